This design comes from an exercise in tuning for small area and a short achievable clock period on the open sky130 flow, not from production work.
Where RTL was checked, it was by simulation tests only, not by an equivalence proof against the original.
Runs are listed by start time; runs that overlapped did not see each other's results, and the first one shown may already differ from the original design.
Some runs may be left out. An edit can pass the tests and still lose a function that they never use.
No functional check of the RTL was part of runs 1 to 14, 17, 18, 20, 21 and 34.
No activity file was given, so power comes from the tool's default toggle rates.

==> flow/design.v <==
`default_nettype none
package fairq_pkg;
   typedef logic [64-1:0]              data_word_t;
   typedef logic [8-1:0]              ctrl_t;
   typedef logic [$clog2(8)-1:0]      queue_idx_t;
   typedef logic [8-1:0]              queue_mask_t;
   typedef logic [19-1:0]         sram_addr_t;
   typedef logic [15:0]                            flow_count_t;
   typedef logic [15:0]                            share_t;
   typedef logic [15:0]                            window_t;
   typedef enum logic [8:0] {
      CTRL_WORD = 9'b0_0000_0001,
      WORD_1    = 9'b0_0000_0010,
      WORD_2    = 9'b0_0000_0100,
      WORD_3    = 9'b0_0000_1000,
      WORD_4    = 9'b0_0001_0000,
      WORD_5    = 9'b0_0010_0000,
      WORD_6    = 9'b0_0100_0000,
      WORD_7    = 9'b0_1000_0000,
      WAIT_EOP  = 9'b1_0000_0000
   } parse_state_t;
   function automatic window_t ones_add(input window_t a, input window_t b);
      logic [16:0] sum;
      sum = {1'b0, a} + {1'b0, b};
      ones_add = sum[15:0] + {15'b0, sum[16]};
   endfunction
endpackage
`default_nettype wire
`timescale 1ns/1ps
`default_nettype none
module fairq_header_parser (
   input  logic                    clk,
   input  logic                    reset,
   input  logic                    in_wr,
   input  fairq_pkg::ctrl_t        in_ctrl,
   input  fairq_pkg::data_word_t   in_data,
   output fairq_pkg::queue_mask_t  flow_open_src,
   output fairq_pkg::queue_mask_t  flow_open_dst,
   output fairq_pkg::queue_mask_t  flow_close,
   output logic                    header_word,
   output logic                    rewrite_word,
   output fairq_pkg::queue_idx_t   src_queue
);
   localparam logic [3:0] S_CTRL = 4'd0;
   localparam logic [3:0] S_W1   = 4'd1;
   localparam logic [3:0] S_W2   = 4'd2;
   localparam logic [3:0] S_W3   = 4'd3;
   localparam logic [3:0] S_W4   = 4'd4;
   localparam logic [3:0] S_W5   = 4'd5;
   localparam logic [3:0] S_W6   = 4'd6;
   localparam logic [3:0] S_W7   = 4'd7;
   localparam logic [3:0] S_EOP  = 4'd8;
   logic [3:0]    state;
   logic [3:0]    state_next;
   fairq_pkg::queue_idx_t dst_queue;
   logic          single_dest;
   logic          web_port;
   logic          word_6_seen;
   logic          hdr_single;
   logic [15:0]   ether_type;
   logic [7:0]    ip_proto;
   logic [15:0]   tcp_src_port;
   logic [15:0]   tcp_dst_port;
   logic          tcp_fin;
   logic          tcp_syn;
   logic          tcp_rst;
   logic          tcp_ack;
   assign ether_type   = in_data[31:16];
   assign ip_proto     = in_data[7:0];
   assign tcp_src_port = in_data[47:32];
   assign tcp_dst_port = in_data[31:16];
   assign tcp_fin      = in_data[0];
   assign tcp_syn      = in_data[1];
   assign tcp_rst      = in_data[2];
   assign tcp_ack      = in_data[4];
   assign web_port = (tcp_src_port == 16'd80) || (tcp_src_port == 16'd5001) ||
                     (tcp_dst_port == 16'd80) || (tcp_dst_port == 16'd5001);
   assign hdr_single = (in_data[7:0] != 8'd0) &&
                       ((in_data[7:0] & (in_data[7:0] - 8'd1)) == 8'd0);
   assign header_word = in_wr && (state == S_CTRL) && (in_ctrl == 8'hFF);
   always_comb begin
      state_next = state;
      if (in_wr) begin
         case (state)
            S_CTRL: if (in_ctrl == 8'hFF) state_next = S_W1;
            S_W1:   state_next = S_W2;
            S_W2:   state_next = (ether_type == 16'h0800) ? S_W3 : S_EOP;
            S_W3:   state_next = (ip_proto == 8'd6) ? S_W4 : S_EOP;
            S_W4:   state_next = S_W5;
            S_W5:   state_next = web_port ? S_W6 : S_EOP;
            S_W6:   state_next = (tcp_ack && !tcp_syn && !tcp_fin && !tcp_rst) ? S_W7 : S_EOP;
            default: state_next = S_EOP;
         endcase
         if (state != S_CTRL && in_ctrl != 8'd0) state_next = S_CTRL;
      end
   end
   always_ff @(posedge clk) begin
      if (reset) state <= S_CTRL;
      else       state <= state_next;
   end
   always_ff @(posedge clk) begin
      if (header_word) begin
         src_queue   <= in_data[16 +: 3];
         single_dest <= hdr_single;
         dst_queue   <= {|(in_data[7:0] & 8'b1111_0000),
                         |(in_data[7:0] & 8'b1100_1100),
                         |(in_data[7:0] & 8'b1010_1010)};
      end
   end
   assign word_6_seen = in_wr && (state == S_W6) && single_dest;
   assign flow_open_src = (word_6_seen && tcp_syn && tcp_ack) ? (8'd1 << src_queue) : 8'd0;
   assign flow_open_dst = (word_6_seen && tcp_syn && tcp_ack) ? (8'd1 << dst_queue) : 8'd0;
   assign flow_close    = (word_6_seen && tcp_fin) ? (8'd1 << dst_queue) : 8'd0;
   assign rewrite_word = in_wr && (state == S_W7);
endmodule
`default_nettype wire
`timescale 1ns/1ps
`default_nettype none
module fairq_queue_lane (
   input  logic                   clk,
   input  logic                   reset,
   input  logic                   cap_write,
   input  logic [16:0]            new_cap4,
   input  logic                   new_cap_nz,
   input  logic                   flow_open_src,
   input  logic                   flow_open_dst,
   input  logic                   flow_close,
   output logic                   live,
   output logic [16:0]            cap4,
   output fairq_pkg::flow_count_t open_count,
   output fairq_pkg::flow_count_t close_count
);
   always_ff @(posedge clk) begin
      if (reset) begin
         live        <= 1'b0;
         cap4        <= '0;
         open_count  <= '0;
         close_count <= '0;
      end else begin
         if (cap_write) cap4 <= new_cap4;
         if ((cap_write && new_cap_nz) || flow_open_src || flow_open_dst || flow_close)
            live <= 1'b1;
         if (flow_open_src || flow_open_dst)
            open_count <= open_count +
                          {14'd0, flow_open_src & flow_open_dst, flow_open_src ^ flow_open_dst};
         if (flow_close) close_count <= close_count + 16'd1;
      end
   end
endmodule
`default_nettype wire
`timescale 1ns/1ps
`default_nettype none
module fairq_window_rewriter (
   input  logic                    clk,
   input  logic                    reset,
   input  logic                    in_wr,
   input  fairq_pkg::ctrl_t        in_ctrl,
   input  fairq_pkg::data_word_t   in_data,
   input  logic                    rewrite_word,
   input  logic                    load,
   input  logic                    src_live,
   input  logic [16:0]             src_cap4,
   input  fairq_pkg::flow_count_t  src_open,
   input  fairq_pkg::flow_count_t  src_close,
   output logic                    out_wr,
   output fairq_pkg::ctrl_t        out_ctrl,
   output fairq_pkg::data_word_t   out_data
);
   localparam int STEPS = 3;
   localparam logic [2:0] LAST = 3'd5;
   logic [16:0]   flow_diff;
   logic [15:0]   flow_count;
   logic [15:0]   divisor;
   logic [15:0]   remainder;
   logic [14:0]   quotient;
   logic [2:0]    step_count;
   logic          live_s;
   logic          sat;
   logic          done;
   logic [15:0]   rem_step [STEPS+1];
   logic [14:0]   quo_step [STEPS+1];
   logic [16:0]   partial  [STEPS];
   logic [16:0]   trial    [STEPS];
   assign flow_diff  = {1'b0, src_open} - {1'b0, src_close};
   assign flow_count = (!flow_diff[16] && flow_diff[15:0] != 16'd0) ? flow_diff[15:0] : 16'd1;
   always_comb begin
      rem_step[0] = remainder;
      quo_step[0] = quotient;
      for (int i = 0; i < STEPS; i++) begin
         partial[i] = {rem_step[i], quo_step[i][14]};
         trial[i]   = partial[i] - {1'b0, divisor};
         if (!trial[i][16]) begin
            rem_step[i+1] = trial[i][15:0];
            quo_step[i+1] = {quo_step[i][13:0], 1'b1};
         end else begin
            rem_step[i+1] = partial[i][15:0];
            quo_step[i+1] = {quo_step[i][13:0], 1'b0};
         end
      end
   end
   assign done = (step_count == LAST);
   always_ff @(posedge clk) begin
      if (load) begin
         divisor    <= flow_count;
         remainder  <= {14'd0, src_cap4[16:15]};
         quotient   <= src_cap4[14:0];
         live_s     <= src_live;
         step_count <= 3'd0;
      end else if (!done) begin
         remainder  <= rem_step[STEPS];
         quotient   <= quo_step[STEPS];
         step_count <= step_count + 3'd1;
         if (step_count == 3'd0)
            sat <= (divisor[15:4] == 12'd0) && (divisor[3:0] <= {remainder[1:0], quotient[14:13]});
      end
   end
   logic [12:0]   share_lo;
   fairq_pkg::window_t new_window;
   fairq_pkg::window_t old_window;
   fairq_pkg::window_t old_checksum;
   fairq_pkg::window_t window_diff;
   fairq_pkg::window_t new_checksum;
   fairq_pkg::data_word_t data_next;
   assign share_lo   = (quotient[12:8] == 5'd0) ? 13'h100 : quotient[12:0];
   assign new_window = sat ? 16'hFFFF : {share_lo, 3'b000};
   assign old_window   = in_data[63:48];
   assign old_checksum = in_data[47:32];
   assign window_diff  = fairq_pkg::ones_add(~old_window, new_window);
   assign new_checksum = ~fairq_pkg::ones_add(window_diff, ~old_checksum);
   assign data_next = (rewrite_word && done && live_s) ?
                      {new_window, new_checksum, in_data[31:0]} : in_data;
   always_ff @(posedge clk) begin
      if (reset) out_wr <= 1'b0;
      else       out_wr <= in_wr;
   end
   always_ff @(posedge clk) begin
      out_ctrl <= in_ctrl;
      out_data <= data_next;
   end
endmodule
`default_nettype wire
`timescale 1ns/1ps
`default_nettype none
module fairq_top (
   input  logic                   clk,
   input  logic                   reset,
   input  logic                   in_wr,
   input  fairq_pkg::ctrl_t       in_ctrl,
   input  fairq_pkg::data_word_t  in_data,
   input  logic                   rd_dst_addr,
   input  fairq_pkg::queue_idx_t  dst_oq,
   input  fairq_pkg::sram_addr_t  dst_oq_high_addr,
   input  fairq_pkg::sram_addr_t  dst_oq_low_addr,
   output logic                   out_wr,
   output fairq_pkg::ctrl_t       out_ctrl,
   output fairq_pkg::data_word_t  out_data
);
   fairq_pkg::queue_mask_t    flow_open_src;
   fairq_pkg::queue_mask_t    flow_open_dst;
   fairq_pkg::queue_mask_t    flow_close;
   logic                      header_word;
   logic                      rewrite_word;
   fairq_pkg::queue_idx_t     src_queue;
   fairq_pkg::sram_addr_t     new_capacity;
   logic                      new_cap_nz;
   logic [8-1:0] lane_live;
   logic [16:0]               lane_cap4  [8];
   fairq_pkg::flow_count_t    lane_open  [8];
   fairq_pkg::flow_count_t    lane_close [8];
   logic                      src_live;
   logic [16:0]               src_cap4;
   fairq_pkg::flow_count_t    src_open;
   fairq_pkg::flow_count_t    src_close;
   logic                      src_change;
   logic                      load;
   fairq_header_parser u_parser (
      .clk           (clk),
      .reset         (reset),
      .in_wr         (in_wr),
      .in_ctrl       (in_ctrl),
      .in_data       (in_data),
      .flow_open_src (flow_open_src),
      .flow_open_dst (flow_open_dst),
      .flow_close    (flow_close),
      .header_word   (header_word),
      .rewrite_word  (rewrite_word),
      .src_queue     (src_queue)
   );
   assign new_capacity = dst_oq_high_addr - dst_oq_low_addr;
   assign new_cap_nz   = (new_capacity != 19'd0);
   for (genvar q = 0; q < 8; q++) begin : g_lane
      fairq_queue_lane u_lane (
         .clk           (clk),
         .reset         (reset),
         .cap_write     (rd_dst_addr && dst_oq == 3'(q)),
         .new_cap4      (new_capacity[18:2]),
         .new_cap_nz    (new_cap_nz),
         .flow_open_src (flow_open_src[q]),
         .flow_open_dst (flow_open_dst[q]),
         .flow_close    (flow_close[q]),
         .live          (lane_live[q]),
         .cap4          (lane_cap4[q]),
         .open_count    (lane_open[q]),
         .close_count   (lane_close[q])
      );
   end
   assign src_live  = lane_live[src_queue];
   assign src_cap4  = lane_cap4[src_queue];
   assign src_open  = lane_open[src_queue];
   assign src_close = lane_close[src_queue];
   assign src_change = rd_dst_addr && (dst_oq == src_queue) &&
                       (src_live ? (new_capacity[18:2] != src_cap4) : new_cap_nz);
   always_ff @(posedge clk) begin
      load <= header_word || src_change;
   end
   fairq_window_rewriter u_rewriter (
      .clk          (clk),
      .reset        (reset),
      .in_wr        (in_wr),
      .in_ctrl      (in_ctrl),
      .in_data      (in_data),
      .rewrite_word (rewrite_word),
      .load         (load),
      .src_live     (src_live),
      .src_cap4     (src_cap4),
      .src_open     (src_open),
      .src_close    (src_close),
      .out_wr       (out_wr),
      .out_ctrl     (out_ctrl),
      .out_data     (out_data)
   );
endmodule
`default_nettype wire
==> flow/run.sh <==
#!/bin/bash
# synth_recipe.tcl (not shown) runs the flow's synth.tcl, then flattens the netlist and writes it again
# the make line also repeats each setting of config.mk as NAME=value (left out here)
make -C /OpenROAD-flow-scripts/flow DESIGN_CONFIG=/design/flow/config.mk WORK_HOME=/design/flow/orfs CLKGATE_MAP_FILE= SYNTH_SCRIPT=/design/flow/synth_recipe.tcl finish
==> flow/config.mk <==
export PLATFORM = sky130hd
export DESIGN_NAME = fairq_top
export DESIGN_NICKNAME = fairq_top
export VERILOG_FILES = /design/flow/design.v
export SDC_FILE = /design/flow/constraint.sdc
export NUM_CORES = 4
export LEC_CHECK = 0
export CAP_MARGIN = 20
export CORE_MARGIN = 2
export CORE_UTILIZATION = 40
export SLEW_MARGIN = 20
==> flow/constraint.sdc <==
create_clock -name core_clock -period 8.5 [get_ports {clk}]
set_input_delay 1.7000 -clock core_clock [delete_from_list [all_inputs] [get_ports {clk}]]
set_output_delay 1.7000 -clock core_clock [all_outputs]
set_load 0.01 [all_outputs]
==> impl_metrics.tcl, run 1 <==
set metrics [dict create \
    whs_endpoint "g_lane[1].u_lane.cap4[15]" \
    cts.sinks 537 \
    gp_congestion 0.893 \
    die_height_um 283 \
    ys_ff_latch 537 \
    ys.flop_type "dfxtp_1" \
    cp_data_required_time_ns 8.88 \
    cts_tree "built" \
    fin_area_mm2 0.0363 \
    critPathArrivalTime_ns 8.43 \
    finalHoldViolations 0 \
    r2r_slack_ns 0.45 \
    hp-class "reg -> reg" \
    hold_start "g_lane[1].u_lane.cap4[15]" \
    synth_edf_count 42 \
    syn_area_per_cell_um2 8.32 \
    grtUsageTotal_pct 22.9 \
    vias_per_cell 5.46 \
    rr_endpoint "u_rewriter.remainder[0]" \
    final-setup-viol-count 0 \
    grt_start_max_net_pins 163 \
    dr.first_iter.drc_count 1998 \
    htreeDepth 2 \
    pin_count 190 \
    clk_path_buf_depth 3 \
    relSlewSlack_pct 16.3 \
    ys_types 86 \
    initial_core_util_pct 40.3 \
    grt_pass1_wl_mm 148 \
    first_pass_iters 6 \
    synth-seq-area-share_pct 35.9 \
    synthesis.area_mm2 0.0311 \
    fp-row-count 102 \
    finalCritPeriodShare_pct 94.7 \
    holdWs_ns 0.451 \
    fin_crit_ns 8.05 \
    core-area_mm2 0.0772 \
    worstSetupPathType "reg -> reg" \
    start_kind "flop" \
    maxSlewViolCount 0 \
    hold_depth 2 \
    maxCapViolCount 0 \
    final_nets 4196 \
    fillers 7547 \
    grt_pass1_vias 26100 \
    diodes 0 \
    power_mw 12.1 \
    r2r_start "u_rewriter.quotient[14]" \
    synth_nets 4039 \
    vias 27300 \
    cts_setup_buffers 0 \
    antenna_found_initial 1 \
    synthCells 3742 \
    dp_hpwl_mm 67.6 \
    drc_errors 0 \
    final_cell_mix "dfxtp_1 (494), nor2_1 (492), nand2_1 (452)" \
    max_freq_mhz 124 \
    die-width_um 283 \
    drt-wirelength-per-cell_um 18.9 \
    drt_wl_total_mm 94.1 \
    fin_ws_ns 0.450 \
    synthArstFlopShare_pct 0 \
    placed_area_mm2 0.0343 \
    root_buffer "clkbuf_16" \
    critPathSlowestCell "or4_1" \
    ant_nets 0 \
    p_per_area_mw_per_mm2 332 \
    dp_slack_ns -0.0615 \
    clk_pin_slew_worst_paths_ns 0.06 \
    layout_commonest_cell "dfxtp_1" \
    dieArea_mm2 0.0801 \
    syn2layout_area_growth_pct 16.7 \
    path_max_fanout 16 \
    fin_setup_tns_ns 0 \
    worstMarginPinSlew_ns 1.25 \
    status "finished clean" \
    max_stage_delay_ns 0.45 \
    synth-warning-count 11 \
    p_leak_nw 13.9 \
    cp-end-kind "flop" \
    irDropWorstVdd_mv 0.472 \
    numCtsBuffers 60 \
    port_buffers 189 \
    drive_gt1_share_pct 7.47 \
    finClkSkew_ns 0.0221 \
    clock_latency_ns 0.64 \
    r2r_cells 31 \
    overflow 0 \
]
## critical path: cells and delay by family (launching register included)
kind | cells | cell delay, ns
muxes | 4 | 1.10
buffers and inverters | 3 | 0.30
and+or+nand+nor | 7 | 1.70
DFF | 1 | 0.39
adders and majority gates | 4 | 1.24
AOI/OAI and AO/OA | 13 | 3.04
## kinds of logic after synthesis
kind of cell | synth area share (%)
mux | 7.04
simple gates | 21.4
xor+xnor | 9.26
fa+ha+maj | 7.60
compound gates | 14.8
buf+inv | 4.05
flops | 35.9
## per-stage QoR
stage / cells / util [%]
floorplan: 3742 / -
global placement: 4877 / 44.4
detailed placement: 4877 / 44.4
CTS: 4989 / 47.0
global route: 4989 / 47.1
finish: 4989 / 47.1
## cell usage after synthesis, types with 11 or more instances
cell type / n / area share, %
inv_1: 174 / 2.1
nand2b_1: 30 / 0.60
buf_1: 20 / 0.24
clkbuf_1: 117 / 1.4
mux2_2: 51 / 1.8
nor3b_1: 18 / 0.43
or3_1: 39 / 0.78
o22ai_1: 25 / 0.50
a21o_1: 30 / 0.72
nor2_1: 497 / 6.0
nand4_1: 62 / 1.2
mux2i_1: 79 / 2.5
o21a_1: 20 / 0.48
edfxtp_1: 42 / 4.1
xnor2_1: 137 / 3.9
nor4_1: 28 / 0.56
or2_2: 13 / 0.26
nand2_1: 452 / 5.4
mux4_2: 36 / 2.6
o21ai_0: 138 / 2.2
o221ai_1: 14 / 0.39
o211ai_1: 11 / 0.27
and3_1: 54 / 1.1
a211oi_1: 51 / 1.2
o21bai_1: 14 / 0.34
o22a_1: 12 / 0.34
a21boi_0: 11 / 0.27
fa_1: 15 / 0.96
nor2b_1: 29 / 0.58
xor2_1: 192 / 5.4
and2_1: 11 / 0.22
nor3_1: 59 / 0.95
a21oi_1: 303 / 4.9
nand3_1: 120 / 1.9
a221oi_1: 11 / 0.31
a31oi_1: 15 / 0.30
dfxtp_1: 495 / 32
and4_1: 16 / 0.45
ha_1: 165 / 6.6
## registers in the layout, indices dropped and copies added, names as in the netlist, 3 cells and up
| name | flops |
|---|---|
| g_lane.u_lane.cap4 | 136 |
| g_lane.u_lane.close_count | 128 |
| g_lane.u_lane.open_count | 128 |
| u_rewriter.out_data | 64 |
| u_rewriter.divisor | 16 |
| u_rewriter.remainder | 16 |
| u_rewriter.quotient | 15 |
| g_lane.u_lane.live | 8 |
| u_rewriter.out_ctrl | 8 |
| u_parser.state | 4 |
| u_parser.dst_queue | 3 |
| u_parser.src_queue | 3 |
| u_rewriter.step_count | 3 |
## report_power, final
group | switching (mW) | internal [mW] | leakage [nW]
clock | 1.10 | 1.56 | 1.01
sequential | 0.0874 | 2.76 | 4.44
combinational | 3.50 | 3.04 | 8.43
## per-layer routing
metal,global-route usage [%],vias up,routed length [µm]
li1,-,13400,-
met1,30.7,13000,42600
met2,38.4,714,44000
met3,3.02,151,4910
met4,6.78,2,2580
met5,0,-,11
## final cells by class
type	instances	area [µm²]	area share [%]
clock buffer	86	1730	4.76
clock inverter	26	279	0.768
inverter	176	661	1.82
multi-input combinational	2879	18800	51.8
sequential	537	11200	30.7
tap	1040	1300	3.58
timing repair buffer	245	2380	6.55
## worst max path at each step
stage                            startpoint                       end  slack [ns]  cells past startpoint
floorplan                       in_data[48]   u_rewriter.out_data[47]        0.68                     38
global placement                in_data[48]   u_rewriter.out_data[47]        0.06                     38
detailed placement              in_data[48]   u_rewriter.out_data[46]       -0.06                     39
CTS                 u_rewriter.quotient[14]   u_rewriter.remainder[0]        0.07                     31
global route        u_rewriter.quotient[14]  u_rewriter.remainder[13]       -0.03                     32
finish              u_rewriter.quotient[14]   u_rewriter.remainder[0]        0.45                     31
## timing repair
| item | 4_1_cts | 5_1_grt |
|---|---|---|
| endpoints found under the hold margin | 0 | 0 |
| resized for setup | 0 | 7 |
| hold buffers | 0 | 0 |
| endpoints found under the setup margin | 0 | 18 |
==> run 2, diff against run 1 <==
--- a/flow/config.mk
+++ b/flow/config.mk
@@ -5,7 +5,9 @@
 export SDC_FILE = /design/flow/constraint.sdc
 export NUM_CORES = 4
 export LEC_CHECK = 0
+export ABC_CLOCK_PERIOD_IN_PS = 3500
 export CAP_MARGIN = 20
 export CORE_MARGIN = 2
 export CORE_UTILIZATION = 40
+export SETUP_SLACK_MARGIN = 4.5
 export SLEW_MARGIN = 20
==> run 2 against run 1 <==
Against the previous run:
- register-to-register slack better by 0.50 ns
- power is 14% higher
- via count is 5.1% higher
- hold slack better by 0.0011 ns
- core utilization is 5.3 points higher
- non-clock buffer count is 171 higher
- clock power is 4% higher
- die area stayed put
- global-route usage is 2.0 points higher
==> impl_metrics.tcl, run 2 <==
set metrics [dict create \
    drt-wirelength-per-cell_um 19.9 \
    placed_area_mm2 0.0347 \
    finClkSkew_ns 0.0208 \
    yosys-top-cells-count "nor2_1 (497), dfxtp_1 (495), nand2_1 (452), a21oi_1 (303), xor2_1 (192)" \
    die_height_um 283 \
    synth-seq-area-share_pct 35.9 \
    final-setup-viol-count 0 \
    swShare_pct 39.1 \
    fin_crit_ns 7.55 \
    numCtsBuffers 66 \
    reg.largest.list "g_lane.u_lane.cap4: 136 flops, g_lane.u_lane.close_count: 128 flops, g_lane.u_lane.open_count: 128 flops" \
    overflow 0 \
    synth.most_common_cell "nor2_1" \
    ant_nets 0 \
    maxSlewViolCount 0 \
    synthCells 3742 \
    p_leak_nw 15.5 \
    relSlewSlack_pct 19.9 \
    p_per_area_mw_per_mm2 340 \
    yosysTopAreaCell "dfxtp_1" \
    fin_area_mm2 0.0404 \
    gp_congestion 0.872 \
    die-width_um 283 \
    syn_area_per_cell_um2 8.32 \
    synthesis.area_mm2 0.0311 \
    cts.hold.buffers_added 0 \
    pin_count 190 \
    grtUsageTotal_pct 24.9 \
    grt_pass1_wl_mm 158 \
    cts_tree "built" \
    critPathSlowestCell "or4_4" \
    p_switching_mw 5.36 \
    cp-end-kind "flop" \
    synthTopCellsByArea "dfxtp_1 (32%), ha_1 (6.6%), nor2_1 (6.0%)" \
    irDropWorstVdd_mv 0.372 \
    worstSetupPathType "reg -> reg" \
    start_kind "flop" \
    ys_ff_latch 537 \
    synth_edf_count 42 \
    root_buffer "clkbuf_16" \
    synth_top_area_share_pct 31.8 \
    fin_ws_ns 0.952 \
    synth-warning-count 11 \
    port_buffers 189 \
    dp_hpwl_mm 68.1 \
    largest_reg_flops 136 \
    power_frac_comb_pct 58.8 \
    finalCritPeriodShare_pct 88.8 \
    clk_path_buf_depth 3 \
    largest_register "g_lane.u_lane.cap4" \
    status "finished clean" \
    dp_slack_ns 0.195 \
    htreeDepth 3 \
    hp-class "reg -> reg" \
    synthArstFlopShare_pct 0 \
    drt_wl_total_mm 103 \
    fin_setup_tns_ns 0 \
    final_nets 4376 \
    dieArea_mm2 0.0801 \
    rsz0062_at_grt "true" \
    seqPwrFrac_pct 20.9 \
    layout_commonest_cell "dfxtp_1" \
    clk_pin_slew_worst_paths_ns 0.06 \
    core-area_mm2 0.0772 \
    p_clk_share_pct 20.3 \
    drc_errors 0 \
    finalHoldViolations 0 \
    first_pass_iters 5 \
    max_stage_delay_ns 0.48 \
    initial_core_util_pct 40.3 \
    dr.first_iter.drc_count 2137 \
    p_int_mw 8.37 \
    ys.flop_type "dfxtp_1" \
    cts.sinks 537 \
    antenna_found_initial 2 \
    path_max_fanout 8 \
    final_cell_mix "dfxtp_1 (494), nor2_1 (445), nand2_1 (433)" \
    grt_start_max_net_pins 132 \
    grt_pass1_vias 27200 \
    vias_per_cell 5.54 \
    clock_latency_ns 0.62 \
    drive_gt1_share_pct 18.4 \
    syn2layout_area_growth_pct 29.9 \
    vias 28700 \
    finish.utilization_pct 52.4 \
    ys_types 86 \
    cp_common_cell "o31a_1" \
    critPathArrivalTime_ns 7.91 \
    max_freq_mhz 132 \
    cp_data_required_time_ns 8.87 \
    maxCapViolCount 0 \
    fp-row-count 102 \
    worstMarginPinSlew_ns 1.20 \
    synth_nets 4039 \
]
==> run 2: changes by cell type in the layout (fill, tap and decap cells not counted), moves of 26 or more <==
cell	before	now
nor2_1	492	445
ha_4	0	30
o21ai_0	138	109
nor2_4	1	27
buf_4	51	167
ha_1	165	128
buf_6	0	30
==> run 2: power by group through the flow <==
stage               Sequential (mW)  Combinational [mW]  Clock (mW)
detailed placement             2.91                6.55           0
global placement               2.91                6.49           0
floorplan                      2.88                5.25           0
CTS                            2.86                7.39        2.84
global route                   2.88                8.75        2.94
finish                         2.87                8.07        2.79
==> run 2: worst max-delay path, delay by kind of cell, from the launching register on <==
kind / cells / cell delay [ns]
adders and majority gates: 4 / 0.99
muxes: 4 / 0.98
DFF: 1 / 0.40
AOI/OAI and AO/OA: 13 / 3.15
and+or+nand+nor: 7 / 1.64
buffers and inverters: 2 / 0.13
==> run 2: stage by stage <==
step / cells / hold WS [ns] / power (mW)
floorplan: 3742 / 0.431 / 8.13
global placement: 4864 / 0.437 / 9.40
detailed placement: 4864 / 0.445 / 9.47
CTS: 5105 / 0.453 / 13.1
global route: 5171 / 0.471 / 14.6
finish: 5171 / 0.453 / 13.7
==> run 2: worst paths after layout <==
check                            start                   endpoint  slack [ns]  depth (start not counted)
max reg2reg    u_rewriter.quotient[14]    u_rewriter.remainder[0]        0.95                         30
min reg2reg  g_lane[4].u_lane.cap4[14]  g_lane[4].u_lane.cap4[14]        0.45                          2
max            u_rewriter.quotient[14]    u_rewriter.remainder[0]        0.95                         30
min          g_lane[4].u_lane.cap4[14]  g_lane[4].u_lane.cap4[14]        0.45                          2
==> run 2: cells by family after synthesis <==
| kind of cell | Yosys count | synth area share [%] |
|---|---|---|
| and+or+nand+nor | 1458 | 21.4 |
| adders and majority gates | 180 | 7.60 |
| DFF | 537 | 35.9 |
| muxes | 167 | 7.04 |
| AOI/OAI and AO/OA | 745 | 14.8 |
| buffers and inverters | 326 | 4.05 |
| xor gates and xnor gates | 329 | 9.26 |
==> run 2: layer usage <==
layer	share of wire (%)	wire, µm	global-route usage [%]
met1	43	44300	32.7
met2	46	47700	40.8
met3	6.8	7000	3.99
met4	3.9	4050	9.49
met5	0	0	0
==> run 2: final cells by class <==
class	instances	area [µm²]
antenna	2	5.00
clock buffer	93	1920
clock inverter	25	205
fill	7051	36800
inverter	176	697
multi-input combinational	2882	20900
sequential	537	11200
tap	1040	1300
timing repair buffer	416	4260
==> run 2: what timing repair did <==
item | CTS | global route
resized for setup | 288 | 154
setup endpoints to repair | 267 | 162
pin swaps | 126 | 112
setup buffers | 109 | 63
gates cloned | 14 | 1
==> run 3, diff against run 2 <==
--- a/flow/design.v
+++ b/flow/design.v
@@ -34,9 +34,9 @@
    input  logic                    in_wr,
    input  fairq_pkg::ctrl_t        in_ctrl,
    input  fairq_pkg::data_word_t   in_data,
-   output fairq_pkg::queue_mask_t  flow_open_src,
-   output fairq_pkg::queue_mask_t  flow_open_dst,
-   output fairq_pkg::queue_mask_t  flow_close,
+   output logic                    ev_open,
+   output logic                    ev_close,
+   output fairq_pkg::queue_idx_t   dst_queue,
    output logic                    header_word,
    output logic                    rewrite_word,
    output fairq_pkg::queue_idx_t   src_queue
@@ -52,7 +52,6 @@
    localparam logic [3:0] S_EOP  = 4'd8;
    logic [3:0]    state;
    logic [3:0]    state_next;
-   fairq_pkg::queue_idx_t dst_queue;
    logic          single_dest;
    logic          web_port;
    logic          word_6_seen;
@@ -108,9 +107,8 @@
       end
    end
    assign word_6_seen = in_wr && (state == S_W6) && single_dest;
-   assign flow_open_src = (word_6_seen && tcp_syn && tcp_ack) ? (8'd1 << src_queue) : 8'd0;
-   assign flow_open_dst = (word_6_seen && tcp_syn && tcp_ack) ? (8'd1 << dst_queue) : 8'd0;
-   assign flow_close    = (word_6_seen && tcp_fin) ? (8'd1 << dst_queue) : 8'd0;
+   assign ev_open  = word_6_seen && tcp_syn && tcp_ack;
+   assign ev_close = word_6_seen && tcp_fin;
    assign rewrite_word = in_wr && (state == S_W7);
 endmodule
 `default_nettype wire
@@ -119,32 +117,26 @@
 module fairq_queue_lane (
    input  logic                   clk,
    input  logic                   reset,
-   input  logic                   cap_write,
-   input  logic [16:0]            new_cap4,
-   input  logic                   new_cap_nz,
-   input  logic                   flow_open_src,
-   input  logic                   flow_open_dst,
-   input  logic                   flow_close,
+   input  logic                   cap_en,
+   input  logic [16:0]            cap_bus,
+   input  logic                   open_en,
+   input  fairq_pkg::flow_count_t open_bus,
+   input  logic                   close_en,
+   input  fairq_pkg::flow_count_t close_bus,
+   input  logic                   set_live,
    output logic                   live,
    output logic [16:0]            cap4,
    output fairq_pkg::flow_count_t open_count,
    output fairq_pkg::flow_count_t close_count
 );
    always_ff @(posedge clk) begin
-      if (reset) begin
-         live        <= 1'b0;
-         cap4        <= '0;
-         open_count  <= '0;
-         close_count <= '0;
-      end else begin
-         if (cap_write) cap4 <= new_cap4;
-         if ((cap_write && new_cap_nz) || flow_open_src || flow_open_dst || flow_close)
-            live <= 1'b1;
-         if (flow_open_src || flow_open_dst)
-            open_count <= open_count +
-                          {14'd0, flow_open_src & flow_open_dst, flow_open_src ^ flow_open_dst};
-         if (flow_close) close_count <= close_count + 16'd1;
-      end
+      if (cap_en)   cap4        <= cap_bus;
+      if (open_en)  open_count  <= open_bus;
+      if (close_en) close_count <= close_bus;
+   end
+   always_ff @(posedge clk) begin
+      if (reset)         live <= 1'b0;
+      else if (set_live) live <= 1'b1;
    end
 endmodule
 `default_nettype wire
@@ -218,15 +210,18 @@
    fairq_pkg::window_t new_window;
    fairq_pkg::window_t old_window;
    fairq_pkg::window_t old_checksum;
-   fairq_pkg::window_t window_diff;
+   fairq_pkg::window_t csa_sum;
+   fairq_pkg::window_t csa_carry;
    fairq_pkg::window_t new_checksum;
    fairq_pkg::data_word_t data_next;
    assign share_lo   = (quotient[12:8] == 5'd0) ? 13'h100 : quotient[12:0];
    assign new_window = sat ? 16'hFFFF : {share_lo, 3'b000};
    assign old_window   = in_data[63:48];
    assign old_checksum = in_data[47:32];
-   assign window_diff  = fairq_pkg::ones_add(~old_window, new_window);
-   assign new_checksum = ~fairq_pkg::ones_add(window_diff, ~old_checksum);
+   assign csa_sum      = old_window ^ old_checksum ^ new_window;
+   assign csa_carry    = (~old_window & ~old_checksum) | (~old_window & new_window) |
+                         (~old_checksum & new_window);
+   assign new_checksum = ~fairq_pkg::ones_add(csa_sum, {csa_carry[14:0], csa_carry[15]});
    assign data_next = (rewrite_word && done && live_s) ?
                       {new_window, new_checksum, in_data[31:0]} : in_data;
    always_ff @(posedge clk) begin
@@ -255,22 +250,32 @@
    output fairq_pkg::ctrl_t       out_ctrl,
    output fairq_pkg::data_word_t  out_data
 );
-   fairq_pkg::queue_mask_t    flow_open_src;
-   fairq_pkg::queue_mask_t    flow_open_dst;
-   fairq_pkg::queue_mask_t    flow_close;
+   logic                      ev_open;
+   logic                      ev_close;
    logic                      header_word;
    logic                      rewrite_word;
    fairq_pkg::queue_idx_t     src_queue;
+   fairq_pkg::queue_idx_t     dst_queue;
    fairq_pkg::sram_addr_t     new_capacity;
    logic                      new_cap_nz;
    logic [8-1:0] lane_live;
    logic [16:0]               lane_cap4  [8];
    fairq_pkg::flow_count_t    lane_open  [8];
    fairq_pkg::flow_count_t    lane_close [8];
-   logic                      src_live;
-   logic [16:0]               src_cap4;
-   fairq_pkg::flow_count_t    src_open;
-   fairq_pkg::flow_count_t    src_close;
+   fairq_pkg::queue_idx_t     sel_queue;
+   logic                      sel_live;
+   logic [16:0]               sel_cap4;
+   fairq_pkg::flow_count_t    sel_open;
+   fairq_pkg::flow_count_t    sel_close;
+   logic                      same_queue;
+   logic                      pend_open;
+   logic                      pend_close;
+   logic                      do_open;
+   logic                      do_close;
+   logic [1:0]                open_inc;
+   logic [16:0]               cap_bus;
+   fairq_pkg::flow_count_t    open_bus;
+   fairq_pkg::flow_count_t    close_bus;
    logic                      src_change;
    logic                      load;
    fairq_header_parser u_parser (
@@ -279,37 +284,59 @@
       .in_wr         (in_wr),
       .in_ctrl       (in_ctrl),
       .in_data       (in_data),
-      .flow_open_src (flow_open_src),
-      .flow_open_dst (flow_open_dst),
-      .flow_close    (flow_close),
+      .ev_open       (ev_open),
+      .ev_close      (ev_close),
+      .dst_queue     (dst_queue),
       .header_word   (header_word),
       .rewrite_word  (rewrite_word),
       .src_queue     (src_queue)
    );
+   assign same_queue = (src_queue == dst_queue);
+   always_ff @(posedge clk) begin
+      if (reset) begin
+         pend_open  <= 1'b0;
+         pend_close <= 1'b0;
+      end else begin
+         pend_open  <= ev_open && !same_queue;
+         pend_close <= ev_close && !same_queue;
+      end
+   end
+   assign sel_queue = (pend_open || pend_close) ? dst_queue : src_queue;
+   assign sel_live  = lane_live[sel_queue];
+   assign sel_cap4  = lane_cap4[sel_queue];
+   assign sel_open  = lane_open[sel_queue];
+   assign sel_close = lane_close[sel_queue];
+   assign do_open  = pend_open || ev_open;
+   assign do_close = pend_close || (ev_close && same_queue);
+   assign open_inc = (!pend_open && same_queue) ? 2'd2 : 2'd1;
    assign new_capacity = dst_oq_high_addr - dst_oq_low_addr;
    assign new_cap_nz   = (new_capacity != 19'd0);
+   assign cap_bus   = reset ? 17'd0 : new_capacity[18:2];
+   assign open_bus  = reset ? 16'd0 : sel_open + {14'd0, open_inc};
+   assign close_bus = reset ? 16'd0 : sel_close + 16'd1;
    for (genvar q = 0; q < 8; q++) begin : g_lane
+      logic cap_hit, open_hit, close_hit;
+      assign cap_hit   = rd_dst_addr && (dst_oq == 3'(q));
+      assign open_hit  = do_open && (sel_queue == 3'(q));
+      assign close_hit = do_close && (sel_queue == 3'(q));
       fairq_queue_lane u_lane (
-         .clk           (clk),
-         .reset         (reset),
-         .cap_write     (rd_dst_addr && dst_oq == 3'(q)),
-         .new_cap4      (new_capacity[18:2]),
-         .new_cap_nz    (new_cap_nz),
-         .flow_open_src (flow_open_src[q]),
-         .flow_open_dst (flow_open_dst[q]),
-         .flow_close    (flow_close[q]),
-         .live          (lane_live[q]),
-         .cap4          (lane_cap4[q]),
-         .open_count    (lane_open[q]),
-         .close_count   (lane_close[q])
+         .clk         (clk),
+         .reset       (reset),
+         .cap_en      (reset || cap_hit),
+         .cap_bus     (cap_bus),
+         .open_en     (reset || open_hit),
+         .open_bus    (open_bus),
+         .close_en    (reset || close_hit),
+         .close_bus   (close_bus),
+         .set_live    ((cap_hit && new_cap_nz) || open_hit || close_hit),
+         .live        (lane_live[q]),
+         .cap4        (lane_cap4[q]),
+         .open_count  (lane_open[q]),
+         .close_count (lane_close[q])
       );
    end
-   assign src_live  = lane_live[src_queue];
-   assign src_cap4  = lane_cap4[src_queue];
-   assign src_open  = lane_open[src_queue];
-   assign src_close = lane_close[src_queue];
    assign src_change = rd_dst_addr && (dst_oq == src_queue) &&
-                       (src_live ? (new_capacity[18:2] != src_cap4) : new_cap_nz);
+                       (sel_live ? (new_capacity[18:2] != sel_cap4) : new_cap_nz);
    always_ff @(posedge clk) begin
       load <= header_word || src_change;
    end
@@ -321,10 +348,10 @@
       .in_data      (in_data),
       .rewrite_word (rewrite_word),
       .load         (load),
-      .src_live     (src_live),
-      .src_cap4     (src_cap4),
-      .src_open     (src_open),
-      .src_close    (src_close),
+      .src_live     (sel_live),
+      .src_cap4     (sel_cap4),
+      .src_open     (sel_open),
+      .src_close    (sel_close),
       .out_wr       (out_wr),
       .out_ctrl     (out_ctrl),
       .out_data     (out_data)
--- a/flow/config.mk
+++ b/flow/config.mk
@@ -5,9 +5,8 @@
 export SDC_FILE = /design/flow/constraint.sdc
 export NUM_CORES = 4
 export LEC_CHECK = 0
-export ABC_CLOCK_PERIOD_IN_PS = 3500
 export CAP_MARGIN = 20
 export CORE_MARGIN = 2
 export CORE_UTILIZATION = 40
-export SETUP_SLACK_MARGIN = 4.5
+export SETUP_SLACK_MARGIN = 3.5
 export SLEW_MARGIN = 20
==> run 3 against run 2 <==
Against the previous run:
- clock power fell by 9.3%
- sequential share of layout area up 17 points
- non-clock buffer count is 76 lower
- hold slack improved by 0.041 ns
- largest power group unchanged
- via count decreased by 26%
- wire length is 20% lower
- maximum frequency up 6.2%
- worst setup slack improved by 0.44 ns
- highest routed layer unchanged
- critical path type unchanged
==> impl_metrics.tcl, run 3 <==
set metrics [dict create \
    max_freq_mhz 141 \
    clk_path_buf_depth 3 \
    placed_area_mm2 0.0307 \
    root_buffer "clkbuf_16" \
    fillers 5907 \
    vias_per_cell 5.72 \
    path_buf_inv 8 \
    synth_comb_area_leader "compound AO/OA/AOI/OAI gates" \
    final_nets 3049 \
    dr.first_iter.drc_count 1796 \
    irDropWorstVdd_mv 0.810 \
    syn_area_per_cell_um2 11.0 \
    critPathArrivalTime_ns 7.61 \
    r2r_start "u_rewriter.quotient[14]" \
    yosysTopAreaCell "edfxtp_1" \
    synthesis.area_mm2 0.0274 \
    rsz0062_at_grt "true" \
    initial_core_util_pct 40.6 \
    synth.area.mux_share_pct 2.33 \
    drive_gt1_share_pct 15.8 \
    cp-end-kind "flop" \
    crit_end "u_rewriter.remainder[11]" \
    rr_endpoint "u_rewriter.remainder[11]" \
    ys_types 86 \
    dieArea_mm2 0.0706 \
    layout_commonest_cell "edfxtp_1" \
    maxCapViolCount 0 \
    clock_latency_ns 0.65 \
    fin_area_mm2 0.0342 \
    synth_nets 2744 \
    cts.hold.buffers_added 0 \
    dp_hpwl_mm 53.6 \
    final_cell_mix "edfxtp_1 (434), nand2_1 (261), nor2_1 (194)" \
    htreeDepth 2 \
    overflow 0 \
    synth_xor_area_share_pct 4.33 \
    fp-row-count 95 \
    hp-class "reg -> reg" \
    die_height_um 266 \
    r2r_cells 37 \
    ant_nets 0 \
    synth_adder_area_share_pct 6.78 \
    diodes 0 \
    first_pass_iters 7 \
    finalHoldViolations 0 \
    cts_tree "built" \
    final-setup-viol-count 0 \
    grt_pass1_wl_mm 124 \
    antenna_found_initial 0 \
    drc_errors 0 \
    largest_reg_flops 136 \
    critPathSlowestCell "edfxtp_1" \
    synthCells 2494 \
    max_stage_delay_ns 0.41 \
    synth-seq-area-share_pct 55.3 \
    r2r_slack_ns 1.39 \
    clk_pin_slew_worst_paths_ns 0.07 \
    port_buffers 189 \
    ys.flop_type "edfxtp_1" \
    hold_depth 2 \
    holdWs_ns 0.493 \
    crit_start "u_rewriter.quotient[14]" \
    cp_common_cell "a21o_1" \
    grt_pass1_vias 21000 \
    finClkSkew_ns 0.0462 \
    grt_start_max_net_pins 70 \
    yosys.area_share.simple_pct 13.1 \
    yosys-top-cells-count "edfxtp_1 (434), nand2_1 (269), nor2_1 (206), a21oi_1 (155), o21ai_0 (146)" \
    synthArstFlopShare_pct 0 \
    ys_ff_latch 539 \
    critPathTopFamily "compound AO/OA/AOI/OAI gates" \
    maxSlewViolCount 0 \
    synthTopCellsByArea "edfxtp_1 (48%), dfxtp_1 (7.7%), ha_1 (5.0%)" \
    cp_data_required_time_ns 9.00 \
    relSlewSlack_pct 26.4 \
    synth-compound-area-share_pct 15.0 \
    worstMarginPinSlew_ns 1.09 \
    synth_edf_count 434 \
    cts.sinks 539 \
    largest_register "g_lane.u_lane.cap4" \
    synth.most_common_cell "edfxtp_1" \
    path_max_fanout 7 \
    die-width_um 266 \
    vias 21300 \
    gp_congestion 0.866 \
    fin_crit_ns 7.11 \
    worstSetupPathType "reg -> reg" \
    synth_top_area_share_pct 47.6 \
    start_kind "flop" \
    syn2layout_area_growth_pct 24.7 \
    pin_count 190 \
    fin_setup_tns_ns 0 \
    grtUsageTotal_pct 22.7 \
    drt_wl_total_mm 82.1 \
    reg.largest.list "g_lane.u_lane.cap4: 136 flops, g_lane.u_lane.close_count: 128 flops, g_lane.u_lane.open_count: 128 flops" \
    hold_start "u_rewriter.remainder[6]" \
    status "finished clean" \
    core-area_mm2 0.0675 \
    synth-warning-count 11 \
    drt-wirelength-per-cell_um 22.1 \
    crit_cells 37 \
    p_leak_nw 13.0 \
    numCtsBuffers 57 \
    p_per_area_mw_per_mm2 426 \
    finalCritPeriodShare_pct 83.6 \
]
-- run 3: cell count changes after synthesis, moves of 62 or more --
cell and change:
nor2_1 -291, a21oi_1 -148, nand2_1 -183, dfxtp_1 -390, nand3_1 -62, xor2_1 -146, edfxtp_1 +392
-- run 3: what timing repair did --
item	in CTS	in global routing
setup buffers	55	36
cloned	7	1
endpoints found under the setup margin	115	58
hold endpoints to repair	0	0
resized for setup	142	71
pin swaps	62	35
-- run 3: worst min-delay path by stage --
stage	slack [ns]	endpoint
after floorplan	0.44	u_rewriter.remainder[6]
after global placement	0.47	u_rewriter.step_count[1]
after detailed placement	0.48	u_rewriter.remainder[6]
after CTS	0.49	u_rewriter.remainder[6]
after global routing	0.51	u_rewriter.remainder[6]
final	0.49	u_rewriter.remainder[6]
-- run 3: worst min-delay path, cell delays in order (launching register included) --
cell and delay, ns:
dfxtp_1 0.33, nand2_1 0.06, o21ai_1 0.05
-- run 3: layout make-up --
| type | instances | area [µm²] | share of cell area (%) |
|---|---|---|---|
| flip-flops and latches | 539 | 15100 | 44.3 |
| multi-input cells | 1728 | 12300 | 36.1 |
| repair buffers | 340 | 3190 | 9.34 |
| clock buffers | 76 | 1550 | 4.53 |
| well taps | 873 | 1090 | 3.20 |
| inverters | 133 | 509 | 1.49 |
| clock inverters | 32 | 344 | 1.01 |
-- run 3: cells by family (layout without fill, tap and decap cells) --
logic type / count (synthesis) / count (layout)
xor+xnor: 131 / 132
mux: 58 / 58
flops: 539 / 539
buf+inv: 233 / 581
fa+ha+maj: 135 / 135
simple gates: 774 / 779
compound gates: 624 / 624
-- run 3: through the flow --
stage	power, mW	util [%]	setup WS (ns)	instances
floorplan	8.59	-	1.67	2494
global placement	9.77	45.4	0.496	3513
detailed placement	9.93	45.4	0.314	3513
CTS	13.9	49.7	1.45	3683
global route	15.4	50.6	1.11	3721
finish	14.6	50.6	1.39	3721
-- run 3: metal layers --
metal  global-route usage [%]  wire, µm  up-vias  share of wire [%]
li1                         -         -     9878                  -
met1                     30.0     34400    10500                 42
met2                     38.9     40400      719                 49
met3                     3.23      5330      133                6.5
met4                     6.50      2090        0                2.5
met5                        0         0        -                  0
-- run 3: report_power, final --
group,internal (mW),switching (mW)
sequential,3.25,0.132
combinational,4.36,4.29
clock,1.44,1.08
==> run 4, diff against run 3 <==
--- a/flow/config.mk
+++ b/flow/config.mk
@@ -8,5 +8,5 @@
 export CAP_MARGIN = 20
 export CORE_MARGIN = 2
 export CORE_UTILIZATION = 40
-export SETUP_SLACK_MARGIN = 3.5
+export SETUP_SLACK_MARGIN = 5
 export SLEW_MARGIN = 20
==> run 4 against run 3 <==
Against the previous run:
- maximum frequency fell by 0.15%
- sequential share of layout area fell by 5.1 points
- wire length rose by 12%
- design area rose by 13%
- first-iteration DRC count rose by 10%
- hold slack barely moved
- largest power group unchanged
==> impl_metrics.tcl, run 4 <==
set metrics [dict create \
    status "finished clean" \
    synth_top_area_share_pct 47.6 \
    crit_end "u_rewriter.remainder[11]" \
    layout_commonest_cell "edfxtp_1" \
    synth.most_common_cell "edfxtp_1" \
    synth.area.mux_share_pct 2.33 \
    syn_area_per_cell_um2 11.0 \
    worstSetupPathType "reg -> reg" \
    finClkSkew_ns 0.0695 \
    fp-row-count 95 \
    first_pass_iters 5 \
    ys_ff_latch 539 \
    reg.largest.list "g_lane.u_lane.cap4: 136 flops, g_lane.u_lane.close_count: 128 flops, g_lane.u_lane.open_count: 128 flops" \
    synth-compound-area-share_pct 15.0 \
    synth-warning-count 11 \
    drive_gt1_share_pct 30.6 \
    core-area_mm2 0.0675 \
    vias_per_cell 5.79 \
    vias 22800 \
    p_int_mw 9.58 \
    met3_wirelength_mm 6.93 \
    synthCells 2494 \
    synthTopCellsByArea "edfxtp_1 (48%), dfxtp_1 (7.7%), ha_1 (5.0%)" \
    initial_core_util_pct 40.6 \
    top_layer "met5" \
    finalHoldViolations 0 \
    grt_pass1_wl_mm 135 \
    numCtsBuffers 58 \
    met2_length_mm 44.4 \
    seqPwrFrac_pct 22.2 \
    path_max_fanout 8 \
    cp-end-kind "flop" \
    r2r_slack_ns 1.38 \
    cts.hold.buffers_added 0 \
    ant_nets 0 \
    cts_tree "built" \
    max_stage_delay_ns 0.41 \
    yosys-top-cells-count "edfxtp_1 (434), nand2_1 (269), nor2_1 (206), a21oi_1 (155), o21ai_0 (146)" \
    wl_met1_mm 37.0 \
    maxCapViolCount 0 \
    drt-wirelength-per-cell_um 23.3 \
    rsz0062_at_grt "true" \
    htreeDepth 2 \
    grt_pass1_vias 22400 \
    power_frac_comb_pct 60.8 \
    final-setup-viol-count 0 \
    synth_adder_area_share_pct 6.78 \
    fin_setup_tns_ns 0 \
    synth_xor_area_share_pct 4.33 \
    overflow 0 \
    yosys.area_share.simple_pct 13.1 \
    crit_start "u_rewriter.quotient[14]" \
    clk_path_buf_depth 3 \
    p_switching_mw 5.66 \
    syn2layout_area_growth_pct 40.9 \
    root_buffer "clkbuf_16" \
    r2r_start "u_rewriter.quotient[14]" \
    dr.first_iter.drc_count 1978 \
    start_kind "flop" \
    synth-seq-area-share_pct 55.3 \
    p_leak_nw 14.9 \
    irDropWorstVdd_mv 0.614 \
    synth_edf_count 434 \
    p_per_area_mw_per_mm2 395 \
    fin_crit_ns 7.12 \
    yosysTopAreaCell "edfxtp_1" \
    finalCritPeriodShare_pct 83.8 \
    largest_reg_flops 136 \
    rr_endpoint "u_rewriter.remainder[11]" \
    drc_errors 0 \
    die-width_um 266 \
    p_clk_share_pct 17.0 \
    grtUsageTotal_pct 25.0 \
    synthArstFlopShare_pct 0 \
    pin_count 190 \
    worstMarginPinSlew_ns 1.08 \
    antenna_found_initial 2 \
    port_buffers 189 \
    r2r_cells 36 \
    finish.utilization_pct 57.2 \
    clock_latency_ns 0.67 \
    cp_common_cell "a21o_1" \
    ys_types 86 \
    hp-class "reg -> reg" \
    clk_pin_slew_worst_paths_ns 0.06 \
    final_nets 3265 \
    synth_nets 2744 \
    max_freq_mhz 140 \
    synthesis.area_mm2 0.0274 \
    relSlewSlack_pct 27.7 \
    dp_hpwl_mm 54.8 \
    die_height_um 266 \
    diodes 0 \
    synth_comb_area_leader "compound AO/OA/AOI/OAI gates" \
    dieArea_mm2 0.0706 \
    critPathSlowestCell "edfxtp_1" \
    swShare_pct 37.2 \
    grt_start_max_net_pins 55 \
    critPathArrivalTime_ns 7.62 \
    power_mw 15.2 \
    gp_congestion 0.877 \
    cp_data_required_time_ns 9.00 \
    cts.sinks 539 \
    ys.flop_type "edfxtp_1" \
    final_cell_mix "edfxtp_1 (434), buf_4 (257), nand2_1 (249)" \
    drt_wl_total_mm 91.8 \
    largest_register "g_lane.u_lane.cap4" \
    maxSlewViolCount 0 \
]
run 4: cell types whose count changed in the layout (fill, tap and decap cells not counted), moves of 21 or more:
cell and delta:
buf_4 +128, nor2_1 -54, buf_6 +52, nor2_4 +39, clkdlybuf4s50_1 -38, ha_1 -22
ha_4 +22, inv_1 -21, o21ai_0 -21
run 4: repair_timing:
item / CTS / global route
gates cloned: 16 / 2
setup buffers: 245 / 56
resized for setup: 479 / 183
endpoints found under the setup margin: 684 / 494
pin swaps: 181 / 124
run 4: power groups by stage:
stage               Clock [mW]  Combinational [mW]  Sequential, mW
finish                    2.59                9.27            3.38
global route              2.73                10.0            3.41
CTS                       2.63                8.45            3.38
detailed placement           0                6.37            3.43
global placement             0                6.22            3.42
floorplan                    0                5.23            3.39
run 4: critical path, delay by kind of cell, from the launching register on:
kind | cells | cell delay, ns
DFF | 1 | 0.41
adders and majority gates | 4 | 1.04
and+or+nand+nor | 4 | 0.81
muxes | 2 | 0.62
AOI/OAI and AO/OA | 16 | 2.87
buffers and inverters | 8 | 0.94
xor gates and xnor gates | 2 | 0.32
run 4: cells by family after synthesis:
family,Yosys count
AO/OA/AOI/OAI,624
XOR/XNOR,131
adder cells (fa/ha/maj),135
buffers and inverters,233
flip-flops,539
multiplexers,58
AND/OR/NAND/NOR,774
run 4: layout make-up:
| class | count | area (µm²) |
|---|---|---|
| clock buffer | 78 | 1620 |
| fill | 5378 | 28900 |
| timing repair buffer | 557 | 5610 |
| inverter | 133 | 534 |
| sequential | 539 | 15100 |
| multi-input combinational | 1726 | 14300 |
| tap | 873 | 1090 |
| clock inverter | 31 | 335 |
run 4: layer usage:
layer  track usage, %  up-vias
met5                0        -
met4             9.25        4
met3             4.09      224
met2             42.4      957
met1             32.3    11300
li1                 -    10300
run 4: how the worst min path moves through the flow:
stage                                         from                  endpoint  slack (ns)  cells after the start
after floorplan            u_rewriter.remainder[6]   u_rewriter.remainder[6]        0.44                      2
after global placement    u_rewriter.step_count[1]  u_rewriter.step_count[1]        0.47                      2
after detailed placement   u_rewriter.remainder[8]   u_rewriter.remainder[8]        0.49                      2
after CTS                  u_rewriter.remainder[8]   u_rewriter.remainder[8]        0.50                      2
after global routing       u_rewriter.remainder[2]   u_rewriter.remainder[2]        0.54                      2
final                      u_rewriter.remainder[8]   u_rewriter.remainder[8]        0.49                      2
run 4: metrics by stage:
stage / hold slack [ns] / area (µm²) / setup WS (ns) / instances
final: 0.493 / 38600 / 1.38 / 3937
after global routing: 0.540 / 38600 / 1.05 / 3937
after CTS: 0.497 / 37300 / 1.46 / 3879
after detailed placement: 0.487 / 31100 / 0.409 / 3509
after global placement: 0.469 / 31000 / 0.461 / 3508
after floorplan: 0.443 / 28300 / 1.67 / 2494
==> run 5, diff against run 4 <==
--- a/flow/design.v
+++ b/flow/design.v
@@ -121,18 +121,18 @@
    input  logic [16:0]            cap_bus,
    input  logic                   open_en,
    input  fairq_pkg::flow_count_t open_bus,
-   input  logic                   close_en,
-   input  fairq_pkg::flow_count_t close_bus,
+   input  logic                   diff_en,
+   input  fairq_pkg::flow_count_t diff_bus,
    input  logic                   set_live,
    output logic                   live,
    output logic [16:0]            cap4,
    output fairq_pkg::flow_count_t open_count,
-   output fairq_pkg::flow_count_t close_count
+   output fairq_pkg::flow_count_t flow_diff
 );
    always_ff @(posedge clk) begin
-      if (cap_en)   cap4        <= cap_bus;
-      if (open_en)  open_count  <= open_bus;
-      if (close_en) close_count <= close_bus;
+      if (cap_en)  cap4       <= cap_bus;
+      if (open_en) open_count <= open_bus;
+      if (diff_en) flow_diff  <= diff_bus;
    end
    always_ff @(posedge clk) begin
       if (reset)         live <= 1'b0;
@@ -153,59 +153,75 @@
    input  logic                    src_live,
    input  logic [16:0]             src_cap4,
    input  fairq_pkg::flow_count_t  src_open,
-   input  fairq_pkg::flow_count_t  src_close,
+   input  fairq_pkg::flow_count_t  src_diff,
    output logic                    out_wr,
    output fairq_pkg::ctrl_t        out_ctrl,
    output fairq_pkg::data_word_t   out_data
 );
-   localparam int STEPS = 3;
    localparam logic [2:0] LAST = 3'd5;
-   logic [16:0]   flow_diff;
-   logic [15:0]   flow_count;
+   logic          diff_ok;
+   logic          sat_d;
+   logic [4:0]    p12;
+   logic          q12_d;
+   logic [4:0]    r1;
+   logic [5:0]    p11;
+   logic          q11_d;
+   logic [5:0]    r2;
    logic [15:0]   divisor;
    logic [15:0]   remainder;
-   logic [14:0]   quotient;
+   logic [12:0]   quotient;
    logic [2:0]    step_count;
    logic          live_s;
    logic          sat;
    logic          done;
-   logic [15:0]   rem_step [STEPS+1];
-   logic [14:0]   quo_step [STEPS+1];
-   logic [16:0]   partial  [STEPS];
-   logic [16:0]   trial    [STEPS];
-   assign flow_diff  = {1'b0, src_open} - {1'b0, src_close};
-   assign flow_count = (!flow_diff[16] && flow_diff[15:0] != 16'd0) ? flow_diff[15:0] : 16'd1;
-   always_comb begin
-      rem_step[0] = remainder;
-      quo_step[0] = quotient;
-      for (int i = 0; i < STEPS; i++) begin
-         partial[i] = {rem_step[i], quo_step[i][14]};
-         trial[i]   = partial[i] - {1'b0, divisor};
-         if (!trial[i][16]) begin
-            rem_step[i+1] = trial[i][15:0];
-            quo_step[i+1] = {quo_step[i][13:0], 1'b1};
-         end else begin
-            rem_step[i+1] = partial[i][15:0];
-            quo_step[i+1] = {quo_step[i][13:0], 1'b0};
-         end
-      end
-   end
+   logic [16:0]   part_a;
+   logic          ge_a;
+   logic [15:0]   rem_a;
+   logic [16:0]   part_b;
+   logic          ge_b;
+   logic [15:0]   rem_b;
+   logic [16:0]   part_c;
+   logic          q0;
+   logic [12:0]   share_q;
+   assign diff_ok = (src_diff != 16'd0) && (src_diff <= src_open);
+   assign sat_d = (src_diff[15:4] == 12'd0) && (src_diff[3:0] <= src_cap4[16:13]);
+   assign p12   = src_cap4[16:12];
+   assign q12_d = (src_diff[15:5] == 11'd0) && (p12 >= src_diff[4:0]);
+   assign r1    = q12_d ? (p12 - src_diff[4:0]) : p12;
+   assign p11   = {r1, src_cap4[11]};
+   assign q11_d = (src_diff[15:6] == 10'd0) && (p11 >= src_diff[5:0]);
+   assign r2    = q11_d ? (p11 - src_diff[5:0]) : p11;
+   assign part_a = {remainder, quotient[12]};
+   assign ge_a   = (part_a >= {1'b0, divisor});
+   assign rem_a  = ge_a ? 16'(part_a - {1'b0, divisor}) : part_a[15:0];
+   assign part_b = {rem_a, quotient[11]};
+   assign ge_b   = (part_b >= {1'b0, divisor});
+   assign rem_b  = ge_b ? 16'(part_b - {1'b0, divisor}) : part_b[15:0];
    assign done = (step_count == LAST);
    always_ff @(posedge clk) begin
       if (load) begin
-         divisor    <= flow_count;
-         remainder  <= {14'd0, src_cap4[16:15]};
-         quotient   <= src_cap4[14:0];
          live_s     <= src_live;
          step_count <= 3'd0;
+         if (diff_ok) begin
+            divisor   <= src_diff;
+            sat       <= sat_d;
+            remainder <= {10'd0, r2};
+            quotient  <= {src_cap4[10:0], q12_d, q11_d};
+         end else begin
+            divisor   <= 16'd1;
+            sat       <= (src_cap4[16:13] != 4'd0);
+            remainder <= 16'd0;
+            quotient  <= {src_cap4[10:0], src_cap4[12:11]};
+         end
       end else if (!done) begin
-         remainder  <= rem_step[STEPS];
-         quotient   <= quo_step[STEPS];
+         remainder  <= rem_b;
+         quotient   <= {quotient[10:0], ge_a, ge_b};
          step_count <= step_count + 3'd1;
-         if (step_count == 3'd0)
-            sat <= (divisor[15:4] == 12'd0) && (divisor[3:0] <= {remainder[1:0], quotient[14:13]});
       end
    end
+   assign part_c  = {remainder, quotient[12]};
+   assign q0      = (part_c >= {1'b0, divisor});
+   assign share_q = {quotient[11:0], q0};
    logic [12:0]   share_lo;
    fairq_pkg::window_t new_window;
    fairq_pkg::window_t old_window;
@@ -214,7 +230,7 @@
    fairq_pkg::window_t csa_carry;
    fairq_pkg::window_t new_checksum;
    fairq_pkg::data_word_t data_next;
-   assign share_lo   = (quotient[12:8] == 5'd0) ? 13'h100 : quotient[12:0];
+   assign share_lo   = (share_q[12:8] == 5'd0) ? 13'h100 : share_q;
    assign new_window = sat ? 16'hFFFF : {share_lo, 3'b000};
    assign old_window   = in_data[63:48];
    assign old_checksum = in_data[47:32];
@@ -261,21 +277,25 @@
    logic [8-1:0] lane_live;
    logic [16:0]               lane_cap4  [8];
    fairq_pkg::flow_count_t    lane_open  [8];
-   fairq_pkg::flow_count_t    lane_close [8];
+   fairq_pkg::flow_count_t    lane_diff  [8];
    fairq_pkg::queue_idx_t     sel_queue;
    logic                      sel_live;
    logic [16:0]               sel_cap4;
    fairq_pkg::flow_count_t    sel_open;
-   fairq_pkg::flow_count_t    sel_close;
+   fairq_pkg::flow_count_t    sel_diff;
    logic                      same_queue;
    logic                      pend_open;
    logic                      pend_close;
    logic                      do_open;
    logic                      do_close;
-   logic [1:0]                open_inc;
+   logic                      open_two;
    logic [16:0]               cap_bus;
    fairq_pkg::flow_count_t    open_bus;
-   fairq_pkg::flow_count_t    close_bus;
+   fairq_pkg::flow_count_t    diff_bus;
+   fairq_pkg::flow_count_t    diff_dec;
+   fairq_pkg::flow_count_t    diff_inc;
+   fairq_pkg::flow_count_t    diff_inc2;
+   fairq_pkg::flow_count_t    diff_next;
    logic                      src_change;
    logic                      load;
    fairq_header_parser u_parser (
@@ -305,15 +325,23 @@
    assign sel_live  = lane_live[sel_queue];
    assign sel_cap4  = lane_cap4[sel_queue];
    assign sel_open  = lane_open[sel_queue];
-   assign sel_close = lane_close[sel_queue];
+   assign sel_diff  = lane_diff[sel_queue];
    assign do_open  = pend_open || ev_open;
    assign do_close = pend_close || (ev_close && same_queue);
-   assign open_inc = (!pend_open && same_queue) ? 2'd2 : 2'd1;
+   assign open_two = !pend_open && !pend_close && same_queue;
    assign new_capacity = dst_oq_high_addr - dst_oq_low_addr;
    assign new_cap_nz   = (new_capacity != 19'd0);
    assign cap_bus   = reset ? 17'd0 : new_capacity[18:2];
-   assign open_bus  = reset ? 16'd0 : sel_open + {14'd0, open_inc};
-   assign close_bus = reset ? 16'd0 : sel_close + 16'd1;
+   assign open_bus  = reset ? 16'd0 : sel_open + {14'd0, open_two, !open_two};
+   assign diff_dec  = sel_diff - 16'd1;
+   assign diff_inc  = sel_diff + 16'd1;
+   assign diff_inc2 = sel_diff + 16'd2;
+   always_comb begin
+      if (do_open && do_close) diff_next = open_two ? diff_inc : sel_diff;
+      else if (do_open)        diff_next = open_two ? diff_inc2 : diff_inc;
+      else                     diff_next = diff_dec;
+   end
+   assign diff_bus = reset ? 16'd0 : diff_next;
    for (genvar q = 0; q < 8; q++) begin : g_lane
       logic cap_hit, open_hit, close_hit;
       assign cap_hit   = rd_dst_addr && (dst_oq == 3'(q));
@@ -326,13 +354,13 @@
          .cap_bus     (cap_bus),
          .open_en     (reset || open_hit),
          .open_bus    (open_bus),
-         .close_en    (reset || close_hit),
-         .close_bus   (close_bus),
+         .diff_en     (reset || open_hit || close_hit),
+         .diff_bus    (diff_bus),
          .set_live    ((cap_hit && new_cap_nz) || open_hit || close_hit),
          .live        (lane_live[q]),
          .cap4        (lane_cap4[q]),
          .open_count  (lane_open[q]),
-         .close_count (lane_close[q])
+         .flow_diff   (lane_diff[q])
       );
    end
    assign src_change = rd_dst_addr && (dst_oq == src_queue) &&
@@ -351,7 +379,7 @@
       .src_live     (sel_live),
       .src_cap4     (sel_cap4),
       .src_open     (sel_open),
-      .src_close    (sel_close),
+      .src_diff     (sel_diff),
       .out_wr       (out_wr),
       .out_ctrl     (out_ctrl),
       .out_data     (out_data)
--- a/flow/config.mk
+++ b/flow/config.mk
@@ -8,5 +8,5 @@
 export CAP_MARGIN = 20
 export CORE_MARGIN = 2
 export CORE_UTILIZATION = 40
-export SETUP_SLACK_MARGIN = 5
+export SETUP_SLACK_MARGIN = 4
 export SLEW_MARGIN = 20
==> run 5 against run 4 <==
Against the previous run:
- flip-flop and latch count shrank 2
- sequential share of layout area grew 2.5 points
- design area shrank 5.5%
- power shrank 37%
- critical path type unchanged
- clock skew shrank 0.028 ns
- count of clock-buffer cells in the layout grew 6
- maximum frequency grew 25%
- register-to-register slack gained 1.4 ns
- still clean on timing, DRC and antenna
- hold slack gained 0.018 ns
- first-iteration DRC count grew 12%
==> impl_metrics.tcl, run 5 <==
set metrics [dict create \
    largest_reg_flops 136 \
    worstSetupPathType "reg -> reg" \
    maxCapViolCount 0 \
    grt_pass1_wl_mm 134 \
    status "finished clean" \
    maxSlewViolCount 0 \
    reg.largest.list "g_lane.u_lane.cap4: 136 flops, g_lane.u_lane.flow_diff: 128 flops, g_lane.u_lane.open_count: 128 flops" \
    syn2layout_area_growth_pct 32.7 \
    drc_errors 0 \
    fillers 5754 \
    rsz0062_at_grt "true" \
    final_nets 3104 \
    fin_area_mm2 0.0365 \
    final_cell_mix "edfxtp_1 (446), buf_4 (233), nand2_1 (183)" \
    dp_hpwl_mm 56.1 \
    irDropWorstVdd_mv 0.246 \
    grtUsageTotal_pct 25.1 \
    gp_congestion 0.900 \
    critPathArrivalTime_ns 6.22 \
    clk_pin_slew_worst_paths_ns 0.06 \
    cp_data_required_time_ns 9.01 \
    largest_register "g_lane.u_lane.cap4" \
    power_mw 9.65 \
    antenna_found_initial 2 \
    synthTopCellsByArea "edfxtp_1 (49%), dfxtp_1 (6.6%), ha_1 (4.9%)" \
    use_met1_pct 34.5 \
    hp-class "reg -> reg" \
    ys.flop_type "edfxtp_1" \
    die_height_um 266 \
    use_met2_pct 39.2 \
    pin_count 190 \
    relSlewSlack_pct 28.1 \
    grt_start_max_net_pins 62 \
    ys_types 99 \
    critPathSlowestCell "fa_1" \
    cp-end-kind "flop" \
    drive_gt1_share_pct 24.9 \
    fin_crit_ns 5.71 \
    first_pass_iters 5 \
    syn_area_per_cell_um2 11.4 \
    yosysTopAreaCell "edfxtp_1" \
    overflow 0 \
    synthCells 2406 \
    fp-row-count 96 \
    final-setup-viol-count 0 \
    finalHoldViolations 0 \
    die-width_um 266 \
    synth_edf_count 446 \
    root_buffer "clkbuf_16" \
    placed_area_mm2 0.0305 \
    synth-seq-area-share_pct 55.4 \
    max_freq_mhz 175 \
    synth-warning-count 7 \
    start_kind "flop" \
    finClkSkew_ns 0.0412 \
    vias_per_cell 5.89 \
    synth_nets 2654 \
    synth_xor_area_share_pct 3.95 \
    p_leak_nw 13.8 \
    synth_comb_area_leader "compound AO/OA/AOI/OAI gates" \
    path_max_fanout 2 \
    cts.hold.buffers_added 0 \
    ys_ff_latch 537 \
    synth.area.mux_share_pct 2.21 \
    drt-wirelength-per-cell_um 24.3 \
    cp_common_cell "ha_4" \
    dieArea_mm2 0.0708 \
    diodes 0 \
    synth_adder_area_share_pct 6.71 \
    initial_core_util_pct 40.2 \
    finish.utilization_pct 53.3 \
    core-area_mm2 0.0683 \
    synthesis.area_mm2 0.0275 \
    numCtsBuffers 58 \
    fin_setup_tns_ns 0 \
    worstMarginPinSlew_ns 1.06 \
    synthArstFlopShare_pct 0 \
    grt_pass1_vias 21600 \
    p_per_area_mw_per_mm2 265 \
    htreeDepth 2 \
    vias 22300 \
    synth_top_area_share_pct 48.8 \
    max_stage_delay_ns 0.53 \
    clock_latency_ns 0.67 \
    dr.first_iter.drc_count 2225 \
    ant_nets 0 \
    yosys-top-cells-count "edfxtp_1 (446), nor2_1 (198), nand2_1 (187), a21oi_1 (172), o21ai_0 (128)" \
    clk_path_buf_depth 3 \
    top_usage_layer "met2" \
    synth-compound-area-share_pct 15.5 \
    port_buffers 189 \
    synth.most_common_cell "edfxtp_1" \
    layout_commonest_cell "edfxtp_1" \
    cts_tree "built" \
    finalCritPeriodShare_pct 67.2 \
    yosys.area_share.simple_pct 12.6 \
    drt_wl_total_mm 92.0 \
    cts.sinks 537 \
    use_met3_pct 4.57 \
]
run 5: cell type report:
type | count | area, µm² | area share (%)
sequential | 537 | 15200 | 41.8
multi-input combinational | 1645 | 13000 | 35.7
timing repair buffer | 489 | 4740 | 13.0
clock buffer | 84 | 1650 | 4.53
tap | 882 | 1100 | 3.03
inverter | 125 | 485 | 1.33
clock inverter | 22 | 231 | 0.635
run 5: worst paths after layout:
check | depth (start not counted) | slack, ns | end | from
max | 28 | 2.79 | u_rewriter.out_data[45] | u_rewriter.divisor[1]
min | 2 | 0.51 | u_rewriter.step_count[2] | u_rewriter.step_count[2]
max reg2reg | 28 | 2.79 | u_rewriter.out_data[45] | u_rewriter.divisor[1]
min reg2reg | 2 | 0.51 | u_rewriter.step_count[2] | u_rewriter.step_count[2]
run 5: layer usage:
| layer | wire length, µm | vias to the layer above |
|---|---|---|
| met2 | 41500 | 1056 |
| met3 | 7680 | 214 |
| met5 | 13 | - |
| met4 | 3980 | 2 |
| met1 | 38800 | 11100 |
| li1 | - | 9928 |
run 5: report_power, final:
part           internal [mW]  switching [mW]
registers               3.23           0.116
logic                   1.85            1.95
clock network           1.42            1.08
total                   6.50            3.14
run 5: timing repair:
action	4_1_cts	5_1_grt
setup buffers	176	60
setup endpoints to repair	284	177
pin swaps	101	111
resized for setup	213	197
cloned	13	0
run 5: per-stage QoR:
stage / hold WS, ns / instances / worst slack (ns)
2_1_floorplan: 0.481 / 2406 / 2.98
3_3_place_gp: 0.492 / 3429 / 1.89
3_5_place_dp: 0.499 / 3429 / 1.78
4_1_cts: 0.504 / 3724 / 2.83
5_1_grt: 0.540 / 3784 / 2.50
6_report: 0.511 / 3784 / 2.79
run 5: logic make-up (layout without fill, tap and decap cells):
kind of cell | Yosys count | count (layout)
flip-flops | 537 | 537
AND/OR/NAND/NOR | 687 | 690
adder cells (fa/ha/maj) | 134 | 134
AO/OA/AOI/OAI | 641 | 641
multiplexers | 55 | 56
buffers and inverters | 228 | 720
XOR/XNOR | 124 | 124
run 5: critical path, delay by kind of cell (launching register included):
kind / cells / cell delay (ns)
adder cells (fa/ha/maj): 4 / 1.23
AND/OR/NAND/NOR: 7 / 1.09
XOR/XNOR: 1 / 0.11
buffers and inverters: 3 / 0.40
flip-flops: 1 / 0.44
AO/OA/AOI/OAI: 13 / 2.28
==> run 6, diff against run 5 <==
--- a/flow/config.mk
+++ b/flow/config.mk
@@ -8,5 +8,5 @@
 export CAP_MARGIN = 20
 export CORE_MARGIN = 2
 export CORE_UTILIZATION = 40
-export SETUP_SLACK_MARGIN = 4
+export SETUP_SLACK_MARGIN = 2
 export SLEW_MARGIN = 20
==> run 6 against run 5 <==
Against the previous run:
- register-to-register slack got worse by 0.45 ns
- core utilization shrank 5.6 points
- power shrank 12%
- worst setup slack worse by 0.45 ns
- combinational power fell by about 30%
==> impl_metrics.tcl, run 6 <==
set metrics [dict create \
    status "finished clean" \
    die_height_um 266 \
    synth_xor_area_share_pct 3.95 \
    dieArea_mm2 0.0708 \
    antenna_found_initial 0 \
    synth_edf_count 446 \
    start_kind "flop" \
    dr.first_iter.drc_count 1864 \
    finalHoldViolations 0 \
    initial_core_util_pct 40.2 \
    cts.hold.buffers_added 0 \
    final_cells 3568 \
    relSlewSlack_pct 25.2 \
    drt_wl_total_mm 83.3 \
    synth.most_common_cell "edfxtp_1" \
    core-area_mm2 0.0683 \
    layout_commonest_cell "edfxtp_1" \
    fp-row-count 96 \
    largest_register "g_lane.u_lane.cap4" \
    drive_gt1_share_pct 11.0 \
    cts.sinks 537 \
    clock_latency_ns 0.65 \
    ant_nets 0 \
    synthTopCellsByArea "edfxtp_1 (49%), dfxtp_1 (6.6%), ha_1 (4.9%)" \
    grt_pass1_vias 20000 \
    maxCapViolCount 0 \
    ys.flop_type "edfxtp_1" \
    synthArstFlopShare_pct 0 \
    irDropWorstVdd_mv 0.155 \
    largest_reg_flops 136 \
    synth.area.mux_share_pct 2.21 \
    cp-end-kind "flop" \
    fin_setup_tns_ns 0 \
    cts_tree "built" \
    placed_area_mm2 0.0304 \
    gp_congestion 0.919 \
    synthesis.area_mm2 0.0275 \
    worstSetupPathType "reg -> reg" \
    hp-class "reg -> reg" \
    grtUsageTotal_pct 23.1 \
    finalCritPeriodShare_pct 72.4 \
    synth_top_area_share_pct 48.8 \
    max_stage_delay_ns 0.45 \
    vias 20700 \
    pin_count 190 \
    path_buf_inv 2 \
    cp_common_cell "a21o_1" \
    max_freq_mhz 162 \
    clk_pin_slew_worst_paths_ns 0.06 \
    dp_hpwl_mm 56.5 \
    root_buffer "clkbuf_16" \
    final_nets 2885 \
    first_pass_iters 5 \
    p_per_area_mw_per_mm2 259 \
    cp_data_required_time_ns 8.86 \
    synthCells 2406 \
    synth_adder_area_share_pct 6.71 \
    yosys-top-cells-count "edfxtp_1 (446), nor2_1 (198), nand2_1 (187), a21oi_1 (172), o21ai_0 (128)" \
    port_buffers 189 \
    htreeDepth 2 \
    numCtsBuffers 57 \
    maxSlewViolCount 0 \
    reg.largest.list "g_lane.u_lane.cap4: 136 flops, g_lane.u_lane.flow_diff: 128 flops, g_lane.u_lane.open_count: 128 flops" \
    vias_per_cell 5.81 \
    drc_errors 0 \
    synth_comb_area_leader "compound AO/OA/AOI/OAI gates" \
    dpl.cell_count 3434 \
    yosysTopAreaCell "edfxtp_1" \
    syn_area_per_cell_um2 11.4 \
    worstMarginPinSlew_ns 1.11 \
    drt-wirelength-per-cell_um 23.4 \
    ys_ff_latch 537 \
    fin_area_mm2 0.0326 \
    finClkSkew_ns 0.0477 \
    p_leak_nw 12.2 \
    grt_start_max_net_pins 55 \
    rsz0062_at_grt "false" \
    critPathSlowestCell "or2_2" \
    synth-compound-area-share_pct 15.5 \
    path_max_fanout 25 \
    yosys.area_share.simple_pct 12.6 \
    clk_path_buf_depth 3 \
    final_cell_mix "edfxtp_1 (446), nor2_1 (198), clkdlybuf4s50_1 (188)" \
    synth_nets 2654 \
    syn2layout_area_growth_pct 18.8 \
    critPathTopFamily "compound AO/OA/AOI/OAI gates" \
    ys_types 99 \
    die-width_um 266 \
    critPathArrivalTime_ns 6.52 \
    fillers 6063 \
    fin_crit_ns 6.16 \
    grt_pass1_wl_mm 124 \
    synth-seq-area-share_pct 55.4 \
    final-setup-viol-count 0 \
    overflow 0 \
    synth-warning-count 7 \
]
run 6: final timing paths:
check	start	endpoint	slack, ns	cells after the start
max	pend_open	u_rewriter.remainder[5]	2.34	25
min reg2reg	g_lane[0].u_lane.live	g_lane[0].u_lane.live	0.52	2
max reg2reg	pend_open	u_rewriter.remainder[5]	2.34	25
min	g_lane[0].u_lane.live	g_lane[0].u_lane.live	0.52	2
run 6: where the power goes:
group	switching (mW)	internal (mW)	total [mW]
registers	0.109	3.23	3.34
clock network	1.06	1.41	2.47
logic	1.52	1.14	2.66
total	2.69	5.78	8.47
run 6: through the flow:
step,setup WS [ns],utilization [%],power (mW),hold slack (ns)
after global placement,1.54,44.5,5.92,0.492
after global routing,1.98,47.8,8.94,0.558
after floorplan,2.41,-,5.27,0.481
after CTS,2.03,47.3,8.46,0.524
final,2.34,47.8,8.47,0.524
after detailed placement,1.47,44.5,5.97,0.509
run 6: logic make-up (layout without fill, tap and decap cells):
family / after synthesis / count (layout)
adder cells (fa/ha/maj): 134 / 134
flip-flops: 537 / 537
AO/OA/AOI/OAI: 641 / 641
other: 0 / 1
buffers and inverters: 228 / 507
AND/OR/NAND/NOR: 687 / 687
XOR/XNOR: 124 / 124
multiplexers: 55 / 55
run 6: final cells by class:
| class | instances | area [µm²] | area share (%) |
|---|---|---|---|
| Sequential cell | 537 | 15200 | 46.6 |
| Multi-Input combinational cell | 1641 | 11400 | 35.0 |
| Timing Repair Buffer | 275 | 2540 | 7.77 |
| Clock buffer | 80 | 1640 | 5.01 |
| Tap cell | 882 | 1100 | 3.38 |
| Inverter | 125 | 469 | 1.44 |
| Clock inverter | 27 | 240 | 0.736 |
| Antenna cell | 1 | 2.50 | 0.00767 |
run 6: timing repair:
action                     4_1_cts  5_1_grt
gates resized for setup          8       20
cloned                           0        0
pin swaps                        0        7
setup endpoints to repair       10       15
setup buffers                    0       26
run 6: metal layers:
metal	vias up	routed length, µm	track usage [%]
met5	-	0	0
met4	0	2630	7.26
met3	183	6370	4.16
met2	861	38100	36.5
met1	10200	36300	32.2
li1	9473	-	-
run 6: worst register-to-register path, delay by kind of cell, from the launching register on:
| family | cells | cell delay (ns) |
|---|---|---|
| compound gates | 11 | 2.20 |
| simple gates | 9 | 1.74 |
| fa+ha+maj | 2 | 0.73 |
| flops | 1 | 0.44 |
| buf+inv | 2 | 0.44 |
| mux | 1 | 0.36 |
==> run 7, diff against run 6 <==
--- a/flow/design.v
+++ b/flow/design.v
@@ -142,6 +142,58 @@
 `default_nettype wire
 `timescale 1ns/1ps
 `default_nettype none
+module fairq_sub #(
+   parameter int W = 17
+) (
+   input  logic [W-1:0] a,
+   input  logic [W-1:0] b,
+   output logic [W-1:0] d,
+   output logic         ge
+);
+   localparam int L = $clog2(W);
+   logic [W-1:0] x;
+   logic [W-1:0] g [L+1];
+   logic [W-1:0] p [L+1];
+   assign x    = ~(a ^ b);
+   assign g[0] = {a[W-1:1] & ~b[W-1:1], a[0] | ~b[0]};
+   assign p[0] = x;
+   for (genvar l = 0; l < L; l++) begin : g_level
+      for (genvar i = 0; i < W; i++) begin : g_bit
+         if (i >= (1 << l)) begin : g_join
+            assign g[l+1][i] = g[l][i] | (p[l][i] & g[l][i-(1<<l)]);
+            assign p[l+1][i] = p[l][i] & p[l][i-(1<<l)];
+         end else begin : g_pass
+            assign g[l+1][i] = g[l][i];
+            assign p[l+1][i] = p[l][i];
+         end
+      end
+   end
+   assign d  = x ^ {g[L][W-2:0], 1'b1};
+   assign ge = g[L][W-1];
+endmodule
+module fairq_eac_add (
+   input  logic [15:0] a,
+   input  logic [15:0] b,
+   output logic [15:0] s
+);
+   logic [15:0] x;
+   logic [15:0] g [5];
+   logic [15:0] p [5];
+   assign x    = a ^ b;
+   assign g[0] = a & b;
+   assign p[0] = x;
+   for (genvar l = 0; l < 4; l++) begin : g_level
+      for (genvar i = 0; i < 16; i++) begin : g_bit
+         assign g[l+1][i] = g[l][i] | (p[l][i] & g[l][(i+16-(1<<l))%16]);
+         if (l < 3) begin : g_prop
+            assign p[l+1][i] = p[l][i] & p[l][(i+16-(1<<l))%16];
+         end else begin : g_noprop
+            assign p[l+1][i] = 1'b0;
+         end
+      end
+   end
+   assign s = x ^ {g[4][14:0], g[4][15]};
+endmodule
 module fairq_window_rewriter (
    input  logic                    clk,
    input  logic                    reset,
@@ -149,97 +201,124 @@
    input  fairq_pkg::ctrl_t        in_ctrl,
    input  fairq_pkg::data_word_t   in_data,
    input  logic                    rewrite_word,
-   input  logic                    load,
-   input  logic                    src_live,
-   input  logic [16:0]             src_cap4,
-   input  fairq_pkg::flow_count_t  src_open,
-   input  fairq_pkg::flow_count_t  src_diff,
+   input  fairq_pkg::queue_idx_t   src_queue,
+   input  logic                    port_free,
+   output fairq_pkg::queue_idx_t   div_queue,
+   output fairq_pkg::queue_idx_t   div_queue_next,
+   input  logic                    port_live,
+   input  logic [16:0]             port_cap4,
+   input  fairq_pkg::flow_count_t  port_open,
+   input  fairq_pkg::flow_count_t  port_diff,
    output logic                    out_wr,
    output fairq_pkg::ctrl_t        out_ctrl,
    output fairq_pkg::data_word_t   out_data
 );
-   localparam logic [2:0] LAST = 3'd5;
-   logic          diff_ok;
-   logic          sat_d;
-   logic [4:0]    p12;
-   logic          q12_d;
-   logic [4:0]    r1;
-   logic [5:0]    p11;
-   logic          q11_d;
-   logic [5:0]    r2;
+   localparam logic [3:0] LAST = 4'd14;
+   logic [3:0]    step_count;
    logic [15:0]   divisor;
    logic [15:0]   remainder;
    logic [12:0]   quotient;
-   logic [2:0]    step_count;
    logic          live_s;
    logic          sat;
-   logic          done;
-   logic [16:0]   part_a;
-   logic          ge_a;
-   logic [15:0]   rem_a;
-   logic [16:0]   part_b;
-   logic          ge_b;
-   logic [15:0]   rem_b;
-   logic [16:0]   part_c;
-   logic          q0;
-   logic [12:0]   share_q;
-   assign diff_ok = (src_diff != 16'd0) && (src_diff <= src_open);
-   assign sat_d = (src_diff[15:4] == 12'd0) && (src_diff[3:0] <= src_cap4[16:13]);
-   assign p12   = src_cap4[16:12];
-   assign q12_d = (src_diff[15:5] == 11'd0) && (p12 >= src_diff[4:0]);
-   assign r1    = q12_d ? (p12 - src_diff[4:0]) : p12;
-   assign p11   = {r1, src_cap4[11]};
-   assign q11_d = (src_diff[15:6] == 10'd0) && (p11 >= src_diff[5:0]);
-   assign r2    = q11_d ? (p11 - src_diff[5:0]) : p11;
-   assign part_a = {remainder, quotient[12]};
-   assign ge_a   = (part_a >= {1'b0, divisor});
-   assign rem_a  = ge_a ? 16'(part_a - {1'b0, divisor}) : part_a[15:0];
-   assign part_b = {rem_a, quotient[11]};
-   assign ge_b   = (part_b >= {1'b0, divisor});
-   assign rem_b  = ge_b ? 16'(part_b - {1'b0, divisor}) : part_b[15:0];
-   assign done = (step_count == LAST);
-   always_ff @(posedge clk) begin
-      if (load) begin
-         live_s     <= src_live;
-         step_count <= 3'd0;
-         if (diff_ok) begin
-            divisor   <= src_diff;
-            sat       <= sat_d;
-            remainder <= {10'd0, r2};
-            quotient  <= {src_cap4[10:0], q12_d, q11_d};
-         end else begin
-            divisor   <= 16'd1;
-            sat       <= (src_cap4[16:13] != 4'd0);
-            remainder <= 16'd0;
-            quotient  <= {src_cap4[10:0], src_cap4[12:11]};
-         end
-      end else if (!done) begin
-         remainder  <= rem_b;
-         quotient   <= {quotient[10:0], ge_a, ge_b};
-         step_count <= step_count + 3'd1;
-      end
-   end
-   assign part_c  = {remainder, quotient[12]};
-   assign q0      = (part_c >= {1'b0, divisor});
-   assign share_q = {quotient[11:0], q0};
-   logic [12:0]   share_lo;
-   fairq_pkg::window_t new_window;
-   fairq_pkg::window_t old_window;
-   fairq_pkg::window_t old_checksum;
-   fairq_pkg::window_t csa_sum;
-   fairq_pkg::window_t csa_carry;
-   fairq_pkg::window_t new_checksum;
+   logic          open_ge;
+   logic [15:0]   unused_open_d;
+   logic          diff_ok;
+   logic [16:0]   part;
+   logic [16:0]   dif;
+   logic          ge;
+   logic          sat_lo;
+   logic [3:0]    unused_sat_d;
+   logic [12:0]   code;
+   fairq_sub #(.W(16)) u_flows (
+      .a  (port_open),
+      .b  (port_diff),
+      .d  (unused_open_d),
+      .ge (open_ge)
+   );
+   assign diff_ok = (port_diff != 16'd0) && open_ge;
+   fairq_sub #(.W(4)) u_sat (
+      .a  (remainder[3:0]),
+      .b  (divisor[3:0]),
+      .d  (unused_sat_d),
+      .ge (sat_lo)
+   );
+   assign part = {remainder, quotient[12]};
+   fairq_sub #(.W(17)) u_step (
+      .a  (part),
+      .b  ({1'b0, divisor}),
+      .d  (dif),
+      .ge (ge)
+   );
+   always_ff @(posedge clk) begin
+      if (reset) begin
+         step_count <= 4'd0;
+      end else if (step_count == 4'd0) begin
+         if (port_free) step_count <= 4'd1;
+      end else if (step_count == LAST) begin
+         step_count <= 4'd0;
+      end else begin
+         step_count <= step_count + 4'd1;
+      end
+   end
+   assign div_queue_next = reset ? 3'd0 :
+                           (step_count == LAST) ? div_queue + 3'd1 : div_queue;
+   always_ff @(posedge clk) begin
+      div_queue <= div_queue_next;
+   end
+   always_ff @(posedge clk) begin
+      if (step_count == 4'd0) begin
+         live_s    <= port_live;
+         divisor   <= diff_ok ? port_diff : 16'd1;
+         remainder <= {12'd0, port_cap4[16:13]};
+         quotient  <= port_cap4[12:0];
+      end else if (step_count != LAST) begin
+         if (step_count == 4'd1)
+            sat <= (divisor[15:4] == 12'd0) && sat_lo;
+         remainder <= ge ? dif[15:0] : part[15:0];
+         quotient  <= {quotient[11:0], ge};
+      end
+   end
+   always_comb begin
+      if (!live_s)                     code = 13'd0;
+      else if (sat)                    code = 13'd1;
+      else if (quotient[12:8] == 5'd0) code = 13'h100;
+      else                             code = quotient;
+   end
+   logic [12:0]   win_code [8];
+   logic [12:0]   code_bus;
+   logic [12:0]   src_code;
+   assign code_bus = reset ? 13'd0 : code;
+   for (genvar q = 0; q < 8; q++) begin : g_code
+      always_ff @(posedge clk) begin
+         if (reset || (step_count == LAST && div_queue == 3'(q)))
+            win_code[q] <= code_bus;
+      end
+   end
+   assign src_code = win_code[src_queue];
+   logic                  has_share;
+   fairq_pkg::window_t    new_window;
+   always_ff @(posedge clk) begin
+      has_share  <= (src_code != 13'd0);
+      new_window <= (src_code[12:8] == 5'd0) ? 16'hFFFF : {src_code, 3'b000};
+   end
+   fairq_pkg::window_t    old_window;
+   fairq_pkg::window_t    old_checksum;
+   fairq_pkg::window_t    csa_sum;
+   fairq_pkg::window_t    csa_carry;
+   fairq_pkg::window_t    ck_sum;
    fairq_pkg::data_word_t data_next;
-   assign share_lo   = (share_q[12:8] == 5'd0) ? 13'h100 : share_q;
-   assign new_window = sat ? 16'hFFFF : {share_lo, 3'b000};
    assign old_window   = in_data[63:48];
    assign old_checksum = in_data[47:32];
-   assign csa_sum      = old_window ^ old_checksum ^ new_window;
-   assign csa_carry    = (~old_window & ~old_checksum) | (~old_window & new_window) |
-                         (~old_checksum & new_window);
-   assign new_checksum = ~fairq_pkg::ones_add(csa_sum, {csa_carry[14:0], csa_carry[15]});
-   assign data_next = (rewrite_word && done && live_s) ?
-                      {new_window, new_checksum, in_data[31:0]} : in_data;
+   assign csa_sum   = old_window ^ old_checksum ^ new_window;
+   assign csa_carry = (~old_window & ~old_checksum) | (~old_window & new_window) |
+                      (~old_checksum & new_window);
+   fairq_eac_add u_ck (
+      .a (csa_sum),
+      .b ({csa_carry[14:0], csa_carry[15]}),
+      .s (ck_sum)
+   );
+   assign data_next = (rewrite_word && has_share) ?
+                      {new_window, ~ck_sum, in_data[31:0]} : in_data;
    always_ff @(posedge clk) begin
       if (reset) out_wr <= 1'b0;
       else       out_wr <= in_wr;
@@ -273,31 +352,40 @@
    fairq_pkg::queue_idx_t     src_queue;
    fairq_pkg::queue_idx_t     dst_queue;
    fairq_pkg::sram_addr_t     new_capacity;
+   logic                      unused_cap_ge;
    logic                      new_cap_nz;
    logic [8-1:0] lane_live;
    logic [16:0]               lane_cap4  [8];
    fairq_pkg::flow_count_t    lane_open  [8];
    fairq_pkg::flow_count_t    lane_diff  [8];
-   fairq_pkg::queue_idx_t     sel_queue;
+   fairq_pkg::queue_idx_t     div_queue;
+   fairq_pkg::queue_idx_t     div_queue_next;
+   fairq_pkg::queue_idx_t     sel_next;
+   fairq_pkg::queue_mask_t    sel_hot;
+   logic                      a_next;
+   logic                      b_next;
+   fairq_pkg::queue_idx_t     b_queue_next;
+   logic                      port_free;
    logic                      sel_live;
    logic [16:0]               sel_cap4;
    fairq_pkg::flow_count_t    sel_open;
    fairq_pkg::flow_count_t    sel_diff;
    logic                      same_queue;
-   logic                      pend_open;
-   logic                      pend_close;
+   logic                      a_open;
+   logic                      a_close;
+   logic                      a_two;
+   logic                      b_open_early;
+   logic                      b_close_early;
+   logic                      b_open;
+   logic                      b_close;
+   fairq_pkg::queue_idx_t     b_queue;
    logic                      do_open;
    logic                      do_close;
    logic                      open_two;
    logic [16:0]               cap_bus;
    fairq_pkg::flow_count_t    open_bus;
    fairq_pkg::flow_count_t    diff_bus;
-   fairq_pkg::flow_count_t    diff_dec;
-   fairq_pkg::flow_count_t    diff_inc;
-   fairq_pkg::flow_count_t    diff_inc2;
-   fairq_pkg::flow_count_t    diff_next;
-   logic                      src_change;
-   logic                      load;
+   fairq_pkg::flow_count_t    diff_step;
    fairq_header_parser u_parser (
       .clk           (clk),
       .reset         (reset),
@@ -314,39 +402,72 @@
    assign same_queue = (src_queue == dst_queue);
    always_ff @(posedge clk) begin
       if (reset) begin
-         pend_open  <= 1'b0;
-         pend_close <= 1'b0;
+         a_open        <= 1'b0;
+         a_close       <= 1'b0;
+         b_open_early  <= 1'b0;
+         b_close_early <= 1'b0;
+         b_open        <= 1'b0;
+         b_close       <= 1'b0;
       end else begin
-         pend_open  <= ev_open && !same_queue;
-         pend_close <= ev_close && !same_queue;
+         a_open        <= ev_open;
+         a_close       <= ev_close && same_queue;
+         b_open_early  <= ev_open && !same_queue;
+         b_close_early <= ev_close && !same_queue;
+         b_open        <= b_open_early;
+         b_close       <= b_close_early;
+      end
+   end
+   assign b_queue_next = (ev_open || ev_close) ? dst_queue : b_queue;
+   always_ff @(posedge clk) begin
+      if (ev_open || ev_close) a_two <= same_queue;
+      b_queue <= b_queue_next;
+   end
+   assign port_free = !(a_open || a_close || b_open || b_close);
+   assign a_next    = (ev_open || (ev_close && same_queue)) && !reset;
+   assign b_next    = b_open_early || b_close_early;
+   always_comb begin
+      if (a_next)      sel_next = src_queue;
+      else if (b_next) sel_next = b_queue_next;
+      else             sel_next = div_queue_next;
+   end
+   always_ff @(posedge clk) begin
+      sel_hot <= 8'd1 << sel_next;
+   end
+   always_comb begin
+      sel_live = 1'b0;
+      sel_cap4 = '0;
+      sel_open = '0;
+      sel_diff = '0;
+      for (int q = 0; q < 8; q++) begin
+         sel_live = sel_live | (sel_hot[q] & lane_live[q]);
+         sel_cap4 = sel_cap4 | ({17{sel_hot[q]}} & lane_cap4[q]);
+         sel_open = sel_open | ({16{sel_hot[q]}} & lane_open[q]);
+         sel_diff = sel_diff | ({16{sel_hot[q]}} & lane_diff[q]);
       end
    end
-   assign sel_queue = (pend_open || pend_close) ? dst_queue : src_queue;
-   assign sel_live  = lane_live[sel_queue];
-   assign sel_cap4  = lane_cap4[sel_queue];
-   assign sel_open  = lane_open[sel_queue];
-   assign sel_diff  = lane_diff[sel_queue];
-   assign do_open  = pend_open || ev_open;
-   assign do_close = pend_close || (ev_close && same_queue);
-   assign open_two = !pend_open && !pend_close && same_queue;
-   assign new_capacity = dst_oq_high_addr - dst_oq_low_addr;
-   assign new_cap_nz   = (new_capacity != 19'd0);
-   assign cap_bus   = reset ? 17'd0 : new_capacity[18:2];
-   assign open_bus  = reset ? 16'd0 : sel_open + {14'd0, open_two, !open_two};
-   assign diff_dec  = sel_diff - 16'd1;
-   assign diff_inc  = sel_diff + 16'd1;
-   assign diff_inc2 = sel_diff + 16'd2;
+   assign do_open  = a_open || b_open;
+   assign do_close = a_close || b_close;
+   assign open_two = a_open && a_two;
    always_comb begin
-      if (do_open && do_close) diff_next = open_two ? diff_inc : sel_diff;
-      else if (do_open)        diff_next = open_two ? diff_inc2 : diff_inc;
-      else                     diff_next = diff_dec;
+      if (do_open && do_close) diff_step = open_two ? 16'd1 : 16'd0;
+      else if (do_open)        diff_step = open_two ? 16'd2 : 16'd1;
+      else                     diff_step = 16'hFFFF;
    end
-   assign diff_bus = reset ? 16'd0 : diff_next;
+   assign open_bus = reset ? 16'd0 : sel_open + (open_two ? 16'd2 : 16'd1);
+   assign diff_bus = reset ? 16'd0 : sel_diff + diff_step;
+   fairq_sub #(.W(19)) u_cap (
+      .a  (dst_oq_high_addr),
+      .b  (dst_oq_low_addr),
+      .d  (new_capacity),
+      .ge (unused_cap_ge)
+   );
+   assign new_cap_nz = (dst_oq_high_addr != dst_oq_low_addr);
+   assign cap_bus    = reset ? 17'd0 : new_capacity[18:2];
    for (genvar q = 0; q < 8; q++) begin : g_lane
       logic cap_hit, open_hit, close_hit;
       assign cap_hit   = rd_dst_addr && (dst_oq == 3'(q));
-      assign open_hit  = do_open && (sel_queue == 3'(q));
-      assign close_hit = do_close && (sel_queue == 3'(q));
+      assign open_hit  = do_open && sel_hot[q];
+      assign close_hit = do_close && sel_hot[q];
       fairq_queue_lane u_lane (
          .clk         (clk),
          .reset       (reset),
@@ -363,11 +484,6 @@
          .flow_diff   (lane_diff[q])
       );
    end
-   assign src_change = rd_dst_addr && (dst_oq == src_queue) &&
-                       (sel_live ? (new_capacity[18:2] != sel_cap4) : new_cap_nz);
-   always_ff @(posedge clk) begin
-      load <= header_word || src_change;
-   end
    fairq_window_rewriter u_rewriter (
       .clk          (clk),
       .reset        (reset),
@@ -375,11 +491,14 @@
       .in_ctrl      (in_ctrl),
       .in_data      (in_data),
       .rewrite_word (rewrite_word),
-      .load         (load),
-      .src_live     (sel_live),
-      .src_cap4     (sel_cap4),
-      .src_open     (sel_open),
-      .src_diff     (sel_diff),
+      .src_queue    (src_queue),
+      .port_free    (port_free),
+      .div_queue    (div_queue),
+      .div_queue_next (div_queue_next),
+      .port_live    (sel_live),
+      .port_cap4    (sel_cap4),
+      .port_open    (sel_open),
+      .port_diff    (sel_diff),
       .out_wr       (out_wr),
       .out_ctrl     (out_ctrl),
       .out_data     (out_data)
--- a/flow/config.mk
+++ b/flow/config.mk
@@ -8,5 +8,5 @@
 export CAP_MARGIN = 20
 export CORE_MARGIN = 2
 export CORE_UTILIZATION = 40
-export SETUP_SLACK_MARGIN = 2
+export SETUP_SLACK_MARGIN = 3
 export SLEW_MARGIN = 20
==> run 7 against run 6 <==
Against the previous run:
- sequential share of layout area increased by 8.5 points
- sequential power increased by 22%
- design area up 5.1%
- critical path type unchanged
- largest cell class unchanged
==> impl_metrics.tcl, run 7 <==
set metrics [dict create \
    status "finished clean" \
    ys_types 90 \
    finClkSkew_ns 0.0189 \
    final-setup-viol-count 0 \
    ys.flop_type "edfxtp_1" \
    synthArstFlopShare_pct 0 \
    synth.most_common_cell "edfxtp_1" \
    synthesis.area_mm2 0.0292 \
    critPathArrivalTime_ns 4.95 \
    hold_start "b_queue[2]" \
    max_stage_delay_ns 0.61 \
    maxCapViolCount 0 \
    vias 19300 \
    first_pass_iters 5 \
    dr.first_iter.drc_count 1202 \
    die_height_um 274 \
    path_max_fanout 28 \
    wl_met1_mm 32.6 \
    relSlewSlack_pct 27.2 \
    grt_start_max_net_pins 68 \
    layout_commonest_cell "edfxtp_1" \
    maxSlewViolCount 0 \
    die-width_um 274 \
    p_per_area_mw_per_mm2 249 \
    finalCritPeriodShare_pct 53.7 \
    crit_start "sel_hot[3]" \
    grt_pass1_wl_mm 115 \
    fp-row-count 99 \
    core-area_mm2 0.0726 \
    clk_path_buf_depth 3 \
    grtUsageTotal_pct 20.1 \
    synthCells 2237 \
    hp-class "reg -> reg" \
    synthTopCellsByArea "edfxtp_1 (55%), dfxtp_1 (9.3%), a22oi_1 (4.0%)" \
    critPathTopFamily "compound AO/OA/AOI/OAI gates" \
    met3_wirelength_mm 4.41 \
    drive_gt1_share_pct 7.21 \
    fin_setup_tns_ns 0 \
    port_buffers 189 \
    crit_chain "buf_4 > a22oi_1 > and4_1 > inv_1 > ha_1 > fa_1 > a211oi_1 > o21bai_1 > a31oi_1 > o21ai_1 > o41ai_1 > o21ai_1 > xnor2_1 > nor2_1" \
    yosysTopAreaCell "edfxtp_1" \
    largest_register "g_lane.u_lane.cap4" \
    cp_data_required_time_ns 8.89 \
    dp_slack_ns 3.61 \
    syn_area_per_cell_um2 13.0 \
    gp_congestion 0.854 \
    initial_core_util_pct 40.2 \
    htreeDepth 3 \
    dieArea_mm2 0.0751 \
    cp-end-kind "flop" \
    ys_ff_latch 675 \
    final_cell_mix "edfxtp_1 (539), clkdlybuf4s50_1 (188), nor2_1 (186)" \
    r2r_start "sel_hot[3]" \
    synth-seq-area-share_pct 64.8 \
    vias_per_cell 5.60 \
    critPathSlowestCell "dfxtp_2" \
    cts.hold.buffers_added 0 \
    pin_count 190 \
    clock_latency_ns 0.62 \
    start_kind "flop" \
    ant_nets 0 \
    yosys-top-cells-count "edfxtp_1 (539), nor2_1 (186), a22oi_1 (156), dfxtp_1 (136)" \
    cts_setup_buffers 0 \
    cts_resized 0 \
    drc_errors 0 \
    antenna_found_initial 0 \
    synth_edf_count 539 \
    synth_top_area_share_pct 55.5 \
    largest_reg_flops 136 \
    worstMarginPinSlew_ns 1.09 \
    top_layer "met4" \
    numCtsBuffers 75 \
    overflow 0 \
    drt_wl_total_mm 75.9 \
    path_buf_inv 2 \
    finalHoldViolations 0 \
    cp_common_cell "o21ai_1" \
    cts_tree "built" \
    root_buffer "clkbuf_16" \
    reg.largest.list "g_lane.u_lane.cap4: 136 flops, g_lane.u_lane.flow_diff: 128 flops, g_lane.u_lane.open_count: 128 flops" \
    clk_pin_slew_worst_paths_ns 0.06 \
    max_freq_mhz 219 \
    met2_length_mm 37.5 \
    syn2layout_area_growth_pct 17.6 \
    synth-warning-count 23 \
    grt_pass1_vias 19400 \
    dp_hpwl_mm 48.2 \
    p_leak_nw 12.4 \
    irDropWorstVdd_mv 0.157 \
    diodes 0 \
    fin_crit_ns 4.56 \
    worstSetupPathType "reg -> reg" \
    rsz0062_at_grt "false" \
    synth_nets 2464 \
    cts.sinks 675 \
    final_nets 2647 \
    drt-wirelength-per-cell_um 22.1 \
    fin_ws_ns 3.94 \
]
run 7: routing by layer:
layer	up-vias	GRT usage (%)
met5	-	0
met4	0	5.66
met3	105	2.72
met2	597	34.9
met1	9613	26.3
li1	8942	-
run 7: area by class of cell:
type / count / area (µm²)
Clock buffer: 94 / 2020
Multi-Input combinational cell: 1347 / 9330
Timing Repair Buffer: 206 / 2020
Tap cell: 959 / 1200
Sequential cell: 675 / 18900
Inverter: 115 / 432
Clock inverter: 44 / 400
Fill cell: 6429 / 38300
run 7: kinds of logic (layout without fill, tap and decap cells):
kind of cell / Yosys count / count (layout) / share of synthesized area (%)
adders and majority gates: 111 / 111 / 5.24
muxes: 34 / 34 / 1.21
and+or+nand+nor: 527 / 527 / 8.98
DFF: 675 / 675 / 64.8
xor gates and xnor gates: 62 / 62 / 1.86
AOI/OAI and AO/OA: 613 / 613 / 14.6
buffers and inverters: 215 / 459 / 3.28
run 7: path summary, 6_finish.rpt:
kind                               endpoint  slack [ns]  depth (start not counted)
min                              b_queue[2]        0.46                          1
min reg2reg                      b_queue[2]        0.46                          1
max reg2reg  g_lane[4].u_lane.flow_diff[14]        3.94                         14
max          g_lane[4].u_lane.flow_diff[14]        3.94                         14
run 7: where the power goes:
part           leakage [nW]  internal [mW]  switching (mW)  total, mW
combinational          4.70          0.513           0.766       1.28
sequential             6.58           3.96           0.120       4.08
clock                  1.16           1.85            1.33       3.18
total                  12.4           6.33            2.21       8.54
run 7: stage by stage:
| step | power, mW | util, % | instances | area, µm² | hold WS (ns) |
|---|---|---|---|---|---|
| floorplan | 5.02 | - | 2237 | 29200 | 0.432 |
| global placement | 5.39 | 43.9 | 3302 | 31900 | 0.450 |
| detailed placement | 5.42 | 43.9 | 3302 | 31900 | 0.453 |
| CTS | 8.62 | 47.3 | 3440 | 34300 | 0.467 |
| global route | 8.92 | 47.3 | 3440 | 34300 | 0.482 |
| finish | 8.54 | 47.3 | 3440 | 34300 | 0.464 |
==> run 8, diff against run 7 <==
--- a/flow/config.mk
+++ b/flow/config.mk
@@ -8,5 +8,5 @@
 export CAP_MARGIN = 20
 export CORE_MARGIN = 2
 export CORE_UTILIZATION = 40
-export SETUP_SLACK_MARGIN = 3
+export SETUP_SLACK_MARGIN = 4.5
 export SLEW_MARGIN = 20
==> run 8 against run 7 <==
Against the previous run:
- still clean
- design area is 1.7% higher
- combinational power increased by 6%
- sequential share of layout area is 0.90 points lower
- area after synthesis stayed put
- die area did not move
==> impl_metrics.tcl, run 8 <==
set metrics [dict create \
    maxSlewViolCount 0 \
    final_nets 2658 \
    path_max_fanout 5 \
    synth.most_common_cell "edfxtp_1" \
    largest_register "g_lane.u_lane.cap4" \
    synth_nets 2464 \
    status "finished clean" \
    cp-end-kind "flop" \
    critPathSlowestCell "fa_1" \
    gp_congestion 0.854 \
    grt_pass1_wl_mm 116 \
    path_buf_inv 2 \
    cp_data_required_time_ns 8.97 \
    synthArstFlopShare_pct 0 \
    overflow 0 \
    fillers 6366 \
    ys_types 90 \
    clock_latency_ns 0.62 \
    grt_pass1_vias 19400 \
    critPathTopFamily "compound AO/OA/AOI/OAI gates" \
    final_cell_mix "edfxtp_1 (539), clkdlybuf4s50_1 (184), nor2_1 (180)" \
    ys_ff_latch 675 \
    synth-warning-count 23 \
    relSlewSlack_pct 28.4 \
    cp_common_cell "a21oi_1" \
    ant_nets 0 \
    worstSetupPathType "in -> reg" \
    fin_crit_ns 3.96 \
    synthesis.area_mm2 0.0292 \
    synthTopCellsByArea "edfxtp_1 (55%), dfxtp_1 (9.3%), a22oi_1 (4.0%)" \
    pin_count 190 \
    first_pass_iters 7 \
    crit_chain "clkdlybuf4s50_1 > inv_1 > fa_1 > ha_2 > a21oi_2 > o21bai_1 > a21oi_1 > o31ai_2 > a31oi_1 > xnor2_1 > a21oi_1" \
    synth_top_area_share_pct 55.5 \
    clk_path_buf_depth 3 \
    fin_setup_tns_ns 0 \
    synth-seq-area-share_pct 64.8 \
    initial_core_util_pct 40.2 \
    worstMarginPinSlew_ns 1.07 \
    ys.flop_type "edfxtp_1" \
    largest_reg_flops 136 \
    port_buffers 189 \
    yosysTopAreaCell "edfxtp_1" \
    vias_per_cell 5.63 \
    maxCapViolCount 0 \
    antenna_found_initial 0 \
    numCtsBuffers 75 \
    cts.hold.buffers_added 0 \
    start_kind "input port" \
    reg.largest.list "g_lane.u_lane.cap4: 136 flops, g_lane.u_lane.flow_diff: 128 flops, g_lane.u_lane.open_count: 128 flops" \
    finClkSkew_ns 0.0198 \
    dieArea_mm2 0.0751 \
    fp-row-count 99 \
    final-setup-viol-count 0 \
    synthCells 2237 \
    cts_tree "built" \
    dp_hpwl_mm 48.2 \
    p_per_area_mw_per_mm2 247 \
    finish.utilization_pct 48.1 \
    drive_gt1_share_pct 10.2 \
    cts.sinks 675 \
    p_leak_nw 12.6 \
    syn2layout_area_growth_pct 19.6 \
    syn_area_per_cell_um2 13.0 \
    rsz0062_at_grt "true" \
    diodes 0 \
    core-area_mm2 0.0726 \
    hp-class "reg -> reg" \
    drt_wl_total_mm 76.9 \
    drc_errors 0 \
    grtUsageTotal_pct 20.1 \
    die_height_um 274 \
    max_stage_delay_ns 0.54 \
    die-width_um 274 \
    critPathArrivalTime_ns 4.42 \
    irDropWorstVdd_mv 0.159 \
    clk_pin_slew_worst_paths_ns 0.06 \
    dr.first_iter.drc_count 1363 \
    finalHoldViolations 0 \
    root_buffer "clkbuf_16" \
    finalCritPeriodShare_pct 46.5 \
    grt_start_max_net_pins 68 \
    synth_edf_count 539 \
    htreeDepth 3 \
    layout_commonest_cell "edfxtp_1" \
    yosys-top-cells-count "edfxtp_1 (539), nor2_1 (186), a22oi_1 (156), dfxtp_1 (136)" \
    vias 19400 \
    drt-wirelength-per-cell_um 22.3 \
    max_freq_mhz 253 \
]
-- run 8: cell counts after synthesis --
No cell type changed its count.
-- run 8: layout make-up --
class / count / area [µm²] / area share (%)
Tap cell: 959 / 1200 / 3.44
Inverter: 115 / 432 / 1.24
Sequential cell: 675 / 18900 / 54.2
Clock inverter: 44 / 400 / 1.15
Timing Repair Buffer: 217 / 2220 / 6.36
Multi-Input combinational cell: 1347 / 9700 / 27.8
Clock buffer: 94 / 2020 / 5.79
-- run 8: power breakdown --
part           leakage (nW)  internal, mW  switching (mW)  total, mW
registers              6.58          3.96           0.120       4.08
clock network          1.16          1.85            1.33       3.18
logic                  4.86         0.558           0.801       1.36
-- run 8: worst paths after layout --
path / cells past startpoint / start / slack (ns) / to
max: 11 / in_data[46] / 4.54 / u_rewriter.out_data[33]
min: 1 / b_queue[2] / 0.47 / b_queue[2]
max reg2reg: 13 / sel_hot[3] / 4.74 / g_lane[0].u_lane.flow_diff[12]
min reg2reg: 1 / b_queue[2] / 0.47 / b_queue[2]
-- run 8: repair_timing --
item / in CTS / in global routing
setup buffers: 0 / 11
pin swaps: 0 / 18
gates resized for setup: 31 / 81
endpoints found under the setup margin: 104 / 120
-- run 8: stage by stage --
step	instance area, µm²	hold WS [ns]	worst slack (ns)	total power [mW]	std cells
after floorplan	29200	0.432	4.65	5.02	2237
after global placement	31900	0.450	3.56	5.39	3302
after detailed placement	31900	0.453	3.61	5.42	3302
after CTS	34400	0.467	4.48	8.63	3440
after global routing	34900	0.482	4.43	9.00	3451
final	34900	0.470	4.54	8.62	3451
-- run 8: cell families (layout without fill, tap and decap cells) --
family / Yosys count / in the layout / synth area share, %
compound gates: 613 / 613 / 14.6
flops: 675 / 675 / 64.8
fa+ha+maj: 111 / 111 / 5.24
xor+xnor: 62 / 62 / 1.86
simple gates: 527 / 527 / 8.98
mux: 34 / 34 / 1.21
buf+inv: 215 / 470 / 3.28
-- run 8: per-layer routing --
layer | track usage, % | part of all wire (%)
met1 | 26.3 | 43
met2 | 34.9 | 49
met3 | 2.93 | 6.1
met4 | 5.62 | 1.8
met5 | 0 | 0
==> run 9, diff against run 8 <==
--- a/flow/config.mk
+++ b/flow/config.mk
@@ -8,5 +8,5 @@
 export CAP_MARGIN = 20
 export CORE_MARGIN = 2
 export CORE_UTILIZATION = 40
-export SETUP_SLACK_MARGIN = 4.5
+export SETUP_SLACK_MARGIN = 5
 export SLEW_MARGIN = 20
==> run 9 against run 8 <==
Against the previous run:
- critical path type unchanged
- sequential share of layout area fell by 2.0 points
- area after synthesis did not move
- still clean on timing, DRC and antenna
- count of clock-buffer cells in the layout fell by 1
- clock skew rose by 0.0061 ns
- critical path depth did not move
- flip-flop and latch count did not move
- via count rose by 2.1%
- wire length rose by 3.0%
- sequential power barely moved
- design area rose by 3.9%
==> impl_metrics.tcl, run 9 <==
set metrics [dict create \
    critPathSlowestCell "fa_2" \
    hp-class "reg -> reg" \
    cp_common_cell "a21oi_4" \
    synth.area.mux_share_pct 1.21 \
    antenna_found_initial 0 \
    drt_wl_total_mm 79.2 \
    maxCapViolCount 0 \
    core-area_mm2 0.0726 \
    cts.sinks 675 \
    numCtsBuffers 73 \
    synth-compound-area-share_pct 14.6 \
    yosys-top-cells-count "edfxtp_1 (539), nor2_1 (186), a22oi_1 (156), dfxtp_1 (136)" \
    worstMarginPinSlew_ns 0.987 \
    rsz0062_at_grt "true" \
    largest_reg_flops 136 \
    critPathArrivalTime_ns 3.97 \
    finalHoldViolations 0 \
    grt_pass1_vias 19800 \
    synth-warning-count 23 \
    synth_xor_area_share_pct 1.86 \
    max_freq_mhz 285 \
    diodes 0 \
    die_height_um 274 \
    pin_count 190 \
    clk_path_buf_depth 3 \
    worstSetupPathType "in -> reg" \
    synthCells 2237 \
    synthesis.area_mm2 0.0292 \
    drt-wirelength-per-cell_um 22.5 \
    maxSlewViolCount 0 \
    status "finished clean" \
    finish.utilization_pct 50.0 \
    p_per_area_mw_per_mm2 239 \
    synthTopCellsByArea "edfxtp_1 (55%), dfxtp_1 (9.3%), a22oi_1 (4.0%)" \
    ant_nets 0 \
    p_leak_nw 13.2 \
    grt_pass1_wl_mm 118 \
    relSlewSlack_pct 34.2 \
    irDropWorstVdd_mv 0.188 \
    fin_crit_ns 3.51 \
    fp-row-count 99 \
    reg.largest.list "g_lane.u_lane.cap4: 136 flops, g_lane.u_lane.flow_diff: 128 flops, g_lane.u_lane.open_count: 128 flops" \
    first_pass_iters 5 \
    synth_edf_count 539 \
    dieArea_mm2 0.0751 \
    die-width_um 274 \
    cts.hold.buffers_added 0 \
    ys.flop_type "edfxtp_1" \
    largest_register "g_lane.u_lane.cap4" \
    yosys.area_share.simple_pct 8.98 \
    port_buffers 189 \
    vias_per_cell 5.64 \
    path_max_fanout 4 \
    yosysTopAreaCell "edfxtp_1" \
    clock_latency_ns 0.62 \
    htreeDepth 3 \
    synth.most_common_cell "edfxtp_1" \
    crit_chain "dlygate4sd2_1 > inv_1 > fa_2 > ha_4 > a21oi_4 > o21bai_2 > a21oi_4 > o31ai_4 > a31oi_2 > xnor2_1 > a21oi_1" \
    drc_errors 0 \
    synth_nets 2464 \
    synth_adder_area_share_pct 5.24 \
    grt_start_max_net_pins 63 \
    ys_ff_latch 675 \
    syn2layout_area_growth_pct 24.3 \
    synth_top_area_share_pct 55.5 \
    final-setup-viol-count 0 \
    grtUsageTotal_pct 20.6 \
    final_nets 2730 \
    overflow 0 \
    synth-seq-area-share_pct 64.8 \
    synth_comb_area_leader "compound AO/OA/AOI/OAI gates" \
    cp-end-kind "flop" \
    initial_core_util_pct 40.2 \
    gp_congestion 0.937 \
    dr.first_iter.drc_count 1452 \
    vias 19900 \
    syn_area_per_cell_um2 13.0 \
    synthArstFlopShare_pct 0 \
    finalCritPeriodShare_pct 41.3 \
    dp_hpwl_mm 47.8 \
    fillers 6309 \
    drive_gt1_share_pct 18.4 \
    cts_tree "built" \
    start_kind "input port" \
    max_stage_delay_ns 0.59 \
    final_cell_mix "edfxtp_1 (539), nor2_1 (173), a22oi_1 (154)" \
    fin_setup_tns_ns 0 \
    clk_pin_slew_worst_paths_ns 0.06 \
    layout_commonest_cell "edfxtp_1" \
    ys_types 90 \
    cp_data_required_time_ns 8.97 \
    finClkSkew_ns 0.0259 \
    root_buffer "clkbuf_16" \
]
## run 9: cell counts after synthesis
No cell type changed its count.
## run 9: final timing paths
| check | end | depth (start not counted) | slack, ns | from |
|---|---|---|---|---|
| max | u_rewriter.out_data[36] | 11 | 4.99 | in_data[36] |
| min | b_queue[2] | 1 | 0.46 | b_queue[2] |
| max reg2reg | g_lane[4].u_lane.open_count[14] | 10 | 5.06 | sel_hot[5] |
| min reg2reg | b_queue[2] | 1 | 0.46 | b_queue[2] |
## run 9: power by group
part / internal [mW] / switching (mW) / leakage [nW]
clock: 1.76 / 1.29 / 1.12
combinational: 0.665 / 0.888 / 5.46
sequential: 3.96 / 0.119 / 6.58
total: 6.38 / 2.30 / 13.2
## run 9: what timing repair did
action,in CTS,in global routing
pin swaps,101,94
setup endpoints to repair,378,241
gates resized for setup,230,123
setup buffers,44,27
cloned,4,2
## run 9: kinds of logic (layout without fill, tap and decap cells)
family	Yosys count	after routing
compound gates	613	613
xor+xnor	62	62
fa+ha+maj	111	111
buf+inv	215	537
flops	675	675
mux	34	34
simple gates	527	527
## run 9: layer usage
layer  GRT usage, %  wire (µm)
met1           26.1      33500
met2           35.8      39100
met3           3.59       4660
met4           6.34       1930
met5              0          0
## run 9: layout make-up
| class | instances | area, µm² | area share [%] |
|---|---|---|---|
| Inverter | 115 | 463 | 1.28 |
| Tap cell | 959 | 1200 | 3.31 |
| Sequential cell | 675 | 18900 | 52.2 |
| Timing Repair Buffer | 291 | 2900 | 8.00 |
| Multi-Input combinational cell | 1347 | 10500 | 28.9 |
| Clock buffer | 93 | 1950 | 5.38 |
| Clock inverter | 38 | 337 | 0.928 |
## run 9: per-stage QoR
stage	instances	worst slack [ns]	area (µm²)	power [mW]	hold slack (ns)
6_report	3518	4.99	36300	8.68	0.463
5_1_grt	3518	4.89	36300	9.06	0.477
4_1_cts	3489	4.94	35700	8.66	0.466
3_5_place_dp	3310	3.80	32200	5.47	0.448
3_3_place_gp	3310	3.78	32200	5.43	0.448
2_1_floorplan	2237	4.74	29500	5.07	0.432
## run 9: worst max-delay path: cells and delay by family
kind,cells,cell delay (ns)
compound gates,6,0.90
xor+xnor,1,0.21
fa+ha+maj,2,0.77
buf+inv,2,0.38
==> run 10, diff against run 9 <==
==> flow/flow/run.sh (new file) <==
#!/bin/bash
# The standard layout (standard.sh, unchanged synthesis and steps) with two
# knobs the flow settings cannot reach: port buffers are buf_2 cells instead
# of the default delay cells, and timing repair aims for a larger setup slack.
# make's output goes to flow.log here; each ORFS step keeps its own log under
# orfs/logs/.
set -euo pipefail
export BUFFER_PORTS_ARGS="-buffer_cell sky130_fd_sc_hd__buf_2"
export SETUP_SLACK_MARGIN=7
bash standard.sh > flow.log 2>&1
==> flow/standard.sh (new file) <==
#!/bin/bash
# synth_recipe.tcl (not shown) runs the flow's synth.tcl, then flattens the netlist and writes it again
# the make line also repeats each setting of config.mk as NAME=value (left out here)
make -C /OpenROAD-flow-scripts/flow DESIGN_CONFIG=/design/flow/config.mk WORK_HOME=/design/flow/orfs CLKGATE_MAP_FILE= SYNTH_SCRIPT=/design/flow/synth_recipe.tcl "${@:-finish}"
--- a/flow/config.mk
+++ b/flow/config.mk
@@ -8,5 +8,4 @@
 export CAP_MARGIN = 20
 export CORE_MARGIN = 2
 export CORE_UTILIZATION = 40
-export SETUP_SLACK_MARGIN = 5
 export SLEW_MARGIN = 20
removed: flow/run.sh
==> run 10 against run 9 <==
Against the previous run:
- still clean on timing, DRC and antenna
- sequential power rose by 1%
- via count rose by 19%
- clock skew rose by 0.022 ns
- clock power rose by 9.8%
- core utilization rose by 14 points
- sequential share of layout area fell by 11 points
- die area did not move
==> impl_metrics.tcl, run 10 <==
set metrics [dict create \
    maxCapViolCount 0 \
    clk_path_buf_depth 3 \
    hold_start "b_close_early" \
    worstSetupPathType "in -> reg" \
    p_per_area_mw_per_mm2 217 \
    final_nets 3193 \
    core-area_mm2 0.0726 \
    r2r_cells 13 \
    synthArstFlopShare_pct 0 \
    yosysTopAreaCell "edfxtp_1" \
    dpl.cell_count 3306 \
    finalHoldViolations 0 \
    fin_crit_ns 3.41 \
    largest_register "g_lane.u_lane.cap4" \
    grtUsageTotal_pct 27.2 \
    hold_depth 1 \
    rr_endpoint "u_rewriter.divisor[14]" \
    cts_tree "built" \
    port_buffers 189 \
    dp_hpwl_mm 52.1 \
    rsz0062_at_grt "true" \
    worstMarginPinSlew_ns 0.602 \
    diodes 0 \
    antenna_found_initial 2 \
    first_pass_iters 6 \
    ant_nets 0 \
    syn2layout_area_growth_pct 58.2 \
    finClkSkew_ns 0.0482 \
    drt-wirelength-per-cell_um 27.2 \
    drt_wl_total_mm 109 \
    path_max_fanout 3 \
    final_cell_mix "edfxtp_1 (539), buf_4 (271), buf_6 (227)" \
    clk_pin_slew_worst_paths_ns 0.06 \
    synth-warning-count 23 \
    start_kind "input port" \
    r2r_slack_ns 5.18 \
    die_height_um 274 \
    hp-class "reg -> reg" \
    fin_setup_tns_ns 0 \
    cts.sinks 675 \
    holdWs_ns 0.486 \
    drc_errors 0 \
    htreeDepth 3 \
    finalCritPeriodShare_pct 40.2 \
    synthCells 2237 \
    dp_slack_ns 4.23 \
    status "finished clean" \
    cts.hold.buffers_added 0 \
    irDropWorstVdd_mv 0.193 \
    dr.first_iter.drc_count 2360 \
    gp_congestion 0.939 \
    synth_nets 2464 \
    cp_data_required_time_ns 9.02 \
    synth.most_common_cell "edfxtp_1" \
    synthesis.area_mm2 0.0292 \
    synth_top_area_share_pct 55.5 \
    largest_reg_flops 136 \
    cp-end-kind "flop" \
    synthTopCellsByArea "edfxtp_1 (55%), dfxtp_1 (9.3%), a22oi_1 (4.0%)" \
    final-setup-viol-count 0 \
    ys.flop_type "edfxtp_1" \
    layout_commonest_cell "edfxtp_1" \
    initial_core_util_pct 40.2 \
    synth_edf_count 539 \
    whs_endpoint "b_close" \
    drive_gt1_share_pct 53.1 \
    p_leak_nw 17.4 \
    vias_per_cell 5.93 \
    die-width_um 274 \
    ys_ff_latch 675 \
    dieArea_mm2 0.0751 \
    syn_area_per_cell_um2 13.0 \
    ys_types 90 \
    critPathArrivalTime_ns 3.94 \
    grt_pass1_wl_mm 151 \
    clock_latency_ns 0.65 \
    root_buffer "clkbuf_16" \
    vias 23600 \
    grt_start_max_net_pins 40 \
    synth-seq-area-share_pct 64.8 \
    fin_ws_ns 5.09 \
    overflow 0 \
    numCtsBuffers 75 \
    fp-row-count 99 \
    grt_pass1_vias 23400 \
    pin_count 190 \
    reg.largest.list "g_lane.u_lane.cap4: 136 flops, g_lane.u_lane.flow_diff: 128 flops, g_lane.u_lane.open_count: 128 flops" \
    maxSlewViolCount 0 \
    r2r_start "sel_hot[3]" \
    final_cells 3986 \
    relSlewSlack_pct 59.9 \
    yosys-top-cells-count "edfxtp_1 (539), nor2_1 (186), a22oi_1 (156), dfxtp_1 (136)" \
    max_freq_mhz 293 \
]
==> run 10: cell counts after synthesis <==
Identical to the previous run, type by type.
==> run 10: area by class of cell <==
class	instances	area [µm²]
clock inverters	39	482
inverters	115	618
multi-input cells	1365	14000
flip-flops and latches	675	19000
clock buffers	99	2050
repair buffers	734	8770
fillers	4952	26400
well taps	959	1200
==> run 10: cell families after synthesis <==
kind of cell,share of synthesized area [%]
xor gates and xnor gates,1.86
AOI/OAI and AO/OA,14.6
and+or+nand+nor,8.98
buffers and inverters,3.28
DFF,64.8
adders and majority gates,5.24
muxes,1.21
==> run 10: timing repair <==
item	in CTS	in global routing
gates resized for setup	851	294
pin swaps	280	222
setup buffers	357	116
cloned	67	2
setup endpoints to repair	1243	1217
==> run 10: worst max-delay path by stage <==
stage | start | slack (ns) | end | depth (start not counted)
after global placement | in_data[48] | 4.21 | u_rewriter.out_data[47] | 10
after global routing | in_data[62] | 5.00 | u_rewriter.out_data[43] | 11
final | in_data[58] | 5.09 | u_rewriter.out_data[45] | 12
after CTS | dst_oq_low_addr[4] | 5.25 | g_lane[1].u_lane.cap4[14] | 11
after floorplan | dst_oq_low_addr[1] | 4.76 | g_lane[0].u_lane.cap4[16] | 10
after detailed placement | dst_oq_low_addr[1] | 4.23 | g_lane[7].u_lane.cap4[14] | 11
==> run 10: worst max-delay path, stage by stage <==
cell,delay [ns]
buf_8,0.08
inv_8,0.03
fa_1,0.55
ha_4,0.24
a21oi_4,0.17
o21bai_1,0.11
a21oi_2,0.35
o31ai_4,0.15
buf_4,0.17
a31oi_4,0.15
xnor2_1,0.14
a21oi_1,0.10
==> run 10: layer usage <==
metal	GRT usage, %	wire, µm	vias to the layer above
met5	0	31	-
met2	44.9	51800	1299
met1	34.3	41300	11800
li1	-	-	10100
met3	5.81	9180	377
met4	12.8	6250	2
==> run 10: stage by stage <==
step	area (µm²)	util [%]	total power, mW
floorplan	31800	-	5.24
global placement	33000	45.4	5.58
detailed placement	33000	45.4	5.61
CTS	43800	60.4	9.65
global route	46200	63.6	10.3
finish	46200	63.6	10.0
==> run 10: report_power, final <==
group | internal [mW] | total, mW | switching, mW
Sequential | 3.96 | 4.13 | 0.162
Combinational | 1.26 | 2.56 | 1.30
Clock | 1.99 | 3.35 | 1.36
==> run 11, diff against run 10 <==
--- a/flow/flow/run.sh
+++ b/flow/flow/run.sh
@@ -6,5 +6,5 @@
 # orfs/logs/.
 set -euo pipefail
 export BUFFER_PORTS_ARGS="-buffer_cell sky130_fd_sc_hd__buf_2"
-export SETUP_SLACK_MARGIN=7
+export SETUP_SLACK_MARGIN=6
 bash standard.sh > flow.log 2>&1
==> run 11 against run 10 <==
Against the previous run:
- final cell count fell by 6.6%
- non-clock buffer count fell by 246
- clock skew fell by 0.025 ns
- worst setup slack got worse by 0.019 ns
- wire length fell by 19%
- core utilization fell by 7.4 points
- flip-flop and latch count did not move
- sequential power fell by 1%
- still clean on timing, DRC and antenna
- synthesized cell count did not move
- critical path depth rose by 2
==> impl_metrics.tcl, run 11 <==
set metrics [dict create \
    status "finished clean" \
    relSlewSlack_pct 52.0 \
    port_buffers 189 \
    dpl.cell_count 3306 \
    cp_data_required_time_ns 8.86 \
    synthTopCellsByArea "edfxtp_1 (55%), dfxtp_1 (9.3%), a22oi_1 (4.0%)" \
    reg.largest.list "g_lane.u_lane.cap4: 136 flops, g_lane.u_lane.flow_diff: 128 flops, g_lane.u_lane.open_count: 128 flops" \
    worstMarginPinSlew_ns 0.721 \
    core-area_mm2 0.0726 \
    drt-wirelength-per-cell_um 23.8 \
    drive_gt1_share_pct 42.0 \
    r2r_cells 14 \
    gp_congestion 0.905 \
    syn2layout_area_growth_pct 39.9 \
    final_cell_mix "edfxtp_1 (539), buf_4 (198), a22oi_1 (136)" \
    clk_path_buf_depth 3 \
    grt_pass1_vias 21100 \
    holdWs_ns 0.484 \
    vias_per_cell 5.69 \
    rsz0062_at_grt "true" \
    synthArstFlopShare_pct 0 \
    ant_nets 0 \
    finalHoldViolations 0 \
    final_cells 3721 \
    antenna_found_initial 0 \
    fin_ws_ns 5.07 \
    synth-compound-area-share_pct 14.6 \
    maxSlewViolCount 0 \
    synth_top_area_share_pct 55.5 \
    synth_edf_count 539 \
    max_freq_mhz 291 \
    placed_area_mm2 0.0324 \
    dp_hpwl_mm 48.9 \
    fin_setup_tns_ns 0 \
    root_buffer "clkbuf_16" \
    grtUsageTotal_pct 22.6 \
    synthesis.area_mm2 0.0292 \
    cts.sinks 675 \
    numCtsBuffers 74 \
    largest_reg_flops 136 \
    finalCritPeriodShare_pct 40.4 \
    fillers 5665 \
    start_kind "flop" \
    synth.most_common_cell "edfxtp_1" \
    fin_area_mm2 0.0408 \
    yosysTopAreaCell "edfxtp_1" \
    dr.first_iter.drc_count 1784 \
    synth-seq-area-share_pct 64.8 \
    worstSetupPathType "reg -> reg" \
    layout_commonest_cell "edfxtp_1" \
    finish.utilization_pct 56.2 \
    grt_start_max_net_pins 63 \
    synthCells 2237 \
    dp_slack_ns 4.30 \
    final-setup-viol-count 0 \
    hp-class "reg -> reg" \
    p_leak_nw 15.1 \
    regArea_mm2 0.0190 \
    finClkSkew_ns 0.0230 \
    ys_types 90 \
    critPathArrivalTime_ns 3.79 \
    synth_adder_area_share_pct 5.24 \
    synth-warning-count 23 \
    diodes 0 \
    die_height_um 274 \
    first_pass_iters 8 \
    initial_core_util_pct 40.2 \
    synth_xor_area_share_pct 1.86 \
    synth_comb_area_leader "compound AO/OA/AOI/OAI gates" \
    hold_depth 1 \
    yosys.area_share.simple_pct 8.98 \
    p_per_area_mw_per_mm2 233 \
    ys_ff_latch 675 \
    r2r_slack_ns 5.07 \
    drc_errors 0 \
    multi_input_area_mm2 0.0128 \
    synth.area.mux_share_pct 1.21 \
    path_max_fanout 8 \
    cp-end-kind "flop" \
    largest_register "g_lane.u_lane.cap4" \
    htreeDepth 3 \
    fin_crit_ns 3.43 \
    power_mw 9.52 \
    ys.flop_type "edfxtp_1" \
    fp-row-count 99 \
    die-width_um 274 \
    yosys-top-cells-count "edfxtp_1 (539), nor2_1 (186), a22oi_1 (156), dfxtp_1 (136)" \
    synth_nets 2464 \
    cts.hold.buffers_added 0 \
    syn_area_per_cell_um2 13.0 \
    cts_tree "built" \
    drt_wl_total_mm 88.5 \
    final_nets 2929 \
    grt_pass1_wl_mm 129 \
    clk_pin_slew_worst_paths_ns 0.06 \
    irDropWorstVdd_mv 0.202 \
    overflow 0 \
    pin_count 190 \
    clock_latency_ns 0.63 \
    dieArea_mm2 0.0751 \
    maxCapViolCount 0 \
    vias 21200 \
]
## run 11: path summary, 6_finish.rpt
check	from	end
setup reg to reg	sel_hot[1]	g_lane[0].u_lane.flow_diff[12]
setup / recovery	sel_hot[1]	g_lane[0].u_lane.flow_diff[12]
hold / removal	b_open_early	b_open
hold reg to reg	b_open_early	b_open
## run 11: metal layers
layer	vias to the layer above	part of all wire, %	GRT usage [%]
met5	-	0	0
met4	0	2.9	7.57
met3	157	7.1	4.04
met2	849	49	38.2
met1	10600	41	29.4
li1	9524	-	-
## run 11: cell type report
type / instances / area share, %
inverters: 115 / 1.32
repair buffers: 488 / 11.8
flip-flops and latches: 675 / 46.5
well taps: 959 / 2.94
clock inverters: 40 / 1.07
clock buffers: 96 / 4.89
multi-input cells: 1348 / 31.4
## run 11: kinds of logic (layout without fill, tap and decap cells)
logic type,count (synthesis),count (layout)
xor+xnor,62,62
fa+ha+maj,111,111
simple gates,527,528
mux,34,34
buf+inv,215,739
flops,675,675
compound gates,613,613
## run 11: repair_timing
action,CTS,global route
setup buffers,178,77
pin swaps,223,215
gates resized for setup,455,257
gates cloned,21,3
setup endpoints to repair,1141,589
## run 11: power by group
part	internal, mW	total (mW)	switching [mW]
clock network	1.89	3.22	1.33
logic	1.05	2.21	1.16
registers	3.96	4.09	0.133
total	6.89	9.52	2.62
## run 11: critical path, stage by stage, from the launching register on
cell and delay (ns):
dfxtp_4 0.35, buf_12 0.14, a22oi_2 0.16, and4_4 0.28
clkinvlp_4 0.11, ha_4 0.17, fa_2 0.35, a211oi_2 0.24
o21bai_1 0.14, a31oi_2 0.20, o21ai_2 0.11, o41ai_4 0.43
buf_4 0.20, xor2_4 0.19, nor2_4 0.09
==> run 12, diff against run 11 <==
==> flow/run.sh (new file) <==
#!/bin/bash
# synth_recipe.tcl (not shown) runs the flow's synth.tcl, then flattens the netlist and writes it again
# the make line also repeats each setting of config.mk as NAME=value (left out here)
make -C /OpenROAD-flow-scripts/flow DESIGN_CONFIG=/design/flow/config.mk WORK_HOME=/design/flow/orfs CLKGATE_MAP_FILE= SYNTH_SCRIPT=/design/flow/synth_recipe.tcl finish
--- a/flow/config.mk
+++ b/flow/config.mk
@@ -8,4 +8,7 @@
 export CAP_MARGIN = 20
 export CORE_MARGIN = 2
 export CORE_UTILIZATION = 40
+export CTS_BUF_LIST = sky130_fd_sc_hd__clkbuf_4 sky130_fd_sc_hd__clkbuf_8
+export CTS_CLUSTER_SIZE = 24
+export SETUP_SLACK_MARGIN = 5
 export SLEW_MARGIN = 20
removed: flow/flow/run.sh
removed: flow/standard.sh
==> run 12 against run 11 <==
Against the previous run:
- hold slack got worse by 0.019 ns
- clock skew up 0.033 ns
- non-clock buffer count decreased by 204
- area after synthesis unchanged
- core utilization fell by 6.3 points
- power fell by 11%
- global-route usage down 2.0 points
- critical path type is now in -> reg
- critical endpoint is now u_rewriter.out_data[44]
- clock power is 9.3% lower
- worst setup slack worse by 0.071 ns
==> impl_metrics.tcl, run 12 <==
set metrics [dict create \
    ys_ff_latch 675 \
    gp_congestion 0.937 \
    critPathSlowestCell "clkdlybuf4s50_1" \
    largest_register "g_lane.u_lane.cap4" \
    r2r_start "sel_hot[3]" \
    synth_edf_count 539 \
    dr.first_iter.drc_count 1433 \
    status "finished clean" \
    reg.largest.list "g_lane.u_lane.cap4: 136 flops, g_lane.u_lane.flow_diff: 128 flops, g_lane.u_lane.open_count: 128 flops" \
    met3_wirelength_mm 5.11 \
    power_mw 8.51 \
    drt-wirelength-per-cell_um 22.5 \
    worstMarginPinSlew_ns 0.981 \
    numCtsBuffers 111 \
    synthesis.area_mm2 0.0292 \
    die_height_um 274 \
    cts.sinks 675 \
    ys.flop_type "edfxtp_1" \
    wl_met1_mm 33.6 \
    dieArea_mm2 0.0751 \
    p_per_area_mw_per_mm2 235 \
    fin_ws_ns 5.00 \
    root_buffer "clkbuf_8" \
    p_leak_nw 13.4 \
    r2r_slack_ns 5.09 \
    grt_pass1_wl_mm 119 \
    final-setup-viol-count 0 \
    initial_core_util_pct 40.2 \
    ys_types 90 \
    dp_slack_ns 3.80 \
    synth_top_area_share_pct 55.5 \
    relSlewSlack_pct 34.6 \
    syn2layout_area_growth_pct 24.1 \
    max_freq_mhz 285 \
    met2_length_mm 39.8 \
    cts_tree "built" \
    drc_errors 0 \
    p_clk_share_pct 34.3 \
    synth-seq-area-share_pct 64.8 \
    critPathArrivalTime_ns 4.09 \
    holdWs_ns 0.466 \
    drive_gt1_share_pct 18.9 \
    r2r_cells 13 \
    synthTopCellsByArea "edfxtp_1 (55%), dfxtp_1 (9.3%), a22oi_1 (4.0%)" \
    max_stage_delay_ns 0.46 \
    seqPwrFrac_pct 47.9 \
    clock_latency_ns 0.76 \
    p_switching_mw 2.33 \
    final_cell_mix "edfxtp_1 (539), nor2_1 (177), a22oi_1 (152)" \
    finalCritPeriodShare_pct 41.2 \
    start_kind "input port" \
    path_max_fanout 5 \
    final_nets 2761 \
    rr_endpoint "u_rewriter.divisor[2]" \
    fp-row-count 99 \
    htreeDepth 3 \
    swShare_pct 27.3 \
    cts.hold.buffers_added 0 \
    whs_endpoint "b_queue[2]" \
    grtUsageTotal_pct 20.7 \
    core-area_mm2 0.0726 \
    rsz0062_at_grt "true" \
    synth-warning-count 23 \
    cp_common_cell "a21oi_4" \
    yosys-top-cells-count "edfxtp_1 (539), nor2_1 (186), a22oi_1 (156), dfxtp_1 (136)" \
    grt_start_max_net_pins 63 \
    die-width_um 274 \
    vias_per_cell 5.58 \
    overflow 0 \
    synthCells 2237 \
    irDropWorstVdd_mv 0.144 \
    ant_nets 0 \
    pin_count 190 \
    power_frac_comb_pct 17.7 \
    finClkSkew_ns 0.0565 \
    syn_area_per_cell_um2 13.0 \
    p_int_mw 6.19 \
    drt_wl_total_mm 80.7 \
    clk_path_buf_depth 3 \
    port_buffers 189 \
    hold_start "b_queue[2]" \
    cp_data_required_time_ns 9.09 \
    vias 20000 \
    fin_setup_tns_ns 0 \
    synth.most_common_cell "edfxtp_1" \
    hold_depth 1 \
    first_pass_iters 6 \
    layout_commonest_cell "edfxtp_1" \
    grt_pass1_vias 20000 \
    largest_reg_flops 136 \
    fin_crit_ns 3.50 \
    dp_hpwl_mm 47.8 \
    maxCapViolCount 0 \
    hp-class "reg -> reg" \
    yosysTopAreaCell "edfxtp_1" \
    finalHoldViolations 0 \
    crit_chain "clkdlybuf4s50_1 > inv_1 > fa_1 > ha_4 > a21oi_4 > o21bai_4 > a21oi_4 > buf_4 > o31ai_4 > a31oi_4 > xnor2_1 > a21oi_1" \
    clk_pin_slew_worst_paths_ns 0.06 \
    worstSetupPathType "in -> reg" \
    synth_nets 2464 \
    cp-end-kind "flop" \
    synthArstFlopShare_pct 0 \
    top_layer "met4" \
    maxSlewViolCount 0 \
    antenna_found_initial 1 \
]
## run 12: cell counts after synthesis
Identical to the previous run, type by type.
## run 12: layout make-up
class	instances	area [µm²]
Antenna cell	2	5.00
Clock buffer	149	1850
Clock inverter	56	443
Fill cell	6375	36400
Inverter	115	463
Multi-Input combinational cell	1347	10300
Sequential cell	675	18900
Tap cell	959	1200
Timing Repair Buffer	284	3010
## run 12: power by group through the flow
stage	Sequential [mW]	Combinational, mW	Clock [mW]
2_1_floorplan	4.12	0.952	0
3_3_place_gp	4.14	1.30	0
3_5_place_dp	4.15	1.32	0
4_1_cts	4.08	1.41	3.00
5_1_grt	4.11	1.64	3.15
6_report	4.08	1.51	2.92
## run 12: cells by family (layout without fill, tap and decap cells)
| group | count (synthesis) | count (layout) | synth area share [%] |
|---|---|---|---|
| AOI/OAI and AO/OA | 613 | 613 | 14.6 |
| xor gates and xnor gates | 62 | 62 | 1.86 |
| adders and majority gates | 111 | 111 | 5.24 |
| buffers and inverters | 215 | 604 | 3.28 |
| DFF | 675 | 675 | 64.8 |
| muxes | 34 | 34 | 1.21 |
| other | 0 | 2 | 0 |
| and+or+nand+nor | 527 | 527 | 8.98 |
## run 12: how the worst max path moves through the flow
stage                     slack, ns                from                         to
after floorplan                4.74  dst_oq_low_addr[1]  g_lane[0].u_lane.cap4[16]
after global placement         3.78         in_data[44]    u_rewriter.out_data[43]
after detailed placement       3.80         in_data[44]    u_rewriter.out_data[43]
after CTS                      4.91         in_data[60]    u_rewriter.out_data[39]
after global routing           4.87         in_data[60]    u_rewriter.out_data[39]
final                          5.00         in_data[60]    u_rewriter.out_data[44]
## run 12: worst max-delay path, delay by kind of cell
kind | cells | cell delay [ns]
buffers and inverters | 3 | 0.67
adders and majority gates | 2 | 0.77
xor gates and xnor gates | 1 | 0.17
AOI/OAI and AO/OA | 6 | 0.78
## run 12: routing by layer
layer  up-vias  GRT usage [%]
li1       9203              -
met1      9967           26.1
met2       699           35.9
met3       142           3.69
met4         0           6.64
met5         -              0
## run 12: per-stage QoR
stage | cells | area [µm²] | utilization [%]
final | 3587 | 36200 | 49.9
after global routing | 3587 | 36200 | 49.9
after CTS | 3543 | 35300 | 48.7
after detailed placement | 3310 | 32200 | 44.4
after global placement | 3310 | 32200 | 44.4
after floorplan | 2237 | 29500 | -
## run 12: what timing repair did
| action | CTS | global route |
|---|---|---|
| setup buffers | 25 | 37 |
| pin swaps | 60 | 102 |
| cloned | 3 | 5 |
| resized for setup | 143 | 117 |
| endpoints found under the setup margin | 326 | 192 |
==> run 13, diff against run 12 <==
==> flow/flow/run.sh (new file) <==
#!/bin/bash
# The standard layout (standard.sh, unchanged synthesis and steps) with two
# knobs the flow settings cannot reach: port buffers are buf_2 cells instead
# of the default delay cells, and timing repair aims for a larger setup slack.
# make's output goes to flow.log here; each ORFS step keeps its own log under
# orfs/logs/.
set -euo pipefail
export BUFFER_PORTS_ARGS="-buffer_cell sky130_fd_sc_hd__buf_2"
export SETUP_SLACK_MARGIN=5
bash standard.sh > flow.log 2>&1
==> flow/standard.sh (new file) <==
#!/bin/bash
# synth_recipe.tcl (not shown) runs the flow's synth.tcl, then flattens the netlist and writes it again
# the make line also repeats each setting of config.mk as NAME=value (left out here)
make -C /OpenROAD-flow-scripts/flow DESIGN_CONFIG=/design/flow/config.mk WORK_HOME=/design/flow/orfs CLKGATE_MAP_FILE= SYNTH_SCRIPT=/design/flow/synth_recipe.tcl "${@:-finish}"
--- a/flow/config.mk
+++ b/flow/config.mk
@@ -8,7 +8,4 @@
 export CAP_MARGIN = 20
 export CORE_MARGIN = 2
 export CORE_UTILIZATION = 40
-export CTS_BUF_LIST = sky130_fd_sc_hd__clkbuf_4 sky130_fd_sc_hd__clkbuf_8
-export CTS_CLUSTER_SIZE = 24
-export SETUP_SLACK_MARGIN = 5
 export SLEW_MARGIN = 20
removed: flow/run.sh
==> run 13 against run 12 <==
Against the previous run:
- core utilization down 2.5 points
- global-route usage down 0.43 points
- worst setup slack better by 0.024 ns
- wire length down 4.6%
- combinational power down 11%
- maximum frequency up 0.68%
- power up 1.3%
- area after synthesis unchanged
- sequential share of layout area up 2.8 points
- sequential power about the same
- critical path type unchanged
- largest cell class unchanged
==> impl_metrics.tcl, run 13 <==
set metrics [dict create \
    status "finished clean" \
    grt_pass1_wl_mm 116 \
    final-setup-viol-count 0 \
    die-width_um 274 \
    path_max_fanout 6 \
    seqPwrFrac_pct 47.4 \
    p_clk_share_pct 36.9 \
    vias 19500 \
    final_cell_mix "edfxtp_1 (539), buf_2 (186), nor2_1 (176)" \
    irDropWorstVdd_mv 0.172 \
    grtUsageTotal_pct 20.2 \
    fp-row-count 99 \
    cts_tree "built" \
    syn2layout_area_growth_pct 17.8 \
    synthArstFlopShare_pct 0 \
    power_mw 8.63 \
    synthesis.area_mm2 0.0292 \
    dp_slack_ns 4.06 \
    grt_pass1_vias 19400 \
    vias_per_cell 5.63 \
    synth.most_common_cell "edfxtp_1" \
    drt_wl_total_mm 76.9 \
    yosysTopAreaCell "edfxtp_1" \
    finish.utilization_pct 47.3 \
    max_freq_mhz 287 \
    fin_setup_tns_ns 0 \
    diodes 0 \
    dpl.cell_count 3302 \
    max_stage_delay_ns 0.53 \
    maxCapViolCount 0 \
    critPathArrivalTime_ns 3.94 \
    finalHoldViolations 0 \
    antenna_found_initial 0 \
    p_leak_nw 12.7 \
    gp_congestion 0.922 \
    first_pass_iters 5 \
    ys_ff_latch 675 \
    p_per_area_mw_per_mm2 251 \
    cp_common_cell "a21oi_1" \
    grt_start_max_net_pins 63 \
    ys_types 90 \
    htreeDepth 3 \
    pin_count 190 \
    worstSetupPathType "in -> reg" \
    swShare_pct 26.2 \
    clock_latency_ns 0.63 \
    largest_reg_flops 136 \
    synth_edf_count 539 \
    cp-end-kind "flop" \
    yosys-top-cells-count "edfxtp_1 (539), nor2_1 (186), a22oi_1 (156), dfxtp_1 (136)" \
    dp_hpwl_mm 48.4 \
    root_buffer "clkbuf_16" \
    dr.first_iter.drc_count 1605 \
    dieArea_mm2 0.0751 \
    maxSlewViolCount 0 \
    critPathTopFamily "compound AO/OA/AOI/OAI gates" \
    cts.sinks 675 \
    finClkSkew_ns 0.0254 \
    clk_pin_slew_worst_paths_ns 0.06 \
    critPathSlowestCell "fa_1" \
    finalCritPeriodShare_pct 40.9 \
    fin_area_mm2 0.0344 \
    final_cells 3471 \
    layout_commonest_cell "edfxtp_1" \
    worstMarginPinSlew_ns 1.05 \
    clk_path_buf_depth 3 \
    overflow 0 \
    syn_area_per_cell_um2 13.0 \
    largest_register "g_lane.u_lane.cap4" \
    synth-warning-count 23 \
    holdWs_ns 0.462 \
    r2r_slack_ns 5.10 \
    power_frac_comb_pct 15.7 \
    drive_gt1_share_pct 20.0 \
    drt-wirelength-per-cell_um 22.2 \
    ys.flop_type "edfxtp_1" \
    path_buf_inv 2 \
    fin_ws_ns 5.02 \
    fin_crit_ns 3.48 \
    reg.largest.list "g_lane.u_lane.cap4: 136 flops, g_lane.u_lane.flow_diff: 128 flops, g_lane.u_lane.open_count: 128 flops" \
    synth_nets 2464 \
    p_int_mw 6.37 \
    relSlewSlack_pct 29.5 \
    synthCells 2237 \
    crit_chain "buf_2 > inv_2 > fa_1 > ha_4 > a21oi_2 > o21bai_1 > a21oi_1 > o31ai_1 > a31oi_1 > xnor2_1 > a21oi_1" \
    cp_data_required_time_ns 8.96 \
    final_nets 2680 \
    synthTopCellsByArea "edfxtp_1 (55%), dfxtp_1 (9.3%), a22oi_1 (4.0%)" \
    start_kind "input port" \
    placed_area_mm2 0.0312 \
    initial_core_util_pct 40.2 \
    synth-seq-area-share_pct 64.8 \
    synth_top_area_share_pct 55.5 \
    core-area_mm2 0.0726 \
    rsz0062_at_grt "true" \
    port_buffers 189 \
    hp-class "reg -> reg" \
    die_height_um 274 \
    p_switching_mw 2.26 \
    drc_errors 0 \
    numCtsBuffers 74 \
    ant_nets 0 \
]
run 13: cell count changes in the layout (fill, tap and decap cells not counted), sizes merged, moves of 3 or more:
cell / previous run / this run
buf: 88 / 239
clkdlybuf4s50: 134 / 0
clkbuf: 155 / 95
dlygate4sd2: 27 / 0
dlymetal6s2s: 24 / 0
clkinv: 47 / 29
clkinvlp: 1 / 5
inv: 118 / 115
run 13: final timing paths:
path,cells past startpoint,start,endpoint
setup reg to reg,13,sel_hot[1],u_rewriter.divisor[4]
hold / removal,1,b_queue[2],b_queue[2]
setup / recovery,11,in_data[41],u_rewriter.out_data[44]
hold reg to reg,1,b_queue[2],b_queue[2]
run 13: cells by family after synthesis:
group / after synthesis / synth area share (%)
compound gates: 613 / 14.6
fa+ha+maj: 111 / 5.24
xor+xnor: 62 / 1.86
flops: 675 / 64.8
simple gates: 527 / 8.98
mux: 34 / 1.21
buf+inv: 215 / 3.28
run 13: what timing repair did:
item,in CTS,in global routing
gates resized for setup,45,64
gates cloned,1,0
setup buffers,26,7
pin swaps,11,27
hold buffers,0,0
setup endpoints to repair,289,218
run 13: final cells by class:
class / count / area (µm²)
tap: 959 / 1200
timing repair buffer: 240 / 1490
inverter: 115 / 460
multi-input combinational: 1347 / 9850
fill: 6423 / 38200
clock inverter: 40 / 417
clock buffer: 95 / 2010
sequential: 675 / 18900
run 13: worst register-to-register path: stages, from the launching register on:
cell      delay [ns]
dfxtp_4         0.39
buf_4           0.20
buf_12          0.20
a22oi_1         0.19
and4_1          0.34
ha_1            0.30
a21o_1          0.17
a21o_1          0.18
a21oi_1         0.16
o21ai_0         0.13
a221o_1         0.35
o311ai_4        0.32
buf_12          0.18
nor2_1          0.05
run 13: metal layers:
| metal | GRT usage [%] | up-vias | part of all wire [%] |
|---|---|---|---|
| li1 | - | 9011 | - |
| met1 | 26.3 | 9678 | 42 |
| met2 | 34.9 | 693 | 49 |
| met3 | 3.24 | 150 | 6.0 |
| met4 | 5.98 | 0 | 2.5 |
| met5 | 0 | - | 0 |
run 13: power groups by stage:
stage          clock, mW  combinational [mW]  sequential [mW]
3_3_place_gp           0                1.25             4.15
2_1_floorplan          0               0.952             4.12
4_1_cts             3.25                1.31             4.09
6_report            3.18                1.35             4.09
5_1_grt             3.37                1.49             4.12
3_5_place_dp           0                1.28             4.16
==> run 14, diff against run 13 <==
--- a/flow/design.v
+++ b/flow/design.v
@@ -139,6 +139,20 @@
       else if (set_live) live <= 1'b1;
    end
 endmodule
+module fairq_step #(
+   parameter int W = 16
+) (
+   input  logic [W-1:0] x,
+   input  logic         down,
+   output logic [W-1:0] y
+);
+   logic [W-1:0] t;
+   assign t = down ? ~x : x;
+   assign y[0] = ~x[0];
+   for (genvar i = 1; i < W; i++) begin : g_bit
+      assign y[i] = x[i] ^ (&t[i-1:0]);
+   end
+endmodule
 `default_nettype wire
 `timescale 1ns/1ps
 `default_nettype none
@@ -213,7 +227,7 @@
    output fairq_pkg::ctrl_t        out_ctrl,
    output fairq_pkg::data_word_t   out_data
 );
-   localparam logic [3:0] LAST = 4'd14;
+   localparam logic [3:0] LAST = 4'd15;
    logic [3:0]    step_count;
    logic [15:0]   divisor;
    logic [15:0]   remainder;
@@ -223,6 +237,7 @@
    logic          open_ge;
    logic [15:0]   unused_open_d;
    logic          diff_ok;
+   logic          diff_ok_r;
    logic [16:0]   part;
    logic [16:0]   dif;
    logic          ge;
@@ -268,11 +283,14 @@
    always_ff @(posedge clk) begin
       if (step_count == 4'd0) begin
          live_s    <= port_live;
-         divisor   <= diff_ok ? port_diff : 16'd1;
+         diff_ok_r <= diff_ok;
+         divisor   <= port_diff;
          remainder <= {12'd0, port_cap4[16:13]};
          quotient  <= port_cap4[12:0];
+      end else if (step_count == 4'd1) begin
+         if (!diff_ok_r) divisor <= 16'd1;
       end else if (step_count != LAST) begin
-         if (step_count == 4'd1)
+         if (step_count == 4'd2)
             sat <= (divisor[15:4] == 12'd0) && sat_lo;
          remainder <= ge ? dif[15:0] : part[15:0];
          quotient  <= {quotient[11:0], ge};
@@ -385,7 +403,7 @@
    logic [16:0]               cap_bus;
    fairq_pkg::flow_count_t    open_bus;
    fairq_pkg::flow_count_t    diff_bus;
-   fairq_pkg::flow_count_t    diff_step;
+   fairq_pkg::flow_count_t    diff_next;
    fairq_header_parser u_parser (
       .clk           (clk),
       .reset         (reset),
@@ -448,13 +466,25 @@
    assign do_open  = a_open || b_open;
    assign do_close = a_close || b_close;
    assign open_two = a_open && a_two;
+   fairq_pkg::flow_count_t    open_p1;
+   fairq_pkg::flow_count_t    open_p2;
+   fairq_pkg::flow_count_t    diff_p1;
+   fairq_pkg::flow_count_t    diff_p2;
+   fairq_pkg::flow_count_t    diff_m1;
+   fairq_step #(.W(16)) u_open_p1 (.x(sel_open), .down(1'b0), .y(open_p1));
+   fairq_step #(.W(15)) u_open_p2 (.x(sel_open[15:1]), .down(1'b0), .y(open_p2[15:1]));
+   fairq_step #(.W(16)) u_diff_p1 (.x(sel_diff), .down(1'b0), .y(diff_p1));
+   fairq_step #(.W(15)) u_diff_p2 (.x(sel_diff[15:1]), .down(1'b0), .y(diff_p2[15:1]));
+   fairq_step #(.W(16)) u_diff_m1 (.x(sel_diff), .down(1'b1), .y(diff_m1));
+   assign open_p2[0] = sel_open[0];
+   assign diff_p2[0] = sel_diff[0];
    always_comb begin
-      if (do_open && do_close) diff_step = open_two ? 16'd1 : 16'd0;
-      else if (do_open)        diff_step = open_two ? 16'd2 : 16'd1;
-      else                     diff_step = 16'hFFFF;
+      if (do_open && do_close) diff_next = open_two ? diff_p1 : sel_diff;
+      else if (do_open)        diff_next = open_two ? diff_p2 : diff_p1;
+      else                     diff_next = diff_m1;
    end
-   assign open_bus = reset ? 16'd0 : sel_open + (open_two ? 16'd2 : 16'd1);
-   assign diff_bus = reset ? 16'd0 : sel_diff + diff_step;
+   assign open_bus = reset ? 16'd0 : (open_two ? open_p2 : open_p1);
+   assign diff_bus = reset ? 16'd0 : diff_next;
    fairq_sub #(.W(19)) u_cap (
       .a  (dst_oq_high_addr),
       .b  (dst_oq_low_addr),
==> run 14 against run 13 <==
Against the previous run:
- largest power group unchanged
- register-to-register slack lost 0.02 ns
- critical path depth shrank 7
- maximum frequency is 3.9% lower
- combinational power up 6%
- still clean on timing, DRC and antenna
- area after synthesis increased by 0.67%
- hold slack better by 0.014 ns
==> impl_metrics.tcl, run 14 <==
set metrics [dict create \
    cp_data_required_time_ns 8.74 \
    htreeDepth 3 \
    regArea_mm2 0.0190 \
    synth-seq-area-share_pct 64.5 \
    multi_input_area_mm2 0.0103 \
    largest_reg_flops 136 \
    finalCritPeriodShare_pct 42.6 \
    fp-row-count 99 \
    rsz0062_at_grt "true" \
    synth_edf_count 540 \
    fin_area_mm2 0.0348 \
    clock_latency_ns 0.63 \
    crit_start "reset" \
    finClkSkew_ns 0.0218 \
    ys_types 75 \
    cts_tree "built" \
    clk_path_buf_depth 3 \
    drc_errors 0 \
    fin_ws_ns 4.88 \
    critPathArrivalTime_ns 3.87 \
    path_max_fanout 18 \
    fin_setup_tns_ns 0 \
    synthArstFlopShare_pct 0 \
    syn2layout_area_growth_pct 18.5 \
    dieArea_mm2 0.0756 \
    diodes 0 \
    use_met2_pct 33.1 \
    cts.sinks 676 \
    p_per_area_mw_per_mm2 250 \
    layout_commonest_cell "edfxtp_1" \
    use_met1_pct 26.9 \
    gp_congestion 0.894 \
    synthTopCellsByArea "edfxtp_1 (55%), dfxtp_1 (9.3%), ha_1 (3.8%)" \
    fin_crit_ns 3.62 \
    grt_start_max_net_pins 63 \
    die_height_um 275 \
    root_buffer "clkbuf_16" \
    pin_count 190 \
    dp_hpwl_mm 50.8 \
    finish.utilization_pct 47.8 \
    final_nets 2723 \
    status "finished clean" \
    synthesis.area_mm2 0.0294 \
    drt-wirelength-per-cell_um 22.2 \
    grt_pass1_vias 19800 \
    r2r_cells 14 \
    synthCells 2295 \
    holdWs_ns 0.476 \
    top_usage_layer "met2" \
    yosysTopAreaCell "edfxtp_1" \
    worstSetupPathType "in -> reg" \
    dpl.cell_count 3361 \
    synth.most_common_cell "edfxtp_1" \
    placed_area_mm2 0.0316 \
    grtUsageTotal_pct 20.3 \
    ys_ff_latch 676 \
    clk_pin_slew_worst_paths_ns 0.06 \
    synth-warning-count 23 \
    r2r_start "sel_hot[1]" \
    crit_end "g_lane[4].u_lane.flow_diff[2]" \
    numCtsBuffers 74 \
    rr_endpoint "g_lane[7].u_lane.flow_diff[15]" \
    die-width_um 275 \
    maxCapViolCount 0 \
    hp-class "reg -> reg" \
    grt_pass1_wl_mm 117 \
    dp_slack_ns 4.24 \
    port_buffers 189 \
    cts.hold.buffers_added 0 \
    ys.flop_type "edfxtp_1" \
    largest_register "g_lane.u_lane.cap4" \
    power_mw 8.71 \
    irDropWorstVdd_mv 0.181 \
    drt_wl_total_mm 78.2 \
    dr.first_iter.drc_count 1588 \
    vias 20000 \
    final_cell_mix "edfxtp_1 (540), buf_2 (189), nor2_1 (172)" \
    use_met3_pct 4.02 \
    r2r_slack_ns 5.08 \
    syn_area_per_cell_um2 12.8 \
    overflow 0 \
    worstMarginPinSlew_ns 1.11 \
    relSlewSlack_pct 25.8 \
    synth_nets 2519 \
    final-setup-viol-count 0 \
    final_cells 3517 \
    yosys-top-cells-count "edfxtp_1 (540), nor2_1 (177), nand2_1 (151), a22oi_1 (149), dfxtp_1 (136)" \
    start_kind "input port" \
    reg.largest.list "g_lane.u_lane.cap4: 136 flops, g_lane.u_lane.flow_diff: 128 flops, g_lane.u_lane.open_count: 128 flops" \
    antenna_found_initial 1 \
    initial_core_util_pct 40.3 \
    hold_start "b_queue[0]" \
    first_pass_iters 5 \
    max_freq_mhz 276 \
    finalHoldViolations 0 \
    drive_gt1_share_pct 20.4 \
    core-area_mm2 0.0728 \
    maxSlewViolCount 0 \
    synth_top_area_share_pct 55.2 \
    ant_nets 0 \
    vias_per_cell 5.69 \
    p_leak_nw 12.8 \
    fillers 6465 \
    cp-end-kind "flop" \
]
==> run 14: cell type report <==
type / count / share of cell area, %
Clock inverter: 36 / 1.20
Clock buffer: 99 / 5.85
Multi-Input combinational cell: 1391 / 29.5
Sequential cell: 676 / 54.5
Timing Repair Buffer: 237 / 4.15
Tap cell: 959 / 3.45
Inverter: 119 / 1.38
==> run 14: timing repair <==
item	in CTS	in global routing
setup buffers	9	12
setup endpoints to repair	278	333
pin swaps	10	18
resized for setup	52	61
hold endpoints to repair	0	0
==> run 14: metal layers <==
layer  vias up  wire length [µm]
met1      9864             33200
li1       9192                 -
met4         0              2570
met2       795             36800
met3       151              5660
met5         -                 0
==> run 14: cell families (layout without fill, tap and decap cells) <==
| group | after synthesis | count (layout) | share of synthesized area (%) |
|---|---|---|---|
| buffers and inverters | 228 | 491 | 3.10 |
| xor gates and xnor gates | 56 | 56 | 1.67 |
| DFF | 676 | 676 | 64.5 |
| and+or+nand+nor | 584 | 584 | 9.64 |
| AOI/OAI and AO/OA | 599 | 599 | 13.9 |
| muxes | 43 | 43 | 2.10 |
| adders and majority gates | 109 | 109 | 5.06 |
==> run 14: worst max-delay path: stages <==
cell	delay, ns
buf_2	0.37
inv_1	0.26
nand2_1	0.81
a21o_1	0.70
==> run 14: worst min-delay path by stage <==
stage	to	depth (start not counted)
global placement	b_queue[1]	1
finish	b_queue[0]	1
global route	b_queue[1]	1
floorplan	b_close	1
CTS	b_queue[1]	1
detailed placement	b_queue[1]	1
==> run 14: report_power, final <==
group	total, mW	switching (mW)	internal [mW]
clock network	3.21	1.32	1.89
logic	1.43	0.865	0.570
registers	4.06	0.131	3.93
total	8.71	2.32	6.39
==> run 15, diff against run 14 <==
--- a/flow/design.v
+++ b/flow/design.v
@@ -211,6 +211,7 @@
 module fairq_window_rewriter (
    input  logic                    clk,
    input  logic                    reset,
+   input  logic                    clear,
    input  logic                    in_wr,
    input  fairq_pkg::ctrl_t        in_ctrl,
    input  fairq_pkg::data_word_t   in_data,
@@ -265,7 +266,7 @@
       .ge (ge)
    );
    always_ff @(posedge clk) begin
-      if (reset) begin
+      if (reset || clear) begin
          step_count <= 4'd0;
       end else if (step_count == 4'd0) begin
          if (port_free) step_count <= 4'd1;
@@ -305,10 +306,10 @@
    logic [12:0]   win_code [8];
    logic [12:0]   code_bus;
    logic [12:0]   src_code;
-   assign code_bus = reset ? 13'd0 : code;
+   assign code_bus = clear ? 13'd0 : code;
    for (genvar q = 0; q < 8; q++) begin : g_code
       always_ff @(posedge clk) begin
-         if (reset || (step_count == LAST && div_queue == 3'(q)))
+         if (clear || (step_count == LAST && div_queue == 3'(q)))
             win_code[q] <= code_bus;
       end
    end
@@ -371,7 +372,11 @@
    fairq_pkg::queue_idx_t     dst_queue;
    fairq_pkg::sram_addr_t     new_capacity;
    logic                      unused_cap_ge;
-   logic                      new_cap_nz;
+   logic                      clear;
+   logic                      cfg_valid;
+   fairq_pkg::queue_idx_t     cfg_queue;
+   logic [16:0]               cfg_cap4;
+   logic                      cfg_nz;
    logic [8-1:0] lane_live;
    logic [16:0]               lane_cap4  [8];
    fairq_pkg::flow_count_t    lane_open  [8];
@@ -483,31 +488,37 @@
       else if (do_open)        diff_next = open_two ? diff_p2 : diff_p1;
       else                     diff_next = diff_m1;
    end
-   assign open_bus = reset ? 16'd0 : (open_two ? open_p2 : open_p1);
-   assign diff_bus = reset ? 16'd0 : diff_next;
+   assign open_bus = clear ? 16'd0 : (open_two ? open_p2 : open_p1);
+   assign diff_bus = clear ? 16'd0 : diff_next;
    fairq_sub #(.W(19)) u_cap (
       .a  (dst_oq_high_addr),
       .b  (dst_oq_low_addr),
       .d  (new_capacity),
       .ge (unused_cap_ge)
    );
-   assign new_cap_nz = (dst_oq_high_addr != dst_oq_low_addr);
-   assign cap_bus    = reset ? 17'd0 : new_capacity[18:2];
+   always_ff @(posedge clk) begin
+      clear     <= reset;
+      cfg_valid <= rd_dst_addr && !reset;
+      cfg_queue <= dst_oq;
+      cfg_cap4  <= new_capacity[18:2];
+      cfg_nz    <= (dst_oq_high_addr != dst_oq_low_addr);
+   end
+   assign cap_bus = clear ? 17'd0 : cfg_cap4;
    for (genvar q = 0; q < 8; q++) begin : g_lane
       logic cap_hit, open_hit, close_hit;
-      assign cap_hit   = rd_dst_addr && (dst_oq == 3'(q));
+      assign cap_hit   = cfg_valid && (cfg_queue == 3'(q));
       assign open_hit  = do_open && sel_hot[q];
       assign close_hit = do_close && sel_hot[q];
       fairq_queue_lane u_lane (
          .clk         (clk),
-         .reset       (reset),
-         .cap_en      (reset || cap_hit),
+         .reset       (clear),
+         .cap_en      (clear || cap_hit),
          .cap_bus     (cap_bus),
-         .open_en     (reset || open_hit),
+         .open_en     (clear || open_hit),
          .open_bus    (open_bus),
-         .diff_en     (reset || open_hit || close_hit),
+         .diff_en     (clear || open_hit || close_hit),
          .diff_bus    (diff_bus),
-         .set_live    ((cap_hit && new_cap_nz) || open_hit || close_hit),
+         .set_live    ((cap_hit && cfg_nz) || open_hit || close_hit),
          .live        (lane_live[q]),
          .cap4        (lane_cap4[q]),
          .open_count  (lane_open[q]),
@@ -517,6 +528,7 @@
    fairq_window_rewriter u_rewriter (
       .clk          (clk),
       .reset        (reset),
+      .clear        (clear),
       .in_wr        (in_wr),
       .in_ctrl      (in_ctrl),
       .in_data      (in_data),
==> run 15 against run 14 <==
Against the previous run:
- global-route usage decreased by 0.44 points
- still clean on timing, DRC and antenna
- sequential power about the same
- largest cell class unchanged
- sequential share of layout area up 0.85 points
- die area grew 2.6%
- worst setup slack better by 0.15 ns
- final cell count grew 1.9%
- critical path depth grew 6
- area after synthesis grew 2.6%
- clock skew is 0.0034 ns lower
- critical endpoint is now u_rewriter.out_data[34]
- power fell by 6.3%
- hold slack better by 0.0052 ns
- via count rose by 2.6%
==> impl_metrics.tcl, run 15 <==
set metrics [dict create \
    final_cell_mix "edfxtp_1 (540), nor2_1 (189), buf_2 (189)" \
    use_met2_pct 32.3 \
    grt_start_max_net_pins 63 \
    finalHoldViolations 0 \
    r2r_cells 12 \
    relSlewSlack_pct 24.3 \
    ys_ff_latch 699 \
    synth_top_area_share_pct 53.8 \
    first_pass_iters 6 \
    pin_count 190 \
    syn2layout_area_growth_pct 16.5 \
    drc_errors 0 \
    critPathArrivalTime_ns 3.95 \
    clock_latency_ns 0.62 \
    finalCritPeriodShare_pct 40.8 \
    dp_hpwl_mm 48.0 \
    finish.utilization_pct 47.1 \
    maxCapViolCount 0 \
    hold_start "b_queue[0]" \
    placed_area_mm2 0.0321 \
    finClkSkew_ns 0.0184 \
    hold_depth 1 \
    dr.first_iter.drc_count 1935 \
    vias_per_cell 5.73 \
    dieArea_mm2 0.0776 \
    synth_edf_count 540 \
    path_max_fanout 7 \
    grt_pass1_vias 20100 \
    fin_area_mm2 0.0351 \
    rsz0062_at_grt "true" \
    synthTopCellsByArea "edfxtp_1 (54%), dfxtp_1 (11%), ha_1 (3.7%)" \
    synth_nets 2576 \
    fin_ws_ns 5.03 \
    r2r_start "sel_hot[4]" \
    clk_pin_slew_worst_paths_ns 0.06 \
    r2r_slack_ns 5.13 \
    critPathSlowestCell "fa_1" \
    power_mw 8.16 \
    die_height_um 279 \
    reg.largest.list "g_lane.u_lane.cap4: 136 flops, g_lane.u_lane.flow_diff: 128 flops, g_lane.u_lane.open_count: 128 flops" \
    grt_pass1_wl_mm 119 \
    gp_congestion 0.902 \
    die-width_um 279 \
    cp_data_required_time_ns 8.98 \
    p_per_area_mw_per_mm2 232 \
    status "finished clean" \
    irDropWorstVdd_mv 0.135 \
    synth-seq-area-share_pct 64.4 \
    cts.hold.buffers_added 0 \
    drive_gt1_share_pct 18.2 \
    rr_endpoint "g_lane[4].u_lane.open_count[15]" \
    fin_crit_ns 3.47 \
    vias 20500 \
    fin_setup_tns_ns 0 \
    whs_endpoint "b_queue[0]" \
    grtUsageTotal_pct 19.9 \
    ys.flop_type "edfxtp_1" \
    use_met1_pct 27.3 \
    cp-end-kind "flop" \
    largest_register "g_lane.u_lane.cap4" \
    synthArstFlopShare_pct 0 \
    ys_types 83 \
    top_usage_layer "met2" \
    yosys-top-cells-count "edfxtp_1 (540), nor2_1 (194), dfxtp_1 (159), a22oi_1 (145), a21oi_1 (125)" \
    initial_core_util_pct 40.4 \
    drt_wl_total_mm 79.0 \
    diodes 0 \
    clk_path_buf_depth 3 \
    synthesis.area_mm2 0.0301 \
    final-setup-viol-count 0 \
    core-area_mm2 0.0746 \
    fp-row-count 100 \
    root_buffer "clkbuf_16" \
    syn_area_per_cell_um2 12.8 \
    htreeDepth 3 \
    crit_chain "buf_2 > inv_1 > fa_1 > ha_1 > nand2_1 > o21ai_1 > a21oi_1 > o31ai_2 > xnor2_1 > a21oi_1" \
    overflow 0 \
    path_buf_inv 2 \
    p_leak_nw 13.2 \
    hp-class "reg -> reg" \
    yosysTopAreaCell "edfxtp_1" \
    final_nets 2776 \
    synthCells 2352 \
    synth-warning-count 23 \
    synth.most_common_cell "edfxtp_1" \
    max_freq_mhz 288 \
    cts.sinks 699 \
    use_met3_pct 4.09 \
    layout_commonest_cell "edfxtp_1" \
    dp_slack_ns 4.36 \
    numCtsBuffers 78 \
    port_buffers 189 \
    largest_reg_flops 136 \
    drt-wirelength-per-cell_um 22.0 \
    max_stage_delay_ns 0.48 \
    ant_nets 0 \
    cp_common_cell "a21oi_1" \
    critPathTopFamily "adder cells" \
    cts_tree "built" \
    worstSetupPathType "in -> reg" \
    start_kind "input port" \
    antenna_found_initial 1 \
    worstMarginPinSlew_ns 1.14 \
    maxSlewViolCount 0 \
]
run 15: cell types whose count changed after synthesis, sizes merged, moves of 10 or more:
| cell | delta |
|---|---|
| o21a | -15 |
| o22ai | +13 |
| buf | +21 |
| nor2b | +14 |
| a21o | +29 |
| or2 | +10 |
| mux4 | -12 |
| clkbuf | -11 |
| dfxtp | +23 |
| nand2 | -42 |
| nor2 | +16 |
run 15: worst max path at each step:
stage,start,end,slack (ns),depth (start not counted)
CTS,sel_hot[2],g_lane[6].u_lane.open_count[10],5.01,12
global route,sel_hot[1],g_lane[3].u_lane.flow_diff[9],4.98,14
detailed placement,in_data[36],u_rewriter.out_data[34],4.36,10
floorplan,in_data[45],u_rewriter.out_data[43],4.94,9
finish,in_data[36],u_rewriter.out_data[34],5.03,10
global placement,in_data[45],u_rewriter.out_data[39],4.21,10
run 15: through the flow:
| stage | hold WS, ns | cells |
|---|---|---|
| 3_3_place_gp | 0.460 | 3415 |
| 6_report | 0.481 | 3583 |
| 5_1_grt | 0.507 | 3583 |
| 2_1_floorplan | 0.445 | 2352 |
| 4_1_cts | 0.479 | 3568 |
| 3_5_place_dp | 0.463 | 3415 |
run 15: cells by family after synthesis:
group                      synth area share (%)
DFF                                        64.4
AOI/OAI and AO/OA                          14.2
and+or+nand+nor                            9.87
buffers and inverters                      3.51
adders and majority gates                  4.90
xor gates and xnor gates                   1.74
muxes                                      1.45
run 15: repair_timing:
action                                  4_1_cts  5_1_grt
hold endpoints to repair                      0        0
gates resized for setup                      31       27
pin swaps                                     1        2
setup buffers                                11       15
endpoints found under the setup margin      168      160
run 15: routing by layer:
metal | share of wire (%) | routed length (µm) | vias to the layer above
met3 | 7.7 | 6090 | 96
met5 | 0 | 0 | -
met2 | 46 | 36600 | 809
li1 | - | - | 9375
met4 | 1.7 | 1310 | 0
met1 | 44 | 35000 | 10200
run 15: power breakdown:
part	internal, mW	switching [mW]
clock	1.85	1.37
combinational	0.333	0.530
sequential	3.98	0.0926
run 15: area by class of cell:
| class | count | area, µm² |
|---|---|---|
| flip-flops and latches | 699 | 19400 |
| inverters | 122 | 478 |
| repair buffers | 239 | 1480 |
| clock buffers | 90 | 2030 |
| fillers | 6573 | 39500 |
| multi-input cells | 1412 | 10100 |
| well taps | 969 | 1210 |
| clock inverters | 52 | 434 |
==> run 16, diff against run 15 <==
--- a/flow/config.mk
+++ b/flow/config.mk
@@ -8,4 +8,6 @@
 export CAP_MARGIN = 20
 export CORE_MARGIN = 2
 export CORE_UTILIZATION = 40
+export CTS_CLUSTER_DIAMETER = 150
+export CTS_CLUSTER_SIZE = 20
 export SLEW_MARGIN = 20
==> run 16 against run 15 <==
Against the previous run:
- synthesized cell count unchanged
- worst setup slack lost 0.0045 ns
- sequential share of layout area increased by 2.3 points
- maximum frequency fell by 0.13%
- clock skew rose by 0.018 ns
- hold slack gained 0.0058 ns
- largest power group unchanged
- largest cell class unchanged
- still clean
- area after synthesis is the same
==> impl_metrics.tcl, run 16 <==
set metrics [dict create \
    finish.utilization_pct 45.2 \
    synth.most_common_cell "edfxtp_1" \
    yosys-top-cells-count "edfxtp_1 (540), nor2_1 (194), dfxtp_1 (159), a22oi_1 (145), a21oi_1 (125)" \
    dp_hpwl_mm 48.0 \
    synthTopCellsByArea "edfxtp_1 (54%), dfxtp_1 (11%), ha_1 (3.7%)" \
    fp-row-count 100 \
    largest_register "g_lane.u_lane.cap4" \
    antenna_found_initial 0 \
    reg.largest.list "g_lane.u_lane.cap4: 136 flops, g_lane.u_lane.flow_diff: 128 flops, g_lane.u_lane.open_count: 128 flops" \
    start_kind "input port" \
    grt_pass1_wl_mm 117 \
    ant_nets 0 \
    status "finished clean" \
    finClkSkew_ns 0.0364 \
    clock_latency_ns 0.60 \
    finalHoldViolations 0 \
    max_stage_delay_ns 0.48 \
    synth_top_area_share_pct 53.8 \
    relSlewSlack_pct 23.2 \
    maxSlewViolCount 0 \
    cts_tree "built" \
    drt-wirelength-per-cell_um 22.2 \
    final_nets 2724 \
    maxCapViolCount 0 \
    vias 20100 \
    finalCritPeriodShare_pct 40.9 \
    synth-seq-area-share_pct 64.4 \
    dr.first_iter.drc_count 1803 \
    cp_common_cell "a21oi_1" \
    path_buf_inv 2 \
    p_per_area_mw_per_mm2 205 \
    final-setup-viol-count 0 \
    synth-warning-count 23 \
    irDropWorstVdd_mv 0.112 \
    dpl.cell_count 3415 \
    critPathTopFamily "adder cells" \
    pin_count 190 \
    grt_pass1_vias 19700 \
    syn_area_per_cell_um2 12.8 \
    cts.sinks 699 \
    drc_errors 0 \
    crit_chain "buf_2 > inv_1 > fa_1 > ha_2 > nand2_1 > o21ai_1 > a21oi_1 > o31ai_2 > xnor2_1 > a21oi_1" \
    holdWs_ns 0.487 \
    overflow 0 \
    yosysTopAreaCell "edfxtp_1" \
    final_cells 3500 \
    fin_ws_ns 5.03 \
    drt_wl_total_mm 77.7 \
    dp_slack_ns 4.36 \
    clk_pin_slew_worst_paths_ns 0.09 \
    crit_cells 10 \
    initial_core_util_pct 40.4 \
    fin_crit_ns 3.47 \
    rsz0062_at_grt "true" \
    fin_setup_tns_ns 0 \
    crit_end "u_rewriter.out_data[34]" \
    worstMarginPinSlew_ns 1.15 \
    grtUsageTotal_pct 19.5 \
    path_max_fanout 7 \
    critPathSlowestCell "fa_1" \
    clk_path_buf_depth 3 \
    r2r_slack_ns 5.10 \
    r2r_start "sel_hot[0]" \
    syn2layout_area_growth_pct 11.8 \
    p_leak_nw 12.4 \
    die-width_um 279 \
    gp_congestion 0.902 \
    diodes 0 \
    ys_types 83 \
    layout_commonest_cell "edfxtp_1" \
    grt_start_max_net_pins 63 \
    synth_nets 2576 \
    root_buffer "clkbuf_16" \
    crit_start "in_data[36]" \
    worstSetupPathType "in -> reg" \
    synth_edf_count 540 \
    r2r_cells 12 \
    dieArea_mm2 0.0776 \
    cp_data_required_time_ns 8.95 \
    ys_ff_latch 699 \
    drive_gt1_share_pct 15.5 \
    rr_endpoint "g_lane[3].u_lane.open_count[15]" \
    max_freq_mhz 288 \
    die_height_um 279 \
    vias_per_cell 5.74 \
    core-area_mm2 0.0746 \
    hp-class "reg -> reg" \
    largest_reg_flops 136 \
    port_buffers 189 \
    cp-end-kind "flop" \
    ys.flop_type "edfxtp_1" \
    htreeDepth 2 \
    numCtsBuffers 40 \
    critPathArrivalTime_ns 3.92 \
    synthArstFlopShare_pct 0 \
    first_pass_iters 5 \
    synthCells 2352 \
    final_cell_mix "edfxtp_1 (540), nor2_1 (190), buf_2 (189)" \
    synthesis.area_mm2 0.0301 \
]
==> run 16: cell counts after synthesis <==
Identical to the previous run, type by type.
==> run 16: cell type report <==
class / instances / area (µm²)
clock buffers: 71 / 1120
clock inverters: 2 / 25.0
fillers: 6705 / 40900
inverters: 122 / 478
multi-input cells: 1412 / 10100
flip-flops and latches: 699 / 19400
well taps: 969 / 1210
repair buffers: 225 / 1370
==> run 16: stage by stage <==
step	instance area (µm²)	power, mW
6_report	33700	6.92
5_1_grt	33700	7.22
4_1_cts	33500	6.98
3_5_place_dp	32100	4.99
3_3_place_gp	32100	4.97
2_1_floorplan	30400	4.72
==> run 16: cell families after synthesis <==
group	Yosys count	share of synthesized area, %
DFF	699	64.4
AOI/OAI and AO/OA	622	14.2
and+or+nand+nor	582	9.87
buffers and inverters	241	3.51
adders and majority gates	108	4.90
xor gates and xnor gates	60	1.74
muxes	40	1.45
==> run 16: how the worst min path moves through the flow <==
stage	from	to	slack [ns]	cells past startpoint
final	b_queue[0]	b_queue[0]	0.49	1
after global routing	b_queue[2]	b_queue[2]	0.51	1
after CTS	b_queue[0]	b_queue[0]	0.49	1
after detailed placement	b_queue[0]	b_queue[0]	0.46	1
after global placement	b_queue[0]	b_queue[0]	0.46	1
after floorplan	u_rewriter.new_window[3]	u_rewriter.out_data[51]	0.44	2
==> run 16: report_power, final <==
| group | total (mW) | internal [mW] | switching [mW] |
|---|---|---|---|
| logic | 0.866 | 0.333 | 0.532 |
| registers | 4.07 | 3.98 | 0.0920 |
| clock network | 1.99 | 0.902 | 1.08 |
| total | 6.92 | 5.21 | 1.71 |
==> run 16: per-layer routing <==
metal,vias up,wire (µm),global-route usage (%)
met2,755,36000,32.0
met3,117,5380,2.64
met5,-,0,0
met1,9979,34800,27.4
li1,9235,-,-
met4,0,1540,4.76
==> run 16: timing repair <==
item / in CTS / in global routing
gates resized for setup: 31 / 32
hold buffers: 0 / 0
pin swaps: 1 / 5
endpoints found under the setup margin: 161 / 154
cloned: 0 / 0
setup buffers: 9 / 3
==> run 17, diff against run 16 <==
--- a/flow/design.v
+++ b/flow/design.v
@@ -190,12 +190,11 @@
    input  logic [15:0] b,
    output logic [15:0] s
 );
-   logic [15:0] x;
    logic [15:0] g [5];
    logic [15:0] p [5];
-   assign x    = a ^ b;
+   logic [15:0] c;
    assign g[0] = a & b;
-   assign p[0] = x;
+   assign p[0] = a | b;
    for (genvar l = 0; l < 4; l++) begin : g_level
       for (genvar i = 0; i < 16; i++) begin : g_bit
          assign g[l+1][i] = g[l][i] | (p[l][i] & g[l][(i+16-(1<<l))%16]);
@@ -206,7 +205,8 @@
          end
       end
    end
-   assign s = x ^ {g[4][14:0], g[4][15]};
+   assign c = {g[4][14:0], g[4][15]};
+   assign s = a ^ (b ^ c);
 endmodule
 module fairq_window_rewriter (
    input  logic                    clk,
@@ -316,9 +316,11 @@
    assign src_code = win_code[src_queue];
    logic                  has_share;
    fairq_pkg::window_t    new_window;
+   fairq_pkg::window_t    new_window_n;
    always_ff @(posedge clk) begin
-      has_share  <= (src_code != 13'd0);
-      new_window <= (src_code[12:8] == 5'd0) ? 16'hFFFF : {src_code, 3'b000};
+      has_share    <= (src_code != 13'd0);
+      new_window   <= (src_code[12:8] == 5'd0) ? 16'hFFFF : {src_code, 3'b000};
+      new_window_n <= (src_code[12:8] == 5'd0) ? 16'h0000 : ~{src_code, 3'b000};
    end
    fairq_pkg::window_t    old_window;
    fairq_pkg::window_t    old_checksum;
@@ -328,9 +330,9 @@
    fairq_pkg::data_word_t data_next;
    assign old_window   = in_data[63:48];
    assign old_checksum = in_data[47:32];
-   assign csa_sum   = old_window ^ old_checksum ^ new_window;
-   assign csa_carry = (~old_window & ~old_checksum) | (~old_window & new_window) |
-                      (~old_checksum & new_window);
+   assign csa_sum   = old_window ^ (old_checksum ^ new_window);
+   assign csa_carry = (new_window & ~(old_window & old_checksum)) |
+                      (new_window_n & ~(old_window | old_checksum));
    fairq_eac_add u_ck (
       .a (csa_sum),
       .b ({csa_carry[14:0], csa_carry[15]}),
==> run 17 against run 16 <==
Against the previous run:
- register-to-register slack gained 0.07 ns
- power is 3.3% higher
- via count up 4.8%
- sequential share of layout area shrank 1.5 points
- core utilization up 0.15 points
- clock skew up 0.0083 ns
- hold slack lost 0.030 ns
- design area is 4.0% higher
- critical endpoint is now u_rewriter.out_data[40]
- largest cell class unchanged
==> impl_metrics.tcl, run 17 <==
set metrics [dict create \
    placed_area_mm2 0.0332 \
    synth_xor_area_share_pct 3.14 \
    drc_errors 0 \
    initial_core_util_pct 40.3 \
    gp_congestion 0.873 \
    critPathSlowestCell "xnor3_1" \
    ys_ff_latch 713 \
    die_height_um 283 \
    grtUsageTotal_pct 19.9 \
    final_nets 2840 \
    cts.hold.buffers_added 0 \
    power_mw 7.15 \
    maxSlewViolCount 0 \
    final_cell_mix "edfxtp_1 (540), nor2_1 (200), buf_2 (189)" \
    hold_start "u_rewriter.new_window[15]" \
    root_buffer "clkbuf_16" \
    synth.most_common_cell "edfxtp_1" \
    synth_comb_area_leader "compound AO/OA/AOI/OAI gates" \
    dp_slack_ns 4.09 \
    maxCapViolCount 0 \
    cp-end-kind "flop" \
    crit_chain "buf_2 > xnor3_1 > nor3b_1 > nor2_1 > and2_1 > and3_1 > a221oi_2 > o22ai_2 > xnor2_1 > o21ai_1" \
    htreeDepth 2 \
    path_max_fanout 7 \
    cp_data_required_time_ns 8.96 \
    grt_pass1_vias 21100 \
    reg.largest.list "g_lane.u_lane.cap4: 136 flops, g_lane.u_lane.flow_diff: 128 flops, g_lane.u_lane.open_count: 128 flops" \
    path_buf_inv 1 \
    synthTopCellsByArea "edfxtp_1 (52%), dfxtp_1 (11%), a22oi_1 (3.7%)" \
    use_met3_pct 2.29 \
    relSlewSlack_pct 24.6 \
    use_met1_pct 26.6 \
    status "finished clean" \
    fin_area_mm2 0.0351 \
    clock_latency_ns 0.62 \
    use_met2_pct 34.6 \
    layout_commonest_cell "edfxtp_1" \
    vias 21000 \
    p_per_area_mw_per_mm2 204 \
    finalHoldViolations 0 \
    numCtsBuffers 41 \
    dieArea_mm2 0.0803 \
    pin_count 190 \
    fp-row-count 102 \
    fin_setup_tns_ns 0 \
    irDropWorstVdd_mv 0.197 \
    dr.first_iter.drc_count 1782 \
    p_leak_nw 13.1 \
    syn_area_per_cell_um2 12.6 \
    synth-compound-area-share_pct 14.5 \
    drt_wl_total_mm 81.9 \
    yosysTopAreaCell "edfxtp_1" \
    rsz0062_at_grt "true" \
    top_usage_layer "met2" \
    dp_hpwl_mm 52.3 \
    finalCritPeriodShare_pct 40.6 \
    grt_start_max_net_pins 54 \
    cts.sinks 713 \
    hp-class "reg -> reg" \
    vias_per_cell 5.66 \
    r2r_start "sel_hot[7]" \
    drt-wirelength-per-cell_um 22.0 \
    diodes 0 \
    synth_top_area_share_pct 52.0 \
    max_freq_mhz 290 \
    first_pass_iters 7 \
    synth_edf_count 540 \
    crit_start "in_data[62]" \
    clk_pin_slew_worst_paths_ns 0.09 \
    worstSetupPathType "in -> reg" \
    start_kind "input port" \
    largest_register "g_lane.u_lane.cap4" \
    synthesis.area_mm2 0.0312 \
    largest_reg_flops 136 \
    synth-seq-area-share_pct 63.1 \
    die-width_um 283 \
    critPathArrivalTime_ns 3.91 \
    fin_crit_ns 3.45 \
    antenna_found_initial 0 \
    core-area_mm2 0.0773 \
    syn2layout_area_growth_pct 12.4 \
    synth.area.mux_share_pct 1.46 \
    final-setup-viol-count 0 \
    ant_nets 0 \
    yosys-top-cells-count "edfxtp_1 (540), nor2_1 (206), dfxtp_1 (173), nand2_1 (162), a22oi_1 (155)" \
    synthCells 2484 \
    synth_adder_area_share_pct 3.33 \
    grt_pass1_wl_mm 126 \
    yosys.area_share.simple_pct 11.3 \
    drive_gt1_share_pct 16.5 \
    clk_path_buf_depth 3 \
    finClkSkew_ns 0.0447 \
    synth-warning-count 23 \
    overflow 0 \
    synthArstFlopShare_pct 0 \
    max_stage_delay_ns 0.46 \
    cts_tree "built" \
    port_buffers 189 \
    worstMarginPinSlew_ns 1.13 \
    critPathTopFamily "simple AND/OR/NAND/NOR gates" \
    ys_types 100 \
    synth_nets 2676 \
    holdWs_ns 0.457 \
    ys.flop_type "edfxtp_1" \
    fin_ws_ns 5.05 \
]
[run 17: cell count changes after synthesis, moves of 14 or more]
cell      delta
o31ai_1     -14
dfxtp_1     +14
nor3b_1     +17
nand2_1     +54
nor3_1      +25
fa_1        -16
a21oi_1     -22
a21boi_0    +16
inv_1       -18
o21ai_1     +16
ha_1        -16
[run 17: path summary, 6_finish.rpt]
| check | end | slack, ns | depth (start not counted) |
|---|---|---|---|
| hold / removal | u_rewriter.out_data[63] | 0.46 | 2 |
| hold reg to reg | u_rewriter.out_data[63] | 0.46 | 2 |
| setup / recovery | u_rewriter.out_data[40] | 5.05 | 10 |
| setup reg to reg | g_lane[1].u_lane.flow_diff[13] | 5.17 | 13 |
[run 17: layout make-up]
type                    instances  area (µm²)
well taps                    1040        1300
flip-flops and latches        713       19700
inverters                     105         395
fillers                      7101       42300
clock inverters                 3        42.5
clock buffers                  72        1170
repair buffers                238        1430
multi-input cells            1549       11000
[run 17: logic make-up (layout without fill, tap and decap cells)]
family,Yosys count,in the layout
XOR/XNOR,89,89
AO/OA/AOI/OAI,645,645
adder cells (fa/ha/maj),84,84
AND/OR/NAND/NOR,691,691
multiplexers,40,40
buffers and inverters,222,418
flip-flops,713,713
[run 17: stage by stage]
stage | util (%) | std cells
floorplan | - | 2484
global placement | 42.9 | 3620
detailed placement | 42.9 | 3620
CTS | 44.9 | 3707
global route | 45.4 | 3720
finish | 45.4 | 3720
[run 17: worst min-delay path, cell delays in order (launching register included)]
cell and delay, ns:
dfxtp_1 0.33, nand2_1 0.06, nand2_1 0.04
[run 17: power breakdown]
group	switching [mW]	total, mW	leakage, nW	internal [mW]
clock network	1.13	2.08	0.580	0.952
registers	0.0967	4.14	6.92	4.05
logic	0.566	0.921	5.57	0.355
total	1.79	7.15	13.1	5.35
[run 17: metal layers]
metal  vias to the layer above  wire length [µm]
met2                       704             40300
met3                        97              4690
met1                     10500             35400
met4                         0              1520
met5                         -                 0
li1                       9779                 -
[run 17: repair_timing]
action,CTS,global route
gates resized for setup,35,57
setup endpoints to repair,211,180
setup buffers,12,13
pin swaps,7,7
==> run 18, diff against run 17 <==
==> flow/design.v: back to that of run 7 <==
==> run 18 against run 17 <==
Against the previous run:
- still clean
- register-to-register slack lost 0.11 ns
- maximum frequency fell by 2.0%
- area after synthesis fell by 6.5%
- count of clock-buffer cells in the layout fell by 4
- highest routed layer unchanged
==> impl_metrics.tcl, run 18 <==
set metrics [dict create \
    status "finished clean" \
    critPathArrivalTime_ns 3.97 \
    r2r_slack_ns 5.06 \
    gp_congestion 0.922 \
    path_buf_inv 2 \
    r2r_cells 11 \
    rsz0062_at_grt "true" \
    maxSlewViolCount 0 \
    drc_errors 0 \
    cts.sinks 675 \
    irDropWorstVdd_mv 0.151 \
    cp-end-kind "flop" \
    port_buffers 189 \
    synth_comb_area_leader "compound AO/OA/AOI/OAI gates" \
    hp-class "reg -> reg" \
    hold_depth 1 \
    worstSetupPathType "in -> reg" \
    vias 19400 \
    clk_pin_slew_worst_paths_ns 0.09 \
    yosys-top-cells-count "edfxtp_1 (539), nor2_1 (186), a22oi_1 (156), dfxtp_1 (136)" \
    fp-row-count 99 \
    drt_wl_total_mm 77.2 \
    rr_endpoint "g_lane[6].u_lane.flow_diff[12]" \
    hold_start "b_queue[2]" \
    relSlewSlack_pct 30.6 \
    grt_start_max_net_pins 63 \
    p_per_area_mw_per_mm2 221 \
    p_leak_nw 12.2 \
    synth_xor_area_share_pct 1.86 \
    ant_nets 0 \
    clk_path_buf_depth 3 \
    dp_slack_ns 4.06 \
    syn2layout_area_growth_pct 14.5 \
    maxCapViolCount 0 \
    critPathSlowestCell "fa_1" \
    cp_data_required_time_ns 8.95 \
    yosys.area_share.simple_pct 8.98 \
    synth.most_common_cell "edfxtp_1" \
    die_height_um 274 \
    dr.first_iter.drc_count 1561 \
    whs_endpoint "b_queue[2]" \
    drive_gt1_share_pct 18.8 \
    die-width_um 274 \
    final_nets 2661 \
    finish.utilization_pct 46.0 \
    synth-seq-area-share_pct 64.8 \
    path_max_fanout 6 \
    synthesis.area_mm2 0.0292 \
    core-area_mm2 0.0726 \
    power_mw 7.39 \
    grt_pass1_wl_mm 115 \
    max_freq_mhz 284 \
    fin_setup_tns_ns 0 \
    cts_tree "built" \
    cp_common_cell "a21oi_1" \
    largest_reg_flops 136 \
    synth.area.mux_share_pct 1.21 \
    synth_adder_area_share_pct 5.24 \
    final_cell_mix "edfxtp_1 (539), buf_2 (185), nor2_1 (176)" \
    ys.flop_type "edfxtp_1" \
    synth_edf_count 539 \
    initial_core_util_pct 40.2 \
    antenna_found_initial 0 \
    worstMarginPinSlew_ns 1.04 \
    numCtsBuffers 39 \
    layout_commonest_cell "edfxtp_1" \
    drt-wirelength-per-cell_um 22.5 \
    pin_count 190 \
    vias_per_cell 5.67 \
    synthCells 2237 \
    crit_chain "buf_2 > inv_1 > fa_1 > ha_4 > nand2_1 > o21ai_1 > a21oi_1 > o31ai_2 > xnor2_1 > a21oi_1" \
    syn_area_per_cell_um2 13.0 \
    cts.hold.buffers_added 0 \
    critPathTopFamily "adder cells" \
    dieArea_mm2 0.0751 \
    synth-warning-count 23 \
    first_pass_iters 8 \
    max_stage_delay_ns 0.50 \
    synth_nets 2464 \
    grt_pass1_vias 19100 \
    dp_hpwl_mm 48.4 \
    root_buffer "clkbuf_16" \
    grtUsageTotal_pct 19.9 \
    fin_ws_ns 4.98 \
    r2r_start "sel_hot[3]" \
    clock_latency_ns 0.61 \
    ys_ff_latch 675 \
    start_kind "input port" \
    finalHoldViolations 0 \
    synthTopCellsByArea "edfxtp_1 (55%), dfxtp_1 (9.3%), a22oi_1 (4.0%)" \
    final-setup-viol-count 0 \
    reg.largest.list "g_lane.u_lane.cap4: 136 flops, g_lane.u_lane.flow_diff: 128 flops, g_lane.u_lane.open_count: 128 flops" \
    diodes 0 \
    synth_top_area_share_pct 55.5 \
    synth-compound-area-share_pct 14.6 \
    overflow 0 \
    finClkSkew_ns 0.0337 \
    htreeDepth 2 \
    yosysTopAreaCell "edfxtp_1" \
    synthArstFlopShare_pct 0 \
    largest_register "g_lane.u_lane.cap4" \
    finalCritPeriodShare_pct 41.4 \
    ys_types 90 \
    fin_crit_ns 3.52 \
]
-- run 18: changes by cell type after synthesis, moves of 15 or more --
cell,previous run,this run
nor2b_1,36,21
nand2_1,162,92
nor3b_1,20,3
nor2_1,206,186
ha_1,74,91
fa_1,1,19
a21boi_0,19,1
clkbuf_1,51,35
dfxtp_1,173,136
nor3_1,60,43
-- run 18: area by class of cell --
| type | instances | area [µm²] |
|---|---|---|
| flip-flops and latches | 675 | 18900 |
| clock inverters | 3 | 38.8 |
| repair buffers | 256 | 1770 |
| fillers | 6498 | 39200 |
| well taps | 959 | 1200 |
| multi-input cells | 1347 | 9920 |
| inverters | 115 | 460 |
| clock buffers | 68 | 1080 |
-- run 18: worst max-delay path by stage --
stage | start | endpoint | slack (ns) | cells after the start
finish | in_data[33] | u_rewriter.out_data[47] | 4.98 | 10
global route | in_data[36] | u_rewriter.out_data[35] | 4.91 | 10
CTS | sel_hot[4] | g_lane[2].u_lane.open_count[15] | 5.00 | 10
detailed placement | sel_hot[3] | u_rewriter.divisor[6] | 4.06 | 11
global placement | in_data[47] | u_rewriter.out_data[43] | 4.12 | 10
floorplan | dst_oq_low_addr[1] | g_lane[0].u_lane.cap4[16] | 4.74 | 10
-- run 18: cells by family (layout without fill, tap and decap cells) --
kind of cell / Yosys count / after routing
flops: 675 / 675
compound gates: 613 / 613
simple gates: 527 / 527
buf+inv: 215 / 442
fa+ha+maj: 111 / 111
xor+xnor: 62 / 62
mux: 34 / 34
-- run 18: metrics by stage --
stage / hold slack (ns) / cell area (µm²) / cells
after floorplan: 0.432 / 29500 / 2237
after global placement: 0.445 / 31200 / 3302
after detailed placement: 0.452 / 31200 / 3302
after CTS: 0.474 / 32900 / 3407
after global routing: 0.486 / 33400 / 3423
final: 0.470 / 33400 / 3423
-- run 18: what timing repair did --
item                       4_1_cts  5_1_grt
gates cloned                     1        5
resized for setup               48       80
setup endpoints to repair      305      385
setup buffers                   33       11
pin swaps                       12       38
hold endpoints to repair         0        0
-- run 18: where the power goes --
part	internal, mW	switching (mW)	total [mW]
Clock	0.880	1.06	1.94
Combinational	0.546	0.821	1.37
Sequential	3.95	0.125	4.08
-- run 18: routing by layer --
layer	vias to the layer above	wire length, µm	global-route usage (%)
met5	-	0	0
met4	0	1780	4.95
met3	115	4540	2.44
met2	670	38100	34.7
met1	9678	32800	26.4
li1	8950	-	-
==> run 19, diff against run 18 <==
==> flow/design.v: back to that of run 15 <==
--- a/flow/flow/run.sh
+++ b/flow/flow/run.sh
@@ -6,5 +6,5 @@
 # orfs/logs/.
 set -euo pipefail
 export BUFFER_PORTS_ARGS="-buffer_cell sky130_fd_sc_hd__buf_2"
-export SETUP_SLACK_MARGIN=5
+export SETUP_SLACK_MARGIN=5.3
 bash standard.sh > flow.log 2>&1
==> run 19 against run 18 <==
Against the previous run:
- still clean on timing, DRC and antenna
- hold slack better by 0.0089 ns
- sequential share of layout area is 1.3 points lower
- die area is 3.3% higher
- register-to-register slack better by 0.20 ns
- clock power is 5% higher
- critical path depth is 1 higher
- design area is 5.1% higher
- wire length is 5.6% higher
- area after synthesis is 3.3% higher
- synthesized cell count is 5.1% higher
- power is 4.3% lower
- largest cell class unchanged
- highest routed layer is now met5
==> impl_metrics.tcl, run 19 <==
set metrics [dict create \
    syn2layout_area_growth_pct 16.5 \
    synthesis.area_mm2 0.0301 \
    clock_latency_ns 0.61 \
    core-area_mm2 0.0746 \
    synthCells 2352 \
    grt_pass1_wl_mm 122 \
    drc_errors 0 \
    irDropWorstVdd_mv 0.124 \
    vias_per_cell 5.73 \
    pin_count 190 \
    dp_hpwl_mm 48.8 \
    synth-warning-count 23 \
    numCtsBuffers 40 \
    finish.utilization_pct 47.1 \
    relSlewSlack_pct 19.4 \
    dpl.cell_count 3412 \
    largest_register "g_lane.u_lane.cap4" \
    final_cell_mix "edfxtp_1 (540), nor2_1 (185), buf_2 (169)" \
    reg.largest.list "g_lane.u_lane.cap4: 136 flops, g_lane.u_lane.flow_diff: 128 flops, g_lane.u_lane.open_count: 128 flops" \
    htreeDepth 2 \
    finalCritPeriodShare_pct 39.2 \
    fp-row-count 100 \
    p_per_area_mw_per_mm2 201 \
    ant_nets 0 \
    p_leak_nw 13.0 \
    r2r_slack_ns 5.26 \
    maxSlewViolCount 0 \
    die_height_um 279 \
    syn_area_per_cell_um2 12.8 \
    vias 20500 \
    rr_endpoint "g_lane[2].u_lane.open_count[15]" \
    synthTopCellsByArea "edfxtp_1 (54%), dfxtp_1 (11%), ha_1 (3.7%)" \
    layout_commonest_cell "edfxtp_1" \
    yosys-top-cells-count "edfxtp_1 (540), nor2_1 (194), dfxtp_1 (159), a22oi_1 (145), a21oi_1 (125)" \
    ys.flop_type "edfxtp_1" \
    root_buffer "clkbuf_16" \
    hp-class "reg -> reg" \
    rsz0062_at_grt "true" \
    cts.sinks 699 \
    cp_data_required_time_ns 8.98 \
    start_kind "input port" \
    initial_core_util_pct 40.4 \
    synth-seq-area-share_pct 64.4 \
    final_nets 2800 \
    grt_pass1_vias 19700 \
    worstSetupPathType "in -> reg" \
    critPathArrivalTime_ns 3.81 \
    cp-end-kind "flop" \
    maxCapViolCount 0 \
    die-width_um 279 \
    overflow 0 \
    synthArstFlopShare_pct 0 \
    fin_setup_tns_ns 0 \
    synth_nets 2576 \
    r2r_start "sel_hot[5]" \
    largest_reg_flops 136 \
    hold_start "b_queue[0]" \
    finClkSkew_ns 0.0284 \
    ys_types 83 \
    antenna_found_initial 3 \
    ys_ff_latch 699 \
    dieArea_mm2 0.0776 \
    port_buffers 189 \
    drive_gt1_share_pct 21.1 \
    grtUsageTotal_pct 20.4 \
    final-setup-viol-count 0 \
    synth_edf_count 540 \
    fin_crit_ns 3.33 \
    drt_wl_total_mm 81.5 \
    status "finished clean" \
    cts_tree "built" \
    whs_endpoint "b_queue[0]" \
    power_mw 7.07 \
    gp_congestion 0.896 \
    r2r_cells 12 \
    synth.most_common_cell "edfxtp_1" \
    worstMarginPinSlew_ns 1.21 \
    clk_path_buf_depth 3 \
    grt_start_max_net_pins 63 \
    yosysTopAreaCell "edfxtp_1" \
    clk_pin_slew_worst_paths_ns 0.10 \
    first_pass_iters 6 \
    dr.first_iter.drc_count 1804 \
    holdWs_ns 0.479 \
    path_max_fanout 6 \
    synth_top_area_share_pct 53.8 \
    drt-wirelength-per-cell_um 22.8 \
    finalHoldViolations 0 \
    max_freq_mhz 300 \
    final_cells 3579 \
    hold_depth 1 \
]
==> run 19: layout make-up <==
cell class,instances,area [µm²]
Sequential cell,699,19400
Clock inverter,1,16.3
Inverter,122,538
Timing Repair Buffer,301,2250
Multi-Input combinational cell,1412,10500
Clock buffer,73,1170
Tap cell,969,1210
Fill cell,6584,39500
Antenna cell,2,5.00
==> run 19: cells by family after synthesis <==
group	after synthesis	synth area share, %
flops	699	64.4
xor+xnor	60	1.74
simple gates	582	9.87
mux	40	1.45
buf+inv	241	3.51
compound gates	622	14.2
fa+ha+maj	108	4.90
==> run 19: metrics by stage <==
stage / setup slack [ns] / area, µm²
finish: 5.17 / 35100
global route: 5.12 / 35100
CTS: 5.25 / 34600
detailed placement: 4.41 / 32300
global placement: 4.37 / 32300
floorplan: 4.97 / 30500
==> run 19: worst max path at each step <==
stage | start | slack (ns) | end
6_report | in_data[59] | 5.17 | u_rewriter.out_data[41]
4_1_cts | in_data[49] | 5.25 | u_rewriter.out_data[32]
5_1_grt | in_data[34] | 5.12 | u_rewriter.out_data[33]
2_1_floorplan | in_data[50] | 4.97 | u_rewriter.out_data[33]
3_3_place_gp | in_data[42] | 4.37 | u_rewriter.out_data[45]
3_5_place_dp | in_data[42] | 4.41 | u_rewriter.out_data[45]
==> run 19: timing repair <==
item | CTS | global route
hold endpoints to repair | 0 | 0
setup buffers | 57 | 28
gates resized for setup | 123 | 54
hold buffers | 0 | 0
pin swaps | 81 | 27
endpoints found under the setup margin | 294 | 183
cloned | 6 | 0
==> run 19: worst max-delay path, stage by stage <==
cell and delay (ns):
buf_2 0.08, inv_2 0.04, fa_1 0.51, ha_4 0.32
inv_2 0.04, o21bai_1 0.19, a21oi_2 0.13, o31ai_2 0.35
a31oi_2 0.19, xnor2_1 0.18, a21oi_1 0.08
==> run 19: layer usage <==
metal,track usage (%),vias to the layer above,routed length (µm)
li1,-,9390,-
met1,28.1,10200,35500
met2,33.8,786,38200
met3,2.92,140,5610
met4,5.32,2,2120
met5,0,-,16
==> run 19: where the power goes <==
group	leakage (nW)	total [mW]	internal, mW	switching [mW]
Sequential	6.80	4.07	3.98	0.0953
Clock	0.561	2.03	0.938	1.09
Combinational	5.62	0.970	0.397	0.573
==> run 20, diff against run 19 <==
--- a/flow/design.v
+++ b/flow/design.v
@@ -190,12 +190,11 @@
    input  logic [15:0] b,
    output logic [15:0] s
 );
-   logic [15:0] x;
    logic [15:0] g [5];
    logic [15:0] p [5];
-   assign x    = a ^ b;
+   logic [15:0] c;
    assign g[0] = a & b;
-   assign p[0] = x;
+   assign p[0] = a | b;
    for (genvar l = 0; l < 4; l++) begin : g_level
       for (genvar i = 0; i < 16; i++) begin : g_bit
          assign g[l+1][i] = g[l][i] | (p[l][i] & g[l][(i+16-(1<<l))%16]);
@@ -206,7 +205,8 @@
          end
       end
    end
-   assign s = x ^ {g[4][14:0], g[4][15]};
+   assign c = {g[4][14:0], g[4][15]};
+   assign s = a ^ (b ^ c);
 endmodule
 module fairq_window_rewriter (
    input  logic                    clk,
@@ -316,9 +316,11 @@
    assign src_code = win_code[src_queue];
    logic                  has_share;
    fairq_pkg::window_t    new_window;
+   fairq_pkg::window_t    new_window_n;
    always_ff @(posedge clk) begin
-      has_share  <= (src_code != 13'd0);
-      new_window <= (src_code[12:8] == 5'd0) ? 16'hFFFF : {src_code, 3'b000};
+      has_share    <= (src_code != 13'd0);
+      new_window   <= (src_code[12:8] == 5'd0) ? 16'hFFFF : {src_code, 3'b000};
+      new_window_n <= (src_code[12:8] == 5'd0) ? 16'h0000 : ~{src_code, 3'b000};
    end
    fairq_pkg::window_t    old_window;
    fairq_pkg::window_t    old_checksum;
@@ -328,9 +330,9 @@
    fairq_pkg::data_word_t data_next;
    assign old_window   = in_data[63:48];
    assign old_checksum = in_data[47:32];
-   assign csa_sum   = old_window ^ old_checksum ^ new_window;
-   assign csa_carry = (~old_window & ~old_checksum) | (~old_window & new_window) |
-                      (~old_checksum & new_window);
+   assign csa_sum   = old_window ^ (old_checksum ^ new_window);
+   assign csa_carry = (new_window & ~(old_window & old_checksum)) |
+                      (new_window_n & ~(old_window | old_checksum));
    fairq_eac_add u_ck (
       .a (csa_sum),
       .b ({csa_carry[14:0], csa_carry[15]}),
==> run 20 against run 19 <==
Against the previous run:
- still clean on timing, DRC and antenna
- global-route usage is 0.36 points higher
- synthesized cell count is 5.6% higher
- maximum frequency is 0.16% higher
- area after synthesis is 3.5% higher
- flip-flop and latch count is 14 higher
- non-clock buffer count is 12 higher
- critical path type unchanged
- highest routed layer is now met4
==> impl_metrics.tcl, run 20 <==
set metrics [dict create \
    ant_nets 0 \
    p_per_area_mw_per_mm2 200 \
    met2_length_mm 41.6 \
    start_kind "input port" \
    fin_ws_ns 5.18 \
    port_buffers 189 \
    clk_pin_slew_worst_paths_ns 0.09 \
    synth-warning-count 23 \
    gp_congestion 0.892 \
    synthArstFlopShare_pct 0 \
    critPathSlowestCell "xor3_2" \
    synth.most_common_cell "edfxtp_1" \
    r2r_cells 13 \
    cp-end-kind "flop" \
    finalCritPeriodShare_pct 39.1 \
    path_max_fanout 4 \
    p_int_mw 5.47 \
    fin_crit_ns 3.32 \
    drive_gt1_share_pct 22.8 \
    whs_endpoint "u_rewriter.out_data[55]" \
    initial_core_util_pct 40.3 \
    cts.sinks 713 \
    vias 21600 \
    path_buf_inv 1 \
    r2r_slack_ns 5.41 \
    power_frac_comb_pct 14.7 \
    grt_start_max_net_pins 51 \
    r2r_start "sel_hot[4]" \
    synth_edf_count 540 \
    finalHoldViolations 0 \
    synth_nets 2676 \
    rsz0062_at_grt "true" \
    synthCells 2484 \
    met3_wirelength_mm 5.80 \
    layout_commonest_cell "edfxtp_1" \
    fillers 6893 \
    drt-wirelength-per-cell_um 22.7 \
    relSlewSlack_pct 29.5 \
    cts_tree "built" \
    fp-row-count 102 \
    crit_chain "buf_12 > xor3_2 > nor3_4 > o21ai_2 > a221oi_2 > o21a_1 > a21bo_1 > a31oi_2 > xor2_1 > o21ai_1" \
    irDropWorstVdd_mv 0.140 \
    rr_endpoint "g_lane[0].u_lane.flow_diff[14]" \
    p_leak_nw 13.7 \
    grtUsageTotal_pct 20.7 \
    final-setup-viol-count 0 \
    vias_per_cell 5.69 \
    status "finished clean" \
    cts.hold.buffers_added 0 \
    hold_start "u_rewriter.new_window[7]" \
    max_stage_delay_ns 0.42 \
    yosys-top-cells-count "edfxtp_1 (540), nor2_1 (206), dfxtp_1 (173), nand2_1 (162), a22oi_1 (155)" \
    worstSetupPathType "in -> reg" \
    ys_types 100 \
    wl_met1_mm 36.4 \
    hp-class "reg -> reg" \
    final_nets 2916 \
    clock_latency_ns 0.63 \
    critPathArrivalTime_ns 3.80 \
    p_switching_mw 1.87 \
    maxSlewViolCount 0 \
    die-width_um 283 \
    drt_wl_total_mm 86.1 \
    largest_register "g_lane.u_lane.cap4" \
    worstMarginPinSlew_ns 1.06 \
    swShare_pct 25.5 \
    reg.largest.list "g_lane.u_lane.cap4: 136 flops, g_lane.u_lane.flow_diff: 128 flops, g_lane.u_lane.open_count: 128 flops" \
    synth-seq-area-share_pct 63.1 \
    clk_path_buf_depth 3 \
    finClkSkew_ns 0.0337 \
    top_layer "met4" \
    max_freq_mhz 301 \
    first_pass_iters 7 \
    dp_hpwl_mm 53.0 \
    maxCapViolCount 0 \
    seqPwrFrac_pct 56.5 \
    final_cell_mix "edfxtp_1 (540), nor2_1 (187), buf_2 (174)" \
    grt_pass1_wl_mm 129 \
    synthTopCellsByArea "edfxtp_1 (52%), dfxtp_1 (11%), a22oi_1 (3.7%)" \
    grt_pass1_vias 21400 \
    root_buffer "clkbuf_16" \
    numCtsBuffers 41 \
    htreeDepth 2 \
    dieArea_mm2 0.0803 \
    critPathTopFamily "compound AO/OA/AOI/OAI gates" \
    ys.flop_type "edfxtp_1" \
    syn_area_per_cell_um2 12.6 \
    dp_slack_ns 4.23 \
    fin_setup_tns_ns 0 \
    dr.first_iter.drc_count 1672 \
    synth_top_area_share_pct 52.0 \
    yosysTopAreaCell "edfxtp_1" \
    p_clk_share_pct 28.8 \
    synthesis.area_mm2 0.0312 \
    hold_depth 2 \
    die_height_um 283 \
    ys_ff_latch 713 \
    core-area_mm2 0.0773 \
    cp_data_required_time_ns 8.97 \
    syn2layout_area_growth_pct 17.8 \
    pin_count 190 \
    largest_reg_flops 136 \
    drc_errors 0 \
    overflow 0 \
    antenna_found_initial 1 \
]
## run 20: changes by cell type after synthesis, sizes merged, moves of 12 or more
cell    delta
a22oi     +12
ha        -16
fa        -16
dfxtp     +14
inv       -18
a21oi     -22
nor3b     +19
nor3      +29
o21ai     +23
nand2     +53
a21boi    +18
o31ai     -14
nor2      +14
## run 20: logic make-up after synthesis
group / synth area share (%)
DFF: 63.1
and+or+nand+nor: 11.3
AOI/OAI and AO/OA: 14.5
buffers and inverters: 3.18
xor gates and xnor gates: 3.14
adders and majority gates: 3.33
muxes: 1.46
## run 20: layer usage
layer / vias up / global-route usage (%)
li1: 9926 / -
met1: 10700 / 27.7
met2: 828 / 35.3
met3: 130 / 3.00
met4: 0 / 5.79
met5: - / 0
## run 20: worst max path at each step
stage          slack, ns  cells past startpoint         from                      end
6_report            5.18                     10  in_data[36]  u_rewriter.out_data[47]
3_3_place_gp        4.25                     10  in_data[58]  u_rewriter.out_data[47]
2_1_floorplan       4.94                     10  in_data[32]  u_rewriter.out_data[38]
4_1_cts             5.16                     10  in_data[52]  u_rewriter.out_data[47]
5_1_grt             5.08                     12  in_data[53]  u_rewriter.out_data[45]
3_5_place_dp        4.23                     10  in_data[58]  u_rewriter.out_data[47]
## run 20: repair_timing
action,CTS,global route
endpoints found under the setup margin,318,190
gates resized for setup,143,128
setup buffers,59,46
cloned,0,2
pin swaps,59,67
## run 20: layout make-up
type	instances	area [µm²]	share of cell area [%]
flip-flops and latches	713	19700	53.6
well taps	1040	1300	3.54
repair inverters	1	5.00	0.0136
clock buffers	71	1160	3.15
multi-input cells	1549	11800	32.1
clock inverters	4	71.3	0.194
repair buffers	313	2310	6.28
inverters	105	415	1.13
diodes	1	2.50	0.00681
## run 20: through the flow
step | util (%) | hold slack [ns] | power (mW) | cells | instance area, µm²
global placement | 43.2 | 0.448 | 5.11 | 3614 | 33400
CTS | 46.3 | 0.465 | 7.32 | 3748 | 35800
global route | 47.5 | 0.497 | 7.63 | 3796 | 36800
floorplan | - | 0.427 | 4.84 | 2484 | 31600
detailed placement | 43.2 | 0.451 | 5.14 | 3614 | 33400
finish | 47.5 | 0.460 | 7.34 | 3797 | 36800
## run 20: power groups by stage
stage	Combinational, mW	Clock, mW	Sequential (mW)
2_1_floorplan	0.642	0	4.19
3_3_place_gp	0.889	0	4.22
3_5_place_dp	0.905	0	4.23
4_1_cts	1.01	2.17	4.15
5_1_grt	1.18	2.28	4.18
6_report	1.08	2.12	4.15
## run 20: worst reg2reg max path, delay by kind of cell, from the launching register on
| kind | cells | cell delay [ns] |
|---|---|---|
| multiplexers | 1 | 0.29 |
| buffers and inverters | 3 | 0.36 |
| adder cells (fa/ha/maj) | 1 | 0.18 |
| AND/OR/NAND/NOR | 5 | 1.00 |
| AO/OA/AOI/OAI | 3 | 0.64 |
| flip-flops | 1 | 0.40 |
==> run 21, diff against run 20 <==
--- a/flow/design.v
+++ b/flow/design.v
@@ -185,14 +185,13 @@
    assign d  = x ^ {g[L][W-2:0], 1'b1};
    assign ge = g[L][W-1];
 endmodule
-module fairq_eac_add (
+module fairq_eac_carry (
    input  logic [15:0] a,
    input  logic [15:0] b,
-   output logic [15:0] s
+   output logic [15:0] c
 );
    logic [15:0] g [5];
    logic [15:0] p [5];
-   logic [15:0] c;
    assign g[0] = a & b;
    assign p[0] = a | b;
    for (genvar l = 0; l < 4; l++) begin : g_level
@@ -206,7 +205,6 @@
       end
    end
    assign c = {g[4][14:0], g[4][15]};
-   assign s = a ^ (b ^ c);
 endmodule
 module fairq_window_rewriter (
    input  logic                    clk,
@@ -326,28 +324,39 @@
    fairq_pkg::window_t    old_checksum;
    fairq_pkg::window_t    csa_sum;
    fairq_pkg::window_t    csa_carry;
-   fairq_pkg::window_t    ck_sum;
-   fairq_pkg::data_word_t data_next;
    assign old_window   = in_data[63:48];
    assign old_checksum = in_data[47:32];
+   logic [15:0]           csa_rot;
+   logic [15:0]           ck_carry;
+   logic [15:0]           ck_half;
+   logic                  rewrite;
+   fairq_pkg::window_t    ck_part;
+   fairq_pkg::window_t    ck_carry_r;
    assign csa_sum   = old_window ^ (old_checksum ^ new_window);
    assign csa_carry = (new_window & ~(old_window & old_checksum)) |
                       (new_window_n & ~(old_window | old_checksum));
-   fairq_eac_add u_ck (
+   assign csa_rot   = {csa_carry[14:0], csa_carry[15]};
+   fairq_eac_carry u_ck (
       .a (csa_sum),
-      .b ({csa_carry[14:0], csa_carry[15]}),
-      .s (ck_sum)
+      .b (csa_rot),
+      .c (ck_carry)
    );
-   assign data_next = (rewrite_word && has_share) ?
-                      {new_window, ~ck_sum, in_data[31:0]} : in_data;
+   assign ck_half = old_window ^ (old_checksum ^ (new_window ^ csa_rot));
+   assign rewrite = rewrite_word && has_share;
    always_ff @(posedge clk) begin
       if (reset) out_wr <= 1'b0;
       else       out_wr <= in_wr;
    end
+   fairq_pkg::window_t    out_window;
+   logic [31:0]           out_low;
    always_ff @(posedge clk) begin
-      out_ctrl <= in_ctrl;
-      out_data <= data_next;
+      out_ctrl   <= in_ctrl;
+      out_window <= rewrite ? new_window : old_window;
+      out_low    <= in_data[31:0];
+      ck_part    <= rewrite ? ~ck_half : old_checksum;
+      ck_carry_r <= rewrite ? ck_carry : 16'd0;
    end
+   assign out_data = {out_window, ck_part ^ ck_carry_r, out_low};
 endmodule
 `default_nettype wire
 `timescale 1ns/1ps
==> run 21 against run 20 <==
Against the previous run:
- flip-flop and latch count rose by 16
- combinational power fell by 11%
- still clean on timing, DRC and antenna
- sequential power rose by 2%
- global-route usage rose by 0.34 points
- clock skew fell by 0.0093 ns
- final cell count rose by 1.2%
- critical path type unchanged
- hold slack improved by 0.019 ns
- core utilization barely moved
- sequential share of layout area rose by 0.78 points
- design area rose by 0.17%
- die area rose by 0.18%
==> impl_metrics.tcl, run 21 <==
set metrics [dict create \
    hold_start "b_queue[0]" \
    clock_latency_ns 0.61 \
    path_max_fanout 3 \
    worstMarginPinSlew_ns 1.15 \
    vias 21800 \
    dieArea_mm2 0.0804 \
    largest_reg_flops 136 \
    pin_count 190 \
    critPathSlowestCell "or3_4" \
    port_buffers 189 \
    r2r_slack_ns 5.25 \
    rsz0062_at_grt "true" \
    whs_endpoint "b_queue[0]" \
    ant_nets 0 \
    synthesis.area_mm2 0.0313 \
    placed_area_mm2 0.0337 \
    final-setup-viol-count 0 \
    grt_start_max_net_pins 57 \
    start_kind "input port" \
    die-width_um 284 \
    synthCells 2521 \
    root_buffer "clkbuf_16" \
    cts.sinks 729 \
    drt-wirelength-per-cell_um 22.8 \
    synthTopCellsByArea "edfxtp_1 (52%), dfxtp_1 (12%), a22oi_1 (3.6%)" \
    ys_types 84 \
    finalCritPeriodShare_pct 39.2 \
    max_stage_delay_ns 0.36 \
    fillers 6834 \
    final_nets 2959 \
    synth-warning-count 23 \
    reg.largest.list "g_lane.u_lane.cap4: 136 flops, g_lane.u_lane.flow_diff: 128 flops, g_lane.u_lane.open_count: 128 flops" \
    grt_pass1_vias 21400 \
    fin_setup_tns_ns 0 \
    finalHoldViolations 0 \
    maxCapViolCount 0 \
    critPathTopFamily "compound AO/OA/AOI/OAI gates" \
    cp_data_required_time_ns 9.04 \
    cts_tree "built" \
    fin_crit_ns 3.34 \
    hp-class "reg -> reg" \
    htreeDepth 2 \
    synth_nets 2713 \
    layout_commonest_cell "edfxtp_1" \
    ys_ff_latch 729 \
    synth_edf_count 540 \
    worstSetupPathType "in -> reg" \
    rr_endpoint "g_lane[5].u_lane.flow_diff[13]" \
    fin_area_mm2 0.0368 \
    synthArstFlopShare_pct 0 \
    dr.first_iter.drc_count 1776 \
    hold_depth 1 \
    overflow 0 \
    clk_pin_slew_worst_paths_ns 0.08 \
    vias_per_cell 5.67 \
    path_buf_inv 1 \
    synth.most_common_cell "edfxtp_1" \
    drc_errors 0 \
    drive_gt1_share_pct 21.7 \
    syn2layout_area_growth_pct 17.8 \
    maxSlewViolCount 0 \
    first_pass_iters 8 \
    use_met1_pct 26.8 \
    finClkSkew_ns 0.0244 \
    ys.flop_type "edfxtp_1" \
    r2r_cells 14 \
    status "finished clean" \
    initial_core_util_pct 40.4 \
    max_freq_mhz 300 \
    grt_pass1_wl_mm 131 \
    final_cell_mix "edfxtp_1 (540), nor2_1 (182), dfxtp_1 (180), buf_2 (180), nand2_1 (140)" \
    numCtsBuffers 42 \
    holdWs_ns 0.479 \
    grtUsageTotal_pct 21.1 \
    die_height_um 284 \
    relSlewSlack_pct 23.5 \
    syn_area_per_cell_um2 12.4 \
    crit_chain "buf_6 > ha_4 > nor2b_4 > o31a_1 > o21ai_2 > a21oi_2 > o221a_4 > a211o_1 > or3_4 > a31oi_4 > xor2_1" \
    yosysTopAreaCell "edfxtp_1" \
    drt_wl_total_mm 87.7 \
    largest_register "g_lane.u_lane.cap4" \
    yosys-top-cells-count "edfxtp_1 (540), nor2_1 (192), dfxtp_1 (189), a22oi_1 (150), nand2_1 (146)" \
    dp_hpwl_mm 54.7 \
    use_met3_pct 3.50 \
    fp-row-count 102 \
    p_per_area_mw_per_mm2 199 \
    gp_congestion 0.906 \
    antenna_found_initial 1 \
    synth-seq-area-share_pct 64.0 \
    synth_top_area_share_pct 51.9 \
    cp-end-kind "flop" \
    p_leak_nw 13.7 \
    clk_path_buf_depth 3 \
    critPathArrivalTime_ns 3.88 \
    r2r_start "sel_hot[4]" \
    top_usage_layer "met2" \
    use_met2_pct 37.0 \
    irDropWorstVdd_mv 0.115 \
    core-area_mm2 0.0775 \
]
## run 21: kinds of logic (layout without fill, tap and decap cells)
family / after synthesis / in the layout / synth area share (%)
flops: 729 / 729 / 64.0
simple gates: 667 / 667 / 10.6
compound gates: 658 / 658 / 14.5
buf+inv: 232 / 511 / 2.98
xor+xnor: 108 / 108 / 3.03
fa+ha+maj: 90 / 90 / 3.51
mux: 37 / 37 / 1.39
other cells: 0 / 2 / 0
## run 21: worst register-to-register path, delay by kind of cell, from the launching register on
family,cells,cell delay (ns)
mux,1,0.22
simple gates,5,1.36
fa+ha+maj,1,0.15
buf+inv,4,0.52
compound gates,3,0.42
flops,1,0.36
## run 21: per-stage QoR
| stage | setup WS (ns) | power, mW | std cells | utilization [%] |
|---|---|---|---|---|
| 5_1_grt | 5.09 | 7.61 | 3840 | 47.5 |
| 6_report | 5.16 | 7.32 | 3842 | 47.5 |
| 3_5_place_dp | 4.20 | 5.19 | 3651 | 43.5 |
| 3_3_place_gp | 4.19 | 5.16 | 3651 | 43.5 |
| 4_1_cts | 5.13 | 7.32 | 3799 | 46.5 |
| 2_1_floorplan | 4.75 | 4.87 | 2521 | - |
## run 21: how the worst max path moves through the flow
stage / start / to / slack, ns / cells after the start
after floorplan: dst_oq_high_addr[1] / cfg_cap4[16] / 4.75 / 10
after global placement: in_wr / sel_hot[5] / 4.19 / 8
after detailed placement: in_wr / sel_hot[5] / 4.20 / 8
after CTS: dst_oq_low_addr[1] / cfg_cap4[16] / 5.13 / 12
after global routing: dst_oq_low_addr[6] / cfg_cap4[16] / 5.09 / 11
final: dst_oq_high_addr[1] / cfg_cap4[16] / 5.16 / 11
## run 21: cell type report
type | count | area, µm² | share of cell area [%]
repair buffers | 324 | 2330 | 6.32
diodes | 2 | 5.00 | 0.0136
inverters | 110 | 429 | 1.17
multi-input cells | 1560 | 11500 | 31.2
well taps | 1040 | 1300 | 3.53
flip-flops and latches | 729 | 20000 | 54.4
clock inverters | 3 | 48.8 | 0.133
clock buffers | 74 | 1190 | 3.24
## run 21: timing repair
action                                  in CTS  in global routing
endpoints found under the setup margin     368                187
setup buffers                               67                 41
hold endpoints to repair                     0                  0
hold buffers                                 0                  0
cloned                                       4                  0
resized for setup                           84                102
pin swaps                                   25                 52
## run 21: where the power goes
part           total (mW)  leakage (nW)  switching (mW)  internal, mW
combinational       0.961          6.11           0.587         0.374
clock                2.12         0.587            1.15         0.967
sequential           4.24          7.04           0.116          4.12
## run 21: routing by layer
layer,up-vias,wire (µm)
met4,2,2850
li1,9986,-
met3,167,5790
met5,-,11
met1,10900,35500
met2,778,43600
==> run 22, diff against run 21 <==
==> flow/design.v: back to that of run 15 <==
--- a/flow/flow/run.sh
+++ b/flow/flow/run.sh
@@ -6,5 +6,5 @@
 # orfs/logs/.
 set -euo pipefail
 export BUFFER_PORTS_ARGS="-buffer_cell sky130_fd_sc_hd__buf_2"
-export SETUP_SLACK_MARGIN=5.3
+export SETUP_SLACK_MARGIN=5
 bash standard.sh > flow.log 2>&1
--- a/flow/config.mk
+++ b/flow/config.mk
@@ -7,7 +7,7 @@
 export LEC_CHECK = 0
 export CAP_MARGIN = 20
 export CORE_MARGIN = 2
-export CORE_UTILIZATION = 40
+export CORE_UTILIZATION = 60
 export CTS_CLUSTER_DIAMETER = 150
 export CTS_CLUSTER_SIZE = 20
 export SLEW_MARGIN = 20
==> run 22 against run 21 <==
Against the previous run:
- highest routed layer is now met4
- via count is 7.7% lower
- area after synthesis decreased by 3.6%
- still clean
- power down 5.2%
- sequential power decreased by 4%
- sequential share of layout area up 3.8 points
- hold slack better by 0.0051 ns
- final cell count fell by 17%
- clock skew is 0.0026 ns higher
==> impl_metrics.tcl, run 22 <==
set metrics [dict create \
    status "finished clean" \
    rsz0062_at_grt "true" \
    r2r_cells 10 \
    root_buffer "clkbuf_16" \
    vias_per_cell 6.27 \
    core-area_mm2 0.0499 \
    ys_ff_latch 699 \
    final_cell_mix "edfxtp_1 (540), nor2_1 (189), buf_2 (189)" \
    synth_xor_area_share_pct 1.74 \
    critPathArrivalTime_ns 4.00 \
    clock_latency_ns 0.60 \
    drt-wirelength-per-cell_um 23.6 \
    reg.largest.list "g_lane.u_lane.cap4: 136 flops, g_lane.u_lane.flow_diff: 128 flops, g_lane.u_lane.open_count: 128 flops" \
    numCtsBuffers 40 \
    yosys-top-cells-count "edfxtp_1 (540), nor2_1 (194), dfxtp_1 (159), a22oi_1 (145), a21oi_1 (125)" \
    drive_gt1_share_pct 15.3 \
    ys.flop_type "edfxtp_1" \
    finalHoldViolations 0 \
    syn2layout_area_growth_pct 10.8 \
    yosys.area_share.simple_pct 9.87 \
    synthCells 2352 \
    finClkSkew_ns 0.0270 \
    grt_start_max_net_pins 47 \
    synth_top_area_share_pct 53.8 \
    worstMarginPinSlew_ns 1.12 \
    use_met2_pct 47.2 \
    synth.most_common_cell "edfxtp_1" \
    gp_congestion 0.951 \
    synthTopCellsByArea "edfxtp_1 (54%), dfxtp_1 (11%), ha_1 (3.7%)" \
    synth_comb_area_leader "compound AO/OA/AOI/OAI gates" \
    grt_pass1_vias 19700 \
    die-width_um 228 \
    fillers 3727 \
    overflow 0 \
    fin_crit_ns 3.52 \
    final_nets 2726 \
    fp-row-count 82 \
    start_kind "input port" \
    clk_path_buf_depth 3 \
    maxSlewViolCount 0 \
    port_buffers 189 \
    dpl.cell_count 3114 \
    power_mw 6.94 \
    relSlewSlack_pct 25.5 \
    synth.area.mux_share_pct 1.45 \
    clk_pin_slew_worst_paths_ns 0.10 \
    path_max_fanout 6 \
    placed_area_mm2 0.0317 \
    synth-seq-area-share_pct 64.4 \
    synthesis.area_mm2 0.0301 \
    hp-class "reg -> reg" \
    ys_types 83 \
    first_pass_iters 6 \
    dr.first_iter.drc_count 1848 \
    synthArstFlopShare_pct 0 \
    cp_data_required_time_ns 8.98 \
    final-setup-viol-count 0 \
    maxCapViolCount 0 \
    grt_pass1_wl_mm 116 \
    cts_tree "built" \
    fin_setup_tns_ns 0 \
    yosysTopAreaCell "edfxtp_1" \
    largest_register "g_lane.u_lane.cap4" \
    synth_nets 2576 \
    hold_depth 1 \
    final_cells 3206 \
    antenna_found_initial 1 \
    die_height_um 228 \
    cp-end-kind "flop" \
    synth_adder_area_share_pct 4.90 \
    finalCritPeriodShare_pct 41.4 \
    htreeDepth 2 \
    drc_errors 0 \
    use_met1_pct 40.4 \
    p_per_area_mw_per_mm2 208 \
    synth-warning-count 23 \
    ant_nets 0 \
    fin_area_mm2 0.0334 \
    top_usage_layer "met2" \
    synth_edf_count 540 \
    max_freq_mhz 284 \
    use_met3_pct 3.79 \
    pin_count 190 \
    vias 20100 \
    dp_hpwl_mm 46.8 \
    cts.sinks 699 \
    initial_core_util_pct 60.5 \
    drt_wl_total_mm 75.8 \
    irDropWorstVdd_mv 0.190 \
    dieArea_mm2 0.0521 \
    syn_area_per_cell_um2 12.8 \
    synth-compound-area-share_pct 14.2 \
    worstSetupPathType "in -> reg" \
    layout_commonest_cell "edfxtp_1" \
    diodes 0 \
    p_leak_nw 12.5 \
    largest_reg_flops 136 \
    grtUsageTotal_pct 28.8 \
]
[run 22: layout make-up]
type | count | area (µm²) | area share [%]
flip-flops and latches | 699 | 19400 | 58.2
multi-input cells | 1412 | 10100 | 30.1
repair buffers | 227 | 1400 | 4.19
clock buffers | 73 | 1170 | 3.50
well taps | 672 | 841 | 2.52
inverters | 122 | 482 | 1.44
clock inverters | 1 | 16.3 | 0.0487
[run 22: power breakdown]
part	switching, mW	leakage [nW]	total [mW]	internal (mW)
logic	0.528	5.10	0.861	0.333
registers	0.100	6.80	4.08	3.98
clock network	1.06	0.561	2.00	0.937
[run 22: timing repair]
action | CTS | global route
gates resized for setup | 32 | 27
hold endpoints to repair | 0 | 0
pin swaps | 3 | 6
endpoints found under the setup margin | 200 | 152
hold buffers | 0 | 0
setup buffers | 7 | 10
gates cloned | 0 | 1
[run 22: path summary, 6_finish.rpt]
kind               startpoint                             end  slack [ns]
setup / recovery  in_data[33]         u_rewriter.out_data[36]        4.98
hold / removal     b_queue[0]                      b_queue[0]        0.48
setup reg to reg   sel_hot[1]  g_lane[0].u_lane.flow_diff[15]        5.17
hold reg to reg    b_queue[0]                      b_queue[0]        0.48
[run 22: kinds of logic after synthesis]
logic type / after synthesis
xor gates and xnor gates: 60
adders and majority gates: 108
AOI/OAI and AO/OA: 622
buffers and inverters: 241
and+or+nand+nor: 582
muxes: 40
DFF: 699
[run 22: critical path, stage by stage]
cell,delay (ns)
buf_2,0.11
inv_1,0.06
fa_1,0.58
ha_4,0.24
a21oi_2,0.18
o21bai_1,0.08
a21oi_1,0.29
o31ai_1,0.15
a31oi_1,0.27
xnor2_1,0.21
a21oi_1,0.11
[run 22: metrics by stage]
stage | utilization (%) | worst slack, ns | hold WS, ns
after floorplan | - | 4.94 | 0.445
after global placement | 63.6 | 4.25 | 0.464
after detailed placement | 63.7 | 4.26 | 0.469
after CTS | 66.5 | 4.98 | 0.489
after global routing | 67.0 | 4.95 | 0.513
final | 67.0 | 4.98 | 0.484
[run 22: per-layer routing]
layer,vias up,wire [µm]
met5,-,0
met4,0,1890
met3,120,5980
met2,870,36300
met1,9892,31600
li1,9233,-
==> run 23, diff against run 22 <==
--- a/flow/design.v
+++ b/flow/design.v
@@ -185,17 +185,15 @@
    assign d  = x ^ {g[L][W-2:0], 1'b1};
    assign ge = g[L][W-1];
 endmodule
-module fairq_eac_add (
+module fairq_eac_carry (
    input  logic [15:0] a,
    input  logic [15:0] b,
-   output logic [15:0] s
+   output logic [15:0] c
 );
-   logic [15:0] x;
    logic [15:0] g [5];
    logic [15:0] p [5];
-   assign x    = a ^ b;
    assign g[0] = a & b;
-   assign p[0] = x;
+   assign p[0] = a | b;
    for (genvar l = 0; l < 4; l++) begin : g_level
       for (genvar i = 0; i < 16; i++) begin : g_bit
          assign g[l+1][i] = g[l][i] | (p[l][i] & g[l][(i+16-(1<<l))%16]);
@@ -206,7 +204,7 @@
          end
       end
    end
-   assign s = x ^ {g[4][14:0], g[4][15]};
+   assign c = {g[4][14:0], g[4][15]};
 endmodule
 module fairq_window_rewriter (
    input  logic                    clk,
@@ -238,7 +236,7 @@
    logic          open_ge;
    logic [15:0]   unused_open_d;
    logic          diff_ok;
-   logic          diff_ok_r;
+   logic [3:0]    cap_top;
    logic [16:0]   part;
    logic [16:0]   dif;
    logic          ge;
@@ -246,12 +244,12 @@
    logic [3:0]    unused_sat_d;
    logic [12:0]   code;
    fairq_sub #(.W(16)) u_flows (
-      .a  (port_open),
-      .b  (port_diff),
+      .a  (remainder),
+      .b  (divisor),
       .d  (unused_open_d),
       .ge (open_ge)
    );
-   assign diff_ok = (port_diff != 16'd0) && open_ge;
+   assign diff_ok = (divisor != 16'd0) && open_ge;
    fairq_sub #(.W(4)) u_sat (
       .a  (remainder[3:0]),
       .b  (divisor[3:0]),
@@ -284,12 +282,13 @@
    always_ff @(posedge clk) begin
       if (step_count == 4'd0) begin
          live_s    <= port_live;
-         diff_ok_r <= diff_ok;
          divisor   <= port_diff;
-         remainder <= {12'd0, port_cap4[16:13]};
+         remainder <= port_open;
+         cap_top   <= port_cap4[16:13];
          quotient  <= port_cap4[12:0];
       end else if (step_count == 4'd1) begin
-         if (!diff_ok_r) divisor <= 16'd1;
+         if (!diff_ok) divisor <= 16'd1;
+         remainder <= {12'd0, cap_top};
       end else if (step_count != LAST) begin
          if (step_count == 4'd2)
             sat <= (divisor[15:4] == 12'd0) && sat_lo;
@@ -316,36 +315,49 @@
    assign src_code = win_code[src_queue];
    logic                  has_share;
    fairq_pkg::window_t    new_window;
+   fairq_pkg::window_t    new_window_n;
    always_ff @(posedge clk) begin
-      has_share  <= (src_code != 13'd0);
-      new_window <= (src_code[12:8] == 5'd0) ? 16'hFFFF : {src_code, 3'b000};
+      has_share    <= (src_code != 13'd0);
+      new_window   <= (src_code[12:8] == 5'd0) ? 16'hFFFF : {src_code, 3'b000};
+      new_window_n <= (src_code[12:8] == 5'd0) ? 16'h0000 : ~{src_code, 3'b000};
    end
    fairq_pkg::window_t    old_window;
    fairq_pkg::window_t    old_checksum;
    fairq_pkg::window_t    csa_sum;
    fairq_pkg::window_t    csa_carry;
-   fairq_pkg::window_t    ck_sum;
-   fairq_pkg::data_word_t data_next;
    assign old_window   = in_data[63:48];
    assign old_checksum = in_data[47:32];
-   assign csa_sum   = old_window ^ old_checksum ^ new_window;
-   assign csa_carry = (~old_window & ~old_checksum) | (~old_window & new_window) |
-                      (~old_checksum & new_window);
-   fairq_eac_add u_ck (
+   logic [15:0]           csa_rot;
+   logic [15:0]           ck_carry;
+   logic [15:0]           ck_half;
+   logic                  rewrite;
+   fairq_pkg::window_t    ck_part;
+   fairq_pkg::window_t    ck_carry_r;
+   assign csa_sum   = old_window ^ (old_checksum ^ new_window);
+   assign csa_carry = (new_window & ~(old_window & old_checksum)) |
+                      (new_window_n & ~(old_window | old_checksum));
+   assign csa_rot   = {csa_carry[14:0], csa_carry[15]};
+   fairq_eac_carry u_ck (
       .a (csa_sum),
-      .b ({csa_carry[14:0], csa_carry[15]}),
-      .s (ck_sum)
+      .b (csa_rot),
+      .c (ck_carry)
    );
-   assign data_next = (rewrite_word && has_share) ?
-                      {new_window, ~ck_sum, in_data[31:0]} : in_data;
+   assign ck_half = old_window ^ (old_checksum ^ (new_window ^ csa_rot));
+   assign rewrite = rewrite_word && has_share;
    always_ff @(posedge clk) begin
       if (reset) out_wr <= 1'b0;
       else       out_wr <= in_wr;
    end
+   fairq_pkg::window_t    out_window;
+   logic [31:0]           out_low;
    always_ff @(posedge clk) begin
-      out_ctrl <= in_ctrl;
-      out_data <= data_next;
+      out_ctrl   <= in_ctrl;
+      out_window <= rewrite ? new_window : old_window;
+      out_low    <= in_data[31:0];
+      ck_part    <= rewrite ? ~ck_half : old_checksum;
+      ck_carry_r <= rewrite ? ck_carry : 16'd0;
    end
+   assign out_data = {out_window, ck_part ^ ck_carry_r, out_low};
 endmodule
 `default_nettype wire
 `timescale 1ns/1ps
@@ -393,10 +405,7 @@
    logic [16:0]               sel_cap4;
    fairq_pkg::flow_count_t    sel_open;
    fairq_pkg::flow_count_t    sel_diff;
-   logic                      same_queue;
    logic                      a_open;
-   logic                      a_close;
-   logic                      a_two;
    logic                      b_open_early;
    logic                      b_close_early;
    logic                      b_open;
@@ -404,7 +413,6 @@
    fairq_pkg::queue_idx_t     b_queue;
    logic                      do_open;
    logic                      do_close;
-   logic                      open_two;
    logic [16:0]               cap_bus;
    fairq_pkg::flow_count_t    open_bus;
    fairq_pkg::flow_count_t    diff_bus;
@@ -422,31 +430,27 @@
       .rewrite_word  (rewrite_word),
       .src_queue     (src_queue)
    );
-   assign same_queue = (src_queue == dst_queue);
    always_ff @(posedge clk) begin
       if (reset) begin
          a_open        <= 1'b0;
-         a_close       <= 1'b0;
          b_open_early  <= 1'b0;
          b_close_early <= 1'b0;
          b_open        <= 1'b0;
          b_close       <= 1'b0;
       end else begin
          a_open        <= ev_open;
-         a_close       <= ev_close && same_queue;
-         b_open_early  <= ev_open && !same_queue;
-         b_close_early <= ev_close && !same_queue;
+         b_open_early  <= ev_open;
+         b_close_early <= ev_close;
          b_open        <= b_open_early;
          b_close       <= b_close_early;
       end
    end
    assign b_queue_next = (ev_open || ev_close) ? dst_queue : b_queue;
    always_ff @(posedge clk) begin
-      if (ev_open || ev_close) a_two <= same_queue;
       b_queue <= b_queue_next;
    end
-   assign port_free = !(a_open || a_close || b_open || b_close);
-   assign a_next    = (ev_open || (ev_close && same_queue)) && !reset;
+   assign port_free = !(a_open || b_open || b_close);
+   assign a_next    = ev_open && !reset;
    assign b_next    = b_open_early || b_close_early;
    always_comb begin
       if (a_next)      sel_next = src_queue;
@@ -469,26 +473,19 @@
       end
    end
    assign do_open  = a_open || b_open;
-   assign do_close = a_close || b_close;
-   assign open_two = a_open && a_two;
+   assign do_close = b_close;
    fairq_pkg::flow_count_t    open_p1;
-   fairq_pkg::flow_count_t    open_p2;
    fairq_pkg::flow_count_t    diff_p1;
-   fairq_pkg::flow_count_t    diff_p2;
    fairq_pkg::flow_count_t    diff_m1;
    fairq_step #(.W(16)) u_open_p1 (.x(sel_open), .down(1'b0), .y(open_p1));
-   fairq_step #(.W(15)) u_open_p2 (.x(sel_open[15:1]), .down(1'b0), .y(open_p2[15:1]));
    fairq_step #(.W(16)) u_diff_p1 (.x(sel_diff), .down(1'b0), .y(diff_p1));
-   fairq_step #(.W(15)) u_diff_p2 (.x(sel_diff[15:1]), .down(1'b0), .y(diff_p2[15:1]));
    fairq_step #(.W(16)) u_diff_m1 (.x(sel_diff), .down(1'b1), .y(diff_m1));
-   assign open_p2[0] = sel_open[0];
-   assign diff_p2[0] = sel_diff[0];
    always_comb begin
-      if (do_open && do_close) diff_next = open_two ? diff_p1 : sel_diff;
-      else if (do_open)        diff_next = open_two ? diff_p2 : diff_p1;
+      if (do_open && do_close) diff_next = sel_diff;
+      else if (do_open)        diff_next = diff_p1;
       else                     diff_next = diff_m1;
    end
-   assign open_bus = clear ? 16'd0 : (open_two ? open_p2 : open_p1);
+   assign open_bus = clear ? 16'd0 : open_p1;
    assign diff_bus = clear ? 16'd0 : diff_next;
    fairq_sub #(.W(19)) u_cap (
       .a  (dst_oq_high_addr),
--- a/flow/flow/run.sh
+++ b/flow/flow/run.sh
@@ -6,5 +6,5 @@
 # orfs/logs/.
 set -euo pipefail
 export BUFFER_PORTS_ARGS="-buffer_cell sky130_fd_sc_hd__buf_2"
-export SETUP_SLACK_MARGIN=5
+export SETUP_SLACK_MARGIN=5.3
 bash standard.sh > flow.log 2>&1
--- a/flow/config.mk
+++ b/flow/config.mk
@@ -7,7 +7,7 @@
 export LEC_CHECK = 0
 export CAP_MARGIN = 20
 export CORE_MARGIN = 2
-export CORE_UTILIZATION = 60
+export CORE_UTILIZATION = 40
 export CTS_CLUSTER_DIAMETER = 150
 export CTS_CLUSTER_SIZE = 20
 export SLEW_MARGIN = 20
==> run 23 against run 22 <==
Against the previous run:
- still clean
- critical path type unchanged
- critical endpoint is now u_rewriter.ck_carry_r[13]
- combinational power rose by 27%
- global-route usage fell by 9.7 points
- clock power rose by 6%
==> impl_metrics.tcl, run 23 <==
set metrics [dict create \
    die-width_um 281 \
    path_max_fanout 4 \
    fin_setup_tns_ns 0 \
    cts.sinks 729 \
    max_freq_mhz 308 \
    path_buf_inv 1 \
    cts.hold.buffers_added 0 \
    largest_reg_flops 136 \
    ys_ff_latch 729 \
    numCtsBuffers 42 \
    first_pass_iters 6 \
    drc_errors 0 \
    max_stage_delay_ns 0.37 \
    synth-warning-count 23 \
    synthTopCellsByArea "edfxtp_1 (54%), dfxtp_1 (11%), a22oi_1 (3.7%)" \
    htreeDepth 2 \
    drt_wl_total_mm 77.5 \
    final_nets 2693 \
    cts_tree "built" \
    synth_nets 2523 \
    synthCells 2342 \
    ant_nets 0 \
    largest_register "g_lane.u_lane.cap4" \
    crit_cells 9 \
    core-area_mm2 0.0761 \
    drive_gt1_share_pct 17.5 \
    synth_edf_count 554 \
    p_per_area_mw_per_mm2 216 \
    yosysTopAreaCell "edfxtp_1" \
    dp_hpwl_mm 47.5 \
    worstSetupPathType "in -> reg" \
    pin_count 190 \
    layout_commonest_cell "edfxtp_1" \
    hp-class "reg -> reg" \
    overflow 0 \
    finish.utilization_pct 45.9 \
    root_buffer "clkbuf_16" \
    cp-end-kind "flop" \
    worstMarginPinSlew_ns 1.09 \
    r2r_slack_ns 5.44 \
    antenna_found_initial 1 \
    critPathTopFamily "compound AO/OA/AOI/OAI gates" \
    syn_area_per_cell_um2 13.1 \
    synth_top_area_share_pct 54.1 \
    clk_pin_slew_worst_paths_ns 0.09 \
    maxSlewViolCount 0 \
    gp_congestion 0.880 \
    synthesis.area_mm2 0.0308 \
    critPathArrivalTime_ns 3.77 \
    clock_latency_ns 0.64 \
    irDropWorstVdd_mv 0.150 \
    grt_pass1_vias 19700 \
    status "finished clean" \
    vias 19800 \
    hold_start "u_rewriter.new_window[11]" \
    p_leak_nw 12.9 \
    initial_core_util_pct 40.4 \
    synth.most_common_cell "edfxtp_1" \
    crit_chain "buf_8 > xor3_2 > a21boi_2 > maj3_2 > maj3_2 > a21bo_1 > a221oi_4 > nor2_1 > a31o_1" \
    dieArea_mm2 0.0792 \
    dr.first_iter.drc_count 1682 \
    vias_per_cell 5.53 \
    fin_crit_ns 3.25 \
    maxCapViolCount 0 \
    ys_types 94 \
    relSlewSlack_pct 27.5 \
    grt_start_max_net_pins 62 \
    reg.largest.list "g_lane.u_lane.cap4: 136 flops, g_lane.u_lane.flow_diff: 128 flops, g_lane.u_lane.open_count: 128 flops" \
    port_buffers 189 \
    cp_common_cell "maj3_2" \
    finalCritPeriodShare_pct 38.2 \
    hold_depth 2 \
    grtUsageTotal_pct 19.0 \
    yosys-top-cells-count "edfxtp_1 (554), dfxtp_1 (175), nor2_1 (164), nand2_1 (156), a22oi_1 (151)" \
    syn2layout_area_growth_pct 13.4 \
    crit_start "in_data[53]" \
    start_kind "input port" \
    finClkSkew_ns 0.0614 \
    ys.flop_type "edfxtp_1" \
    grt_pass1_wl_mm 116 \
    r2r_start "sel_hot[1]" \
    drt-wirelength-per-cell_um 21.7 \
    rsz0062_at_grt "true" \
    clk_path_buf_depth 3 \
    final-setup-viol-count 0 \
    cp_data_required_time_ns 9.02 \
    critPathSlowestCell "xor3_2" \
    r2r_cells 8 \
    synthArstFlopShare_pct 0 \
    final_cell_mix "edfxtp_1 (554), buf_2 (187), dfxtp_1 (166)" \
    finalHoldViolations 0 \
    synth-seq-area-share_pct 65.5 \
    fp-row-count 101 \
    die_height_um 281 \
]
==> run 23: cell count changes in the layout (fill, tap and decap cells not counted), sizes merged, moves of 18 or more <==
| cell | delta |
|---|---|
| a21oi | -39 |
| ha | -27 |
| inv | -46 |
| nand2 | +47 |
| nor2 | -30 |
| nor2b | +19 |
| o21ai | -18 |
| xnor2 | +26 |
| xor2 | +43 |
==> run 23: what timing repair did <==
item / 4_1_cts / 5_1_grt
cloned: 0 / 3
pin swaps: 6 / 16
setup endpoints to repair: 160 / 180
setup buffers: 9 / 16
resized for setup: 27 / 44
==> run 23: final timing paths <==
path                                                         to
worst max register to register  g_lane[2].u_lane.open_count[14]
worst min register to register        u_rewriter.out_window[11]
worst max-delay path                  u_rewriter.ck_carry_r[13]
worst min-delay path                  u_rewriter.out_window[11]
==> run 23: final cells by class <==
class	count	area (µm²)
diodes	1	2.50
fillers	6811	41200
inverters	74	284
flip-flops and latches	729	20200
well taps	1030	1290
repair buffers	234	1510
clock buffers	73	1170
multi-input cells	1431	10400
clock inverters	4	92.6
==> run 23: cell families (layout without fill, tap and decap cells) <==
family                     count (synthesis)  count (layout)  share of synthesized area (%)
DFF                                      729             729                           65.5
AOI/OAI and AO/OA                        555             555                           12.9
muxes                                     49              49                           1.85
buffers and inverters                    182             385                           2.67
adders and majority gates                 81              81                           3.20
other                                      0               1                              0
and+or+nand+nor                          616             616                           10.2
xor gates and xnor gates                 130             130                           3.80
==> run 23: worst register-to-register path, delay by kind of cell (launching register included) <==
kind | cells | cell delay, ns
buffers and inverters | 1 | 0.35
AO/OA/AOI/OAI | 1 | 0.14
AND/OR/NAND/NOR | 5 | 1.63
flip-flops | 1 | 0.59
XOR/XNOR | 1 | 0.08
==> run 23: through the flow <==
step	cell area, µm²	worst slack, ns	hold WS (ns)	cells	power, mW
2_1_floorplan	31100	4.82	0.438	2342	5.09
3_3_place_gp	33000	4.51	0.463	3470	5.40
3_5_place_dp	33000	4.49	0.477	3470	5.43
4_1_cts	34500	5.25	0.487	3556	7.55
5_1_grt	34900	5.18	0.491	3575	7.85
6_report	34900	5.25	0.473	3576	7.53
==> run 23: routing by layer <==
metal	up-vias	global-route usage, %	wire [µm]
met5	-	0	0
met4	0	4.49	1410
met3	91	2.11	4230
met2	638	32.6	37200
met1	9852	25.9	34600
li1	9177	-	-
==> run 23: report_power, final <==
group          switching, mW  internal (mW)  total, mW
combinational          0.652          0.437       1.09
clock                   1.18          0.956       2.13
sequential             0.123           4.19       4.31
total                   1.95           5.58       7.53
==> run 24, diff against run 23 <==
==> flow/design.v: back to that of run 15 <==
==> flow/flow/run.sh (replaced) <==
#!/bin/bash
# The standard layout (standard.sh, unchanged synthesis and steps) with two
# knobs the flow settings cannot reach: port buffers are buf_1 cells instead
# of the default delay cells, and timing repair aims for a larger setup slack.
# make's output goes to flow.log here; each ORFS step keeps its own log under
# orfs/logs/.
set -euo pipefail
export BUFFER_PORTS_ARGS="-buffer_cell sky130_fd_sc_hd__buf_1"
export SETUP_SLACK_MARGIN=5
bash standard.sh > flow.log 2>&1
--- a/flow/config.mk
+++ b/flow/config.mk
@@ -8,6 +8,6 @@
 export CAP_MARGIN = 20
 export CORE_MARGIN = 2
 export CORE_UTILIZATION = 40
-export CTS_CLUSTER_DIAMETER = 150
-export CTS_CLUSTER_SIZE = 20
+export CTS_CLUSTER_DIAMETER = 180
+export CTS_CLUSTER_SIZE = 26
 export SLEW_MARGIN = 20
==> run 24 against run 23 <==
Against the previous run:
- hold slack better by 0.021 ns
- area after synthesis shrank 2.0%
- die area fell by 2.0%
- core utilization down 0.75 points
- sequential share of layout area about the same
- via count is 1.7% higher
- largest power group unchanged
- wire length increased by 1.5%
==> impl_metrics.tcl, run 24 <==
set metrics [dict create \
    drt_wl_total_mm 78.6 \
    r2r_cells 14 \
    first_pass_iters 6 \
    cts_tree "built" \
    yosysTopAreaCell "edfxtp_1" \
    port_buffers 189 \
    synthArstFlopShare_pct 0 \
    maxCapViolCount 0 \
    status "finished clean" \
    gp_congestion 0.912 \
    reg.largest.list "g_lane.u_lane.cap4: 136 flops, g_lane.u_lane.flow_diff: 128 flops, g_lane.u_lane.open_count: 128 flops" \
    synth_top_area_share_pct 53.8 \
    maxSlewViolCount 0 \
    die_height_um 279 \
    fin_ws_ns 5.09 \
    die-width_um 279 \
    synth_nets 2576 \
    rsz0062_at_grt "true" \
    start_kind "input port" \
    critPathSlowestCell "fa_1" \
    syn2layout_area_growth_pct 11.6 \
    wl_met1_mm 34.9 \
    drive_gt1_share_pct 8.68 \
    cts.sinks 699 \
    htreeDepth 1 \
    synth-seq-area-share_pct 64.4 \
    p_leak_nw 12.0 \
    hp-class "reg -> reg" \
    grt_pass1_vias 19600 \
    met3_wirelength_mm 4.89 \
    cp_common_cell "a21oi_1" \
    core-area_mm2 0.0746 \
    largest_register "g_lane.u_lane.cap4" \
    worstSetupPathType "in -> reg" \
    clock_latency_ns 0.63 \
    final_nets 2747 \
    final-setup-viol-count 0 \
    finalHoldViolations 0 \
    dp_slack_ns 4.40 \
    worstMarginPinSlew_ns 1.12 \
    drt-wirelength-per-cell_um 22.4 \
    synth.most_common_cell "edfxtp_1" \
    grt_pass1_wl_mm 118 \
    ys.flop_type "edfxtp_1" \
    synth-warning-count 23 \
    clk_path_buf_depth 3 \
    pin_count 190 \
    dp_hpwl_mm 48.0 \
    initial_core_util_pct 40.4 \
    max_freq_mhz 293 \
    finalCritPeriodShare_pct 40.1 \
    crit_chain "buf_1 > inv_1 > fa_1 > ha_4 > a21oi_1 > o21bai_1 > a21oi_1 > o31ai_1 > a31oi_1 > xnor2_1 > a21oi_1" \
    largest_reg_flops 136 \
    met2_length_mm 37.4 \
    vias 20100 \
    path_max_fanout 6 \
    synthTopCellsByArea "edfxtp_1 (54%), dfxtp_1 (11%), ha_1 (3.7%)" \
    synthesis.area_mm2 0.0301 \
    diodes 0 \
    root_buffer "clkbuf_16" \
    overflow 0 \
    finClkSkew_ns 0.0233 \
    final_cell_mix "edfxtp_1 (540), nor2_1 (190), buf_1 (189)" \
    top_layer "met4" \
    ys_types 83 \
    synthCells 2352 \
    synth_edf_count 540 \
    max_stage_delay_ns 0.59 \
    yosys-top-cells-count "edfxtp_1 (540), nor2_1 (194), dfxtp_1 (159), a22oi_1 (145), a21oi_1 (125)" \
    fin_crit_ns 3.41 \
    irDropWorstVdd_mv 0.140 \
    critPathArrivalTime_ns 3.92 \
    grt_start_max_net_pins 63 \
    numCtsBuffers 30 \
    fin_setup_tns_ns 0 \
    cp-end-kind "flop" \
    drc_errors 0 \
    grtUsageTotal_pct 19.4 \
    cp_data_required_time_ns 9.01 \
    relSlewSlack_pct 25.7 \
    ant_nets 0 \
    dieArea_mm2 0.0776 \
    vias_per_cell 5.72 \
    layout_commonest_cell "edfxtp_1" \
    antenna_found_initial 0 \
    fp-row-count 100 \
    clk_pin_slew_worst_paths_ns 0.12 \
    syn_area_per_cell_um2 12.8 \
    ys_ff_latch 699 \
    p_per_area_mw_per_mm2 197 \
    fillers 6755 \
    hold_depth 1 \
    dr.first_iter.drc_count 1702 \
    cts.hold.buffers_added 0 \
]
[run 24: cell count changes in the layout (fill, tap and decap cells not counted), moves of 35 or more]
cell     previous run  this run
buf_1               0       189
xor2_1             50        12
buf_2             187         0
inv_1              69       104
a21oi_1            74       115
nor2_1            152       190
nand2_1           153       105
[run 24: power breakdown]
group | switching, mW | total (mW) | internal [mW]
clock | 1.02 | 1.71 | 0.694
sequential | 0.0928 | 4.07 | 3.98
combinational | 0.530 | 0.854 | 0.324
total | 1.64 | 6.64 | 4.99
[run 24: cells by family (layout without fill, tap and decap cells)]
group	after synthesis	in the layout	synth area share [%]
DFF	699	699	64.4
AOI/OAI and AO/OA	622	622	14.2
and+or+nand+nor	582	582	9.87
buffers and inverters	241	436	3.51
adders and majority gates	108	108	4.90
xor gates and xnor gates	60	60	1.74
muxes	40	40	1.45
[run 24: metal layers]
layer	vias up	GRT usage, %
met2	748	33.0
li1	9261	-
met4	0	3.67
met1	9998	27.4
met3	95	1.81
met5	-	0
[run 24: path summary, 6_finish.rpt]
check / endpoint / from / slack [ns]
setup / recovery: u_rewriter.out_data[45] / in_data[34] / 5.09
hold / removal: b_queue[0] / b_queue[0] / 0.49
setup reg to reg: g_lane[2].u_lane.open_count[15] / sel_hot[0] / 5.15
hold reg to reg: b_queue[0] / b_queue[0] / 0.49
[run 24: timing repair]
item,in CTS,in global routing
endpoints found under the setup margin,112,137
setup buffers,18,21
pin swaps,2,11
hold endpoints to repair,0,0
gates cloned,1,5
gates resized for setup,30,37
[run 24: area by class of cell]
type,instances,area [µm²],area share (%)
sequential,699,19400,57.8
multi-input combinational,1412,10100,29.9
timing repair buffer,258,1590,4.71
tap,969,1210,3.60
clock buffer,55,866,2.57
inverter,122,482,1.43
clock inverter,1,5.00,0.0149
[run 24: critical path: cells and delay by family]
| kind | cells | cell delay (ns) |
|---|---|---|
| adder cells (fa/ha/maj) | 2 | 0.83 |
| buffers and inverters | 2 | 0.23 |
| XOR/XNOR | 1 | 0.16 |
| AO/OA/AOI/OAI | 6 | 1.00 |
[run 24: per-stage QoR]
stage	total power, mW	hold slack (ns)	area (µm²)	utilization, %	cells
after global placement	4.96	0.460	31900	42.8	3415
after global routing	6.92	0.502	33600	45.1	3516
after floorplan	4.72	0.445	30400	-	2352
after CTS	6.67	0.497	33100	44.4	3490
final	6.64	0.494	33600	45.1	3516
after detailed placement	4.98	0.467	31900	42.8	3415
==> run 25, diff against run 24 <==
==> flow/design.v: back to that of run 23 <==
==> flow/flow/run.sh (replaced) <==
#!/bin/bash
# The standard layout (standard.sh, unchanged synthesis and steps) with two
# knobs the flow settings cannot reach: port buffers are buf_2 cells instead
# of the default delay cells, and timing repair aims for a larger setup slack.
# make's output goes to flow.log here; each ORFS step keeps its own log under
# orfs/logs/.
set -euo pipefail
export BUFFER_PORTS_ARGS="-buffer_cell sky130_fd_sc_hd__buf_2"
export SETUP_SLACK_MARGIN=5.6
bash standard.sh > flow.log 2>&1
--- a/flow/config.mk
+++ b/flow/config.mk
@@ -8,6 +8,6 @@
 export CAP_MARGIN = 20
 export CORE_MARGIN = 2
 export CORE_UTILIZATION = 40
-export CTS_CLUSTER_DIAMETER = 180
-export CTS_CLUSTER_SIZE = 26
+export CTS_CLUSTER_DIAMETER = 150
+export CTS_CLUSTER_SIZE = 20
 export SLEW_MARGIN = 20
==> run 25 against run 24 <==
Against the previous run:
- combinational power up 52%
- sequential share of layout area down 3.0 points
- global-route usage up 0.23 points
- highest routed layer is now met5
- critical path depth down 2
- via count up 1.1%
- clock skew up 0.019 ns
- core utilization up 3.4 points
- design area up 9.7%
- hold slack better by 0.0031 ns
==> impl_metrics.tcl, run 25 <==
set metrics [dict create \
    status "finished clean" \
    synth_edf_count 554 \
    synth-seq-area-share_pct 65.5 \
    core-area_mm2 0.0761 \
    synth.most_common_cell "edfxtp_1" \
    clk_path_buf_depth 3 \
    cts_tree "built" \
    synth-warning-count 23 \
    syn2layout_area_growth_pct 20.0 \
    max_freq_mhz 311 \
    worstMarginPinSlew_ns 1.01 \
    die-width_um 281 \
    dp_slack_ns 4.49 \
    fin_area_mm2 0.0369 \
    p_leak_nw 13.7 \
    fin_ws_ns 5.29 \
    maxCapViolCount 0 \
    layout_commonest_cell "edfxtp_1" \
    root_buffer "clkbuf_16" \
    dieArea_mm2 0.0792 \
    finish.utilization_pct 48.5 \
    rr_endpoint "g_lane[2].u_lane.flow_diff[15]" \
    gp_congestion 0.876 \
    vias 20300 \
    final_cell_mix "edfxtp_1 (554), buf_2 (172), nand2_1 (147)" \
    hold_start "g_lane[6].u_lane.live" \
    synth-compound-area-share_pct 12.9 \
    drc_errors 0 \
    initial_core_util_pct 40.4 \
    crit_start "in_data[37]" \
    final-setup-viol-count 0 \
    synth_adder_area_share_pct 3.20 \
    critPathArrivalTime_ns 3.70 \
    cp_data_required_time_ns 8.98 \
    htreeDepth 2 \
    final_nets 2810 \
    drt-wirelength-per-cell_um 21.7 \
    drive_gt1_share_pct 26.8 \
    syn_area_per_cell_um2 13.1 \
    fp-row-count 101 \
    grt_pass1_vias 20100 \
    first_pass_iters 6 \
    fin_setup_tns_ns 0 \
    power_mw 7.70 \
    synthCells 2342 \
    rsz0062_at_grt "true" \
    multi_input_area_mm2 0.0112 \
    holdWs_ns 0.497 \
    r2r_start "sel_hot[0]" \
    path_max_fanout 3 \
    synth_comb_area_leader "compound AO/OA/AOI/OAI gates" \
    grtUsageTotal_pct 19.7 \
    worstSetupPathType "in -> reg" \
    dp_hpwl_mm 48.1 \
    drt_wl_total_mm 80.3 \
    synth_nets 2523 \
    dr.first_iter.drc_count 1759 \
    synthesis.area_mm2 0.0308 \
    die_height_um 281 \
    placed_area_mm2 0.0330 \
    reg.largest.list "g_lane.u_lane.cap4: 136 flops, g_lane.u_lane.flow_diff: 128 flops, g_lane.u_lane.open_count: 128 flops" \
    ys_ff_latch 729 \
    synth.area.mux_share_pct 1.85 \
    diodes 0 \
    cts.sinks 729 \
    synthArstFlopShare_pct 0 \
    cts.hold.buffers_added 0 \
    finalCritPeriodShare_pct 37.8 \
    yosys.area_share.simple_pct 10.2 \
    r2r_cells 10 \
    start_kind "input port" \
    grt_pass1_wl_mm 120 \
    grt_start_max_net_pins 63 \
    final_cells 3691 \
    synth_top_area_share_pct 54.1 \
    vias_per_cell 5.51 \
    antenna_found_initial 2 \
    yosys-top-cells-count "edfxtp_1 (554), dfxtp_1 (175), nor2_1 (164), nand2_1 (156), a22oi_1 (151)" \
    irDropWorstVdd_mv 0.148 \
    yosysTopAreaCell "edfxtp_1" \
    p_per_area_mw_per_mm2 209 \
    ys.flop_type "edfxtp_1" \
    crit_end "u_rewriter.ck_carry_r[1]" \
    relSlewSlack_pct 32.9 \
    port_buffers 189 \
    finalHoldViolations 0 \
    synthTopCellsByArea "edfxtp_1 (54%), dfxtp_1 (11%), a22oi_1 (3.7%)" \
    largest_reg_flops 136 \
    clk_pin_slew_worst_paths_ns 0.10 \
    regArea_mm2 0.0202 \
    numCtsBuffers 42 \
    fillers 6592 \
    ant_nets 0 \
    finClkSkew_ns 0.0421 \
    r2r_slack_ns 5.58 \
    ys_types 94 \
    dpl.cell_count 3472 \
    hp-class "reg -> reg" \
    overflow 0 \
    clock_latency_ns 0.61 \
    maxSlewViolCount 0 \
    synth_xor_area_share_pct 3.80 \
    fin_crit_ns 3.21 \
    largest_register "g_lane.u_lane.cap4" \
    cp-end-kind "flop" \
    pin_count 190 \
]
-- run 25: cell types whose count changed after synthesis, moves of 18 or more --
cell / delta
o21ai_0: -26
nor2_1: -30
xnor2_1: +25
nor2b_1: +19
xor2_1: +42
inv_1: -46
nand2_1: +48
ha_1: -27
clkbuf_1: +18
a21oi_1: -40
-- run 25: worst min path at each step --
stage               slack (ns)                   endpoint  cells after the start
finish                    0.50      g_lane[6].u_lane.live                      2
floorplan                 0.44  u_rewriter.out_window[12]                      2
global placement          0.46      g_lane[6].u_lane.live                      2
detailed placement        0.48      g_lane[0].u_lane.live                      2
global route              0.52                 b_queue[0]                      1
CTS                       0.50   u_rewriter.out_window[4]                      2
-- run 25: worst max-delay path, stage by stage --
cell and delay [ns]:
buf_8 0.10, xor3_2 0.38, a21boi_2 0.17, maj3_2 0.32, maj3_2 0.30, a21bo_1 0.20
a221oi_4 0.29, a21o_1 0.17, a21oi_1 0.06
-- run 25: what timing repair did --
action,4_1_cts,5_1_grt
gates cloned,6,2
gates resized for setup,160,158
pin swaps,72,77
setup buffers,69,66
endpoints found under the setup margin,427,459
-- run 25: power by group --
group,leakage [nW],switching (mW),total (mW),internal [mW]
registers,7.08,0.129,4.31,4.19
logic,6.07,0.726,1.30,0.572
clock network,0.577,1.14,2.09,0.947
total,13.7,2.00,7.70,5.70
-- run 25: kinds of logic after synthesis --
kind of cell	after synthesis
AO/OA/AOI/OAI	555
XOR/XNOR	130
adder cells (fa/ha/maj)	81
buffers and inverters	182
flip-flops	729
multiplexers	49
AND/OR/NAND/NOR	616
-- run 25: routing by layer --
metal  up-vias  routed length (µm)  GRT usage [%]
met5         -                  16              0
met4         2                1750           5.35
met3        97                4330           2.66
met2       635               38600           33.0
met1     10200               35600           26.9
li1       9408                   -              -
-- run 25: layout make-up --
class / count / area share (%)
Tap cell: 1030 / 3.49
Clock buffer: 72 / 3.15
Inverter: 74 / 0.790
Multi-Input combinational cell: 1431 / 30.2
Sequential cell: 729 / 54.7
Timing Repair Buffer: 351 / 7.46
Clock inverter: 4 / 0.142
==> run 26, diff against run 25 <==
==> flow/flow/run.sh (replaced) <==
#!/bin/bash
# The standard layout (standard.sh, unchanged synthesis and steps) with two
# knobs the flow settings cannot reach: port buffers are buf_1 cells instead
# of the default delay cells, and timing repair aims for a larger setup slack.
# make's output goes to flow.log here; each ORFS step keeps its own log under
# orfs/logs/.
set -euo pipefail
export BUFFER_PORTS_ARGS="-buffer_cell sky130_fd_sc_hd__buf_1"
export SETUP_SLACK_MARGIN=5.3
bash standard.sh > flow.log 2>&1
--- a/flow/config.mk
+++ b/flow/config.mk
@@ -8,6 +8,6 @@
 export CAP_MARGIN = 20
 export CORE_MARGIN = 2
 export CORE_UTILIZATION = 40
-export CTS_CLUSTER_DIAMETER = 150
-export CTS_CLUSTER_SIZE = 20
+export CTS_CLUSTER_DIAMETER = 180
+export CTS_CLUSTER_SIZE = 26
 export SLEW_MARGIN = 20
==> run 26 against run 25 <==
Against the previous run:
- sequential share of layout area increased by 3.6 points
- area after synthesis unchanged
- global-route usage is 0.75 points lower
- combinational power shrank 15%
- still clean
- design area shrank 6.3%
- final cell count down 3.0%
- sequential power barely moved
- highest routed layer is now met4
- largest cell class unchanged
- hold slack lost 0.0086 ns
- clock power shrank about 10%
- count of clock-buffer cells in the layout down 16
- via count shrank 2.9%
- synthesized cell count is the same
==> impl_metrics.tcl, run 26 <==
set metrics [dict create \
    p_per_area_mw_per_mm2 211 \
    maxCapViolCount 0 \
    pin_count 190 \
    die-width_um 281 \
    drc_errors 0 \
    vias 19700 \
    ys_types 94 \
    ant_nets 0 \
    status "finished clean" \
    maxSlewViolCount 0 \
    worstMarginPinSlew_ns 1.09 \
    cp-end-kind "flop" \
    synth_edf_count 554 \
    grtUsageTotal_pct 18.9 \
    core-area_mm2 0.0761 \
    ys_ff_latch 729 \
    synth_top_area_share_pct 54.1 \
    max_freq_mhz 310 \
    finalCritPeriodShare_pct 37.9 \
    placed_area_mm2 0.0327 \
    finish.utilization_pct 45.5 \
    largest_register "g_lane.u_lane.cap4" \
    gp_congestion 0.887 \
    yosys-top-cells-count "edfxtp_1 (554), dfxtp_1 (175), nor2_1 (164), nand2_1 (156), a22oi_1 (151)" \
    reg.largest.list "g_lane.u_lane.cap4: 136 flops, g_lane.u_lane.flow_diff: 128 flops, g_lane.u_lane.open_count: 128 flops" \
    fin_ws_ns 5.27 \
    p_switching_mw 1.89 \
    finalHoldViolations 0 \
    swShare_pct 25.9 \
    fp-row-count 101 \
    p_leak_nw 12.4 \
    drt_wl_total_mm 77.0 \
    seqPwrFrac_pct 59.0 \
    cp_data_required_time_ns 9.01 \
    power_frac_comb_pct 15.2 \
    dieArea_mm2 0.0792 \
    final_cell_mix "edfxtp_1 (554), dfxtp_1 (166), buf_1 (165)" \
    fin_crit_ns 3.23 \
    yosysTopAreaCell "edfxtp_1" \
    p_int_mw 5.41 \
    worstSetupPathType "in -> reg" \
    overflow 0 \
    synth.most_common_cell "edfxtp_1" \
    clock_latency_ns 0.61 \
    relSlewSlack_pct 27.5 \
    synth-warning-count 23 \
    synthTopCellsByArea "edfxtp_1 (54%), dfxtp_1 (11%), a22oi_1 (3.7%)" \
    die_height_um 281 \
    cts_tree "built" \
    syn2layout_area_growth_pct 12.4 \
    drive_gt1_share_pct 12.2 \
    dpl.cell_count 3473 \
    critPathArrivalTime_ns 3.73 \
    irDropWorstVdd_mv 0.140 \
    clk_pin_slew_worst_paths_ns 0.11 \
    grt_pass1_wl_mm 115 \
    synthArstFlopShare_pct 0 \
    final_cells 3580 \
    dp_slack_ns 4.38 \
    synthCells 2342 \
    fin_area_mm2 0.0346 \
    synth_nets 2523 \
    first_pass_iters 5 \
    path_max_fanout 3 \
    holdWs_ns 0.489 \
    grt_pass1_vias 19300 \
    ys.flop_type "edfxtp_1" \
    final-setup-viol-count 0 \
    p_clk_share_pct 25.8 \
    grt_start_max_net_pins 46 \
    antenna_found_initial 0 \
    dr.first_iter.drc_count 1642 \
    layout_commonest_cell "edfxtp_1" \
    fin_setup_tns_ns 0 \
    clk_path_buf_depth 3 \
    power_mw 7.30 \
    hp-class "reg -> reg" \
    vias_per_cell 5.51 \
    synth-seq-area-share_pct 65.5 \
    start_kind "input port" \
    cts.hold.buffers_added 0 \
    root_buffer "clkbuf_16" \
    diodes 0 \
    htreeDepth 2 \
    largest_reg_flops 136 \
    port_buffers 189 \
    syn_area_per_cell_um2 13.1 \
    finClkSkew_ns 0.0424 \
    synthesis.area_mm2 0.0308 \
    dp_hpwl_mm 48.4 \
    drt-wirelength-per-cell_um 21.5 \
    initial_core_util_pct 40.4 \
    numCtsBuffers 34 \
    rsz0062_at_grt "true" \
    final_nets 2707 \
    cts.sinks 729 \
]
## run 26: path summary, 6_finish.rpt
check	from	endpoint	slack [ns]	cells past startpoint
worst max-delay path	in_data[37]	u_rewriter.ck_carry_r[13]	5.27	9
worst min-delay path	u_rewriter.new_window[3]	u_rewriter.out_window[3]	0.49	2
worst max register to register	sel_hot[1]	g_lane[6].u_lane.flow_diff[14]	5.42	9
worst min register to register	u_rewriter.new_window[3]	u_rewriter.out_window[3]	0.49	2
## run 26: power groups by stage
stage	clock network, mW	logic (mW)	registers [mW]
floorplan	0	0.744	4.35
global placement	0	1.02	4.38
detailed placement	0	1.03	4.39
CTS	1.93	1.06	4.31
global route	2.04	1.22	4.34
finish	1.88	1.11	4.31
## run 26: cell type report
class | instances | area, µm²
well taps | 1030 | 1290
clock buffers | 56 | 933
repair buffers | 256 | 1390
clock inverters | 4 | 71.3
flip-flops and latches | 729 | 20200
inverters | 74 | 284
multi-input cells | 1431 | 10500
fillers | 6821 | 41500
## run 26: metal layers
layer / share of wire (%) / wire length, µm / global-route usage (%)
met1: 44 / 34100 / 26.0
met2: 48 / 36900 / 32.2
met3: 6.0 / 4610 / 2.20
met4: 1.8 / 1400 / 4.43
met5: 0 / 0 / 0
## run 26: critical path, cell delays in order
cell,delay [ns]
buf_8,0.10
xor3_2,0.37
a21boi_2,0.17
maj3_2,0.32
maj3_2,0.31
a21bo_1,0.20
a221oi_4,0.30
nor2_1,0.07
a31o_1,0.19
## run 26: cells by family after synthesis
group / after synthesis / synth area share (%)
adder cells (fa/ha/maj): 81 / 3.20
AO/OA/AOI/OAI: 555 / 12.9
AND/OR/NAND/NOR: 616 / 10.2
XOR/XNOR: 130 / 3.80
multiplexers: 49 / 1.85
flip-flops: 729 / 65.5
buffers and inverters: 182 / 2.67
## run 26: what timing repair did
| item | CTS | global route |
|---|---|---|
| gates cloned | 0 | 1 |
| endpoints found under the setup margin | 238 | 191 |
| resized for setup | 47 | 73 |
| pin swaps | 12 | 22 |
| setup buffers | 15 | 31 |
==> run 27, diff against run 26 <==
--- a/flow/flow/run.sh
+++ b/flow/flow/run.sh
@@ -6,5 +6,5 @@
 # orfs/logs/.
 set -euo pipefail
 export BUFFER_PORTS_ARGS="-buffer_cell sky130_fd_sc_hd__buf_1"
-export SETUP_SLACK_MARGIN=5.3
+export SETUP_SLACK_MARGIN=5.6
 bash standard.sh > flow.log 2>&1
--- a/flow/config.mk
+++ b/flow/config.mk
@@ -11,3 +11,4 @@
 export CTS_CLUSTER_DIAMETER = 180
 export CTS_CLUSTER_SIZE = 26
 export SLEW_MARGIN = 20
+export TNS_END_PERCENT = 0
==> run 27 against run 26 <==
Against the previous run:
- via count down 0.39%
- final cell count is 0.47% lower
- count of clock-buffer cells in the layout is 2 higher
- critical path type unchanged
- critical endpoint is now u_rewriter.ck_carry_r[3]
- largest cell class unchanged
- largest power group unchanged
==> impl_metrics.tcl, run 27 <==
set metrics [dict create \
    finish.utilization_pct 44.9 \
    synth_top_area_share_pct 54.1 \
    initial_core_util_pct 40.4 \
    vias_per_cell 5.51 \
    port_buffers 189 \
    grt_start_max_net_pins 51 \
    dpl.cell_count 3473 \
    clk_pin_slew_worst_paths_ns 0.10 \
    relSlewSlack_pct 28.4 \
    synth.most_common_cell "edfxtp_1" \
    regArea_mm2 0.0202 \
    path_max_fanout 6 \
    reg.largest.list "g_lane.u_lane.cap4: 136 flops, g_lane.u_lane.flow_diff: 128 flops, g_lane.u_lane.open_count: 128 flops" \
    grt_pass1_wl_mm 114 \
    syn_area_per_cell_um2 13.1 \
    synth-seq-area-share_pct 65.5 \
    synth-warning-count 23 \
    clk_path_buf_depth 3 \
    maxCapViolCount 0 \
    synthTopCellsByArea "edfxtp_1 (54%), dfxtp_1 (11%), a22oi_1 (3.7%)" \
    largest_reg_flops 136 \
    rsz0062_at_grt "true" \
    final_cell_mix "edfxtp_1 (554), buf_1 (174), dfxtp_1 (166)" \
    ys_ff_latch 729 \
    core-area_mm2 0.0761 \
    ant_nets 0 \
    synthCells 2342 \
    cp_data_required_time_ns 9.00 \
    p_per_area_mw_per_mm2 213 \
    first_pass_iters 6 \
    drive_gt1_share_pct 9.32 \
    final_cells 3563 \
    hp-class "reg -> reg" \
    yosysTopAreaCell "edfxtp_1" \
    critPathArrivalTime_ns 3.74 \
    grtUsageTotal_pct 18.7 \
    root_buffer "clkbuf_16" \
    finalCritPeriodShare_pct 38.2 \
    vias 19600 \
    irDropWorstVdd_mv 0.104 \
    yosys-top-cells-count "edfxtp_1 (554), dfxtp_1 (175), nor2_1 (164), nand2_1 (156), a22oi_1 (151)" \
    die-width_um 281 \
    drt_wl_total_mm 75.7 \
    p_leak_nw 12.3 \
    status "finished clean" \
    synthArstFlopShare_pct 0 \
    antenna_found_initial 0 \
    max_freq_mhz 308 \
    fin_setup_tns_ns 0 \
    cts.sinks 729 \
    largest_register "g_lane.u_lane.cap4" \
    path_buf_inv 3 \
    final-setup-viol-count 0 \
    ys.flop_type "edfxtp_1" \
    dr.first_iter.drc_count 1652 \
    pin_count 190 \
    worstSetupPathType "in -> reg" \
    critPathSlowestCell "or3b_2" \
    clock_latency_ns 0.60 \
    cp-end-kind "flop" \
    htreeDepth 2 \
    gp_congestion 0.865 \
    die_height_um 281 \
    layout_commonest_cell "edfxtp_1" \
    syn2layout_area_growth_pct 11.0 \
    max_stage_delay_ns 0.57 \
    ys_types 94 \
    crit_chain "buf_1 > or3b_2 > a21boi_2 > maj3_2 > buf_4 > buf_4 > a21oi_1 > nor4_1 > nor3b_2 > o41ai_1" \
    overflow 0 \
    drc_errors 0 \
    worstMarginPinSlew_ns 1.07 \
    grt_pass1_vias 19400 \
    power_mw 7.29 \
    cts_tree "built" \
    cp_common_cell "buf_4" \
    diodes 0 \
    finClkSkew_ns 0.0252 \
    critPathTopFamily "simple AND/OR/NAND/NOR gates" \
    dp_hpwl_mm 47.8 \
    numCtsBuffers 34 \
    synthesis.area_mm2 0.0308 \
    fillers 6924 \
    maxSlewViolCount 0 \
    cts.hold.buffers_added 0 \
    start_kind "input port" \
    synth_nets 2523 \
    synth_edf_count 554 \
    dieArea_mm2 0.0792 \
    drt-wirelength-per-cell_um 21.3 \
    fin_crit_ns 3.25 \
    final_nets 2688 \
    fp-row-count 101 \
    multi_input_area_mm2 0.0101 \
    finalHoldViolations 0 \
]
==> run 27: cell counts after synthesis <==
Identical to the previous run, type by type.
==> run 27: worst paths after layout <==
path         depth (start not counted)                             end                  start  slack, ns
min                                  2           g_lane[6].u_lane.live  g_lane[6].u_lane.live       0.49
max reg2reg                          9  g_lane[0].u_lane.flow_diff[15]             sel_hot[3]       5.35
max                                 10        u_rewriter.ck_carry_r[3]            in_data[36]       5.25
min reg2reg                          2           g_lane[6].u_lane.live  g_lane[6].u_lane.live       0.49
==> run 27: repair_timing <==
action / 4_1_cts / 5_1_grt
setup buffers: 12 / 15
resized for setup: 53 / 56
endpoints found under the setup margin: 422 / 453
gates cloned: 0 / 1
pin swaps: 14 / 14
==> run 27: where the power goes <==
group | switching [mW] | leakage [nW] | internal (mW)
clock network | 1.11 | 0.487 | 0.802
registers | 0.122 | 7.08 | 4.19
logic | 0.646 | 4.69 | 0.423
total | 1.88 | 12.3 | 5.41
==> run 27: final cells by class <==
| type | count | area share [%] |
|---|---|---|
| sequential | 729 | 59.1 |
| multi-input combinational | 1431 | 29.7 |
| tap | 1030 | 3.77 |
| timing repair buffer | 237 | 3.66 |
| clock buffer | 58 | 2.82 |
| inverter | 74 | 0.814 |
| clock inverter | 4 | 0.180 |
==> run 27: metal layers <==
metal | up-vias | global-route usage, % | share of wire (%)
met5 | - | 0 | 0
met4 | 0 | 3.76 | 1.6
li1 | 9156 | - | -
met1 | 9778 | 25.3 | 44
met2 | 641 | 32.4 | 48
met3 | 72 | 2.33 | 6.1
==> run 27: logic make-up (layout without fill, tap and decap cells) <==
family	Yosys count	count (layout)	synth area share [%]
flops	729	729	65.5
buf+inv	182	373	2.67
xor+xnor	130	130	3.80
simple gates	616	616	10.2
fa+ha+maj	81	81	3.20
mux	49	49	1.85
compound gates	555	555	12.9
==> run 27: per-stage QoR <==
step	hold WS [ns]	instance area [µm²]	setup WS, ns
after floorplan	0.438	30800	4.82
after global placement	0.463	32400	4.38
after detailed placement	0.469	32400	4.39
after CTS	0.490	33800	5.26
after global routing	0.509	34100	5.20
final	0.485	34100	5.25
==> run 27: worst reg2reg max path: stages (launching register included) <==
cell     delay (ns)
dfxtp_4        0.51
buf_6          0.29
a22oi_1        0.25
nand4_2        0.30
nor4_4         0.38
nand3_4        0.16
or4_4          0.51
mux2i_1        0.20
xnor2_1        0.16
nor2_2         0.10
==> run 28, diff against run 27 <==
--- a/flow/flow/run.sh
+++ b/flow/flow/run.sh
@@ -6,5 +6,5 @@
 # orfs/logs/.
 set -euo pipefail
 export BUFFER_PORTS_ARGS="-buffer_cell sky130_fd_sc_hd__buf_1"
-export SETUP_SLACK_MARGIN=5.6
+export SETUP_SLACK_MARGIN=5.3
 bash standard.sh > flow.log 2>&1
==> run 28 against run 27 <==
Against the previous run:
- still clean on timing, DRC and antenna
- worst setup slack worse by 0.048 ns
- wire length is 0.54% lower
- critical path depth is 2 lower
- critical endpoint is now u_rewriter.ck_carry_r[4]
==> impl_metrics.tcl, run 28 <==
set metrics [dict create \
    p_leak_nw 12.1 \
    ys_types 94 \
    placed_area_mm2 0.0324 \
    max_stage_delay_ns 0.43 \
    crit_chain "buf_2 > xor2_1 > xnor2_1 > nor2_1 > maj3_1 > a21boi_1 > o32a_1 > o41ai_1" \
    cp_data_required_time_ns 8.97 \
    drt-wirelength-per-cell_um 21.2 \
    path_buf_inv 1 \
    vias 19500 \
    holdWs_ns 0.486 \
    synthArstFlopShare_pct 0 \
    finalCritPeriodShare_pct 38.8 \
    layout_commonest_cell "edfxtp_1" \
    die_height_um 281 \
    port_buffers 189 \
    critPathTopFamily "compound AO/OA/AOI/OAI gates" \
    ys_ff_latch 729 \
    relSlewSlack_pct 29.3 \
    pin_count 190 \
    dp_hpwl_mm 47.8 \
    drive_gt1_share_pct 7.71 \
    cp-end-kind "flop" \
    ant_nets 0 \
    p_int_mw 5.38 \
    finish.utilization_pct 44.5 \
    initial_core_util_pct 40.4 \
    cts_tree "built" \
    dr.first_iter.drc_count 1626 \
    worstSetupPathType "in -> reg" \
    synth_edf_count 554 \
    final_nets 2672 \
    syn_area_per_cell_um2 13.1 \
    drt_wl_total_mm 75.3 \
    synth_top_area_share_pct 54.1 \
    fin_crit_ns 3.30 \
    fin_setup_tns_ns 0 \
    dieArea_mm2 0.0792 \
    synthTopCellsByArea "edfxtp_1 (54%), dfxtp_1 (11%), a22oi_1 (3.7%)" \
    final-setup-viol-count 0 \
    fin_ws_ns 5.20 \
    seqPwrFrac_pct 59.5 \
    largest_register "g_lane.u_lane.cap4" \
    max_freq_mhz 303 \
    synth_nets 2523 \
    maxSlewViolCount 0 \
    path_max_fanout 6 \
    ys.flop_type "edfxtp_1" \
    gp_congestion 0.865 \
    synth-warning-count 23 \
    synthesis.area_mm2 0.0308 \
    critPathSlowestCell "maj3_1" \
    clk_pin_slew_worst_paths_ns 0.10 \
    clock_latency_ns 0.60 \
    reg.largest.list "g_lane.u_lane.cap4: 136 flops, g_lane.u_lane.flow_diff: 128 flops, g_lane.u_lane.open_count: 128 flops" \
    worstMarginPinSlew_ns 1.06 \
    antenna_found_initial 0 \
    diodes 0 \
    grt_pass1_vias 19400 \
    dpl.cell_count 3473 \
    yosys-top-cells-count "edfxtp_1 (554), dfxtp_1 (175), nor2_1 (164), nand2_1 (156), a22oi_1 (151)" \
    swShare_pct 25.7 \
    power_frac_comb_pct 14.2 \
    final_cell_mix "edfxtp_1 (554), buf_1 (180), dfxtp_1 (166)" \
    irDropWorstVdd_mv 0.104 \
    fin_area_mm2 0.0338 \
    start_kind "input port" \
    rsz0062_at_grt "true" \
    finClkSkew_ns 0.0248 \
    grtUsageTotal_pct 18.7 \
    core-area_mm2 0.0761 \
    dp_slack_ns 4.39 \
    final_cells 3547 \
    synth-seq-area-share_pct 65.5 \
    first_pass_iters 5 \
    numCtsBuffers 34 \
    cts.sinks 729 \
    syn2layout_area_growth_pct 9.91 \
    synth.most_common_cell "edfxtp_1" \
    p_clk_share_pct 26.3 \
    drc_errors 0 \
    largest_reg_flops 136 \
    vias_per_cell 5.51 \
    maxCapViolCount 0 \
    die-width_um 281 \
    overflow 0 \
    critPathArrivalTime_ns 3.77 \
    htreeDepth 2 \
    hp-class "reg -> reg" \
    p_switching_mw 1.86 \
    fp-row-count 101 \
    synthCells 2342 \
    root_buffer "clkbuf_16" \
    grt_pass1_wl_mm 114 \
    grt_start_max_net_pins 51 \
    p_per_area_mw_per_mm2 214 \
    status "finished clean" \
    finalHoldViolations 0 \
    yosysTopAreaCell "edfxtp_1" \
    power_mw 7.24 \
    clk_path_buf_depth 3 \
]
## run 28: changes by cell type in the layout (fill, tap and decap cells not counted), sizes merged
cell	before	now
buf	229	219
clkbuf	66	60
## run 28: repair_timing
action,in CTS,in global routing
setup endpoints to repair,238,204
setup buffers,11,1
hold endpoints to repair,0,0
resized for setup,45,22
hold buffers,0,0
pin swaps,9,2
## run 28: tightest hold or removal path: stages, from the launching register on
cell and delay [ns]:
dfxtp_1 0.35, nand2_1 0.07, nand2_1 0.04
## run 28: cell type report
class / count / area [µm²]
clock buffers: 58 / 962
clock inverters: 4 / 61.3
fillers: 6968 / 42300
inverters: 74 / 278
multi-input cells: 1431 / 10000
flip-flops and latches: 729 / 20200
well taps: 1030 / 1290
repair buffers: 221 / 1050
## run 28: metal layers
metal	wire length, µm	vias to the layer above	track usage [%]
li1	-	9127	-
met2	36300	639	32.4
met1	33200	9706	25.3
met4	1220	0	3.76
met5	0	-	0
met3	4600	72	2.34
## run 28: cells by family after synthesis
kind of cell / after synthesis / share of synthesized area (%)
DFF: 729 / 65.5
and+or+nand+nor: 616 / 10.2
AOI/OAI and AO/OA: 555 / 12.9
buffers and inverters: 182 / 2.67
xor gates and xnor gates: 130 / 3.80
adders and majority gates: 81 / 3.20
muxes: 49 / 1.85
## run 28: power by group through the flow
stage	combinational [mW]	clock, mW	sequential (mW)
floorplan	0.718	0	4.35
detailed placement	0.997	0	4.39
finish	1.03	1.91	4.31
global placement	0.980	0	4.38
CTS	1.02	1.96	4.31
global route	1.15	2.08	4.34
## run 28: final timing paths
kind                                   from  slack [ns]  depth (start not counted)                              to
setup / recovery                in_data[44]        5.20                          8        u_rewriter.ck_carry_r[4]
hold / removal    u_rewriter.new_window[11]        0.49                          2       u_rewriter.out_window[11]
setup reg to reg                 sel_hot[3]        5.27                          9  g_lane[0].u_lane.flow_diff[15]
hold reg to reg   u_rewriter.new_window[11]        0.49                          2       u_rewriter.out_window[11]
==> run 29, diff against run 28 <==
--- a/flow/flow/run.sh
+++ b/flow/flow/run.sh
@@ -6,5 +6,5 @@
 # orfs/logs/.
 set -euo pipefail
 export BUFFER_PORTS_ARGS="-buffer_cell sky130_fd_sc_hd__buf_1"
-export SETUP_SLACK_MARGIN=5.3
+export SETUP_SLACK_MARGIN=6.5
 bash standard.sh > flow.log 2>&1
==> run 29 against run 28 <==
Against the previous run:
- global-route usage is essentially flat
- core utilization is 0.42 points higher
- clock skew about the same
- critical path type unchanged
==> impl_metrics.tcl, run 29 <==
set metrics [dict create \
    yosysTopAreaCell "edfxtp_1" \
    syn2layout_area_growth_pct 11.0 \
    start_kind "input port" \
    reg.largest.list "g_lane.u_lane.cap4: 136 flops, g_lane.u_lane.flow_diff: 128 flops, g_lane.u_lane.open_count: 128 flops" \
    diodes 0 \
    wl_met1_mm 33.3 \
    synthesis.area_mm2 0.0308 \
    ys_types 94 \
    cp-end-kind "flop" \
    met3_wirelength_mm 4.64 \
    ys.flop_type "edfxtp_1" \
    synth_nets 2523 \
    fin_ws_ns 5.25 \
    first_pass_iters 6 \
    vias_per_cell 5.51 \
    numCtsBuffers 34 \
    root_buffer "clkbuf_16" \
    top_layer "met4" \
    critPathSlowestCell "or3b_2" \
    largest_reg_flops 136 \
    core-area_mm2 0.0761 \
    final_nets 2688 \
    dr.first_iter.drc_count 1652 \
    rsz0062_at_grt "true" \
    antenna_found_initial 0 \
    die_height_um 281 \
    drt_wl_total_mm 75.7 \
    fin_setup_tns_ns 0 \
    final-setup-viol-count 0 \
    drive_gt1_share_pct 9.32 \
    critPathTopFamily "simple AND/OR/NAND/NOR gates" \
    synth-seq-area-share_pct 65.5 \
    pin_count 190 \
    irDropWorstVdd_mv 0.104 \
    dp_slack_ns 4.39 \
    drc_errors 0 \
    synth_edf_count 554 \
    synth.most_common_cell "edfxtp_1" \
    layout_commonest_cell "edfxtp_1" \
    finalCritPeriodShare_pct 38.2 \
    largest_register "g_lane.u_lane.cap4" \
    met2_length_mm 36.6 \
    final_cell_mix "edfxtp_1 (554), buf_1 (174), dfxtp_1 (166)" \
    fillers 6924 \
    grtUsageTotal_pct 18.7 \
    maxSlewViolCount 0 \
    p_per_area_mw_per_mm2 213 \
    synthTopCellsByArea "edfxtp_1 (54%), dfxtp_1 (11%), a22oi_1 (3.7%)" \
    path_max_fanout 6 \
    cp_common_cell "buf_4" \
    die-width_um 281 \
    port_buffers 189 \
    dieArea_mm2 0.0792 \
    grt_pass1_wl_mm 114 \
    worstSetupPathType "in -> reg" \
    crit_chain "buf_1 > or3b_2 > a21boi_2 > maj3_2 > buf_4 > buf_4 > a21oi_1 > nor4_1 > nor3b_2 > o41ai_1" \
    clk_path_buf_depth 3 \
    dpl.cell_count 3473 \
    maxCapViolCount 0 \
    worstMarginPinSlew_ns 1.07 \
    initial_core_util_pct 40.4 \
    cts_tree "built" \
    htreeDepth 2 \
    cts.sinks 729 \
    ant_nets 0 \
    synthArstFlopShare_pct 0 \
    final_cells 3563 \
    dp_hpwl_mm 47.8 \
    synth_top_area_share_pct 54.1 \
    vias 19600 \
    hp-class "reg -> reg" \
    critPathArrivalTime_ns 3.74 \
    grt_start_max_net_pins 51 \
    max_freq_mhz 308 \
    max_stage_delay_ns 0.57 \
    synth-warning-count 23 \
    status "finished clean" \
    finClkSkew_ns 0.0252 \
    gp_congestion 0.865 \
    synthCells 2342 \
    relSlewSlack_pct 28.4 \
    fin_crit_ns 3.25 \
    yosys-top-cells-count "edfxtp_1 (554), dfxtp_1 (175), nor2_1 (164), nand2_1 (156), a22oi_1 (151)" \
    drt-wirelength-per-cell_um 21.3 \
    grt_pass1_vias 19400 \
    path_buf_inv 3 \
    clk_pin_slew_worst_paths_ns 0.10 \
    clock_latency_ns 0.60 \
    overflow 0 \
    cp_data_required_time_ns 9.00 \
    ys_ff_latch 729 \
    p_leak_nw 12.3 \
    syn_area_per_cell_um2 13.1 \
    fp-row-count 101 \
    finalHoldViolations 0 \
]
## run 29: cell count changes in the layout (fill, tap and decap cells not counted), sizes merged
cell,previous run,this run
buf,219,229
clkbuf,60,66
## run 29: metrics by stage
stage / power, mW / util, % / hold slack [ns] / cell area [µm²]
floorplan: 5.06 / - / 0.438 / 30800
global placement: 5.36 / 42.6 / 0.463 / 32400
detailed placement: 5.39 / 42.6 / 0.469 / 32400
CTS: 7.28 / 44.4 / 0.490 / 33800
global route: 7.60 / 44.9 / 0.509 / 34100
finish: 7.29 / 44.9 / 0.485 / 34100
## run 29: final timing paths
| check | slack (ns) | startpoint | cells past startpoint | to |
|---|---|---|---|---|
| setup / recovery | 5.25 | in_data[36] | 10 | u_rewriter.ck_carry_r[3] |
| hold / removal | 0.49 | g_lane[6].u_lane.live | 2 | g_lane[6].u_lane.live |
| setup reg to reg | 5.35 | sel_hot[3] | 9 | g_lane[0].u_lane.flow_diff[15] |
| hold reg to reg | 0.49 | g_lane[6].u_lane.live | 2 | g_lane[6].u_lane.live |
## run 29: layout make-up
cell class,instances,area (µm²),share of cell area [%]
inverters,74,278,0.814
well taps,1030,1290,3.77
flip-flops and latches,729,20200,59.1
repair buffers,237,1250,3.66
multi-input cells,1431,10100,29.7
clock buffers,58,962,2.82
clock inverters,4,61.3,0.180
## run 29: per-layer routing
metal,track usage [%],up-vias
met1,25.3,9778
met3,2.33,72
met5,0,-
met4,3.76,0
li1,-,9156
met2,32.4,641
## run 29: cell families (layout without fill, tap and decap cells)
| group | count (synthesis) | count (layout) | share of synthesized area [%] |
|---|---|---|---|
| flip-flops | 729 | 729 | 65.5 |
| AND/OR/NAND/NOR | 616 | 616 | 10.2 |
| XOR/XNOR | 130 | 130 | 3.80 |
| adder cells (fa/ha/maj) | 81 | 81 | 3.20 |
| buffers and inverters | 182 | 373 | 2.67 |
| multiplexers | 49 | 49 | 1.85 |
| AO/OA/AOI/OAI | 555 | 555 | 12.9 |
## run 29: worst reg2reg max path, delay by kind of cell, from the launching register on
kind / cells / cell delay, ns
buffers and inverters: 1 / 0.29
DFF: 1 / 0.51
xor gates and xnor gates: 1 / 0.16
AOI/OAI and AO/OA: 1 / 0.25
and+or+nand+nor: 5 / 1.45
muxes: 1 / 0.20
## run 29: power by group
group	switching, mW	total [mW]	internal, mW
logic	0.646	1.07	0.423
registers	0.122	4.31	4.19
clock network	1.11	1.91	0.802
## run 29: timing repair
item,CTS,global route
hold buffers,0,0
gates cloned,0,1
gates resized for setup,53,56
setup buffers,12,15
pin swaps,14,14
endpoints found under the setup margin,1156,1285
==> run 30, diff against run 29 <==
--- a/flow/flow/run.sh
+++ b/flow/flow/run.sh
@@ -6,5 +6,5 @@
 # orfs/logs/.
 set -euo pipefail
 export BUFFER_PORTS_ARGS="-buffer_cell sky130_fd_sc_hd__buf_1"
-export SETUP_SLACK_MARGIN=6.5
+export SETUP_SLACK_MARGIN=6.0
 bash standard.sh > flow.log 2>&1
==> run 30 against run 29 <==
Against the previous run:
- still clean
- final cell count unchanged
- critical path depth unchanged
- clock skew is the same
- area after synthesis unchanged
- die area did not move
- first-iteration DRC count is the same
- worst setup slack is the same
- flip-flop and latch count stayed put
- synthesized cell count did not move
- maximum frequency unchanged
- critical path type unchanged
- critical endpoint unchanged
- largest cell class unchanged
- largest power group unchanged
==> impl_metrics.tcl, run 30 <==
set metrics [dict create \
    status "finished clean" \
    largest_reg_flops 136 \
    worstSetupPathType "in -> reg" \
    syn_area_per_cell_um2 13.1 \
    synthesis.area_mm2 0.0308 \
    r2r_cells 9 \
    grt_start_max_net_pins 51 \
    vias_per_cell 5.51 \
    ys.flop_type "edfxtp_1" \
    final_cell_mix "edfxtp_1 (554), buf_1 (174), dfxtp_1 (166)" \
    drt-wirelength-per-cell_um 21.3 \
    hp-class "reg -> reg" \
    ys_ff_latch 729 \
    ys_types 94 \
    fp-row-count 101 \
    path_max_fanout 6 \
    p_per_area_mw_per_mm2 213 \
    syn2layout_area_growth_pct 11.0 \
    whs_endpoint "g_lane[6].u_lane.live" \
    root_buffer "clkbuf_16" \
    layout_commonest_cell "edfxtp_1" \
    power_mw 7.29 \
    finalHoldViolations 0 \
    p_switching_mw 1.88 \
    maxSlewViolCount 0 \
    cts_tree "built" \
    final-setup-viol-count 0 \
    dr.first_iter.drc_count 1652 \
    synth-warning-count 23 \
    die_height_um 281 \
    synth.most_common_cell "edfxtp_1" \
    hold_depth 2 \
    diodes 0 \
    r2r_start "sel_hot[3]" \
    dieArea_mm2 0.0792 \
    fin_setup_tns_ns 0 \
    finClkSkew_ns 0.0252 \
    critPathArrivalTime_ns 3.74 \
    rr_endpoint "g_lane[0].u_lane.flow_diff[15]" \
    fin_crit_ns 3.25 \
    hold_start "g_lane[6].u_lane.live" \
    clk_path_buf_depth 3 \
    vias 19600 \
    pin_count 190 \
    cp_data_required_time_ns 9.00 \
    maxCapViolCount 0 \
    synth-seq-area-share_pct 65.5 \
    antenna_found_initial 0 \
    first_pass_iters 6 \
    synthCells 2342 \
    grt_pass1_wl_mm 114 \
    largest_register "g_lane.u_lane.cap4" \
    synth_nets 2523 \
    grt_pass1_vias 19400 \
    grtUsageTotal_pct 18.7 \
    drc_errors 0 \
    synthTopCellsByArea "edfxtp_1 (54%), dfxtp_1 (11%), a22oi_1 (3.7%)" \
    holdWs_ns 0.485 \
    clock_latency_ns 0.60 \
    yosysTopAreaCell "edfxtp_1" \
    dp_hpwl_mm 47.8 \
    power_frac_comb_pct 14.7 \
    cp-end-kind "flop" \
    overflow 0 \
    numCtsBuffers 34 \
    start_kind "input port" \
    finish.utilization_pct 44.9 \
    worstMarginPinSlew_ns 1.07 \
    finalCritPeriodShare_pct 38.2 \
    p_leak_nw 12.3 \
    cts.hold.buffers_added 0 \
    synthArstFlopShare_pct 0 \
    irDropWorstVdd_mv 0.104 \
    p_clk_share_pct 26.2 \
    clk_pin_slew_worst_paths_ns 0.10 \
    initial_core_util_pct 40.4 \
    synth_top_area_share_pct 54.1 \
    rsz0062_at_grt "true" \
    port_buffers 189 \
    reg.largest.list "g_lane.u_lane.cap4: 136 flops, g_lane.u_lane.flow_diff: 128 flops, g_lane.u_lane.open_count: 128 flops" \
    seqPwrFrac_pct 59.1 \
    p_int_mw 5.41 \
    die-width_um 281 \
    ant_nets 0 \
    r2r_slack_ns 5.35 \
    gp_congestion 0.865 \
    drt_wl_total_mm 75.7 \
    swShare_pct 25.8 \
    cts.sinks 729 \
    yosys-top-cells-count "edfxtp_1 (554), dfxtp_1 (175), nor2_1 (164), nand2_1 (156), a22oi_1 (151)" \
    htreeDepth 2 \
    synth_edf_count 554 \
    max_freq_mhz 308 \
    drive_gt1_share_pct 9.32 \
    core-area_mm2 0.0761 \
    final_nets 2688 \
    relSlewSlack_pct 28.4 \
]
==> run 30: cell counts after synthesis <==
Identical to the previous run, type by type.
==> run 30: worst max-delay path: stages <==
cell,delay [ns]
buf_1,0.18
or3b_2,0.57
a21boi_2,0.15
maj3_2,0.20
buf_4,0.10
buf_4,0.09
a21oi_1,0.04
nor4_1,0.26
nor3b_2,0.11
o41ai_1,0.34
==> run 30: logic make-up after synthesis <==
family,share of synthesized area [%]
mux,1.85
xor+xnor,3.80
compound gates,12.9
flops,65.5
buf+inv,2.67
simple gates,10.2
fa+ha+maj,3.20
==> run 30: through the flow <==
step / setup slack, ns / cell area (µm²) / std cells
after floorplan: 4.82 / 30800 / 2342
after global placement: 4.38 / 32400 / 3473
after detailed placement: 4.39 / 32400 / 3473
after CTS: 5.26 / 33800 / 3547
after global routing: 5.20 / 34100 / 3563
final: 5.25 / 34100 / 3563
==> run 30: what timing repair did <==
action                     CTS  global route
setup endpoints to repair  785           806
setup buffers               12            15
pin swaps                   14            14
gates cloned                 0             1
resized for setup           53            56
==> run 30: how the worst max path moves through the flow <==
stage                      startpoint                   endpoint  slack [ns]  cells after the start
final                     in_data[36]   u_rewriter.ck_carry_r[3]        5.25                     10
after global routing      in_data[33]   u_rewriter.ck_carry_r[1]        5.20                      9
after CTS                 in_data[37]  u_rewriter.ck_carry_r[13]        5.26                      9
after detailed placement  in_data[53]  u_rewriter.ck_carry_r[13]        4.39                      9
after global placement    in_data[53]  u_rewriter.ck_carry_r[13]        4.38                      9
after floorplan           in_data[53]  u_rewriter.ck_carry_r[13]        4.82                      8
==> run 30: power by group through the flow <==
stage	Sequential [mW]	Clock [mW]	Combinational, mW
after floorplan	4.35	0	0.718
after global placement	4.38	0	0.980
after detailed placement	4.39	0	0.997
after CTS	4.31	1.96	1.02
after global routing	4.34	2.08	1.19
final	4.31	1.91	1.07
==> run 30: layout make-up <==
| type | count | area [µm²] |
|---|---|---|
| clock buffer | 58 | 962 |
| clock inverter | 4 | 61.3 |
| fill | 6924 | 41900 |
| inverter | 74 | 278 |
| multi-input combinational | 1431 | 10100 |
| sequential | 729 | 20200 |
| tap | 1030 | 1290 |
| timing repair buffer | 237 | 1250 |
==> run 30: routing by layer <==
metal	track usage (%)	up-vias	part of all wire (%)
li1	-	9156	-
met1	25.3	9778	44
met2	32.4	641	48
met3	2.33	72	6.1
met4	3.76	0	1.6
met5	0	-	0
==> run 31, diff against run 30 <==
--- a/flow/config.mk
+++ b/flow/config.mk
@@ -8,7 +8,7 @@
 export CAP_MARGIN = 20
 export CORE_MARGIN = 2
 export CORE_UTILIZATION = 40
-export CTS_CLUSTER_DIAMETER = 180
-export CTS_CLUSTER_SIZE = 26
+export CTS_CLUSTER_DIAMETER = 220
+export CTS_CLUSTER_SIZE = 32
 export SLEW_MARGIN = 20
 export TNS_END_PERCENT = 0
==> run 31 against run 30 <==
Against the previous run:
- still clean on timing, DRC and antenna
- clock skew is 0.0061 ns lower
- area after synthesis did not move
- power shrank 3.6%
==> impl_metrics.tcl, run 31 <==
set metrics [dict create \
    whs_endpoint "u_rewriter.out_window[11]" \
    largest_register "g_lane.u_lane.cap4" \
    synth-seq-area-share_pct 65.5 \
    p_switching_mw 1.82 \
    drc_errors 0 \
    drive_gt1_share_pct 9.20 \
    critPathArrivalTime_ns 3.74 \
    critPathTopFamily "compound AO/OA/AOI/OAI gates" \
    relSlewSlack_pct 28.4 \
    synthTopCellsByArea "edfxtp_1 (54%), dfxtp_1 (11%), a22oi_1 (3.7%)" \
    drt-wirelength-per-cell_um 21.4 \
    yosys.area_share.simple_pct 10.2 \
    crit_chain "buf_8 > xor3_2 > a21boi_2 > maj3_2 > maj3_2 > a21bo_1 > a221oi_4 > nor2_1 > a31o_1" \
    port_buffers 189 \
    yosys-top-cells-count "edfxtp_1 (554), dfxtp_1 (175), nor2_1 (164), nand2_1 (156), a22oi_1 (151)" \
    synth.most_common_cell "edfxtp_1" \
    worstSetupPathType "in -> reg" \
    numCtsBuffers 26 \
    synth-warning-count 23 \
    dpl.cell_count 3473 \
    final_cells 3553 \
    synthArstFlopShare_pct 0 \
    vias_per_cell 5.52 \
    ys_ff_latch 729 \
    dp_slack_ns 4.39 \
    hold_start "u_rewriter.new_window[11]" \
    drt_wl_total_mm 76.0 \
    r2r_start "sel_hot[7]" \
    hp-class "reg -> reg" \
    fin_setup_tns_ns 0 \
    r2r_slack_ns 5.39 \
    path_buf_inv 1 \
    finalHoldViolations 0 \
    dp_hpwl_mm 47.8 \
    p_leak_nw 12.1 \
    cp-end-kind "flop" \
    antenna_found_initial 0 \
    path_max_fanout 5 \
    ant_nets 0 \
    p_int_mw 5.20 \
    clock_latency_ns 0.64 \
    r2r_cells 9 \
    first_pass_iters 6 \
    synth_edf_count 554 \
    cts.hold.buffers_added 0 \
    die_height_um 281 \
    rr_endpoint "g_lane[6].u_lane.flow_diff[15]" \
    grt_pass1_vias 19200 \
    synth_nets 2523 \
    syn2layout_area_growth_pct 10.4 \
    cp_data_required_time_ns 9.04 \
    syn_area_per_cell_um2 13.1 \
    status "finished clean" \
    htreeDepth 1 \
    cts.sinks 729 \
    pin_count 190 \
    start_kind "input port" \
    seqPwrFrac_pct 61.3 \
    reg.largest.list "g_lane.u_lane.cap4: 136 flops, g_lane.u_lane.flow_diff: 128 flops, g_lane.u_lane.open_count: 128 flops" \
    ys_types 94 \
    worstMarginPinSlew_ns 1.07 \
    grtUsageTotal_pct 18.6 \
    cts_tree "built" \
    vias 19600 \
    rsz0062_at_grt "true" \
    max_stage_delay_ns 0.38 \
    cp_common_cell "maj3_2" \
    synthesis.area_mm2 0.0308 \
    core-area_mm2 0.0761 \
    max_freq_mhz 313 \
    synth_xor_area_share_pct 3.80 \
    final_cell_mix "edfxtp_1 (554), buf_1 (174), dfxtp_1 (166)" \
    clk_pin_slew_worst_paths_ns 0.12 \
    initial_core_util_pct 40.4 \
    ys.flop_type "edfxtp_1" \
    p_clk_share_pct 23.4 \
    synth_adder_area_share_pct 3.20 \
    fin_ws_ns 5.31 \
    swShare_pct 25.9 \
    irDropWorstVdd_mv 0.152 \
    layout_commonest_cell "edfxtp_1" \
    synth_comb_area_leader "compound AO/OA/AOI/OAI gates" \
    die-width_um 281 \
    synth.area.mux_share_pct 1.85 \
    critPathSlowestCell "xor3_2" \
    dieArea_mm2 0.0792 \
    yosysTopAreaCell "edfxtp_1" \
    finalCritPeriodShare_pct 37.6 \
    power_frac_comb_pct 15.2 \
    synth-compound-area-share_pct 12.9 \
    maxSlewViolCount 0 \
    clk_path_buf_depth 3 \
    dr.first_iter.drc_count 1701 \
    holdWs_ns 0.489 \
    grt_pass1_wl_mm 114 \
    grt_start_max_net_pins 51 \
    gp_congestion 0.865 \
    synthCells 2342 \
    p_per_area_mw_per_mm2 207 \
    fin_crit_ns 3.19 \
    final_nets 2682 \
    overflow 0 \
    root_buffer "clkbuf_16" \
    maxCapViolCount 0 \
    fillers 6929 \
    largest_reg_flops 136 \
    finClkSkew_ns 0.0191 \
    hold_depth 2 \
    synth_top_area_share_pct 54.1 \
    final-setup-viol-count 0 \
    fp-row-count 101 \
]
run 31: kinds of logic after synthesis:
family,count (synthesis)
fa+ha+maj,81
mux,49
flops,729
buf+inv,182
xor+xnor,130
simple gates,616
compound gates,555
run 31: power by group through the flow:
stage | clock network (mW) | logic, mW | registers [mW]
2_1_floorplan | 0 | 0.718 | 4.35
3_3_place_gp | 0 | 0.980 | 4.38
3_5_place_dp | 0 | 0.997 | 4.39
4_1_cts | 1.68 | 1.02 | 4.31
5_1_grt | 1.79 | 1.19 | 4.34
6_report | 1.65 | 1.07 | 4.31
run 31: through the flow:
| step | cell area [µm²] | util, % | power [mW] |
|---|---|---|---|
| floorplan | 30800 | - | 5.06 |
| global placement | 32400 | 42.6 | 5.36 |
| detailed placement | 32400 | 42.6 | 5.39 |
| CTS | 33500 | 44.1 | 7.01 |
| global route | 34000 | 44.6 | 7.32 |
| finish | 34000 | 44.6 | 7.02 |
run 31: cell type report:
type                    count  area, µm²  share of cell area (%)
multi-input cells        1431      10200                    29.9
inverters                  74        278                   0.818
well taps                1030       1290                    3.80
diodes                      2       5.00                  0.0147
clock buffers              46        726                    2.14
flip-flops and latches    729      20200                    59.4
repair buffers            239       1300                    3.82
clock inverters             2       25.0                  0.0737
run 31: worst min-delay path: stages (launching register included):
cell and delay, ns:
dfxtp_1 0.35, nand2_1 0.07, nand2_1 0.04
run 31: what timing repair did:
action | 4_1_cts | 5_1_grt
gates cloned | 0 | 2
pin swaps | 14 | 14
resized for setup | 57 | 60
endpoints found under the setup margin | 782 | 804
setup buffers | 16 | 12
run 31: how the worst max path moves through the flow:
stage	startpoint	end	depth (start not counted)
2_1_floorplan	in_data[53]	u_rewriter.ck_carry_r[13]	8
3_3_place_gp	in_data[53]	u_rewriter.ck_carry_r[13]	9
3_5_place_dp	in_data[53]	u_rewriter.ck_carry_r[13]	9
4_1_cts	in_data[37]	u_rewriter.ck_carry_r[13]	9
5_1_grt	in_data[33]	u_rewriter.ck_carry_r[1]	9
6_report	in_data[53]	u_rewriter.ck_carry_r[13]	9
run 31: routing by layer:
layer	GRT usage [%]	up-vias	part of all wire, %
li1	-	9154	-
met1	25.3	9730	44
met2	32.3	644	49
met3	2.30	69	6.2
met4	2.95	0	1.4
met5	0	-	0
==> run 32, diff against run 31 <==
--- a/flow/design.v
+++ b/flow/design.v
@@ -315,11 +315,9 @@
    assign src_code = win_code[src_queue];
    logic                  has_share;
    fairq_pkg::window_t    new_window;
-   fairq_pkg::window_t    new_window_n;
    always_ff @(posedge clk) begin
       has_share    <= (src_code != 13'd0);
       new_window   <= (src_code[12:8] == 5'd0) ? 16'hFFFF : {src_code, 3'b000};
-      new_window_n <= (src_code[12:8] == 5'd0) ? 16'h0000 : ~{src_code, 3'b000};
    end
    fairq_pkg::window_t    old_window;
    fairq_pkg::window_t    old_checksum;
@@ -334,8 +332,8 @@
    fairq_pkg::window_t    ck_part;
    fairq_pkg::window_t    ck_carry_r;
    assign csa_sum   = old_window ^ (old_checksum ^ new_window);
-   assign csa_carry = (new_window & ~(old_window & old_checksum)) |
-                      (new_window_n & ~(old_window | old_checksum));
+   assign csa_carry = (~old_window & ~old_checksum) | (~old_window & new_window) |
+                      (~old_checksum & new_window);
    assign csa_rot   = {csa_carry[14:0], csa_carry[15]};
    fairq_eac_carry u_ck (
       .a (csa_sum),
--- a/flow/config.mk
+++ b/flow/config.mk
@@ -8,7 +8,7 @@
 export CAP_MARGIN = 20
 export CORE_MARGIN = 2
 export CORE_UTILIZATION = 40
-export CTS_CLUSTER_DIAMETER = 220
-export CTS_CLUSTER_SIZE = 32
+export CTS_CLUSTER_DIAMETER = 180
+export CTS_CLUSTER_SIZE = 26
 export SLEW_MARGIN = 20
 export TNS_END_PERCENT = 0
==> run 32 against run 31 <==
Against the previous run:
- core utilization rose by 0.74 points
- wire length increased by 3.7%
- design area shrank 0.18%
- synthesized cell count shrank 2.7%
- critical path type unchanged
- largest cell class unchanged
- first-iteration DRC count down 4.6%
- final cell count decreased by 2.9%
- flip-flop and latch count down 14
- still clean
==> impl_metrics.tcl, run 32 <==
set metrics [dict create \
    reg.largest.list "g_lane.u_lane.cap4: 136 flops, g_lane.u_lane.flow_diff: 128 flops, g_lane.u_lane.open_count: 128 flops" \
    final-setup-viol-count 0 \
    syn2layout_area_growth_pct 11.8 \
    fin_setup_tns_ns 0 \
    relSlewSlack_pct 24.2 \
    numCtsBuffers 31 \
    final_cells 3450 \
    cts_tree "built" \
    final_nets 2653 \
    clock_latency_ns 0.64 \
    ys_ff_latch 715 \
    rsz0062_at_grt "true" \
    initial_core_util_pct 40.6 \
    crit_chain "buf_2 > inv_1 > fa_2 > a21oi_1 > nor2_2 > maj3_1 > o21bai_2 > o41ai_2 > a2bb2oi_2 > o22ai_1" \
    core-area_mm2 0.0747 \
    overflow 0 \
    power_frac_comb_pct 15.4 \
    root_buffer "clkbuf_16" \
    finalHoldViolations 0 \
    clk_path_buf_depth 3 \
    p_leak_nw 12.2 \
    grtUsageTotal_pct 19.7 \
    dr.first_iter.drc_count 1623 \
    p_switching_mw 1.84 \
    p_int_mw 5.25 \
    finalCritPeriodShare_pct 37.1 \
    die-width_um 279 \
    synthTopCellsByArea "edfxtp_1 (55%), dfxtp_1 (11%), a22oi_1 (3.7%)" \
    ant_nets 0 \
    holdWs_ns 0.495 \
    hp-class "reg -> reg" \
    ys.flop_type "edfxtp_1" \
    synthArstFlopShare_pct 0 \
    grt_pass1_vias 19400 \
    maxCapViolCount 0 \
    yosys-top-cells-count "edfxtp_1 (554), dfxtp_1 (161), nor2_1 (157), a22oi_1 (150), inv_1 (114)" \
    cts.hold.buffers_added 0 \
    critPathTopFamily "adder cells" \
    synth-seq-area-share_pct 65.5 \
    path_max_fanout 5 \
    seqPwrFrac_pct 59.7 \
    vias_per_cell 5.65 \
    status "finished clean" \
    grt_start_max_net_pins 54 \
    critPathArrivalTime_ns 3.68 \
    finish.utilization_pct 45.4 \
    synthesis.area_mm2 0.0303 \
    p_per_area_mw_per_mm2 209 \
    maxSlewViolCount 0 \
    critPathSlowestCell "fa_2" \
    p_clk_share_pct 24.9 \
    cts.sinks 715 \
    vias 19500 \
    drive_gt1_share_pct 12.0 \
    finClkSkew_ns 0.0156 \
    fillers 6644 \
    syn_area_per_cell_um2 13.3 \
    fp-row-count 100 \
    largest_reg_flops 136 \
    layout_commonest_cell "edfxtp_1" \
    port_buffers 189 \
    die_height_um 279 \
    irDropWorstVdd_mv 0.190 \
    drt-wirelength-per-cell_um 22.8 \
    fin_crit_ns 3.15 \
    largest_register "g_lane.u_lane.cap4" \
    synth-warning-count 23 \
    drc_errors 0 \
    pin_count 190 \
    start_kind "input port" \
    synth.most_common_cell "edfxtp_1" \
    dieArea_mm2 0.0780 \
    cp-end-kind "flop" \
    htreeDepth 1 \
    synth_nets 2476 \
    path_buf_inv 2 \
    worstMarginPinSlew_ns 1.14 \
    clk_pin_slew_worst_paths_ns 0.11 \
    swShare_pct 26.0 \
    grt_pass1_wl_mm 119 \
    drt_wl_total_mm 78.7 \
    cp_data_required_time_ns 9.02 \
    dp_hpwl_mm 49.5 \
    final_cell_mix "edfxtp_1 (554), buf_1 (161), nor2_1 (151)" \
    dpl.cell_count 3350 \
    synthCells 2279 \
    antenna_found_initial 3 \
    synth_top_area_share_pct 54.9 \
    first_pass_iters 5 \
    max_stage_delay_ns 0.52 \
    yosysTopAreaCell "edfxtp_1" \
    ys_types 79 \
    max_freq_mhz 317 \
    synth_edf_count 554 \
    power_mw 7.09 \
    worstSetupPathType "in -> reg" \
    gp_congestion 0.871 \
    diodes 0 \
]
[run 32: worst paths after layout]
path | cells past startpoint | slack [ns] | from | endpoint
setup / recovery | 10 | 5.35 | in_data[53] | u_rewriter.ck_carry_r[1]
hold / removal | 1 | 0.49 | b_queue[1] | b_queue[1]
setup reg to reg | 10 | 5.37 | sel_hot[7] | g_lane[1].u_lane.open_count[15]
hold reg to reg | 1 | 0.49 | b_queue[1] | b_queue[1]
[run 32: final cells by class]
type	instances	area, µm²	area share, %
repair buffers	252	1480	4.37
well taps	969	1210	3.58
multi-input cells	1341	9950	29.3
clock inverters	2	36.3	0.107
flip-flops and latches	715	19900	58.7
clock buffers	56	870	2.57
inverters	115	452	1.33
[run 32: cells by family (layout without fill, tap and decap cells)]
family	after synthesis	after routing	synth area share, %
mux	52	52	1.99
buf+inv	223	425	3.20
xor+xnor	114	114	3.29
simple gates	533	533	9.09
flops	715	715	65.5
fa+ha+maj	91	91	4.09
compound gates	551	551	12.8
[run 32: timing repair]
| action | CTS | global route |
|---|---|---|
| resized for setup | 112 | 64 |
| endpoints found under the setup margin | 691 | 598 |
| setup buffers | 26 | 11 |
| pin swaps | 23 | 28 |
| cloned | 1 | 4 |
[run 32: metal layers]
layer | global-route usage, % | up-vias | part of all wire (%)
met5 | 0 | - | 0
met4 | 4.48 | 0 | 2.5
met3 | 1.58 | 103 | 5.4
met2 | 34.9 | 633 | 50
met1 | 26.3 | 9800 | 42
li1 | - | 8951 | -
[run 32: metrics by stage]
stage,area [µm²],setup WS (ns)
global route,33900,5.21
global placement,31900,4.52
floorplan,30400,5.01
CTS,33500,5.37
finish,33900,5.35
detailed placement,31900,4.48
[run 32: power by group through the flow]
stage | sequential (mW) | combinational [mW] | clock [mW]
6_report | 4.23 | 1.09 | 1.77
5_1_grt | 4.26 | 1.22 | 1.92
4_1_cts | 4.23 | 1.06 | 1.81
3_5_place_dp | 4.31 | 1.03 | 0
3_3_place_gp | 4.30 | 1.01 | 0
2_1_floorplan | 4.26 | 0.756 | 0
==> run 33, diff against run 32 <==
--- a/flow/config.mk
+++ b/flow/config.mk
@@ -5,10 +5,10 @@
 export SDC_FILE = /design/flow/constraint.sdc
 export NUM_CORES = 4
 export LEC_CHECK = 0
-export CAP_MARGIN = 20
+export CAP_MARGIN = 5
 export CORE_MARGIN = 2
 export CORE_UTILIZATION = 40
 export CTS_CLUSTER_DIAMETER = 180
 export CTS_CLUSTER_SIZE = 26
-export SLEW_MARGIN = 20
+export SLEW_MARGIN = 5
 export TNS_END_PERCENT = 0
==> run 33 against run 32 <==
Against the previous run:
- flip-flop and latch count is the same
- final cell count is the same
- core utilization is essentially flat
- largest cell class unchanged
==> impl_metrics.tcl, run 33 <==
set metrics [dict create \
    status "finished clean" \
    diodes 0 \
    ant_nets 0 \
    dieArea_mm2 0.0780 \
    syn2layout_area_growth_pct 11.8 \
    layout_commonest_cell "edfxtp_1" \
    start_kind "input port" \
    ys_types 79 \
    p_per_area_mw_per_mm2 209 \
    r2r_cells 8 \
    max_freq_mhz 318 \
    core-area_mm2 0.0747 \
    cts_tree "built" \
    crit_chain "clkbuf_2 > inv_4 > fa_2 > nor2_1 > o21ai_2 > maj3_2 > maj3_2 > o21a_1 > o21ai_2 > a21oi_1" \
    drt_wl_total_mm 78.8 \
    largest_register "g_lane.u_lane.cap4" \
    synthTopCellsByArea "edfxtp_1 (55%), dfxtp_1 (11%), a22oi_1 (3.7%)" \
    p_leak_nw 12.2 \
    final_cell_mix "edfxtp_1 (554), buf_1 (161), nor2_1 (151)" \
    clk_path_buf_depth 3 \
    synth_edf_count 554 \
    synthesis.area_mm2 0.0303 \
    maxSlewViolCount 0 \
    final-setup-viol-count 0 \
    finClkSkew_ns 0.0183 \
    htreeDepth 1 \
    clock_latency_ns 0.65 \
    yosysTopAreaCell "edfxtp_1" \
    dp_hpwl_mm 49.5 \
    cp-end-kind "flop" \
    dr.first_iter.drc_count 1646 \
    final_nets 2653 \
    grt_start_max_net_pins 54 \
    root_buffer "clkbuf_16" \
    rsz0062_at_grt "true" \
    drive_gt1_share_pct 11.8 \
    irDropWorstVdd_mv 0.189 \
    synth-warning-count 23 \
    grtUsageTotal_pct 19.7 \
    ys_ff_latch 715 \
    cts.sinks 715 \
    grt_pass1_vias 19400 \
    synthArstFlopShare_pct 0 \
    fin_area_mm2 0.0339 \
    synth.most_common_cell "edfxtp_1" \
    synth-seq-area-share_pct 65.5 \
    grt_pass1_wl_mm 119 \
    yosys-top-cells-count "edfxtp_1 (554), dfxtp_1 (161), nor2_1 (157), a22oi_1 (150), inv_1 (114)" \
    largest_reg_flops 136 \
    synth_nets 2476 \
    gp_congestion 0.871 \
    relSlewSlack_pct 17.1 \
    antenna_found_initial 3 \
    pin_count 190 \
    critPathArrivalTime_ns 3.66 \
    maxCapViolCount 0 \
    initial_core_util_pct 40.6 \
    fin_crit_ns 3.15 \
    worstSetupPathType "in -> reg" \
    synth_top_area_share_pct 54.9 \
    fin_setup_tns_ns 0 \
    critPathSlowestCell "fa_2" \
    synthCells 2279 \
    drc_errors 0 \
    cts.hold.buffers_added 0 \
    die-width_um 279 \
    finalHoldViolations 0 \
    hp-class "reg -> reg" \
    overflow 0 \
    port_buffers 189 \
    clk_pin_slew_worst_paths_ns 0.10 \
    fp-row-count 100 \
    path_max_fanout 7 \
    placed_area_mm2 0.0319 \
    ys.flop_type "edfxtp_1" \
    max_stage_delay_ns 0.53 \
    drt-wirelength-per-cell_um 22.8 \
    first_pass_iters 5 \
    reg.largest.list "g_lane.u_lane.cap4: 136 flops, g_lane.u_lane.flow_diff: 128 flops, g_lane.u_lane.open_count: 128 flops" \
    finalCritPeriodShare_pct 37.0 \
    die_height_um 279 \
    vias_per_cell 5.66 \
    numCtsBuffers 31 \
    syn_area_per_cell_um2 13.3 \
    worstMarginPinSlew_ns 1.24 \
    hold_depth 1 \
    vias 19500 \
    cp_data_required_time_ns 9.02 \
]
## run 33: cell counts after synthesis
Identical to the previous run, type by type.
## run 33: critical path: cells and delay by family
kind            cells  cell delay (ns)
buf+inv             2             0.17
compound gates      4             0.46
simple gates        1             0.16
fa+ha+maj           3             1.18
## run 33: what timing repair did
action | in CTS | in global routing
gates resized for setup | 112 | 64
setup buffers | 26 | 11
cloned | 1 | 4
setup endpoints to repair | 691 | 598
pin swaps | 23 | 28
## run 33: path summary, 6_finish.rpt
| path | startpoint | to | slack, ns |
|---|---|---|---|
| max | in_data[33] | u_rewriter.ck_carry_r[12] | 5.35 |
| min | b_queue[1] | b_queue[1] | 0.49 |
| max reg2reg | sel_hot[0] | g_lane[1].u_lane.flow_diff[15] | 5.37 |
| min reg2reg | b_queue[1] | b_queue[1] | 0.49 |
## run 33: final cells by class
class / count / area (µm²)
Sequential cell: 715 / 19900
Clock inverter: 2 / 36.3
Timing Repair Buffer: 252 / 1480
Clock buffer: 56 / 870
Multi-Input combinational cell: 1341 / 9940
Tap cell: 969 / 1210
Fill cell: 6647 / 40800
Inverter: 115 / 452
## run 33: metal layers
layer	GRT usage (%)	wire length, µm	up-vias
li1	-	-	8950
met1	26.3	33500	9817
met2	34.9	39200	651
met3	1.58	4150	100
met4	4.48	1920	0
met5	0	0	-
## run 33: logic make-up (layout without fill, tap and decap cells)
kind of cell    Yosys count  in the layout  share of synthesized area, %
flops                   715            715                          65.5
compound gates          551            551                          12.8
simple gates            533            533                          9.09
buf+inv                 223            425                          3.20
xor+xnor                114            114                          3.29
fa+ha+maj                91             91                          4.09
mux                      52             52                          1.99
## run 33: report_power, final
part | switching [mW] | leakage (nW) | total [mW] | internal (mW)
Clock | 1.06 | 0.429 | 1.77 | 0.708
Combinational | 0.652 | 4.81 | 1.09 | 0.441
Sequential | 0.129 | 6.96 | 4.23 | 4.10
Total | 1.84 | 12.2 | 7.09 | 5.25
## run 33: stage by stage
step	hold WS [ns]	total power, mW	cells	setup WS [ns]	util, %
2_1_floorplan	0.439	5.01	2279	5.01	-
3_3_place_gp	0.463	5.32	3350	4.52	42.7
3_5_place_dp	0.471	5.34	3350	4.48	42.7
4_1_cts	0.499	7.11	3435	5.37	44.8
5_1_grt	0.519	7.41	3450	5.21	45.4
6_report	0.495	7.09	3450	5.35	45.4
==> run 34, diff against run 33 <==
--- a/flow/design.v
+++ b/flow/design.v
@@ -395,6 +395,7 @@
    fairq_pkg::queue_idx_t     div_queue_next;
    fairq_pkg::queue_idx_t     sel_next;
    fairq_pkg::queue_mask_t    sel_hot;
+   fairq_pkg::queue_mask_t    div_hot;
    logic                      a_next;
    logic                      b_next;
    fairq_pkg::queue_idx_t     b_queue_next;
@@ -457,6 +458,7 @@
    end
    always_ff @(posedge clk) begin
       sel_hot <= 8'd1 << sel_next;
+      div_hot <= 8'd1 << div_queue_next;
    end
    always_comb begin
       sel_live = 1'b0;
@@ -464,8 +466,8 @@
       sel_open = '0;
       sel_diff = '0;
       for (int q = 0; q < 8; q++) begin
-         sel_live = sel_live | (sel_hot[q] & lane_live[q]);
-         sel_cap4 = sel_cap4 | ({17{sel_hot[q]}} & lane_cap4[q]);
+         sel_live = sel_live | (div_hot[q] & lane_live[q]);
+         sel_cap4 = sel_cap4 | ({17{div_hot[q]}} & lane_cap4[q]);
          sel_open = sel_open | ({16{sel_hot[q]}} & lane_open[q]);
          sel_diff = sel_diff | ({16{sel_hot[q]}} & lane_diff[q]);
       end
--- a/flow/config.mk
+++ b/flow/config.mk
@@ -5,10 +5,10 @@
 export SDC_FILE = /design/flow/constraint.sdc
 export NUM_CORES = 4
 export LEC_CHECK = 0
-export CAP_MARGIN = 5
+export CAP_MARGIN = 20
 export CORE_MARGIN = 2
 export CORE_UTILIZATION = 40
 export CTS_CLUSTER_DIAMETER = 180
 export CTS_CLUSTER_SIZE = 26
-export SLEW_MARGIN = 5
+export SLEW_MARGIN = 20
 export TNS_END_PERCENT = 0
==> run 34 against run 33 <==
Against the previous run:
- sequential power rose by 1%
- synthesized cell count rose by 0.35%
- flip-flop and latch count rose by 8
- highest routed layer unchanged
- still clean on timing, DRC and antenna
- maximum frequency fell by 5.2%
- die area rose by 0.35%
- worst setup slack got worse by 0.17 ns
- clock skew rose by 0.0085 ns
- wire length fell by 1.1%
- largest cell class unchanged
==> impl_metrics.tcl, run 34 <==
set metrics [dict create \
    status "finished clean" \
    critPathSlowestCell "fa_2" \
    irDropWorstVdd_mv 0.201 \
    finish.utilization_pct 44.3 \
    drt-wirelength-per-cell_um 22.6 \
    maxSlewViolCount 0 \
    grt_start_max_net_pins 57 \
    port_buffers 189 \
    r2r_cells 9 \
    drt_wl_total_mm 77.9 \
    core-area_mm2 0.0756 \
    numCtsBuffers 31 \
    layout_commonest_cell "edfxtp_1" \
    finalCritPeriodShare_pct 39.1 \
    cts_tree "built" \
    largest_reg_flops 136 \
    fin_crit_ns 3.32 \
    finClkSkew_ns 0.0268 \
    overflow 0 \
    max_stage_delay_ns 0.47 \
    seqPwrFrac_pct 59.7 \
    htreeDepth 1 \
    whs_endpoint "b_open" \
    dr.first_iter.drc_count 1796 \
    holdWs_ns 0.495 \
    cp-end-kind "flop" \
    r2r_slack_ns 5.33 \
    rsz0062_at_grt "true" \
    gp_congestion 0.885 \
    synth-seq-area-share_pct 65.8 \
    synth_top_area_share_pct 54.7 \
    cp_common_cell "maj3_2" \
    dieArea_mm2 0.0783 \
    power_frac_comb_pct 15.5 \
    grtUsageTotal_pct 19.5 \
    hold_depth 1 \
    largest_register "g_lane.u_lane.cap4" \
    cp_data_required_time_ns 9.01 \
    diodes 0 \
    p_clk_share_pct 24.8 \
    synth-warning-count 23 \
    synthesis.area_mm2 0.0304 \
    final_nets 2639 \
    drc_errors 0 \
    antenna_found_initial 0 \
    hp-class "reg -> reg" \
    grt_pass1_vias 19400 \
    vias 19600 \
    yosys-top-cells-count "edfxtp_1 (554), nor2_1 (179), dfxtp_1 (169), a22oi_1 (159), inv_1 (103)" \
    r2r_start "u_rewriter.remainder[3]" \
    maxCapViolCount 0 \
    p_per_area_mw_per_mm2 214 \
    start_kind "input port" \
    initial_core_util_pct 40.3 \
    max_freq_mhz 301 \
    crit_chain "buf_2 > inv_2 > fa_2 > a31oi_1 > nor2_2 > maj3_2 > maj3_2 > a311oi_2 > or4_1 > a21oi_1" \
    synthArstFlopShare_pct 0 \
    final-setup-viol-count 0 \
    path_max_fanout 3 \
    p_int_mw 5.32 \
    ys.flop_type "edfxtp_1" \
    syn2layout_area_growth_pct 10.1 \
    ys_types 71 \
    die-width_um 280 \
    fin_setup_tns_ns 0 \
    hold_start "a_open" \
    drive_gt1_share_pct 8.72 \
    ant_nets 0 \
    root_buffer "clkbuf_16" \
    die_height_um 280 \
    pin_count 190 \
    worstSetupPathType "in -> reg" \
    grt_pass1_wl_mm 118 \
    syn_area_per_cell_um2 13.3 \
    clk_pin_slew_worst_paths_ns 0.11 \
    swShare_pct 25.9 \
    p_switching_mw 1.86 \
    worstMarginPinSlew_ns 1.10 \
    rr_endpoint "u_rewriter.remainder[12]" \
    fp-row-count 101 \
    reg.largest.list "g_lane.u_lane.cap4: 136 flops, g_lane.u_lane.flow_diff: 128 flops, g_lane.u_lane.open_count: 128 flops" \
    synthCells 2287 \
    first_pass_iters 7 \
    final_cell_mix "edfxtp_1 (554), buf_1 (172), nor2_1 (170)" \
    p_leak_nw 11.9 \
    cts.sinks 723 \
    relSlewSlack_pct 26.7 \
    clk_path_buf_depth 3 \
    synth.most_common_cell "edfxtp_1" \
    vias_per_cell 5.69 \
    synth_nets 2484 \
    critPathArrivalTime_ns 3.83 \
    synthTopCellsByArea "edfxtp_1 (55%), dfxtp_1 (11%), a22oi_1 (3.9%)" \
    yosysTopAreaCell "edfxtp_1" \
    clock_latency_ns 0.64 \
    ys_ff_latch 723 \
    dp_hpwl_mm 50.2 \
    synth_edf_count 554 \
    finalHoldViolations 0 \
]
[run 34: area by class of cell]
cell class,instances,area [µm²]
Clock buffer,57,895
Inverter,103,413
Clock inverter,1,8.76
Tap cell,978,1220
Timing Repair Buffer,232,1130
Fill cell,6846,42100
Sequential cell,723,20000
Multi-Input combinational cell,1351,9790
[run 34: cell families after synthesis]
logic type | after synthesis | synth area share [%]
adder cells (fa/ha/maj) | 93 | 4.14
AND/OR/NAND/NOR | 550 | 9.24
buffers and inverters | 213 | 2.77
XOR/XNOR | 115 | 3.31
flip-flops | 723 | 65.8
multiplexers | 46 | 1.88
AO/OA/AOI/OAI | 547 | 12.9
[run 34: worst max-delay path by stage]
stage	start	to	slack, ns
floorplan	in_data[52]	u_rewriter.ck_carry_r[9]	4.74
global placement	in_data[52]	u_rewriter.ck_carry_r[9]	4.29
detailed placement	in_data[52]	u_rewriter.ck_carry_r[9]	4.24
CTS	in_data[33]	u_rewriter.ck_carry_r[9]	5.29
global route	in_data[32]	u_rewriter.ck_carry_r[9]	5.12
finish	in_data[50]	u_rewriter.ck_carry_r[9]	5.18
[run 34: repair_timing]
| action | in CTS | in global routing |
|---|---|---|
| resized for setup | 88 | 14 |
| endpoints found under the setup margin | 824 | 879 |
| pin swaps | 24 | 2 |
| hold buffers | 0 | 0 |
| setup buffers | 22 | 1 |
| gates cloned | 0 | 1 |
[run 34: metal layers]
layer / wire length, µm / GRT usage, % / vias up / part of all wire, %
li1: - / - / 8992 / -
met4: 1970 / 5.24 / 0 / 2.5
met2: 37600 / 33.2 / 664 / 48
met3: 4060 / 1.79 / 92 / 5.2
met5: 0 / 0 / - / 0
met1: 34300 / 26.9 / 9865 / 44
[run 34: per-stage QoR]
stage,power [mW],std cells,setup WS (ns),cell area [µm²]
finish,7.17,3445,5.18,33500
global route,7.47,3445,5.12,33500
CTS,7.19,3443,5.29,33400
detailed placement,5.40,3363,4.24,32100
global placement,5.38,3363,4.29,32100
floorplan,5.07,2287,4.74,30500
[run 34: power groups by stage]
stage,clock (mW),combinational [mW],sequential [mW]
3_5_place_dp,0,1.04,4.37
6_report,1.78,1.11,4.28
3_3_place_gp,0,1.02,4.36
2_1_floorplan,0,0.756,4.31
5_1_grt,1.93,1.22,4.31
4_1_cts,1.82,1.08,4.29
[run 34: worst max-delay path, delay by kind of cell]
family	cells	cell delay, ns
adder cells (fa/ha/maj)	3	1.11
AND/OR/NAND/NOR	2	0.25
buffers and inverters	2	0.18
AO/OA/AOI/OAI	3	0.59
==> run 35, diff against run 34 <==
--- a/flow/design.v
+++ b/flow/design.v
@@ -395,7 +395,6 @@
    fairq_pkg::queue_idx_t     div_queue_next;
    fairq_pkg::queue_idx_t     sel_next;
    fairq_pkg::queue_mask_t    sel_hot;
-   fairq_pkg::queue_mask_t    div_hot;
    logic                      a_next;
    logic                      b_next;
    fairq_pkg::queue_idx_t     b_queue_next;
@@ -458,7 +457,6 @@
    end
    always_ff @(posedge clk) begin
       sel_hot <= 8'd1 << sel_next;
-      div_hot <= 8'd1 << div_queue_next;
    end
    always_comb begin
       sel_live = 1'b0;
@@ -466,8 +464,8 @@
       sel_open = '0;
       sel_diff = '0;
       for (int q = 0; q < 8; q++) begin
-         sel_live = sel_live | (div_hot[q] & lane_live[q]);
-         sel_cap4 = sel_cap4 | ({17{div_hot[q]}} & lane_cap4[q]);
+         sel_live = sel_live | (sel_hot[q] & lane_live[q]);
+         sel_cap4 = sel_cap4 | ({17{sel_hot[q]}} & lane_cap4[q]);
          sel_open = sel_open | ({16{sel_hot[q]}} & lane_open[q]);
          sel_diff = sel_diff | ({16{sel_hot[q]}} & lane_diff[q]);
       end
--- a/flow/config.mk
+++ b/flow/config.mk
@@ -10,5 +10,6 @@
 export CORE_UTILIZATION = 40
 export CTS_CLUSTER_DIAMETER = 180
 export CTS_CLUSTER_SIZE = 26
+export PLACE_DENSITY = 0.45
 export SLEW_MARGIN = 20
 export TNS_END_PERCENT = 0
==> run 35 against run 34 <==
Against the previous run:
- register-to-register slack gained 0.09 ns
- hold slack lost 0.0088 ns
- via count shrank 0.69%
- largest cell class unchanged
- critical path type unchanged
- sequential power shrank 1%
- clock skew shrank 0.0063 ns
- global-route usage grew 1.7 points
- die area shrank 0.35%
- power shrank 0.61%
- synthesized cell count shrank 0.35%
==> impl_metrics.tcl, run 35 <==
set metrics [dict create \
    status "finished clean" \
    first_pass_iters 5 \
    worstSetupPathType "in -> reg" \
    worstMarginPinSlew_ns 1.14 \
    synthCells 2279 \
    start_kind "input port" \
    r2r_start "sel_hot[0]" \
    synth-seq-area-share_pct 65.5 \
    crit_chain "buf_8 > inv_4 > fa_2 > nor2_2 > o21ai_2 > maj3_2 > maj3_2 > o21a_1 > o21ai_1 > a21oi_1" \
    dpl.cell_count 3366 \
    synthTopCellsByArea "edfxtp_1 (55%), dfxtp_1 (11%), a22oi_1 (3.7%)" \
    yosys-top-cells-count "edfxtp_1 (554), dfxtp_1 (161), nor2_1 (157), a22oi_1 (150), inv_1 (114)" \
    ant_nets 0 \
    fillers 6790 \
    root_buffer "clkbuf_16" \
    crit_start "in_data[49]" \
    top_usage_layer "met2" \
    path_buf_inv 2 \
    rsz0062_at_grt "true" \
    maxSlewViolCount 0 \
    p_leak_nw 12.4 \
    pin_count 190 \
    layout_commonest_cell "edfxtp_1" \
    relSlewSlack_pct 23.9 \
    numCtsBuffers 31 \
    drt-wirelength-per-cell_um 24.3 \
    vias 19500 \
    die-width_um 279 \
    use_met2_pct 38.8 \
    grtUsageTotal_pct 21.3 \
    ys_types 79 \
    clk_path_buf_depth 3 \
    grt_pass1_wl_mm 126 \
    maxCapViolCount 0 \
    final_cells 3492 \
    max_stage_delay_ns 0.51 \
    reg.largest.list "g_lane.u_lane.cap4: 136 flops, g_lane.u_lane.flow_diff: 128 flops, g_lane.u_lane.open_count: 128 flops" \
    syn2layout_area_growth_pct 13.5 \
    htreeDepth 1 \
    die_height_um 279 \
    r2r_slack_ns 5.42 \
    final_nets 2696 \
    hp-class "reg -> reg" \
    final-setup-viol-count 0 \
    rr_endpoint "g_lane[1].u_lane.open_count[15]" \
    syn_area_per_cell_um2 13.3 \
    yosysTopAreaCell "edfxtp_1" \
    cp-end-kind "flop" \
    synth.most_common_cell "edfxtp_1" \
    gp_congestion 0.809 \
    clock_latency_ns 0.64 \
    dr.first_iter.drc_count 1203 \
    clk_pin_slew_worst_paths_ns 0.11 \
    fp-row-count 100 \
    dieArea_mm2 0.0780 \
    power_mw 7.13 \
    synthArstFlopShare_pct 0 \
    use_met1_pct 28.2 \
    core-area_mm2 0.0747 \
    finClkSkew_ns 0.0205 \
    final_cell_mix "edfxtp_1 (554), buf_1 (169), dfxtp_1 (146)" \
    critPathSlowestCell "fa_2" \
    cp_data_required_time_ns 9.01 \
    path_max_fanout 7 \
    fin_crit_ns 3.14 \
    grt_start_max_net_pins 54 \
    drt_wl_total_mm 85.0 \
    crit_cells 10 \
    cts_tree "built" \
    synth_top_area_share_pct 54.9 \
    port_buffers 189 \
    initial_core_util_pct 40.6 \
    largest_register "g_lane.u_lane.cap4" \
    r2r_cells 11 \
    ys_ff_latch 715 \
    ys.flop_type "edfxtp_1" \
    fin_setup_tns_ns 0 \
    irDropWorstVdd_mv 0.167 \
    synthesis.area_mm2 0.0303 \
    antenna_found_initial 0 \
    grt_pass1_vias 19700 \
    finalCritPeriodShare_pct 37.0 \
    synth_nets 2476 \
    max_freq_mhz 318 \
    vias_per_cell 5.58 \
    overflow 0 \
    hold_depth 1 \
    finalHoldViolations 0 \
    synth_edf_count 554 \
    use_met3_pct 1.62 \
    crit_end "u_rewriter.ck_carry_r[12]" \
    p_per_area_mw_per_mm2 207 \
    cts.sinks 715 \
    critPathArrivalTime_ns 3.65 \
    diodes 0 \
    drive_gt1_share_pct 13.5 \
    dp_hpwl_mm 53.9 \
    critPathTopFamily "adder cells" \
    drc_errors 0 \
    cp_common_cell "maj3_2" \
    synth-warning-count 23 \
    largest_reg_flops 136 \
]
run 35: cell types whose count changed after synthesis, moves of 12 or more:
cell     delta
buf_6      +14
a21oi_1    +13
nand2_1    +12
nor2_1     -22
mux2i_1    +12
buf_2      -14
run 35: routing by layer:
| layer | vias to the layer above | wire length [µm] |
|---|---|---|
| li1 | 9053 | - |
| met1 | 9998 | 37600 |
| met2 | 369 | 43500 |
| met3 | 57 | 2810 |
| met4 | 0 | 1140 |
| met5 | - | 0 |
run 35: report_power, final:
part           internal [mW]  leakage (nW)  switching (mW)
clock network          0.701         0.418            1.08
logic                  0.451          5.06           0.669
registers               4.10          6.96           0.127
run 35: kinds of logic after synthesis:
group / Yosys count / share of synthesized area, %
DFF: 715 / 65.5
AOI/OAI and AO/OA: 551 / 12.8
buffers and inverters: 223 / 3.20
xor gates and xnor gates: 114 / 3.29
muxes: 52 / 1.99
and+or+nand+nor: 533 / 9.09
adders and majority gates: 91 / 4.09
run 35: cell type report:
cell class,count,area [µm²],share of cell area [%]
clock buffer,56,870,2.53
tap,969,1210,3.53
multi-input combinational,1341,9980,29.0
inverter,115,459,1.34
sequential,715,19900,57.9
timing repair inverter,1,5.00,0.0146
timing repair buffer,294,1950,5.67
clock inverter,1,16.3,0.0473
run 35: worst min-delay path by stage:
stage | from | end | slack [ns]
after floorplan | b_close_early | b_close | 0.44
after global placement | b_queue[1] | b_queue[1] | 0.47
after detailed placement | g_lane[6].u_lane.live | g_lane[6].u_lane.live | 0.46
after CTS | b_queue[1] | b_queue[1] | 0.49
after global routing | b_queue[1] | b_queue[1] | 0.51
final | b_queue[1] | b_queue[1] | 0.49
run 35: timing repair:
item	in CTS	in global routing
gates cloned	5	4
resized for setup	101	102
hold buffers	0	0
endpoints found under the setup margin	718	727
pin swaps	18	40
setup buffers	21	39
run 35: worst reg2reg max path, stage by stage (launching register included):
cell      delay (ns)
dfxtp_4         0.40
buf_12          0.17
buf_16          0.20
a22oi_1         0.11
nand4_1         0.16
ha_2            0.22
inv_1           0.06
a31oi_2         0.21
nand4b_1        0.22
or3_4           0.43
nor3b_4         0.28
mux2_4          0.37
run 35: metrics by stage:
step	cell area (µm²)	utilization (%)	worst slack [ns]	hold slack (ns)
floorplan	30400	-	5.01	0.439
global placement	32000	42.9	4.51	0.468
detailed placement	32000	42.9	4.49	0.465
CTS	33600	45.0	5.38	0.491
global route	34400	46.0	5.31	0.507
finish	34400	46.0	5.36	0.487
==> run 36, diff against run 35 <==
--- a/flow/config.mk
+++ b/flow/config.mk
@@ -7,9 +7,9 @@
 export LEC_CHECK = 0
 export CAP_MARGIN = 20
 export CORE_MARGIN = 2
-export CORE_UTILIZATION = 40
+export CORE_UTILIZATION = 55
 export CTS_CLUSTER_DIAMETER = 180
 export CTS_CLUSTER_SIZE = 26
-export PLACE_DENSITY = 0.45
+export PLACE_DENSITY = 0.8
 export SLEW_MARGIN = 20
 export TNS_END_PERCENT = 0
==> run 36 against run 35 <==
Against the previous run:
- design area is 2.1% lower
- via count rose by 2.9%
- maximum frequency hardly changed
- area after synthesis unchanged
- critical path depth down 2
- clock skew down 0.0035 ns
- synthesized cell count unchanged
- register-to-register slack about the same
- critical endpoint unchanged
- largest cell class unchanged
- largest power group unchanged
==> impl_metrics.tcl, run 36 <==
set metrics [dict create \
    status "finished clean" \
    irDropWorstVdd_mv 0.166 \
    final_cell_mix "edfxtp_1 (554), buf_1 (169), a22oi_1 (150)" \
    synth_nets 2476 \
    core-area_mm2 0.0548 \
    final_nets 2660 \
    drive_gt1_share_pct 11.8 \
    root_buffer "clkbuf_16" \
    first_pass_iters 8 \
    antenna_found_initial 1 \
    max_freq_mhz 318 \
    synthCells 2279 \
    largest_register "g_lane.u_lane.cap4" \
    gp_congestion 0.907 \
    cts.sinks 715 \
    synthesis.area_mm2 0.0303 \
    grt_start_max_net_pins 73 \
    finalCritPeriodShare_pct 37.0 \
    dieArea_mm2 0.0570 \
    pin_count 190 \
    cts.hold.buffers_added 0 \
    synth_top_area_share_pct 54.9 \
    largest_reg_flops 136 \
    htreeDepth 1 \
    worstSetupPathType "in -> reg" \
    final_cells 3193 \
    dp_hpwl_mm 46.3 \
    finalHoldViolations 0 \
    ant_nets 0 \
    syn2layout_area_growth_pct 11.0 \
    synthArstFlopShare_pct 0 \
    p_leak_nw 12.2 \
    reg.largest.list "g_lane.u_lane.cap4: 136 flops, g_lane.u_lane.flow_diff: 128 flops, g_lane.u_lane.open_count: 128 flops" \
    clk_path_buf_depth 3 \
    dr.first_iter.drc_count 2074 \
    ys_types 79 \
    maxCapViolCount 0 \
    drc_errors 0 \
    final-setup-viol-count 0 \
    vias_per_cell 6.28 \
    fp-row-count 86 \
    port_buffers 189 \
    die-width_um 239 \
    dpl.cell_count 3078 \
    relSlewSlack_pct 22.5 \
    start_kind "input port" \
    clk_pin_slew_worst_paths_ns 0.11 \
    ys.flop_type "edfxtp_1" \
    numCtsBuffers 31 \
    initial_core_util_pct 55.3 \
    rsz0062_at_grt "true" \
    fin_setup_tns_ns 0 \
    drt_wl_total_mm 76.7 \
    r2r_cells 8 \
    ys_ff_latch 715 \
    syn_area_per_cell_um2 13.3 \
    hold_depth 1 \
    drt-wirelength-per-cell_um 24.0 \
    p_per_area_mw_per_mm2 212 \
    hp-class "reg -> reg" \
    path_max_fanout 7 \
    yosysTopAreaCell "edfxtp_1" \
    fin_crit_ns 3.14 \
    maxSlewViolCount 0 \
    critPathArrivalTime_ns 3.73 \
    r2r_slack_ns 5.41 \
    synth.most_common_cell "edfxtp_1" \
    layout_commonest_cell "edfxtp_1" \
    vias 20000 \
    synth_edf_count 554 \
    finish.utilization_pct 61.4 \
    cts_tree "built" \
    placed_area_mm2 0.0316 \
    worstMarginPinSlew_ns 1.15 \
    grtUsageTotal_pct 26.3 \
    cp-end-kind "flop" \
    finClkSkew_ns 0.0171 \
    grt_pass1_vias 19800 \
    synth-seq-area-share_pct 65.5 \
    fin_area_mm2 0.0337 \
    yosys-top-cells-count "edfxtp_1 (554), dfxtp_1 (161), nor2_1 (157), a22oi_1 (150), inv_1 (114)" \
    overflow 0 \
    cp_data_required_time_ns 9.09 \
    holdWs_ns 0.487 \
    clock_latency_ns 0.65 \
    die_height_um 239 \
    synth-warning-count 23 \
    synthTopCellsByArea "edfxtp_1 (55%), dfxtp_1 (11%), a22oi_1 (3.7%)" \
    grt_pass1_wl_mm 115 \
]
## run 36: area by class of cell
type / count / area (µm²)
clock buffer: 56 / 870
fill: 4027 / 21100
sequential: 715 / 19900
antenna: 1 / 2.50
multi-input combinational: 1341 / 9940
timing repair buffer: 259 / 1570
tap: 704 / 881
clock inverter: 2 / 36.3
inverter: 115 / 454
## run 36: final timing paths
kind,to,start
worst max-delay path,u_rewriter.ck_carry_r[12],in_data[39]
worst max register to register,g_lane[2].u_lane.flow_diff[15],sel_hot[4]
worst min-delay path,b_queue[0],b_queue[0]
worst min register to register,b_queue[0],b_queue[0]
## run 36: kinds of logic after synthesis
| logic type | share of synthesized area, % |
|---|---|
| DFF | 65.5 |
| AOI/OAI and AO/OA | 12.8 |
| and+or+nand+nor | 9.09 |
| buffers and inverters | 3.20 |
| xor gates and xnor gates | 3.29 |
| adders and majority gates | 4.09 |
| muxes | 1.99 |
## run 36: worst max-delay path, cell delays in order
cell	delay [ns]
buf_1	0.23
inv_1	0.15
fa_2	0.68
nor2_2	0.13
nor3_1	0.43
o21a_1	0.19
o21ai_1	0.06
a21oi_1	0.15
## run 36: stage by stage
stage	setup WS [ns]	total power, mW
3_3_place_gp	4.56	5.27
4_1_cts	5.37	7.06
3_5_place_dp	4.52	5.33
6_report	5.36	7.15
2_1_floorplan	5.01	5.01
5_1_grt	5.26	7.43
## run 36: what timing repair did
action / in CTS / in global routing
endpoints found under the hold margin: 0 / 0
pin swaps: 8 / 36
setup endpoints to repair: 754 / 743
setup buffers: 22 / 29
cloned: 2 / 3
resized for setup: 65 / 101
## run 36: metal layers
layer | part of all wire (%) | GRT usage (%) | up-vias
met5 | 0 | 0 | -
li1 | - | - | 8979
met1 | 39 | 34.2 | 9895
met4 | 4.1 | 10.2 | 0
met3 | 7.6 | 2.83 | 207
met2 | 49 | 45.5 | 963
## run 36: report_power, final
group	switching [mW]	total, mW	internal, mW
combinational	0.682	1.16	0.478
sequential	0.126	4.23	4.10
clock	1.05	1.76	0.707
==> run 37, diff against run 36 <==
--- a/flow/flow/run.sh
+++ b/flow/flow/run.sh
@@ -6,5 +6,5 @@
 # orfs/logs/.
 set -euo pipefail
 export BUFFER_PORTS_ARGS="-buffer_cell sky130_fd_sc_hd__buf_1"
-export SETUP_SLACK_MARGIN=6.0
+export SETUP_SLACK_MARGIN=5.5
 bash standard.sh > flow.log 2>&1
--- a/flow/config.mk
+++ b/flow/config.mk
@@ -7,9 +7,8 @@
 export LEC_CHECK = 0
 export CAP_MARGIN = 20
 export CORE_MARGIN = 2
-export CORE_UTILIZATION = 55
+export CORE_UTILIZATION = 40
 export CTS_CLUSTER_DIAMETER = 180
 export CTS_CLUSTER_SIZE = 26
-export PLACE_DENSITY = 0.8
 export SLEW_MARGIN = 20
 export TNS_END_PERCENT = 0
==> run 37 against run 36 <==
Against the previous run:
- still clean on timing, DRC and antenna
- synthesized cell count stayed put
- worst setup slack better by 0.0024 ns
- sequential power hardly changed
- die area is 37% higher
- sequential share of layout area is 0.35 points lower
- clock power hardly changed
- first-iteration DRC count is 22% lower
- flip-flop and latch count stayed put
- clock skew hardly changed
- via count is 2.6% lower
- non-clock buffer count is 5 lower
- critical path type is now reg -> reg
- largest power group unchanged
==> impl_metrics.tcl, run 37 <==
set metrics [dict create \
    status "finished clean" \
    die-width_um 279 \
    worstMarginPinSlew_ns 1.16 \
    fin_setup_tns_ns 0 \
    root_buffer "clkbuf_16" \
    yosys-top-cells-count "edfxtp_1 (554), dfxtp_1 (161), nor2_1 (157), a22oi_1 (150), inv_1 (114)" \
    grt_pass1_wl_mm 118 \
    finClkSkew_ns 0.0174 \
    path_max_fanout 35 \
    cts.sinks 715 \
    core-area_mm2 0.0747 \
    ys_ff_latch 715 \
    clk_path_buf_depth 3 \
    htreeDepth 1 \
    dp_slack_ns 4.48 \
    clk_pin_slew_worst_paths_ns 0.10 \
    start_kind "flop" \
    overflow 0 \
    rsz0062_at_grt "true" \
    placed_area_mm2 0.0319 \
    r2r_start "sel_hot[6]" \
    grt_start_max_net_pins 54 \
    numCtsBuffers 31 \
    r2r_slack_ns 5.36 \
    cp_data_required_time_ns 8.89 \
    pin_count 190 \
    gp_congestion 0.871 \
    crit_end "g_lane[1].u_lane.flow_diff[15]" \
    reg.largest.list "g_lane.u_lane.cap4: 136 flops, g_lane.u_lane.flow_diff: 128 flops, g_lane.u_lane.open_count: 128 flops" \
    finalHoldViolations 0 \
    drc_errors 0 \
    initial_core_util_pct 40.6 \
    ys_types 79 \
    synthArstFlopShare_pct 0 \
    r2r_cells 8 \
    final_nets 2655 \
    drt_wl_total_mm 78.5 \
    cp-end-kind "flop" \
    dp_hpwl_mm 49.5 \
    fin_crit_ns 3.14 \
    syn_area_per_cell_um2 13.3 \
    syn2layout_area_growth_pct 11.6 \
    die_height_um 279 \
    finalCritPeriodShare_pct 36.9 \
    hp-class "reg -> reg" \
    cts.hold.buffers_added 0 \
    vias 19500 \
    irDropWorstVdd_mv 0.192 \
    fillers 6662 \
    layout_commonest_cell "edfxtp_1" \
    synth_top_area_share_pct 54.9 \
    grtUsageTotal_pct 19.6 \
    worstSetupPathType "reg -> reg" \
    final-setup-viol-count 0 \
    antenna_found_initial 3 \
    synth_nets 2476 \
    grt_pass1_vias 19300 \
    synthesis.area_mm2 0.0303 \
    synthTopCellsByArea "edfxtp_1 (55%), dfxtp_1 (11%), a22oi_1 (3.7%)" \
    yosysTopAreaCell "edfxtp_1" \
    synth_edf_count 554 \
    fp-row-count 100 \
    maxSlewViolCount 0 \
    largest_reg_flops 136 \
    port_buffers 189 \
    clock_latency_ns 0.65 \
    synth.most_common_cell "edfxtp_1" \
    crit_start "sel_hot[6]" \
    relSlewSlack_pct 22.8 \
    largest_register "g_lane.u_lane.cap4" \
    synth-warning-count 23 \
    ant_nets 0 \
    critPathArrivalTime_ns 3.53 \
    p_per_area_mw_per_mm2 210 \
    synthCells 2279 \
    max_freq_mhz 319 \
    dr.first_iter.drc_count 1610 \
    cts_tree "built" \
    fin_area_mm2 0.0338 \
    maxCapViolCount 0 \
    drt-wirelength-per-cell_um 22.7 \
    first_pass_iters 6 \
    vias_per_cell 5.65 \
    p_leak_nw 12.2 \
    final_cell_mix "edfxtp_1 (554), buf_1 (164), dfxtp_1 (151)" \
    synth-seq-area-share_pct 65.5 \
    fin_ws_ns 5.36 \
    dieArea_mm2 0.0780 \
    drive_gt1_share_pct 12.2 \
    rr_endpoint "g_lane[1].u_lane.flow_diff[15]" \
    diodes 0 \
    ys.flop_type "edfxtp_1" \
]
run 37: repair_timing:
action,4_1_cts,5_1_grt
endpoints found under the hold margin,0,0
pin swaps,14,44
resized for setup,78,102
endpoints found under the setup margin,358,241
setup buffers,19,23
gates cloned,1,1
run 37: worst min path at each step:
stage / startpoint / endpoint / slack [ns] / cells after the start
6_report: b_queue[1] / b_queue[1] / 0.49 / 1
5_1_grt: g_lane[4].u_lane.live / g_lane[4].u_lane.live / 0.52 / 2
4_1_cts: g_lane[4].u_lane.live / g_lane[4].u_lane.live / 0.50 / 2
3_5_place_dp: g_lane[4].u_lane.live / g_lane[4].u_lane.live / 0.47 / 2
3_3_place_gp: g_lane[2].u_lane.live / g_lane[2].u_lane.live / 0.46 / 2
2_1_floorplan: b_close_early / b_close / 0.44 / 1
run 37: where the power goes:
| group | internal [mW] | switching (mW) |
|---|---|---|
| clock network | 0.708 | 1.06 |
| registers | 4.10 | 0.130 |
| logic | 0.443 | 0.654 |
run 37: metal layers:
metal	vias to the layer above	global-route usage (%)	wire, µm
met5	-	0	0
met4	0	4.26	1770
met3	101	1.59	4110
met2	635	34.8	39200
met1	9818	26.2	33400
li1	8962	-	-
run 37: final cells by class:
| type | count | area [µm²] | area share (%) |
|---|---|---|---|
| inverter | 115 | 452 | 1.34 |
| multi-input combinational | 1341 | 9940 | 29.4 |
| timing repair buffer | 254 | 1430 | 4.22 |
| clock buffer | 56 | 870 | 2.57 |
| clock inverter | 2 | 36.3 | 0.107 |
| tap | 969 | 1210 | 3.58 |
| sequential | 715 | 19900 | 58.8 |
run 37: cell families after synthesis:
kind of cell | after synthesis | synth area share (%)
xor+xnor | 114 | 3.29
compound gates | 551 | 12.8
buf+inv | 223 | 3.20
simple gates | 533 | 9.09
mux | 52 | 1.99
fa+ha+maj | 91 | 4.09
flops | 715 | 65.5
run 37: worst max-delay path: stages (launching register included):
cell	delay (ns)
dfxtp_4	0.39
buf_12	0.21
a22oi_1	0.30
nand4_4	0.25
or4_4	0.50
nor4_4	0.37
nand4_2	0.21
mux2i_1	0.26
mux2_4	0.37
run 37: stage by stage:
stage | hold slack (ns) | cells | utilization (%) | power [mW]
6_report | 0.495 | 3452 | 45.3 | 7.10
5_1_grt | 0.519 | 3452 | 45.3 | 7.41
4_1_cts | 0.499 | 3428 | 44.6 | 7.09
3_5_place_dp | 0.471 | 3350 | 42.7 | 5.34
3_3_place_gp | 0.463 | 3350 | 42.7 | 5.32
2_1_floorplan | 0.439 | 2279 | - | 5.01
==> run 38, diff against run 37 <==
--- a/flow/flow/run.sh
+++ b/flow/flow/run.sh
@@ -6,5 +6,5 @@
 # orfs/logs/.
 set -euo pipefail
 export BUFFER_PORTS_ARGS="-buffer_cell sky130_fd_sc_hd__buf_1"
-export SETUP_SLACK_MARGIN=5.5
+export SETUP_SLACK_MARGIN=5
 bash standard.sh > flow.log 2>&1
==> run 38 against run 37 <==
Against the previous run:
- still clean
- clock power about the same
- maximum frequency fell by 10%
- register-to-register slack worse by 0.36 ns
- critical path type unchanged
- largest power group unchanged
- highest routed layer is now met5
==> impl_metrics.tcl, run 38 <==
set metrics [dict create \
    status "finished clean" \
    largest_reg_flops 136 \
    grt_pass1_wl_mm 116 \
    hold_start "b_queue[0]" \
    synth_top_area_share_pct 54.9 \
    clk_path_buf_depth 3 \
    synth-seq-area-share_pct 65.5 \
    hp-class "reg -> reg" \
    p_per_area_mw_per_mm2 213 \
    drt-wirelength-per-cell_um 22.5 \
    path_max_fanout 21 \
    yosys-top-cells-count "edfxtp_1 (554), dfxtp_1 (161), nor2_1 (157), a22oi_1 (150), inv_1 (114)" \
    maxSlewViolCount 0 \
    grt_start_max_net_pins 49 \
    first_pass_iters 6 \
    finClkSkew_ns 0.0276 \
    max_stage_delay_ns 0.57 \
    syn2layout_area_growth_pct 8.88 \
    cts.sinks 715 \
    synthArstFlopShare_pct 0 \
    crit_start "sel_hot[2]" \
    irDropWorstVdd_mv 0.166 \
    r2r_start "sel_hot[2]" \
    final_cell_mix "edfxtp_1 (554), buf_1 (189), nor2_1 (157)" \
    ys.flop_type "edfxtp_1" \
    die_height_um 279 \
    drc_errors 0 \
    maxCapViolCount 0 \
    fp-row-count 100 \
    fillers 6661 \
    critPathArrivalTime_ns 3.89 \
    synthTopCellsByArea "edfxtp_1 (55%), dfxtp_1 (11%), a22oi_1 (3.7%)" \
    power_mw 7.02 \
    drt_wl_total_mm 76.7 \
    rsz0062_at_grt "true" \
    largest_register "g_lane.u_lane.cap4" \
    pin_count 190 \
    r2r_cells 8 \
    diodes 0 \
    p_leak_nw 11.8 \
    dpl.cell_count 3349 \
    vias_per_cell 5.66 \
    gp_congestion 0.860 \
    holdWs_ns 0.483 \
    synth_comb_area_leader "compound AO/OA/AOI/OAI gates" \
    fin_setup_tns_ns 0 \
    synth.area.mux_share_pct 1.99 \
    synth_nets 2476 \
    syn_area_per_cell_um2 13.3 \
    synthesis.area_mm2 0.0303 \
    synth-compound-area-share_pct 12.8 \
    yosys.area_share.simple_pct 9.09 \
    fin_crit_ns 3.50 \
    port_buffers 189 \
    die-width_um 279 \
    dieArea_mm2 0.0780 \
    synth_xor_area_share_pct 3.29 \
    hold_depth 1 \
    numCtsBuffers 31 \
    cts_tree "built" \
    grtUsageTotal_pct 19.3 \
    clk_pin_slew_worst_paths_ns 0.10 \
    overflow 0 \
    antenna_found_initial 4 \
    cts.hold.buffers_added 0 \
    worstSetupPathType "reg -> reg" \
    cp-end-kind "flop" \
    initial_core_util_pct 40.6 \
    max_freq_mhz 286 \
    clock_latency_ns 0.65 \
    drive_gt1_share_pct 5.64 \
    synth.most_common_cell "edfxtp_1" \
    reg.largest.list "g_lane.u_lane.cap4: 136 flops, g_lane.u_lane.flow_diff: 128 flops, g_lane.u_lane.open_count: 128 flops" \
    synth_edf_count 554 \
    cp_data_required_time_ns 8.89 \
    final_cells 3414 \
    final-setup-viol-count 0 \
    grt_pass1_vias 19300 \
    synth-warning-count 23 \
    synth_adder_area_share_pct 4.09 \
    finalHoldViolations 0 \
    final_nets 2617 \
    synthCells 2279 \
    ys_types 79 \
    worstMarginPinSlew_ns 1.19 \
    dp_hpwl_mm 48.9 \
    vias 19300 \
    finalCritPeriodShare_pct 41.2 \
    critPathSlowestCell "dfxtp_4" \
    ys_ff_latch 715 \
    ant_nets 0 \
    yosysTopAreaCell "edfxtp_1" \
    root_buffer "clkbuf_16" \
    finish.utilization_pct 44.2 \
    dr.first_iter.drc_count 1621 \
    layout_commonest_cell "edfxtp_1" \
    start_kind "flop" \
    relSlewSlack_pct 20.7 \
    crit_chain "buf_4 > a22oi_1 > and4_1 > or3_1 > nor4_2 > nand2_1 > o41ai_2 > mux2i_2" \
    core-area_mm2 0.0747 \
    htreeDepth 1 \
]
run 38: worst paths after layout:
path	end	slack, ns
setup / recovery	g_lane[5].u_lane.flow_diff[13]	5.00
hold / removal	b_queue[0]	0.48
setup reg to reg	g_lane[5].u_lane.flow_diff[13]	5.00
hold reg to reg	b_queue[0]	0.48
run 38: what timing repair did:
action,in CTS,in global routing
setup endpoints to repair,72,67
gates resized for setup,21,1
pin swaps,0,0
setup buffers,7,0
hold endpoints to repair,0,0
run 38: per-layer routing:
metal  up-vias  GRT usage, %  wire length, µm
met3       110          2.54             4440
li1       8880             -                -
met4         6          5.56             2270
met1      9698          25.2            32000
met2       633          33.6            37900
met5         -             0               40
run 38: cell type report:
cell class	instances	area [µm²]	area share (%)
clock buffer	56	870	2.63
sequential	715	19900	60.3
inverter	115	432	1.31
timing repair buffer	216	1030	3.12
clock inverter	2	36.3	0.110
tap	969	1210	3.67
multi-input combinational	1341	9540	28.9
run 38: kinds of logic after synthesis:
logic type               count (synthesis)
AO/OA/AOI/OAI                          551
XOR/XNOR                               114
adder cells (fa/ha/maj)                 91
buffers and inverters                  223
flip-flops                             715
multiplexers                            52
AND/OR/NAND/NOR                        533
run 38: report_power, final:
group | leakage [nW] | switching [mW] | internal [mW]
Combinational | 4.41 | 0.624 | 0.407
Sequential | 6.96 | 0.120 | 4.10
Clock | 0.428 | 1.06 | 0.707
Total | 11.8 | 1.80 | 5.22
run 38: critical path: cells and delay by family (launching register included):
kind,cells,cell delay (ns)
AND/OR/NAND/NOR,4,1.27
AO/OA/AOI/OAI,2,0.50
multiplexers,1,0.47
flip-flops,1,0.57
buffers and inverters,1,0.42
run 38: per-stage QoR:
stage	worst slack, ns	area, µm²
2_1_floorplan	4.96	30300
3_3_place_gp	4.50	31900
3_5_place_dp	4.47	31900
4_1_cts	4.97	33000
5_1_grt	4.86	33000
6_report	5.00	33000
==> run 39, diff against run 38 <==
--- a/flow/flow/run.sh
+++ b/flow/flow/run.sh
@@ -6,5 +6,5 @@
 # orfs/logs/.
 set -euo pipefail
 export BUFFER_PORTS_ARGS="-buffer_cell sky130_fd_sc_hd__buf_1"
-export SETUP_SLACK_MARGIN=5
+export SETUP_SLACK_MARGIN=6.0
 bash standard.sh > flow.log 2>&1
--- a/flow/config.mk
+++ b/flow/config.mk
@@ -8,7 +8,7 @@
 export CAP_MARGIN = 20
 export CORE_MARGIN = 2
 export CORE_UTILIZATION = 40
-export CTS_CLUSTER_DIAMETER = 180
-export CTS_CLUSTER_SIZE = 26
+export CTS_CLUSTER_DIAMETER = 190
+export CTS_CLUSTER_SIZE = 28
 export SLEW_MARGIN = 20
 export TNS_END_PERCENT = 0
==> run 39 against run 38 <==
Against the previous run:
- design area is 2.9% higher
- highest routed layer is now met4
- area after synthesis stayed put
- count of clock-buffer cells in the layout is 4 lower
- worst setup slack better by 0.33 ns
- clock skew is 0.0089 ns lower
- largest cell class unchanged
- first-iteration DRC count is 12% higher
- flip-flop and latch count stayed put
- global-route usage is 0.41 points higher
- via count is 1.3% higher
- final cell count is 1.3% higher
- sequential share of layout area is 1.7 points lower
- still clean
- maximum frequency is 10% higher
- largest power group unchanged
==> impl_metrics.tcl, run 39 <==
set metrics [dict create \
    grt_pass1_wl_mm 119 \
    synth-compound-area-share_pct 12.8 \
    placed_area_mm2 0.0319 \
    drt_wl_total_mm 79.2 \
    fillers 6636 \
    dpl.cell_count 3350 \
    fin_area_mm2 0.0340 \
    first_pass_iters 5 \
    path_buf_inv 2 \
    finish.utilization_pct 45.5 \
    grtUsageTotal_pct 19.7 \
    status "finished clean" \
    hp-class "reg -> reg" \
    finalHoldViolations 0 \
    final_nets 2663 \
    maxCapViolCount 0 \
    grt_start_max_net_pins 54 \
    regArea_mm2 0.0199 \
    synth_adder_area_share_pct 4.09 \
    yosys-top-cells-count "edfxtp_1 (554), dfxtp_1 (161), nor2_1 (157), a22oi_1 (150), inv_1 (114)" \
    dr.first_iter.drc_count 1812 \
    rsz0062_at_grt "true" \
    p_per_area_mw_per_mm2 207 \
    synth.most_common_cell "edfxtp_1" \
    ys_ff_latch 715 \
    syn2layout_area_growth_pct 12.0 \
    fin_ws_ns 5.33 \
    core-area_mm2 0.0747 \
    multi_input_area_mm2 0.00996 \
    die_height_um 279 \
    reg.largest.list "g_lane.u_lane.cap4: 136 flops, g_lane.u_lane.flow_diff: 128 flops, g_lane.u_lane.open_count: 128 flops" \
    die-width_um 279 \
    dp_slack_ns 4.48 \
    yosys.area_share.simple_pct 9.09 \
    max_freq_mhz 316 \
    cts_tree "built" \
    fp-row-count 100 \
    dieArea_mm2 0.0780 \
    synth_top_area_share_pct 54.9 \
    grt_pass1_vias 19400 \
    swShare_pct 26.1 \
    cp-end-kind "flop" \
    pin_count 190 \
    holdWs_ns 0.493 \
    p_switching_mw 1.84 \
    power_frac_comb_pct 15.5 \
    layout_commonest_cell "edfxtp_1" \
    crit_chain "buf_2 > inv_1 > fa_2 > a31oi_4 > nor2_4 > maj3_1 > o21bai_2 > o41ai_2 > a2bb2oi_2 > o22ai_1" \
    p_clk_share_pct 24.3 \
    p_int_mw 5.21 \
    critPathSlowestCell "fa_2" \
    numCtsBuffers 29 \
    synth_comb_area_leader "compound AO/OA/AOI/OAI gates" \
    irDropWorstVdd_mv 0.159 \
    synth_edf_count 554 \
    htreeDepth 1 \
    cts.hold.buffers_added 0 \
    worstMarginPinSlew_ns 1.13 \
    ys_types 79 \
    p_leak_nw 12.2 \
    maxSlewViolCount 0 \
    overflow 0 \
    largest_register "g_lane.u_lane.cap4" \
    final_cell_mix "edfxtp_1 (554), buf_1 (162), nor2_1 (149)" \
    synth-seq-area-share_pct 65.5 \
    cp_data_required_time_ns 9.03 \
    clk_pin_slew_worst_paths_ns 0.11 \
    vias 19600 \
    dp_hpwl_mm 49.5 \
    worstSetupPathType "in -> reg" \
    finalCritPeriodShare_pct 37.3 \
    drc_errors 0 \
    synth.area.mux_share_pct 1.99 \
    max_stage_delay_ns 0.53 \
    antenna_found_initial 3 \
    final-setup-viol-count 0 \
    critPathArrivalTime_ns 3.69 \
    finClkSkew_ns 0.0187 \
    clock_latency_ns 0.65 \
    cts.sinks 715 \
    gp_congestion 0.871 \
    largest_reg_flops 136 \
    synth-warning-count 23 \
    synthTopCellsByArea "edfxtp_1 (55%), dfxtp_1 (11%), a22oi_1 (3.7%)" \
    ys.flop_type "edfxtp_1" \
    drive_gt1_share_pct 12.3 \
    fin_crit_ns 3.17 \
    synth_xor_area_share_pct 3.29 \
    relSlewSlack_pct 24.8 \
    root_buffer "clkbuf_16" \
    synthArstFlopShare_pct 0 \
    final_cells 3458 \
    synthesis.area_mm2 0.0303 \
    port_buffers 189 \
    clk_path_buf_depth 3 \
    power_mw 7.04 \
    vias_per_cell 5.66 \
    initial_core_util_pct 40.6 \
    path_max_fanout 5 \
    seqPwrFrac_pct 60.1 \
    yosysTopAreaCell "edfxtp_1" \
    diodes 0 \
    synthCells 2279 \
    synth_nets 2476 \
    ant_nets 0 \
    start_kind "input port" \
    drt-wirelength-per-cell_um 22.9 \
    critPathTopFamily "adder cells" \
    fin_setup_tns_ns 0 \
    syn_area_per_cell_um2 13.3 \
]
run 39: per-layer routing:
layer	global-route usage, %	share of wire (%)
met5	0	0
met4	3.94	2.0
met3	1.97	5.6
met2	35.0	50
met1	26.3	42
run 39: power by group through the flow:
stage / Sequential [mW] / Clock [mW] / Combinational [mW]
global route: 4.26 / 1.87 / 1.22
floorplan: 4.26 / 0 / 0.756
detailed placement: 4.31 / 0 / 1.03
CTS: 4.23 / 1.76 / 1.06
global placement: 4.30 / 0 / 1.01
finish: 4.23 / 1.71 / 1.09
run 39: logic make-up (layout without fill, tap and decap cells):
family          after synthesis  count (layout)
flops                       715             715
compound gates              551             551
simple gates                533             533
buf+inv                     223             433
xor+xnor                    114             114
fa+ha+maj                    91              91
mux                          52              52
run 39: final timing paths:
kind | startpoint | cells after the start | end | slack (ns)
max reg2reg | sel_hot[1] | 12 | g_lane[6].u_lane.open_count[15] | 5.38
max | in_data[53] | 10 | u_rewriter.ck_carry_r[1] | 5.33
min | b_close_early | 1 | b_close | 0.49
min reg2reg | b_close_early | 1 | b_close | 0.49
run 39: area by class of cell:
type,count,area share (%)
sequential,715,58.6
multi-input combinational,1341,29.3
timing repair buffer,264,4.69
tap,969,3.57
clock buffer,52,2.39
inverter,115,1.33
clock inverter,2,0.107
run 39: repair_timing:
action	CTS	global route
setup buffers	24	25
cloned	1	3
gates resized for setup	110	70
setup endpoints to repair	688	581
pin swaps	21	36

[separate check: timing with driven ports]
How much do the figures lean on ideal ports? The routed layouts below were timed once more, with nothing changed but the port constraints.
Step 1 assumes that a clkbuf_16 drives the clock port and a buf_2 every other input.
Step 2 moves the port delays by t, midway between the first and last clock arrival at a register: inputs arrive t later, outputs are due t later. That takes back most of the time a late clock gives input paths.
a / b / c = ideal ports / drivers / drivers and shift; a / b = the first two.
run | t (ns) | setup WS [ns] | worst setup path after step 2
run 1 | 0.690 | 0.450 / 0.450 / -0.058 | input to register
run 2 | 0.677 | 0.952 / 0.952 / 0.950 | input to register
run 3 | 0.693 | 1.391 / 1.391 / 1.391 | register to register
run 4 | 0.694 | 1.381 / 1.381 / 1.381 | register to register
run 5 | 0.714 | 2.792 / 2.792 / 2.250 | input to register
run 6 | 0.695 | 2.343 / 2.343 / 2.004 | input to register
run 7 | 0.683 | 3.939 / 3.939 / 3.546 | input to register
run 8 | 0.673 | 4.543 / 4.568 / 3.895 | input to register
run 9 | 0.673 | 4.994 / 5.030 / 4.357 | input to register
run 10 | 0.690 | 5.086 / 5.084 / 4.394 | input to register
run 11 | 0.676 | 5.067 / 5.067 / 4.428 | input to register
run 12 | 0.790 | 4.996 / 5.027 / 4.237 | input to register
run 13 | 0.674 | 5.019 / 5.010 / 4.336 | input to register
run 14 | 0.681 | 4.877 / 4.880 / 4.198 | input to register
run 15 | 0.679 | 5.031 / 5.073 / 4.394 | input to register
run 16 | 0.641 | 5.027 / 5.065 / 4.425 | input to register
run 17 | 0.660 | 5.052 / 5.062 / 4.402 | input to register
run 18 | 0.649 | 4.983 / 4.963 / 4.315 | input to register
run 19 | 0.657 | 5.170 / 5.192 / 4.535 | input to register
run 20 | 0.669 | 5.175 / 5.190 / 4.521 | input to register
run 21 | 0.659 | 5.165 / 5.183 / 4.524 | input to register
run 22 | 0.644 | 4.984 / 5.016 / 4.372 | input to register
run 23 | 0.681 | 5.250 / 5.276 / 4.595 | input to register
run 24 | 0.686 | 5.092 / 5.129 / 4.443 | input to register
run 25 | 0.652 | 5.286 / 5.300 / 4.648 | input to register
run 26 | 0.649 | 5.274 / 5.298 / 4.649 | input to register
run 27 | 0.651 | 5.251 / 5.284 / 4.632 | input to register
run 28 | 0.649 | 5.203 / 5.235 / 4.586 | input to register
run 29 | 0.651 | 5.251 / 5.284 / 4.632 | input to register
run 30 | 0.651 | 5.251 / 5.284 / 4.632 | input to register
run 31 | 0.694 | 5.306 / 5.325 / 4.637 | input to register
run 32 | 0.702 | 5.347 / 5.348 / 4.690 | input to register
run 33 | 0.704 | 5.351 / 5.347 / 4.688 | input to register
run 34 | 0.693 | 5.179 / 5.218 / 4.525 | input to register
run 35 | 0.693 | 5.356 / 5.374 / 4.687 | input to register
run 36 | 0.698 | 5.358 / 5.354 / 4.662 | input to register
run 37 | 0.704 | 5.360 / 5.311 / 4.691 | input to register
run 38 | 0.693 | 4.999 / 4.999 / 4.464 | input to register
run 39 | 0.703 | 5.331 / 5.355 / 4.670 | input to register
With both steps, setup timing fails in run 1, where it was met with ideal ports. For run 12, which loses most, drivers alone change the setup slack by +0.031 ns; drivers and shift together by -0.759 ns.
